This design comes from an exercise in tuning for small area on the open sky130 flow, not from production work. Where RTL was checked, it was by simulation tests only, not by an equivalence proof against the original. Order is by start time. A run may have started before the one above it ended, and the first run may already hold edits. Not every run is shown, and edits may drop behaviour that the tests do not exercise. No functional check of the RTL was part of runs 15, 17 to 22, 25 and 26. Power is estimated from default activity; no workload was simulated.

[flow/design.v]
`timescale 1ns/1ps
module riscvTop (
   input  logic        CLK,
   input  logic        RSTn,
   output logic        iMemCsn,
   output logic [11:0] iMemAddr,    
   input  logic [31:0] iMemData,
   output logic        dMemCsn,
   output logic [11:0] dMemAddr,    
   output logic [31:0] dMemDout,
   input  logic [31:0] dMemData,
   output logic        dMemWen,
   output logic        rfWe,
   output logic [4:0]  rfRa1,
   output logic [4:0]  rfRa2,
   output logic [4:0]  rfWa,
   input  logic [31:0] rfRd1,
   input  logic [31:0] rfRd2,
   output logic [31:0] rfWd,
   output logic        halt,
   output logic [31:0] numInst
);
   logic [9:0]  pc;       
   logic [3:0]  ph;
   logic [31:0] r;
   logic [3:0]  prev;
   logic        carry, eq;
   wire [31:0] ins = iMemData;
   wire [2:0]  f3  = ins[14:12];
   wire isJal   = ins[3];
   wire isLui   = ins[2] & ~ins[3];
   wire isSys   = ins[6] & ins[4];
   wire isBr    = ins[6] & ~ins[4] & ~ins[2];
   wire isLoad  = ~ins[5] & ~ins[4];
   wire isStore = ~ins[6] & ins[5] & ~ins[4];
   wire isImm   = ~ins[5] & ins[4];
   wire isAlu   = ~ins[6] & ins[4] & ~ins[2];    
   wire isReg   = isAlu & ins[5];
   wire regWr   = isAlu | isLui | isJal | isLoad;
   wire isSll   = isAlu & (f3 == 3'b001);
   wire isSrl   = isAlu & (f3 == 3'b101);
   wire isSlt   = isAlu & (f3 == 3'b010);
   wire isXor   = isAlu & (f3 == 3'b100);
   wire isOr    = isAlu & (f3 == 3'b110);
   wire isAnd   = isAlu & (f3 == 3'b111);
   wire isSub   = (isReg & (f3 == 3'b000) & ins[30]) | isSlt | isBr;
   wire prime = (ph == 4'd15);
   wire wr    = (ph == 4'd8);
   wire [2:0] dig = ph[2:0];
   wire [4:0] shamt = isImm ? ins[24:20] : rfRd2[4:0];
   wire [3:0] up    = {1'b0, shamt[4:2]} + {3'b0, |shamt[1:0]};
   logic [5:0] off;
   logic [1:0] fs;
   always_comb begin
      off = 6'd0;
      fs  = 2'd0;
      if (isSrl) begin
         off = {3'b0, shamt[4:2]};
         fs  = shamt[1:0];
      end else if (isSll) begin
         off = -{2'b0, up};
         fs  = -shamt[1:0];
      end
   end
   wire [5:0] idx = {2'b0, ph + 4'd1} + off;
   wire [3:0] cur = (idx[5:3] == 3'd0) ? rfRd1[{idx[2:0], 2'b00} +: 4] : 4'd0;
   wire [7:0] fun = {cur, prev};
   wire [3:0] shOut = fun[fs +: 4];
   logic [3:0] pcDig;
   always_comb begin
      case (dig)
         3'd0: pcDig = {pc[1:0], 2'b00};
         3'd1: pcDig = pc[5:2];
         3'd2: pcDig = pc[9:6];
         default: pcDig = 4'd0;
      endcase
   end
   wire [3:0] opA = isJal ? pcDig : isLui ? 4'd0 : shOut;
   logic [3:0] immDig;
   always_comb begin
      if (isLui)
         immDig = (dig < 3'd3) ? 4'd0 : ins[{dig, 2'b00} +: 4];
      else if (isJal)
         immDig = (dig == 3'd0) ? 4'b0100 : 4'd0;
      else begin
         case (dig)
            3'd0: immDig = isStore ? ins[10:7] : ins[23:20];
            3'd1: immDig = {ins[27:25], isStore ? ins[11] : ins[24]};
            3'd2: immDig = ins[31:28];
            default: immDig = {4{ins[31]}};
         endcase
      end
   end
   wire [3:0] rs2Dig = rfRd2[{dig, 2'b00} +: 4];
   wire [3:0] opB = (isReg | isBr) ? rs2Dig : immDig;
   wire [4:0] sum = {1'b0, opA} + {1'b0, opB ^ {4{isSub}}} + {4'd0, carry};
   logic [3:0] out;
   always_comb begin
      if (isSll | isSrl) out = opA;
      else if (isSlt)    out = 4'd0;
      else if (isXor)    out = opA ^ opB;
      else if (isOr)     out = opA | opB;
      else if (isAnd)    out = opA & opB;
      else               out = sum[3:0];
   end
   wire b31 = isImm ? ins[31] : rfRd2[31];
   wire lt  = ~carry ^ rfRd1[31] ^ b31;
   always_ff @(posedge CLK) begin
      r     <= {out, r[31:4]};
      prev  <= cur;
      carry <= prime ? isSub : sum[4];
      eq    <= ((dig == 3'd0) | eq) & (sum[3:0] == 4'd0);
   end
   wire taken = isJal | (isBr & (eq ^ ins[12]));
   logic [9:0] pcAdd;
   always_comb begin
      if (isSys)      pcAdd = 10'd0;
      else if (taken) pcAdd = {isJal ? ins[20] : ins[7], ins[30:25],
                               isJal ? ins[24:22] : ins[11:9]};
      else            pcAdd = 10'd1;
   end
   always_ff @(posedge CLK) begin
      if (RSTn) begin
         ph      <= 4'd15;
         pc      <= 10'd0;
         halt    <= 1'b0;
         numInst <= 32'd0;
      end else begin
         ph <= wr ? 4'd15 : ph + 4'd1;
         if (wr) begin
            pc <= pc + pcAdd;
            if (isSys) halt <= 1'b1;
            if (!halt) numInst <= numInst + 32'd1;
         end
      end
   end
   assign iMemCsn  = 1'b0;
   assign iMemAddr = {pc, 2'b00};
   assign rfRa1    = ins[19:15];
   assign rfRa2    = ins[24:20];
   assign rfWa     = ins[11:7];
   assign rfWe     = wr & regWr & (ins[11:7] != 5'd0);
   assign rfWd     = isLoad ? dMemData : {r[31:1], r[0] | (isSlt & lt)};
   assign dMemCsn  = 1'b0;
   assign dMemWen  = ~(wr & isStore);
   assign dMemAddr = r[13:2];
   assign dMemDout = rfRd2;
endmodule
[flow/config.mk]
export PLATFORM = sky130hd
export DESIGN_NAME = riscvTop
export DESIGN_NICKNAME = riscvTop
export VERILOG_FILES = /design/flow/design.v
export SDC_FILE = /design/flow/constraint.sdc
export NUM_CORES = 4
export LEC_CHECK = 0
export CAP_MARGIN = 20
export CORE_MARGIN = 2
export CORE_UTILIZATION = 40
export SLEW_MARGIN = 20
[flow/run.sh]
#!/bin/bash
# synth_recipe.tcl (not shown) runs the flow's synth.tcl, then flattens the netlist and writes it again
# the make line also repeats each setting of config.mk as NAME=value (left out here)
make -C /OpenROAD-flow-scripts/flow DESIGN_CONFIG=/design/flow/config.mk WORK_HOME=/design/flow/orfs CLKGATE_MAP_FILE= SYNTH_SCRIPT=/design/flow/synth_recipe.tcl finish
[flow/constraint.sdc]
create_clock -name core_clock -period 7.0 [get_ports {CLK}]
set_input_delay 1.4000 -clock core_clock [delete_from_list [all_inputs] [get_ports {CLK}]]
set_output_delay 1.4000 -clock core_clock [all_outputs]
set_load 0.01 [all_outputs]
==> results.tsv, run 1 <==
stage	metric	value	unit
drt	per-cell via count in the routed design	5.47	
power_and_ir_drop	IR drop worst, VDD	114	uV
drt	average detailed-routed wire length per instance	19.1	um
place	placed cell count	1132	
logic_synthesis	Synthesis Warnings	1	
sta	Setup TNS Final	0	ns
power_and_ir_drop	fraction of power spent switching nets	32.1	%
critical_path	worst r2r path cells	16	
sta	Worst Tran Pin Value	1.01	ns
floorplanning	top-level port count	270	
sta	final hold vios	0	
critical_path	first element of the critical path	iMemData[5]	
sta	clock period minus final worst setup slack	6.50	ns
critical_path	worst path arrival time	6.72	ns
layout	highest-count cells in the layout ignoring fill and taps	263 x clkdlybuf4s50_1, 85 x dfxtp_1, 62 x nor2_1, 40 x nand2_1, 38 x mux2_2	
clock_tree	clock latency on the worst-skew pair	0.34	ns
floorplanning	Die Outline Area	17500	um^2
logic_synthesis	number of enable-type register cells in the synthesized netlist	0	
logic_synthesis	adder-cell share of the synthesized area	7.47	%
floorplanning	Die Height	132	um
clock_tree	sink count of the clock tree	85	
critical_path	Worst R2R Setup Slack	1.96	ns
global_routing	GRT overflow	0	
critical_path	Max Fanout on Critical Path	5	
global_routing	GR Util met2	42.0	%
global_routing	largest net degree at the start of global routing	51	
layout	most common cell after layout, fill and taps aside	clkdlybuf4s50_1	
power_and_ir_drop	part of the total power dissipated in the clock network	24.9	%
logic_synthesis	Post-Synthesis Cells	728	
critical_path	delay contributed by the slowest stage of the critical path	0.59	ns
layout	Filler Cell Count	1407	
drt	remaining antenna violation count after routing	0	
power_and_ir_drop	P_leak	3.50	nW
floorplanning	num rows	46	
logic_synthesis	dominant combinational cell family by area after synthesis	simple AND/OR/NAND/NOR gates	
layout	layout net count	1094	
drt	DRT Pass-1 Iters	5	
clock_tree	maximum count of clock buffers along a single path	2	
clock_tree	clock tree root buffer cell	clkbuf_16	
global_routing	first-pass GRT wire length	34000	um
drt	residual DRC count	0	
hold_path	min-delay src	r[27]	
place	placed wire-length estimate	17600	um
place	number of I/O port buffers	263	
logic_synthesis	compound-gate portion of the synthesized area	15.5	%
critical_path	worst endpoint required time	7.22	ns
clock_tree	post-CTS resize count	0	
logic_synthesis	mean cell area of the mapped netlist	9.07	um^2
sta	Fmax	0.154	GHz
logic_synthesis	simple-gate share of the synthesized area	17.9	%
drt	total via count in the routed design	6278	
global_routing	fraction of met3 tracks used by global routing	5.10	%
logic_synthesis	Synth Cell Area	6600	um^2
logic_synthesis	mux cell area share after synthesis	16.4	%
power_and_ir_drop	Flop pwr share	32.5	%
drt	Initial DRC Count	298	
layout	growth of design area from synthesis to finish	41.4	%
clock_tree	TritonCTS clock tree	done	
critical_path	highest-delay cell along the critical path	fa_1	
hold_path	Hold WC Path Type	reg2reg	
logic_synthesis	share of the synthesized netlist area taken by xor and xnor gates	5.44	%
power_and_ir_drop	switching power of the nets	661	uW
power_and_ir_drop	portion of total power attributed to combinational logic	42.6	%
power_and_ir_drop	total power after layout	2.06	mW
critical_path	Crit Reg-Reg Startpoint	ph[1]	
critical_path	sort of element at the end of the critical path	flip-flop	
global_routing	busiest grt layer	met2	
floorplanning	initial standard-cell utilization of the core	41.3	%
sta	relative slew slack	32.4	%
logic_synthesis	proportion of register bits with asynchronous set or reset after synthesis	0	%
drt	wire length after detailed routing	21900	um
place	routability congestion estimate from global placement	0.960	
clock_tree	number of buffers added by the clock tree synthesis step	9	
run	number of maximum-capacitance constraint violations	0	
critical_path	capture point of the worst reg-to-reg path	r[31]	
sta	unrepaired setup endpoints after global routing	no	
global_routing	met1 Use GR	29.8	%
layout	fraction of final layout cells sized beyond drive strength 1	12.6	%
global_routing	Total GRT Usage	24.4	%
critical_path	element type at the critical path start	input pin	
critical_path	Crit path top cell by count	ha_1	
global_routing	initial antenna violation count	0	
critical_path	critical path start-end classification	in2reg	
logic_synthesis	number of synthesized register bits	85	
hold_path	destination of the worst hold path	r[23]	
clock_tree	number of buffers inserted by hold repair at cts	0	
hold_path	number of cells traversed by the worst hold path	0	
logic_synthesis	top flip-flop cell by instance count after synthesis	dfxtp_1	
outcome	run status	complete, no violations	
sta	final setup fails	0	
power_and_ir_drop	internal power	1.40	mW
layout	# diodes	0	
sta	share of the cycle needed by the critical path after routing	92.8	%
clock_tree	Setup Buffers After CTS	0	
global_routing	vias in the first global route	6312	
clock_tree	Reg clk slew, reported paths	0.07	ns
sta	post-route clock skew	0.0146	ns
power_and_ir_drop	power density over cell area	221	nW/um^2
floorplanning	chip width	132	um
logic_synthesis	share of the yosys chip area belonging to registers	25.8	%
critical_path	ordered cell list for the critical path	clkdlybuf4s50_1 > nand2b_1 > mux2i_4 > ha_1 > ha_1 > ha_1 > nor2_1 > a211oi_1 > fa_1 > mux4_2 > mux2i_1 > buf_4 > a2111oi_4 > a311oi_2 > o22ai_1 > ha_1 > nor2b_1 > o21ai_0 > nor3b_1 > o21ai_0 > a22oi_1 > o211ai_1	
floorplanning	area of the core region	16000	um^2
logic_synthesis	Netlist cell types	90	
sta	number of max-slew violations in the final report	0	
clock_tree	maximum level of the CTS H-tree	3	
layout	number of non-filler instances in the completed layout	1147	
state kept, by name, summed over array words and instances (netlist names):
signal and cells:
numInst 32, r 32, pc 10, ph 4, prev 4, carry 1, eq 1, halt 1
cell usage after synthesis (6+ instances only):
library cell | n | share of area (%)
xnor2_1 | 27 | 3.6
a211oi_1 | 7 | 0.80
mux4_2 | 20 | 6.8
and3_1 | 6 | 0.57
o21a_1 | 7 | 0.80
nand2_1 | 40 | 2.3
dfxtp_1 | 85 | 26
nand4_1 | 10 | 0.95
nor4_1 | 6 | 0.57
or3_1 | 12 | 1.1
mux2_2 | 38 | 6.5
clkbuf_1 | 19 | 1.1
and2_1 | 8 | 0.76
o21ai_0 | 30 | 2.3
buf_4 | 66 | 7.5
mux2i_1 | 18 | 2.7
ha_1 | 33 | 6.3
nor3_1 | 15 | 1.1
a22oi_1 | 7 | 0.80
xor2_1 | 14 | 1.9
buf_2 | 8 | 0.61
nand3b_1 | 6 | 0.68
nand3_1 | 15 | 1.1
nor2_1 | 63 | 3.6
inv_1 | 26 | 1.5
a21oi_1 | 33 | 2.5
worst max-delay path, delay by kind of cell:
kind            cells  cell delay, ns
compound gates      8            1.69
fa+ha+maj           5            1.55
buf+inv             2            0.62
mux                 3            0.71
simple gates        4            0.73
how the worst max path moves through the flow:
| stage | endpoint | depth (start not counted) | slack (ns) |
|---|---|---|---|
| global route | r[30] | 22 | 0.24 |
| global placement | r[30] | 22 | 0.20 |
| CTS | r[31] | 22 | 0.51 |
| detailed placement | r[31] | 22 | 0.17 |
| floorplan | r[30] | 22 | 0.97 |
| finish | r[31] | 22 | 0.50 |
layer usage:
layer / share of wire [%] / up-vias
met3: 6.8 / 39
met2: 49 / 291
met4: 2.7 / 0
met5: 0 / -
li1: - / 2982
met1: 42 / 2966
metrics by stage:
step | cell area (um^2) | utilization [%] | hold slack [ns] | setup slack (ns)
final | 9330 | 58.3 | 0.346 | 0.502
after global routing | 9330 | 58.3 | 0.348 | 0.235
after CTS | 9330 | 58.3 | 0.348 | 0.507
after detailed placement | 9020 | 56.4 | 0.334 | 0.168
after global placement | 9020 | 56.4 | 0.330 | 0.202
after floorplan | 6610 | - | 0.327 | 0.971
layout make-up:
cell class	instances	area, um^2	area share (%)
sequential	85	1700	18.2
clock buffer	10	229	2.45
timing repair buffer	283	2780	29.8
tap	216	270	2.90
clock inverter	5	85.1	0.912
multi-input combinational	520	4160	44.6
inverter	28	105	1.13
cell families after synthesis:
| logic type | Yosys count |
|---|---|
| AO/OA/AOI/OAI | 144 |
| multiplexers | 77 |
| other | 1 |
| buffers and inverters | 126 |
| XOR/XNOR | 41 |
| AND/OR/NAND/NOR | 217 |
| adder cells (fa/ha/maj) | 37 |
| flip-flops | 85 |
power groups by stage:
stage          logic, mW  registers (mW)  clock network (mW)
2_1_floorplan      0.528           0.642                   0
3_3_place_gp       0.867           0.679                   0
3_5_place_dp       0.875           0.682                   0
4_1_cts            0.880           0.672               0.523
5_1_grt            0.937           0.685               0.541
6_report           0.876           0.669               0.513
==> inputs of run 2 (changes only) <==
--- a/flow/design.v
+++ b/flow/design.v
@@ -49,22 +49,20 @@
    wire [2:0] dig = ph[2:0];
    wire [4:0] shamt = isImm ? ins[24:20] : rfRd2[4:0];
-   wire [3:0] up    = {1'b0, shamt[4:2]} + {3'b0, |shamt[1:0]};
-   logic [5:0] off;
+   wire       frac  = |shamt[1:0];
+   logic [4:0] off;
    logic [1:0] fs;
    always_comb begin
-      off = 6'd0;
+      off = 5'd0;
       fs  = 2'd0;
       if (isSrl) begin
-         off = {3'b0, shamt[4:2]};
+         off = {2'b0, shamt[4:2]} + {4'd0, frac};
+         fs  = -shamt[1:0];
+      end else if (isSll) begin
+         off = -{2'b0, shamt[4:2]};
          fs  = shamt[1:0];
-      end else if (isSll) begin
-         off = -{2'b0, up};
-         fs  = -shamt[1:0];
       end
    end
-   wire [5:0] idx = {2'b0, ph + 4'd1} + off;
-   wire [3:0] cur = (idx[5:3] == 3'd0) ? rfRd1[{idx[2:0], 2'b00} +: 4] : 4'd0;
-   wire [7:0] fun = {cur, prev};
-   wire [3:0] shOut = fun[fs +: 4];
+   wire [4:0] idx = {ph[3], ph} + off;    
+   wire       inRange = (idx[4:3] == 2'b00) & ~isLui & ~isJal;
    logic [3:0] pcDig;
    always_comb begin
@@ -76,5 +74,11 @@
       endcase
    end
-   wire [3:0] opA = isJal ? pcDig : isLui ? 4'd0 : shOut;
+   wire [3:0] cur = inRange ? rfRd1[{idx[2:0], 2'b00} +: 4] : (isJal ? pcDig : 4'd0);
+   wire [7:0] fun = {cur, prev};
+   wire [3:0] opA;
+   assign opA[0] = fun[4 - fs];
+   assign opA[1] = fun[5 - fs];
+   assign opA[2] = fun[6 - fs];
+   assign opA[3] = fun[7 - fs];
    logic [3:0] immDig;
    always_comb begin
@@ -125,5 +129,4 @@
          pc      <= 10'd0;
          halt    <= 1'b0;
-         numInst <= 32'd0;
       end else begin
          ph <= wr ? 4'd15 : ph + 4'd1;
@@ -131,7 +134,15 @@
             pc <= pc + pcAdd;
             if (isSys) halt <= 1'b1;
-            if (!halt) numInst <= numInst + 32'd1;
          end
       end
+   end
+   logic       cc, clr;
+   wire        rot = ~ph[3] & ~halt;
+   wire [4:0]  inc = {1'b0, clr ? 4'd0 : numInst[3:0]} + {4'd0, (dig == 3'd0) | cc};
+   always_ff @(posedge CLK) begin
+      cc <= inc[4];
+      if (rot) numInst <= {inc[3:0], numInst[31:4]};
+      if (RSTn) clr <= 1'b1;
+      else if (rot && dig == 3'd7) clr <= 1'b0;
    end
    assign iMemCsn  = 1'b0;
==> flow/flow/run.sh (new file) <==
#!/bin/bash
# Standard ORFS layout, except that the port buffers are the smallest buffer
# (buf_1) instead of the cell buffer_ports picks by default; the resizer still
# upsizes any of them that timing, slew or capacitance need.
set -euo pipefail
export BUFFER_PORTS_ARGS="-buffer_cell sky130_fd_sc_hd__buf_1"
bash standard.sh > standard_make.log 2>&1
==> flow/standard.sh (new file) <==
#!/bin/bash
# synth_recipe.tcl (not shown) runs the flow's synth.tcl, then flattens the netlist and writes it again
# the make line also repeats each setting of config.mk as NAME=value (left out here)
make -C /OpenROAD-flow-scripts/flow DESIGN_CONFIG=/design/flow/config.mk WORK_HOME=/design/flow/orfs CLKGATE_MAP_FILE= SYNTH_SCRIPT=/design/flow/synth_recipe.tcl "${@:-finish}"
--- a/flow/config.mk
+++ b/flow/config.mk
@@ -9,3 +9,4 @@
 export CORE_MARGIN = 2
 export CORE_UTILIZATION = 40
+export CTS_BUF_LIST = sky130_fd_sc_hd__clkbuf_8
 export SLEW_MARGIN = 20
removed: flow/run.sh
==> results.tsv, run 2 <==
stage	metric	value	unit
critical_path	Worst R2R Setup Slack	2.72	ns
critical_path	Crit path buffers/inverters	3	
clock_tree	clock latency on the worst-skew pair	0.36	ns
logic_synthesis	Netlist cell types	65	
logic_synthesis	top cells by area in the synthesized netlist	dfxtp_1 18%, edfxtp_1 16%, mux4_2 8.1%	
critical_path	worst endpoint required time	7.30	ns
global_routing	GRT overflow	0	
floorplanning	top-level port count	270	
sta	Setup TNS Final	0	ns
floorplanning	area of the core region	15000	um^2
clock_tree	number of buffers inserted by hold repair at cts	0	
critical_path	delay contributed by the slowest stage of the critical path	0.53	ns
drt	wire length after detailed routing	17600	um
critical_path	Crit Reg-Reg Startpoint	ph[0]	
global_routing	largest net degree at the start of global routing	34	
clock_tree	TritonCTS clock tree	done	
sta	final setup fails	0	
place	number of I/O port buffers	263	
place	cell area reported after detailed placement	6840	um^2
place	setup slack at placement	0.186	ns
layout	most common cell after layout, fill and taps aside	buf_1	
floorplanning	num rows	45	
logic_synthesis	top post-synthesis cells by count	64 x buf_4, 55 x dfxtp_1, 46 x nand2_1	
floorplanning	Die Outline Area	16200	um^2
floorplanning	chip width	127	um
power_and_ir_drop	IR drop worst, VDD	112	uV
critical_path	worst r2r path cells	16	
sta	relative slew slack	36.7	%
logic_synthesis	Synth Cell Area	6080	um^2
sta	clock period minus final worst setup slack	6.46	ns
critical_path	element type at the critical path start	input pin	
hold_path	number of cells traversed by the worst hold path	0	
sta	unrepaired setup endpoints after global routing	no	
drt	DRT Pass-1 Iters	4	
critical_path	sort of element at the end of the critical path	flip-flop	
run	number of maximum-capacitance constraint violations	0	
sta	Worst Tran Pin Value	0.948	ns
critical_path	family with the most delay on the worst path	adder cells	
drt	residual DRC count	0	
sta	number of max-slew violations in the final report	0	
layout	top flop regs	numInst x32, r x32, pc x10	
global_routing	Total GRT Usage	20.9	%
layout	# diodes	0	
critical_path	critical path start-end classification	in2reg	
hold_path	destination of the worst hold path	r[20]	
clock_tree	post-CTS resize count	0	
power_and_ir_drop	total power after layout	1.69	mW
clock_tree	maximum count of clock buffers along a single path	2	
layout	final core area utilization	46.9	%
place	placed cell count	982	
logic_synthesis	share of the yosys chip area belonging to registers	33.9	%
sta	post-route clock skew	0.0156	ns
clock_tree	sink count of the clock tree	87	
drt	Initial DRC Count	223	
hold_path	Hold WC Path Type	reg2reg	
logic_synthesis	Synthesis Warnings	1	
global_routing	initial antenna violation count	0	
logic_synthesis	area fraction of the dominant cell type after synthesis	18.1	%
logic_synthesis	Post-Synthesis Cells	603	
sta	smallest setup slack after layout	0.537	ns
clock_tree	Setup Buffers After CTS	0	
power_and_ir_drop	P_leak	2.72	nW
clock_tree	clock tree root buffer cell	clkbuf_8	
sta	final hold vios	0	
place	placed wire-length estimate	14400	um
sta	final worst hold slack	0.354	ns
place	routability congestion estimate from global placement	0.929	
drt	wl on met1	7460	um
drt	routed length on met2	8690	um
logic_synthesis	top flip-flop cell by instance count after synthesis	dfxtp_1	
critical_path	highest-delay cell along the critical path	o41ai_2	
layout	growth of design area from synthesis to finish	15.8	%
sta	Fmax	0.155	GHz
critical_path	Max Fanout on Critical Path	5	
global_routing	vias in the first global route	4812	
logic_synthesis	proportion of register bits with asynchronous set or reset after synthesis	0	%
drt	average detailed-routed wire length per instance	17.6	um
critical_path	worst path arrival time	6.77	ns
floorplanning	Die Height	127	um
power_and_ir_drop	power density over cell area	240	nW/um^2
logic_synthesis	number of enable-type register cells in the synthesized netlist	32	
clock_tree	maximum level of the CTS H-tree	3	
layout	design area	7050	um^2
hold_path	min-delay src	r[24]	
layout	layout net count	976	
layout	fraction of final layout cells sized beyond drive strength 1	13.0	%
critical_path	capture point of the worst reg-to-reg path	eq	
logic_synthesis	most numerous cell in the Yosys netlist	buf_4	
drt	total via count in the routed design	5281	
drt	per-cell via count in the routed design	5.29	
layout	highest-count cells in the layout ignoring fill and taps	263 x buf_1, 55 x dfxtp_1, 46 x nand2_1, 38 x mux2_2, 37 x ha_1	
logic_synthesis	biggest area consumer among synthesized cells	dfxtp_1	
drt	met3 WL post-DR	1150	um
drt	uppermost layer routed	met4	
drt	remaining antenna violation count after routing	0	
logic_synthesis	number of synthesized register bits	87	
sta	share of the cycle needed by the critical path after routing	92.3	%
global_routing	first-pass GRT wire length	26100	um
floorplanning	initial standard-cell utilization of the core	40.5	%
clock_tree	number of buffers added by the clock tree synthesis step	9	
critical_path	ordered cell list for the critical path	buf_1 > nand2b_1 > mux2i_1 > ha_1 > nor2_1 > ha_1 > nand2b_1 > o211a_1 > inv_1 > fa_1 > nand2b_1 > o2bb2ai_1 > xnor3_1 > o41ai_2 > o221ai_1 > o22ai_2 > a21oi_1 > fa_1 > inv_1 > fa_1 > nor3b_1 > o21ai_0 > nor2_1	
outcome	run status	complete, no violations	
clock_tree	Reg clk slew, reported paths	0.10	ns
logic_synthesis	mean cell area of the mapped netlist	10.1	um^2
layout	number of non-filler instances in the completed layout	998	
run 2: cell types whose count changed after synthesis, moves of 6 or more:
| cell | change |
|---|---|
| nor2_1 | -25 |
| nor4_1 | -6 |
| o21ai_0 | -18 |
| or3_1 | -7 |
| xor2_1 | -7 |
| nand2_1 | +6 |
| dfxtp_1 | -30 |
| nand2b_1 | +6 |
| xnor2_1 | -13 |
| nand4_1 | -8 |
| edfxtp_1 | +32 |
run 2: kinds of logic (layout without fill, tap and decap cells):
| kind of cell | count (synthesis) | in the layout | synth area share [%] |
|---|---|---|---|
| muxes | 76 | 76 | 17.9 |
| DFF | 87 | 87 | 33.9 |
| AOI/OAI and AO/OA | 105 | 105 | 11.9 |
| other | 1 | 4 | 0.0616 |
| and+or+nand+nor | 156 | 156 | 12.6 |
| xor gates and xnor gates | 22 | 22 | 3.39 |
| buffers and inverters | 115 | 319 | 11.2 |
| adders and majority gates | 41 | 41 | 8.92 |
run 2: power by group:
group	internal, mW	switching [mW]
combinational	0.249	0.335
clock	0.144	0.208
sequential	0.665	0.0869
run 2: how the worst max path moves through the flow:
stage / startpoint / endpoint / slack [ns] / depth (start not counted)
after floorplan: iMemData[4] / r[31] / 0.83 / 25
after global placement: iMemData[5] / eq / 0.26 / 23
after detailed placement: iMemData[5] / eq / 0.19 / 23
after CTS: iMemData[5] / eq / 0.53 / 23
after global routing: iMemData[5] / eq / 0.20 / 23
final: iMemData[5] / eq / 0.54 / 23
run 2: layout make-up:
cell class                      instances  area [um^2]
Fill cell                            1500         7990
Clock buffer                            9          124
Tap cell                              188          235
Multi-Input combinational cell        404         3360
Clock inverter                          7         78.8
Sequential cell                        87         2060
Inverter                               27          101
Timing Repair Buffer                  276         1080
run 2: layer usage:
| metal | global-route usage, % | up-vias |
|---|---|---|
| met5 | 0 | - |
| met4 | 6.01 | 0 |
| met3 | 3.10 | 17 |
| met2 | 37.2 | 249 |
| met1 | 26.5 | 2498 |
| li1 | - | 2517 |
==> inputs of run 3 (changes only) <==
--- a/flow/config.mk
+++ b/flow/config.mk
@@ -9,4 +9,5 @@
 export CORE_MARGIN = 2
 export CORE_UTILIZATION = 40
-export CTS_BUF_LIST = sky130_fd_sc_hd__clkbuf_8
+export CTS_BUF_LIST = sky130_fd_sc_hd__clkbuf_16
+export CTS_CLUSTER_SIZE = 40
 export SLEW_MARGIN = 20
==> results.tsv, run 3 <==
stage	metric	value	unit
layout	final core area utilization	47.6	%
critical_path	Crit Reg-Reg Startpoint	ph[0]	
sta	Fmax	0.154	GHz
critical_path	element type at the critical path start	input pin	
sta	final hold vios	0	
power_and_ir_drop	part of the total power dissipated in the clock network	26.4	%
logic_synthesis	Netlist cell types	65	
sta	post-route clock skew	0.00947	ns
power_and_ir_drop	IR drop worst, VDD	121	uV
drt	per-cell via count in the routed design	5.26	
logic_synthesis	biggest area consumer among synthesized cells	dfxtp_1	
global_routing	GRT overflow	0	
layout	top flop regs	numInst x32, r x32, pc x10	
hold_path	destination of the worst hold path	r[10]	
drt	Initial DRC Count	207	
sta	Setup TNS Final	0	ns
critical_path	Max Fanout on Critical Path	5	
clock_tree	maximum count of clock buffers along a single path	2	
sta	unrepaired setup endpoints after global routing	no	
drt	average detailed-routed wire length per instance	17.5	um
logic_synthesis	share of the yosys chip area belonging to registers	33.9	%
clock_tree	clock latency on the worst-skew pair	0.34	ns
run	number of maximum-capacitance constraint violations	0	
logic_synthesis	Synthesis Warnings	1	
floorplanning	num rows	45	
clock_tree	sink count of the clock tree	87	
clock_tree	TritonCTS clock tree	done	
clock_tree	number of buffers inserted by hold repair at cts	0	
critical_path	worst endpoint required time	7.28	ns
logic_synthesis	Synth Cell Area	6080	um^2
clock_tree	maximum level of the CTS H-tree	3	
global_routing	Total GRT Usage	20.9	%
sta	relative slew slack	36.5	%
logic_synthesis	area fraction of the dominant cell type after synthesis	18.1	%
global_routing	vias in the first global route	4795	
place	placed wire-length estimate	14400	um
hold_path	number of cells traversed by the worst hold path	0	
power_and_ir_drop	power density over cell area	254	nW/um^2
clock_tree	Reg clk slew, reported paths	0.07	ns
layout	Multi-input gate area	3360	um^2
layout	layout net count	976	
critical_path	worst r2r path cells	16	
logic_synthesis	top cells by area in the synthesized netlist	dfxtp_1 18%, edfxtp_1 16%, mux4_2 8.1%	
global_routing	initial antenna violation count	1	
power_and_ir_drop	switching power of the nets	644	uW
hold_path	min-delay src	r[14]	
drt	wire length after detailed routing	17500	um
critical_path	ordered cell list for the critical path	buf_1 > nand2b_1 > mux2i_1 > ha_1 > nor2_1 > ha_1 > nand2b_1 > o211a_1 > inv_1 > fa_1 > nand2b_1 > o2bb2ai_1 > xnor3_1 > o41ai_2 > o221ai_1 > o22ai_2 > a21oi_1 > fa_1 > inv_1 > fa_1 > nor3b_1 > o21ai_0 > nor2_1	
floorplanning	Die Outline Area	16200	um^2
clock_tree	number of buffers added by the clock tree synthesis step	9	
critical_path	family with the most delay on the worst path	adder cells	
critical_path	highest-delay cell along the critical path	o41ai_2	
layout	fraction of final layout cells sized beyond drive strength 1	13.0	%
critical_path	critical path start-end classification	in2reg	
clock_tree	clock tree root buffer cell	clkbuf_16	
logic_synthesis	mean cell area of the mapped netlist	10.1	um^2
place	number of I/O port buffers	263	
logic_synthesis	proportion of register bits with asynchronous set or reset after synthesis	0	%
layout	growth of design area from synthesis to finish	17.5	%
layout	most common cell after layout, fill and taps aside	buf_1	
floorplanning	Die Height	127	um
place	routability congestion estimate from global placement	0.929	
logic_synthesis	top post-synthesis cells by count	64 x buf_4, 55 x dfxtp_1, 46 x nand2_1	
critical_path	capture point of the worst reg-to-reg path	eq	
logic_synthesis	number of enable-type register cells in the synthesized netlist	32	
place	cell area reported after detailed placement	6840	um^2
logic_synthesis	most numerous cell in the Yosys netlist	buf_4	
layout	highest-count cells in the layout ignoring fill and taps	263 x buf_1, 55 x dfxtp_1, 46 x nand2_1, 38 x mux2_2, 37 x ha_1	
sta	clock period minus final worst setup slack	6.48	ns
sta	Worst Tran Pin Value	0.950	ns
critical_path	Crit path buffers/inverters	3	
hold_path	Hold WC Path Type	reg2reg	
global_routing	first-pass GRT wire length	26100	um
layout	sequential cell area in the final layout	2060	um^2
critical_path	sort of element at the end of the critical path	flip-flop	
floorplanning	initial standard-cell utilization of the core	40.5	%
drt	residual DRC count	0	
logic_synthesis	number of synthesized register bits	87	
critical_path	worst path arrival time	6.76	ns
clock_tree	post-CTS resize count	0	
global_routing	largest net degree at the start of global routing	34	
logic_synthesis	top flip-flop cell by instance count after synthesis	dfxtp_1	
sta	final setup fails	0	
drt	total via count in the routed design	5259	
critical_path	delay contributed by the slowest stage of the critical path	0.53	ns
floorplanning	top-level port count	270	
floorplanning	chip width	127	um
floorplanning	area of the core region	15000	um^2
sta	final worst hold slack	0.346	ns
power_and_ir_drop	fraction of power spent switching nets	35.5	%
power_and_ir_drop	Flop pwr share	41.4	%
clock_tree	Setup Buffers After CTS	0	
layout	Filler Cell Count	1488	
layout	design area	7150	um^2
power_and_ir_drop	portion of total power attributed to combinational logic	32.2	%
critical_path	Worst R2R Setup Slack	2.73	ns
logic_synthesis	Post-Synthesis Cells	603	
outcome	run status	complete, no violations	
drt	remaining antenna violation count after routing	0	
critical_path	cell count along the critical path	23	
power_and_ir_drop	P_leak	2.76	nW
sta	number of max-slew violations in the final report	0	
power_and_ir_drop	internal power	1.17	mW
sta	share of the cycle needed by the critical path after routing	92.6	%
drt	DRT Pass-1 Iters	4	
-- run 3: routing by layer --
metal  GRT usage, %  vias to the layer above  routed length (um)
li1               -                     2521                   -
met1           26.4                     2464                7340
met2           37.1                      256                8640
met3           3.10                       18                1250
met4           6.40                        0                 303
met5              0                        -                   0
-- run 3: stage by stage --
step / worst slack [ns] / std cells / power [mW]
final: 0.517 / 999 / 1.81
after global routing: 0.159 / 998 / 1.93
after CTS: 0.494 / 998 / 1.84
after detailed placement: 0.186 / 982 / 1.35
after global placement: 0.257 / 982 / 1.35
after floorplan: 0.831 / 606 / 1.17
-- run 3: layout make-up --
type	instances	area share [%]
clock inverter	7	1.10
inverter	27	1.42
timing repair buffer	276	15.2
sequential	87	28.8
clock buffer	9	3.15
antenna	1	0.0350
multi-input combinational	404	47.0
tap	188	3.29
-- run 3: how the worst max path moves through the flow --
| stage | from | slack [ns] | to |
|---|---|---|---|
| 3_5_place_dp | iMemData[5] | 0.19 | eq |
| 6_report | iMemData[5] | 0.52 | eq |
| 2_1_floorplan | iMemData[4] | 0.83 | r[31] |
| 4_1_cts | iMemData[5] | 0.49 | eq |
| 5_1_grt | iMemData[5] | 0.16 | eq |
| 3_3_place_gp | iMemData[5] | 0.26 | eq |
-- run 3: kinds of logic after synthesis --
| kind of cell | count (synthesis) | synth area share, % |
|---|---|---|
| xor+xnor | 22 | 3.39 |
| mux | 76 | 17.9 |
| flops | 87 | 33.9 |
| fa+ha+maj | 41 | 8.92 |
| other cells | 1 | 0.0616 |
| compound gates | 105 | 11.9 |
| simple gates | 156 | 12.6 |
| buf+inv | 115 | 11.2 |
-- run 3: worst register-to-register path, delay by kind of cell (launching register included) --
family	cells	cell delay (ns)
compound gates	6	1.38
xor+xnor	1	0.42
fa+ha+maj	4	1.43
buf+inv	2	0.14
flops	1	0.39
simple gates	3	0.46
-- run 3: power groups by stage --
| stage | Sequential (mW) | Clock (mW) | Combinational (mW) |
|---|---|---|---|
| global placement | 0.765 | 0 | 0.584 |
| detailed placement | 0.767 | 0 | 0.586 |
| floorplan | 0.745 | 0 | 0.427 |
| CTS | 0.757 | 0.494 | 0.589 |
| global route | 0.769 | 0.518 | 0.641 |
| finish | 0.751 | 0.479 | 0.584 |
==> inputs of run 4 (changes only) <==
--- a/flow/design.v
+++ b/flow/design.v
@@ -23,4 +23,5 @@
    logic [9:0]  pc;       
    logic [3:0]  ph;
+   logic        p2;
    logic [31:0] r;
    logic [3:0]  prev;
@@ -38,11 +39,10 @@
    wire isReg   = isAlu & ins[5];
    wire regWr   = isAlu | isLui | isJal | isLoad;
-   wire isSll   = isAlu & (f3 == 3'b001);
-   wire isSrl   = isAlu & (f3 == 3'b101);
-   wire isSlt   = isAlu & (f3 == 3'b010);
-   wire isXor   = isAlu & (f3 == 3'b100);
-   wire isOr    = isAlu & (f3 == 3'b110);
-   wire isAnd   = isAlu & (f3 == 3'b111);
-   wire isSub   = (isReg & (f3 == 3'b000) & ins[30]) | isSlt | isBr;
+   wire aluOp   = isAlu & ~p2;
+   wire isSll   = aluOp & (f3 == 3'b001);
+   wire isSrl   = aluOp & (f3 == 3'b101);
+   wire isSlt   = aluOp & (f3 == 3'b010);
+   wire isLogic = aluOp & f3[2] & (f3[1] | ~f3[0]);    
+   wire isSub   = ~p2 & ((isReg & (f3 == 3'b000) & ins[30]) | (isAlu & (f3 == 3'b010)) | isBr);
    wire prime = (ph == 4'd15);
    wire wr    = (ph == 4'd8);
@@ -64,5 +64,6 @@
    end
    wire [4:0] idx = {ph[3], ph} + off;    
-   wire       inRange = (idx[4:3] == 2'b00) & ~isLui & ~isJal;
+   wire       usePc   = isJal | p2;
+   wire       inRange = (idx[4:3] == 2'b00) & ~isLui & ~usePc;
    logic [3:0] pcDig;
    always_comb begin
@@ -74,5 +75,5 @@
       endcase
    end
-   wire [3:0] cur = inRange ? rfRd1[{idx[2:0], 2'b00} +: 4] : (isJal ? pcDig : 4'd0);
+   wire [3:0] cur = inRange ? rfRd1[{idx[2:0], 2'b00} +: 4] : (usePc ? pcDig : 4'd0);
    wire [7:0] fun = {cur, prev};
    wire [3:0] opA;
@@ -81,62 +82,75 @@
    assign opA[2] = fun[6 - fs];
    assign opA[3] = fun[7 - fs];
-   logic [3:0] immDig;
+   wire taken = isJal | (isBr & (eq ^ ins[12]));
+   wire useS  = isStore | isBr;
+   logic [3:0] immIS;
    always_comb begin
-      if (isLui)
-         immDig = (dig < 3'd3) ? 4'd0 : ins[{dig, 2'b00} +: 4];
-      else if (isJal)
-         immDig = (dig == 3'd0) ? 4'b0100 : 4'd0;
-      else begin
-         case (dig)
-            3'd0: immDig = isStore ? ins[10:7] : ins[23:20];
-            3'd1: immDig = {ins[27:25], isStore ? ins[11] : ins[24]};
-            3'd2: immDig = ins[31:28];
-            default: immDig = {4{ins[31]}};
-         endcase
-      end
+      case (dig)
+         3'd0: immIS = useS ? ins[10:7] : ins[23:20];
+         3'd1: immIS = {ins[27:25], useS ? ins[11] : ins[24]};
+         3'd2: immIS = {p2 ? (isJal ? ins[20] : ins[7]) : ins[31], ins[30:28]};
+         default: immIS = {4{ins[31]}};
+      endcase
    end
+   wire [3:0] immU   = (dig < 3'd3) ? 4'd0 : ins[{dig, 2'b00} +: 4];
+   wire [3:0] four   = {1'b0, dig == 3'd0, 2'b00};
    wire [3:0] rs2Dig = rfRd2[{dig, 2'b00} +: 4];
-   wire [3:0] opB = (isReg | isBr) ? rs2Dig : immDig;
-   wire [4:0] sum = {1'b0, opA} + {1'b0, opB ^ {4{isSub}}} + {4'd0, carry};
+   logic [3:0] opB;
+   always_comb begin
+      if (p2)                opB = taken ? immIS : four;
+      else if (isReg | isBr) opB = rs2Dig;
+      else if (isLui)        opB = immU;
+      else if (isJal)        opB = four;
+      else                   opB = immIS;
+   end
+   wire [3:0] bx = opB ^ {4{isSub}};
+   logic [3:0] tt;
+   always_comb begin
+      if (isSll | isSrl) tt = 4'b1100;    
+      else if (isSlt)    tt = 4'b0000;
+      else if (isLogic)  tt = (f3[1:0] == 2'b00) ? 4'b0110 : (f3[0] ? 4'b1000 : 4'b1110);
+      else               tt = 4'b0110;
+   end
+   wire arith = ~(isSll | isSrl | isSlt | isLogic);
+   logic [4:0] c;
    logic [3:0] out;
    always_comb begin
-      if (isSll | isSrl) out = opA;
-      else if (isSlt)    out = 4'd0;
-      else if (isXor)    out = opA ^ opB;
-      else if (isOr)     out = opA | opB;
-      else if (isAnd)    out = opA & opB;
-      else               out = sum[3:0];
+      c[0] = carry;
+      for (int i = 0; i < 4; i++) begin
+         out[i]   = tt[{opA[i], bx[i]}] ^ (arith & c[i]);
+         c[i + 1] = (opA[i] & bx[i]) | (c[i] & (opA[i] ^ bx[i]));
+      end
    end
    wire b31 = isImm ? ins[31] : rfRd2[31];
    wire lt  = ~carry ^ rfRd1[31] ^ b31;
+   wire p1dig = ~ph[3] & ~p2;
    always_ff @(posedge CLK) begin
       r     <= {out, r[31:4]};
       prev  <= cur;
-      carry <= prime ? isSub : sum[4];
-      eq    <= ((dig == 3'd0) | eq) & (sum[3:0] == 4'd0);
+      carry <= prime ? isSub : (~wr & c[4]);
+      if (p1dig) eq <= ((dig == 3'd0) | eq) & (out == 4'd0);
    end
-   wire taken = isJal | (isBr & (eq ^ ins[12]));
-   logic [9:0] pcAdd;
-   always_comb begin
-      if (isSys)      pcAdd = 10'd0;
-      else if (taken) pcAdd = {isJal ? ins[20] : ins[7], ins[30:25],
-                               isJal ? ins[24:22] : ins[11:9]};
-      else            pcAdd = 10'd1;
-   end
+   wire last = p2 & (ph == 4'd2);
    always_ff @(posedge CLK) begin
       if (RSTn) begin
-         ph      <= 4'd15;
-         pc      <= 10'd0;
-         halt    <= 1'b0;
+         ph   <= 4'd15;
+         p2   <= 1'b0;
+         pc   <= 10'd0;
+         halt <= 1'b0;
       end else begin
-         ph <= wr ? 4'd15 : ph + 4'd1;
          if (wr) begin
-            pc <= pc + pcAdd;
-            if (isSys) halt <= 1'b1;
-         end
+            ph <= 4'd0;
+            p2 <= 1'b1;
+         end else if (last) begin
+            ph <= 4'd15;
+            p2 <= 1'b0;
+         end else
+            ph <= ph + 4'd1;
+         if (last && !isSys) pc <= {out, r[31:26]};
+         if (wr && isSys) halt <= 1'b1;
       end
    end
    logic       cc, clr;
-   wire        rot = ~ph[3] & ~halt;
+   wire        rot = p1dig & ~halt;
    wire [4:0]  inc = {1'b0, clr ? 4'd0 : numInst[3:0]} + {4'd0, (dig == 3'd0) | cc};
    always_ff @(posedge CLK) begin
--- a/flow/config.mk
+++ b/flow/config.mk
@@ -9,5 +9,4 @@
 export CORE_MARGIN = 2
 export CORE_UTILIZATION = 40
-export CTS_BUF_LIST = sky130_fd_sc_hd__clkbuf_16
-export CTS_CLUSTER_SIZE = 40
+export CTS_BUF_LIST = sky130_fd_sc_hd__clkbuf_8
 export SLEW_MARGIN = 20
==> results.tsv, run 4 <==
stage	metric	value	unit
power_and_ir_drop	IR drop worst, VDD	103	uV
layout	fraction of final layout cells sized beyond drive strength 1	16.3	%
clock_tree	clock latency on the worst-skew pair	0.37	ns
critical_path	sort of element at the end of the critical path	flip-flop	
floorplanning	chip width	125	um
layout	number of non-filler instances in the completed layout	987	
logic_synthesis	biggest area consumer among synthesized cells	dfxtp_1	
floorplanning	area of the core region	14400	um^2
global_routing	GRT overflow	0	
global_routing	largest net degree at the start of global routing	34	
logic_synthesis	number of enable-type register cells in the synthesized netlist	33	
layout	highest-count cells in the layout ignoring fill and taps	263 x buf_1, 55 x dfxtp_1, 46 x nand2_1, 38 x buf_4, 37 x nor2_1	
global_routing	vias in the first global route	5072	
critical_path	highest-delay cell along the critical path	or4_4	
drt	per-cell via count in the routed design	5.19	
sta	post-route clock skew	0.0131	ns
logic_synthesis	Post-Synthesis Cells	571	
logic_synthesis	most numerous cell in the Yosys netlist	buf_4	
floorplanning	Die Outline Area	15600	um^2
place	routability congestion estimate from global placement	0.846	
sta	unrepaired setup endpoints after global routing	no	
power_and_ir_drop	total power after layout	1.69	mW
drt	total via count in the routed design	5118	
run	number of maximum-capacitance constraint violations	0	
drt	remaining antenna violation count after routing	0	
logic_synthesis	Synth Cell Area	5840	um^2
drt	DRT Pass-1 Iters	6	
sta	Worst Tran Pin Value	0.874	ns
sta	final worst hold slack	0.352	ns
drt	Initial DRC Count	266	
layout	growth of design area from synthesis to finish	20.5	%
critical_path	family with the most delay on the worst path	simple AND/OR/NAND/NOR gates	
clock_tree	maximum count of clock buffers along a single path	2	
floorplanning	num rows	44	
power_and_ir_drop	power density over cell area	240	nW/um^2
critical_path	delay contributed by the slowest stage of the critical path	0.47	ns
hold_path	Hold WC Path Type	reg2reg	
sta	relative slew slack	40.9	%
clock_tree	clock tree root buffer cell	clkbuf_8	
global_routing	initial antenna violation count	0	
sta	Fmax	0.151	GHz
clock_tree	TritonCTS clock tree	done	
place	number of I/O port buffers	263	
drt	residual DRC count	0	
layout	final core area utilization	49.0	%
floorplanning	Die Height	125	um
layout	# diodes	0	
logic_synthesis	proportion of register bits with asynchronous set or reset after synthesis	0	%
sta	number of max-slew violations in the final report	0	
critical_path	element type at the critical path start	input pin	
sta	share of the cycle needed by the critical path after routing	94.7	%
logic_synthesis	area fraction of the dominant cell type after synthesis	18.9	%
critical_path	worst endpoint required time	7.13	ns
place	placed cell count	970	
global_routing	first-pass GRT wire length	26600	um
clock_tree	number of buffers added by the clock tree synthesis step	9	
logic_synthesis	top flip-flop cell by instance count after synthesis	dfxtp_1	
drt	average detailed-routed wire length per instance	17.1	um
clock_tree	number of buffers inserted by hold repair at cts	0	
logic_synthesis	top cells by area in the synthesized netlist	dfxtp_1 19%, edfxtp_1 17%, buf_4 8.2%	
power_and_ir_drop	P_leak	2.68	nW
logic_synthesis	Netlist cell types	71	
clock_tree	Reg clk slew, reported paths	0.09	ns
floorplanning	initial standard-cell utilization of the core	40.6	%
critical_path	Worst R2R Setup Slack	1.42	ns
place	placed wire-length estimate	13700	um
logic_synthesis	share of the yosys chip area belonging to registers	35.8	%
layout	most common cell after layout, fill and taps aside	buf_1	
critical_path	critical path start-end classification	in2reg	
sta	clock period minus final worst setup slack	6.63	ns
clock_tree	sink count of the clock tree	88	
critical_path	Crit path buffers/inverters	1	
critical_path	worst path arrival time	6.76	ns
layout	layout net count	950	
layout	top flop regs	numInst x32, r x32, pc x10	
logic_synthesis	mean cell area of the mapped netlist	10.2	um^2
logic_synthesis	number of synthesized register bits	88	
critical_path	Max Fanout on Critical Path	4	
sta	final setup fails	0	
drt	wire length after detailed routing	16900	um
clock_tree	maximum level of the CTS H-tree	3	
global_routing	Total GRT Usage	21.5	%
sta	final hold vios	0	
floorplanning	top-level port count	270	
logic_synthesis	top post-synthesis cells by count	64 x buf_4, 55 x dfxtp_1, 46 x nand2_1	
outcome	run status	complete, no violations	
logic_synthesis	Synthesis Warnings	1	
==> run 4: cells by family after synthesis <==
logic type,Yosys count,share of synthesized area (%)
and+or+nand+nor,155,13.6
buffers and inverters,107,11.1
AOI/OAI and AO/OA,96,11.6
DFF,88,35.8
muxes,85,19.8
adders and majority gates,22,4.84
xor gates and xnor gates,17,3.00
other,1,0.0642
==> run 4: final cells by class <==
| type | count | area [um^2] |
|---|---|---|
| fill | 1384 | 7330 |
| tap | 184 | 230 |
| timing repair buffer | 302 | 1290 |
| inverter | 18 | 67.6 |
| multi-input combinational | 379 | 3130 |
| sequential | 88 | 2090 |
| clock inverter | 7 | 93.8 |
| clock buffer | 9 | 124 |
==> run 4: report_power, final <==
group	internal [mW]	leakage (nW)	total, mW	switching (mW)
Combinational	0.257	1.80	0.583	0.326
Sequential	0.647	0.763	0.715	0.0680
Clock	0.203	0.115	0.389	0.186
==> run 4: worst paths after layout <==
check	cells after the start	from	to
max	27	iMemData[5]	eq
min	0	r[24]	r[20]
max reg2reg	23	p2	eq
min reg2reg	0	r[24]	r[20]
==> run 4: metrics by stage <==
step	setup TNS (ns)	setup slack, ns	cell area [um^2]
after floorplan	0	0.0774	5850
after detailed placement	-0.552	-0.234	6790
after global placement	-0.0778	-0.0773	6790
after global routing	0	0.0339	7030
final	0	0.371	7030
after CTS	0	0.162	7010
==> run 4: routing by layer <==
| layer | global-route usage [%] | vias to the layer above | routed length (um) |
|---|---|---|---|
| met2 | 36.8 | 222 | 8110 |
| li1 | - | 2459 | - |
| met5 | 0 | - | 0 |
| met4 | 4.71 | 0 | 200 |
| met1 | 27.6 | 2425 | 7340 |
| met3 | 4.98 | 12 | 1230 |
==> run 4: what timing repair did <==
item                       4_1_cts  5_1_grt
setup buffers                    0        1
setup endpoints to repair        0        4
gates resized for setup          0        5
hold endpoints to repair         0        0
==> inputs of run 5 (changes only) <==
==> flow/flow/run.sh (replaced) <==
#!/bin/bash
# Standard ORFS layout, except: port buffers are the smallest buffer (buf_1),
# and the clock tree is built from one large sink cluster without dummy loads.
set -euo pipefail
export BUFFER_PORTS_ARGS="-buffer_cell sky130_fd_sc_hd__buf_1"
export CTS_ARGS="-sink_clustering_enable -repair_clock_nets -buf_list sky130_fd_sc_hd__clkbuf_16 -sink_clustering_size 100 -sink_clustering_max_diameter 500 -dont_use_dummy_load"
bash standard.sh > standard_make.log 2>&1
==> results.tsv, run 5 <==
stage	metric	value	unit
power_and_ir_drop	power density over cell area	242	nW/um^2
global_routing	vias in the first global route	5062	
place	placed cell count	970	
run	number of maximum-capacitance constraint violations	0	
clock_tree	maximum count of clock buffers along a single path	2	
layout	highest-count cells in the layout ignoring fill and taps	263 x buf_1, 55 x dfxtp_1, 46 x nand2_1, 38 x buf_4, 37 x nor2_1	
layout	most common cell after layout, fill and taps aside	buf_1	
critical_path	capture point of the worst reg-to-reg path	eq	
critical_path	Max Fanout on Critical Path	4	
layout	top flop regs	numInst x32, r x32, pc x10	
sta	Fmax	0.150	GHz
critical_path	Worst R2R Setup Slack	1.44	ns
critical_path	worst r2r path cells	23	
drt	wire length after detailed routing	16900	um
global_routing	initial antenna violation count	0	
clock_tree	TritonCTS clock tree	done	
critical_path	family with the most delay on the worst path	simple AND/OR/NAND/NOR gates	
logic_synthesis	Netlist cell types	71	
power_and_ir_drop	total power after layout	1.71	mW
global_routing	GRT overflow	0	
drt	DRT Pass-1 Iters	7	
global_routing	Total GRT Usage	21.5	%
hold_path	destination of the worst hold path	r[20]	
place	number of I/O port buffers	263	
layout	# diodes	0	
outcome	run status	complete, no violations	
sta	final setup fails	0	
clock_tree	sink count of the clock tree	88	
place	placed wire-length estimate	13700	um
power_and_ir_drop	IR drop worst, VDD	145	uV
logic_synthesis	Post-Synthesis Cells	571	
place	cell area reported after detailed placement	6790	um^2
critical_path	delay contributed by the slowest stage of the critical path	0.47	ns
drt	residual DRC count	0	
logic_synthesis	mean cell area of the mapped netlist	10.2	um^2
drt	Initial DRC Count	277	
critical_path	Crit Reg-Reg Startpoint	p2	
layout	Filler Cell Count	1382	
sta	share of the cycle needed by the critical path after routing	95.1	%
sta	relative slew slack	42.6	%
logic_synthesis	top cells by area in the synthesized netlist	dfxtp_1 19%, edfxtp_1 17%, buf_4 8.2%	
floorplanning	num rows	44	
drt	total via count in the routed design	5102	
sta	final hold vios	0	
floorplanning	chip width	125	um
power_and_ir_drop	P_leak	2.67	nW
sta	number of max-slew violations in the final report	0	
logic_synthesis	top flip-flop cell by instance count after synthesis	dfxtp_1	
critical_path	element type at the critical path start	input pin	
critical_path	sort of element at the end of the critical path	flip-flop	
logic_synthesis	biggest area consumer among synthesized cells	dfxtp_1	
floorplanning	area of the core region	14400	um^2
layout	final core area utilization	49.1	%
hold_path	min-delay src	r[24]	
critical_path	highest-delay cell along the critical path	or4_4	
clock_tree	number of buffers added by the clock tree synthesis step	9	
logic_synthesis	proportion of register bits with asynchronous set or reset after synthesis	0	%
logic_synthesis	Synth Cell Area	5840	um^2
clock_tree	clock latency on the worst-skew pair	0.35	ns
clock_tree	number of buffers inserted by hold repair at cts	0	
clock_tree	Reg clk slew, reported paths	0.06	ns
clock_tree	maximum level of the CTS H-tree	3	
layout	layout net count	950	
global_routing	largest net degree at the start of global routing	34	
logic_synthesis	share of the yosys chip area belonging to registers	35.8	%
logic_synthesis	number of synthesized register bits	88	
logic_synthesis	most numerous cell in the Yosys netlist	buf_4	
sta	clock period minus final worst setup slack	6.65	ns
critical_path	worst path arrival time	6.75	ns
floorplanning	Die Height	125	um
critical_path	worst endpoint required time	7.10	ns
drt	remaining antenna violation count after routing	0	
logic_synthesis	number of enable-type register cells in the synthesized netlist	33	
critical_path	Crit path buffers/inverters	1	
sta	unrepaired setup endpoints after global routing	no	
floorplanning	top-level port count	270	
logic_synthesis	Synthesis Warnings	1	
sta	Setup TNS Final	0	ns
hold_path	Hold WC Path Type	reg2reg	
critical_path	critical path start-end classification	in2reg	
drt	per-cell via count in the routed design	5.21	
layout	design area	7060	um^2
global_routing	first-pass GRT wire length	26500	um
logic_synthesis	top post-synthesis cells by count	64 x buf_4, 55 x dfxtp_1, 46 x nand2_1	
layout	fraction of final layout cells sized beyond drive strength 1	16.0	%
clock_tree	clock tree root buffer cell	clkbuf_16	
floorplanning	initial standard-cell utilization of the core	40.6	%
sta	Worst Tran Pin Value	0.860	ns
logic_synthesis	area fraction of the dominant cell type after synthesis	18.9	%
hold_path	number of cells traversed by the worst hold path	0	
place	routability congestion estimate from global placement	0.846	
floorplanning	Die Outline Area	15600	um^2
sta	post-route clock skew	0.0207	ns
drt	average detailed-routed wire length per instance	17.2	um
layout	growth of design area from synthesis to finish	20.9	%
layout	number of non-filler instances in the completed layout	980	
run 5: repair_timing:
| item | 4_1_cts | 5_1_grt |
|---|---|---|
| setup endpoints to repair | 0 | 4 |
| setup buffers | 0 | 1 |
| resized for setup | 0 | 7 |
run 5: power by group:
group | leakage, nW | switching [mW] | total [mW] | internal, mW
Clock | 0.111 | 0.176 | 0.402 | 0.226
Sequential | 0.763 | 0.0675 | 0.716 | 0.649
Combinational | 1.80 | 0.329 | 0.588 | 0.259
Total | 2.67 | 0.572 | 1.71 | 1.13
run 5: how the worst max path moves through the flow:
stage / startpoint / to / slack, ns / depth (start not counted)
2_1_floorplan: iMemData[5] / eq / 0.08 / 27
3_3_place_gp: iMemData[5] / eq / -0.08 / 26
5_1_grt: iMemData[5] / eq / 0.001 / 29
3_5_place_dp: iMemData[5] / eq / -0.23 / 27
6_report: iMemData[5] / eq / 0.35 / 27
4_1_cts: iMemData[5] / eq / 0.13 / 27
run 5: worst reg2reg max path, cell delays in order, from the launching register on:
cell and delay (ns):
dfxtp_1 0.30, buf_4 0.21, nor4b_4 0.45, and3b_1 0.27, o211a_1 0.18, ha_1 0.23
a21o_1 0.19, a21oi_2 0.15, xnor2_1 0.10, or4_4 0.47, o31ai_2 0.31, mux2i_1 0.14
or3b_1 0.40, o211ai_2 0.11, ha_1 0.26, a21o_1 0.18, a21o_1 0.20, a21o_1 0.19
and2_1 0.16, nand2b_1 0.15, mux2_2 0.29, mux2i_2 0.18, nor2_1 0.06, and4_1 0.19
run 5: stage by stage:
step,hold WS (ns),worst slack [ns]
finish,0.347,0.346
global route,0.356,0.00149
CTS,0.349,0.127
detailed placement,0.334,-0.234
global placement,0.330,-0.0773
floorplan,0.327,0.0774
run 5: layer usage:
metal  track usage (%)  part of all wire [%]  vias to the layer above
met5                 0                     0                        -
li1                  -                     -                     2453
met2              36.6                    48                      212
met1              27.7                    43                     2419
met3              4.08                   6.9                       18
met4              6.47                   1.5                        0
run 5: cells by family (layout without fill, tap and decap cells):
group                    Yosys count  in the layout  share of synthesized area (%)
AND/OR/NAND/NOR                  155            155                           13.6
buffers and inverters            107            329                           11.1
AO/OA/AOI/OAI                     96             96                           11.6
flip-flops                        88             88                           35.8
multiplexers                      85             85                           19.8
adder cells (fa/ha/maj)           22             22                           4.84
XOR/XNOR                          17             17                           3.00
other                              1              4                         0.0642
run 5: layout make-up:
type / count / area (um^2) / share of cell area, %
timing repair buffer: 302 / 1290 / 18.3
sequential: 88 / 2090 / 29.6
tap: 184 / 230 / 3.26
multi-input combinational: 379 / 3150 / 44.6
inverter: 18 / 67.6 / 0.957
clock buffer: 9 / 225 / 3.19
==> inputs of run 6 (changes only) <==
==> flow/flow/run.sh (replaced) <==
#!/bin/bash
# Standard ORFS layout, except that the port buffers are the smallest buffer
# (buf_1) instead of the cell buffer_ports picks by default; the resizer still
# upsizes any of them that timing, slew or capacitance need.
set -euo pipefail
export BUFFER_PORTS_ARGS="-buffer_cell sky130_fd_sc_hd__buf_1"
bash standard.sh > standard_make.log 2>&1
--- a/flow/config.mk
+++ b/flow/config.mk
@@ -10,3 +10,4 @@
 export CORE_UTILIZATION = 40
 export CTS_BUF_LIST = sky130_fd_sc_hd__clkbuf_8
+export GPL_TIMING_DRIVEN = 0
 export SLEW_MARGIN = 20
==> results.tsv, run 6 <==
stage	metric	value	unit
clock_tree	sink count of the clock tree	88	
global_routing	largest net degree at the start of global routing	18	
layout	highest-count cells in the layout ignoring fill and taps	259 x buf_1, 77 x buf_4, 55 x dfxtp_1, 46 x nand2_1, 38 x nor2_1	
logic_synthesis	Netlist cell types	71	
logic_synthesis	number of synthesized register bits	88	
layout	growth of design area from synthesis to finish	28.2	%
sta	unrepaired setup endpoints after global routing	no	
critical_path	worst endpoint required time	7.14	ns
layout	most common cell after layout, fill and taps aside	buf_1	
logic_synthesis	number of enable-type register cells in the synthesized netlist	33	
place	placed wire-length estimate	14700	um
logic_synthesis	top flip-flop cell by instance count after synthesis	dfxtp_1	
sta	clock period minus final worst setup slack	6.69	ns
logic_synthesis	top cells by area in the synthesized netlist	dfxtp_1 19%, edfxtp_1 17%, buf_4 8.2%	
sta	final worst hold slack	0.348	ns
logic_synthesis	Synth Cell Area	5840	um^2
critical_path	Max Fanout on Critical Path	7	
logic_synthesis	Post-Synthesis Cells	571	
logic_synthesis	area fraction of the dominant cell type after synthesis	18.9	%
floorplanning	top-level port count	270	
logic_synthesis	biggest area consumer among synthesized cells	dfxtp_1	
logic_synthesis	share of the yosys chip area belonging to registers	35.8	%
place	routability congestion estimate from global placement	0.914	
drt	DRT Pass-1 Iters	4	
global_routing	vias in the first global route	5275	
floorplanning	chip width	125	um
sta	Worst Tran Pin Value	0.987	ns
drt	per-cell via count in the routed design	5.13	
power_and_ir_drop	IR drop worst, VDD	96.2	uV
sta	final hold vios	0	
floorplanning	area of the core region	14400	um^2
layout	Filler Cell Count	1411	
logic_synthesis	mean cell area of the mapped netlist	10.2	um^2
run	number of maximum-capacitance constraint violations	0	
layout	top flop regs	numInst x32, r x32, pc x10	
global_routing	GRT overflow	0	
floorplanning	num rows	44	
sta	relative slew slack	33.2	%
clock_tree	maximum count of clock buffers along a single path	2	
floorplanning	initial standard-cell utilization of the core	40.6	%
floorplanning	Die Height	125	um
drt	remaining antenna violation count after routing	0	
power_and_ir_drop	P_leak	2.90	nW
logic_synthesis	most numerous cell in the Yosys netlist	buf_4	
clock_tree	TritonCTS clock tree	done	
clock_tree	clock latency on the worst-skew pair	0.38	ns
floorplanning	Die Outline Area	15600	um^2
global_routing	first-pass GRT wire length	28100	um
drt	wire length after detailed routing	17900	um
drt	average detailed-routed wire length per instance	17.1	um
sta	Setup TNS Final	0	ns
layout	layout net count	1008	
global_routing	Total GRT Usage	22.7	%
critical_path	Crit path top cell by count	a21o_1	
power_and_ir_drop	power density over cell area	232	nW/um^2
clock_tree	maximum level of the CTS H-tree	3	
clock_tree	Reg clk slew, reported paths	0.10	ns
sta	Fmax	0.149	GHz
clock_tree	number of buffers added by the clock tree synthesis step	9	
logic_synthesis	Synthesis Warnings	1	
sta	final setup fails	0	
sta	share of the cycle needed by the critical path after routing	95.6	%
drt	residual DRC count	0	
drt	Initial DRC Count	291	
critical_path	element type at the critical path start	input pin	
hold_path	Hold WC Path Type	reg2reg	
critical_path	critical path start-end classification	in2reg	
place	number of I/O port buffers	258	
critical_path	sort of element at the end of the critical path	flip-flop	
sta	number of max-slew violations in the final report	0	
critical_path	worst path arrival time	6.83	ns
critical_path	highest-delay cell along the critical path	fa_2	
logic_synthesis	top post-synthesis cells by count	64 x buf_4, 55 x dfxtp_1, 46 x nand2_1	
critical_path	delay contributed by the slowest stage of the critical path	0.39	ns
layout	# diodes	0	
outcome	run status	complete, no violations	
drt	total via count in the routed design	5362	
logic_synthesis	proportion of register bits with asynchronous set or reset after synthesis	0	%
clock_tree	clock tree root buffer cell	clkbuf_8	
global_routing	initial antenna violation count	0	
layout	fraction of final layout cells sized beyond drive strength 1	21.4	%
sta	post-route clock skew	0.0144	ns
run 6: layout make-up:
| type | instances | area (um^2) | area share, % |
|---|---|---|---|
| plain buffers | 88 | 589 | 7.87 |
| clock buffers | 9 | 124 | 1.66 |
| clock inverters | 7 | 82.6 | 1.10 |
| inverters | 18 | 67.6 | 0.903 |
| multi-input cells | 379 | 3200 | 42.8 |
| flip-flops and latches | 88 | 2090 | 28.0 |
| well taps | 184 | 230 | 3.08 |
| repair buffers | 272 | 1090 | 14.6 |
run 6: cell families (layout without fill, tap and decap cells):
group,count (synthesis),count (layout),share of synthesized area [%]
and+or+nand+nor,155,155,13.6
DFF,88,88,35.8
xor gates and xnor gates,17,17,3.00
adders and majority gates,22,22,4.84
other,1,4,0.0642
AOI/OAI and AO/OA,96,96,11.6
muxes,85,85,19.8
buffers and inverters,107,394,11.1
run 6: critical path: cells and delay by family:
family                   cells  cell delay (ns)
AO/OA/AOI/OAI                6             1.17
multiplexers                 6             1.32
adder cells (fa/ha/maj)      4             1.10
XOR/XNOR                     1             0.15
buffers and inverters        4             0.47
AND/OR/NAND/NOR              8             1.24
run 6: final timing paths:
kind | startpoint | endpoint | slack [ns] | depth (start not counted)
worst max-delay path | iMemData[5] | eq | 0.31 | 29
worst min-delay path | r[24] | r[20] | 0.35 | 0
worst max register to register | ph[1] | eq | 1.33 | 22
worst min register to register | r[24] | r[20] | 0.35 | 0
run 6: stage by stage:
step / cell area (um^2) / setup WS (ns) / std cells / utilization, % / power (mW)
after floorplan: 5850 / 0.0774 / 574 / - / 1.13
after global placement: 7050 / -0.889 / 1016 / 49.1 / 1.34
final: 7480 / 0.305 / 1045 / 52.1 / 1.74
after detailed placement: 7080 / -0.987 / 1019 / 49.3 / 1.35
after global routing: 7480 / 0.0128 / 1045 / 52.1 / 1.85
after CTS: 7370 / 0.00610 / 1037 / 51.3 / 1.75
run 6: metal layers:
layer	vias up	share of wire [%]	track usage [%]
li1	2579	-	-
met1	2542	43	29.2
met2	223	49	40.1
met3	18	6.4	3.69
met4	0	0.99	5.36
met5	-	0	0
run 6: what timing repair did:
action / in CTS / in global routing
resized for setup: 12 / 9
setup buffers: 3 / 8
pin swaps: 1 / 8
setup endpoints to repair: 5 / 3
hold buffers: 0 / 0
run 6: power breakdown:
part | internal (mW) | switching (mW)
logic | 0.304 | 0.348
registers | 0.647 | 0.0669
clock network | 0.171 | 0.201
total | 1.12 | 0.616
==> inputs of run 7 (changes only) <==
--- a/flow/config.mk
+++ b/flow/config.mk
@@ -6,8 +6,8 @@
 export NUM_CORES = 4
 export LEC_CHECK = 0
-export CAP_MARGIN = 20
+export CAP_MARGIN = 5
 export CORE_MARGIN = 2
 export CORE_UTILIZATION = 40
 export CTS_BUF_LIST = sky130_fd_sc_hd__clkbuf_8
 export GPL_TIMING_DRIVEN = 0
-export SLEW_MARGIN = 20
+export SLEW_MARGIN = 5
==> results.tsv, run 7 <==
stage	metric	value	unit
outcome	run status	complete, no violations	
global_routing	first-pass GRT wire length	28000	um
logic_synthesis	Synthesis Warnings	1	
logic_synthesis	Post-Synthesis Cells	571	
power_and_ir_drop	portion of total power attributed to combinational logic	36.6	%
power_and_ir_drop	P_leak	2.90	nW
critical_path	sort of element at the end of the critical path	flip-flop	
sta	final hold vios	0	
power_and_ir_drop	fraction of power spent switching nets	34.1	%
drt	Initial DRC Count	342	
floorplanning	Die Height	125	um
logic_synthesis	proportion of register bits with asynchronous set or reset after synthesis	0	%
logic_synthesis	top post-synthesis cells by count	64 x buf_4, 55 x dfxtp_1, 46 x nand2_1	
floorplanning	chip width	125	um
critical_path	worst endpoint required time	7.13	ns
clock_tree	maximum level of the CTS H-tree	3	
sta	Fmax	0.149	GHz
sta	final worst hold slack	0.356	ns
layout	fraction of final layout cells sized beyond drive strength 1	21.2	%
sta	final setup fails	0	
global_routing	largest net degree at the start of global routing	17	
logic_synthesis	most numerous cell in the Yosys netlist	buf_4	
sta	post-route clock skew	0.0101	ns
drt	average detailed-routed wire length per instance	17.1	um
sta	Setup TNS Final	0	ns
drt	total via count in the routed design	5367	
floorplanning	num rows	44	
logic_synthesis	top cells by area in the synthesized netlist	dfxtp_1 19%, edfxtp_1 17%, buf_4 8.2%	
logic_synthesis	top flip-flop cell by instance count after synthesis	dfxtp_1	
global_routing	GRT overflow	0	
critical_path	worst path arrival time	6.82	ns
layout	number of non-filler instances in the completed layout	1043	
clock_tree	TritonCTS clock tree	done	
drt	wire length after detailed routing	17800	um
clock_tree	clock tree root buffer cell	clkbuf_8	
sta	Worst Tran Pin Value	1.01	ns
layout	# diodes	0	
layout	layout net count	1006	
logic_synthesis	number of enable-type register cells in the synthesized netlist	33	
logic_synthesis	number of synthesized register bits	88	
place	placed wire-length estimate	14700	um
place	placed cell count	1018	
clock_tree	Reg clk slew, reported paths	0.09	ns
critical_path	element type at the critical path start	input pin	
place	cell area reported after detailed placement	7070	um^2
drt	DRT Pass-1 Iters	7	
hold_path	Hold WC Path Type	reg2reg	
layout	growth of design area from synthesis to finish	28.2	%
sta	clock period minus final worst setup slack	6.69	ns
logic_synthesis	biggest area consumer among synthesized cells	dfxtp_1	
logic_synthesis	Synth Cell Area	5840	um^2
place	number of I/O port buffers	258	
place	routability congestion estimate from global placement	0.914	
sta	share of the cycle needed by the critical path after routing	95.6	%
floorplanning	Die Outline Area	15600	um^2
sta	number of max-slew violations in the final report	0	
floorplanning	area of the core region	14400	um^2
floorplanning	initial standard-cell utilization of the core	40.6	%
clock_tree	number of buffers added by the clock tree synthesis step	9	
sta	relative slew slack	31.9	%
clock_tree	number of buffers inserted by hold repair at cts	0	
drt	residual DRC count	0	
global_routing	vias in the first global route	5201	
logic_synthesis	Netlist cell types	71	
clock_tree	maximum count of clock buffers along a single path	2	
clock_tree	clock latency on the worst-skew pair	0.37	ns
power_and_ir_drop	IR drop worst, VDD	124	uV
layout	highest-count cells in the layout ignoring fill and taps	259 x buf_1, 74 x buf_4, 55 x dfxtp_1, 46 x nand2_1, 38 x nor2_1	
layout	most common cell after layout, fill and taps aside	buf_1	
layout	design area	7480	um^2
power_and_ir_drop	power density over cell area	236	nW/um^2
power_and_ir_drop	internal power	1.16	mW
floorplanning	top-level port count	270	
power_and_ir_drop	Flop pwr share	40.4	%
drt	per-cell via count in the routed design	5.15	
run	number of maximum-capacitance constraint violations	0	
logic_synthesis	area fraction of the dominant cell type after synthesis	18.9	%
clock_tree	sink count of the clock tree	88	
critical_path	critical path start-end classification	in2reg	
drt	remaining antenna violation count after routing	0	
global_routing	Total GRT Usage	22.7	%
layout	final core area utilization	52.1	%
layout	top flop regs	numInst x32, r x32, pc x10	
critical_path	Max Fanout on Critical Path	5	
global_routing	initial antenna violation count	0	
power_and_ir_drop	switching power of the nets	602	uW
logic_synthesis	share of the yosys chip area belonging to registers	35.8	%
logic_synthesis	mean cell area of the mapped netlist	10.2	um^2
power_and_ir_drop	part of the total power dissipated in the clock network	22.9	%
-- run 7: cell count changes in the layout (fill, tap and decap cells not counted), sizes merged --
cell,change
clkinv,+1
bufinv,+1
buf,-2
clkbuf,+1
inv,-1
clkinvlp,-2
-- run 7: timing repair --
item                       4_1_cts  5_1_grt
gates resized for setup         13        6
setup endpoints to repair        5        3
hold endpoints to repair         0        0
pin swaps                        1        9
setup buffers                    2        8
-- run 7: per-layer routing --
layer	up-vias	wire, um	track usage [%]
met5	-	0	0
met4	0	208	5.82
met3	16	1280	4.51
met2	224	8850	39.6
met1	2550	7480	28.8
li1	2577	-	-
-- run 7: final timing paths --
check	slack (ns)	end	start	cells after the start
setup / recovery	0.31	eq	iMemData[5]	27
hold / removal	0.36	r[21]	r[25]	0
setup reg to reg	1.40	eq	ph[1]	22
hold reg to reg	0.36	r[21]	r[25]	0
-- run 7: cells by family (layout without fill, tap and decap cells) --
kind of cell	after synthesis	count (layout)	share of synthesized area, %
AND/OR/NAND/NOR	155	155	13.6
buffers and inverters	107	392	11.1
AO/OA/AOI/OAI	96	96	11.6
flip-flops	88	88	35.8
multiplexers	85	85	19.8
adder cells (fa/ha/maj)	22	22	4.84
XOR/XNOR	17	17	3.00
other	1	4	0.0642
-- run 7: cell type report --
cell class,count,area (um^2)
Fill cell,1385,6890
Multi-Input combinational cell,379,3200
Sequential cell,88,2090
Timing Repair Buffer,270,1080
Buffer,88,586
Tap cell,184,230
Clock buffer,10,138
Clock inverter,6,95.1
Inverter,18,67.6
-- run 7: worst max-delay path, stage by stage --
cell and delay (ns):
buf_2 0.14, nand2b_1 0.13, buf_6 0.16, buf_4 0.13, mux2_2 0.37, ha_1 0.31
nand2b_1 0.14, o211a_1 0.16, ha_1 0.28, a21o_1 0.19, a21oi_2 0.14, xnor2_1 0.08
or4_4 0.49, o31ai_4 0.26, mux2i_1 0.14, or3b_1 0.38, o211ai_2 0.09, ha_1 0.26
a21o_1 0.18, a21o_1 0.19, a21o_1 0.19, and2_1 0.18, nand2b_1 0.14, mux2_2 0.27
mux2i_2 0.16, nor2_1 0.07, and4_1 0.20
-- run 7: power by group through the flow --
stage	clock, mW	sequential, mW	combinational [mW]
6_report	0.405	0.714	0.646
2_1_floorplan	0	0.717	0.413
4_1_cts	0.417	0.716	0.645
3_5_place_dp	0	0.727	0.626
3_3_place_gp	0	0.726	0.616
5_1_grt	0.440	0.730	0.707
-- run 7: stage by stage --
stage / power (mW) / setup slack, ns
3_3_place_gp: 1.34 / -0.889
2_1_floorplan: 1.13 / 0.0774
4_1_cts: 1.78 / 0.00165
3_5_place_dp: 1.35 / -0.972
5_1_grt: 1.88 / -0.0117
6_report: 1.76 / 0.310
==> inputs of run 8 (changes only) <==
--- a/flow/design.v
+++ b/flow/design.v
@@ -50,20 +50,22 @@
    wire [4:0] shamt = isImm ? ins[24:20] : rfRd2[4:0];
    wire       frac  = |shamt[1:0];
-   logic [4:0] off;
+   logic [4:0] first;    
    logic [1:0] fs;
    always_comb begin
-      off = 5'd0;
-      fs  = 2'd0;
+      first = 5'h1f;
+      fs    = 2'd0;
       if (isSrl) begin
-         off = {2'b0, shamt[4:2]} + {4'd0, frac};
-         fs  = -shamt[1:0];
+         first = {2'b0, shamt[4:2]} + {4'd0, frac} - 5'd1;
+         fs    = -shamt[1:0];
       end else if (isSll) begin
-         off = -{2'b0, shamt[4:2]};
-         fs  = shamt[1:0];
+         first = ~{2'b0, shamt[4:2]};
+         fs    = shamt[1:0];
       end
    end
-   wire [4:0] idx = {ph[3], ph} + off;    
+   logic [4:0] ri;
+   wire  setup = (ph == 4'd14);
+   always_ff @(posedge CLK) ri <= setup ? first : ri + 5'd1;
    wire       usePc   = isJal | p2;
-   wire       inRange = (idx[4:3] == 2'b00) & ~isLui & ~usePc;
+   wire       inRange = (ri[4:3] == 2'b00) & ~isLui & ~usePc;
    logic [3:0] pcDig;
    always_comb begin
@@ -75,5 +77,5 @@
       endcase
    end
-   wire [3:0] cur = inRange ? rfRd1[{idx[2:0], 2'b00} +: 4] : (usePc ? pcDig : 4'd0);
+   wire [3:0] cur = inRange ? rfRd1[{ri[2:0], 2'b00} +: 4] : (usePc ? pcDig : 4'd0);
    wire [7:0] fun = {cur, prev};
    wire [3:0] opA;
@@ -134,5 +136,5 @@
    always_ff @(posedge CLK) begin
       if (RSTn) begin
-         ph   <= 4'd15;
+         ph   <= 4'd14;
          p2   <= 1'b0;
          pc   <= 10'd0;
@@ -143,5 +145,5 @@
             p2 <= 1'b1;
          end else if (last) begin
-            ph <= 4'd15;
+            ph <= 4'd14;
             p2 <= 1'b0;
          end else
--- a/flow/config.mk
+++ b/flow/config.mk
@@ -6,8 +6,7 @@
 export NUM_CORES = 4
 export LEC_CHECK = 0
-export CAP_MARGIN = 5
+export CAP_MARGIN = 20
 export CORE_MARGIN = 2
 export CORE_UTILIZATION = 40
 export CTS_BUF_LIST = sky130_fd_sc_hd__clkbuf_8
-export GPL_TIMING_DRIVEN = 0
-export SLEW_MARGIN = 5
+export SLEW_MARGIN = 20
==> results.tsv, run 8 <==
stage	metric	value	unit
global_routing	Total GRT Usage	22.0	%
run	number of maximum-capacitance constraint violations	0	
sta	final hold vios	0	
logic_synthesis	proportion of register bits with asynchronous set or reset after synthesis	0	%
drt	per-cell via count in the routed design	5.40	
place	routability congestion estimate from global placement	0.892	
logic_synthesis	Post-Synthesis Cells	609	
global_routing	vias in the first global route	5187	
drt	average detailed-routed wire length per instance	18.3	um
sta	final setup fails	0	
critical_path	critical path start-end classification	in2reg	
critical_path	element type at the critical path start	input pin	
clock_tree	Setup Buffers After CTS	0	
clock_tree	Reg clk slew, reported paths	0.11	ns
layout	sequential cell area in the final layout	2190	um^2
sta	Worst Tran Pin Value	0.893	ns
global_routing	first-pass GRT wire length	27600	um
layout	highest-count cells in the layout ignoring fill and taps	263 x buf_1, 60 x dfxtp_1, 42 x nand2_1, 36 x nor2_1, 34 x mux2_2	
clock_tree	maximum level of the CTS H-tree	3	
critical_path	highest-delay cell along the critical path	or4_1	
global_routing	GRT overflow	0	
layout	growth of design area from synthesis to finish	14.7	%
floorplanning	Die Height	127	um
logic_synthesis	area fraction of the dominant cell type after synthesis	20.0	%
sta	share of the cycle needed by the critical path after routing	83.0	%
logic_synthesis	Netlist cell types	77	
clock_tree	post-CTS resize count	0	
clock_tree	clock tree root buffer cell	clkbuf_8	
clock_tree	maximum count of clock buffers along a single path	2	
logic_synthesis	biggest area consumer among synthesized cells	dfxtp_1	
floorplanning	Die Outline Area	16000	um^2
critical_path	ordered cell list for the critical path	buf_1 > nor2b_2 > mux2i_4 > ha_1 > nor2_1 > a211oi_1 > buf_4 > inv_1 > ha_1 > inv_1 > or3_1 > o2111ai_1 > and2_1 > inv_1 > ha_1 > a21o_1 > a21o_1 > a21oi_1 > nor2_1 > or4_1 > a32oi_1 > nor4_1	
place	setup slack at placement	0.795	ns
clock_tree	number of buffers added by the clock tree synthesis step	9	
critical_path	worst path arrival time	5.94	ns
sta	clock period minus final worst setup slack	5.81	ns
global_routing	largest net degree at the start of global routing	34	
layout	Multi-input gate area	3190	um^2
floorplanning	area of the core region	14600	um^2
logic_synthesis	number of synthesized register bits	93	
hold_path	Hold WC Path Type	reg2reg	
sta	post-route clock skew	0.0166	ns
sta	number of max-slew violations in the final report	0	
layout	final core area utilization	47.1	%
layout	# diodes	0	
sta	smallest setup slack after layout	1.19	ns
critical_path	worst r2r path cells	18	
drt	residual DRC count	0	
power_and_ir_drop	IR drop worst, VDD	109	uV
layout	most common cell after layout, fill and taps aside	buf_1	
critical_path	end point of the critical path	eq	
logic_synthesis	most numerous cell in the Yosys netlist	buf_4	
floorplanning	num rows	44	
logic_synthesis	mean cell area of the mapped netlist	9.88	um^2
clock_tree	sink count of the clock tree	93	
drt	Initial DRC Count	303	
drt	wire length after detailed routing	18100	um
drt	total via count in the routed design	5353	
layout	layout net count	951	
layout	top flop regs	numInst x32, r x32, pc x10	
layout	number of non-filler instances in the completed layout	992	
logic_synthesis	top flip-flop cell by instance count after synthesis	dfxtp_1	
place	placed wire-length estimate	14500	um
outcome	run status	complete, no violations	
drt	DRT Pass-1 Iters	5	
critical_path	Worst R2R Setup Slack	1.72	ns
place	number of I/O port buffers	263	
sta	unrepaired setup endpoints after global routing	no	
clock_tree	clock latency on the worst-skew pair	0.37	ns
critical_path	Crit Reg-Reg Startpoint	ph[0]	
drt	remaining antenna violation count after routing	0	
critical_path	capture point of the worst reg-to-reg path	eq	
floorplanning	initial standard-cell utilization of the core	41.1	%
sta	relative slew slack	40.3	%
critical_path	worst endpoint required time	7.13	ns
logic_synthesis	Synth Cell Area	6020	um^2
critical_path	Max Fanout on Critical Path	7	
power_and_ir_drop	power density over cell area	303	nW/um^2
clock_tree	TritonCTS clock tree	done	
floorplanning	chip width	127	um
layout	Filler Cell Count	1443	
logic_synthesis	Synthesis Warnings	1	
critical_path	delay contributed by the slowest stage of the critical path	0.51	ns
critical_path	first element of the critical path	iMemData[5]	
logic_synthesis	top cells by area in the synthesized netlist	dfxtp_1 20%, edfxtp_1 16%, buf_4 8.0%	
logic_synthesis	top post-synthesis cells by count	64 x buf_4, 60 x dfxtp_1, 42 x nand2_1	
sta	Setup TNS Final	0	ns
place	placed cell count	976	
sta	Fmax	0.172	GHz
critical_path	sort of element at the end of the critical path	flip-flop	
clock_tree	number of buffers inserted by hold repair at cts	0	
logic_synthesis	share of the yosys chip area belonging to registers	36.4	%
logic_synthesis	number of enable-type register cells in the synthesized netlist	33	
power_and_ir_drop	P_leak	2.48	nW
floorplanning	top-level port count	270	
layout	fraction of final layout cells sized beyond drive strength 1	11.4	%
global_routing	initial antenna violation count	0	
## run 8: cell families after synthesis
| family | Yosys count | synth area share [%] |
|---|---|---|
| AND/OR/NAND/NOR | 170 | 15.0 |
| AO/OA/AOI/OAI | 133 | 15.4 |
| buffers and inverters | 107 | 11.0 |
| flip-flops | 93 | 36.4 |
| multiplexers | 71 | 16.1 |
| adder cells (fa/ha/maj) | 18 | 3.74 |
| XOR/XNOR | 16 | 2.33 |
| other | 1 | 0.0623 |
## run 8: cell type report
type	instances	area share [%]
timing repair buffer	271	15.2
tap	184	3.34
multi-input combinational	412	46.2
clock inverter	7	0.816
sequential	93	31.8
inverter	16	0.906
clock buffer	9	1.79
## run 8: how the worst min path moves through the flow
stage	start	to	slack [ns]	cells after the start
global placement	r[22]	r[18]	0.34	0
CTS	r[24]	r[20]	0.35	0
global route	r[24]	r[20]	0.35	0
floorplan	r[14]	r[10]	0.33	0
detailed placement	r[15]	r[11]	0.34	0
finish	r[24]	r[20]	0.35	0
## run 8: critical path, delay by kind of cell
family | cells | cell delay (ns)
simple gates | 7 | 1.69
compound gates | 6 | 1.05
fa+ha+maj | 3 | 0.75
buf+inv | 5 | 0.61
mux | 1 | 0.42
## run 8: metal layers
layer | vias up | track usage, % | wire (um)
met4 | 0 | 6.92 | 340
met3 | 24 | 3.84 | 1010
li1 | 2573 | - | -
met2 | 231 | 39.2 | 9220
met5 | - | 0 | 0
met1 | 2525 | 27.0 | 7570
## run 8: power by group
group	switching [mW]	leakage, nW	internal [mW]
sequential	0.141	0.805	0.760
combinational	0.485	1.58	0.363
clock	0.203	0.0963	0.135
## run 8: through the flow
| step | area [um^2] | power, mW | hold WS (ns) |
|---|---|---|---|
| finish | 6900 | 2.09 | 0.352 |
| global route | 6900 | 2.23 | 0.355 |
| CTS | 6900 | 2.11 | 0.354 |
| detailed placement | 6720 | 1.76 | 0.337 |
| global placement | 6720 | 1.74 | 0.336 |
| floorplan | 6030 | 1.52 | 0.327 |
==> inputs of run 9 (changes only) <==
==> flow/flow/run.sh (replaced) <==
#!/bin/bash
# Standard ORFS layout with two changes:
#  - ABC maps the combinational logic for area (flow/abc_area.script) instead
#    of ORFS's delay-oriented script; everything else in synthesis, including
#    the flip-flops and their names, is unchanged;
#  - the port buffers are the smallest buffer (buf_1); the resizer still
#    upsizes any that timing, slew or capacitance need.
set -euo pipefail
rm -rf scripts_local
cp -r "$FLOW_HOME/scripts" scripts_local
cp flow/abc_area.script scripts_local/abc_speed.script
export SCRIPTS_DIR="$PWD/scripts_local"
export BUFFER_PORTS_ARGS="-buffer_cell sky130_fd_sc_hd__buf_1"
bash standard.sh > standard_make.log 2>&1
==> flow/flow/abc_area.script (new file) <==
strash
dch
amap
strash
dch -f
amap
topo
stime -c
==> results.tsv, run 9 <==
stage	metric	value	unit
critical_path	critical path start-end classification	in2reg	
logic_synthesis	top post-synthesis cells by count	63 x buf_4, 60 x dfxtp_1, 54 x nor2_1	
layout	growth of design area from synthesis to finish	20.1	%
sta	post-route clock skew	0.0125	ns
place	placed wire-length estimate	13100	um
drt	wire length after detailed routing	16400	um
logic_synthesis	top flip-flop cell by instance count after synthesis	dfxtp_1	
outcome	run status	complete, no violations	
clock_tree	number of buffers inserted by hold repair at cts	0	
hold_path	destination of the worst hold path	r[16]	
critical_path	family with the most delay on the worst path	compound AO/OA/AOI/OAI gates	
critical_path	sort of element at the end of the critical path	flip-flop	
clock_tree	TritonCTS clock tree	done	
sta	share of the cycle needed by the critical path after routing	88.5	%
layout	layout net count	931	
clock_tree	Setup Buffers After CTS	0	
logic_synthesis	number of synthesized register bits	93	
critical_path	worst r2r path cells	27	
sta	relative slew slack	41.7	%
clock_tree	clock tree root buffer cell	clkbuf_8	
global_routing	largest net degree at the start of global routing	34	
logic_synthesis	Post-Synthesis Cells	556	
hold_path	number of cells traversed by the worst hold path	0	
logic_synthesis	proportion of register bits with asynchronous set or reset after synthesis	0	%
sta	Fmax	0.161	GHz
critical_path	capture point of the worst reg-to-reg path	eq	
logic_synthesis	most numerous cell in the Yosys netlist	buf_4	
drt	residual DRC count	0	
layout	fraction of final layout cells sized beyond drive strength 1	3.93	%
floorplanning	top-level port count	270	
critical_path	Max Fanout on Critical Path	7	
critical_path	Worst R2R Setup Slack	1.72	ns
critical_path	element type at the critical path start	input pin	
critical_path	worst path arrival time	6.39	ns
place	routability congestion estimate from global placement	0.896	
sta	clock period minus final worst setup slack	6.19	ns
global_routing	first-pass GRT wire length	25600	um
floorplanning	initial standard-cell utilization of the core	40.9	%
critical_path	delay contributed by the slowest stage of the critical path	0.45	ns
sta	Setup TNS Final	0	ns
logic_synthesis	area fraction of the dominant cell type after synthesis	23.3	%
clock_tree	post-CTS resize count	0	
global_routing	initial antenna violation count	0	
critical_path	Crit Reg-Reg Startpoint	ph[0]	
drt	average detailed-routed wire length per instance	17.0	um
floorplanning	num rows	41	
clock_tree	Reg clk slew, reported paths	0.10	ns
logic_synthesis	Netlist cell types	34	
hold_path	min-delay src	r[20]	
power_and_ir_drop	IR drop worst, VDD	153	uV
place	cell area reported after detailed placement	6000	um^2
sta	final hold vios	0	
sta	unrepaired setup endpoints after global routing	no	
sta	final setup fails	0	
sta	final worst hold slack	0.357	ns
layout	# diodes	0	
logic_synthesis	mean cell area of the mapped netlist	9.27	um^2
logic_synthesis	biggest area consumer among synthesized cells	dfxtp_1	
critical_path	Crit path top cell by count	clkinv_1	
layout	highest-count cells in the layout ignoring fill and taps	263 x buf_1, 60 x dfxtp_1, 53 x nor2_1, 50 x clkinv_1, 46 x o22a_1	
critical_path	highest-delay cell along the critical path	o21ai_0	
global_routing	vias in the first global route	4859	
run	number of maximum-capacitance constraint violations	0	
critical_path	worst endpoint required time	7.19	ns
critical_path	Crit path buffers/inverters	9	
drt	Initial DRC Count	280	
logic_synthesis	Synthesis Warnings	1	
layout	most common cell after layout, fill and taps aside	buf_1	
logic_synthesis	Synth Cell Area	5160	um^2
drt	DRT Pass-1 Iters	5	
drt	per-cell via count in the routed design	5.43	
floorplanning	area of the core region	12600	um^2
drt	total via count in the routed design	5215	
layout	design area	6190	um^2
sta	number of max-slew violations in the final report	0	
sta	Worst Tran Pin Value	0.870	ns
drt	remaining antenna violation count after routing	0	
floorplanning	Die Outline Area	13800	um^2
logic_synthesis	share of the yosys chip area belonging to registers	42.5	%
clock_tree	number of buffers added by the clock tree synthesis step	9	
clock_tree	clock latency on the worst-skew pair	0.35	ns
global_routing	Total GRT Usage	23.1	%
logic_synthesis	top cells by area in the synthesized netlist	dfxtp_1 23%, edfxtp_1 19%, buf_4 9.2%	
hold_path	Hold WC Path Type	reg2reg	
power_and_ir_drop	P_leak	2.14	nW
layout	top flop regs	numInst x32, r x32, pc x10	
logic_synthesis	number of enable-type register cells in the synthesized netlist	33	
clock_tree	sink count of the clock tree	93	
global_routing	GRT overflow	0	
clock_tree	maximum count of clock buffers along a single path	2	
clock_tree	maximum level of the CTS H-tree	3	
layout	final core area utilization	49.1	%
floorplanning	Die Height	118	um
floorplanning	chip width	118	um
power_and_ir_drop	power density over cell area	265	nW/um^2
place	number of I/O port buffers	263	
-- run 9: changes by cell type after synthesis, moves of 17 or more --
cell and change:
a22oi_1 +21, clkinv_1 +50, mux2_2 -34, mux2i_1 -19
nand2_1 -21, nor2_1 +17, o221ai_1 +19, o22a_1 +46
o22ai_1 +39
-- run 9: metrics by stage --
stage               setup slack, ns  power [mW]  cells
global route                  0.418        1.75    960
floorplan                      1.38        1.14    559
detailed placement            0.550        1.31    944
finish                        0.808        1.64    960
CTS                           0.880        1.66    960
global placement              0.584        1.30    944
-- run 9: area by class of cell --
cell class / instances / area (um^2)
clock inverters: 5 / 40.0
multi-input cells: 353 / 2320
clock buffers: 11 / 151
inverters: 50 / 188
flip-flops and latches: 93 / 2190
fillers: 1274 / 6430
well taps: 172 / 215
repair buffers: 276 / 1080
-- run 9: worst max-delay path by stage --
stage / startpoint / end / cells past startpoint
2_1_floorplan: iMemData[4] / eq / 23
3_5_place_dp: iMemData[4] / eq / 25
3_3_place_gp: iMemData[4] / eq / 25
4_1_cts: iMemData[4] / eq / 25
6_report: iMemData[4] / eq / 25
5_1_grt: iMemData[4] / eq / 25
-- run 9: power by group --
part,total (mW),switching (mW),internal [mW]
registers,0.744,0.0811,0.663
logic,0.558,0.327,0.231
clock network,0.342,0.189,0.152
total,1.64,0.597,1.05
-- run 9: layer usage --
layer,wire length [um],global-route usage [%]
met1,7100,29.6
met2,7730,39.2
met3,1140,4.75
met4,391,7.30
met5,0,0
-- run 9: cells by family (layout without fill, tap and decap cells) --
group	count (synthesis)	after routing	synth area share [%]
AO/OA/AOI/OAI	215	215	30.4
AND/OR/NAND/NOR	116	116	9.88
other	1	4	0.0727
buffers and inverters	113	342	12.8
flip-flops	93	93	42.5
adder cells (fa/ha/maj)	18	18	4.37
==> inputs of run 10 (changes only) <==
--- a/flow/design.v
+++ b/flow/design.v
@@ -50,22 +50,20 @@
    wire [4:0] shamt = isImm ? ins[24:20] : rfRd2[4:0];
    wire       frac  = |shamt[1:0];
-   logic [4:0] first;    
+   logic [4:0] off;
    logic [1:0] fs;
    always_comb begin
-      first = 5'h1f;
-      fs    = 2'd0;
+      off = 5'd0;
+      fs  = 2'd0;
       if (isSrl) begin
-         first = {2'b0, shamt[4:2]} + {4'd0, frac} - 5'd1;
-         fs    = -shamt[1:0];
+         off = {2'b0, shamt[4:2]} + {4'd0, frac};
+         fs  = -shamt[1:0];
       end else if (isSll) begin
-         first = ~{2'b0, shamt[4:2]};
-         fs    = shamt[1:0];
+         off = -{2'b0, shamt[4:2]};
+         fs  = shamt[1:0];
       end
    end
-   logic [4:0] ri;
-   wire  setup = (ph == 4'd14);
-   always_ff @(posedge CLK) ri <= setup ? first : ri + 5'd1;
+   wire [4:0] idx = {ph[3], ph} + off;    
    wire       usePc   = isJal | p2;
-   wire       inRange = (ri[4:3] == 2'b00) & ~isLui & ~usePc;
+   wire       inRange = (idx[4:3] == 2'b00) & ~isLui & ~usePc;
    logic [3:0] pcDig;
    always_comb begin
@@ -77,5 +75,5 @@
       endcase
    end
-   wire [3:0] cur = inRange ? rfRd1[{ri[2:0], 2'b00} +: 4] : (usePc ? pcDig : 4'd0);
+   wire [3:0] cur = inRange ? rfRd1[{idx[2:0], 2'b00} +: 4] : (usePc ? pcDig : 4'd0);
    wire [7:0] fun = {cur, prev};
    wire [3:0] opA;
@@ -136,5 +134,5 @@
    always_ff @(posedge CLK) begin
       if (RSTn) begin
-         ph   <= 4'd14;
+         ph   <= 4'd15;
          p2   <= 1'b0;
          pc   <= 10'd0;
@@ -145,5 +143,5 @@
             p2 <= 1'b1;
          end else if (last) begin
-            ph <= 4'd14;
+            ph <= 4'd15;
             p2 <= 1'b0;
          end else
==> results.tsv, run 10 <==
stage	metric	value	unit
outcome	run status	complete, no violations	
drt	per-cell via count in the routed design	5.34	
critical_path	Max Fanout on Critical Path	6	
layout	design area	6490	um^2
floorplanning	initial standard-cell utilization of the core	40.8	%
logic_synthesis	top flip-flop cell by instance count after synthesis	dfxtp_1	
sta	clock period minus final worst setup slack	6.44	ns
layout	most common cell after layout, fill and taps aside	buf_1	
critical_path	worst path arrival time	6.65	ns
layout	top flop regs	numInst x32, r x32, pc x10	
global_routing	first-pass GRT wire length	24200	um
floorplanning	Die Height	117	um
power_and_ir_drop	Flop pwr share	44.7	%
power_and_ir_drop	internal power	1.02	mW
layout	highest-count cells in the layout ignoring fill and taps	263 x buf_1, 61 x nor2_1, 55 x dfxtp_1, 51 x clkinv_1, 51 x o22ai_1	
place	routability congestion estimate from global placement	0.963	
place	number of I/O port buffers	263	
logic_synthesis	Netlist cell types	38	
logic_synthesis	Synthesis Warnings	1	
global_routing	met1 Use GR	27.6	%
hold_path	Hold WC Path Type	reg2reg	
floorplanning	Die Outline Area	13700	um^2
global_routing	fraction of met3 tracks used by global routing	3.04	%
logic_synthesis	mean cell area of the mapped netlist	9.01	um^2
place	cell area reported after detailed placement	6180	um^2
sta	smallest setup slack after layout	0.559	ns
sta	final setup fails	0	
power_and_ir_drop	IR drop worst, VDD	122	uV
hold_path	min-delay src	r[20]	
critical_path	end point of the critical path	pc[9]	
global_routing	busiest grt layer	met2	
sta	Worst Tran Pin Value	0.770	ns
sta	post-route clock skew	0.00732	ns
global_routing	largest net degree at the start of global routing	35	
drt	remaining antenna violation count after routing	0	
critical_path	worst r2r path cells	31	
clock_tree	maximum level of the CTS H-tree	3	
clock_tree	sink count of the clock tree	88	
layout	fraction of final layout cells sized beyond drive strength 1	8.93	%
sta	unrepaired setup endpoints after global routing	no	
clock_tree	number of buffers added by the clock tree synthesis step	9	
critical_path	Worst R2R Setup Slack	1.75	ns
place	placed wire-length estimate	13800	um
floorplanning	top-level port count	270	
sta	final hold vios	0	
drt	average detailed-routed wire length per instance	17.1	um
sta	share of the cycle needed by the critical path after routing	92.0	%
logic_synthesis	Synth Cell Area	5130	um^2
floorplanning	num rows	41	
floorplanning	chip width	117	um
drt	wire length after detailed routing	17100	um
clock_tree	Setup Buffers After CTS	0	
layout	growth of design area from synthesis to finish	26.5	%
global_routing	GR Util met2	42.8	%
power_and_ir_drop	fraction of power spent switching nets	33.7	%
sta	number of max-slew violations in the final report	0	
clock_tree	clock tree root buffer cell	clkbuf_8	
global_routing	GRT overflow	0	
run	number of maximum-capacitance constraint violations	0	
sta	relative slew slack	48.3	%
logic_synthesis	proportion of register bits with asynchronous set or reset after synthesis	0	%
power_and_ir_drop	switching power of the nets	519	uW
sta	Fmax	0.155	GHz
global_routing	vias in the first global route	4691	
logic_synthesis	top cells by area in the synthesized netlist	dfxtp_1 21%, edfxtp_1 19%, buf_4 9.2%	
clock_tree	Reg clk slew, reported paths	0.08	ns
critical_path	critical path start-end classification	in2reg	
drt	Initial DRC Count	297	
drt	residual DRC count	0	
logic_synthesis	share of the yosys chip area belonging to registers	40.8	%
logic_synthesis	Post-Synthesis Cells	569	
global_routing	Total GRT Usage	23.3	%
drt	DRT Pass-1 Iters	4	
logic_synthesis	number of synthesized register bits	88	
critical_path	sort of element at the end of the critical path	flip-flop	
power_and_ir_drop	power density over cell area	237	nW/um^2
logic_synthesis	number of enable-type register cells in the synthesized netlist	33	
clock_tree	TritonCTS clock tree	done	
critical_path	worst endpoint required time	7.21	ns
clock_tree	maximum count of clock buffers along a single path	2	
place	setup slack at placement	-0.0881	ns
layout	layout net count	976	
power_and_ir_drop	portion of total power attributed to combinational logic	31.4	%
critical_path	element type at the critical path start	input pin	
critical_path	capture point of the worst reg-to-reg path	pc[9]	
layout	Filler Cell Count	1249	
clock_tree	number of buffers inserted by hold repair at cts	0	
logic_synthesis	area fraction of the dominant cell type after synthesis	21.5	%
critical_path	Crit path top cell by count	nor2_1	
drt	total via count in the routed design	5341	
logic_synthesis	biggest area consumer among synthesized cells	dfxtp_1	
critical_path	highest-delay cell along the critical path	ha_1	
logic_synthesis	top post-synthesis cells by count	63 x buf_4, 63 x nor2_1, 57 x o22ai_1	
critical_path	Crit Reg-Reg Startpoint	p2	
critical_path	first element of the critical path	iMemData[4]	
floorplanning	area of the core region	12600	um^2
critical_path	delay contributed by the slowest stage of the critical path	0.31	ns
clock_tree	clock latency on the worst-skew pair	0.35	ns
layout	# diodes	0	
sta	Setup TNS Final	0	ns
power_and_ir_drop	P_leak	2.31	nW
power_and_ir_drop	part of the total power dissipated in the clock network	23.8	%
global_routing	initial antenna violation count	0	
[run 10: timing repair]
item | CTS | global route
setup endpoints to repair | 0 | 7
resized for setup | 0 | 20
endpoints found under the hold margin | 0 | 0
[run 10: per-stage QoR]
step	util (%)	hold slack, ns	cells	power (mW)
6_report	51.6	0.351	1001	1.54
5_1_grt	51.6	0.360	1001	1.64
4_1_cts	50.9	0.354	1001	1.55
3_5_place_dp	49.2	0.340	985	1.18
3_3_place_gp	49.2	0.337	985	1.17
2_1_floorplan	-	0.331	572	1.01
[run 10: cell type report]
type                    instances  area (um^2)  area share (%)
multi-input cells             369         2480            38.2
well taps                     172          215            3.32
clock inverters                 7         87.6            1.35
clock buffers                   9          124            1.91
inverters                      52          195            3.01
flip-flops and latches         88         2090            32.2
repair buffers                304         1290            20.0
[run 10: worst min path at each step]
stage | slack, ns | cells after the start | to
after floorplan | 0.33 | 0 | r[10]
final | 0.35 | 0 | r[16]
after global placement | 0.34 | 0 | r[16]
after global routing | 0.36 | 0 | r[16]
after detailed placement | 0.34 | 0 | r[16]
after CTS | 0.35 | 0 | r[16]
[run 10: kinds of logic after synthesis]
logic type / count (synthesis) / synth area share [%]
buffers and inverters: 115 / 13.0
adders and majority gates: 22 / 5.51
AOI/OAI and AO/OA: 215 / 30.0
and+or+nand+nor: 128 / 10.6
DFF: 88 / 40.8
other: 1 / 0.0731
[run 10: power groups by stage]
stage | registers [mW] | clock network, mW | logic, mW
6_report | 0.688 | 0.367 | 0.484
5_1_grt | 0.701 | 0.399 | 0.539
4_1_cts | 0.690 | 0.377 | 0.478
3_5_place_dp | 0.701 | 0 | 0.475
3_3_place_gp | 0.697 | 0 | 0.473
2_1_floorplan | 0.696 | 0 | 0.312
[run 10: worst max-delay path: cells and delay by family]
| family | cells | cell delay, ns |
|---|---|---|
| AO/OA/AOI/OAI | 17 | 2.49 |
| buffers and inverters | 6 | 0.60 |
| adder cells (fa/ha/maj) | 4 | 1.04 |
| AND/OR/NAND/NOR | 11 | 1.14 |
[run 10: routing by layer]
layer	wire length, um	vias to the layer above
li1	-	2624
met4	453	0
met5	0	-
met3	1050	24
met2	8560	235
met1	7060	2458
==> inputs of run 11 (changes only) <==
--- a/flow/design.v
+++ b/flow/design.v
@@ -50,20 +50,22 @@
    wire [4:0] shamt = isImm ? ins[24:20] : rfRd2[4:0];
    wire       frac  = |shamt[1:0];
-   logic [4:0] off;
+   logic [4:0] first;    
    logic [1:0] fs;
    always_comb begin
-      off = 5'd0;
-      fs  = 2'd0;
+      first = 5'h1f;
+      fs    = 2'd0;
       if (isSrl) begin
-         off = {2'b0, shamt[4:2]} + {4'd0, frac};
-         fs  = -shamt[1:0];
+         first = {2'b0, shamt[4:2]} + {4'd0, frac} - 5'd1;
+         fs    = -shamt[1:0];
       end else if (isSll) begin
-         off = -{2'b0, shamt[4:2]};
-         fs  = shamt[1:0];
+         first = ~{2'b0, shamt[4:2]};
+         fs    = shamt[1:0];
       end
    end
-   wire [4:0] idx = {ph[3], ph} + off;    
+   logic [4:0] ri;
+   wire  setup = (ph == 4'd14);
+   always_ff @(posedge CLK) ri <= setup ? first : ri + 5'd1;
    wire       usePc   = isJal | p2;
-   wire       inRange = (idx[4:3] == 2'b00) & ~isLui & ~usePc;
+   wire       inRange = (ri[4:3] == 2'b00) & ~isLui & ~usePc;
    logic [3:0] pcDig;
    always_comb begin
@@ -75,5 +77,5 @@
       endcase
    end
-   wire [3:0] cur = inRange ? rfRd1[{idx[2:0], 2'b00} +: 4] : (usePc ? pcDig : 4'd0);
+   wire [3:0] cur = inRange ? rfRd1[{ri[2:0], 2'b00} +: 4] : (usePc ? pcDig : 4'd0);
    wire [7:0] fun = {cur, prev};
    wire [3:0] opA;
@@ -134,5 +136,5 @@
    always_ff @(posedge CLK) begin
       if (RSTn) begin
-         ph   <= 4'd15;
+         ph   <= 4'd14;
          p2   <= 1'b0;
          pc   <= 10'd0;
@@ -143,5 +145,5 @@
             p2 <= 1'b1;
          end else if (last) begin
-            ph <= 4'd15;
+            ph <= 4'd14;
             p2 <= 1'b0;
          end else
--- a/flow/flow/run.sh
+++ b/flow/flow/run.sh
@@ -12,3 +12,4 @@
 export SCRIPTS_DIR="$PWD/scripts_local"
 export BUFFER_PORTS_ARGS="-buffer_cell sky130_fd_sc_hd__buf_1"
+export CTS_ARGS="-sink_clustering_enable -repair_clock_nets -buf_list sky130_fd_sc_hd__clkbuf_8 -dont_use_dummy_load"
 bash standard.sh > standard_make.log 2>&1
==> results.tsv, run 11 <==
stage	metric	value	unit
outcome	run status	complete, no violations	
critical_path	delay contributed by the slowest stage of the critical path	0.44	ns
power_and_ir_drop	total power after layout	1.58	mW
sta	Worst Tran Pin Value	0.866	ns
critical_path	Worst R2R Setup Slack	1.73	ns
global_routing	Total GRT Usage	23.2	%
critical_path	worst endpoint required time	7.18	ns
sta	post-route clock skew	0.0299	ns
clock_tree	clock latency on the worst-skew pair	0.36	ns
sta	Setup TNS Final	0	ns
logic_synthesis	top cells by area in the synthesized netlist	dfxtp_1 23%, edfxtp_1 19%, buf_4 9.2%	
place	placed wire-length estimate	13100	um
critical_path	Crit path top cell by count	clkinv_1	
layout	number of non-filler instances in the completed layout	953	
logic_synthesis	number of enable-type register cells in the synthesized netlist	33	
critical_path	family with the most delay on the worst path	compound AO/OA/AOI/OAI gates	
critical_path	Max Fanout on Critical Path	7	
hold_path	Hold WC Path Type	reg2reg	
layout	# diodes	0	
drt	DRT Pass-1 Iters	4	
power_and_ir_drop	portion of total power attributed to combinational logic	35.3	%
clock_tree	clock tree root buffer cell	clkbuf_8	
layout	final core area utilization	48.5	%
clock_tree	Setup Buffers After CTS	0	
power_and_ir_drop	switching power of the nets	569	uW
global_routing	first-pass GRT wire length	25600	um
critical_path	sort of element at the end of the critical path	flip-flop	
critical_path	critical path start-end classification	in2reg	
layout	highest-count cells in the layout ignoring fill and taps	263 x buf_1, 60 x dfxtp_1, 53 x nor2_1, 50 x clkinv_1, 46 x o22a_1	
drt	average detailed-routed wire length per instance	17.2	um
logic_synthesis	Post-Synthesis Cells	556	
sta	smallest setup slack after layout	0.811	ns
clock_tree	number of buffers inserted by hold repair at cts	0	
layout	fraction of final layout cells sized beyond drive strength 1	3.07	%
sta	share of the cycle needed by the critical path after routing	88.4	%
global_routing	initial antenna violation count	0	
critical_path	worst r2r path cells	27	
floorplanning	initial standard-cell utilization of the core	40.9	%
critical_path	Crit Reg-Reg Startpoint	ph[0]	
layout	top flop regs	numInst x32, r x32, pc x10	
hold_path	number of cells traversed by the worst hold path	0	
clock_tree	TritonCTS clock tree	done	
place	routability congestion estimate from global placement	0.896	
layout	layout net count	931	
sta	Fmax	0.162	GHz
logic_synthesis	top flip-flop cell by instance count after synthesis	dfxtp_1	
critical_path	element type at the critical path start	input pin	
clock_tree	Reg clk slew, reported paths	0.10	ns
logic_synthesis	number of synthesized register bits	93	
floorplanning	chip width	118	um
drt	Initial DRC Count	328	
floorplanning	Die Outline Area	13800	um^2
logic_synthesis	biggest area consumer among synthesized cells	dfxtp_1	
critical_path	capture point of the worst reg-to-reg path	eq	
floorplanning	area of the core region	12600	um^2
layout	growth of design area from synthesis to finish	18.8	%
layout	most common cell after layout, fill and taps aside	buf_1	
clock_tree	maximum count of clock buffers along a single path	2	
sta	unrepaired setup endpoints after global routing	no	
critical_path	worst path arrival time	6.37	ns
place	setup slack at placement	0.550	ns
floorplanning	top-level port count	270	
logic_synthesis	area fraction of the dominant cell type after synthesis	23.3	%
layout	Filler Cell Count	1280	
clock_tree	post-CTS resize count	0	
sta	clock period minus final worst setup slack	6.19	ns
sta	number of max-slew violations in the final report	0	
logic_synthesis	Synth Cell Area	5160	um^2
power_and_ir_drop	IR drop worst, VDD	152	uV
global_routing	largest net degree at the start of global routing	34	
sta	final worst hold slack	0.335	ns
logic_synthesis	proportion of register bits with asynchronous set or reset after synthesis	0	%
power_and_ir_drop	part of the total power dissipated in the clock network	17.6	%
logic_synthesis	Synthesis Warnings	1	
global_routing	vias in the first global route	4855	
floorplanning	Die Height	118	um
sta	final hold vios	0	
logic_synthesis	mean cell area of the mapped netlist	9.27	um^2
drt	residual DRC count	0	
drt	per-cell via count in the routed design	5.47	
clock_tree	number of buffers added by the clock tree synthesis step	9	
drt	total via count in the routed design	5210	
sta	final setup fails	0	
place	cell area reported after detailed placement	6000	um^2
critical_path	highest-delay cell along the critical path	o21ai_0	
clock_tree	sink count of the clock tree	93	
critical_path	Crit path buffers/inverters	9	
place	number of I/O port buffers	263	
run	number of maximum-capacitance constraint violations	0	
logic_synthesis	Netlist cell types	34	
sta	relative slew slack	41.9	%
logic_synthesis	most numerous cell in the Yosys netlist	buf_4	
power_and_ir_drop	fraction of power spent switching nets	36.0	%
clock_tree	maximum level of the CTS H-tree	3	
logic_synthesis	share of the yosys chip area belonging to registers	42.5	%
drt	remaining antenna violation count after routing	0	
hold_path	destination of the worst hold path	r[24]	
hold_path	min-delay src	r[28]	
layout	design area	6130	um^2
power_and_ir_drop	power density over cell area	258	nW/um^2
drt	wire length after detailed routing	16400	um
logic_synthesis	top post-synthesis cells by count	63 x buf_4, 60 x dfxtp_1, 54 x nor2_1	
global_routing	GRT overflow	0	
power_and_ir_drop	P_leak	2.11	nW
place	placed cell count	944	
power_and_ir_drop	internal power	1.01	mW
floorplanning	num rows	41	
power_and_ir_drop	Flop pwr share	47.2	%
run 11: area by class of cell:
cell class	count	area (um^2)	area share [%]
sequential	93	2190	35.8
multi-input combinational	353	2320	37.9
clock buffer	9	124	2.02
inverter	50	188	3.06
tap	172	215	3.51
timing repair buffer	276	1080	17.7
run 11: worst max-delay path by stage:
stage	startpoint	endpoint	slack, ns	cells after the start
floorplan	iMemData[4]	eq	1.38	23
global placement	iMemData[4]	eq	0.58	25
detailed placement	iMemData[4]	eq	0.55	25
CTS	iMemData[4]	eq	0.87	25
global route	iMemData[4]	eq	0.40	25
finish	iMemData[4]	eq	0.81	25
run 11: logic make-up after synthesis:
group / synth area share (%)
buffers and inverters: 12.8
flip-flops: 42.5
other: 0.0727
AO/OA/AOI/OAI: 30.4
AND/OR/NAND/NOR: 9.88
adder cells (fa/ha/maj): 4.37
run 11: per-layer routing:
layer	part of all wire (%)	vias up	global-route usage, %
met5	0	-	0
met4	2.4	0	7.98
met3	7.6	28	4.75
met2	47	257	39.0
met1	43	2389	29.7
li1	-	2536	-
run 11: power by group through the flow:
stage	combinational, mW	sequential (mW)	clock (mW)
4_1_cts	0.558	0.744	0.287
3_3_place_gp	0.550	0.750	0
6_report	0.557	0.744	0.277
3_5_place_dp	0.554	0.756	0
2_1_floorplan	0.394	0.748	0
5_1_grt	0.612	0.757	0.310
run 11: worst reg2reg max path, cell delays in order, from the launching register on:
cell and delay [ns]:
dfxtp_1 0.30, buf_4 0.21, clkinv_1 0.13, ha_1 0.15, clkinv_1 0.07, nor2_1 0.64, nor3_1 0.15, clkinv_1 0.12
nor2_1 0.08, a21oi_1 0.22, nor2_1 0.07, nor4_1 0.29, a31oi_1 0.08, o21ai_0 0.26, nor2_1 0.07, nor2b_1 0.25
clkinv_1 0.15, ha_1 0.29, a21oi_1 0.20, clkinv_1 0.08, a21oi_1 0.19, clkinv_1 0.08, a21oi_1 0.20, nor2_1 0.09
nor2_1 0.10, a21oi_1 0.07, or3_1 0.39, nor3_1 0.16
==> inputs of run 12 (changes only) <==
--- a/flow/flow/run.sh
+++ b/flow/flow/run.sh
@@ -12,4 +12,4 @@
 export SCRIPTS_DIR="$PWD/scripts_local"
 export BUFFER_PORTS_ARGS="-buffer_cell sky130_fd_sc_hd__buf_1"
-export CTS_ARGS="-sink_clustering_enable -repair_clock_nets -buf_list sky130_fd_sc_hd__clkbuf_8 -dont_use_dummy_load"
+export CTS_ARGS="-repair_clock_nets -buf_list sky130_fd_sc_hd__clkbuf_16 -dont_use_dummy_load"
 bash standard.sh > standard_make.log 2>&1
==> results.tsv, run 12 <==
stage	metric	value	unit
clock_tree	Setup Buffers After CTS	0	
drt	average detailed-routed wire length per instance	17.2	um
global_routing	first-pass GRT wire length	25600	um
logic_synthesis	top post-synthesis cells by count	63 x buf_4, 60 x dfxtp_1, 54 x nor2_1	
logic_synthesis	Netlist cell types	34	
global_routing	vias in the first global route	4852	
critical_path	highest-delay cell along the critical path	o21ai_0	
logic_synthesis	number of enable-type register cells in the synthesized netlist	33	
clock_tree	clock latency on the worst-skew pair	0.33	ns
layout	top flop regs	numInst x32, r x32, pc x10	
place	placed wire-length estimate	13100	um
drt	uppermost layer routed	met4	
run	number of maximum-capacitance constraint violations	0	
global_routing	largest net degree at the start of global routing	34	
floorplanning	Die Outline Area	13800	um^2
place	routability congestion estimate from global placement	0.896	
drt	wire length after detailed routing	16400	um
floorplanning	area of the core region	12600	um^2
floorplanning	initial standard-cell utilization of the core	40.9	%
global_routing	GRT overflow	0	
hold_path	Hold WC Path Type	reg2reg	
sta	unrepaired setup endpoints after global routing	no	
sta	relative slew slack	42.0	%
sta	Worst Tran Pin Value	0.865	ns
critical_path	Max Fanout on Critical Path	7	
drt	met3 WL post-DR	1210	um
critical_path	worst endpoint required time	7.16	ns
layout	Filler Cell Count	1264	
layout	highest-count cells in the layout ignoring fill and taps	263 x buf_1, 60 x dfxtp_1, 53 x nor2_1, 50 x clkinv_1, 46 x o22a_1	
drt	Initial DRC Count	265	
global_routing	initial antenna violation count	0	
critical_path	Crit path top cell by count	clkinv_1	
layout	layout net count	931	
place	number of I/O port buffers	263	
critical_path	delay contributed by the slowest stage of the critical path	0.44	ns
clock_tree	TritonCTS clock tree	done	
drt	remaining antenna violation count after routing	0	
critical_path	element type at the critical path start	input pin	
sta	clock period minus final worst setup slack	6.21	ns
logic_synthesis	top cells by area in the synthesized netlist	dfxtp_1 23%, edfxtp_1 19%, buf_4 9.2%	
layout	Multi-input gate area	2320	um^2
logic_synthesis	biggest area consumer among synthesized cells	dfxtp_1	
layout	growth of design area from synthesis to finish	20.8	%
layout	# diodes	0	
drt	residual DRC count	0	
critical_path	Crit path buffers/inverters	9	
logic_synthesis	most numerous cell in the Yosys netlist	buf_4	
layout	most common cell after layout, fill and taps aside	buf_1	
outcome	run status	complete, no violations	
place	setup slack at placement	0.550	ns
drt	per-cell via count in the routed design	5.46	
logic_synthesis	Synth Cell Area	5160	um^2
critical_path	sort of element at the end of the critical path	flip-flop	
clock_tree	maximum count of clock buffers along a single path	2	
drt	DRT Pass-1 Iters	5	
layout	fraction of final layout cells sized beyond drive strength 1	3.07	%
clock_tree	clock tree root buffer cell	clkbuf_16	
clock_tree	post-CTS resize count	0	
clock_tree	number of buffers added by the clock tree synthesis step	9	
logic_synthesis	number of synthesized register bits	93	
sta	number of max-slew violations in the final report	0	
sta	final setup fails	0	
power_and_ir_drop	power density over cell area	273	nW/um^2
critical_path	family with the most delay on the worst path	compound AO/OA/AOI/OAI gates	
power_and_ir_drop	P_leak	2.15	nW
floorplanning	top-level port count	270	
sta	Setup TNS Final	0	ns
sta	Fmax	0.161	GHz
layout	sequential cell area in the final layout	2190	um^2
sta	final hold vios	0	
logic_synthesis	mean cell area of the mapped netlist	9.27	um^2
sta	share of the cycle needed by the critical path after routing	88.7	%
floorplanning	num rows	41	
drt	total via count in the routed design	5200	
critical_path	critical path start-end classification	in2reg	
drt	wl on met1	7080	um
sta	smallest setup slack after layout	0.794	ns
power_and_ir_drop	IR drop worst, VDD	152	uV
logic_synthesis	area fraction of the dominant cell type after synthesis	23.3	%
clock_tree	maximum level of the CTS H-tree	3	
clock_tree	number of buffers inserted by hold repair at cts	0	
drt	routed length on met2	7780	um
clock_tree	Reg clk slew, reported paths	0.07	ns
logic_synthesis	Synthesis Warnings	1	
critical_path	worst path arrival time	6.37	ns
logic_synthesis	share of the yosys chip area belonging to registers	42.5	%
global_routing	Total GRT Usage	23.1	%
sta	post-route clock skew	0.0201	ns
floorplanning	chip width	118	um
floorplanning	Die Height	118	um
logic_synthesis	top flip-flop cell by instance count after synthesis	dfxtp_1	
logic_synthesis	Post-Synthesis Cells	556	
logic_synthesis	proportion of register bits with asynchronous set or reset after synthesis	0	%
clock_tree	sink count of the clock tree	93	
-- run 12: cell counts after synthesis --
Identical to the previous run, type by type.
-- run 12: path summary, 6_finish.rpt --
| check | from | slack [ns] | endpoint | depth (start not counted) |
|---|---|---|---|---|
| worst max-delay path | iMemData[4] | 0.79 | eq | 25 |
| worst min register to register | r[28] | 0.35 | r[24] | 0 |
| worst max register to register | ph[0] | 1.73 | eq | 27 |
| worst min-delay path | r[28] | 0.35 | r[24] | 0 |
-- run 12: final cells by class --
class	instances	area share [%]
Sequential cell	93	35.2
Clock buffer	9	3.62
Tap cell	172	3.46
Multi-Input combinational cell	353	37.3
Timing Repair Buffer	276	17.4
Inverter	50	3.01
-- run 12: power breakdown --
part	switching [mW]	internal [mW]
clock network	0.174	0.226
logic	0.326	0.231
registers	0.0810	0.664
total	0.582	1.12
-- run 12: kinds of logic after synthesis --
family,synth area share [%]
buf+inv,12.8
compound gates,30.4
fa+ha+maj,4.37
other cells,0.0727
flops,42.5
simple gates,9.88
-- run 12: per-layer routing --
metal / vias to the layer above / global-route usage (%)
li1: 2537 / -
met2: 259 / 39.0
met4: 0 / 7.98
met5: - / 0
met1: 2378 / 29.8
met3: 26 / 4.31
-- run 12: through the flow --
| step | power (mW) | hold slack [ns] | util (%) | area [um^2] | cells |
|---|---|---|---|---|---|
| final | 1.70 | 0.350 | 49.3 | 6230 | 953 |
| after global routing | 1.80 | 0.356 | 49.3 | 6230 | 953 |
| after CTS | 1.72 | 0.350 | 49.3 | 6230 | 953 |
| after detailed placement | 1.31 | 0.341 | 47.6 | 6000 | 944 |
| after global placement | 1.30 | 0.334 | 47.6 | 6000 | 944 |
| after floorplan | 1.14 | 0.331 | - | 5170 | 559 |
-- run 12: worst reg2reg max path, delay by kind of cell (launching register included) --
kind	cells	cell delay [ns]
AND/OR/NAND/NOR	11	2.28
AO/OA/AOI/OAI	7	1.24
buffers and inverters	7	0.85
adder cells (fa/ha/maj)	2	0.45
flip-flops	1	0.29
==> inputs of run 13 (changes only) <==
--- a/flow/design.v
+++ b/flow/design.v
@@ -23,5 +23,4 @@
    logic [9:0]  pc;       
    logic [3:0]  ph;
-   logic        p2;
    logic [31:0] r;
    logic [3:0]  prev;
@@ -45,6 +44,7 @@
    wire isLogic = aluOp & f3[2] & (f3[1] | ~f3[0]);    
    wire isSub   = ~p2 & ((isReg & (f3 == 3'b000) & ins[30]) | (isAlu & (f3 == 3'b010)) | isBr);
+   wire p2    = ph[3] & ~ph[2];             
    wire prime = (ph == 4'd15);
-   wire wr    = (ph == 4'd8);
+   wire wr    = ph[3] & ph[2] & ~ph[1];     
    wire [2:0] dig = ph[2:0];
    wire [4:0] shamt = isImm ? ins[24:20] : rfRd2[4:0];
@@ -131,22 +131,19 @@
       prev  <= cur;
       carry <= prime ? isSub : (~wr & c[4]);
-      if (p1dig) eq <= ((dig == 3'd0) | eq) & (out == 4'd0);
+      eq    <= ((p1dig & (dig == 3'd0)) | eq) & (~p1dig | (out == 4'd0));
    end
-   wire last = p2 & (ph == 4'd2);
+   wire last = p2 & ph[1];                  
    always_ff @(posedge CLK) begin
       if (RSTn) begin
          ph   <= 4'd14;
-         p2   <= 1'b0;
          pc   <= 10'd0;
          halt <= 1'b0;
       end else begin
-         if (wr) begin
-            ph <= 4'd0;
-            p2 <= 1'b1;
-         end else if (last) begin
-            ph <= 4'd14;
-            p2 <= 1'b0;
-         end else
-            ph <= ph + 4'd1;
+         case (ph)
+            4'd7:    ph <= 4'd12;
+            4'd12:   ph <= 4'd8;
+            4'd10:   ph <= 4'd14;
+            default: ph <= ph + 4'd1;
+         endcase
          if (last && !isSys) pc <= {out, r[31:26]};
          if (wr && isSys) halt <= 1'b1;
--- a/flow/flow/run.sh
+++ b/flow/flow/run.sh
@@ -12,4 +12,4 @@
 export SCRIPTS_DIR="$PWD/scripts_local"
 export BUFFER_PORTS_ARGS="-buffer_cell sky130_fd_sc_hd__buf_1"
-export CTS_ARGS="-repair_clock_nets -buf_list sky130_fd_sc_hd__clkbuf_16 -dont_use_dummy_load"
+export CTS_ARGS="-sink_clustering_enable -sink_clustering_levels 1 -repair_clock_nets -buf_list sky130_fd_sc_hd__clkbuf_8 -dont_use_dummy_load"
 bash standard.sh > standard_make.log 2>&1
==> flow/flow/abc_area.script (replaced) <==
strash
&get -n
&st
&syn2
&synch2
&put
dch -f
amap
strash
dch -f
amap
topo
stime -c
==> results.tsv, run 13 <==
stage	metric	value	unit
outcome	run status	complete, no violations	
hold_path	number of cells traversed by the worst hold path	0	
floorplanning	area of the core region	12500	um^2
layout	growth of design area from synthesis to finish	18.2	%
floorplanning	Die Height	117	um
sta	final worst hold slack	0.355	ns
place	routability congestion estimate from global placement	0.934	
power_and_ir_drop	part of the total power dissipated in the clock network	12.8	%
drt	residual DRC count	0	
power_and_ir_drop	IR drop worst, VDD	192	uV
power_and_ir_drop	power density over cell area	363	nW/um^2
sta	final hold vios	0	
critical_path	worst path arrival time	6.09	ns
sta	final setup fails	0	
logic_synthesis	area fraction of the dominant cell type after synthesis	23.7	%
drt	Initial DRC Count	298	
logic_synthesis	top post-synthesis cells by count	63 x buf_4, 60 x dfxtp_1, 54 x o22ai_1	
global_routing	vias in the first global route	4538	
sta	unrepaired setup endpoints after global routing	no	
critical_path	Max Fanout on Critical Path	9	
drt	total via count in the routed design	5116	
critical_path	worst r2r path cells	21	
sta	post-route clock skew	0.0203	ns
clock_tree	number of buffers inserted by hold repair at cts	0	
hold_path	Hold WC Path Type	reg2reg	
place	setup slack at placement	0.930	ns
clock_tree	number of buffers added by the clock tree synthesis step	9	
layout	number of non-filler instances in the completed layout	940	
logic_synthesis	proportion of register bits with asynchronous set or reset after synthesis	0	%
drt	DRT Pass-1 Iters	5	
clock_tree	maximum count of clock buffers along a single path	2	
global_routing	largest net degree at the start of global routing	35	
critical_path	worst endpoint required time	7.31	ns
power_and_ir_drop	P_leak	2.04	nW
clock_tree	TritonCTS clock tree	done	
floorplanning	num rows	41	
clock_tree	Setup Buffers After CTS	0	
layout	layout net count	918	
logic_synthesis	share of the yosys chip area belonging to registers	42.6	%
place	placed cell count	931	
logic_synthesis	Synth Cell Area	5080	um^2
layout	top flop regs	numInst x32, r x32, pc x10	
clock_tree	post-CTS resize count	0	
sta	Worst Tran Pin Value	0.871	ns
critical_path	delay contributed by the slowest stage of the critical path	0.45	ns
drt	per-cell via count in the routed design	5.44	
global_routing	GRT overflow	0	
layout	design area	6000	um^2
drt	remaining antenna violation count after routing	0	
critical_path	sort of element at the end of the critical path	flip-flop	
logic_synthesis	biggest area consumer among synthesized cells	dfxtp_1	
place	placed wire-length estimate	12200	um
clock_tree	clock tree root buffer cell	clkbuf_8	
place	cell area reported after detailed placement	5880	um^2
critical_path	element type at the critical path start	input pin	
logic_synthesis	Post-Synthesis Cells	549	
critical_path	highest-delay cell along the critical path	nor2_1	
clock_tree	Reg clk slew, reported paths	0.09	ns
sta	share of the cycle needed by the critical path after routing	82.6	%
clock_tree	sink count of the clock tree	92	
logic_synthesis	Netlist cell types	38	
sta	relative slew slack	41.6	%
sta	clock period minus final worst setup slack	5.78	ns
logic_synthesis	top flip-flop cell by instance count after synthesis	dfxtp_1	
drt	wire length after detailed routing	15500	um
floorplanning	initial standard-cell utilization of the core	40.6	%
floorplanning	Die Outline Area	13600	um^2
logic_synthesis	mean cell area of the mapped netlist	9.25	um^2
sta	number of max-slew violations in the final report	0	
layout	fraction of final layout cells sized beyond drive strength 1	2.34	%
global_routing	initial antenna violation count	0	
critical_path	ordered cell list for the critical path	buf_1 > clkinv_1 > nor2_1 > nand2_1 > nor2_1 > nand2_1 > nor2_1 > clkinv_1 > ha_1 > clkinv_1 > o22ai_1 > clkinv_1 > ha_1 > a21oi_1 > clkinv_1 > a21oi_1 > clkinv_1 > a21oi_1 > or2_0 > a21oi_1 > nor4_1 > o21a_1	
logic_synthesis	Synthesis Warnings	1	
clock_tree	maximum level of the CTS H-tree	3	
global_routing	first-pass GRT wire length	23000	um
drt	average detailed-routed wire length per instance	16.5	um
run	number of maximum-capacitance constraint violations	0	
place	number of I/O port buffers	263	
floorplanning	top-level port count	270	
power_and_ir_drop	switching power of the nets	926	uW
logic_synthesis	number of enable-type register cells in the synthesized netlist	32	
critical_path	critical path start-end classification	in2reg	
clock_tree	clock latency on the worst-skew pair	0.36	ns
power_and_ir_drop	Flop pwr share	41.4	%
global_routing	Total GRT Usage	21.6	%
layout	most common cell after layout, fill and taps aside	buf_1	
sta	Fmax	0.173	GHz
power_and_ir_drop	fraction of power spent switching nets	42.6	%
power_and_ir_drop	internal power	1.25	mW
sta	smallest setup slack after layout	1.22	ns
critical_path	Crit path top cell by count	clkinv_1	
logic_synthesis	most numerous cell in the Yosys netlist	buf_4	
power_and_ir_drop	portion of total power attributed to combinational logic	45.9	%
floorplanning	chip width	117	um
logic_synthesis	top cells by area in the synthesized netlist	dfxtp_1 24%, edfxtp_1 19%, buf_4 9.3%	
layout	highest-count cells in the layout ignoring fill and taps	263 x buf_1, 60 x dfxtp_1, 54 x o22ai_1, 51 x clkinv_1, 51 x nor2_1	
layout	# diodes	0	
sta	Setup TNS Final	0	ns
logic_synthesis	number of synthesized register bits	92	
[run 13: cell families after synthesis]
family          share of synthesized area [%]
buf+inv                                  13.1
other cells                            0.0738
simple gates                             9.39
flops                                    42.6
fa+ha+maj                                4.43
compound gates                           30.5
[run 13: power by group through the flow]
| stage | combinational (mW) | sequential (mW) | clock [mW] |
|---|---|---|---|
| after floorplan | 0.669 | 0.919 | 0 |
| after CTS | 1.00 | 0.903 | 0.288 |
| final | 0.998 | 0.901 | 0.278 |
| after global routing | 1.12 | 0.928 | 0.307 |
| after detailed placement | 0.996 | 0.914 | 0 |
| after global placement | 0.992 | 0.906 | 0 |
[run 13: worst paths after layout]
check | slack, ns | start | to
max | 1.22 | iMemData[4] | eq
min reg2reg | 0.36 | r[20] | r[16]
min | 0.36 | r[20] | r[16]
max reg2reg | 1.80 | ph[2] | eq
[run 13: cell type report]
cell class	instances	area [um^2]
fillers	1281	6520
repair buffers	270	1040
well taps	172	215
multi-input cells	346	2270
inverters	51	191
flip-flops and latches	92	2160
clock buffers	9	124
[run 13: metal layers]
| layer | GRT usage, % | share of wire (%) | up-vias |
|---|---|---|---|
| met3 | 4.46 | 8.2 | 18 |
| met2 | 36.9 | 48 | 254 |
| met4 | 5.73 | 1.0 | 0 |
| li1 | - | - | 2513 |
| met1 | 27.7 | 43 | 2331 |
| met5 | 0 | 0 | - |
[run 13: per-stage QoR]
step           power [mW]  util (%)
5_1_grt              2.35      47.9
2_1_floorplan        1.59         -
6_report             2.18      47.9
3_3_place_gp         1.90      47.0
4_1_cts              2.19      47.9
3_5_place_dp         1.91      47.0
[run 13: worst max-delay path: cells and delay by family]
family,cells,cell delay [ns]
compound gates,6,1.12
buf+inv,7,1.07
simple gates,7,1.78
fa+ha+maj,2,0.73
==> inputs of run 14 (changes only) <==
--- a/flow/flow/run.sh
+++ b/flow/flow/run.sh
@@ -12,4 +12,4 @@
 export SCRIPTS_DIR="$PWD/scripts_local"
 export BUFFER_PORTS_ARGS="-buffer_cell sky130_fd_sc_hd__buf_1"
-export CTS_ARGS="-sink_clustering_enable -sink_clustering_levels 1 -repair_clock_nets -buf_list sky130_fd_sc_hd__clkbuf_8 -dont_use_dummy_load"
+export CTS_ARGS="-sink_clustering_enable -sink_clustering_size 30 -sink_clustering_max_diameter 60 -repair_clock_nets -buf_list sky130_fd_sc_hd__clkbuf_8 -dont_use_dummy_load"
 bash standard.sh > standard_make.log 2>&1
==> results.tsv, run 14 <==
stage	metric	value	unit
outcome	run status	complete, no violations	
logic_synthesis	biggest area consumer among synthesized cells	dfxtp_1	
clock_tree	Reg clk slew, reported paths	0.09	ns
critical_path	element type at the critical path start	input pin	
sta	share of the cycle needed by the critical path after routing	82.6	%
clock_tree	maximum level of the CTS H-tree	3	
critical_path	critical path start-end classification	in2reg	
critical_path	sort of element at the end of the critical path	flip-flop	
critical_path	Crit Reg-Reg Startpoint	ph[2]	
power_and_ir_drop	fraction of power spent switching nets	42.6	%
global_routing	vias in the first global route	4538	
place	routability congestion estimate from global placement	0.934	
run	number of maximum-capacitance constraint violations	0	
sta	final worst hold slack	0.355	ns
logic_synthesis	proportion of register bits with asynchronous set or reset after synthesis	0	%
power_and_ir_drop	Flop pwr share	41.4	%
global_routing	first-pass GRT wire length	23000	um
drt	per-cell via count in the routed design	5.44	
sta	relative slew slack	41.6	%
hold_path	min-delay src	r[20]	
clock_tree	number of buffers added by the clock tree synthesis step	9	
global_routing	Total GRT Usage	21.6	%
power_and_ir_drop	switching power of the nets	926	uW
floorplanning	initial standard-cell utilization of the core	40.6	%
layout	layout net count	918	
clock_tree	post-CTS resize count	0	
floorplanning	Die Height	117	um
logic_synthesis	Synthesis Warnings	1	
sta	Setup TNS Final	0	ns
place	number of I/O port buffers	263	
logic_synthesis	number of enable-type register cells in the synthesized netlist	32	
logic_synthesis	top cells by area in the synthesized netlist	dfxtp_1 24%, edfxtp_1 19%, buf_4 9.3%	
drt	total via count in the routed design	5116	
layout	final core area utilization	47.9	%
global_routing	largest net degree at the start of global routing	35	
clock_tree	number of buffers inserted by hold repair at cts	0	
clock_tree	clock tree root buffer cell	clkbuf_8	
power_and_ir_drop	power density over cell area	363	nW/um^2
critical_path	worst path arrival time	6.09	ns
floorplanning	num rows	41	
floorplanning	area of the core region	12500	um^2
logic_synthesis	top flip-flop cell by instance count after synthesis	dfxtp_1	
floorplanning	chip width	117	um
logic_synthesis	Synth Cell Area	5080	um^2
drt	remaining antenna violation count after routing	0	
clock_tree	Setup Buffers After CTS	0	
logic_synthesis	Netlist cell types	38	
power_and_ir_drop	internal power	1.25	mW
logic_synthesis	Post-Synthesis Cells	549	
drt	average detailed-routed wire length per instance	16.5	um
layout	top flop regs	numInst x32, r x32, pc x10	
clock_tree	clock latency on the worst-skew pair	0.36	ns
floorplanning	top-level port count	270	
global_routing	initial antenna violation count	0	
critical_path	Max Fanout on Critical Path	9	
layout	fraction of final layout cells sized beyond drive strength 1	2.34	%
sta	unrepaired setup endpoints after global routing	no	
clock_tree	sink count of the clock tree	92	
clock_tree	maximum count of clock buffers along a single path	2	
power_and_ir_drop	portion of total power attributed to combinational logic	45.9	%
logic_synthesis	share of the yosys chip area belonging to registers	42.6	%
logic_synthesis	area fraction of the dominant cell type after synthesis	23.7	%
clock_tree	TritonCTS clock tree	done	
drt	wire length after detailed routing	15500	um
sta	clock period minus final worst setup slack	5.78	ns
sta	post-route clock skew	0.0203	ns
power_and_ir_drop	IR drop worst, VDD	192	uV
logic_synthesis	most numerous cell in the Yosys netlist	buf_4	
layout	most common cell after layout, fill and taps aside	buf_1	
sta	final hold vios	0	
drt	DRT Pass-1 Iters	5	
floorplanning	Die Outline Area	13600	um^2
global_routing	GRT overflow	0	
layout	growth of design area from synthesis to finish	18.2	%
layout	# diodes	0	
logic_synthesis	mean cell area of the mapped netlist	9.25	um^2
hold_path	Hold WC Path Type	reg2reg	
power_and_ir_drop	part of the total power dissipated in the clock network	12.8	%
power_and_ir_drop	total power after layout	2.18	mW
critical_path	worst endpoint required time	7.31	ns
place	placed wire-length estimate	12200	um
sta	final setup fails	0	
power_and_ir_drop	P_leak	2.04	nW
sta	Fmax	0.173	GHz
logic_synthesis	number of synthesized register bits	92	
layout	highest-count cells in the layout ignoring fill and taps	263 x buf_1, 60 x dfxtp_1, 54 x o22ai_1, 51 x clkinv_1, 51 x nor2_1	
drt	residual DRC count	0	
drt	Initial DRC Count	298	
sta	number of max-slew violations in the final report	0	
logic_synthesis	top post-synthesis cells by count	63 x buf_4, 60 x dfxtp_1, 54 x o22ai_1	
sta	Worst Tran Pin Value	0.871	ns
critical_path	first element of the critical path	iMemData[4]	
run 14: worst paths after layout:
kind / end / slack, ns / cells after the start
max: eq / 1.22 / 22
min: r[16] / 0.36 / 0
max reg2reg: eq / 1.80 / 21
min reg2reg: r[16] / 0.36 / 0
run 14: metal layers:
layer | part of all wire [%] | routed length, um | GRT usage, %
met1 | 43 | 6700 | 27.7
met2 | 48 | 7360 | 36.9
met3 | 8.2 | 1270 | 4.46
met4 | 1.0 | 160 | 5.73
met5 | 0 | 0 | 0
run 14: worst max-delay path, cell delays in order:
cell,delay [ns]
buf_1,0.17
clkinv_1,0.15
nor2_1,0.30
nand2_1,0.15
nor2_1,0.24
nand2_1,0.11
nor2_1,0.45
clkinv_1,0.34
ha_1,0.42
clkinv_1,0.09
o22ai_1,0.29
clkinv_1,0.15
ha_1,0.31
a21oi_1,0.19
clkinv_1,0.08
a21oi_1,0.20
clkinv_1,0.09
a21oi_1,0.19
or2_0,0.17
a21oi_1,0.10
nor4_1,0.36
o21a_1,0.15
run 14: cell type report:
| type | count | area, um^2 |
|---|---|---|
| clock buffer | 9 | 124 |
| fill | 1281 | 6520 |
| inverter | 51 | 191 |
| multi-input combinational | 346 | 2270 |
| sequential | 92 | 2160 |
| tap | 172 | 215 |
| timing repair buffer | 270 | 1040 |
run 14: kinds of logic after synthesis:
| group | synth area share, % |
|---|---|
| adder cells (fa/ha/maj) | 4.43 |
| AND/OR/NAND/NOR | 9.39 |
| other | 0.0738 |
| flip-flops | 42.6 |
| buffers and inverters | 13.1 |
| AO/OA/AOI/OAI | 30.5 |
run 14: power groups by stage:
stage | Clock [mW] | Sequential [mW] | Combinational, mW
after floorplan | 0 | 0.919 | 0.669
after global placement | 0 | 0.906 | 0.992
after detailed placement | 0 | 0.914 | 0.996
after CTS | 0.288 | 0.903 | 1.00
after global routing | 0.307 | 0.928 | 1.12
final | 0.278 | 0.901 | 0.998
run 14: per-stage QoR:
| stage | setup slack, ns | std cells | instance area, um^2 |
|---|---|---|---|
| global route | 0.673 | 940 | 6000 |
| floorplan | 1.66 | 552 | 5090 |
| detailed placement | 0.930 | 931 | 5880 |
| CTS | 1.29 | 940 | 6000 |
| finish | 1.22 | 940 | 6000 |
| global placement | 1.04 | 931 | 5880 |
==> inputs of run 15 (changes only) <==
--- a/flow/design.v
+++ b/flow/design.v
@@ -50,20 +50,15 @@
    wire [4:0] shamt = isImm ? ins[24:20] : rfRd2[4:0];
    wire       frac  = |shamt[1:0];
-   logic [4:0] first;    
+   logic [4:0] ri;
    logic [1:0] fs;
    always_comb begin
-      first = 5'h1f;
-      fs    = 2'd0;
-      if (isSrl) begin
-         first = {2'b0, shamt[4:2]} + {4'd0, frac} - 5'd1;
-         fs    = -shamt[1:0];
-      end else if (isSll) begin
-         first = ~{2'b0, shamt[4:2]};
-         fs    = shamt[1:0];
-      end
+      fs = 2'd0;
+      if (isSrl)      fs = -shamt[1:0];
+      else if (isSll) fs = shamt[1:0];
    end
-   logic [4:0] ri;
-   wire  setup = (ph == 4'd14);
-   always_ff @(posedge CLK) ri <= setup ? first : ri + 5'd1;
+   wire [4:0] first = isSrl ? {2'b00, shamt[4:2]} : isSll ? {2'b11, ~shamt[4:2]} : 5'h1f;
+   wire       setup = (ph == 4'd14);
+   wire       hold  = prime & isSrl & ~frac;
+   always_ff @(posedge CLK) ri <= setup ? first : ri + {4'd0, ~hold};
    wire       usePc   = isJal | p2;
    wire       inRange = (ri[4:3] == 2'b00) & ~isLui & ~usePc;
--- a/flow/flow/run.sh
+++ b/flow/flow/run.sh
@@ -12,4 +12,4 @@
 export SCRIPTS_DIR="$PWD/scripts_local"
 export BUFFER_PORTS_ARGS="-buffer_cell sky130_fd_sc_hd__buf_1"
-export CTS_ARGS="-sink_clustering_enable -sink_clustering_size 30 -sink_clustering_max_diameter 60 -repair_clock_nets -buf_list sky130_fd_sc_hd__clkbuf_8 -dont_use_dummy_load"
+export CTS_ARGS="-sink_clustering_enable -repair_clock_nets -buf_list sky130_fd_sc_hd__clkbuf_8 -dont_use_dummy_load"
 bash standard.sh > standard_make.log 2>&1
==> results.tsv, run 15 <==
stage	metric	value	unit
outcome	run status	complete, no violations	
clock_tree	maximum count of clock buffers along a single path	2	
critical_path	family with the most delay on the worst path	simple AND/OR/NAND/NOR gates	
critical_path	sort of element at the end of the critical path	flip-flop	
logic_synthesis	Synthesis Warnings	1	
critical_path	Max Fanout on Critical Path	9	
layout	layout net count	927	
clock_tree	number of buffers added by the clock tree synthesis step	9	
sta	Fmax	0.170	GHz
layout	most common cell after layout, fill and taps aside	buf_1	
logic_synthesis	top post-synthesis cells by count	63 x buf_4, 63 x nor2_1, 60 x dfxtp_1	
sta	final setup fails	0	
layout	growth of design area from synthesis to finish	18.3	%
run	number of maximum-capacitance constraint violations	0	
floorplanning	top-level port count	270	
layout	top flop regs	numInst x32, r x32, pc x10	
logic_synthesis	simple-gate share of the synthesized area	10.3	%
place	number of I/O port buffers	263	
floorplanning	Die Outline Area	13600	um^2
drt	per-cell via count in the routed design	5.45	
layout	fraction of final layout cells sized beyond drive strength 1	2.44	%
drt	remaining antenna violation count after routing	0	
power_and_ir_drop	IR drop worst, VDD	167	uV
sta	share of the cycle needed by the critical path after routing	83.8	%
global_routing	initial antenna violation count	0	
global_routing	GRT overflow	0	
critical_path	worst path arrival time	6.15	ns
place	routability congestion estimate from global placement	0.911	
logic_synthesis	biggest area consumer among synthesized cells	dfxtp_1	
drt	DRT Pass-1 Iters	5	
logic_synthesis	mean cell area of the mapped netlist	9.08	um^2
critical_path	worst endpoint required time	7.29	ns
critical_path	highest-delay cell along the critical path	nor2_1	
clock_tree	Reg clk slew, reported paths	0.10	ns
logic_synthesis	Post-Synthesis Cells	559	
drt	Initial DRC Count	283	
clock_tree	sink count of the clock tree	92	
sta	relative slew slack	45.7	%
place	setup slack at placement	0.812	ns
clock_tree	TritonCTS clock tree	done	
sta	clock period minus final worst setup slack	5.87	ns
layout	final core area utilization	48.0	%
clock_tree	clock latency on the worst-skew pair	0.38	ns
logic_synthesis	Netlist cell types	38	
sta	final hold vios	0	
floorplanning	chip width	117	um
sta	Setup TNS Final	0	ns
drt	total via count in the routed design	5180	
clock_tree	maximum level of the CTS H-tree	3	
critical_path	delay contributed by the slowest stage of the critical path	0.47	ns
logic_synthesis	number of synthesized register bits	92	
logic_synthesis	mux cell area share after synthesis	0	%
drt	wire length after detailed routing	15900	um
drt	residual DRC count	0	
critical_path	Crit path top cell by count	clkinv_1	
global_routing	vias in the first global route	4531	
clock_tree	post-CTS resize count	0	
power_and_ir_drop	P_leak	2.05	nW
clock_tree	clock tree root buffer cell	clkbuf_8	
critical_path	critical path start-end classification	in2reg	
sta	Worst Tran Pin Value	0.809	ns
global_routing	largest net degree at the start of global routing	35	
floorplanning	Die Height	117	um
logic_synthesis	Synth Cell Area	5080	um^2
critical_path	ordered cell list for the critical path	buf_1 > clkinv_1 > nor2_1 > nand2_1 > nor2_1 > clkinv_1 > nor2_1 > clkinv_1 > ha_1 > clkinv_1 > o22ai_1 > clkinv_1 > ha_1 > a21oi_1 > clkinv_1 > a21oi_1 > clkinv_1 > a21oi_1 > or2_0 > a21oi_1 > nor4_1 > nor2_1 > a21oi_1	
logic_synthesis	adder-cell share of the synthesized area	3.94	%
global_routing	first-pass GRT wire length	23400	um
logic_synthesis	proportion of register bits with asynchronous set or reset after synthesis	0	%
logic_synthesis	area fraction of the dominant cell type after synthesis	23.7	%
drt	average detailed-routed wire length per instance	16.8	um
clock_tree	Setup Buffers After CTS	0	
sta	number of max-slew violations in the final report	0	
sta	unrepaired setup endpoints after global routing	no	
floorplanning	initial standard-cell utilization of the core	40.6	%
layout	Filler Cell Count	1271	
logic_synthesis	top flip-flop cell by instance count after synthesis	dfxtp_1	
logic_synthesis	share of the synthesized netlist area taken by xor and xnor gates	0	%
clock_tree	number of buffers inserted by hold repair at cts	0	
logic_synthesis	dominant combinational cell family by area after synthesis	compound AO/OA/AOI/OAI gates	
logic_synthesis	number of enable-type register cells in the synthesized netlist	32	
layout	# diodes	0	
floorplanning	area of the core region	12500	um^2
logic_synthesis	share of the yosys chip area belonging to registers	42.6	%
hold_path	Hold WC Path Type	reg2reg	
logic_synthesis	top cells by area in the synthesized netlist	dfxtp_1 24%, edfxtp_1 19%, buf_4 9.3%	
place	placed wire-length estimate	12600	um
layout	highest-count cells in the layout ignoring fill and taps	263 x buf_1, 61 x nor2_1, 60 x dfxtp_1, 53 x o22ai_1, 51 x clkinv_1	
sta	post-route clock skew	0.0253	ns
sta	smallest setup slack after layout	1.13	ns
power_and_ir_drop	power density over cell area	363	nW/um^2
critical_path	Crit path buffers/inverters	8	
global_routing	Total GRT Usage	22.4	%
logic_synthesis	compound-gate portion of the synthesized area	30.0	%
floorplanning	num rows	41	
critical_path	element type at the critical path start	input pin	
==> run 15: worst paths after layout <==
kind	cells after the start	slack, ns	to	from
setup reg to reg	23	1.63	eq	ph[1]
hold reg to reg	0	0.33	r[20]	r[24]
hold / removal	0	0.33	r[20]	r[24]
setup / recovery	23	1.13	eq	iMemData[4]
==> run 15: routing by layer <==
layer	vias up	GRT usage, %	wire length (um)
met5	-	0	0
li1	2541	-	-
met4	0	6.51	153
met3	14	4.10	1060
met1	2388	29.5	7170
met2	237	37.8	7570
==> run 15: stage by stage <==
step	std cells	hold WS, ns	instance area [um^2]	total power [mW]
6_report	951	0.326	6010	2.18
3_3_place_gp	942	0.335	5880	1.89
3_5_place_dp	942	0.339	5880	1.91
5_1_grt	951	0.344	6010	2.35
2_1_floorplan	562	0.332	5090	1.58
4_1_cts	951	0.327	6010	2.19
==> run 15: cell families (layout without fill, tap and decap cells) <==
logic type               count (synthesis)  count (layout)
adder cells (fa/ha/maj)                 16              16
flip-flops                              92              92
other                                    1               4
buffers and inverters                  114             331
AND/OR/NAND/NOR                        121             121
AO/OA/AOI/OAI                          215             215
==> run 15: cell type report <==
class / count / area, um^2 / share of cell area (%)
clock buffers: 9 / 124 / 2.06
flip-flops and latches: 92 / 2160 / 36.0
repair buffers: 271 / 1050 / 17.4
well taps: 172 / 215 / 3.58
multi-input cells: 356 / 2270 / 37.7
inverters: 51 / 191 / 3.19
==> run 15: power by group <==
part | total, mW | switching (mW) | leakage, nW | internal [mW]
clock network | 0.280 | 0.164 | 0.0647 | 0.115
registers | 0.900 | 0.144 | 0.793 | 0.756
logic | 1.00 | 0.627 | 1.20 | 0.375
==> inputs of run 16 (changes only) <==
--- a/flow/design.v
+++ b/flow/design.v
@@ -50,15 +50,20 @@
    wire [4:0] shamt = isImm ? ins[24:20] : rfRd2[4:0];
    wire       frac  = |shamt[1:0];
-   logic [4:0] ri;
+   logic [4:0] first;    
    logic [1:0] fs;
    always_comb begin
-      fs = 2'd0;
-      if (isSrl)      fs = -shamt[1:0];
-      else if (isSll) fs = shamt[1:0];
+      first = 5'h1f;
+      fs    = 2'd0;
+      if (isSrl) begin
+         first = {2'b0, shamt[4:2]} + {4'd0, frac} - 5'd1;
+         fs    = -shamt[1:0];
+      end else if (isSll) begin
+         first = ~{2'b0, shamt[4:2]};
+         fs    = shamt[1:0];
+      end
    end
-   wire [4:0] first = isSrl ? {2'b00, shamt[4:2]} : isSll ? {2'b11, ~shamt[4:2]} : 5'h1f;
-   wire       setup = (ph == 4'd14);
-   wire       hold  = prime & isSrl & ~frac;
-   always_ff @(posedge CLK) ri <= setup ? first : ri + {4'd0, ~hold};
+   logic [4:0] ri;
+   wire  setup = (ph == 4'd14);
+   always_ff @(posedge CLK) ri <= setup ? first : ri + 5'd1;
    wire       usePc   = isJal | p2;
    wire       inRange = (ri[4:3] == 2'b00) & ~isLui & ~usePc;
==> results.tsv, run 16 <==
stage	metric	value	unit
place	routability congestion estimate from global placement	0.934	
floorplanning	Die Height	117	um
global_routing	largest net degree at the start of global routing	35	
logic_synthesis	share of the yosys chip area belonging to registers	42.6	%
floorplanning	initial standard-cell utilization of the core	40.6	%
global_routing	initial antenna violation count	0	
hold_path	number of cells traversed by the worst hold path	0	
drt	uppermost layer routed	met4	
clock_tree	post-CTS resize count	0	
sta	post-route clock skew	0.0203	ns
drt	per-cell via count in the routed design	5.44	
logic_synthesis	Synth Cell Area	5080	um^2
clock_tree	maximum count of clock buffers along a single path	2	
clock_tree	maximum level of the CTS H-tree	3	
critical_path	worst r2r path cells	21	
critical_path	Worst R2R Setup Slack	1.80	ns
drt	Initial DRC Count	298	
drt	total via count in the routed design	5116	
layout	top flop regs	numInst x32, r x32, pc x10	
sta	final setup fails	0	
critical_path	Crit Reg-Reg Startpoint	ph[2]	
sta	relative slew slack	41.6	%
global_routing	Total GRT Usage	21.6	%
layout	final core area utilization	47.9	%
global_routing	GRT overflow	0	
logic_synthesis	mean cell area of the mapped netlist	9.25	um^2
drt	wire length after detailed routing	15500	um
logic_synthesis	area fraction of the dominant cell type after synthesis	23.7	%
sta	Worst Tran Pin Value	0.871	ns
logic_synthesis	top flip-flop cell by instance count after synthesis	dfxtp_1	
drt	DRT Pass-1 Iters	5	
critical_path	Crit path top cell by count	clkinv_1	
hold_path	destination of the worst hold path	r[16]	
layout	fraction of final layout cells sized beyond drive strength 1	2.34	%
layout	most common cell after layout, fill and taps aside	buf_1	
clock_tree	TritonCTS clock tree	done	
layout	sequential cell area in the final layout	2160	um^2
floorplanning	num rows	41	
clock_tree	Reg clk slew, reported paths	0.09	ns
drt	met3 WL post-DR	1270	um
clock_tree	Setup Buffers After CTS	0	
logic_synthesis	Synthesis Warnings	1	
sta	final hold vios	0	
sta	number of max-slew violations in the final report	0	
drt	wl on met1	6700	um
critical_path	delay contributed by the slowest stage of the critical path	0.45	ns
sta	Fmax	0.173	GHz
sta	unrepaired setup endpoints after global routing	no	
drt	routed length on met2	7360	um
outcome	run status	complete, no violations	
critical_path	Crit path buffers/inverters	7	
clock_tree	clock latency on the worst-skew pair	0.36	ns
drt	average detailed-routed wire length per instance	16.5	um
logic_synthesis	most numerous cell in the Yosys netlist	buf_4	
critical_path	highest-delay cell along the critical path	nor2_1	
drt	remaining antenna violation count after routing	0	
power_and_ir_drop	power density over cell area	363	nW/um^2
logic_synthesis	Netlist cell types	38	
logic_synthesis	number of enable-type register cells in the synthesized netlist	32	
critical_path	ordered cell list for the critical path	buf_1 > clkinv_1 > nor2_1 > nand2_1 > nor2_1 > nand2_1 > nor2_1 > clkinv_1 > ha_1 > clkinv_1 > o22ai_1 > clkinv_1 > ha_1 > a21oi_1 > clkinv_1 > a21oi_1 > clkinv_1 > a21oi_1 > or2_0 > a21oi_1 > nor4_1 > o21a_1	
power_and_ir_drop	IR drop worst, VDD	192	uV
logic_synthesis	Post-Synthesis Cells	549	
sta	Setup TNS Final	0	ns
floorplanning	top-level port count	270	
critical_path	worst path arrival time	6.09	ns
critical_path	worst endpoint required time	7.31	ns
critical_path	capture point of the worst reg-to-reg path	eq	
logic_synthesis	number of synthesized register bits	92	
place	number of I/O port buffers	263	
logic_synthesis	top cells by area in the synthesized netlist	dfxtp_1 24%, edfxtp_1 19%, buf_4 9.3%	
clock_tree	number of buffers inserted by hold repair at cts	0	
clock_tree	sink count of the clock tree	92	
layout	Multi-input gate area	2270	um^2
layout	Filler Cell Count	1281	
critical_path	sort of element at the end of the critical path	flip-flop	
floorplanning	chip width	117	um
sta	clock period minus final worst setup slack	5.78	ns
sta	share of the cycle needed by the critical path after routing	82.6	%
critical_path	element type at the critical path start	input pin	
floorplanning	Die Outline Area	13600	um^2
hold_path	min-delay src	r[20]	
global_routing	first-pass GRT wire length	23000	um
hold_path	Hold WC Path Type	reg2reg	
layout	layout net count	918	
drt	residual DRC count	0	
critical_path	critical path start-end classification	in2reg	
logic_synthesis	proportion of register bits with asynchronous set or reset after synthesis	0	%
layout	growth of design area from synthesis to finish	18.2	%
critical_path	Max Fanout on Critical Path	9	
floorplanning	area of the core region	12500	um^2
place	placed wire-length estimate	12200	um
global_routing	vias in the first global route	4538	
layout	# diodes	0	
clock_tree	number of buffers added by the clock tree synthesis step	9	
layout	highest-count cells in the layout ignoring fill and taps	263 x buf_1, 60 x dfxtp_1, 54 x o22ai_1, 51 x clkinv_1, 51 x nor2_1	
run	number of maximum-capacitance constraint violations	0	
logic_synthesis	biggest area consumer among synthesized cells	dfxtp_1	
critical_path	family with the most delay on the worst path	simple AND/OR/NAND/NOR gates	
clock_tree	clock tree root buffer cell	clkbuf_8	
logic_synthesis	top post-synthesis cells by count	63 x buf_4, 60 x dfxtp_1, 54 x o22ai_1	
power_and_ir_drop	P_leak	2.04	nW
## run 16: per-layer routing
metal,vias up,GRT usage (%)
met5,-,0
met4,0,5.73
met3,18,4.46
met2,254,36.9
met1,2331,27.7
li1,2513,-
## run 16: area by class of cell
cell class	count	share of cell area, %
multi-input combinational	346	37.8
timing repair buffer	270	17.3
tap	172	3.59
inverter	51	3.19
sequential	92	36.0
clock buffer	9	2.06
## run 16: how the worst max path moves through the flow
| stage | startpoint | depth (start not counted) | slack [ns] | end |
|---|---|---|---|---|
| 3_3_place_gp | iMemData[4] | 22 | 1.04 | eq |
| 6_report | iMemData[4] | 22 | 1.22 | eq |
| 4_1_cts | iMemData[4] | 22 | 1.29 | eq |
| 5_1_grt | iMemData[4] | 23 | 0.67 | eq |
| 3_5_place_dp | iMemData[4] | 22 | 0.93 | eq |
| 2_1_floorplan | iMemData[5] | 3 | 1.66 | rfWd[10] |
## run 16: cell families (layout without fill, tap and decap cells)
group	count (synthesis)	after routing	synth area share [%]
buffers and inverters	114	330	13.1
other	1	4	0.0738
adders and majority gates	18	18	4.43
DFF	92	92	42.6
and+or+nand+nor	109	109	9.39
AOI/OAI and AO/OA	215	215	30.5
## run 16: metrics by stage
step | area, um^2 | hold slack [ns] | power (mW) | setup WS (ns) | instances
5_1_grt | 6000 | 0.361 | 2.35 | 0.673 | 940
3_3_place_gp | 5880 | 0.338 | 1.90 | 1.04 | 931
3_5_place_dp | 5880 | 0.339 | 1.91 | 0.930 | 931
2_1_floorplan | 5090 | 0.332 | 1.59 | 1.66 | 552
6_report | 6000 | 0.355 | 2.18 | 1.22 | 940
4_1_cts | 6000 | 0.356 | 2.19 | 1.29 | 940
## run 16: worst reg2reg max path, cell delays in order, from the launching register on
cell	delay [ns]
dfxtp_1	0.66
nor2_1	0.24
nor2_1	0.22
nand2_1	0.12
nor2_1	0.24
nand2_1	0.11
nor2_1	0.45
clkinv_1	0.34
ha_1	0.42
clkinv_1	0.09
o22ai_1	0.29
clkinv_1	0.15
ha_1	0.31
a21oi_1	0.19
clkinv_1	0.08
a21oi_1	0.20
clkinv_1	0.09
a21oi_1	0.19
or2_0	0.17
a21oi_1	0.10
nor4_1	0.36
o21a_1	0.15
## run 16: where the power goes
part / total [mW] / internal, mW / switching, mW
clock: 0.278 / 0.115 / 0.162
combinational: 0.998 / 0.378 / 0.620
sequential: 0.901 / 0.757 / 0.144
total: 2.18 / 1.25 / 0.926
==> inputs of run 17 (changes only) <==
--- a/flow/design.v
+++ b/flow/design.v
@@ -50,20 +50,15 @@
    wire [4:0] shamt = isImm ? ins[24:20] : rfRd2[4:0];
    wire       frac  = |shamt[1:0];
-   logic [4:0] first;    
+   logic [4:0] ri;
    logic [1:0] fs;
    always_comb begin
-      first = 5'h1f;
-      fs    = 2'd0;
-      if (isSrl) begin
-         first = {2'b0, shamt[4:2]} + {4'd0, frac} - 5'd1;
-         fs    = -shamt[1:0];
-      end else if (isSll) begin
-         first = ~{2'b0, shamt[4:2]};
-         fs    = shamt[1:0];
-      end
+      fs = 2'd0;
+      if (isSrl)      fs = -shamt[1:0];
+      else if (isSll) fs = shamt[1:0];
    end
-   logic [4:0] ri;
-   wire  setup = (ph == 4'd14);
-   always_ff @(posedge CLK) ri <= setup ? first : ri + 5'd1;
+   wire [4:0] first = isSrl ? {2'b00, shamt[4:2]} : isSll ? {2'b11, ~shamt[4:2]} : 5'h1f;
+   wire       setup = (ph == 4'd14);
+   wire       hold  = prime & isSrl & ~frac;
+   always_ff @(posedge CLK) ri <= setup ? first : ri + {4'd0, ~hold};
    wire       usePc   = isJal | p2;
    wire       inRange = (ri[4:3] == 2'b00) & ~isLui & ~usePc;
--- a/flow/config.mk
+++ b/flow/config.mk
@@ -8,5 +8,5 @@
 export CAP_MARGIN = 20
 export CORE_MARGIN = 2
-export CORE_UTILIZATION = 40
+export CORE_UTILIZATION = 65
 export CTS_BUF_LIST = sky130_fd_sc_hd__clkbuf_8
 export SLEW_MARGIN = 20
==> results.tsv, run 17 <==
stage	metric	value	unit
logic_synthesis	Synthesis Warnings	1	
sta	clock period minus final worst setup slack	5.97	ns
logic_synthesis	Synth Cell Area	5080	um^2
critical_path	worst path arrival time	6.24	ns
place	placed cell count	870	
place	routability congestion estimate from global placement	0.906	
power_and_ir_drop	fraction of power spent switching nets	43.8	%
power_and_ir_drop	power density over cell area	375	nW/um^2
logic_synthesis	adder-cell share of the synthesized area	3.94	%
layout	Multi-input gate area	2270	um^2
sta	Fmax	0.167	GHz
critical_path	delay contributed by the slowest stage of the critical path	0.49	ns
power_and_ir_drop	switching power of the nets	968	uW
logic_synthesis	number of synthesized register bits	92	
hold_path	min-delay src	r[25]	
logic_synthesis	mean cell area of the mapped netlist	9.08	um^2
logic_synthesis	Netlist cell types	38	
clock_tree	TritonCTS clock tree	done	
power_and_ir_drop	Flop pwr share	42.4	%
sta	final setup fails	0	
global_routing	GRT overflow	0	
layout	highest-count cells in the layout ignoring fill and taps	263 x buf_1, 61 x nor2_1, 60 x dfxtp_1, 53 x o22ai_1, 51 x clkinv_1	
logic_synthesis	top flip-flop cell by instance count after synthesis	dfxtp_1	
layout	number of non-filler instances in the completed layout	879	
critical_path	Max Fanout on Critical Path	9	
logic_synthesis	top post-synthesis cells by count	63 x buf_4, 63 x nor2_1, 60 x dfxtp_1	
logic_synthesis	top cells by area in the synthesized netlist	dfxtp_1 24%, edfxtp_1 19%, buf_4 9.3%	
sta	relative slew slack	43.9	%
place	placed wire-length estimate	13100	um
floorplanning	num rows	32	
floorplanning	area of the core region	7650	um^2
sta	unrepaired setup endpoints after global routing	no	
global_routing	first-pass GRT wire length	25900	um
hold_path	destination of the worst hold path	r[21]	
place	setup slack at placement	0.829	ns
logic_synthesis	area fraction of the dominant cell type after synthesis	23.7	%
power_and_ir_drop	P_leak	2.04	nW
floorplanning	chip width	92.4	um
global_routing	largest net degree at the start of global routing	35	
logic_synthesis	biggest area consumer among synthesized cells	dfxtp_1	
sta	final hold vios	0	
layout	Filler Cell Count	544	
power_and_ir_drop	part of the total power dissipated in the clock network	12.6	%
clock_tree	sink count of the clock tree	92	
outcome	run status	complete, no violations	
layout	# diodes	0	
layout	growth of design area from synthesis to finish	16.3	%
logic_synthesis	compound-gate portion of the synthesized area	30.0	%
sta	number of max-slew violations in the final report	0	
sta	Setup TNS Final	0	ns
drt	DRT Pass-1 Iters	6	
power_and_ir_drop	IR drop worst, VDD	226	uV
logic_synthesis	proportion of register bits with asynchronous set or reset after synthesis	0	%
drt	per-cell via count in the routed design	6.37	
layout	top flop regs	numInst x32, r x32, pc x10	
sta	final worst hold slack	0.335	ns
layout	sequential cell area in the final layout	2160	um^2
critical_path	element type at the critical path start	input pin	
floorplanning	Die Outline Area	8530	um^2
power_and_ir_drop	portion of total power attributed to combinational logic	45.1	%
sta	share of the cycle needed by the critical path after routing	85.3	%
floorplanning	Die Height	92.4	um
critical_path	highest-delay cell along the critical path	nor2_1	
logic_synthesis	mux cell area share after synthesis	0	%
floorplanning	top-level port count	270	
layout	layout net count	925	
run	number of maximum-capacitance constraint violations	0	
clock_tree	Reg clk slew, reported paths	0.10	ns
critical_path	worst endpoint required time	7.27	ns
drt	Initial DRC Count	737	
clock_tree	maximum count of clock buffers along a single path	2	
logic_synthesis	dominant combinational cell family by area after synthesis	compound AO/OA/AOI/OAI gates	
sta	smallest setup slack after layout	1.03	ns
floorplanning	initial standard-cell utilization of the core	66.4	%
clock_tree	number of buffers inserted by hold repair at cts	0	
logic_synthesis	share of the yosys chip area belonging to registers	42.6	%
critical_path	sort of element at the end of the critical path	flip-flop	
drt	average detailed-routed wire length per instance	19.3	um
hold_path	Hold WC Path Type	reg2reg	
sta	post-route clock skew	0.0391	ns
critical_path	worst r2r path cells	22	
clock_tree	maximum level of the CTS H-tree	3	
critical_path	ordered cell list for the critical path	buf_1 > clkinv_1 > nor2_1 > nand2_1 > nor2_1 > clkinv_1 > nor2_1 > clkinv_1 > ha_1 > clkinv_1 > o22ai_1 > clkinv_1 > ha_1 > a21oi_1 > clkinv_1 > a21oi_1 > clkinv_1 > a21oi_1 > or2_0 > a21oi_1 > nor4_1 > nor2_1 > a21oi_1	
layout	fraction of final layout cells sized beyond drive strength 1	2.19	%
logic_synthesis	Post-Synthesis Cells	559	
clock_tree	post-CTS resize count	0	
place	number of I/O port buffers	263	
clock_tree	Setup Buffers After CTS	0	
global_routing	vias in the first global route	5047	
drt	wire length after detailed routing	16900	um
global_routing	initial antenna violation count	0	
sta	Worst Tran Pin Value	0.836	ns
critical_path	capture point of the worst reg-to-reg path	eq	
global_routing	Total GRT Usage	38.7	%
critical_path	critical path start-end classification	in2reg	
logic_synthesis	number of enable-type register cells in the synthesized netlist	32	
clock_tree	clock tree root buffer cell	clkbuf_8	
logic_synthesis	simple-gate share of the synthesized area	10.3	%
clock_tree	clock latency on the worst-skew pair	0.36	ns
clock_tree	number of buffers added by the clock tree synthesis step	9	
hold_path	number of cells traversed by the worst hold path	0	
critical_path	Crit path top cell by count	clkinv_1	
logic_synthesis	share of the synthesized netlist area taken by xor and xnor gates	0	%
drt	total via count in the routed design	5596	
critical_path	Worst R2R Setup Slack	1.37	ns
critical_path	Crit Reg-Reg Startpoint	ph[2]	
drt	remaining antenna violation count after routing	0	
drt	residual DRC count	0	
power_and_ir_drop	internal power	1.24	mW
layout	most common cell after layout, fill and taps aside	buf_1	
==> run 17: cell types whose count changed in the layout (fill, tap and decap cells not counted), moves of 4 or more <==
cell	previous run	this run
a22oi_1	9	20
nor2_1	51	61
a221oi_1	21	15
a221o_1	6	1
nand2_1	19	23
==> run 17: kinds of logic after synthesis <==
group | Yosys count
AO/OA/AOI/OAI | 215
AND/OR/NAND/NOR | 121
adder cells (fa/ha/maj) | 16
flip-flops | 92
other | 1
buffers and inverters | 114
==> run 17: worst max-delay path by stage <==
stage / startpoint / endpoint / cells after the start
CTS: iMemData[4] / eq / 23
finish: iMemData[4] / eq / 23
global placement: iMemData[4] / eq / 22
global route: iMemData[4] / eq / 23
floorplan: iMemData[5] / rfWd[10] / 3
detailed placement: iMemData[4] / eq / 23
==> run 17: critical path: cells and delay by family <==
family | cells | cell delay (ns)
AO/OA/AOI/OAI | 6 | 1.09
buffers and inverters | 8 | 1.23
AND/OR/NAND/NOR | 7 | 1.78
adder cells (fa/ha/maj) | 2 | 0.74
==> run 17: cell type report <==
| type | instances | area share (%) |
|---|---|---|
| well taps | 102 | 2.16 |
| clock buffers | 9 | 2.10 |
| multi-input cells | 356 | 38.4 |
| flip-flops and latches | 92 | 36.6 |
| repair buffers | 269 | 17.5 |
| inverters | 51 | 3.24 |
==> run 17: stage by stage <==
step           utilization (%)  cell area (um^2)  power, mW
6_report                  77.2              5900       2.21
5_1_grt                   77.2              5900       2.34
4_1_cts                   77.2              5900       2.19
3_5_place_dp              75.6              5780       1.90
3_3_place_gp              75.6              5780       1.84
2_1_floorplan                -              5090       1.58
==> run 17: power groups by stage <==
stage | Clock [mW] | Combinational [mW] | Sequential, mW
6_report | 0.278 | 0.996 | 0.937
3_3_place_gp | 0 | 0.927 | 0.916
4_1_cts | 0.280 | 0.978 | 0.930
3_5_place_dp | 0 | 0.965 | 0.937
5_1_grt | 0.298 | 1.08 | 0.957
2_1_floorplan | 0 | 0.662 | 0.919
==> run 17: layer usage <==
metal  routed length [um]  GRT usage [%]  up-vias
li1                     -              -     2517
met1                 6030           45.2     2584
met2                 8300           67.5      417
met3                 1740           8.46       78
met4                  873           18.3        0
met5                    0              0        -
==> inputs of run 18 (changes only) <==
--- a/flow/design.v
+++ b/flow/design.v
@@ -23,5 +23,5 @@
    logic [9:0]  pc;       
    logic [3:0]  ph;
-   logic [31:0] r;
+   logic [31:4] r;       
    logic [3:0]  prev;
    logic        carry, eq;
@@ -46,5 +46,5 @@
    wire p2    = ph[3] & ~ph[2];             
    wire prime = (ph == 4'd15);
-   wire wr    = ph[3] & ph[2] & ~ph[1];     
+   wire wr    = ~ph[3] & (ph[2:0] == 3'd7);
    wire [2:0] dig = ph[2:0];
    wire [4:0] shamt = isImm ? ins[24:20] : rfRd2[4:0];
@@ -120,8 +120,8 @@
    end
    wire b31 = isImm ? ins[31] : rfRd2[31];
-   wire lt  = ~carry ^ rfRd1[31] ^ b31;
+   wire lt  = ~c[4] ^ rfRd1[31] ^ b31;
    wire p1dig = ~ph[3] & ~p2;
    always_ff @(posedge CLK) begin
-      r     <= {out, r[31:4]};
+      r     <= {out, r[31:8]};
       prev  <= cur;
       carry <= prime ? isSub : (~wr & c[4]);
@@ -136,6 +136,4 @@
       end else begin
          case (ph)
-            4'd7:    ph <= 4'd12;
-            4'd12:   ph <= 4'd8;
             4'd10:   ph <= 4'd14;
             default: ph <= ph + 4'd1;
@@ -160,8 +158,8 @@
    assign rfWa     = ins[11:7];
    assign rfWe     = wr & regWr & (ins[11:7] != 5'd0);
-   assign rfWd     = isLoad ? dMemData : {r[31:1], r[0] | (isSlt & lt)};
+   assign rfWd     = isLoad ? dMemData : {out, r[31:5], r[4] | (isSlt & lt)};
    assign dMemCsn  = 1'b0;
    assign dMemWen  = ~(wr & isStore);
-   assign dMemAddr = r[13:2];
+   assign dMemAddr = r[17:6];
    assign dMemDout = rfRd2;
 endmodule
--- a/flow/config.mk
+++ b/flow/config.mk
@@ -8,5 +8,5 @@
 export CAP_MARGIN = 20
 export CORE_MARGIN = 2
-export CORE_UTILIZATION = 65
+export CORE_UTILIZATION = 40
 export CTS_BUF_LIST = sky130_fd_sc_hd__clkbuf_8
 export SLEW_MARGIN = 20
==> results.tsv, run 18 <==
stage	metric	value	unit
floorplanning	chip width	115	um
logic_synthesis	adder-cell share of the synthesized area	4.05	%
clock_tree	number of buffers inserted by hold repair at cts	0	
outcome	run status	complete, no violations	
logic_synthesis	compound-gate portion of the synthesized area	31.5	%
logic_synthesis	Synth Cell Area	4950	um^2
global_routing	Total GRT Usage	23.0	%
logic_synthesis	Post-Synthesis Cells	538	
layout	number of non-filler instances in the completed layout	958	
logic_synthesis	top flip-flop cell by instance count after synthesis	dfxtp_1	
place	routability congestion estimate from global placement	0.941	
floorplanning	Die Outline Area	13300	um^2
drt	Initial DRC Count	321	
sta	Worst Tran Pin Value	0.774	ns
layout	final core area utilization	51.6	%
clock_tree	clock latency on the worst-skew pair	0.35	ns
logic_synthesis	mean cell area of the mapped netlist	9.20	um^2
global_routing	GRT overflow	0	
logic_synthesis	top cells by area in the synthesized netlist	dfxtp_1 23%, edfxtp_1 19%, buf_4 9.6%	
power_and_ir_drop	IR drop worst, VDD	90.2	uV
drt	residual DRC count	0	
critical_path	critical path start-end classification	in2out	
logic_synthesis	most numerous cell in the Yosys netlist	buf_4	
layout	# diodes	0	
drt	DRT Pass-1 Iters	6	
layout	register with the highest flop count	numInst	
logic_synthesis	Netlist cell types	36	
logic_synthesis	simple-gate share of the synthesized area	8.67	%
floorplanning	Die Height	115	um
layout	most common cell after layout, fill and taps aside	buf_1	
place	placed wire-length estimate	12900	um
floorplanning	top-level port count	270	
floorplanning	num rows	40	
drt	remaining antenna violation count after routing	0	
clock_tree	maximum count of clock buffers along a single path	2	
clock_tree	number of buffers added by the clock tree synthesis step	9	
clock_tree	Reg clk slew, reported paths	0.07	ns
place	placed cell count	946	
critical_path	sort of element at the end of the critical path	output port	
logic_synthesis	dominant combinational cell family by area after synthesis	compound AO/OA/AOI/OAI gates	
logic_synthesis	mux cell area share after synthesis	0	%
sta	number of max-slew violations in the final report	0	
run	number of maximum-capacitance constraint violations	0	
layout	top flop regs	numInst x32, r x28, pc x10	
layout	layout net count	938	
critical_path	worst endpoint required time	5.60	ns
logic_synthesis	number of enable-type register cells in the synthesized netlist	32	
drt	wire length after detailed routing	16100	um
layout	flip-flop count of the largest register, all copies and words added	32	
sta	post-route clock skew	0.0157	ns
power_and_ir_drop	total power after layout	1.88	mW
clock_tree	maximum level of the CTS H-tree	3	
logic_synthesis	share of the yosys chip area belonging to registers	42.1	%
critical_path	Max Fanout on Critical Path	5	
logic_synthesis	number of synthesized register bits	88	
logic_synthesis	top post-synthesis cells by count	63 x buf_4, 57 x o22ai_1, 56 x dfxtp_1	
layout	growth of design area from synthesis to finish	25.7	%
drt	total via count in the routed design	5258	
logic_synthesis	biggest area consumer among synthesized cells	dfxtp_1	
layout	highest-count cells in the layout ignoring fill and taps	260 x buf_1, 56 x dfxtp_1, 53 x o22ai_1, 49 x clkinv_1, 40 x buf_4	
sta	final setup fails	0	
logic_synthesis	area fraction of the dominant cell type after synthesis	22.7	%
layout	fraction of final layout cells sized beyond drive strength 1	10.0	%
drt	per-cell via count in the routed design	5.49	
power_and_ir_drop	power density over cell area	303	nW/um^2
sta	clock period minus final worst setup slack	6.74	ns
hold_path	Hold WC Path Type	reg2reg	
clock_tree	clock tree root buffer cell	clkbuf_8	
critical_path	element type at the critical path start	input pin	
sta	Setup TNS Final	0	ns
place	number of I/O port buffers	263	
power_and_ir_drop	P_leak	2.18	nW
global_routing	largest net degree at the start of global routing	35	
clock_tree	TritonCTS clock tree	done	
floorplanning	area of the core region	12100	um^2
logic_synthesis	Synthesis Warnings	1	
logic_synthesis	share of the synthesized netlist area taken by xor and xnor gates	0	%
sta	Fmax	0.148	GHz
clock_tree	sink count of the clock tree	88	
global_routing	vias in the first global route	4644	
floorplanning	initial standard-cell utilization of the core	41.0	%
sta	relative slew slack	48.1	%
sta	share of the cycle needed by the critical path after routing	96.2	%
critical_path	worst path arrival time	5.34	ns
logic_synthesis	proportion of register bits with asynchronous set or reset after synthesis	0	%
global_routing	initial antenna violation count	0	
drt	average detailed-routed wire length per instance	16.8	um
sta	final hold vios	0	
global_routing	first-pass GRT wire length	23700	um
[run 18: routing by layer]
layer  wire [um]  track usage [%]  vias up
met1        6380             27.2     2431
met3        1140             3.58       26
li1            -                -     2538
met2        8110             41.7      263
met5           0                0        -
met4         465             8.92        0
[run 18: what timing repair did]
action,CTS,global route
pin swaps,1,7
gates cloned,0,0
endpoints found under the setup margin,1,3
setup buffers,1,2
gates resized for setup,8,22
[run 18: stage by stage]
stage	hold slack (ns)	area, um^2	setup slack [ns]
CTS	0.357	6140	0.00433
global route	0.364	6220	-0.0375
floorplan	0.332	4960	0.340
finish	0.356	6220	0.264
global placement	0.335	5970	-0.176
detailed placement	0.342	5970	-0.171
[run 18: final timing paths]
| path | end | cells after the start | slack [ns] | start |
|---|---|---|---|---|
| max | rfWd[0] | 26 | 0.26 | iMemData[5] |
| min | r[20] | 0 | 0.36 | r[24] |
| max reg2reg | eq | 27 | 2.07 | ph[0] |
| min reg2reg | r[20] | 0 | 0.36 | r[24] |
[run 18: worst max-delay path, cell delays in order]
cell and delay (ns):
buf_1 0.29, a22oi_2 0.14, buf_4 0.18, o22ai_1 0.14
nor2_1 0.06, o32ai_1 0.26, buf_4 0.17, o22ai_1 0.06
a31oi_1 0.15, o22a_1 0.18, nor2_1 0.06, a21oi_2 0.16
clkinv_1 0.11, ha_1 0.31, a21oi_2 0.17, clkinv_1 0.10
a21oi_2 0.15, clkinv_1 0.09, a21oi_2 0.15, clkinv_1 0.09
a21oi_2 0.19, nor2_1 0.08, a211oi_2 0.21, buf_4 0.15
o32a_1 0.14, clkbuf_2 0.13
[run 18: cell families (layout without fill, tap and decap cells)]
kind of cell,after synthesis,count (layout)
AOI/OAI and AO/OA,219,219
buffers and inverters,117,366
and+or+nand+nor,97,97
DFF,88,88
adders and majority gates,16,16
other,1,4
[run 18: final cells by class]
cell class / count / area, um^2
flip-flops and latches: 88 / 2080
clock buffers: 9 / 124
multi-input cells: 336 / 2310
repair buffers: 303 / 1290
inverters: 54 / 204
fillers: 1205 / 5840
well taps: 168 / 210
[run 18: power by group]
part | switching [mW] | total (mW) | internal, mW
Sequential | 0.112 | 0.799 | 0.687
Combinational | 0.494 | 0.818 | 0.324
Clock | 0.150 | 0.265 | 0.115
Total | 0.756 | 1.88 | 1.13
==> inputs of run 19 (changes only) <==
--- a/flow/design.v
+++ b/flow/design.v
@@ -23,5 +23,5 @@
    logic [9:0]  pc;       
    logic [3:0]  ph;
-   logic [31:4] r;       
+   logic [31:0] r;
    logic [3:0]  prev;
    logic        carry, eq;
@@ -46,5 +46,5 @@
    wire p2    = ph[3] & ~ph[2];             
    wire prime = (ph == 4'd15);
-   wire wr    = ~ph[3] & (ph[2:0] == 3'd7);
+   wire wr    = ph[3] & ph[2] & ~ph[1];     
    wire [2:0] dig = ph[2:0];
    wire [4:0] shamt = isImm ? ins[24:20] : rfRd2[4:0];
@@ -120,8 +120,8 @@
    end
    wire b31 = isImm ? ins[31] : rfRd2[31];
-   wire lt  = ~c[4] ^ rfRd1[31] ^ b31;
+   wire lt  = ~carry ^ rfRd1[31] ^ b31;
    wire p1dig = ~ph[3] & ~p2;
    always_ff @(posedge CLK) begin
-      r     <= {out, r[31:8]};
+      r     <= {out, r[31:4]};
       prev  <= cur;
       carry <= prime ? isSub : (~wr & c[4]);
@@ -136,4 +136,6 @@
       end else begin
          case (ph)
+            4'd7:    ph <= 4'd12;
+            4'd12:   ph <= 4'd8;
             4'd10:   ph <= 4'd14;
             default: ph <= ph + 4'd1;
@@ -158,8 +160,8 @@
    assign rfWa     = ins[11:7];
    assign rfWe     = wr & regWr & (ins[11:7] != 5'd0);
-   assign rfWd     = isLoad ? dMemData : {out, r[31:5], r[4] | (isSlt & lt)};
+   assign rfWd     = isLoad ? dMemData : {r[31:1], r[0] | (isSlt & lt)};
    assign dMemCsn  = 1'b0;
    assign dMemWen  = ~(wr & isStore);
-   assign dMemAddr = r[17:6];
+   assign dMemAddr = r[13:2];
    assign dMemDout = rfRd2;
 endmodule
--- a/flow/config.mk
+++ b/flow/config.mk
@@ -10,3 +10,4 @@
 export CORE_UTILIZATION = 40
 export CTS_BUF_LIST = sky130_fd_sc_hd__clkbuf_8
+export GPL_ROUTABILITY_DRIVEN = 0
 export SLEW_MARGIN = 20
==> results.tsv, run 19 <==
stage	metric	value	unit
sta	Setup TNS Final	0	ns
drt	remaining antenna violation count after routing	0	
run	number of maximum-capacitance constraint violations	0	
floorplanning	top-level port count	270	
logic_synthesis	mean cell area of the mapped netlist	9.08	um^2
drt	residual DRC count	0	
power_and_ir_drop	P_leak	2.04	nW
floorplanning	initial standard-cell utilization of the core	40.6	%
layout	growth of design area from synthesis to finish	18.0	%
outcome	run status	complete, no violations	
drt	DRT Pass-1 Iters	5	
drt	Initial DRC Count	316	
floorplanning	Die Height	117	um
sta	post-route clock skew	0.0241	ns
clock_tree	maximum level of the CTS H-tree	3	
global_routing	vias in the first global route	4409	
global_routing	GRT overflow	0	
floorplanning	Die Outline Area	13600	um^2
logic_synthesis	top post-synthesis cells by count	63 x buf_4, 63 x nor2_1, 60 x dfxtp_1	
drt	wire length after detailed routing	15400	um
layout	fraction of final layout cells sized beyond drive strength 1	2.19	%
global_routing	Total GRT Usage	21.5	%
logic_synthesis	number of enable-type register cells in the synthesized netlist	32	
layout	highest-count cells in the layout ignoring fill and taps	263 x buf_1, 61 x nor2_1, 60 x dfxtp_1, 53 x o22ai_1, 51 x clkinv_1	
clock_tree	number of buffers added by the clock tree synthesis step	9	
logic_synthesis	share of the yosys chip area belonging to registers	42.6	%
logic_synthesis	biggest area consumer among synthesized cells	dfxtp_1	
critical_path	element type at the critical path start	input pin	
logic_synthesis	Netlist cell types	38	
place	number of I/O port buffers	263	
sta	final hold vios	0	
layout	most common cell after layout, fill and taps aside	buf_1	
power_and_ir_drop	IR drop worst, VDD	170	uV
sta	unrepaired setup endpoints after global routing	no	
sta	share of the cycle needed by the critical path after routing	84.1	%
floorplanning	num rows	41	
drt	average detailed-routed wire length per instance	16.2	um
drt	total via count in the routed design	5122	
power_and_ir_drop	power density over cell area	359	nW/um^2
logic_synthesis	number of synthesized register bits	92	
global_routing	first-pass GRT wire length	22500	um
clock_tree	clock tree root buffer cell	clkbuf_8	
layout	final core area utilization	47.9	%
clock_tree	clock latency on the worst-skew pair	0.36	ns
clock_tree	TritonCTS clock tree	done	
critical_path	Max Fanout on Critical Path	9	
clock_tree	number of buffers inserted by hold repair at cts	0	
critical_path	worst endpoint required time	7.27	ns
floorplanning	area of the core region	12500	um^2
sta	Fmax	0.170	GHz
clock_tree	sink count of the clock tree	92	
layout	Filler Cell Count	1263	
layout	top flop regs	numInst x32, r x32, pc x10	
place	placed wire-length estimate	12100	um
layout	# diodes	0	
logic_synthesis	area fraction of the dominant cell type after synthesis	23.7	%
critical_path	sort of element at the end of the critical path	flip-flop	
sta	final worst hold slack	0.355	ns
sta	number of max-slew violations in the final report	0	
critical_path	worst path arrival time	6.15	ns
critical_path	critical path start-end classification	in2reg	
logic_synthesis	Synthesis Warnings	1	
layout	layout net count	925	
floorplanning	chip width	117	um
logic_synthesis	Post-Synthesis Cells	559	
global_routing	largest net degree at the start of global routing	35	
logic_synthesis	proportion of register bits with asynchronous set or reset after synthesis	0	%
logic_synthesis	Synth Cell Area	5080	um^2
logic_synthesis	top flip-flop cell by instance count after synthesis	dfxtp_1	
sta	relative slew slack	45.6	%
logic_synthesis	top cells by area in the synthesized netlist	dfxtp_1 24%, edfxtp_1 19%, buf_4 9.3%	
clock_tree	post-CTS resize count	0	
clock_tree	Setup Buffers After CTS	0	
clock_tree	maximum count of clock buffers along a single path	2	
hold_path	Hold WC Path Type	reg2reg	
sta	Worst Tran Pin Value	0.811	ns
drt	per-cell via count in the routed design	5.40	
sta	clock period minus final worst setup slack	5.88	ns
clock_tree	Reg clk slew, reported paths	0.08	ns
global_routing	initial antenna violation count	0	
sta	final setup fails	0	
[run 19: changes by cell type after synthesis, moves of 5 or more]
cell and delta:
nand2_1 +6, o21ai_0 -5, nor2_1 +18, a21oi_1 +10, a221oi_1 -5, nand3_1 -5
[run 19: layer usage]
layer	up-vias	wire length, um	track usage [%]
li1	2529	-	-
met1	2312	6690	28.3
met2	262	7220	36.1
met3	19	1270	4.26
met4	0	173	6.20
met5	-	0	0
[run 19: worst max-delay path: stages]
cell and delay, ns:
buf_1 0.17, clkinv_1 0.16, nor2_1 0.27, nand2_1 0.14, nor2_1 0.27, clkinv_1 0.16, nor2_1 0.46, clkinv_1 0.36
ha_1 0.42, clkinv_1 0.08, o22ai_1 0.28, clkinv_1 0.14, ha_1 0.31, a21oi_1 0.20, clkinv_1 0.09, a21oi_1 0.18
clkinv_1 0.08, a21oi_1 0.18, or2_0 0.15, a21oi_1 0.11, nor4_1 0.33, nor2_1 0.08, a21oi_1 0.11
[run 19: where the power goes]
part | leakage [nW] | switching (mW) | total (mW) | internal [mW]
combinational | 1.19 | 0.609 | 0.977 | 0.369
clock | 0.0647 | 0.158 | 0.273 | 0.115
sequential | 0.793 | 0.144 | 0.900 | 0.756
[run 19: layout make-up]
cell class	instances	area, um^2	area share, %
Clock buffer	9	124	2.07
Sequential cell	92	2160	36.1
Inverter	51	191	3.20
Timing Repair Buffer	269	1030	17.2
Tap cell	172	215	3.59
Multi-Input combinational cell	356	2270	37.8
[run 19: logic make-up (layout without fill, tap and decap cells)]
group / after synthesis / after routing / synth area share (%)
flops: 92 / 92 / 42.6
buf+inv: 114 / 329 / 13.1
other cells: 1 / 4 / 0.0739
fa+ha+maj: 16 / 16 / 3.94
simple gates: 121 / 121 / 10.3
compound gates: 215 / 215 / 30.0
[run 19: worst paths after layout]
kind,slack [ns],cells past startpoint,to,start
worst max-delay path,1.12,23,eq,iMemData[4]
worst min-delay path,0.35,0,r[16],r[20]
worst max register to register,1.45,22,eq,ph[1]
worst min register to register,0.35,0,r[16],r[20]
[run 19: per-stage QoR]
stage,total power [mW],worst slack [ns],instance area (um^2),instances
6_report,2.15,1.12,5990,949
5_1_grt,2.33,0.709,5990,949
4_1_cts,2.17,1.21,5990,949
3_5_place_dp,1.88,0.887,5870,940
3_3_place_gp,1.87,0.967,5870,940
2_1_floorplan,1.58,1.66,5090,562
==> inputs of run 20 (changes only) <==
--- a/flow/config.mk
+++ b/flow/config.mk
@@ -8,6 +8,6 @@
 export CAP_MARGIN = 20
 export CORE_MARGIN = 2
-export CORE_UTILIZATION = 40
+export CORE_UTILIZATION = 55
 export CTS_BUF_LIST = sky130_fd_sc_hd__clkbuf_8
-export GPL_ROUTABILITY_DRIVEN = 0
+export PLACE_DENSITY = 0.75
 export SLEW_MARGIN = 20
==> results.tsv, run 20 <==
stage	metric	value	unit
outcome	run status	complete, no violations	
critical_path	highest-delay cell along the critical path	nor2_1	
place	routability congestion estimate from global placement	0.903	
drt	residual DRC count	0	
clock_tree	post-CTS resize count	0	
layout	# diodes	0	
layout	highest-count cells in the layout ignoring fill and taps	263 x buf_1, 61 x nor2_1, 60 x dfxtp_1, 53 x o22ai_1, 51 x clkinv_1	
clock_tree	sink count of the clock tree	92	
critical_path	worst endpoint required time	7.27	ns
drt	average detailed-routed wire length per instance	17.1	um
sta	final setup fails	0	
place	number of I/O port buffers	263	
critical_path	element type at the critical path start	input pin	
power_and_ir_drop	P_leak	2.04	nW
sta	share of the cycle needed by the critical path after routing	85.3	%
logic_synthesis	share of the yosys chip area belonging to registers	42.6	%
floorplanning	num rows	35	
power_and_ir_drop	portion of total power attributed to combinational logic	45.4	%
layout	Multi-input gate area	2270	um^2
floorplanning	chip width	100	um
global_routing	largest net degree at the start of global routing	35	
critical_path	capture point of the worst reg-to-reg path	eq	
place	placed cell count	879	
layout	number of non-filler instances in the completed layout	888	
critical_path	critical path start-end classification	in2reg	
logic_synthesis	Synthesis Warnings	1	
layout	top flop regs	numInst x32, r x32, pc x10	
drt	wire length after detailed routing	15100	um
critical_path	first element of the critical path	iMemData[4]	
power_and_ir_drop	Flop pwr share	41.5	%
clock_tree	TritonCTS clock tree	done	
critical_path	worst r2r path cells	22	
critical_path	worst path arrival time	6.24	ns
floorplanning	area of the core region	9110	um^2
logic_synthesis	proportion of register bits with asynchronous set or reset after synthesis	0	%
clock_tree	maximum level of the CTS H-tree	3	
critical_path	Max Fanout on Critical Path	9	
critical_path	sort of element at the end of the critical path	flip-flop	
sta	number of max-slew violations in the final report	0	
sta	clock period minus final worst setup slack	5.97	ns
critical_path	Crit path top cell by count	clkinv_1	
logic_synthesis	Netlist cell types	38	
power_and_ir_drop	internal power	1.24	mW
critical_path	end point of the critical path	eq	
logic_synthesis	Synth Cell Area	5080	um^2
layout	fraction of final layout cells sized beyond drive strength 1	2.19	%
drt	DRT Pass-1 Iters	7	
logic_synthesis	mean cell area of the mapped netlist	9.08	um^2
logic_synthesis	top post-synthesis cells by count	63 x buf_4, 63 x nor2_1, 60 x dfxtp_1	
drt	per-cell via count in the routed design	5.92	
sta	relative slew slack	45.4	%
clock_tree	number of buffers inserted by hold repair at cts	0	
critical_path	Worst R2R Setup Slack	1.28	ns
global_routing	vias in the first global route	4545	
clock_tree	clock latency on the worst-skew pair	0.37	ns
run	number of maximum-capacitance constraint violations	0	
logic_synthesis	Post-Synthesis Cells	559	
drt	remaining antenna violation count after routing	0	
critical_path	ordered cell list for the critical path	buf_1 > clkinv_1 > nor2_1 > nand2_1 > nor2_1 > clkinv_1 > nor2_1 > clkinv_1 > ha_1 > clkinv_1 > o22ai_1 > clkinv_1 > ha_1 > a21oi_1 > clkinv_1 > a21oi_1 > clkinv_1 > a21oi_1 > or2_0 > a21oi_1 > nor4_1 > nor2_1 > a21oi_1	
layout	sequential cell area in the final layout	2160	um^2
critical_path	delay contributed by the slowest stage of the critical path	0.50	ns
floorplanning	Die Outline Area	10000	um^2
clock_tree	Setup Buffers After CTS	0	
logic_synthesis	number of enable-type register cells in the synthesized netlist	32	
global_routing	first-pass GRT wire length	22500	um
layout	design area	5910	um^2
layout	growth of design area from synthesis to finish	16.5	%
drt	total via count in the routed design	5257	
floorplanning	initial standard-cell utilization of the core	55.7	%
power_and_ir_drop	fraction of power spent switching nets	42.7	%
global_routing	GRT overflow	0	
power_and_ir_drop	part of the total power dissipated in the clock network	13.0	%
logic_synthesis	biggest area consumer among synthesized cells	dfxtp_1	
floorplanning	top-level port count	270	
power_and_ir_drop	power density over cell area	367	nW/um^2
logic_synthesis	area fraction of the dominant cell type after synthesis	23.7	%
sta	unrepaired setup endpoints after global routing	no	
logic_synthesis	number of synthesized register bits	92	
power_and_ir_drop	IR drop worst, VDD	184	uV
clock_tree	Reg clk slew, reported paths	0.11	ns
place	cell area reported after detailed placement	5790	um^2
sta	Worst Tran Pin Value	0.814	ns
place	placed wire-length estimate	11800	um
logic_synthesis	top cells by area in the synthesized netlist	dfxtp_1 24%, edfxtp_1 19%, buf_4 9.3%	
logic_synthesis	top flip-flop cell by instance count after synthesis	dfxtp_1	
global_routing	initial antenna violation count	0	
layout	Filler Cell Count	772	
sta	Fmax	0.168	GHz
clock_tree	number of buffers added by the clock tree synthesis step	9	
sta	post-route clock skew	0.0441	ns
power_and_ir_drop	switching power of the nets	926	uW
sta	final hold vios	0	
layout	most common cell after layout, fill and taps aside	buf_1	
drt	Initial DRC Count	377	
global_routing	Total GRT Usage	28.5	%
critical_path	Crit Reg-Reg Startpoint	ph[2]	
floorplanning	Die Height	100	um
layout	layout net count	925	
sta	Setup TNS Final	0	ns
clock_tree	clock tree root buffer cell	clkbuf_8	
clock_tree	maximum count of clock buffers along a single path	2	
hold_path	Hold WC Path Type	reg2reg	
-- run 20: cells by family after synthesis --
kind of cell | share of synthesized area (%)
flops | 42.6
fa+ha+maj | 3.94
other cells | 0.0739
compound gates | 30.0
simple gates | 10.3
buf+inv | 13.1
-- run 20: worst max-delay path, delay by kind of cell --
kind	cells	cell delay, ns
AO/OA/AOI/OAI	6	1.04
buffers and inverters	8	1.27
adder cells (fa/ha/maj)	2	0.75
AND/OR/NAND/NOR	7	1.75
-- run 20: layout make-up --
type	instances	share of cell area [%]
clock buffer	9	2.09
inverter	51	3.24
multi-input combinational	356	38.3
sequential	92	36.6
tap	111	2.35
timing repair buffer	269	17.5
-- run 20: power groups by stage --
stage | Sequential [mW] | Clock (mW) | Combinational [mW]
3_5_place_dp | 0.911 | 0 | 0.971
6_report | 0.900 | 0.282 | 0.985
2_1_floorplan | 0.919 | 0 | 0.662
5_1_grt | 0.927 | 0.307 | 1.08
4_1_cts | 0.900 | 0.284 | 0.977
3_3_place_gp | 0.901 | 0 | 0.956
-- run 20: worst min-delay path by stage --
stage | start | endpoint | slack, ns | cells after the start
3_3_place_gp | r[25] | r[21] | 0.34 | 0
3_5_place_dp | r[25] | r[21] | 0.34 | 0
2_1_floorplan | r[14] | r[10] | 0.33 | 0
6_report | r[25] | r[21] | 0.33 | 0
5_1_grt | r[25] | r[21] | 0.33 | 0
4_1_cts | r[25] | r[21] | 0.33 | 0
-- run 20: metal layers --
layer / part of all wire, % / wire length [um] / track usage [%]
met5: 0 / 0 / 0
met2: 49 / 7410 / 49.5
met3: 7.3 / 1110 / 4.67
met4: 1.6 / 237 / 9.38
met1: 42 / 6380 / 36.3
-- run 20: metrics by stage --
stage	hold WS [ns]	setup slack (ns)	total power, mW	utilization, %
finish	0.327	1.03	2.17	64.9
global route	0.332	0.467	2.31	64.9
CTS	0.329	1.13	2.16	64.9
detailed placement	0.341	0.792	1.88	63.6
global placement	0.339	1.04	1.86	63.6
floorplan	0.332	1.66	1.58	-
==> inputs of run 21 (changes only) <==
--- a/flow/config.mk
+++ b/flow/config.mk
@@ -6,8 +6,7 @@
 export NUM_CORES = 4
 export LEC_CHECK = 0
-export CAP_MARGIN = 20
+export CAP_MARGIN = 5
 export CORE_MARGIN = 2
-export CORE_UTILIZATION = 55
+export CORE_UTILIZATION = 40
 export CTS_BUF_LIST = sky130_fd_sc_hd__clkbuf_8
-export PLACE_DENSITY = 0.75
-export SLEW_MARGIN = 20
+export SLEW_MARGIN = 5
==> results.tsv, run 21 <==
stage	metric	value	unit
power_and_ir_drop	P_leak	2.05	nW
layout	growth of design area from synthesis to finish	18.3	%
hold_path	number of cells traversed by the worst hold path	0	
clock_tree	Reg clk slew, reported paths	0.10	ns
critical_path	worst r2r path cells	23	
floorplanning	area of the core region	12500	um^2
sta	clock period minus final worst setup slack	5.87	ns
drt	total via count in the routed design	5180	
global_routing	busiest grt layer	met2	
global_routing	fraction of met3 tracks used by global routing	4.10	%
global_routing	met1 Use GR	29.5	%
layout	fraction of final layout cells sized beyond drive strength 1	2.44	%
sta	smallest setup slack after layout	1.13	ns
logic_synthesis	number of synthesized register bits	92	
logic_synthesis	number of enable-type register cells in the synthesized netlist	32	
place	placed wire-length estimate	12600	um
power_and_ir_drop	power density over cell area	363	nW/um^2
drt	remaining antenna violation count after routing	0	
global_routing	initial antenna violation count	0	
floorplanning	chip width	117	um
global_routing	GRT overflow	0	
place	number of I/O port buffers	263	
sta	final setup fails	0	
critical_path	worst endpoint required time	7.29	ns
logic_synthesis	Synth Cell Area	5080	um^2
global_routing	largest net degree at the start of global routing	35	
layout	layout net count	927	
logic_synthesis	Post-Synthesis Cells	559	
power_and_ir_drop	IR drop worst, VDD	167	uV
drt	per-cell via count in the routed design	5.45	
drt	DRT Pass-1 Iters	5	
sta	post-route clock skew	0.0253	ns
critical_path	sort of element at the end of the critical path	flip-flop	
layout	highest-count cells in the layout ignoring fill and taps	263 x buf_1, 61 x nor2_1, 60 x dfxtp_1, 53 x o22ai_1, 51 x clkinv_1	
clock_tree	number of buffers added by the clock tree synthesis step	9	
logic_synthesis	biggest area consumer among synthesized cells	dfxtp_1	
sta	final hold vios	0	
drt	average detailed-routed wire length per instance	16.8	um
logic_synthesis	top post-synthesis cells by count	63 x buf_4, 63 x nor2_1, 60 x dfxtp_1	
logic_synthesis	top cells by area in the synthesized netlist	dfxtp_1 24%, edfxtp_1 19%, buf_4 9.3%	
sta	relative slew slack	45.7	%
logic_synthesis	proportion of register bits with asynchronous set or reset after synthesis	0	%
critical_path	Max Fanout on Critical Path	9	
clock_tree	sink count of the clock tree	92	
drt	Initial DRC Count	283	
global_routing	first-pass GRT wire length	23400	um
place	routability congestion estimate from global placement	0.911	
logic_synthesis	Synthesis Warnings	1	
logic_synthesis	top flip-flop cell by instance count after synthesis	dfxtp_1	
sta	Worst Tran Pin Value	0.809	ns
sta	Setup TNS Final	0	ns
logic_synthesis	mean cell area of the mapped netlist	9.08	um^2
sta	share of the cycle needed by the critical path after routing	83.8	%
floorplanning	top-level port count	270	
critical_path	element type at the critical path start	input pin	
drt	residual DRC count	0	
floorplanning	num rows	41	
global_routing	Total GRT Usage	22.4	%
critical_path	critical path start-end classification	in2reg	
global_routing	GR Util met2	37.8	%
floorplanning	initial standard-cell utilization of the core	40.6	%
logic_synthesis	share of the yosys chip area belonging to registers	42.6	%
layout	# diodes	0	
clock_tree	TritonCTS clock tree	done	
clock_tree	Setup Buffers After CTS	0	
clock_tree	number of buffers inserted by hold repair at cts	0	
clock_tree	clock latency on the worst-skew pair	0.38	ns
place	setup slack at placement	0.812	ns
clock_tree	maximum level of the CTS H-tree	3	
logic_synthesis	Netlist cell types	38	
logic_synthesis	area fraction of the dominant cell type after synthesis	23.7	%
sta	number of max-slew violations in the final report	0	
global_routing	vias in the first global route	4531	
critical_path	worst path arrival time	6.15	ns
clock_tree	clock tree root buffer cell	clkbuf_8	
clock_tree	maximum count of clock buffers along a single path	2	
sta	unrepaired setup endpoints after global routing	no	
floorplanning	Die Height	117	um
drt	wire length after detailed routing	15900	um
outcome	run status	complete, no violations	
sta	Fmax	0.170	GHz
floorplanning	Die Outline Area	13600	um^2
run	number of maximum-capacitance constraint violations	0	
clock_tree	post-CTS resize count	0	
hold_path	Hold WC Path Type	reg2reg	
layout	top flop regs	numInst x32, r x32, pc x10	
layout	most common cell after layout, fill and taps aside	buf_1	
==> run 21: final cells by class <==
type	instances	area, um^2
clock buffers	9	124
inverters	51	191
flip-flops and latches	92	2160
multi-input cells	356	2270
repair buffers	271	1050
well taps	172	215
fillers	1271	6510
==> run 21: cells by family (layout without fill, tap and decap cells) <==
| kind of cell | count (synthesis) | in the layout | share of synthesized area, % |
|---|---|---|---|
| AO/OA/AOI/OAI | 215 | 215 | 30.0 |
| buffers and inverters | 114 | 331 | 13.1 |
| adder cells (fa/ha/maj) | 16 | 16 | 3.94 |
| flip-flops | 92 | 92 | 42.6 |
| other | 1 | 4 | 0.0739 |
| AND/OR/NAND/NOR | 121 | 121 | 10.3 |
==> run 21: per-stage QoR <==
step	total power [mW]	hold WS [ns]	utilization [%]	cells	area, um^2
6_report	2.18	0.326	48.0	951	6010
5_1_grt	2.35	0.344	48.0	951	6010
4_1_cts	2.19	0.327	48.0	951	6010
3_5_place_dp	1.91	0.339	47.0	942	5880
3_3_place_gp	1.89	0.335	47.0	942	5880
2_1_floorplan	1.58	0.332	-	562	5090
==> run 21: layer usage <==
layer  wire length, um  share of wire [%]
met5                 0                  0
met4               153               0.96
met3              1060                6.6
met2              7570                 47
met1              7170                 45
==> run 21: final timing paths <==
path / start / to / slack [ns]
min: r[24] / r[20] / 0.33
max reg2reg: ph[1] / eq / 1.63
max: iMemData[4] / eq / 1.13
min reg2reg: r[24] / r[20] / 0.33
==> run 21: power breakdown <==
part / switching [mW] / leakage (nW) / internal [mW]
Clock: 0.164 / 0.0647 / 0.115
Combinational: 0.627 / 1.20 / 0.375
Sequential: 0.144 / 0.793 / 0.756
Total: 0.935 / 2.05 / 1.25
==> run 21: critical path: stages <==
cell	delay, ns
buf_1	0.17
clkinv_1	0.15
nor2_1	0.30
nand2_1	0.14
nor2_1	0.25
clkinv_1	0.15
nor2_1	0.47
clkinv_1	0.35
ha_1	0.43
clkinv_1	0.09
o22ai_1	0.27
clkinv_1	0.15
ha_1	0.31
a21oi_1	0.18
clkinv_1	0.08
a21oi_1	0.18
clkinv_1	0.08
a21oi_1	0.19
or2_0	0.16
a21oi_1	0.11
nor4_1	0.34
nor2_1	0.08
a21oi_1	0.12
==> inputs of run 22 (changes only) <==
--- a/flow/design.v
+++ b/flow/design.v
@@ -46,9 +46,9 @@
    wire p2    = ph[3] & ~ph[2];             
    wire prime = (ph == 4'd15);
-   wire wr    = ph[3] & ph[2] & ~ph[1];     
+   wire wr    = (ph == 4'd12);
    wire [2:0] dig = ph[2:0];
    wire [4:0] shamt = isImm ? ins[24:20] : rfRd2[4:0];
    wire       frac  = |shamt[1:0];
-   logic [4:0] ri;
+   logic [3:0] ri;
    logic [1:0] fs;
    always_comb begin
@@ -57,10 +57,10 @@
       else if (isSll) fs = shamt[1:0];
    end
-   wire [4:0] first = isSrl ? {2'b00, shamt[4:2]} : isSll ? {2'b11, ~shamt[4:2]} : 5'h1f;
+   wire [3:0] first = isSrl ? {1'b0, shamt[4:2]} : isSll ? {1'b1, ~shamt[4:2]} : 4'hf;
    wire       setup = (ph == 4'd14);
    wire       hold  = prime & isSrl & ~frac;
-   always_ff @(posedge CLK) ri <= setup ? first : ri + {4'd0, ~hold};
+   always_ff @(posedge CLK) ri <= setup ? first : ri + {3'd0, ~hold};
    wire       usePc   = isJal | p2;
-   wire       inRange = (ri[4:3] == 2'b00) & ~isLui & ~usePc;
+   wire       inRange = ~ri[3] & ~isLui & ~usePc;
    logic [3:0] pcDig;
    always_comb begin
@@ -133,18 +133,17 @@
          ph   <= 4'd14;
          pc   <= 10'd0;
-         halt <= 1'b0;
       end else begin
          case (ph)
             4'd7:    ph <= 4'd12;
-            4'd12:   ph <= 4'd8;
+            4'd12:   ph <= isSys ? 4'd13 : 4'd8;
+            4'd13:   ph <= 4'd13;    
             4'd10:   ph <= 4'd14;
             default: ph <= ph + 4'd1;
          endcase
-         if (last && !isSys) pc <= {out, r[31:26]};
-         if (wr && isSys) halt <= 1'b1;
+         if (last) pc <= {out, r[31:26]};
       end
    end
    logic       cc, clr;
-   wire        rot = p1dig & ~halt;
+   wire        rot = p1dig;
    wire [4:0]  inc = {1'b0, clr ? 4'd0 : numInst[3:0]} + {4'd0, (dig == 3'd0) | cc};
    always_ff @(posedge CLK) begin
@@ -154,4 +153,5 @@
       else if (rot && dig == 3'd7) clr <= 1'b0;
    end
+   assign halt     = (ph == 4'd13);
    assign iMemCsn  = 1'b0;
    assign iMemAddr = {pc, 2'b00};
--- a/flow/config.mk
+++ b/flow/config.mk
@@ -6,7 +6,7 @@
 export NUM_CORES = 4
 export LEC_CHECK = 0
-export CAP_MARGIN = 5
+export CAP_MARGIN = 20
 export CORE_MARGIN = 2
 export CORE_UTILIZATION = 40
 export CTS_BUF_LIST = sky130_fd_sc_hd__clkbuf_8
-export SLEW_MARGIN = 5
+export SLEW_MARGIN = 20
==> results.tsv, run 22 <==
stage	metric	value	unit
outcome	run status	complete, no violations	
layout	top flop regs	numInst x32, r x32, pc x10	
drt	Initial DRC Count	222	
hold_path	min-delay src	r[28]	
layout	growth of design area from synthesis to finish	18.3	%
sta	number of max-slew violations in the final report	0	
drt	total via count in the routed design	5145	
logic_synthesis	Netlist cell types	38	
power_and_ir_drop	P_leak	2.04	nW
logic_synthesis	number of synthesized register bits	90	
global_routing	vias in the first global route	4658	
critical_path	critical path start-end classification	in2reg	
floorplanning	num rows	40	
sta	final worst hold slack	0.352	ns
critical_path	sort of element at the end of the critical path	flip-flop	
critical_path	first element of the critical path	iMemData[4]	
logic_synthesis	mux cell area share after synthesis	0	%
clock_tree	Reg clk slew, reported paths	0.09	ns
clock_tree	clock latency on the worst-skew pair	0.37	ns
logic_synthesis	share of the synthesized netlist area taken by xor and xnor gates	0	%
drt	remaining antenna violation count after routing	0	
critical_path	Max Fanout on Critical Path	7	
critical_path	element type at the critical path start	input pin	
logic_synthesis	top post-synthesis cells by count	63 x buf_4, 62 x nor2_1, 58 x dfxtp_1	
layout	Multi-input gate area	2260	um^2
layout	highest-count cells in the layout ignoring fill and taps	263 x buf_1, 61 x nor2_1, 58 x dfxtp_1, 52 x clkinv_1, 43 x o22ai_1	
floorplanning	chip width	116	um
layout	Filler Cell Count	1263	
floorplanning	Die Outline Area	13500	um^2
logic_synthesis	top flip-flop cell by instance count after synthesis	dfxtp_1	
logic_synthesis	most numerous cell in the Yosys netlist	buf_4	
sta	share of the cycle needed by the critical path after routing	84.5	%
sta	final hold vios	0	
layout	most common cell after layout, fill and taps aside	buf_1	
sta	unrepaired setup endpoints after global routing	no	
hold_path	Hold WC Path Type	reg2reg	
sta	relative slew slack	45.6	%
clock_tree	Setup Buffers After CTS	0	
global_routing	largest net degree at the start of global routing	38	
global_routing	initial antenna violation count	0	
logic_synthesis	Synthesis Warnings	1	
floorplanning	area of the core region	12200	um^2
power_and_ir_drop	IR drop worst, VDD	161	uV
sta	clock period minus final worst setup slack	5.91	ns
layout	layout net count	928	
logic_synthesis	Synth Cell Area	5040	um^2
drt	wire length after detailed routing	15700	um
logic_synthesis	top cells by area in the synthesized netlist	dfxtp_1 23%, edfxtp_1 19%, buf_4 9.4%	
place	routability congestion estimate from global placement	0.916	
drt	DRT Pass-1 Iters	5	
global_routing	first-pass GRT wire length	23300	um
layout	sequential cell area in the final layout	2120	um^2
sta	post-route clock skew	0.0183	ns
global_routing	Total GRT Usage	22.4	%
critical_path	worst r2r path cells	23	
clock_tree	clock tree root buffer cell	clkbuf_8	
sta	final setup fails	0	
logic_synthesis	simple-gate share of the synthesized area	10.8	%
sta	Setup TNS Final	0	ns
place	placed wire-length estimate	12500	um
floorplanning	top-level port count	270	
logic_synthesis	proportion of register bits with asynchronous set or reset after synthesis	0	%
critical_path	worst path arrival time	6.21	ns
logic_synthesis	biggest area consumer among synthesized cells	dfxtp_1	
logic_synthesis	share of the yosys chip area belonging to registers	42.1	%
floorplanning	initial standard-cell utilization of the core	41.4	%
logic_synthesis	mean cell area of the mapped netlist	8.99	um^2
critical_path	Worst R2R Setup Slack	1.80	ns
floorplanning	Die Height	116	um
clock_tree	sink count of the clock tree	90	
sta	Worst Tran Pin Value	0.814	ns
clock_tree	TritonCTS clock tree	done	
sta	smallest setup slack after layout	1.09	ns
clock_tree	number of buffers inserted by hold repair at cts	0	
sta	Fmax	0.169	GHz
drt	per-cell via count in the routed design	5.43	
run	number of maximum-capacitance constraint violations	0	
logic_synthesis	adder-cell share of the synthesized area	3.98	%
critical_path	worst endpoint required time	7.30	ns
place	setup slack at placement	0.728	ns
drt	residual DRC count	0	
place	number of I/O port buffers	263	
global_routing	GRT overflow	0	
layout	fraction of final layout cells sized beyond drive strength 1	2.31	%
layout	# diodes	0	
logic_synthesis	compound-gate portion of the synthesized area	29.7	%
critical_path	Crit Reg-Reg Startpoint	ph[1]	
clock_tree	maximum level of the CTS H-tree	3	
critical_path	end point of the critical path	eq	
logic_synthesis	Post-Synthesis Cells	560	
clock_tree	maximum count of clock buffers along a single path	2	
drt	average detailed-routed wire length per instance	16.5	um
logic_synthesis	area fraction of the dominant cell type after synthesis	23.1	%
logic_synthesis	dominant combinational cell family by area after synthesis	compound AO/OA/AOI/OAI gates	
clock_tree	number of buffers added by the clock tree synthesis step	9	
clock_tree	post-CTS resize count	0	
logic_synthesis	number of enable-type register cells in the synthesized netlist	32	
power_and_ir_drop	power density over cell area	368	nW/um^2
critical_path	capture point of the worst reg-to-reg path	eq	
==> run 22: cell count changes after synthesis, sizes merged, moves of 3 or more <==
cell,change
o22ai,-10
nand2,+9
o21a,+4
or2,-4
nand3,+3
nand4,-3
o32a,-3
==> run 22: critical path, stage by stage <==
cell and delay (ns):
buf_1 0.19, clkinv_1 0.16, nor2_1 0.36, clkinv_1 0.30, o22ai_1 0.30, ha_1 0.29
o21ai_0 0.37, ha_1 0.36, clkinv_1 0.10, nor2_1 0.05, o32ai_1 0.45, ha_1 0.31
a21oi_1 0.20, clkinv_1 0.09, a21oi_1 0.20, clkinv_1 0.08, a21oi_1 0.19, or2_0 0.16
a21oi_1 0.11, nor4_1 0.36, nor2_1 0.07, a21oi_1 0.11
==> run 22: kinds of logic after synthesis <==
logic type | Yosys count
AO/OA/AOI/OAI | 210
other | 1
buffers and inverters | 115
AND/OR/NAND/NOR | 128
adder cells (fa/ha/maj) | 16
flip-flops | 90
==> run 22: area by class of cell <==
cell class | instances | area share [%]
flip-flops and latches | 90 | 35.6
clock buffers | 9 | 2.08
inverters | 52 | 3.28
multi-input cells | 358 | 37.9
repair buffers | 271 | 17.6
well taps | 168 | 3.53
==> run 22: worst min path at each step <==
stage          endpoint  slack (ns)  depth (start not counted)
6_report          r[24]        0.35                          0
5_1_grt           r[24]        0.36                          0
4_1_cts           r[24]        0.35                          0
3_3_place_gp      r[13]        0.33                          0
2_1_floorplan     r[10]        0.33                          0
3_5_place_dp      r[12]        0.34                          0
==> run 22: metal layers <==
layer / share of wire [%] / GRT usage, % / up-vias / wire length [um]
met3: 7.4 / 4.51 / 20 / 1160
li1: - / - / 2517 / -
met5: 0 / 0 / - / 0
met1: 44 / 28.2 / 2360 / 6840
met2: 48 / 38.9 / 248 / 7450
met4: 1.3 / 7.06 / 0 / 198
==> run 22: report_power, final <==
part / total [mW] / leakage (nW) / switching, mW / internal, mW
clock: 0.273 / 0.0647 / 0.158 / 0.115
combinational: 1.04 / 1.20 / 0.651 / 0.390
sequential: 0.876 / 0.775 / 0.135 / 0.741
==> run 22: per-stage QoR <==
| stage | cells | area [um^2] | power, mW | util (%) |
|---|---|---|---|---|
| detailed placement | 939 | 5830 | 1.92 | 48.0 |
| floorplan | 563 | 5050 | 1.60 | - |
| global route | 948 | 5960 | 2.37 | 49.0 |
| global placement | 939 | 5830 | 1.91 | 48.0 |
| CTS | 948 | 5960 | 2.20 | 49.0 |
| finish | 948 | 5960 | 2.19 | 49.0 |
==> inputs of run 23 (changes only) <==
--- a/flow/design.v
+++ b/flow/design.v
@@ -46,5 +46,5 @@
    wire p2    = ph[3] & ~ph[2];             
    wire prime = (ph == 4'd15);
-   wire wr    = (ph == 4'd12);
+   wire wr    = ph[3] & ph[2] & ~ph[1];     
    wire [2:0] dig = ph[2:0];
    wire [4:0] shamt = isImm ? ins[24:20] : rfRd2[4:0];
@@ -133,17 +133,18 @@
          ph   <= 4'd14;
          pc   <= 10'd0;
+         halt <= 1'b0;
       end else begin
          case (ph)
             4'd7:    ph <= 4'd12;
-            4'd12:   ph <= isSys ? 4'd13 : 4'd8;
-            4'd13:   ph <= 4'd13;    
+            4'd12:   ph <= 4'd8;
             4'd10:   ph <= 4'd14;
             default: ph <= ph + 4'd1;
          endcase
-         if (last) pc <= {out, r[31:26]};
+         if (last && !isSys) pc <= {out, r[31:26]};
+         if (wr && isSys) halt <= 1'b1;
       end
    end
    logic       cc, clr;
-   wire        rot = p1dig;
+   wire        rot = p1dig & ~halt;
    wire [4:0]  inc = {1'b0, clr ? 4'd0 : numInst[3:0]} + {4'd0, (dig == 3'd0) | cc};
    always_ff @(posedge CLK) begin
@@ -153,5 +154,4 @@
       else if (rot && dig == 3'd7) clr <= 1'b0;
    end
-   assign halt     = (ph == 4'd13);
    assign iMemCsn  = 1'b0;
    assign iMemAddr = {pc, 2'b00};
==> results.tsv, run 23 <==
stage	metric	value	unit
outcome	run status	complete, no violations	
critical_path	worst path arrival time	6.23	ns
place	number of I/O port buffers	263	
logic_synthesis	number of enable-type register cells in the synthesized netlist	32	
logic_synthesis	Synthesis Warnings	1	
logic_synthesis	proportion of register bits with asynchronous set or reset after synthesis	0	%
critical_path	worst endpoint required time	7.29	ns
drt	residual DRC count	0	
sta	number of max-slew violations in the final report	0	
layout	top flop regs	numInst x32, r x32, pc x10	
logic_synthesis	area fraction of the dominant cell type after synthesis	23.5	%
layout	layout net count	917	
logic_synthesis	top cells by area in the synthesized netlist	dfxtp_1 23%, edfxtp_1 19%, buf_4 9.4%	
floorplanning	area of the core region	12200	um^2
drt	DRT Pass-1 Iters	5	
place	placed wire-length estimate	12600	um
power_and_ir_drop	P_leak	2.05	nW
global_routing	Total GRT Usage	22.6	%
power_and_ir_drop	IR drop worst, VDD	231	uV
critical_path	Crit Reg-Reg Startpoint	ph[2]	
drt	wire length after detailed routing	15700	um
layout	fraction of final layout cells sized beyond drive strength 1	2.47	%
critical_path	critical path start-end classification	in2reg	
sta	post-route clock skew	0.0200	ns
global_routing	largest net degree at the start of global routing	35	
clock_tree	Setup Buffers After CTS	0	
critical_path	capture point of the worst reg-to-reg path	eq	
global_routing	GRT overflow	0	
place	routability congestion estimate from global placement	0.954	
critical_path	Worst R2R Setup Slack	1.43	ns
layout	design area	5960	um^2
drt	average detailed-routed wire length per instance	16.8	um
logic_synthesis	Post-Synthesis Cells	549	
clock_tree	sink count of the clock tree	91	
layout	# diodes	0	
logic_synthesis	biggest area consumer among synthesized cells	dfxtp_1	
global_routing	initial antenna violation count	0	
clock_tree	number of buffers added by the clock tree synthesis step	9	
clock_tree	maximum count of clock buffers along a single path	2	
logic_synthesis	number of synthesized register bits	91	
clock_tree	number of buffers inserted by hold repair at cts	0	
critical_path	element type at the critical path start	input pin	
drt	per-cell via count in the routed design	5.41	
logic_synthesis	share of the yosys chip area belonging to registers	42.6	%
hold_path	Hold WC Path Type	reg2reg	
clock_tree	Reg clk slew, reported paths	0.08	ns
hold_path	min-delay src	r[18]	
layout	growth of design area from synthesis to finish	18.4	%
floorplanning	chip width	116	um
drt	total via count in the routed design	5071	
critical_path	worst r2r path cells	21	
layout	most common cell after layout, fill and taps aside	buf_1	
logic_synthesis	top flip-flop cell by instance count after synthesis	dfxtp_1	
clock_tree	post-CTS resize count	0	
logic_synthesis	Synth Cell Area	5030	um^2
sta	Worst Tran Pin Value	0.817	ns
layout	Multi-input gate area	2260	um^2
sta	final hold vios	0	
layout	highest-count cells in the layout ignoring fill and taps	263 x buf_1, 59 x dfxtp_1, 53 x o22ai_1, 52 x nor2_1, 47 x clkinv_1	
sta	share of the cycle needed by the critical path after routing	84.8	%
clock_tree	clock tree root buffer cell	clkbuf_8	
global_routing	first-pass GRT wire length	23300	um
clock_tree	TritonCTS clock tree	done	
logic_synthesis	Netlist cell types	37	
clock_tree	maximum level of the CTS H-tree	3	
global_routing	vias in the first global route	4491	
logic_synthesis	top post-synthesis cells by count	63 x buf_4, 59 x dfxtp_1, 54 x nor2_1	
layout	sequential cell area in the final layout	2140	um^2
hold_path	number of cells traversed by the worst hold path	0	
drt	Initial DRC Count	217	
place	cell area reported after detailed placement	5830	um^2
critical_path	Max Fanout on Critical Path	9	
floorplanning	Die Outline Area	13500	um^2
logic_synthesis	mean cell area of the mapped netlist	9.16	um^2
sta	unrepaired setup endpoints after global routing	no	
layout	Filler Cell Count	1215	
logic_synthesis	most numerous cell in the Yosys netlist	buf_4	
sta	Setup TNS Final	0	ns
critical_path	sort of element at the end of the critical path	flip-flop	
sta	final setup fails	0	
run	number of maximum-capacitance constraint violations	0	
sta	final worst hold slack	0.355	ns
sta	relative slew slack	45.2	%
sta	Fmax	0.169	GHz
drt	remaining antenna violation count after routing	0	
floorplanning	initial standard-cell utilization of the core	41.4	%
clock_tree	clock latency on the worst-skew pair	0.35	ns
floorplanning	num rows	40	
sta	clock period minus final worst setup slack	5.93	ns
floorplanning	Die Height	116	um
hold_path	destination of the worst hold path	r[14]	
power_and_ir_drop	power density over cell area	363	nW/um^2
floorplanning	top-level port count	270	
-- run 23: report_power, final --
part	internal (mW)	switching, mW	total, mW
registers	0.749	0.143	0.893
clock network	0.115	0.157	0.272
logic	0.381	0.616	0.997
-- run 23: cell families (layout without fill, tap and decap cells) --
logic type               after synthesis  after routing  synth area share (%)
flip-flops                            91             91                  42.6
other                                  1              4                0.0745
adder cells (fa/ha/maj)               16             16                  3.98
AO/OA/AOI/OAI                        216            216                  30.5
AND/OR/NAND/NOR                      115            115                  10.0
buffers and inverters                110            327                  12.9
-- run 23: through the flow --
step                worst slack (ns)  cells  util, %  power [mW]
floorplan                       1.66    552        -        1.58
global placement               0.983    928     48.0        1.89
detailed placement             0.812    928     48.0        1.90
CTS                             1.14    937     49.0        2.18
global route                   0.476    937     49.0        2.34
finish                          1.07    937     49.0        2.16
-- run 23: layer usage --
metal | part of all wire (%) | vias to the layer above | routed length (um) | track usage (%)
met1 | 43 | 2309 | 6800 | 28.8
li1 | - | 2494 | - | -
met2 | 47 | 252 | 7410 | 38.2
met3 | 7.8 | 16 | 1230 | 5.03
met4 | 1.7 | 0 | 264 | 7.54
met5 | 0 | - | 0 | 0
-- run 23: critical path: stages --
cell      delay, ns
buf_1          0.16
clkinv_1       0.14
nor2_1         0.33
nand2_1        0.13
nor2_1         0.27
clkinv_1       0.15
nor2_1         0.47
clkinv_1       0.38
ha_1           0.44
clkinv_1       0.10
o22ai_1        0.29
clkinv_1       0.14
ha_1           0.31
a21oi_1        0.22
clkinv_1       0.09
a21oi_1        0.18
clkinv_1       0.08
a21oi_1        0.19
or2_0          0.16
a21oi_1        0.11
nor4_1         0.35
o21a_1         0.15
-- run 23: final cells by class --
type | instances | share of cell area (%)
Tap cell | 168 | 3.53
Clock buffer | 9 | 2.08
Sequential cell | 91 | 36.0
Timing Repair Buffer | 271 | 17.6
Multi-Input combinational cell | 351 | 37.9
Inverter | 47 | 2.96
-- run 23: how the worst max path moves through the flow --
stage	from	to	slack, ns	depth (start not counted)
after floorplan	iMemData[5]	rfWd[10]	1.66	3
after global placement	iMemData[4]	eq	0.98	22
after detailed placement	iMemData[4]	eq	0.81	22
after CTS	iMemData[4]	eq	1.14	22
after global routing	iMemData[4]	eq	0.48	23
final	iMemData[4]	eq	1.07	22
==> inputs of run 24 (changes only) <==
--- a/flow/design.v
+++ b/flow/design.v
@@ -24,5 +24,5 @@
    logic [3:0]  ph;
    logic [31:0] r;
-   logic [3:0]  prev;
+   logic [3:1]  prev;    
    logic        carry, eq;
    wire [31:0] ins = iMemData;
@@ -73,10 +73,13 @@
    end
    wire [3:0] cur = inRange ? rfRd1[{ri[2:0], 2'b00} +: 4] : (usePc ? pcDig : 4'd0);
-   wire [7:0] fun = {cur, prev};
-   wire [3:0] opA;
-   assign opA[0] = fun[4 - fs];
-   assign opA[1] = fun[5 - fs];
-   assign opA[2] = fun[6 - fs];
-   assign opA[3] = fun[7 - fs];
+   logic [3:0] opA;
+   always_comb begin
+      case (fs)
+         2'd0: opA = cur;
+         2'd1: opA = {cur[2:0], prev[3]};
+         2'd2: opA = {cur[1:0], prev[3:2]};
+         default: opA = {cur[0], prev[3:1]};
+      endcase
+   end
    wire taken = isJal | (isBr & (eq ^ ins[12]));
    wire useS  = isStore | isBr;
@@ -124,5 +127,5 @@
    always_ff @(posedge CLK) begin
       r     <= {out, r[31:4]};
-      prev  <= cur;
+      prev  <= cur[3:1];
       carry <= prime ? isSub : (~wr & c[4]);
       eq    <= ((p1dig & (dig == 3'd0)) | eq) & (~p1dig | (out == 4'd0));
==> results.tsv, run 24 <==
stage	metric	value	unit
sta	number of max-slew violations in the final report	0	
drt	remaining antenna violation count after routing	0	
outcome	run status	complete, no violations	
global_routing	first-pass GRT wire length	23500	um
critical_path	element type at the critical path start	input pin	
layout	growth of design area from synthesis to finish	18.4	%
power_and_ir_drop	power density over cell area	365	nW/um^2
layout	design area	5870	um^2
sta	final worst hold slack	0.358	ns
floorplanning	top-level port count	270	
critical_path	sort of element at the end of the critical path	flip-flop	
floorplanning	Die Height	115	um
drt	total via count in the routed design	5065	
logic_synthesis	top cells by area in the synthesized netlist	dfxtp_1 23%, edfxtp_1 19%, buf_4 9.5%	
sta	share of the cycle needed by the critical path after routing	81.8	%
critical_path	ordered cell list for the critical path	buf_1 > clkinv_1 > nor2_1 > clkinv_1 > o22ai_1 > ha_1 > o21ai_0 > clkinv_1 > o22ai_1 > o22ai_1 > ha_1 > a21oi_1 > clkinv_1 > a21oi_1 > clkinv_1 > a21oi_1 > nor2_1 > nor2_1 > a21oi_1 > nor4_1 > o21a_1	
layout	number of non-filler instances in the completed layout	929	
global_routing	vias in the first global route	4554	
layout	layout net count	907	
clock_tree	clock latency on the worst-skew pair	0.37	ns
logic_synthesis	number of enable-type register cells in the synthesized netlist	32	
logic_synthesis	Netlist cell types	38	
floorplanning	initial standard-cell utilization of the core	41.1	%
logic_synthesis	number of synthesized register bits	90	
place	number of I/O port buffers	263	
sta	Setup TNS Final	0	ns
layout	# diodes	0	
logic_synthesis	mean cell area of the mapped netlist	9.13	um^2
layout	highest-count cells in the layout ignoring fill and taps	263 x buf_1, 58 x dfxtp_1, 51 x nor2_1, 49 x clkinv_1, 39 x o22ai_1	
global_routing	largest net degree at the start of global routing	35	
logic_synthesis	Synth Cell Area	4960	um^2
sta	final setup fails	0	
floorplanning	num rows	40	
floorplanning	area of the core region	12100	um^2
sta	unrepaired setup endpoints after global routing	no	
clock_tree	clock tree root buffer cell	clkbuf_8	
critical_path	Worst R2R Setup Slack	1.58	ns
clock_tree	number of buffers added by the clock tree synthesis step	9	
logic_synthesis	top post-synthesis cells by count	63 x buf_4, 58 x dfxtp_1, 53 x nor2_1	
critical_path	Crit path top cell by count	clkinv_1	
drt	average detailed-routed wire length per instance	17.1	um
drt	wire length after detailed routing	15900	um
place	cell area reported after detailed placement	5740	um^2
drt	Initial DRC Count	325	
global_routing	GRT overflow	0	
power_and_ir_drop	IR drop worst, VDD	159	uV
logic_synthesis	area fraction of the dominant cell type after synthesis	23.4	%
critical_path	highest-delay cell along the critical path	o21ai_0	
clock_tree	Reg clk slew, reported paths	0.09	ns
critical_path	Crit path buffers/inverters	6	
power_and_ir_drop	P_leak	2.01	nW
logic_synthesis	proportion of register bits with asynchronous set or reset after synthesis	0	%
clock_tree	maximum count of clock buffers along a single path	2	
logic_synthesis	Post-Synthesis Cells	543	
layout	fraction of final layout cells sized beyond drive strength 1	2.23	%
sta	relative slew slack	47.4	%
run	number of maximum-capacitance constraint violations	0	
hold_path	number of cells traversed by the worst hold path	0	
critical_path	cell count along the critical path	21	
logic_synthesis	most numerous cell in the Yosys netlist	buf_4	
sta	final hold vios	0	
critical_path	worst endpoint required time	7.31	ns
clock_tree	post-CTS resize count	0	
critical_path	capture point of the worst reg-to-reg path	eq	
place	placed cell count	920	
floorplanning	chip width	115	um
drt	per-cell via count in the routed design	5.45	
logic_synthesis	share of the yosys chip area belonging to registers	42.8	%
global_routing	initial antenna violation count	0	
layout	top flop regs	numInst x32, r x32, pc x10	
critical_path	first element of the critical path	iMemData[4]	
sta	post-route clock skew	0.0148	ns
logic_synthesis	Synthesis Warnings	1	
floorplanning	Die Outline Area	13300	um^2
sta	Worst Tran Pin Value	0.784	ns
clock_tree	maximum level of the CTS H-tree	3	
drt	DRT Pass-1 Iters	4	
clock_tree	sink count of the clock tree	90	
sta	clock period minus final worst setup slack	5.73	ns
drt	residual DRC count	0	
critical_path	worst path arrival time	6.03	ns
critical_path	Max Fanout on Critical Path	7	
critical_path	critical path start-end classification	in2reg	
clock_tree	number of buffers inserted by hold repair at cts	0	
power_and_ir_drop	total power after layout	2.14	mW
hold_path	Hold WC Path Type	reg2reg	
layout	most common cell after layout, fill and taps aside	buf_1	
layout	final core area utilization	48.6	%
critical_path	family with the most delay on the worst path	compound AO/OA/AOI/OAI gates	
critical_path	Crit Reg-Reg Startpoint	ph[2]	
place	placed wire-length estimate	12600	um
logic_synthesis	top flip-flop cell by instance count after synthesis	dfxtp_1	
critical_path	delay contributed by the slowest stage of the critical path	0.53	ns
place	setup slack at placement	0.905	ns
place	routability congestion estimate from global placement	0.918	
critical_path	end point of the critical path	eq	
clock_tree	Setup Buffers After CTS	0	
global_routing	Total GRT Usage	23.1	%
sta	Fmax	0.175	GHz
logic_synthesis	biggest area consumer among synthesized cells	dfxtp_1	
sta	smallest setup slack after layout	1.27	ns
clock_tree	TritonCTS clock tree	done	
critical_path	worst r2r path cells	23	
## run 24: changes by cell type in the layout (fill, tap and decap cells not counted), sizes merged, moves of 4 or more
cell    before  now
a21oi       28   33
o221ai       6   10
o22ai       53   39
o21ai       22   18
nor3        10   15
a221oi      14   18
nand2       24   28
## run 24: cells by family after synthesis
family          count (synthesis)  share of synthesized area, %
fa+ha+maj                      14                          3.53
compound gates                211                          30.4
flops                          90                          42.8
buf+inv                       112                          13.3
other cells                     1                        0.0757
simple gates                  115                          9.95
## run 24: layout make-up
type | instances | area [um^2]
Fill cell | 1242 | 6200
Multi-Input combinational cell | 344 | 2190
Timing Repair Buffer | 269 | 1030
Clock buffer | 9 | 124
Tap cell | 168 | 210
Sequential cell | 90 | 2120
Inverter | 49 | 184
## run 24: worst min path at each step
stage / startpoint / to / slack (ns)
6_report: r[25] / r[21] / 0.36
5_1_grt: r[29] / r[25] / 0.37
4_1_cts: r[29] / r[25] / 0.36
3_5_place_dp: r[19] / r[15] / 0.34
3_3_place_gp: r[21] / r[17] / 0.34
2_1_floorplan: r[14] / r[10] / 0.33
## run 24: worst reg2reg max path: cells and delay by family, from the launching register on
kind	cells	cell delay [ns]
AOI/OAI and AO/OA	10	1.57
buffers and inverters	5	1.11
adders and majority gates	1	0.29
and+or+nand+nor	7	1.60
DFF	1	0.81
## run 24: where the power goes
group | leakage (nW) | internal, mW | total, mW | switching (mW)
clock | 0.0647 | 0.115 | 0.279 | 0.164
sequential | 0.775 | 0.747 | 0.894 | 0.147
combinational | 1.17 | 0.363 | 0.970 | 0.607
total | 2.01 | 1.23 | 2.14 | 0.917
## run 24: per-layer routing
layer | share of wire [%] | up-vias | global-route usage [%]
met5 | 0 | - | 0
met4 | 1.8 | 0 | 8.03
met3 | 7.1 | 19 | 4.27
met2 | 47 | 239 | 39.9
met1 | 44 | 2336 | 28.9
li1 | - | 2471 | -
==> inputs of run 25 (changes only) <==
--- a/flow/design.v
+++ b/flow/design.v
@@ -66,5 +66,5 @@
    always_comb begin
       case (dig)
-         3'd0: pcDig = {pc[1:0], 2'b00};
+         3'd0: pcDig = {pc[1:0], {2{plus4}}};
          3'd1: pcDig = pc[5:2];
          3'd2: pcDig = pc[9:6];
@@ -84,4 +84,5 @@
    wire taken = isJal | (isBr & (eq ^ ins[12]));
    wire useS  = isStore | isBr;
+   wire plus4 = ~p2 | ~taken;    
    logic [3:0] immIS;
    always_comb begin
@@ -94,23 +95,20 @@
    end
    wire [3:0] immU   = (dig < 3'd3) ? 4'd0 : ins[{dig, 2'b00} +: 4];
-   wire [3:0] four   = {1'b0, dig == 3'd0, 2'b00};
    wire [3:0] rs2Dig = rfRd2[{dig, 2'b00} +: 4];
    logic [3:0] opB;
    always_comb begin
-      if (p2)                opB = taken ? immIS : four;
+      if (p2)                opB = taken ? immIS : 4'd0;
       else if (isReg | isBr) opB = rs2Dig;
       else if (isLui)        opB = immU;
-      else if (isJal)        opB = four;
+      else if (isJal)        opB = 4'd0;
       else                   opB = immIS;
    end
-   wire [3:0] bx = opB ^ {4{isSub}};
-   logic [3:0] tt;
-   always_comb begin
-      if (isSll | isSrl) tt = 4'b1100;    
-      else if (isSlt)    tt = 4'b0000;
-      else if (isLogic)  tt = (f3[1:0] == 2'b00) ? 4'b0110 : (f3[0] ? 4'b1000 : 4'b1110);
-      else               tt = 4'b0110;
-   end
-   wire arith = ~(isSll | isSrl | isSlt | isLogic);
+   wire isShift = isSll | isSrl;
+   wire [3:0] bx = (opB ^ {4{isSub}}) & {4{~isShift}};
+   wire [3:0] p  = opA ^ bx;
+   wire [3:0] g  = opA & bx;
+   wire X = ~isSlt & ~(isLogic & f3[1] & f3[0]);
+   wire A = ~isSlt & ~isLogic;
+   wire O = isLogic & f3[1];
    logic [4:0] c;
    logic [3:0] out;
@@ -118,6 +116,6 @@
       c[0] = carry;
       for (int i = 0; i < 4; i++) begin
-         out[i]   = tt[{opA[i], bx[i]}] ^ (arith & c[i]);
-         c[i + 1] = (opA[i] & bx[i]) | (c[i] & (opA[i] ^ bx[i]));
+         out[i]   = ((p[i] & X) ^ (c[i] & A)) | (g[i] & O);
+         c[i + 1] = g[i] | (p[i] & c[i]);
       end
    end
@@ -128,5 +126,5 @@
       r     <= {out, r[31:4]};
       prev  <= cur[3:1];
-      carry <= prime ? isSub : (~wr & c[4]);
+      carry <= prime ? (isSub | isJal) : wr ? plus4 : c[4];
       eq    <= ((p1dig & (dig == 3'd0)) | eq) & (~p1dig | (out == 4'd0));
    end
==> results.tsv, run 25 <==
stage	metric	value	unit
layout	top flop regs	numInst x32, r x32, pc x10	
global_routing	GRT overflow	0	
global_routing	largest net degree at the start of global routing	35	
floorplanning	Die Outline Area	13200	um^2
place	placed cell count	895	
critical_path	Max Fanout on Critical Path	7	
logic_synthesis	biggest area consumer among synthesized cells	dfxtp_1	
clock_tree	number of buffers added by the clock tree synthesis step	9	
sta	Setup TNS Final	0	ns
drt	wire length after detailed routing	15300	um
power_and_ir_drop	power density over cell area	377	nW/um^2
floorplanning	area of the core region	12000	um^2
sta	relative slew slack	45.7	%
logic_synthesis	number of enable-type register cells in the synthesized netlist	32	
layout	growth of design area from synthesis to finish	18.1	%
power_and_ir_drop	IR drop worst, VDD	172	uV
layout	number of non-filler instances in the completed layout	904	
place	placed wire-length estimate	12300	um
sta	final setup fails	0	
logic_synthesis	share of the yosys chip area belonging to registers	43.1	%
power_and_ir_drop	fraction of power spent switching nets	42.8	%
global_routing	first-pass GRT wire length	22700	um
place	cell area reported after detailed placement	5690	um^2
run	number of maximum-capacitance constraint violations	0	
critical_path	ordered cell list for the critical path	buf_1 > clkinv_1 > nor2_1 > nand3_1 > nor3_1 > clkinv_1 > nor2_1 > clkinv_1 > a22oi_1 > o22ai_1 > ha_1 > a21oi_1 > nor2_1 > nor2_1 > nor2_1 > o21bai_1 > nand2_1 > o21ai_0 > o21ai_0 > nor4_1 > nor2_1 > a21oi_1	
critical_path	delay contributed by the slowest stage of the critical path	0.60	ns
global_routing	initial antenna violation count	0	
layout	fraction of final layout cells sized beyond drive strength 1	2.38	%
drt	DRT Pass-1 Iters	5	
drt	residual DRC count	0	
logic_synthesis	number of synthesized register bits	90	
layout	# diodes	0	
sta	share of the cycle needed by the critical path after routing	78.7	%
hold_path	Hold WC Path Type	reg2reg	
layout	design area	5820	um^2
clock_tree	Setup Buffers After CTS	0	
logic_synthesis	top post-synthesis cells by count	63 x buf_4, 60 x nor2_1, 58 x dfxtp_1	
layout	highest-count cells in the layout ignoring fill and taps	263 x buf_1, 58 x nor2_1, 58 x dfxtp_1, 46 x clkinv_1, 43 x o22ai_1	
clock_tree	clock latency on the worst-skew pair	0.37	ns
sta	clock period minus final worst setup slack	5.51	ns
clock_tree	maximum count of clock buffers along a single path	2	
logic_synthesis	Synthesis Warnings	1	
sta	Worst Tran Pin Value	0.810	ns
global_routing	vias in the first global route	4498	
logic_synthesis	Post-Synthesis Cells	538	
logic_synthesis	top flip-flop cell by instance count after synthesis	dfxtp_1	
drt	average detailed-routed wire length per instance	16.9	um
place	routability congestion estimate from global placement	0.955	
drt	total via count in the routed design	5035	
floorplanning	chip width	115	um
sta	post-route clock skew	0.0244	ns
power_and_ir_drop	portion of total power attributed to combinational logic	46.9	%
power_and_ir_drop	P_leak	1.98	nW
drt	per-cell via count in the routed design	5.57	
drt	remaining antenna violation count after routing	0	
logic_synthesis	Synth Cell Area	4930	um^2
logic_synthesis	Netlist cell types	43	
logic_synthesis	top cells by area in the synthesized netlist	dfxtp_1 24%, edfxtp_1 20%, buf_4 9.6%	
clock_tree	TritonCTS clock tree	done	
critical_path	sort of element at the end of the critical path	flip-flop	
clock_tree	number of buffers inserted by hold repair at cts	0	
logic_synthesis	most numerous cell in the Yosys netlist	buf_4	
critical_path	element type at the critical path start	input pin	
sta	smallest setup slack after layout	1.49	ns
floorplanning	initial standard-cell utilization of the core	41.0	%
sta	final hold vios	0	
floorplanning	Die Height	115	um
global_routing	Total GRT Usage	22.2	%
layout	layout net count	903	
critical_path	critical path start-end classification	in2reg	
floorplanning	num rows	40	
outcome	run status	complete, no violations	
power_and_ir_drop	switching power of the nets	939	uW
clock_tree	post-CTS resize count	0	
power_and_ir_drop	internal power	1.26	mW
clock_tree	maximum level of the CTS H-tree	3	
sta	Fmax	0.181	GHz
critical_path	highest-delay cell along the critical path	nor3_1	
logic_synthesis	proportion of register bits with asynchronous set or reset after synthesis	0	%
clock_tree	Reg clk slew, reported paths	0.09	ns
place	setup slack at placement	1.23	ns
clock_tree	clock tree root buffer cell	clkbuf_8	
logic_synthesis	mean cell area of the mapped netlist	9.16	um^2
sta	number of max-slew violations in the final report	0	
critical_path	worst path arrival time	5.80	ns
power_and_ir_drop	Flop pwr share	40.9	%
place	number of I/O port buffers	263	
floorplanning	top-level port count	270	
drt	Initial DRC Count	333	
power_and_ir_drop	part of the total power dissipated in the clock network	12.2	%
sta	unrepaired setup endpoints after global routing	no	
critical_path	worst endpoint required time	7.29	ns
clock_tree	sink count of the clock tree	90	
critical_path	Crit path top cell by count	nor2_1	
layout	most common cell after layout, fill and taps aside	buf_1	
logic_synthesis	area fraction of the dominant cell type after synthesis	23.6	%
[run 25: changes by cell type in the layout (fill, tap and decap cells not counted), moves of 6 or more]
cell	previous run	this run
a21oi_1	33	26
nand2_1	28	21
a221o_1	1	8
nor3_1	15	21
nor2_1	51	58
a22oi_1	23	11
o221ai_1	10	4
[run 25: per-layer routing]
metal  wire (um)  GRT usage (%)
met1        6370           26.5
met2        7480           39.7
met3        1210           5.27
met4         255           6.43
met5           0              0
[run 25: critical path, delay by kind of cell]
family / cells / cell delay (ns)
buf+inv: 4 / 0.78
compound gates: 7 / 1.09
fa+ha+maj: 1 / 0.34
simple gates: 10 / 2.19
[run 25: cells by family after synthesis]
kind of cell / Yosys count / share of synthesized area [%]
buffers and inverters: 109 / 13.1
AOI/OAI and AO/OA: 199 / 28.9
DFF: 90 / 43.1
other: 1 / 0.0761
xor gates and xnor gates: 3 / 0.533
and+or+nand+nor: 122 / 10.8
adders and majority gates: 14 / 3.56
[run 25: through the flow]
| step | hold WS (ns) | util (%) | total power [mW] |
|---|---|---|---|
| 2_1_floorplan | 0.332 | - | 1.61 |
| 6_report | 0.349 | 48.4 | 2.20 |
| 5_1_grt | 0.356 | 48.4 | 2.37 |
| 3_5_place_dp | 0.346 | 47.4 | 1.94 |
| 4_1_cts | 0.350 | 48.4 | 2.21 |
| 3_3_place_gp | 0.339 | 47.4 | 1.92 |
[run 25: layout make-up]
| cell class | instances | area [um^2] |
|---|---|---|
| Clock buffer | 9 | 124 |
| Inverter | 46 | 173 |
| Sequential cell | 90 | 2120 |
| Multi-Input combinational cell | 342 | 2180 |
| Tap cell | 147 | 184 |
| Fill cell | 1215 | 6190 |
| Timing Repair Buffer | 270 | 1040 |
[run 25: worst paths after layout]
check	from	cells past startpoint	to	slack, ns
min	r[21]	0	r[17]	0.35
max reg2reg	ph[1]	27	eq	1.93
max	iMemData[4]	22	eq	1.49
min reg2reg	r[21]	0	r[17]	0.35
[run 25: power groups by stage]
stage / Clock [mW] / Sequential [mW] / Combinational (mW)
after global placement: 0 / 0.900 / 1.02
after global routing: 0.302 / 0.923 / 1.14
after detailed placement: 0 / 0.909 / 1.03
after CTS: 0.280 / 0.898 / 1.03
final: 0.269 / 0.897 / 1.03
after floorplan: 0 / 0.911 / 0.699
==> inputs of run 26 (changes only) <==
--- a/flow/design.v
+++ b/flow/design.v
@@ -120,11 +120,10 @@
       end
    end
-   wire b31 = isImm ? ins[31] : rfRd2[31];
-   wire lt  = ~carry ^ rfRd1[31] ^ b31;
+   wire lt  = ~c[4] ^ opA[3] ^ opB[3];
    wire p1dig = ~ph[3] & ~p2;
    always_ff @(posedge CLK) begin
       r     <= {out, r[31:4]};
       prev  <= cur[3:1];
-      carry <= prime ? (isSub | isJal) : wr ? plus4 : c[4];
+      carry <= prime ? (isSub | isJal) : wr ? plus4 : (p1dig & dig == 3'd7) ? lt : c[4];
       eq    <= ((p1dig & (dig == 3'd0)) | eq) & (~p1dig | (out == 4'd0));
    end
@@ -161,5 +160,5 @@
    assign rfWa     = ins[11:7];
    assign rfWe     = wr & regWr & (ins[11:7] != 5'd0);
-   assign rfWd     = isLoad ? dMemData : {r[31:1], r[0] | (isSlt & lt)};
+   assign rfWd     = isLoad ? dMemData : {r[31:1], r[0] | (isSlt & carry)};
    assign dMemCsn  = 1'b0;
    assign dMemWen  = ~(wr & isStore);
==> results.tsv, run 26 <==
stage	metric	value	unit
logic_synthesis	top cells by area in the synthesized netlist	dfxtp_1 24%, edfxtp_1 20%, buf_4 9.6%	
layout	layout net count	898	
clock_tree	maximum count of clock buffers along a single path	2	
clock_tree	clock tree root buffer cell	clkbuf_8	
place	number of I/O port buffers	263	
sta	Setup TNS Final	0	ns
drt	per-cell via count in the routed design	5.55	
clock_tree	number of buffers inserted by hold repair at cts	0	
outcome	run status	complete, no violations	
floorplanning	Die Outline Area	13200	um^2
floorplanning	area of the core region	12000	um^2
critical_path	worst path arrival time	5.95	ns
logic_synthesis	biggest area consumer among synthesized cells	dfxtp_1	
logic_synthesis	share of the yosys chip area belonging to registers	43.3	%
layout	top flop regs	numInst x32, r x32, pc x10	
floorplanning	initial standard-cell utilization of the core	40.8	%
critical_path	worst endpoint required time	7.23	ns
clock_tree	post-CTS resize count	0	
run	number of maximum-capacitance constraint violations	0	
sta	final hold vios	0	
drt	residual DRC count	0	
logic_synthesis	most numerous cell in the Yosys netlist	buf_4	
logic_synthesis	area fraction of the dominant cell type after synthesis	23.7	%
layout	highest-count cells in the layout ignoring fill and taps	263 x buf_1, 60 x nor2_1, 58 x dfxtp_1, 47 x clkinv_1, 33 x o22ai_1	
global_routing	vias in the first global route	4562	
layout	most common cell after layout, fill and taps aside	buf_1	
power_and_ir_drop	P_leak	1.97	nW
clock_tree	Setup Buffers After CTS	0	
drt	Initial DRC Count	295	
global_routing	largest net degree at the start of global routing	35	
critical_path	sort of element at the end of the critical path	flip-flop	
logic_synthesis	Synth Cell Area	4900	um^2
drt	remaining antenna violation count after routing	0	
place	placed cell count	890	
clock_tree	sink count of the clock tree	90	
clock_tree	maximum level of the CTS H-tree	3	
critical_path	Max Fanout on Critical Path	6	
hold_path	number of cells traversed by the worst hold path	0	
layout	# diodes	0	
layout	Filler Cell Count	1211	
sta	Fmax	0.175	GHz
hold_path	min-delay src	r[20]	
sta	number of max-slew violations in the final report	0	
sta	clock period minus final worst setup slack	5.72	ns
drt	wl on met1	6480	um
place	routability congestion estimate from global placement	0.913	
layout	number of non-filler instances in the completed layout	899	
logic_synthesis	mean cell area of the mapped netlist	9.22	um^2
sta	relative slew slack	49.4	%
drt	routed length on met2	7740	um
layout	growth of design area from synthesis to finish	18.3	%
critical_path	critical path start-end classification	in2reg	
power_and_ir_drop	IR drop worst, VDD	116	uV
hold_path	destination of the worst hold path	r[16]	
drt	uppermost layer routed	met4	
drt	met3 WL post-DR	955	um
critical_path	worst r2r path cells	25	
logic_synthesis	number of synthesized register bits	90	
clock_tree	clock latency on the worst-skew pair	0.36	ns
sta	share of the cycle needed by the critical path after routing	81.8	%
clock_tree	number of buffers added by the clock tree synthesis step	9	
logic_synthesis	Netlist cell types	38	
global_routing	GRT overflow	0	
floorplanning	num rows	40	
critical_path	first element of the critical path	iMemData[6]	
drt	total via count in the routed design	4992	
sta	final worst hold slack	0.345	ns
global_routing	initial antenna violation count	0	
drt	DRT Pass-1 Iters	4	
logic_synthesis	top post-synthesis cells by count	63 x buf_4, 62 x nor2_1, 58 x dfxtp_1	
sta	final setup fails	0	
sta	post-route clock skew	0.0196	ns
clock_tree	TritonCTS clock tree	done	
drt	wire length after detailed routing	15600	um
critical_path	capture point of the worst reg-to-reg path	eq	
floorplanning	Die Height	115	um
power_and_ir_drop	power density over cell area	380	nW/um^2
logic_synthesis	Synthesis Warnings	1	
logic_synthesis	proportion of register bits with asynchronous set or reset after synthesis	0	%
sta	Worst Tran Pin Value	0.754	ns
floorplanning	top-level port count	270	
critical_path	Crit Reg-Reg Startpoint	ph[0]	
logic_synthesis	Post-Synthesis Cells	532	
critical_path	Worst R2R Setup Slack	1.90	ns
drt	average detailed-routed wire length per instance	17.3	um
clock_tree	Reg clk slew, reported paths	0.07	ns
global_routing	Total GRT Usage	22.9	%
sta	unrepaired setup endpoints after global routing	no	
logic_synthesis	number of enable-type register cells in the synthesized netlist	32	
logic_synthesis	top flip-flop cell by instance count after synthesis	dfxtp_1	
layout	fraction of final layout cells sized beyond drive strength 1	2.53	%
floorplanning	chip width	115	um
global_routing	first-pass GRT wire length	23400	um
hold_path	Hold WC Path Type	reg2reg	
critical_path	element type at the critical path start	input pin	
place	placed wire-length estimate	12600	um
==> run 26: cell count changes after synthesis, sizes merged, moves of 4 or more <==
cell / before / now
o22ai: 43 / 33
o221ai: 4 / 12
nand3: 3 / 10
a211oi: 1 / 6
a221o: 8 / 3
o21ai: 21 / 16
a31oi: 12 / 8
nor3: 21 / 17
==> run 26: critical path, stage by stage <==
cell and delay, ns:
buf_1 0.10, clkinv_1 0.10, nor2_1 0.18, clkinv_1 0.11, o21ai_0 0.57, clkinv_1 0.31
a22o_1 0.27, a221oi_1 0.29, a21o_1 0.19, o22ai_1 0.08, a31oi_1 0.19, o22ai_1 0.11
nor2_1 0.13, a21oi_1 0.05, nor2_1 0.11, ha_1 0.25, a21oi_1 0.17, nor2_1 0.06
nor2_1 0.12, nor2_1 0.05, nor2_1 0.13, nor2_1 0.08, o311ai_0 0.59, nor4_1 0.14
nor2_1 0.12, a21oi_1 0.04
==> run 26: how the worst max path moves through the flow <==
stage / end / cells after the start
floorplan: rfWd[10] / 3
detailed placement: eq / 25
CTS: eq / 25
global route: eq / 27
finish: eq / 26
global placement: eq / 25
==> run 26: cells by family after synthesis <==
group | Yosys count | synth area share, %
buffers and inverters | 110 | 13.2
AND/OR/NAND/NOR | 122 | 10.7
adder cells (fa/ha/maj) | 14 | 3.57
AO/OA/AOI/OAI | 195 | 29.1
flip-flops | 90 | 43.3
other | 1 | 0.0765
==> run 26: final cells by class <==
class	instances	area, um^2	area share [%]
multi-input combinational	335	2150	37.0
sequential	90	2120	36.6
timing repair buffer	271	1050	18.1
tap	147	184	3.17
inverter	47	176	3.04
clock buffer	9	124	2.14
==> run 26: per-stage QoR <==
stage	total power [mW]	cell area, um^2	util, %	setup slack (ns)
after CTS	2.22	5800	48.3	1.38
final	2.20	5800	48.3	1.28
after global routing	2.38	5800	48.3	0.648
after global placement	1.94	5680	47.3	1.02
after detailed placement	1.95	5680	47.3	1.01
after floorplan	1.61	4910	-	1.66
==> run 26: power breakdown <==
| part | total (mW) | switching, mW | internal (mW) |
|---|---|---|---|
| sequential | 0.902 | 0.143 | 0.759 |
| combinational | 1.04 | 0.653 | 0.385 |
| clock | 0.265 | 0.150 | 0.115 |
| total | 2.20 | 0.946 | 1.26 |
==> run 26: per-layer routing <==
metal  global-route usage, %  up-vias
li1                        -     2437
met1                    27.0     2300
met3                    3.18       25
met2                    42.1      230
met4                    8.51        0
met5                       0        -
==> inputs of run 27 (changes only) <==
--- a/flow/design.v
+++ b/flow/design.v
@@ -46,5 +46,5 @@
    wire p2    = ph[3] & ~ph[2];             
    wire prime = (ph == 4'd15);
-   wire wr    = ph[3] & ph[2] & ~ph[1];     
+   wire wr    = ph[3] & ~ph[1] & ~ph[0];    
    wire [2:0] dig = ph[2:0];
    wire [4:0] shamt = isImm ? ins[24:20] : rfRd2[4:0];
@@ -66,5 +66,5 @@
    always_comb begin
       case (dig)
-         3'd0: pcDig = {pc[1:0], {2{plus4}}};
+         3'd0: pcDig = {pc[1:0], 2'b00};
          3'd1: pcDig = pc[5:2];
          3'd2: pcDig = pc[9:6];
@@ -84,5 +84,4 @@
    wire taken = isJal | (isBr & (eq ^ ins[12]));
    wire useS  = isStore | isBr;
-   wire plus4 = ~p2 | ~taken;    
    logic [3:0] immIS;
    always_comb begin
@@ -94,12 +93,13 @@
       endcase
    end
+   wire [3:0] four   = {1'b0, dig == 3'd0, 2'b00};
    wire [3:0] immU   = (dig < 3'd3) ? 4'd0 : ins[{dig, 2'b00} +: 4];
    wire [3:0] rs2Dig = rfRd2[{dig, 2'b00} +: 4];
    logic [3:0] opB;
    always_comb begin
-      if (p2)                opB = taken ? immIS : 4'd0;
+      if (p2)                opB = taken ? immIS : four;
       else if (isReg | isBr) opB = rs2Dig;
       else if (isLui)        opB = immU;
-      else if (isJal)        opB = 4'd0;
+      else if (isJal)        opB = four;
       else                   opB = immIS;
    end
@@ -121,10 +121,11 @@
    end
    wire lt  = ~c[4] ^ opA[3] ^ opB[3];
-   wire p1dig = ~ph[3] & ~p2;
+   wire p1dig = ~ph[3];
+   wire last1 = p1dig & (dig == 3'd7);    
    always_ff @(posedge CLK) begin
       r     <= {out, r[31:4]};
       prev  <= cur[3:1];
-      carry <= prime ? (isSub | isJal) : wr ? plus4 : (p1dig & dig == 3'd7) ? lt : c[4];
-      eq    <= ((p1dig & (dig == 3'd0)) | eq) & (~p1dig | (out == 4'd0));
+      carry <= prime ? isSub : c[4] & ~last1;
+      eq    <= (last1 & isSlt) ? lt : ((p1dig & (dig == 3'd0)) | eq) & (~p1dig | (out == 4'd0));
    end
    wire last = p2 & ph[1];                  
@@ -136,6 +137,4 @@
       end else begin
          case (ph)
-            4'd7:    ph <= 4'd12;
-            4'd12:   ph <= 4'd8;
             4'd10:   ph <= 4'd14;
             default: ph <= ph + 4'd1;
@@ -160,5 +159,5 @@
    assign rfWa     = ins[11:7];
    assign rfWe     = wr & regWr & (ins[11:7] != 5'd0);
-   assign rfWd     = isLoad ? dMemData : {r[31:1], r[0] | (isSlt & carry)};
+   assign rfWd     = isLoad ? dMemData : {r[31:1], r[0] | (isAlu & (f3 == 3'b010) & eq)};
    assign dMemCsn  = 1'b0;
    assign dMemWen  = ~(wr & isStore);
==> results.tsv, run 27 <==
stage	metric	value	unit
outcome	run status	complete, no violations	
sta	final hold vios	0	
logic_synthesis	Synth Cell Area	4880	um^2
power_and_ir_drop	internal power	1.12	mW
clock_tree	post-CTS resize count	0	
drt	per-cell via count in the routed design	5.55	
logic_synthesis	Netlist cell types	38	
clock_tree	Setup Buffers After CTS	0	
critical_path	highest-delay cell along the critical path	nor2_1	
layout	highest-count cells in the layout ignoring fill and taps	263 x buf_1, 58 x dfxtp_1, 52 x nor2_1, 43 x clkinv_1, 42 x o22ai_1	
drt	residual DRC count	0	
critical_path	Max Fanout on Critical Path	6	
logic_synthesis	top flip-flop cell by instance count after synthesis	dfxtp_1	
power_and_ir_drop	portion of total power attributed to combinational logic	40.5	%
place	number of I/O port buffers	263	
logic_synthesis	top post-synthesis cells by count	63 x buf_4, 58 x dfxtp_1, 54 x nor2_1	
critical_path	Crit path buffers/inverters	3	
drt	average detailed-routed wire length per instance	16.8	um
floorplanning	num rows	40	
place	placed wire-length estimate	11900	um
clock_tree	clock latency on the worst-skew pair	0.35	ns
layout	fraction of final layout cells sized beyond drive strength 1	2.55	%
clock_tree	maximum level of the CTS H-tree	3	
critical_path	sort of element at the end of the critical path	flip-flop	
global_routing	GRT overflow	0	
sta	unrepaired setup endpoints after global routing	no	
logic_synthesis	proportion of register bits with asynchronous set or reset after synthesis	0	%
logic_synthesis	area fraction of the dominant cell type after synthesis	23.8	%
sta	clock period minus final worst setup slack	5.61	ns
drt	Initial DRC Count	304	
clock_tree	sink count of the clock tree	90	
drt	total via count in the routed design	4942	
power_and_ir_drop	Flop pwr share	44.9	%
sta	Setup TNS Final	0	ns
sta	Fmax	0.178	GHz
floorplanning	Die Outline Area	13100	um^2
hold_path	number of cells traversed by the worst hold path	0	
place	routability congestion estimate from global placement	0.891	
clock_tree	number of buffers added by the clock tree synthesis step	9	
logic_synthesis	Synthesis Warnings	1	
power_and_ir_drop	P_leak	1.97	nW
floorplanning	initial standard-cell utilization of the core	40.8	%
global_routing	Total GRT Usage	22.0	%
logic_synthesis	number of synthesized register bits	90	
critical_path	worst r2r path cells	25	
layout	layout net count	890	
clock_tree	Reg clk slew, reported paths	0.09	ns
clock_tree	maximum count of clock buffers along a single path	2	
run	number of maximum-capacitance constraint violations	0	
power_and_ir_drop	fraction of power spent switching nets	39.9	%
power_and_ir_drop	part of the total power dissipated in the clock network	14.6	%
global_routing	vias in the first global route	4392	
logic_synthesis	number of enable-type register cells in the synthesized netlist	32	
drt	wire length after detailed routing	15000	um
critical_path	delay contributed by the slowest stage of the critical path	0.34	ns
sta	relative slew slack	43.6	%
floorplanning	Die Height	114	um
critical_path	family with the most delay on the worst path	compound AO/OA/AOI/OAI gates	
drt	remaining antenna violation count after routing	0	
layout	# diodes	0	
power_and_ir_drop	IR drop worst, VDD	154	uV
global_routing	largest net degree at the start of global routing	35	
power_and_ir_drop	power density over cell area	323	nW/um^2
critical_path	cell count along the critical path	26	
drt	DRT Pass-1 Iters	4	
critical_path	Crit path top cell by count	nor2_1	
clock_tree	number of buffers inserted by hold repair at cts	0	
logic_synthesis	share of the yosys chip area belonging to registers	43.5	%
floorplanning	top-level port count	270	
floorplanning	area of the core region	12000	um^2
critical_path	critical path start-end classification	in2reg	
global_routing	initial antenna violation count	0	
clock_tree	clock tree root buffer cell	clkbuf_8	
floorplanning	chip width	114	um
clock_tree	TritonCTS clock tree	done	
power_and_ir_drop	switching power of the nets	746	uW
layout	top flop regs	numInst x32, r x32, pc x10	
critical_path	element type at the critical path start	input pin	
logic_synthesis	mean cell area of the mapped netlist	9.32	um^2
sta	Worst Tran Pin Value	0.839	ns
sta	number of max-slew violations in the final report	0	
sta	share of the cycle needed by the critical path after routing	80.2	%
sta	final worst hold slack	0.348	ns
logic_synthesis	Post-Synthesis Cells	524	
critical_path	worst path arrival time	5.86	ns
sta	final setup fails	0	
logic_synthesis	top cells by area in the synthesized netlist	dfxtp_1 24%, edfxtp_1 20%, buf_4 9.7%	
logic_synthesis	most numerous cell in the Yosys netlist	buf_4	
critical_path	worst endpoint required time	7.25	ns
hold_path	Hold WC Path Type	reg2reg	
logic_synthesis	biggest area consumer among synthesized cells	dfxtp_1	
layout	most common cell after layout, fill and taps aside	buf_1	
layout	growth of design area from synthesis to finish	18.4	%
global_routing	first-pass GRT wire length	22500	um
sta	post-route clock skew	0.0341	ns
-- run 27: cell count changes in the layout (fill, tap and decap cells not counted), sizes merged, moves of 2 or more --
| cell | before | now |
|---|---|---|
| nor2 | 62 | 54 |
| o22ai | 33 | 42 |
| nand4 | 2 | 0 |
| a211oi | 6 | 3 |
| clkinv | 47 | 43 |
| nand3 | 10 | 5 |
| nand2 | 20 | 18 |
| o221ai | 12 | 7 |
| a32oi | 2 | 0 |
| a22oi | 12 | 18 |
| nor3 | 17 | 21 |
| o32ai | 3 | 1 |
| or2 | 3 | 5 |
| a221o | 3 | 6 |
-- run 27: per-stage QoR --
stage	power (mW)	instances	instance area, um^2	util (%)	worst slack (ns)
detailed placement	1.61	882	5660	47.3	1.10
global placement	1.59	882	5660	47.3	1.17
CTS	1.89	891	5780	48.3	1.46
finish	1.87	891	5780	48.3	1.39
floorplan	1.37	527	4890	-	1.67
global route	2.01	891	5780	48.3	0.754
-- run 27: layer usage --
metal  part of all wire (%)  global-route usage, %  routed length, um  up-vias
li1                       -                      -                  -     2410
met4                    1.3                   6.42                193        0
met1                     43                   27.3               6370     2288
met5                      0                      0                  0        -
met2                     49                   38.6               7340      229
met3                    7.2                   4.50               1080       15
-- run 27: layout make-up --
class	instances	area [um^2]
Fill cell	1210	6180
Sequential cell	90	2120
Tap cell	147	184
Timing Repair Buffer	271	1050
Clock buffer	9	124
Inverter	43	161
Multi-Input combinational cell	331	2140
-- run 27: cells by family after synthesis --
kind of cell	after synthesis	synth area share [%]
AOI/OAI and AO/OA	198	29.5
and+or+nand+nor	115	10.4
buffers and inverters	106	13.0
DFF	90	43.5
adders and majority gates	14	3.59
other	1	0.0768
-- run 27: final timing paths --
path         slack, ns   startpoint  endpoint
max               1.39  iMemData[4]        eq
min               0.35        r[14]     r[10]
max reg2reg       1.74        ph[2]        eq
min reg2reg       0.35        r[14]     r[10]
-- run 27: power by group through the flow --
| stage | clock network [mW] | logic [mW] | registers, mW |
|---|---|---|---|
| 2_1_floorplan | 0 | 0.537 | 0.835 |
| 3_3_place_gp | 0 | 0.747 | 0.843 |
| 3_5_place_dp | 0 | 0.756 | 0.854 |
| 4_1_cts | 0.288 | 0.757 | 0.842 |
| 5_1_grt | 0.307 | 0.841 | 0.863 |
| 6_report | 0.273 | 0.757 | 0.840 |
==> inputs of run 28 (changes only) <==
==> flow/flow/run.sh (replaced) <==
#!/bin/bash
# Standard ORFS layout with two changes:
#  - ABC maps the combinational logic for area (flow/abc_area.script) instead
#    of ORFS's delay-oriented script, and adders are left to ABC too instead
#    of being mapped to the library's half and full adders (no
#    ADDER_MAP_FILE); everything else in synthesis, including the flip-flops
#    and their names, is unchanged;
#  - the port buffers are the smallest buffer (buf_1); the resizer still
#    upsizes any that timing, slew or capacitance need.
set -euo pipefail
rm -rf scripts_local
cp -r "$FLOW_HOME/scripts" scripts_local
cp flow/abc_area.script scripts_local/abc_speed.script
export SCRIPTS_DIR="$PWD/scripts_local"
export ADDER_MAP_FILE=
export BUFFER_PORTS_ARGS="-buffer_cell sky130_fd_sc_hd__buf_1"
export CTS_ARGS="-sink_clustering_enable -repair_clock_nets -buf_list sky130_fd_sc_hd__clkbuf_8 -dont_use_dummy_load"
bash standard.sh > standard_make.log 2>&1
==> results.tsv, run 28 <==
stage	metric	value	unit
critical_path	element type at the critical path start	input pin	
drt	average detailed-routed wire length per instance	16.4	um
clock_tree	clock latency on the worst-skew pair	0.36	ns
run	number of maximum-capacitance constraint violations	0	
logic_synthesis	biggest area consumer among synthesized cells	dfxtp_1	
layout	fraction of final layout cells sized beyond drive strength 1	2.11	%
floorplanning	Die Height	113	um
clock_tree	Setup Buffers After CTS	0	
sta	Worst Tran Pin Value	0.852	ns
logic_synthesis	Post-Synthesis Cells	542	
drt	per-cell via count in the routed design	5.52	
floorplanning	Die Outline Area	12900	um^2
layout	# diodes	0	
place	placed cell count	893	
layout	most common cell after layout, fill and taps aside	buf_1	
critical_path	Crit path top cell by count	clkinv_1	
critical_path	worst path arrival time	6.39	ns
global_routing	GRT overflow	0	
clock_tree	post-CTS resize count	0	
power_and_ir_drop	power density over cell area	266	nW/um^2
logic_synthesis	mean cell area of the mapped netlist	8.83	um^2
sta	unrepaired setup endpoints after global routing	no	
global_routing	first-pass GRT wire length	23200	um
critical_path	critical path start-end classification	in2reg	
place	placed wire-length estimate	11800	um
global_routing	vias in the first global route	4507	
logic_synthesis	top post-synthesis cells by count	75 x nor2_1, 63 x buf_4, 58 x dfxtp_1	
clock_tree	number of buffers inserted by hold repair at cts	0	
clock_tree	maximum count of clock buffers along a single path	2	
logic_synthesis	Synth Cell Area	4790	um^2
clock_tree	sink count of the clock tree	90	
drt	remaining antenna violation count after routing	0	
layout	highest-count cells in the layout ignoring fill and taps	263 x buf_1, 73 x nor2_1, 58 x dfxtp_1, 50 x clkinv_1, 46 x o22ai_1	
floorplanning	chip width	113	um
logic_synthesis	share of the yosys chip area belonging to registers	44.3	%
sta	Fmax	0.163	GHz
clock_tree	maximum level of the CTS H-tree	3	
place	setup slack at placement	0.503	ns
clock_tree	number of buffers added by the clock tree synthesis step	9	
drt	total via count in the routed design	4980	
logic_synthesis	number of synthesized register bits	90	
drt	Initial DRC Count	416	
global_routing	largest net degree at the start of global routing	34	
sta	final setup fails	0	
logic_synthesis	area fraction of the dominant cell type after synthesis	24.2	%
clock_tree	clock tree root buffer cell	clkbuf_8	
drt	DRT Pass-1 Iters	5	
sta	clock period minus final worst setup slack	6.13	ns
clock_tree	Reg clk slew, reported paths	0.09	ns
drt	wire length after detailed routing	14800	um
logic_synthesis	Synthesis Warnings	1	
place	routability congestion estimate from global placement	0.865	
floorplanning	area of the core region	11600	um^2
place	number of I/O port buffers	263	
logic_synthesis	top flip-flop cell by instance count after synthesis	dfxtp_1	
floorplanning	num rows	39	
critical_path	delay contributed by the slowest stage of the critical path	0.66	ns
sta	Setup TNS Final	0	ns
hold_path	Hold WC Path Type	reg2reg	
critical_path	sort of element at the end of the critical path	flip-flop	
layout	Filler Cell Count	1151	
critical_path	Max Fanout on Critical Path	6	
logic_synthesis	proportion of register bits with asynchronous set or reset after synthesis	0	%
floorplanning	top-level port count	270	
floorplanning	initial standard-cell utilization of the core	41.4	%
sta	share of the cycle needed by the critical path after routing	87.6	%
logic_synthesis	top cells by area in the synthesized netlist	dfxtp_1 24%, edfxtp_1 20%, buf_4 9.9%	
sta	post-route clock skew	0.0235	ns
power_and_ir_drop	IR drop worst, VDD	115	uV
drt	residual DRC count	0	
critical_path	highest-delay cell along the critical path	a311oi_1	
layout	growth of design area from synthesis to finish	18.2	%
layout	number of non-filler instances in the completed layout	902	
outcome	run status	complete, no violations	
global_routing	Total GRT Usage	22.8	%
power_and_ir_drop	P_leak	1.88	nW
global_routing	initial antenna violation count	1	
logic_synthesis	most numerous cell in the Yosys netlist	nor2_1	
sta	relative slew slack	42.9	%
layout	top flop regs	numInst x32, r x32, pc x10	
sta	number of max-slew violations in the final report	0	
sta	smallest setup slack after layout	0.866	ns
sta	final hold vios	0	
clock_tree	TritonCTS clock tree	done	
logic_synthesis	number of enable-type register cells in the synthesized netlist	32	
logic_synthesis	Netlist cell types	37	
layout	layout net count	891	
critical_path	worst endpoint required time	7.26	ns
critical_path	ordered cell list for the critical path	buf_1 > clkinv_1 > nor2_1 > clkinv_1 > o22ai_1 > clkinv_1 > a311oi_1 > clkinv_1 > a22oi_1 > o22a_1 > nor3_1 > o21ai_0 > clkinv_1 > o21ai_0 > clkinv_1 > a21oi_1 > nor3_1 > o311ai_0 > o21ai_0 > nor4_1 > nor2_1 > o31ai_1	
[run 28: cell types whose count changed after synthesis, sizes merged, moves of 4 or more]
cell and change:
nor2 +21, o21ai +15, a221oi -14, ha -14
a22oi -12, clkinv +7, nand2 +7, nor3 -5
or2 -5, o22a +4, o22ai +4
[run 28: kinds of logic (layout without fill, tap and decap cells)]
group	after synthesis	after routing	share of synthesized area, %
AOI/OAI and AO/OA	202	202	29.9
and+or+nand+nor	136	136	11.9
buffers and inverters	113	327	13.8
DFF	90	90	44.3
other	1	4	0.0783
[run 28: where the power goes]
part,switching [mW],internal [mW]
sequential,0.0832,0.647
combinational,0.307,0.195
clock,0.158,0.115
[run 28: layout make-up]
class | count | area [um^2] | share of cell area (%)
sequential | 90 | 2120 | 37.5
clock buffer | 9 | 124 | 2.19
timing repair buffer | 268 | 1020 | 18.1
multi-input combinational | 342 | 2020 | 35.7
tap | 143 | 179 | 3.16
inverter | 50 | 188 | 3.32
[run 28: metrics by stage]
stage               hold WS [ns]  utilization [%]  total power [mW]  area, um^2
finish                     0.350             48.9              1.50        5660
global route               0.355             48.9              1.61        5660
CTS                        0.354             48.9              1.52        5660
detailed placement         0.340             47.9              1.24        5540
global placement           0.336             47.9              1.24        5540
floorplan                  0.332                -              1.09        4800
[run 28: final timing paths]
path                                  start     to  cells past startpoint  slack (ns)
worst max-delay path            iMemData[4]     eq                     22        0.87
worst min register to register        r[16]  r[12]                      0        0.35
worst min-delay path                  r[16]  r[12]                      0        0.35
worst max register to register        ph[2]     eq                     22        1.55
[run 28: critical path, delay by kind of cell]
family | cells | cell delay [ns]
AO/OA/AOI/OAI | 10 | 2.82
buffers and inverters | 7 | 1.31
AND/OR/NAND/NOR | 5 | 0.86
[run 28: routing by layer]
layer | part of all wire, % | GRT usage [%] | vias to the layer above | routed length [um]
met5 | 0.088 | 0 | - | 13
met4 | 1.2 | 6.42 | 2 | 176
met3 | 7.4 | 4.41 | 17 | 1100
met2 | 48 | 39.2 | 253 | 7170
met1 | 43 | 29.3 | 2267 | 6360
li1 | - | - | 2441 | -
==> inputs of run 29 (changes only) <==
==> flow/flow/run.sh (replaced) <==
#!/bin/bash
# The standard ORFS layout (standard.sh), with these changes:
#  - synthesis: ABC maps the combinational logic for area
#    (flow/abc_area.script, in place of ORFS's delay-oriented abc_speed.script)
#    and adders are left to ABC as well instead of being mapped to the
#    library's half and full adders (ADDER_MAP_FILE empty). Everything else in
#    synthesis, including the flip-flops, their cell types and their names, is
#    ORFS's own;
#  - placement: the port buffers are the smallest buffer (buf_1) instead of
#    the cell buffer_ports picks; the resizer still upsizes any that timing,
#    slew or capacitance need;
#  - clock tree: clkbuf_8 buffers and no dummy loads.
# ORFS's logs are under orfs/logs/; make's own output is in standard_make.log.
set -euo pipefail
rm -rf scripts_local
cp -r "$FLOW_HOME/scripts" scripts_local
cp flow/abc_area.script scripts_local/abc_speed.script
export SCRIPTS_DIR="$PWD/scripts_local"
export ADDER_MAP_FILE=
export BUFFER_PORTS_ARGS="-buffer_cell sky130_fd_sc_hd__buf_1"
export CTS_ARGS="-sink_clustering_enable -repair_clock_nets -buf_list sky130_fd_sc_hd__clkbuf_8 -dont_use_dummy_load"
bash standard.sh > standard_make.log 2>&1
==> results.tsv, run 29 <==
stage	metric	value	unit
sta	unrepaired setup endpoints after global routing	no	
power_and_ir_drop	P_leak	1.88	nW
sta	relative slew slack	42.9	%
clock_tree	sink count of the clock tree	90	
place	routability congestion estimate from global placement	0.865	
clock_tree	maximum level of the CTS H-tree	3	
floorplanning	num rows	39	
critical_path	Max Fanout on Critical Path	6	
global_routing	vias in the first global route	4507	
global_routing	GRT overflow	0	
drt	average detailed-routed wire length per instance	16.4	um
floorplanning	Die Height	113	um
logic_synthesis	proportion of register bits with asynchronous set or reset after synthesis	0	%
logic_synthesis	top flip-flop cell by instance count after synthesis	dfxtp_1	
drt	total via count in the routed design	4980	
logic_synthesis	area fraction of the dominant cell type after synthesis	24.2	%
hold_path	Hold WC Path Type	reg2reg	
floorplanning	area of the core region	11600	um^2
outcome	run status	complete, no violations	
layout	most common cell after layout, fill and taps aside	buf_1	
floorplanning	top-level port count	270	
layout	layout net count	891	
logic_synthesis	number of synthesized register bits	90	
clock_tree	TritonCTS clock tree	done	
sta	Fmax	0.163	GHz
hold_path	number of cells traversed by the worst hold path	0	
floorplanning	Die Outline Area	12900	um^2
critical_path	worst path arrival time	6.39	ns
drt	Initial DRC Count	416	
logic_synthesis	number of enable-type register cells in the synthesized netlist	32	
drt	DRT Pass-1 Iters	5	
place	placed wire-length estimate	11800	um
global_routing	largest net degree at the start of global routing	34	
layout	fraction of final layout cells sized beyond drive strength 1	2.11	%
critical_path	sort of element at the end of the critical path	flip-flop	
layout	Filler Cell Count	1151	
clock_tree	maximum count of clock buffers along a single path	2	
clock_tree	Setup Buffers After CTS	0	
sta	share of the cycle needed by the critical path after routing	87.6	%
logic_synthesis	share of the yosys chip area belonging to registers	44.3	%
clock_tree	Reg clk slew, reported paths	0.09	ns
layout	top flop regs	numInst x32, r x32, pc x10	
place	placed cell count	893	
power_and_ir_drop	IR drop worst, VDD	115	uV
drt	residual DRC count	0	
run	number of maximum-capacitance constraint violations	0	
logic_synthesis	top post-synthesis cells by count	75 x nor2_1, 63 x buf_4, 58 x dfxtp_1	
layout	# diodes	0	
critical_path	worst r2r path cells	22	
logic_synthesis	Synthesis Warnings	1	
clock_tree	clock latency on the worst-skew pair	0.36	ns
logic_synthesis	biggest area consumer among synthesized cells	dfxtp_1	
sta	Setup TNS Final	0	ns
critical_path	critical path start-end classification	in2reg	
logic_synthesis	Synth Cell Area	4790	um^2
floorplanning	chip width	113	um
sta	post-route clock skew	0.0235	ns
clock_tree	clock tree root buffer cell	clkbuf_8	
place	number of I/O port buffers	263	
logic_synthesis	most numerous cell in the Yosys netlist	nor2_1	
global_routing	Total GRT Usage	22.8	%
logic_synthesis	top cells by area in the synthesized netlist	dfxtp_1 24%, edfxtp_1 20%, buf_4 9.9%	
sta	final hold vios	0	
drt	per-cell via count in the routed design	5.52	
logic_synthesis	Netlist cell types	37	
drt	wire length after detailed routing	14800	um
layout	highest-count cells in the layout ignoring fill and taps	263 x buf_1, 73 x nor2_1, 58 x dfxtp_1, 50 x clkinv_1, 46 x o22ai_1	
layout	final core area utilization	48.9	%
logic_synthesis	Post-Synthesis Cells	542	
clock_tree	number of buffers added by the clock tree synthesis step	9	
clock_tree	number of buffers inserted by hold repair at cts	0	
floorplanning	initial standard-cell utilization of the core	41.4	%
sta	Worst Tran Pin Value	0.852	ns
logic_synthesis	mean cell area of the mapped netlist	8.83	um^2
power_and_ir_drop	power density over cell area	266	nW/um^2
global_routing	initial antenna violation count	1	
critical_path	element type at the critical path start	input pin	
sta	final setup fails	0	
critical_path	worst endpoint required time	7.26	ns
global_routing	first-pass GRT wire length	23200	um
layout	number of non-filler instances in the completed layout	902	
sta	clock period minus final worst setup slack	6.13	ns
sta	number of max-slew violations in the final report	0	
layout	growth of design area from synthesis to finish	18.2	%
clock_tree	post-CTS resize count	0	
drt	remaining antenna violation count after routing	0	
-- run 29: cell type report --
type	count	area, um^2	area share (%)
inverters	50	188	3.32
clock buffers	9	124	2.19
repair buffers	268	1020	18.1
flip-flops and latches	90	2120	37.5
well taps	143	179	3.16
multi-input cells	342	2020	35.7
-- run 29: cell families after synthesis --
group                  count (synthesis)  synth area share, %
buffers and inverters                113                 13.8
DFF                                   90                 44.3
other                                  1               0.0783
and+or+nand+nor                      136                 11.9
AOI/OAI and AO/OA                    202                 29.9
-- run 29: report_power, final --
group	total, mW	internal (mW)	switching [mW]
clock network	0.273	0.115	0.158
registers	0.730	0.647	0.0832
logic	0.502	0.195	0.307
-- run 29: path summary, 6_finish.rpt --
check	startpoint	to	slack, ns
worst max-delay path	iMemData[4]	eq	0.87
worst min-delay path	r[16]	r[12]	0.35
worst max register to register	ph[2]	eq	1.55
worst min register to register	r[16]	r[12]	0.35
-- run 29: worst max-delay path: stages --
cell      delay (ns)
buf_1           0.14
clkinv_1        0.18
nor2_1          0.40
clkinv_1        0.27
o22ai_1         0.26
clkinv_1        0.15
a311oi_1        0.66
clkinv_1        0.33
a22oi_1         0.25
o22a_1          0.18
nor3_1          0.07
o21ai_0         0.25
clkinv_1        0.09
o21ai_0         0.30
clkinv_1        0.15
a21oi_1         0.22
nor3_1          0.10
o311ai_0        0.27
o21ai_0         0.20
nor4_1          0.22
nor2_1          0.07
o31ai_1         0.23
-- run 29: through the flow --
| step | worst slack (ns) | power [mW] | cell area, um^2 | hold slack [ns] |
|---|---|---|---|---|
| global route | 0.197 | 1.61 | 5660 | 0.355 |
| CTS | 0.885 | 1.52 | 5660 | 0.354 |
| detailed placement | 0.503 | 1.24 | 5540 | 0.340 |
| finish | 0.866 | 1.50 | 5660 | 0.350 |
| global placement | 0.786 | 1.24 | 5540 | 0.336 |
| floorplan | 1.40 | 1.09 | 4800 | 0.332 |
-- run 29: layer usage --
metal / global-route usage [%] / vias up / part of all wire [%]
met5: 0 / - / 0.088
met4: 6.42 / 2 / 1.2
met3: 4.41 / 17 / 7.4
met2: 39.2 / 253 / 48
met1: 29.3 / 2267 / 43
li1: - / 2441 / -
==> inputs of run 30 (changes only) <==
--- a/flow/config.mk
+++ b/flow/config.mk
@@ -10,3 +10,4 @@
 export CORE_UTILIZATION = 40
 export CTS_BUF_LIST = sky130_fd_sc_hd__clkbuf_8
+export GPL_TIMING_DRIVEN = 0
 export SLEW_MARGIN = 20
==> results.tsv, run 30 <==
stage	metric	value	unit
place	placed cell count	952	
clock_tree	clock tree root buffer cell	clkbuf_8	
floorplanning	initial standard-cell utilization of the core	41.4	%
logic_synthesis	Synth Cell Area	4790	um^2
global_routing	largest net degree at the start of global routing	34	
floorplanning	chip width	113	um
sta	final hold vios	0	
logic_synthesis	biggest area consumer among synthesized cells	dfxtp_1	
global_routing	first-pass GRT wire length	24100	um
critical_path	Crit Reg-Reg Startpoint	ph[2]	
clock_tree	Reg clk slew, reported paths	0.09	ns
critical_path	Max Fanout on Critical Path	7	
layout	Filler Cell Count	1176	
layout	most common cell after layout, fill and taps aside	buf_1	
critical_path	worst r2r path cells	21	
logic_synthesis	most numerous cell in the Yosys netlist	nor2_1	
sta	Worst Tran Pin Value	0.902	ns
outcome	run status	complete, no violations	
floorplanning	area of the core region	11600	um^2
clock_tree	maximum level of the CTS H-tree	3	
global_routing	Total GRT Usage	23.7	%
floorplanning	Die Outline Area	12900	um^2
clock_tree	TritonCTS clock tree	done	
critical_path	critical path start-end classification	in2reg	
critical_path	worst path arrival time	6.54	ns
clock_tree	number of buffers inserted by hold repair at cts	0	
sta	final worst hold slack	0.336	ns
drt	per-cell via count in the routed design	5.35	
critical_path	capture point of the worst reg-to-reg path	eq	
global_routing	initial antenna violation count	1	
hold_path	destination of the worst hold path	r[11]	
floorplanning	top-level port count	270	
drt	total via count in the routed design	5141	
sta	number of max-slew violations in the final report	0	
hold_path	Hold WC Path Type	reg2reg	
clock_tree	maximum count of clock buffers along a single path	2	
sta	Setup TNS Final	0	ns
drt	remaining antenna violation count after routing	0	
layout	highest-count cells in the layout ignoring fill and taps	263 x buf_1, 73 x nor2_1, 63 x buf_4, 58 x dfxtp_1, 50 x clkinv_1	
logic_synthesis	Post-Synthesis Cells	542	
logic_synthesis	number of enable-type register cells in the synthesized netlist	32	
critical_path	sort of element at the end of the critical path	flip-flop	
clock_tree	Setup Buffers After CTS	0	
global_routing	vias in the first global route	4815	
sta	unrepaired setup endpoints after global routing	no	
logic_synthesis	mean cell area of the mapped netlist	8.83	um^2
place	placed wire-length estimate	12700	um
logic_synthesis	top flip-flop cell by instance count after synthesis	dfxtp_1	
layout	layout net count	950	
layout	top flop regs	numInst x32, r x32, pc x10	
sta	clock period minus final worst setup slack	6.28	ns
critical_path	worst endpoint required time	7.25	ns
power_and_ir_drop	IR drop worst, VDD	128	uV
power_and_ir_drop	P_leak	2.17	nW
layout	growth of design area from synthesis to finish	28.3	%
sta	relative slew slack	39.5	%
clock_tree	number of buffers added by the clock tree synthesis step	9	
layout	# diodes	0	
power_and_ir_drop	power density over cell area	255	nW/um^2
drt	wire length after detailed routing	15700	um
logic_synthesis	area fraction of the dominant cell type after synthesis	24.2	%
global_routing	GRT overflow	0	
logic_synthesis	top post-synthesis cells by count	75 x nor2_1, 63 x buf_4, 58 x dfxtp_1	
floorplanning	Die Height	113	um
layout	fraction of final layout cells sized beyond drive strength 1	9.41	%
hold_path	min-delay src	r[15]	
place	routability congestion estimate from global placement	0.870	
critical_path	Worst R2R Setup Slack	1.40	ns
drt	average detailed-routed wire length per instance	16.4	um
logic_synthesis	Synthesis Warnings	1	
layout	number of non-filler instances in the completed layout	961	
floorplanning	num rows	39	
hold_path	number of cells traversed by the worst hold path	0	
sta	Fmax	0.159	GHz
sta	share of the cycle needed by the critical path after routing	89.7	%
logic_synthesis	Netlist cell types	37	
logic_synthesis	share of the yosys chip area belonging to registers	44.3	%
critical_path	element type at the critical path start	input pin	
logic_synthesis	proportion of register bits with asynchronous set or reset after synthesis	0	%
logic_synthesis	number of synthesized register bits	90	
sta	post-route clock skew	0.0181	ns
sta	final setup fails	0	
power_and_ir_drop	total power after layout	1.57	mW
clock_tree	sink count of the clock tree	90	
place	number of I/O port buffers	263	
drt	residual DRC count	0	
logic_synthesis	top cells by area in the synthesized netlist	dfxtp_1 24%, edfxtp_1 20%, buf_4 9.9%	
clock_tree	clock latency on the worst-skew pair	0.35	ns
drt	Initial DRC Count	274	
drt	DRT Pass-1 Iters	5	
run	number of maximum-capacitance constraint violations	0	
## run 30: what timing repair did
| action | CTS | global route |
|---|---|---|
| setup endpoints to repair | 0 | 3 |
| hold endpoints to repair | 0 | 0 |
| gates resized for setup | 0 | 2 |
## run 30: worst max-delay path, stage by stage
cell	delay, ns
buf_1	0.19
clkinv_1	0.23
nor2_1	0.32
nand3_1	0.23
nor3_2	0.47
clkinv_1	0.24
a311oi_2	0.46
clkinv_1	0.26
a22oi_1	0.21
o22a_1	0.19
nor3_1	0.08
o21ai_0	0.30
clkinv_1	0.11
o21ai_0	0.34
clkinv_1	0.14
a21oi_1	0.21
nor3_1	0.11
o311ai_0	0.28
o21ai_0	0.22
nor4_1	0.24
nor2_1	0.07
o31ai_1	0.24
## run 30: worst max-delay path by stage
stage,endpoint,from,slack [ns],cells past startpoint
global placement,eq,iMemData[4],0.09,22
finish,eq,iMemData[4],0.72,22
floorplan,eq,iMemData[4],1.40,21
CTS,eq,iMemData[4],0.15,22
global route,eq,iMemData[4],0.04,22
detailed placement,eq,iMemData[4],-0.19,22
## run 30: metrics by stage
stage                     util [%]  area [um^2]  worst slack, ns
final                         53.1         6140            0.718
after global routing          53.1         6140           0.0397
after floorplan                  -         4800             1.40
after global placement        51.6         5970           0.0893
after CTS                     53.0         6130            0.147
after detailed placement      52.0         6010           -0.194
## run 30: final cells by class
cell class              count  area [um^2]  share of cell area [%]
flip-flops and latches     90         2120                    34.5
well taps                 143          179                    2.91
plain buffers              63          473                    7.70
multi-input cells         342         2040                    33.3
clock buffers               9          124                    2.02
repair buffers            264         1010                    16.5
inverters                  50          188                    3.05
## run 30: logic make-up after synthesis
| logic type | count (synthesis) | synth area share (%) |
|---|---|---|
| flip-flops | 90 | 44.3 |
| other | 1 | 0.0783 |
| AO/OA/AOI/OAI | 202 | 29.9 |
| buffers and inverters | 113 | 13.8 |
| AND/OR/NAND/NOR | 136 | 11.9 |
## run 30: metal layers
metal | track usage (%) | part of all wire [%] | vias to the layer above
met5 | 0 | 0.083 | -
met4 | 7.24 | 1.0 | 2
met3 | 3.77 | 6.8 | 17
met2 | 42.3 | 50 | 234
met1 | 29.4 | 42 | 2338
li1 | - | - | 2550
## run 30: power by group
| group | internal, mW | total, mW | switching [mW] |
|---|---|---|---|
| clock network | 0.115 | 0.275 | 0.160 |
| logic | 0.240 | 0.559 | 0.319 |
| registers | 0.647 | 0.732 | 0.0850 |
==> inputs of run 31 (changes only) <==
--- a/flow/config.mk
+++ b/flow/config.mk
@@ -8,6 +8,5 @@
 export CAP_MARGIN = 20
 export CORE_MARGIN = 2
-export CORE_UTILIZATION = 40
+export CORE_UTILIZATION = 55
 export CTS_BUF_LIST = sky130_fd_sc_hd__clkbuf_8
-export GPL_TIMING_DRIVEN = 0
 export SLEW_MARGIN = 20
==> results.tsv, run 31 <==
stage	metric	value	unit
layout	final core area utilization	65.3	%
power_and_ir_drop	IR drop worst, VDD	154	uV
floorplanning	top-level port count	270	
sta	share of the cycle needed by the critical path after routing	86.7	%
drt	per-cell via count in the routed design	5.83	
global_routing	Total GRT Usage	29.1	%
sta	Worst Tran Pin Value	0.848	ns
hold_path	Hold WC Path Type	reg2reg	
power_and_ir_drop	P_leak	1.88	nW
power_and_ir_drop	total power after layout	1.50	mW
clock_tree	TritonCTS clock tree	done	
sta	relative slew slack	43.1	%
layout	fraction of final layout cells sized beyond drive strength 1	2.11	%
drt	average detailed-routed wire length per instance	16.4	um
power_and_ir_drop	power density over cell area	268	nW/um^2
layout	Filler Cell Count	779	
place	cell area reported after detailed placement	5490	um^2
clock_tree	maximum count of clock buffers along a single path	2	
sta	clock period minus final worst setup slack	6.07	ns
logic_synthesis	biggest area consumer among synthesized cells	dfxtp_1	
logic_synthesis	proportion of register bits with asynchronous set or reset after synthesis	0	%
layout	most common cell after layout, fill and taps aside	buf_1	
clock_tree	number of buffers added by the clock tree synthesis step	9	
layout	layout net count	891	
logic_synthesis	mean cell area of the mapped netlist	8.83	um^2
critical_path	Max Fanout on Critical Path	7	
global_routing	first-pass GRT wire length	22300	um
sta	Setup TNS Final	0	ns
critical_path	element type at the critical path start	input pin	
layout	growth of design area from synthesis to finish	17.3	%
run	number of maximum-capacitance constraint violations	0	
clock_tree	post-CTS resize count	0	
sta	unrepaired setup endpoints after global routing	no	
logic_synthesis	Netlist cell types	37	
place	setup slack at placement	0.713	ns
sta	number of max-slew violations in the final report	0	
floorplanning	Die Outline Area	9470	um^2
layout	# diodes	0	
place	routability congestion estimate from global placement	0.926	
logic_synthesis	top cells by area in the synthesized netlist	dfxtp_1 24%, edfxtp_1 20%, buf_4 9.9%	
drt	wire length after detailed routing	14200	um
floorplanning	num rows	34	
floorplanning	area of the core region	8590	um^2
sta	final setup fails	0	
clock_tree	maximum level of the CTS H-tree	3	
layout	highest-count cells in the layout ignoring fill and taps	263 x buf_1, 73 x nor2_1, 58 x dfxtp_1, 50 x clkinv_1, 46 x o22ai_1	
logic_synthesis	top post-synthesis cells by count	75 x nor2_1, 63 x buf_4, 58 x dfxtp_1	
drt	residual DRC count	0	
drt	remaining antenna violation count after routing	0	
clock_tree	Setup Buffers After CTS	0	
global_routing	GRT overflow	0	
critical_path	critical path start-end classification	in2reg	
floorplanning	Die Height	97.3	um
sta	Fmax	0.165	GHz
layout	design area	5620	um^2
drt	DRT Pass-1 Iters	5	
logic_synthesis	Post-Synthesis Cells	542	
drt	Initial DRC Count	404	
logic_synthesis	number of synthesized register bits	90	
place	placed wire-length estimate	10900	um
outcome	run status	complete, no violations	
sta	post-route clock skew	0.0330	ns
critical_path	worst path arrival time	6.31	ns
clock_tree	clock latency on the worst-skew pair	0.36	ns
drt	total via count in the routed design	5055	
sta	smallest setup slack after layout	0.928	ns
global_routing	largest net degree at the start of global routing	34	
logic_synthesis	Synthesis Warnings	1	
layout	top flop regs	numInst x32, r x32, pc x10	
critical_path	worst endpoint required time	7.24	ns
floorplanning	chip width	97.3	um
clock_tree	number of buffers inserted by hold repair at cts	0	
logic_synthesis	top flip-flop cell by instance count after synthesis	dfxtp_1	
logic_synthesis	most numerous cell in the Yosys netlist	nor2_1	
clock_tree	Reg clk slew, reported paths	0.11	ns
logic_synthesis	number of enable-type register cells in the synthesized netlist	32	
critical_path	sort of element at the end of the critical path	flip-flop	
clock_tree	sink count of the clock tree	90	
global_routing	initial antenna violation count	0	
sta	final hold vios	0	
clock_tree	clock tree root buffer cell	clkbuf_8	
global_routing	vias in the first global route	4546	
logic_synthesis	area fraction of the dominant cell type after synthesis	24.2	%
floorplanning	initial standard-cell utilization of the core	55.7	%
place	number of I/O port buffers	263	
logic_synthesis	share of the yosys chip area belonging to registers	44.3	%
logic_synthesis	Synth Cell Area	4790	um^2
## run 31: critical path, stage by stage
cell and delay (ns):
buf_1 0.17, clkinv_1 0.19, nor2_1 0.27, nand3_1 0.22, nor3_1 0.22, buf_4 0.17
clkinv_1 0.09, a311oi_1 0.61, clkinv_1 0.31, o22ai_1 0.25, o22a_1 0.19, nor3_1 0.08
o21ai_0 0.26, clkinv_1 0.09, o21ai_0 0.30, clkinv_1 0.14, a21oi_1 0.22, nor3_1 0.11
o311ai_0 0.27, o21ai_0 0.19, nor4_1 0.23, nor2_1 0.07, o31ai_1 0.27
## run 31: final cells by class
class | count | area, um^2 | share of cell area (%)
clock buffers | 9 | 124 | 2.21
inverters | 50 | 188 | 3.34
multi-input cells | 342 | 2020 | 36.0
flip-flops and latches | 90 | 2120 | 37.8
well taps | 108 | 135 | 2.41
repair buffers | 268 | 1020 | 18.2
## run 31: through the flow
stage / hold WS, ns / cells
final: 0.327 / 867
after global routing: 0.334 / 867
after CTS: 0.328 / 867
after detailed placement: 0.337 / 858
after global placement: 0.343 / 858
after floorplan: 0.332 / 545
## run 31: routing by layer
layer / track usage (%) / vias to the layer above / wire length (um)
met1: 36.4 / 2302 / 5690
li1: - / 2443 / -
met5: 0 / - / 0
met4: 10.1 / 0 / 331
met2: 50.1 / 286 / 6880
met3: 6.12 / 24 / 1280
## run 31: power breakdown
| group | switching, mW | total [mW] | internal (mW) |
|---|---|---|---|
| clock network | 0.160 | 0.275 | 0.116 |
| registers | 0.0811 | 0.728 | 0.647 |
| logic | 0.306 | 0.501 | 0.195 |
| total | 0.547 | 1.50 | 0.957 |
## run 31: cells by family (layout without fill, tap and decap cells)
group                  after synthesis  count (layout)  share of synthesized area [%]
and+or+nand+nor                    136             136                           11.9
buffers and inverters              113             327                           13.8
DFF                                 90              90                           44.3
other                                1               4                         0.0783
AOI/OAI and AO/OA                  202             202                           29.9
## run 31: worst paths after layout
| path | start | end | slack (ns) | cells past startpoint |
|---|---|---|---|---|
| worst min-delay path | r[18] | r[14] | 0.33 | 0 |
| worst min register to register | r[18] | r[14] | 0.33 | 0 |
| worst max-delay path | iMemData[4] | eq | 0.93 | 23 |
| worst max register to register | ph[2] | eq | 1.52 | 22 |
==> inputs of run 32 (changes only) <==
--- a/flow/config.mk
+++ b/flow/config.mk
@@ -8,5 +8,5 @@
 export CAP_MARGIN = 20
 export CORE_MARGIN = 2
-export CORE_UTILIZATION = 55
+export CORE_UTILIZATION = 30
 export CTS_BUF_LIST = sky130_fd_sc_hd__clkbuf_8
 export SLEW_MARGIN = 20
==> results.tsv, run 32 <==
stage	metric	value	unit
layout	sequential cell area in the final layout	2120	um^2
layout	highest-count cells in the layout ignoring fill and taps	263 x buf_1, 73 x nor2_1, 58 x dfxtp_1, 50 x clkinv_1, 46 x o22ai_1	
logic_synthesis	mean cell area of the mapped netlist	8.83	um^2
clock_tree	maximum count of clock buffers along a single path	2	
sta	final hold vios	0	
layout	# diodes	0	
floorplanning	chip width	130	um
clock_tree	number of buffers inserted by hold repair at cts	0	
drt	residual DRC count	0	
logic_synthesis	top flip-flop cell by instance count after synthesis	dfxtp_1	
clock_tree	TritonCTS clock tree	done	
sta	Setup TNS Final	0	ns
place	placed wire-length estimate	11900	um
sta	relative slew slack	41.1	%
global_routing	GRT overflow	0	
critical_path	critical path start-end classification	in2reg	
power_and_ir_drop	total power after layout	1.51	mW
power_and_ir_drop	fraction of power spent switching nets	36.5	%
floorplanning	Die Outline Area	17000	um^2
drt	DRT Pass-1 Iters	6	
critical_path	element type at the critical path start	input pin	
place	routability congestion estimate from global placement	0.875	
layout	top flop regs	numInst x32, r x32, pc x10	
sta	clock period minus final worst setup slack	6.15	ns
sta	share of the cycle needed by the critical path after routing	87.9	%
clock_tree	Setup Buffers After CTS	0	
sta	post-route clock skew	0.0286	ns
layout	Multi-input gate area	2020	um^2
layout	Filler Cell Count	1679	
critical_path	ordered cell list for the critical path	buf_1 > clkinv_1 > nor2_1 > clkinv_1 > o22ai_1 > clkinv_1 > a311oi_1 > clkinv_1 > a22oi_1 > o22a_1 > nor3_1 > o21ai_0 > clkinv_1 > o21ai_0 > clkinv_1 > a21oi_1 > nor3_1 > o311ai_0 > o21ai_0 > nor4_1 > nor2_1 > o31ai_1	
critical_path	highest-delay cell along the critical path	a311oi_1	
sta	number of max-slew violations in the final report	0	
logic_synthesis	top post-synthesis cells by count	75 x nor2_1, 63 x buf_4, 58 x dfxtp_1	
power_and_ir_drop	Flop pwr share	48.4	%
power_and_ir_drop	power density over cell area	262	nW/um^2
clock_tree	maximum level of the CTS H-tree	3	
critical_path	sort of element at the end of the critical path	flip-flop	
global_routing	vias in the first global route	4355	
critical_path	delay contributed by the slowest stage of the critical path	0.64	ns
logic_synthesis	top cells by area in the synthesized netlist	dfxtp_1 24%, edfxtp_1 20%, buf_4 9.9%	
global_routing	largest net degree at the start of global routing	34	
logic_synthesis	Netlist cell types	37	
layout	growth of design area from synthesis to finish	20.1	%
global_routing	Total GRT Usage	17.2	%
power_and_ir_drop	part of the total power dissipated in the clock network	18.2	%
place	placed cell count	966	
power_and_ir_drop	P_leak	1.88	nW
clock_tree	post-CTS resize count	0	
layout	most common cell after layout, fill and taps aside	buf_1	
layout	fraction of final layout cells sized beyond drive strength 1	2.11	%
clock_tree	number of buffers added by the clock tree synthesis step	9	
power_and_ir_drop	internal power	957	uW
power_and_ir_drop	IR drop worst, VDD	114	uV
drt	average detailed-routed wire length per instance	15.6	um
logic_synthesis	share of the yosys chip area belonging to registers	44.3	%
drt	per-cell via count in the routed design	5.09	
sta	Fmax	0.163	GHz
clock_tree	sink count of the clock tree	90	
place	number of I/O port buffers	263	
drt	wire length after detailed routing	15200	um
power_and_ir_drop	switching power of the nets	549	uW
logic_synthesis	most numerous cell in the Yosys netlist	nor2_1	
outcome	run status	complete, no violations	
floorplanning	area of the core region	15700	um^2
logic_synthesis	proportion of register bits with asynchronous set or reset after synthesis	0	%
critical_path	worst path arrival time	6.42	ns
critical_path	Max Fanout on Critical Path	6	
critical_path	family with the most delay on the worst path	compound AO/OA/AOI/OAI gates	
critical_path	Crit path top cell by count	clkinv_1	
critical_path	worst endpoint required time	7.27	ns
hold_path	Hold WC Path Type	reg2reg	
clock_tree	clock latency on the worst-skew pair	0.36	ns
layout	layout net count	891	
floorplanning	Die Height	130	um
global_routing	initial antenna violation count	0	
drt	Initial DRC Count	280	
logic_synthesis	Post-Synthesis Cells	542	
logic_synthesis	Synth Cell Area	4790	um^2
layout	number of non-filler instances in the completed layout	975	
drt	total via count in the routed design	4962	
logic_synthesis	Synthesis Warnings	1	
logic_synthesis	biggest area consumer among synthesized cells	dfxtp_1	
sta	Worst Tran Pin Value	0.879	ns
drt	remaining antenna violation count after routing	0	
logic_synthesis	number of enable-type register cells in the synthesized netlist	32	
sta	unrepaired setup endpoints after global routing	no	
clock_tree	clock tree root buffer cell	clkbuf_8	
floorplanning	num rows	46	
critical_path	Crit path buffers/inverters	7	
logic_synthesis	number of synthesized register bits	90	
clock_tree	Reg clk slew, reported paths	0.08	ns
sta	final setup fails	0	
floorplanning	top-level port count	270	
run	number of maximum-capacitance constraint violations	0	
global_routing	first-pass GRT wire length	22600	um
floorplanning	initial standard-cell utilization of the core	30.5	%
power_and_ir_drop	portion of total power attributed to combinational logic	33.4	%
logic_synthesis	area fraction of the dominant cell type after synthesis	24.2	%
==> run 32: final cells by class <==
class | instances | share of cell area [%]
flip-flops and latches | 90 | 36.9
clock buffers | 9 | 2.15
multi-input cells | 342 | 35.2
repair buffers | 268 | 17.8
well taps | 216 | 4.70
inverters | 50 | 3.26
==> run 32: logic make-up after synthesis <==
logic type / synth area share, %
AO/OA/AOI/OAI: 29.9
buffers and inverters: 13.8
other: 0.0783
flip-flops: 44.3
AND/OR/NAND/NOR: 11.9
==> run 32: layer usage <==
metal,track usage [%],routed length [um],vias to the layer above
li1,-,-,2442
met1,21.5,6540,2236
met2,29.0,6950,266
met3,4.92,1460,18
met4,4.76,216,0
met5,0,0,-
==> run 32: worst paths after layout <==
check	from	end	slack [ns]	depth (start not counted)
hold reg to reg	r[15]	r[11]	0.34	0
hold / removal	r[15]	r[11]	0.34	0
setup / recovery	iMemData[4]	eq	0.85	22
setup reg to reg	ph[2]	eq	1.42	22
==> run 32: metrics by stage <==
| step | util, % | setup slack [ns] | hold slack [ns] | cell area (um^2) |
|---|---|---|---|---|
| 6_report | 36.6 | 0.850 | 0.341 | 5750 |
| 4_1_cts | 36.6 | 0.960 | 0.339 | 5750 |
| 5_1_grt | 36.6 | 0.358 | 0.344 | 5750 |
| 2_1_floorplan | - | 1.40 | 0.332 | 4800 |
| 3_5_place_dp | 35.8 | 0.564 | 0.337 | 5630 |
| 3_3_place_gp | 35.8 | 0.845 | 0.337 | 5630 |
==> run 32: power by group through the flow <==
stage	clock network [mW]	logic, mW	registers, mW
6_report	0.273	0.503	0.729
5_1_grt	0.311	0.568	0.746
4_1_cts	0.291	0.504	0.731
3_5_place_dp	0	0.503	0.742
3_3_place_gp	0	0.500	0.741
2_1_floorplan	0	0.369	0.723
==> inputs of run 33 (changes only) <==
==> flow/flow/abc_area.script (replaced) <==
strash
&get -n
&st
&syn2
&synch2
&put
dch -f
amap -x
strash
dch -f
amap -x
topo
stime -c
--- a/flow/config.mk
+++ b/flow/config.mk
@@ -8,5 +8,5 @@
 export CAP_MARGIN = 20
 export CORE_MARGIN = 2
-export CORE_UTILIZATION = 30
+export CORE_UTILIZATION = 40
 export CTS_BUF_LIST = sky130_fd_sc_hd__clkbuf_8
 export SLEW_MARGIN = 20
==> results.tsv, run 33 <==
stage	metric	value	unit
drt	per-cell via count in the routed design	5.55	
global_routing	vias in the first global route	4433	
place	number of I/O port buffers	263	
drt	total via count in the routed design	4963	
hold_path	Hold WC Path Type	reg2reg	
clock_tree	maximum count of clock buffers along a single path	2	
drt	average detailed-routed wire length per instance	16.9	um
power_and_ir_drop	part of the total power dissipated in the clock network	17.6	%
logic_synthesis	dominant combinational cell family by area after synthesis	compound AO/OA/AOI/OAI gates	
global_routing	GRT overflow	0	
global_routing	Total GRT Usage	22.7	%
floorplanning	Die Outline Area	12800	um^2
logic_synthesis	adder-cell share of the synthesized area	0	%
drt	DRT Pass-1 Iters	24	
drt	remaining antenna violation count after routing	0	
power_and_ir_drop	switching power of the nets	547	uW
logic_synthesis	Post-Synthesis Cells	535	
logic_synthesis	Synthesis Warnings	1	
drt	Initial DRC Count	369	
sta	Setup TNS Final	0	ns
place	cell area reported after detailed placement	5520	um^2
layout	highest-count cells in the layout ignoring fill and taps	263 x buf_1, 70 x nor2_1, 58 x dfxtp_1, 46 x clkinv_1, 46 x o22ai_1	
layout	fraction of final layout cells sized beyond drive strength 1	2.13	%
critical_path	worst endpoint required time	7.24	ns
power_and_ir_drop	power density over cell area	267	nW/um^2
logic_synthesis	area fraction of the dominant cell type after synthesis	24.3	%
critical_path	critical path start-end classification	in2reg	
layout	Filler Cell Count	1193	
logic_synthesis	mux cell area share after synthesis	0	%
clock_tree	sink count of the clock tree	90	
outcome	run status	complete, no violations	
sta	number of max-slew violations in the final report	0	
layout	growth of design area from synthesis to finish	18.2	%
critical_path	sort of element at the end of the critical path	flip-flop	
sta	Fmax	0.161	GHz
logic_synthesis	mean cell area of the mapped netlist	8.92	um^2
critical_path	highest-delay cell along the critical path	a311oi_1	
layout	top flop regs	numInst x32, r x32, pc x10	
drt	residual DRC count	0	
sta	relative slew slack	39.8	%
clock_tree	TritonCTS clock tree	done	
clock_tree	maximum level of the CTS H-tree	3	
logic_synthesis	compound-gate portion of the synthesized area	30.0	%
logic_synthesis	proportion of register bits with asynchronous set or reset after synthesis	0	%
floorplanning	chip width	113	um
clock_tree	clock tree root buffer cell	clkbuf_8	
logic_synthesis	number of enable-type register cells in the synthesized netlist	32	
logic_synthesis	Synth Cell Area	4770	um^2
critical_path	ordered cell list for the critical path	buf_1 > clkinv_1 > nor2_1 > clkinv_1 > o22ai_1 > clkinv_1 > a311oi_1 > clkinv_1 > a22oi_1 > o22a_1 > nor3_1 > o21ai_0 > nor2_1 > nor2_1 > clkinv_1 > a21oi_1 > nor3_1 > o311ai_0 > o21ai_0 > nor4_1 > nor2_1 > o31ai_1	
sta	unrepaired setup endpoints after global routing	no	
logic_synthesis	top flip-flop cell by instance count after synthesis	dfxtp_1	
logic_synthesis	top post-synthesis cells by count	72 x nor2_1, 63 x buf_4, 58 x dfxtp_1	
power_and_ir_drop	portion of total power attributed to combinational logic	33.7	%
critical_path	worst path arrival time	6.44	ns
global_routing	largest net degree at the start of global routing	34	
layout	layout net count	884	
critical_path	Max Fanout on Critical Path	6	
floorplanning	num rows	39	
place	routability congestion estimate from global placement	0.860	
logic_synthesis	share of the yosys chip area belonging to registers	44.5	%
global_routing	initial antenna violation count	0	
floorplanning	area of the core region	11500	um^2
clock_tree	post-CTS resize count	0	
sta	final hold vios	0	
layout	most common cell after layout, fill and taps aside	buf_1	
logic_synthesis	Netlist cell types	39	
sta	share of the cycle needed by the critical path after routing	88.6	%
logic_synthesis	simple-gate share of the synthesized area	11.9	%
critical_path	delay contributed by the slowest stage of the critical path	0.73	ns
global_routing	first-pass GRT wire length	23200	um
layout	design area	5640	um^2
power_and_ir_drop	internal power	959	uW
sta	Worst Tran Pin Value	0.897	ns
power_and_ir_drop	IR drop worst, VDD	149	uV
critical_path	Crit path top cell by count	clkinv_1	
clock_tree	number of buffers added by the clock tree synthesis step	9	
place	placed wire-length estimate	12100	um
logic_synthesis	most numerous cell in the Yosys netlist	nor2_1	
floorplanning	initial standard-cell utilization of the core	41.4	%
logic_synthesis	top cells by area in the synthesized netlist	dfxtp_1 24%, edfxtp_1 20%, buf_4 9.9%	
floorplanning	Die Height	113	um
sta	final setup fails	0	
drt	wire length after detailed routing	15200	um
power_and_ir_drop	P_leak	1.88	nW
clock_tree	Setup Buffers After CTS	0	
floorplanning	top-level port count	270	
logic_synthesis	number of synthesized register bits	90	
logic_synthesis	share of the synthesized netlist area taken by xor and xnor gates	0	%
critical_path	element type at the critical path start	input pin	
sta	post-route clock skew	0.0235	ns
power_and_ir_drop	Flop pwr share	48.6	%
power_and_ir_drop	fraction of power spent switching nets	36.3	%
clock_tree	Reg clk slew, reported paths	0.09	ns
clock_tree	number of buffers inserted by hold repair at cts	0	
sta	clock period minus final worst setup slack	6.20	ns
layout	# diodes	0	
logic_synthesis	biggest area consumer among synthesized cells	dfxtp_1	
run	number of maximum-capacitance constraint violations	0	
clock_tree	clock latency on the worst-skew pair	0.34	ns
run 33: cell types whose count changed in the layout (fill, tap and decap cells not counted), sizes merged, moves of 2 or more:
cell / change
a31oi: +3
a221o: +2
clkinv: -4
nor2: -3
nand3: -2
o21ai: -4
run 33: logic make-up (layout without fill, tap and decap cells):
group,Yosys count,count (layout)
other,1,4
buffers and inverters,109,323
AND/OR/NAND/NOR,134,134
AO/OA/AOI/OAI,201,201
flip-flops,90,90
run 33: critical path: cells and delay by family:
kind            cells  cell delay [ns]
compound gates      9             2.62
simple gates        7             1.21
buf+inv             6             1.23
run 33: worst paths after layout:
check          to  depth (start not counted)         from  slack (ns)
max            eq                         22  iMemData[4]        0.80
min          r[4]                          0         r[8]        0.36
max reg2reg    eq                         22        ph[2]        1.73
min reg2reg  r[4]                          0         r[8]        0.36
run 33: area by class of cell:
cell class | count | area, um^2 | share of cell area (%)
multi-input combinational | 339 | 2020 | 35.8
tap | 143 | 179 | 3.17
inverter | 46 | 173 | 3.06
clock buffer | 9 | 124 | 2.19
timing repair buffer | 268 | 1020 | 18.2
sequential | 90 | 2120 | 37.6
run 33: routing by layer:
metal	global-route usage, %	part of all wire, %	vias up
met4	3.17	0.32	0
li1	-	-	2419
met1	29.9	42	2298
met2	39.4	50	238
met3	4.77	7.6	8
met5	0	0	-
run 33: power by group through the flow:
stage	clock (mW)	sequential [mW]	combinational, mW
after floorplan	0	0.725	0.371
after global placement	0	0.741	0.504
after detailed placement	0	0.746	0.509
after CTS	0.282	0.734	0.510
after global routing	0.302	0.748	0.564
final	0.266	0.732	0.508
run 33: through the flow:
step / hold WS [ns] / power, mW / worst slack [ns] / cells / util, %
final: 0.358 / 1.51 / 0.800 / 895 / 49.0
after global routing: 0.367 / 1.61 / 0.229 / 895 / 49.0
after floorplan: 0.332 / 1.10 / 1.55 / 538 / -
after global placement: 0.336 / 1.25 / 0.827 / 886 / 47.9
after CTS: 0.359 / 1.53 / 0.874 / 895 / 49.0
after detailed placement: 0.342 / 1.25 / 0.521 / 886 / 47.9
==> inputs of run 34 (changes only) <==
--- a/flow/design.v
+++ b/flow/design.v
@@ -38,4 +38,8 @@
    wire isReg   = isAlu & ins[5];
    wire regWr   = isAlu | isLui | isJal | isLoad;
+   wire p2    = ph[3] & ~ph[2];             
+   wire prime = (ph == 4'd15);
+   wire wr    = ph[3] & ~ph[1] & ~ph[0];    
+   wire [2:0] dig = ph[2:0];
    wire aluOp   = isAlu & ~p2;
    wire isSll   = aluOp & (f3 == 3'b001);
@@ -44,8 +48,4 @@
    wire isLogic = aluOp & f3[2] & (f3[1] | ~f3[0]);    
    wire isSub   = ~p2 & ((isReg & (f3 == 3'b000) & ins[30]) | (isAlu & (f3 == 3'b010)) | isBr);
-   wire p2    = ph[3] & ~ph[2];             
-   wire prime = (ph == 4'd15);
-   wire wr    = ph[3] & ~ph[1] & ~ph[0];    
-   wire [2:0] dig = ph[2:0];
    wire [4:0] shamt = isImm ? ins[24:20] : rfRd2[4:0];
    wire       frac  = |shamt[1:0];
==> results.tsv, run 34 <==
stage	metric	value	unit
critical_path	sort of element at the end of the critical path	flip-flop	
layout	Filler Cell Count	1193	
logic_synthesis	biggest area consumer among synthesized cells	dfxtp_1	
logic_synthesis	Synthesis Warnings	1	
drt	residual DRC count	0	
sta	final hold vios	0	
global_routing	Total GRT Usage	22.7	%
hold_path	min-delay src	r[8]	
critical_path	element type at the critical path start	input pin	
clock_tree	maximum count of clock buffers along a single path	2	
critical_path	Crit Reg-Reg Startpoint	ph[2]	
logic_synthesis	share of the yosys chip area belonging to registers	44.5	%
critical_path	first element of the critical path	iMemData[4]	
logic_synthesis	area fraction of the dominant cell type after synthesis	24.3	%
layout	layout net count	884	
critical_path	Crit path top cell by count	clkinv_1	
drt	met3 WL post-DR	1160	um
clock_tree	clock latency on the worst-skew pair	0.34	ns
drt	DRT Pass-1 Iters	24	
place	placed wire-length estimate	12100	um
global_routing	vias in the first global route	4433	
run	number of maximum-capacitance constraint violations	0	
logic_synthesis	top cells by area in the synthesized netlist	dfxtp_1 24%, edfxtp_1 20%, buf_4 9.9%	
critical_path	Crit path buffers/inverters	6	
floorplanning	num rows	39	
clock_tree	number of buffers added by the clock tree synthesis step	9	
drt	total via count in the routed design	4963	
drt	average detailed-routed wire length per instance	16.9	um
logic_synthesis	Post-Synthesis Cells	535	
floorplanning	top-level port count	270	
global_routing	GRT overflow	0	
logic_synthesis	most numerous cell in the Yosys netlist	nor2_1	
clock_tree	post-CTS resize count	0	
drt	wl on met1	6430	um
logic_synthesis	Synth Cell Area	4770	um^2
power_and_ir_drop	power density over cell area	267	nW/um^2
place	number of I/O port buffers	263	
logic_synthesis	proportion of register bits with asynchronous set or reset after synthesis	0	%
sta	number of max-slew violations in the final report	0	
layout	design area	5640	um^2
logic_synthesis	top flip-flop cell by instance count after synthesis	dfxtp_1	
critical_path	critical path start-end classification	in2reg	
sta	Fmax	0.161	GHz
outcome	run status	complete, no violations	
logic_synthesis	number of enable-type register cells in the synthesized netlist	32	
floorplanning	Die Outline Area	12800	um^2
power_and_ir_drop	P_leak	1.88	nW
logic_synthesis	number of synthesized register bits	90	
power_and_ir_drop	IR drop worst, VDD	149	uV
sta	unrepaired setup endpoints after global routing	no	
place	routability congestion estimate from global placement	0.860	
drt	Initial DRC Count	369	
floorplanning	initial standard-cell utilization of the core	41.4	%
floorplanning	Die Height	113	um
clock_tree	TritonCTS clock tree	done	
critical_path	Max Fanout on Critical Path	6	
clock_tree	Setup Buffers After CTS	0	
sta	share of the cycle needed by the critical path after routing	88.6	%
layout	highest-count cells in the layout ignoring fill and taps	263 x buf_1, 70 x nor2_1, 58 x dfxtp_1, 46 x clkinv_1, 46 x o22ai_1	
sta	final setup fails	0	
drt	remaining antenna violation count after routing	0	
clock_tree	number of buffers inserted by hold repair at cts	0	
critical_path	worst endpoint required time	7.24	ns
layout	top flop regs	numInst x32, r x32, pc x10	
sta	clock period minus final worst setup slack	6.20	ns
critical_path	family with the most delay on the worst path	compound AO/OA/AOI/OAI gates	
place	cell area reported after detailed placement	5520	um^2
global_routing	first-pass GRT wire length	23200	um
drt	wire length after detailed routing	15200	um
sta	Setup TNS Final	0	ns
layout	growth of design area from synthesis to finish	18.2	%
hold_path	Hold WC Path Type	reg2reg	
drt	uppermost layer routed	met4	
clock_tree	maximum level of the CTS H-tree	3	
drt	routed length on met2	7520	um
floorplanning	area of the core region	11500	um^2
critical_path	ordered cell list for the critical path	buf_1 > clkinv_1 > nor2_1 > clkinv_1 > o22ai_1 > clkinv_1 > a311oi_1 > clkinv_1 > a22oi_1 > o22a_1 > nor3_1 > o21ai_0 > nor2_1 > nor2_1 > clkinv_1 > a21oi_1 > nor3_1 > o311ai_0 > o21ai_0 > nor4_1 > nor2_1 > o31ai_1	
critical_path	delay contributed by the slowest stage of the critical path	0.73	ns
clock_tree	Reg clk slew, reported paths	0.09	ns
logic_synthesis	Netlist cell types	39	
sta	relative slew slack	39.8	%
logic_synthesis	mean cell area of the mapped netlist	8.92	um^2
global_routing	largest net degree at the start of global routing	34	
logic_synthesis	top post-synthesis cells by count	72 x nor2_1, 63 x buf_4, 58 x dfxtp_1	
critical_path	highest-delay cell along the critical path	a311oi_1	
floorplanning	chip width	113	um
global_routing	initial antenna violation count	0	
sta	Worst Tran Pin Value	0.897	ns
drt	per-cell via count in the routed design	5.55	
clock_tree	sink count of the clock tree	90	
layout	most common cell after layout, fill and taps aside	buf_1	
critical_path	worst path arrival time	6.44	ns
layout	# diodes	0	
layout	fraction of final layout cells sized beyond drive strength 1	2.13	%
sta	post-route clock skew	0.0235	ns
clock_tree	clock tree root buffer cell	clkbuf_8	
-- run 34: cell counts after synthesis --
Identical to the previous run, type by type.
-- run 34: final timing paths --
check        endpoint  cells past startpoint  slack (ns)
max                eq                     22        0.80
min              r[4]                      0        0.36
max reg2reg        eq                     22        1.73
min reg2reg      r[4]                      0        0.36
-- run 34: cell type report --
type | instances | area [um^2] | area share, %
multi-input cells | 339 | 2020 | 35.8
well taps | 143 | 179 | 3.17
flip-flops and latches | 90 | 2120 | 37.6
clock buffers | 9 | 124 | 2.19
inverters | 46 | 173 | 3.06
repair buffers | 268 | 1020 | 18.2
-- run 34: kinds of logic after synthesis --
group,synth area share (%)
AOI/OAI and AO/OA,30.0
buffers and inverters,13.5
DFF,44.5
other,0.0786
and+or+nand+nor,11.9
-- run 34: through the flow --
step	util [%]	hold slack [ns]	std cells	total power [mW]	worst slack, ns
global route	49.0	0.367	895	1.61	0.229
CTS	49.0	0.359	895	1.53	0.874
detailed placement	47.9	0.342	886	1.25	0.521
finish	49.0	0.358	895	1.51	0.800
floorplan	-	0.332	538	1.10	1.55
global placement	47.9	0.336	886	1.25	0.827
-- run 34: worst register-to-register path, delay by kind of cell, from the launching register on --
| kind | cells | cell delay (ns) |
|---|---|---|
| AO/OA/AOI/OAI | 8 | 2.24 |
| buffers and inverters | 5 | 0.90 |
| flip-flops | 1 | 0.64 |
| AND/OR/NAND/NOR | 9 | 1.41 |
-- run 34: power by group --
group          internal, mW  leakage (nW)  total (mW)  switching, mW
combinational         0.196          1.04       0.508          0.312
sequential            0.648         0.777       0.732         0.0843
clock                 0.115        0.0647       0.266          0.150
-- run 34: per-layer routing --
layer / vias to the layer above / GRT usage, %
li1: 2419 / -
met1: 2298 / 29.9
met2: 238 / 39.4
met3: 8 / 4.77
met4: 0 / 3.17
met5: - / 0

## separate check: timing with driven ports
In the flow no input, the clock included, has a driving cell. The finished layouts below were timed again as built, in two steps.
Step 1: set_driving_cell puts a clkbuf_16 on CLK and a buf_2 on each other input, an assumption about the parent block.
Step 2 times the ports against the registers' clock, not the clock port: input delays grow and output delays shrink by t, the midpoint of the rising clock arrivals with the driver on.
a / b / c = ideal ports / drivers / drivers and shift; a / b = the first two.
run | t (ns) | slack for setup (ns) | clock arrival spread, ns
run 1 | 0.374 | 0.502 / 0.508 / 0.134 | 0.016 / 0.016
run 2 | 0.391 | 0.537 / 0.531 / 0.140 | 0.016 / 0.016
run 3 | 0.374 | 0.517 / 0.516 / 0.142 | 0.012 / 0.012
run 4 | 0.397 | 0.371 / 0.364 / -0.033 | 0.013 / 0.013
run 5 | 0.382 | 0.346 / 0.341 / -0.040 | 0.021 / 0.021
run 6 | 0.408 | 0.305 / 0.291 / -0.117 | 0.015 / 0.016
run 7 | 0.403 | 0.310 / 0.300 / -0.103 | 0.012 / 0.012
run 8 | 0.401 | 1.192 / 1.207 / 0.805 | 0.017 / 0.017
run 9 | 0.385 | 0.808 / 0.811 / 0.426 | 0.013 / 0.012
run 10 | 0.378 | 0.559 / 0.555 / 0.177 | 0.008 / 0.008
run 11 | 0.382 | 0.811 / 0.814 / 0.432 | 0.030 / 0.030
run 12 | 0.366 | 0.794 / 0.802 / 0.436 | 0.020 / 0.020
run 13 | 0.382 | 1.221 / 1.226 / 0.844 | 0.024 / 0.024
run 14 | 0.382 | 1.221 / 1.226 / 0.844 | 0.024 / 0.024
run 15 | 0.402 | 1.134 / 1.142 / 0.740 | 0.025 / 0.026
run 16 | 0.382 | 1.221 / 1.226 / 0.844 | 0.024 / 0.024
run 17 | 0.369 | 1.027 / 1.038 / 0.669 | 0.041 / 0.042
run 18 | 0.371 | 0.264 / 0.236 / 0.236 | 0.016 / 0.016
run 19 | 0.382 | 1.115 / 1.127 / 0.745 | 0.025 / 0.024
run 20 | 0.377 | 1.031 / 1.030 / 0.653 | 0.044 / 0.044
run 21 | 0.402 | 1.134 / 1.142 / 0.740 | 0.025 / 0.026
run 22 | 0.395 | 1.088 / 1.104 / 0.708 | 0.026 / 0.025
run 23 | 0.379 | 1.066 / 1.074 / 0.695 | 0.020 / 0.021
run 24 | 0.398 | 1.274 / 1.287 / 0.889 | 0.025 / 0.024
run 25 | 0.389 | 1.488 / 1.494 / 1.105 | 0.026 / 0.026
run 26 | 0.377 | 1.277 / 1.278 / 0.901 | 0.022 / 0.023
run 27 | 0.367 | 1.387 / 1.392 / 1.025 | 0.035 / 0.035
run 28 | 0.384 | 0.866 / 0.830 / 0.446 | 0.024 / 0.024
run 29 | 0.384 | 0.866 / 0.830 / 0.446 | 0.024 / 0.024
run 30 | 0.378 | 0.718 / 0.674 / 0.296 | 0.019 / 0.019
run 31 | 0.373 | 0.928 / 0.896 / 0.523 | 0.049 / 0.048
run 32 | 0.384 | 0.850 / 0.837 / 0.453 | 0.029 / 0.029
run 33 | 0.357 | 0.800 / 0.805 / 0.448 | 0.024 / 0.024
run 34 | 0.357 | 0.800 / 0.805 / 0.448 | 0.024 / 0.024
Met with ideal ports but missed after step 2: setup timing in run 4, run 5, run 6 and run 7.
